Source: an optimization exercise on an open RTL-to-GDS flow (aim: small area, a short achievable clock period and few clock cycles per item). Production flows keep margins and buffers that such runs may drop.
Where RTL was checked, it was by simulation tests only, not by an equivalence proof against the original.
Runs are listed by start time; runs that overlapped did not see each other's results, and the first one shown may already differ from the original design.
Not every run is shown, and edits may drop behaviour that the tests do not exercise.
Function not checked in runs 1, 3 to 7, 9, 11, 12 and 16: the RTL went through the layout flow alone.
Power is estimated from default activity; no workload was simulated.

==> design.v <==
`default_nettype none
package cce_pkg;
    localparam int MAX_TERMS_DEF = 16;
    localparam int KIND_W  = 1;
    localparam int INDEX_W = 4;
    localparam int COEFF_W = 18;
    localparam int POINT_W = 16;
    localparam int DEG_W   = 4;
    localparam int ACC_W   = 32;
    localparam int FRAC_BITS = 14;
    localparam int PROD_W = POINT_W + ACC_W;
    localparam int SUM_W  = ACC_W + 5;
    localparam logic signed [ACC_W-1:0] ACC_MAX = 32'sh7FFF_FFFF;
    localparam logic signed [ACC_W-1:0] ACC_MIN = 32'sh8000_0000;
    localparam logic [KIND_W-1:0] KIND_LOAD = 1'b0;
    localparam logic [KIND_W-1:0] KIND_EVAL = 1'b1;
    typedef enum logic [1:0] {
        ST_IDLE,
        ST_MUL,
        ST_ACC
    } seq_state_t;
    typedef struct packed {
        logic start;    
        logic mul;      
        logic acc;      
        logic last;     
    } step_ctrl_t;
endpackage
`default_nettype wire
`default_nettype none
module cce_coeff_store #(
    parameter int MAX_TERMS = cce_pkg::MAX_TERMS_DEF
) (
    input  wire logic                                aclk,
    input  wire logic                                aresetn,
    input  wire logic                                wr_en,
    input  wire logic [cce_pkg::INDEX_W-1:0]         wr_index,
    input  wire logic signed [cce_pkg::COEFF_W-1:0]  wr_data,
    input  wire logic                                rd_en,
    input  wire logic [((MAX_TERMS > 1) ? $clog2(MAX_TERMS) : 1)-1:0] rd_addr,
    output logic signed [cce_pkg::COEFF_W-1:0]       rd_data
);
    localparam int AW = (MAX_TERMS > 1) ? $clog2(MAX_TERMS) : 1;
    localparam int XW = (AW > cce_pkg::INDEX_W) ? AW : cce_pkg::INDEX_W;
    logic signed [cce_pkg::COEFF_W-1:0] mem [MAX_TERMS];
    logic [MAX_TERMS-1:0]               vld_reg;
    logic [MAX_TERMS-1:0]               vld_next;
    logic signed [cce_pkg::COEFF_W-1:0] rd_data_reg;
    logic [XW-1:0] idx_ext;
    logic          idx_in_range;
    logic [AW-1:0] wr_addr;
    always_comb begin
        idx_ext      = XW'(wr_index);
        idx_in_range = ({1'b0, idx_ext} < (XW+1)'(MAX_TERMS));
        wr_addr      = idx_ext[AW-1:0];
    end
    always_comb begin
        vld_next = vld_reg;
        if (wr_en && idx_in_range) begin
            vld_next[wr_addr] = 1'b1;
        end
    end
    always_ff @(posedge aclk) begin
        if (!aresetn) begin
            vld_reg <= '0;
        end else begin
            vld_reg <= vld_next;
        end
    end
    always_ff @(posedge aclk) begin
        if (wr_en && idx_in_range) begin
            mem[wr_addr] <= wr_data;
        end
        if (rd_en) begin
            rd_data_reg <= vld_reg[rd_addr] ? mem[rd_addr] : '0;
        end
    end
    assign rd_data = rd_data_reg;
endmodule
`default_nettype wire
`default_nettype none
module cce_step_unit (
    input  wire logic                                aclk,
    input  wire cce_pkg::step_ctrl_t                 ctrl,
    input  wire logic signed [cce_pkg::POINT_W-1:0]  point,
    input  wire logic signed [cce_pkg::COEFF_W-1:0]  coeff,
    output logic signed [cce_pkg::ACC_W-1:0]         res_value,
    output logic                                     res_saturated
);
    localparam int PW = cce_pkg::PROD_W;
    localparam int SW = cce_pkg::SUM_W;
    logic signed [cce_pkg::POINT_W-1:0] t_reg;
    logic signed [cce_pkg::ACC_W-1:0]   b1_reg;
    logic signed [cce_pkg::ACC_W-1:0]   b2_reg;
    logic signed [PW-1:0]               prod_reg;
    logic                               flag_reg;
    logic signed [cce_pkg::ACC_W-1:0]   res_value_reg;
    logic                               res_sat_reg;
    logic signed [PW-1:0]               prod_next;
    logic signed [PW-1:0]               shifted;
    logic signed [SW-1:0]               sum;
    logic signed [cce_pkg::ACC_W-1:0]   sum_sat;
    logic                               clip;
    assign prod_next = PW'(t_reg) * PW'(b1_reg);
    always_comb begin
        if (ctrl.last) begin
            shifted = prod_reg >>> cce_pkg::FRAC_BITS;
        end else begin
            shifted = prod_reg >>> (cce_pkg::FRAC_BITS - 1);
        end
        sum = SW'(shifted) - SW'(b2_reg) + SW'(coeff);
    end
    always_comb begin
        clip    = 1'b0;
        sum_sat = sum[cce_pkg::ACC_W-1:0];
        if (sum > SW'(cce_pkg::ACC_MAX)) begin
            clip    = 1'b1;
            sum_sat = cce_pkg::ACC_MAX;
        end else if (sum < SW'(cce_pkg::ACC_MIN)) begin
            clip    = 1'b1;
            sum_sat = cce_pkg::ACC_MIN;
        end
    end
    always_ff @(posedge aclk) begin
        if (ctrl.start) begin
            t_reg    <= point;
            b1_reg   <= '0;
            b2_reg   <= '0;
            flag_reg <= 1'b0;
        end else if (ctrl.acc) begin
            b2_reg   <= b1_reg;
            b1_reg   <= sum_sat;
            flag_reg <= flag_reg | clip;
        end
        if (ctrl.mul) begin
            prod_reg <= prod_next;
        end
        if (ctrl.acc && ctrl.last) begin
            res_value_reg <= sum_sat;
            res_sat_reg   <= flag_reg | clip;
        end
    end
    assign res_value     = res_value_reg;
    assign res_saturated = res_sat_reg;
endmodule
`default_nettype wire
`default_nettype none
module cce_seq #(
    parameter int MAX_TERMS = cce_pkg::MAX_TERMS_DEF
) (
    input  wire logic                         aclk,
    input  wire logic                         aresetn,
    input  wire logic                         cfg_valid,
    output logic                              cfg_ready,
    input  wire logic [cce_pkg::DEG_W-1:0]    cfg_data,
    input  wire logic                         s_valid,
    output logic                              s_ready,
    input  wire logic [cce_pkg::KIND_W-1:0]   s_kind,
    output logic                              m_valid,
    input  wire logic                         m_ready,
    output logic                              ld_en,
    output logic                              rd_en,
    output logic [((MAX_TERMS > 1) ? $clog2(MAX_TERMS) : 1)-1:0] rd_addr,
    output cce_pkg::step_ctrl_t               ctrl
);
    localparam int AW = (MAX_TERMS > 1) ? $clog2(MAX_TERMS) : 1;
    localparam int XW = (AW > cce_pkg::DEG_W) ? AW : cce_pkg::DEG_W;
    cce_pkg::seq_state_t          state_reg;
    cce_pkg::seq_state_t          state_next;
    logic [AW-1:0]                k_reg;
    logic [AW-1:0]                k_next;
    logic [cce_pkg::DEG_W-1:0]    degree_reg;
    logic [cce_pkg::DEG_W-1:0]    degree_next;
    logic                         m_valid_reg;
    logic                         m_valid_next;
    logic [XW-1:0]                deg_ext;
    logic [XW-1:0]                top_ext;
    logic                         out_free;
    assign cfg_ready = 1'b1;
    always_comb begin
        degree_next = degree_reg;
        if (cfg_valid) begin
            degree_next = cfg_data;
        end
    end
    always_comb begin
        deg_ext = XW'(degree_reg);
        top_ext = deg_ext;
        if (deg_ext > XW'(MAX_TERMS - 1)) begin
            top_ext = XW'(MAX_TERMS - 1);
        end
    end
    assign out_free = !m_valid_reg || m_ready;
    always_comb begin
        state_next   = state_reg;
        k_next       = k_reg;
        m_valid_next = m_valid_reg && !m_ready;
        s_ready      = 1'b0;
        ld_en        = 1'b0;
        rd_en        = 1'b0;
        rd_addr      = k_reg;
        ctrl         = '0;
        case (state_reg)
            cce_pkg::ST_IDLE: begin
                s_ready = 1'b1;
                if (s_valid) begin
                    if (s_kind == cce_pkg::KIND_EVAL) begin
                        ctrl.start = 1'b1;
                        rd_en      = 1'b1;
                        rd_addr    = top_ext[AW-1:0];
                        k_next     = top_ext[AW-1:0];
                        state_next = cce_pkg::ST_MUL;
                    end else begin
                        ld_en = 1'b1;
                    end
                end
            end
            cce_pkg::ST_MUL: begin
                ctrl.mul   = 1'b1;
                state_next = cce_pkg::ST_ACC;
            end
            cce_pkg::ST_ACC: begin
                ctrl.last = (k_reg == '0);
                if (k_reg != '0) begin
                    ctrl.acc   = 1'b1;
                    rd_en      = 1'b1;
                    rd_addr    = k_reg - 1'b1;
                    k_next     = k_reg - 1'b1;
                    state_next = cce_pkg::ST_MUL;
                end else if (out_free) begin
                    ctrl.acc     = 1'b1;
                    m_valid_next = 1'b1;
                    state_next   = cce_pkg::ST_IDLE;
                end
            end
            default: begin
                state_next = cce_pkg::ST_IDLE;
            end
        endcase
    end
    always_ff @(posedge aclk) begin
        if (!aresetn) begin
            state_reg   <= cce_pkg::ST_IDLE;
            k_reg       <= '0;
            degree_reg  <= '0;
            m_valid_reg <= 1'b0;
        end else begin
            state_reg   <= state_next;
            k_reg       <= k_next;
            degree_reg  <= degree_next;
            m_valid_reg <= m_valid_next;
        end
    end
    assign m_valid = m_valid_reg;
endmodule
`default_nettype wire
`default_nettype none
module chebyshev_clenshaw_evaluator_top #(
    parameter int MAX_TERMS = cce_pkg::MAX_TERMS_DEF
) (
    input  wire logic                                aclk,
    input  wire logic                                aresetn,
    input  wire logic                                cfg_valid,
    output logic                                     cfg_ready,
    input  wire logic [cce_pkg::DEG_W-1:0]           cfg_data,
    input  wire logic                                s_valid,
    output logic                                     s_ready,
    input  wire logic [cce_pkg::KIND_W-1:0]          s_kind,
    input  wire logic [cce_pkg::INDEX_W-1:0]         s_coeff_index,
    input  wire logic signed [cce_pkg::COEFF_W-1:0]  s_coeff_value,
    input  wire logic signed [cce_pkg::POINT_W-1:0]  s_point,
    output logic                                     m_valid,
    input  wire logic                                m_ready,
    output logic signed [cce_pkg::ACC_W-1:0]         m_value,
    output logic                                     m_saturated
);
    localparam int AW = (MAX_TERMS > 1) ? $clog2(MAX_TERMS) : 1;
    logic                               ld_en;
    logic                               rd_en;
    logic [AW-1:0]                      rd_addr;
    logic signed [cce_pkg::COEFF_W-1:0] rd_data;
    cce_pkg::step_ctrl_t                ctrl;
    cce_seq #(
        .MAX_TERMS (MAX_TERMS)
    ) u_seq (
        .aclk      (aclk),
        .aresetn   (aresetn),
        .cfg_valid (cfg_valid),
        .cfg_ready (cfg_ready),
        .cfg_data  (cfg_data),
        .s_valid   (s_valid),
        .s_ready   (s_ready),
        .s_kind    (s_kind),
        .m_valid   (m_valid),
        .m_ready   (m_ready),
        .ld_en     (ld_en),
        .rd_en     (rd_en),
        .rd_addr   (rd_addr),
        .ctrl      (ctrl)
    );
    cce_coeff_store #(
        .MAX_TERMS (MAX_TERMS)
    ) u_store (
        .aclk     (aclk),
        .aresetn  (aresetn),
        .wr_en    (ld_en),
        .wr_index (s_coeff_index),
        .wr_data  (s_coeff_value),
        .rd_en    (rd_en),
        .rd_addr  (rd_addr),
        .rd_data  (rd_data)
    );
    cce_step_unit u_step (
        .aclk          (aclk),
        .ctrl          (ctrl),
        .point         (s_point),
        .coeff         (rd_data),
        .res_value     (m_value),
        .res_saturated (m_saturated)
    );
endmodule
`default_nettype wire
==> run.sh <==
#!/bin/bash
# synth_recipe.tcl (not shown) runs the flow's synth.tcl, then flattens the netlist and writes it again
# the make line also repeats each setting of config.mk as NAME=value (left out here)
make -C /OpenROAD-flow-scripts/flow DESIGN_CONFIG=/design/flow/config.mk WORK_HOME=/design/flow/orfs CLKGATE_MAP_FILE= SYNTH_SCRIPT=/design/flow/synth_recipe.tcl finish
==> config.mk <==
export PLATFORM = sky130hd
export DESIGN_NAME = chebyshev_clenshaw_evaluator_top
export DESIGN_NICKNAME = chebyshev_clenshaw_evaluator_top
export VERILOG_FILES = /design/flow/design.v
export SDC_FILE = /design/flow/constraint.sdc
export NUM_CORES = 4
export LEC_CHECK = 0
export CAP_MARGIN = 20
export CORE_MARGIN = 2
export CORE_UTILIZATION = 40
export SLEW_MARGIN = 20
==> constraint.sdc <==
create_clock -name core_clock -period 11.0 [get_ports {aclk}]
set_input_delay 2.2000 -clock core_clock [delete_from_list [all_inputs] [get_ports {aclk}]]
set_output_delay 2.2000 -clock core_clock [all_outputs]
set_load 0.01 [all_outputs]
==> summary.md, run 1 <==
| Metric | Value |
|---|---|
| Layout overhead on the synthesized area | 10.94% |
| Slew Viols, Final | 0 |
| Hold Path Stages | 2 |
| Largest net degree at the start of global routing | 70 |
| Yosys cell types | 80 |
| Clk_skew | 0.1089 ns |
| Worst slew pin tran | 1.072 ns |
| Detailed-route vias per instance | 5.184 |
| Die Width | approximately 320 um |
| Final hold viol count | 0 |
| Endpoints failing setup | 0 |
| Fin cells | 5217 |
| Cell with the most instances after synthesis | nand2_1 |
| Routed WL per cell | 19.67 um |
| Avg Synthesized Cell Area | around 10 sq um |
| Smallest hold slack | between 0.4 and 0.5 ns |
| WS Path Type | reg -> reg |
| Hold Crit Start | u_step.b2_reg[29]$_SDFFE_PP0P_ |
| WL final | approximately 100 mm |
| Sequential fraction of the synthesis area | 34.49% |
| Hold Path Class | reg -> reg |
| Inserted Clock Buffers | 56 |
| # IOs | 84 |
| Clock Latency Late Sink | 0.69 ns |
| Core Region | 0.09699 sq mm |
| Fin crit period | 7.488 ns |
| Max-cap violations | 0 |
| RR Startpoint | u_step.b1_reg[10]$_SDFFE_PP0P_ |
| Site row count | 114 |
| Fmax achieved | 133.5 MHz |
| Synth warn | 3 |
| Vias in the first global route | between 20000 and 30000 |
| Via count | 27050 |
| Dpl hpwl | roughly 70 mm |
| Worst-path fanout max | 18 |
| Antenna Violating Nets Remaining | 0 |
| Share of cells above drive strength 1 | roughly 6% |
| Async SR Flop Fraction | 0% |
| Post-synthesis register bit count | 482 |
| Placer Congestion | 0.8689 |
| Setup TNS | 0 ns |
| Antenna violations before repair | 5 |
| 1st-pass router iterations | 5 |
| Synth Instances | ~3900 |
| ANT cells | 0 |
| Worst-path clk slew | 0.06 ns |
| GRT Total Usage | 20.67% |
| First-pass GRT wire length | between 150 and 200 mm |
| Port bufs | between 80 and 90 |
| Clock sinks | about 480 |
| Post-CTS resize count | 0 |
| R2R setup slack | around 3.5 ns |
| Starting Density | 40.51% |
| Ys flop type | edfxtp_1 |
| Final Util | roughly 45% |
| Die boundary height | 317.4 um |
| RSZ-0062 raised after global routing | false |
| Full die area | 0.1008 sq mm |
| CTS H-Tree Depth | 2 |
| Status | complete, no violations |
| Critical Path End Type | flop |
| Startpoint Class | flop |
| Critical Path AT | 7.95 ns |
| DRT iter0 DRCs | between 1500 and 2000 |
| CTS max path bufs | 3 |
| Reg2Reg Depth | 21 |
| CTS hold repair buffers | 0 |
| Number of setup buffers added after CTS | 0 |
| Max reg flops | between 200 and 300 |
| Hold Path Sink | u_step.b2_reg[29]$_SDFFE_PP0P_ |
| Gr ovfl total | 0 |
| Top post-synthesis cells by count | 758 x nand2_1, 671 x inv_1, 520 x fa_1 |
| Yosys top cell area share | roughly 30% |
| Post-synth EDFFs | 390 |
| Final net count | 4615 |
| Syn nets | roughly 4600 |
| CTS root buffer | clkbuf_16 |
| Reg2Reg Capture Point | u_step.prod_reg[47]$_DFFE_PN_ |
| DRC | 0 |
| Rel. slew slack | 28.46% |
| Data required, critical path | ~11 ns |
| Cells after DPL | approximately 5100 |
| CTS tree | built |
| Leading post-synthesis cells by cell area | edfxtp_1 30%, fa_1 26%, nand2_1 7.2% |
| Period utilisation layout | between 60% and 70% |
| Post-Synthesis Cell Area | approximately 0.039 sq mm |
| Area leader, netlist | edfxtp_1 |
## worst max path at each step
stage	endpoint	slack, ns	start
floorplan	u_step.prod_reg[47]$_DFFE_PN_	4.61	u_step.b1_reg[10]$_SDFFE_PP0P_
CTS	u_step.prod_reg[47]$_DFFE_PN_	3.51	u_step.b1_reg[10]$_SDFFE_PP0P_
finish	u_step.prod_reg[47]$_DFFE_PN_	3.51	u_step.b1_reg[10]$_SDFFE_PP0P_
detailed placement	u_step.prod_reg[47]$_DFFE_PN_	3.57	u_step.b1_reg[10]$_SDFFE_PP0P_
global route	u_step.prod_reg[47]$_DFFE_PN_	3.08	u_step.b1_reg[10]$_SDFFE_PP0P_
global placement	u_step.prod_reg[47]$_DFFE_PN_	3.52	u_step.t_reg[5]$_DFFE_PP_
## metrics by stage
step	setup slack (ns)	cell area, sq um
3_3_place_gp	3.522	41550
6_report	3.512	43590
4_1_cts	3.508	43580
5_1_grt	3.076	43590
3_5_place_dp	3.567	41580
2_1_floorplan	4.608	39300
## final cells by class
type | instances | area [sq um]
Fill cell | 9176 | 53400
Multi-Input combinational cell | 2537 | 22610
Sequential cell | 482 | 13550
Inverter | 671 | 2519
Tap cell | 1276 | 1597
Clock buffer | 65 | 1466
Timing Repair Buffer | 145 | 1316
Clock inverter | 41 | 534.3
## kinds of logic (layout without fill, tap and decap cells)
logic type               Yosys count  in the layout  share of synthesized area [%]
XOR/XNOR                          76             76                          1.694
flip-flops                       482            482                          34.49
adder cells (fa/ha/maj)          674            674                          31.40
multiplexers                      38             38                         0.9775
AO/OA/AOI/OAI                    419            419                          7.397
AND/OR/NAND/NOR                 1329           1329                          15.61
other                              1              1                       0.009543
buffers and inverters            865            922                          8.422
## metal layers
| metal | share of wire [%] | global-route usage [%] | wire length, um | up-vias |
|---|---|---|---|---|
| met5 | 0.046 | 0 | 47 | - |
| met4 | 2.4 | 5.354 | 2496 | 6 |
| met3 | 7.1 | 3.685 | 7332 | 157 |
| met2 | 47 | 33.91 | 48170 | 834 |
| met1 | 43 | 28.39 | 44590 | 13630 |
| li1 | - | - | - | 12420 |
## placed cells by master (no fill, tap or decap), types with 7 or more instances in the layout
cell / Yosys / final
o21bai_1: 11 / 11
nor3_1: 15 / 11
buf_4: 2 / 60
clkinv_1: 0 / 7
nand3_1: 96 / 96
clkinvlp_4: 0 / 7
mux2i_1: 35 / 35
nor2b_1: 27 / 26
dfxtp_1: 92 / 92
a311oi_1: 74 / 74
inv_1: 671 / 670
nor2_1: 86 / 73
nand2b_1: 12 / 12
nor2_4: 0 / 8
a21oi_2: 31 / 31
edfxtp_1: 390 / 390
clkbuf_1: 154 / 7
nand4_1: 10 / 10
o211ai_1: 8 / 8
clkinv_2: 0 / 8
xnor2_1: 57 / 57
a21oi_1: 114 / 114
o21a_1: 15 / 14
xor2_1: 19 / 19
nand2_1: 758 / 757
clkdlybuf4s50_1: 0 / 82
clkbuf_16: 0 / 57
bufinv_16: 0 / 8
nor3b_1: 19 / 19
fa_1: 520 / 520
and3_1: 52 / 52
o21ai_0: 68 / 66
a21o_1: 26 / 26
ha_1: 154 / 154
a31oi_1: 8 / 8
and2_1: 220 / 218
## critical path, cell delays in order, from the launching register on
cell	delay [ns]
dfxtp_1	0.97
nand2_1	0.18
fa_1	0.56
fa_1	0.57
fa_1	0.45
fa_1	0.57
inv_1	0.06
fa_1	0.49
inv_1	0.05
fa_1	0.48
inv_1	0.04
ha_1	0.30
a21o_1	0.18
a221o_1	0.36
a21oi_1	0.12
o21ai_1	0.13
nor3b_1	0.48
o31ai_2	0.20
a31o_2	0.30
a221o_1	0.36
and4_1	0.22
nor3_1	0.19
Power of run 1 is not shown: the default activity estimate is doubtful for this run.
==> run 2: changes to the inputs <==
==> design.v (replaced) <==
`default_nettype none
package cce_pkg;
    localparam int MAX_TERMS_DEF = 16;
    localparam int KIND_W  = 1;
    localparam int INDEX_W = 4;
    localparam int COEFF_W = 18;
    localparam int POINT_W = 16;
    localparam int DEG_W   = 4;
    localparam int ACC_W   = 32;
    localparam int DD_W    = 35;
    localparam int ROW_W   = 48;
    localparam logic [DD_W-1:0] DD_BIAS = DD_W'(-(64'sd21845 <<< 19));
    localparam logic signed [ACC_W-1:0] ACC_MAX = 32'sh7FFF_FFFF;
    localparam logic signed [ACC_W-1:0] ACC_MIN = 32'sh8000_0000;
    localparam logic [KIND_W-1:0] KIND_LOAD = 1'b0;
    localparam logic [KIND_W-1:0] KIND_EVAL = 1'b1;
    localparam logic [1:0] LN_IDLE = 2'd0;   
    localparam logic [1:0] LN_RUN  = 2'd1;   
    localparam logic [1:0] LN_PARK = 2'd2;   
endpackage
`default_nettype wire
`default_nettype none
module cce_coeff_store (
    input  wire logic                                aclk,
    input  wire logic                                aresetn,
    input  wire logic                                wr_en,
    input  wire logic [cce_pkg::INDEX_W-1:0]         wr_index,
    input  wire logic signed [cce_pkg::COEFF_W-1:0]  wr_data,
    input  wire logic [cce_pkg::INDEX_W-1:0]         rd_addr,
    output logic signed [cce_pkg::COEFF_W-1:0]       rd_data
);
    logic signed [cce_pkg::COEFF_W-1:0] mem [16];
    logic [15:0]                        vld_reg;
    always_ff @(posedge aclk) begin
        if (!aresetn) begin
            vld_reg <= '0;
        end else if (wr_en) begin
            vld_reg[wr_index] <= 1'b1;
        end
    end
    always_ff @(posedge aclk) begin
        if (wr_en) begin
            mem[wr_index] <= wr_data;
        end
    end
    assign rd_data = vld_reg[rd_addr] ? mem[rd_addr] : '0;
endmodule
`default_nettype wire
`default_nettype none
module cce_step_unit (
    input  wire logic [15:0] t,
    input  wire logic [31:0] b,
    input  wire logic [34:0] dd,
    output logic      [47:0] ra,
    output logic      [47:0] rb
);
    wire one0 = t[0] ^ 1'b0;
    wire two0 = (t[1] & ~t[0] & ~1'b0) | (~t[1] & t[0] & 1'b0);
    wire neg0 = t[1];
    wire one1 = t[2] ^ t[1];
    wire two1 = (t[3] & ~t[2] & ~t[1]) | (~t[3] & t[2] & t[1]);
    wire neg1 = t[3];
    wire one2 = t[4] ^ t[3];
    wire two2 = (t[5] & ~t[4] & ~t[3]) | (~t[5] & t[4] & t[3]);
    wire neg2 = t[5];
    wire one3 = t[6] ^ t[5];
    wire two3 = (t[7] & ~t[6] & ~t[5]) | (~t[7] & t[6] & t[5]);
    wire neg3 = t[7];
    wire one4 = t[8] ^ t[7];
    wire two4 = (t[9] & ~t[8] & ~t[7]) | (~t[9] & t[8] & t[7]);
    wire neg4 = t[9];
    wire one5 = t[10] ^ t[9];
    wire two5 = (t[11] & ~t[10] & ~t[9]) | (~t[11] & t[10] & t[9]);
    wire neg5 = t[11];
    wire one6 = t[12] ^ t[11];
    wire two6 = (t[13] & ~t[12] & ~t[11]) | (~t[13] & t[12] & t[11]);
    wire neg6 = t[13];
    wire one7 = t[14] ^ t[13];
    wire two7 = (t[15] & ~t[14] & ~t[13]) | (~t[15] & t[14] & t[13]);
    wire neg7 = t[15];
    wire pp0_0 = ((one0 & b[0])) ^ neg0;
    wire pp0_1 = ((one0 & b[1]) | (two0 & b[0])) ^ neg0;
    wire pp0_2 = ((one0 & b[2]) | (two0 & b[1])) ^ neg0;
    wire pp0_3 = ((one0 & b[3]) | (two0 & b[2])) ^ neg0;
    wire pp0_4 = ((one0 & b[4]) | (two0 & b[3])) ^ neg0;
    wire pp0_5 = ((one0 & b[5]) | (two0 & b[4])) ^ neg0;
    wire pp0_6 = ((one0 & b[6]) | (two0 & b[5])) ^ neg0;
    wire pp0_7 = ((one0 & b[7]) | (two0 & b[6])) ^ neg0;
    wire pp0_8 = ((one0 & b[8]) | (two0 & b[7])) ^ neg0;
    wire pp0_9 = ((one0 & b[9]) | (two0 & b[8])) ^ neg0;
    wire pp0_10 = ((one0 & b[10]) | (two0 & b[9])) ^ neg0;
    wire pp0_11 = ((one0 & b[11]) | (two0 & b[10])) ^ neg0;
    wire pp0_12 = ((one0 & b[12]) | (two0 & b[11])) ^ neg0;
    wire pp0_13 = ((one0 & b[13]) | (two0 & b[12])) ^ neg0;
    wire pp0_14 = ((one0 & b[14]) | (two0 & b[13])) ^ neg0;
    wire pp0_15 = ((one0 & b[15]) | (two0 & b[14])) ^ neg0;
    wire pp0_16 = ((one0 & b[16]) | (two0 & b[15])) ^ neg0;
    wire pp0_17 = ((one0 & b[17]) | (two0 & b[16])) ^ neg0;
    wire pp0_18 = ((one0 & b[18]) | (two0 & b[17])) ^ neg0;
    wire pp0_19 = ((one0 & b[19]) | (two0 & b[18])) ^ neg0;
    wire pp0_20 = ((one0 & b[20]) | (two0 & b[19])) ^ neg0;
    wire pp0_21 = ((one0 & b[21]) | (two0 & b[20])) ^ neg0;
    wire pp0_22 = ((one0 & b[22]) | (two0 & b[21])) ^ neg0;
    wire pp0_23 = ((one0 & b[23]) | (two0 & b[22])) ^ neg0;
    wire pp0_24 = ((one0 & b[24]) | (two0 & b[23])) ^ neg0;
    wire pp0_25 = ((one0 & b[25]) | (two0 & b[24])) ^ neg0;
    wire pp0_26 = ((one0 & b[26]) | (two0 & b[25])) ^ neg0;
    wire pp0_27 = ((one0 & b[27]) | (two0 & b[26])) ^ neg0;
    wire pp0_28 = ((one0 & b[28]) | (two0 & b[27])) ^ neg0;
    wire pp0_29 = ((one0 & b[29]) | (two0 & b[28])) ^ neg0;
    wire pp0_30 = ((one0 & b[30]) | (two0 & b[29])) ^ neg0;
    wire pp0_31 = ((one0 & b[31]) | (two0 & b[30])) ^ neg0;
    wire pp0_32 = ~(((one0 & b[31]) | (two0 & b[31])) ^ neg0);
    wire pp1_0 = ((one1 & b[0])) ^ neg1;
    wire pp1_1 = ((one1 & b[1]) | (two1 & b[0])) ^ neg1;
    wire pp1_2 = ((one1 & b[2]) | (two1 & b[1])) ^ neg1;
    wire pp1_3 = ((one1 & b[3]) | (two1 & b[2])) ^ neg1;
    wire pp1_4 = ((one1 & b[4]) | (two1 & b[3])) ^ neg1;
    wire pp1_5 = ((one1 & b[5]) | (two1 & b[4])) ^ neg1;
    wire pp1_6 = ((one1 & b[6]) | (two1 & b[5])) ^ neg1;
    wire pp1_7 = ((one1 & b[7]) | (two1 & b[6])) ^ neg1;
    wire pp1_8 = ((one1 & b[8]) | (two1 & b[7])) ^ neg1;
    wire pp1_9 = ((one1 & b[9]) | (two1 & b[8])) ^ neg1;
    wire pp1_10 = ((one1 & b[10]) | (two1 & b[9])) ^ neg1;
    wire pp1_11 = ((one1 & b[11]) | (two1 & b[10])) ^ neg1;
    wire pp1_12 = ((one1 & b[12]) | (two1 & b[11])) ^ neg1;
    wire pp1_13 = ((one1 & b[13]) | (two1 & b[12])) ^ neg1;
    wire pp1_14 = ((one1 & b[14]) | (two1 & b[13])) ^ neg1;
    wire pp1_15 = ((one1 & b[15]) | (two1 & b[14])) ^ neg1;
    wire pp1_16 = ((one1 & b[16]) | (two1 & b[15])) ^ neg1;
    wire pp1_17 = ((one1 & b[17]) | (two1 & b[16])) ^ neg1;
    wire pp1_18 = ((one1 & b[18]) | (two1 & b[17])) ^ neg1;
    wire pp1_19 = ((one1 & b[19]) | (two1 & b[18])) ^ neg1;
    wire pp1_20 = ((one1 & b[20]) | (two1 & b[19])) ^ neg1;
    wire pp1_21 = ((one1 & b[21]) | (two1 & b[20])) ^ neg1;
    wire pp1_22 = ((one1 & b[22]) | (two1 & b[21])) ^ neg1;
    wire pp1_23 = ((one1 & b[23]) | (two1 & b[22])) ^ neg1;
    wire pp1_24 = ((one1 & b[24]) | (two1 & b[23])) ^ neg1;
    wire pp1_25 = ((one1 & b[25]) | (two1 & b[24])) ^ neg1;
    wire pp1_26 = ((one1 & b[26]) | (two1 & b[25])) ^ neg1;
    wire pp1_27 = ((one1 & b[27]) | (two1 & b[26])) ^ neg1;
    wire pp1_28 = ((one1 & b[28]) | (two1 & b[27])) ^ neg1;
    wire pp1_29 = ((one1 & b[29]) | (two1 & b[28])) ^ neg1;
    wire pp1_30 = ((one1 & b[30]) | (two1 & b[29])) ^ neg1;
    wire pp1_31 = ((one1 & b[31]) | (two1 & b[30])) ^ neg1;
    wire pp1_32 = ~(((one1 & b[31]) | (two1 & b[31])) ^ neg1);
    wire pp2_0 = ((one2 & b[0])) ^ neg2;
    wire pp2_1 = ((one2 & b[1]) | (two2 & b[0])) ^ neg2;
    wire pp2_2 = ((one2 & b[2]) | (two2 & b[1])) ^ neg2;
    wire pp2_3 = ((one2 & b[3]) | (two2 & b[2])) ^ neg2;
    wire pp2_4 = ((one2 & b[4]) | (two2 & b[3])) ^ neg2;
    wire pp2_5 = ((one2 & b[5]) | (two2 & b[4])) ^ neg2;
    wire pp2_6 = ((one2 & b[6]) | (two2 & b[5])) ^ neg2;
    wire pp2_7 = ((one2 & b[7]) | (two2 & b[6])) ^ neg2;
    wire pp2_8 = ((one2 & b[8]) | (two2 & b[7])) ^ neg2;
    wire pp2_9 = ((one2 & b[9]) | (two2 & b[8])) ^ neg2;
    wire pp2_10 = ((one2 & b[10]) | (two2 & b[9])) ^ neg2;
    wire pp2_11 = ((one2 & b[11]) | (two2 & b[10])) ^ neg2;
    wire pp2_12 = ((one2 & b[12]) | (two2 & b[11])) ^ neg2;
    wire pp2_13 = ((one2 & b[13]) | (two2 & b[12])) ^ neg2;
    wire pp2_14 = ((one2 & b[14]) | (two2 & b[13])) ^ neg2;
    wire pp2_15 = ((one2 & b[15]) | (two2 & b[14])) ^ neg2;
    wire pp2_16 = ((one2 & b[16]) | (two2 & b[15])) ^ neg2;
    wire pp2_17 = ((one2 & b[17]) | (two2 & b[16])) ^ neg2;
    wire pp2_18 = ((one2 & b[18]) | (two2 & b[17])) ^ neg2;
    wire pp2_19 = ((one2 & b[19]) | (two2 & b[18])) ^ neg2;
    wire pp2_20 = ((one2 & b[20]) | (two2 & b[19])) ^ neg2;
    wire pp2_21 = ((one2 & b[21]) | (two2 & b[20])) ^ neg2;
    wire pp2_22 = ((one2 & b[22]) | (two2 & b[21])) ^ neg2;
    wire pp2_23 = ((one2 & b[23]) | (two2 & b[22])) ^ neg2;
    wire pp2_24 = ((one2 & b[24]) | (two2 & b[23])) ^ neg2;
    wire pp2_25 = ((one2 & b[25]) | (two2 & b[24])) ^ neg2;
    wire pp2_26 = ((one2 & b[26]) | (two2 & b[25])) ^ neg2;
    wire pp2_27 = ((one2 & b[27]) | (two2 & b[26])) ^ neg2;
    wire pp2_28 = ((one2 & b[28]) | (two2 & b[27])) ^ neg2;
    wire pp2_29 = ((one2 & b[29]) | (two2 & b[28])) ^ neg2;
    wire pp2_30 = ((one2 & b[30]) | (two2 & b[29])) ^ neg2;
    wire pp2_31 = ((one2 & b[31]) | (two2 & b[30])) ^ neg2;
    wire pp2_32 = ~(((one2 & b[31]) | (two2 & b[31])) ^ neg2);
    wire pp3_0 = ((one3 & b[0])) ^ neg3;
    wire pp3_1 = ((one3 & b[1]) | (two3 & b[0])) ^ neg3;
    wire pp3_2 = ((one3 & b[2]) | (two3 & b[1])) ^ neg3;
    wire pp3_3 = ((one3 & b[3]) | (two3 & b[2])) ^ neg3;
    wire pp3_4 = ((one3 & b[4]) | (two3 & b[3])) ^ neg3;
    wire pp3_5 = ((one3 & b[5]) | (two3 & b[4])) ^ neg3;
    wire pp3_6 = ((one3 & b[6]) | (two3 & b[5])) ^ neg3;
    wire pp3_7 = ((one3 & b[7]) | (two3 & b[6])) ^ neg3;
    wire pp3_8 = ((one3 & b[8]) | (two3 & b[7])) ^ neg3;
    wire pp3_9 = ((one3 & b[9]) | (two3 & b[8])) ^ neg3;
    wire pp3_10 = ((one3 & b[10]) | (two3 & b[9])) ^ neg3;
    wire pp3_11 = ((one3 & b[11]) | (two3 & b[10])) ^ neg3;
    wire pp3_12 = ((one3 & b[12]) | (two3 & b[11])) ^ neg3;
    wire pp3_13 = ((one3 & b[13]) | (two3 & b[12])) ^ neg3;
    wire pp3_14 = ((one3 & b[14]) | (two3 & b[13])) ^ neg3;
    wire pp3_15 = ((one3 & b[15]) | (two3 & b[14])) ^ neg3;
    wire pp3_16 = ((one3 & b[16]) | (two3 & b[15])) ^ neg3;
    wire pp3_17 = ((one3 & b[17]) | (two3 & b[16])) ^ neg3;
    wire pp3_18 = ((one3 & b[18]) | (two3 & b[17])) ^ neg3;
    wire pp3_19 = ((one3 & b[19]) | (two3 & b[18])) ^ neg3;
    wire pp3_20 = ((one3 & b[20]) | (two3 & b[19])) ^ neg3;
    wire pp3_21 = ((one3 & b[21]) | (two3 & b[20])) ^ neg3;
    wire pp3_22 = ((one3 & b[22]) | (two3 & b[21])) ^ neg3;
    wire pp3_23 = ((one3 & b[23]) | (two3 & b[22])) ^ neg3;
    wire pp3_24 = ((one3 & b[24]) | (two3 & b[23])) ^ neg3;
    wire pp3_25 = ((one3 & b[25]) | (two3 & b[24])) ^ neg3;
    wire pp3_26 = ((one3 & b[26]) | (two3 & b[25])) ^ neg3;
    wire pp3_27 = ((one3 & b[27]) | (two3 & b[26])) ^ neg3;
    wire pp3_28 = ((one3 & b[28]) | (two3 & b[27])) ^ neg3;
    wire pp3_29 = ((one3 & b[29]) | (two3 & b[28])) ^ neg3;
    wire pp3_30 = ((one3 & b[30]) | (two3 & b[29])) ^ neg3;
    wire pp3_31 = ((one3 & b[31]) | (two3 & b[30])) ^ neg3;
    wire pp3_32 = ~(((one3 & b[31]) | (two3 & b[31])) ^ neg3);
    wire pp4_0 = ((one4 & b[0])) ^ neg4;
    wire pp4_1 = ((one4 & b[1]) | (two4 & b[0])) ^ neg4;
    wire pp4_2 = ((one4 & b[2]) | (two4 & b[1])) ^ neg4;
    wire pp4_3 = ((one4 & b[3]) | (two4 & b[2])) ^ neg4;
    wire pp4_4 = ((one4 & b[4]) | (two4 & b[3])) ^ neg4;
    wire pp4_5 = ((one4 & b[5]) | (two4 & b[4])) ^ neg4;
    wire pp4_6 = ((one4 & b[6]) | (two4 & b[5])) ^ neg4;
    wire pp4_7 = ((one4 & b[7]) | (two4 & b[6])) ^ neg4;
    wire pp4_8 = ((one4 & b[8]) | (two4 & b[7])) ^ neg4;
    wire pp4_9 = ((one4 & b[9]) | (two4 & b[8])) ^ neg4;
    wire pp4_10 = ((one4 & b[10]) | (two4 & b[9])) ^ neg4;
    wire pp4_11 = ((one4 & b[11]) | (two4 & b[10])) ^ neg4;
    wire pp4_12 = ((one4 & b[12]) | (two4 & b[11])) ^ neg4;
    wire pp4_13 = ((one4 & b[13]) | (two4 & b[12])) ^ neg4;
    wire pp4_14 = ((one4 & b[14]) | (two4 & b[13])) ^ neg4;
    wire pp4_15 = ((one4 & b[15]) | (two4 & b[14])) ^ neg4;
    wire pp4_16 = ((one4 & b[16]) | (two4 & b[15])) ^ neg4;
    wire pp4_17 = ((one4 & b[17]) | (two4 & b[16])) ^ neg4;
    wire pp4_18 = ((one4 & b[18]) | (two4 & b[17])) ^ neg4;
    wire pp4_19 = ((one4 & b[19]) | (two4 & b[18])) ^ neg4;
    wire pp4_20 = ((one4 & b[20]) | (two4 & b[19])) ^ neg4;
    wire pp4_21 = ((one4 & b[21]) | (two4 & b[20])) ^ neg4;
    wire pp4_22 = ((one4 & b[22]) | (two4 & b[21])) ^ neg4;
    wire pp4_23 = ((one4 & b[23]) | (two4 & b[22])) ^ neg4;
    wire pp4_24 = ((one4 & b[24]) | (two4 & b[23])) ^ neg4;
    wire pp4_25 = ((one4 & b[25]) | (two4 & b[24])) ^ neg4;
    wire pp4_26 = ((one4 & b[26]) | (two4 & b[25])) ^ neg4;
    wire pp4_27 = ((one4 & b[27]) | (two4 & b[26])) ^ neg4;
    wire pp4_28 = ((one4 & b[28]) | (two4 & b[27])) ^ neg4;
    wire pp4_29 = ((one4 & b[29]) | (two4 & b[28])) ^ neg4;
    wire pp4_30 = ((one4 & b[30]) | (two4 & b[29])) ^ neg4;
    wire pp4_31 = ((one4 & b[31]) | (two4 & b[30])) ^ neg4;
    wire pp4_32 = ~(((one4 & b[31]) | (two4 & b[31])) ^ neg4);
    wire pp5_0 = ((one5 & b[0])) ^ neg5;
    wire pp5_1 = ((one5 & b[1]) | (two5 & b[0])) ^ neg5;
    wire pp5_2 = ((one5 & b[2]) | (two5 & b[1])) ^ neg5;
    wire pp5_3 = ((one5 & b[3]) | (two5 & b[2])) ^ neg5;
    wire pp5_4 = ((one5 & b[4]) | (two5 & b[3])) ^ neg5;
    wire pp5_5 = ((one5 & b[5]) | (two5 & b[4])) ^ neg5;
    wire pp5_6 = ((one5 & b[6]) | (two5 & b[5])) ^ neg5;
    wire pp5_7 = ((one5 & b[7]) | (two5 & b[6])) ^ neg5;
    wire pp5_8 = ((one5 & b[8]) | (two5 & b[7])) ^ neg5;
    wire pp5_9 = ((one5 & b[9]) | (two5 & b[8])) ^ neg5;
    wire pp5_10 = ((one5 & b[10]) | (two5 & b[9])) ^ neg5;
    wire pp5_11 = ((one5 & b[11]) | (two5 & b[10])) ^ neg5;
    wire pp5_12 = ((one5 & b[12]) | (two5 & b[11])) ^ neg5;
    wire pp5_13 = ((one5 & b[13]) | (two5 & b[12])) ^ neg5;
    wire pp5_14 = ((one5 & b[14]) | (two5 & b[13])) ^ neg5;
    wire pp5_15 = ((one5 & b[15]) | (two5 & b[14])) ^ neg5;
    wire pp5_16 = ((one5 & b[16]) | (two5 & b[15])) ^ neg5;
    wire pp5_17 = ((one5 & b[17]) | (two5 & b[16])) ^ neg5;
    wire pp5_18 = ((one5 & b[18]) | (two5 & b[17])) ^ neg5;
    wire pp5_19 = ((one5 & b[19]) | (two5 & b[18])) ^ neg5;
    wire pp5_20 = ((one5 & b[20]) | (two5 & b[19])) ^ neg5;
    wire pp5_21 = ((one5 & b[21]) | (two5 & b[20])) ^ neg5;
    wire pp5_22 = ((one5 & b[22]) | (two5 & b[21])) ^ neg5;
    wire pp5_23 = ((one5 & b[23]) | (two5 & b[22])) ^ neg5;
    wire pp5_24 = ((one5 & b[24]) | (two5 & b[23])) ^ neg5;
    wire pp5_25 = ((one5 & b[25]) | (two5 & b[24])) ^ neg5;
    wire pp5_26 = ((one5 & b[26]) | (two5 & b[25])) ^ neg5;
    wire pp5_27 = ((one5 & b[27]) | (two5 & b[26])) ^ neg5;
    wire pp5_28 = ((one5 & b[28]) | (two5 & b[27])) ^ neg5;
    wire pp5_29 = ((one5 & b[29]) | (two5 & b[28])) ^ neg5;
    wire pp5_30 = ((one5 & b[30]) | (two5 & b[29])) ^ neg5;
    wire pp5_31 = ((one5 & b[31]) | (two5 & b[30])) ^ neg5;
    wire pp5_32 = ~(((one5 & b[31]) | (two5 & b[31])) ^ neg5);
    wire pp6_0 = ((one6 & b[0])) ^ neg6;
    wire pp6_1 = ((one6 & b[1]) | (two6 & b[0])) ^ neg6;
    wire pp6_2 = ((one6 & b[2]) | (two6 & b[1])) ^ neg6;
    wire pp6_3 = ((one6 & b[3]) | (two6 & b[2])) ^ neg6;
    wire pp6_4 = ((one6 & b[4]) | (two6 & b[3])) ^ neg6;
    wire pp6_5 = ((one6 & b[5]) | (two6 & b[4])) ^ neg6;
    wire pp6_6 = ((one6 & b[6]) | (two6 & b[5])) ^ neg6;
    wire pp6_7 = ((one6 & b[7]) | (two6 & b[6])) ^ neg6;
    wire pp6_8 = ((one6 & b[8]) | (two6 & b[7])) ^ neg6;
    wire pp6_9 = ((one6 & b[9]) | (two6 & b[8])) ^ neg6;
    wire pp6_10 = ((one6 & b[10]) | (two6 & b[9])) ^ neg6;
    wire pp6_11 = ((one6 & b[11]) | (two6 & b[10])) ^ neg6;
    wire pp6_12 = ((one6 & b[12]) | (two6 & b[11])) ^ neg6;
    wire pp6_13 = ((one6 & b[13]) | (two6 & b[12])) ^ neg6;
    wire pp6_14 = ((one6 & b[14]) | (two6 & b[13])) ^ neg6;
    wire pp6_15 = ((one6 & b[15]) | (two6 & b[14])) ^ neg6;
    wire pp6_16 = ((one6 & b[16]) | (two6 & b[15])) ^ neg6;
    wire pp6_17 = ((one6 & b[17]) | (two6 & b[16])) ^ neg6;
    wire pp6_18 = ((one6 & b[18]) | (two6 & b[17])) ^ neg6;
    wire pp6_19 = ((one6 & b[19]) | (two6 & b[18])) ^ neg6;
    wire pp6_20 = ((one6 & b[20]) | (two6 & b[19])) ^ neg6;
    wire pp6_21 = ((one6 & b[21]) | (two6 & b[20])) ^ neg6;
    wire pp6_22 = ((one6 & b[22]) | (two6 & b[21])) ^ neg6;
    wire pp6_23 = ((one6 & b[23]) | (two6 & b[22])) ^ neg6;
    wire pp6_24 = ((one6 & b[24]) | (two6 & b[23])) ^ neg6;
    wire pp6_25 = ((one6 & b[25]) | (two6 & b[24])) ^ neg6;
    wire pp6_26 = ((one6 & b[26]) | (two6 & b[25])) ^ neg6;
    wire pp6_27 = ((one6 & b[27]) | (two6 & b[26])) ^ neg6;
    wire pp6_28 = ((one6 & b[28]) | (two6 & b[27])) ^ neg6;
    wire pp6_29 = ((one6 & b[29]) | (two6 & b[28])) ^ neg6;
    wire pp6_30 = ((one6 & b[30]) | (two6 & b[29])) ^ neg6;
    wire pp6_31 = ((one6 & b[31]) | (two6 & b[30])) ^ neg6;
    wire pp6_32 = ~(((one6 & b[31]) | (two6 & b[31])) ^ neg6);
    wire pp7_0 = ((one7 & b[0])) ^ neg7;
    wire pp7_1 = ((one7 & b[1]) | (two7 & b[0])) ^ neg7;
    wire pp7_2 = ((one7 & b[2]) | (two7 & b[1])) ^ neg7;
    wire pp7_3 = ((one7 & b[3]) | (two7 & b[2])) ^ neg7;
    wire pp7_4 = ((one7 & b[4]) | (two7 & b[3])) ^ neg7;
    wire pp7_5 = ((one7 & b[5]) | (two7 & b[4])) ^ neg7;
    wire pp7_6 = ((one7 & b[6]) | (two7 & b[5])) ^ neg7;
    wire pp7_7 = ((one7 & b[7]) | (two7 & b[6])) ^ neg7;
    wire pp7_8 = ((one7 & b[8]) | (two7 & b[7])) ^ neg7;
    wire pp7_9 = ((one7 & b[9]) | (two7 & b[8])) ^ neg7;
    wire pp7_10 = ((one7 & b[10]) | (two7 & b[9])) ^ neg7;
    wire pp7_11 = ((one7 & b[11]) | (two7 & b[10])) ^ neg7;
    wire pp7_12 = ((one7 & b[12]) | (two7 & b[11])) ^ neg7;
    wire pp7_13 = ((one7 & b[13]) | (two7 & b[12])) ^ neg7;
    wire pp7_14 = ((one7 & b[14]) | (two7 & b[13])) ^ neg7;
    wire pp7_15 = ((one7 & b[15]) | (two7 & b[14])) ^ neg7;
    wire pp7_16 = ((one7 & b[16]) | (two7 & b[15])) ^ neg7;
    wire pp7_17 = ((one7 & b[17]) | (two7 & b[16])) ^ neg7;
    wire pp7_18 = ((one7 & b[18]) | (two7 & b[17])) ^ neg7;
    wire pp7_19 = ((one7 & b[19]) | (two7 & b[18])) ^ neg7;
    wire pp7_20 = ((one7 & b[20]) | (two7 & b[19])) ^ neg7;
    wire pp7_21 = ((one7 & b[21]) | (two7 & b[20])) ^ neg7;
    wire pp7_22 = ((one7 & b[22]) | (two7 & b[21])) ^ neg7;
    wire pp7_23 = ((one7 & b[23]) | (two7 & b[22])) ^ neg7;
    wire pp7_24 = ((one7 & b[24]) | (two7 & b[23])) ^ neg7;
    wire pp7_25 = ((one7 & b[25]) | (two7 & b[24])) ^ neg7;
    wire pp7_26 = ((one7 & b[26]) | (two7 & b[25])) ^ neg7;
    wire pp7_27 = ((one7 & b[27]) | (two7 & b[26])) ^ neg7;
    wire pp7_28 = ((one7 & b[28]) | (two7 & b[27])) ^ neg7;
    wire pp7_29 = ((one7 & b[29]) | (two7 & b[28])) ^ neg7;
    wire pp7_30 = ((one7 & b[30]) | (two7 & b[29])) ^ neg7;
    wire pp7_31 = ((one7 & b[31]) | (two7 & b[30])) ^ neg7;
    wire pp7_32 = ~(((one7 & b[31]) | (two7 & b[31])) ^ neg7);
    wire s1 = pp0_8 ^ pp1_6;
    wire c2 = pp0_8 & pp1_6;
    wire s3 = pp0_9 ^ pp1_7;
    wire c4 = pp0_9 & pp1_7;
    wire s5 = pp0_10 ^ pp1_8 ^ pp2_6;
    wire c6 = (pp0_10 & pp1_8) | (pp2_6 & (pp0_10 ^ pp1_8));
    wire s7 = pp3_4 ^ pp4_2;
    wire c8 = pp3_4 & pp4_2;
    wire s9 = pp0_11 ^ pp1_9 ^ pp2_7;
    wire c10 = (pp0_11 & pp1_9) | (pp2_7 & (pp0_11 ^ pp1_9));
    wire s11 = pp3_5 ^ pp4_3;
    wire c12 = pp3_5 & pp4_3;
    wire s13 = pp0_12 ^ pp1_10 ^ pp2_8;
    wire c14 = (pp0_12 & pp1_10) | (pp2_8 & (pp0_12 ^ pp1_10));
    wire s15 = pp3_6 ^ pp4_4 ^ pp5_2;
    wire c16 = (pp3_6 & pp4_4) | (pp5_2 & (pp3_6 ^ pp4_4));
    wire s17 = pp6_0 ^ neg6;
    wire c18 = pp6_0 & neg6;
    wire s19 = pp0_13 ^ pp1_11 ^ pp2_9;
    wire c20 = (pp0_13 & pp1_11) | (pp2_9 & (pp0_13 ^ pp1_11));
    wire s21 = pp3_7 ^ pp4_5 ^ pp5_3;
    wire c22 = (pp3_7 & pp4_5) | (pp5_3 & (pp3_7 ^ pp4_5));
    wire s23 = pp6_1 ^ neg7 ^ dd[0];
    wire c24 = (pp6_1 & neg7) | (dd[0] & (pp6_1 ^ neg7));
    wire s25 = pp0_14 ^ pp1_12 ^ pp2_10;
    wire c26 = (pp0_14 & pp1_12) | (pp2_10 & (pp0_14 ^ pp1_12));
    wire s27 = pp3_8 ^ pp4_6 ^ pp5_4;
    wire c28 = (pp3_8 & pp4_6) | (pp5_4 & (pp3_8 ^ pp4_6));
    wire s29 = pp6_2 ^ pp7_0 ^ dd[1];
    wire c30 = (pp6_2 & pp7_0) | (dd[1] & (pp6_2 ^ pp7_0));
    wire s31 = pp0_15 ^ pp1_13 ^ pp2_11;
    wire c32 = (pp0_15 & pp1_13) | (pp2_11 & (pp0_15 ^ pp1_13));
    wire s33 = pp3_9 ^ pp4_7 ^ pp5_5;
    wire c34 = (pp3_9 & pp4_7) | (pp5_5 & (pp3_9 ^ pp4_7));
    wire s35 = pp6_3 ^ pp7_1 ^ dd[2];
    wire c36 = (pp6_3 & pp7_1) | (dd[2] & (pp6_3 ^ pp7_1));
    wire s37 = pp0_16 ^ pp1_14 ^ pp2_12;
    wire c38 = (pp0_16 & pp1_14) | (pp2_12 & (pp0_16 ^ pp1_14));
    wire s39 = pp3_10 ^ pp4_8 ^ pp5_6;
    wire c40 = (pp3_10 & pp4_8) | (pp5_6 & (pp3_10 ^ pp4_8));
    wire s41 = pp6_4 ^ pp7_2 ^ dd[3];
    wire c42 = (pp6_4 & pp7_2) | (dd[3] & (pp6_4 ^ pp7_2));
    wire s43 = pp0_17 ^ pp1_15 ^ pp2_13;
    wire c44 = (pp0_17 & pp1_15) | (pp2_13 & (pp0_17 ^ pp1_15));
    wire s45 = pp3_11 ^ pp4_9 ^ pp5_7;
    wire c46 = (pp3_11 & pp4_9) | (pp5_7 & (pp3_11 ^ pp4_9));
    wire s47 = pp6_5 ^ pp7_3 ^ dd[4];
    wire c48 = (pp6_5 & pp7_3) | (dd[4] & (pp6_5 ^ pp7_3));
    wire s49 = pp0_18 ^ pp1_16 ^ pp2_14;
    wire c50 = (pp0_18 & pp1_16) | (pp2_14 & (pp0_18 ^ pp1_16));
    wire s51 = pp3_12 ^ pp4_10 ^ pp5_8;
    wire c52 = (pp3_12 & pp4_10) | (pp5_8 & (pp3_12 ^ pp4_10));
    wire s53 = pp6_6 ^ pp7_4 ^ dd[5];
    wire c54 = (pp6_6 & pp7_4) | (dd[5] & (pp6_6 ^ pp7_4));
    wire s55 = pp0_19 ^ pp1_17 ^ pp2_15;
    wire c56 = (pp0_19 & pp1_17) | (pp2_15 & (pp0_19 ^ pp1_17));
    wire s57 = pp3_13 ^ pp4_11 ^ pp5_9;
    wire c58 = (pp3_13 & pp4_11) | (pp5_9 & (pp3_13 ^ pp4_11));
    wire s59 = pp6_7 ^ pp7_5 ^ dd[6];
    wire c60 = (pp6_7 & pp7_5) | (dd[6] & (pp6_7 ^ pp7_5));
    wire s61 = pp0_20 ^ pp1_18 ^ pp2_16;
    wire c62 = (pp0_20 & pp1_18) | (pp2_16 & (pp0_20 ^ pp1_18));
    wire s63 = pp3_14 ^ pp4_12 ^ pp5_10;
    wire c64 = (pp3_14 & pp4_12) | (pp5_10 & (pp3_14 ^ pp4_12));
    wire s65 = pp6_8 ^ pp7_6 ^ dd[7];
    wire c66 = (pp6_8 & pp7_6) | (dd[7] & (pp6_8 ^ pp7_6));
    wire s67 = pp0_21 ^ pp1_19 ^ pp2_17;
    wire c68 = (pp0_21 & pp1_19) | (pp2_17 & (pp0_21 ^ pp1_19));
    wire s69 = pp3_15 ^ pp4_13 ^ pp5_11;
    wire c70 = (pp3_15 & pp4_13) | (pp5_11 & (pp3_15 ^ pp4_13));
    wire s71 = pp6_9 ^ pp7_7 ^ dd[8];
    wire c72 = (pp6_9 & pp7_7) | (dd[8] & (pp6_9 ^ pp7_7));
    wire s73 = pp0_22 ^ pp1_20 ^ pp2_18;
    wire c74 = (pp0_22 & pp1_20) | (pp2_18 & (pp0_22 ^ pp1_20));
    wire s75 = pp3_16 ^ pp4_14 ^ pp5_12;
    wire c76 = (pp3_16 & pp4_14) | (pp5_12 & (pp3_16 ^ pp4_14));
    wire s77 = pp6_10 ^ pp7_8 ^ dd[9];
    wire c78 = (pp6_10 & pp7_8) | (dd[9] & (pp6_10 ^ pp7_8));
    wire s79 = pp0_23 ^ pp1_21 ^ pp2_19;
    wire c80 = (pp0_23 & pp1_21) | (pp2_19 & (pp0_23 ^ pp1_21));
    wire s81 = pp3_17 ^ pp4_15 ^ pp5_13;
    wire c82 = (pp3_17 & pp4_15) | (pp5_13 & (pp3_17 ^ pp4_15));
    wire s83 = pp6_11 ^ pp7_9 ^ dd[10];
    wire c84 = (pp6_11 & pp7_9) | (dd[10] & (pp6_11 ^ pp7_9));
    wire s85 = pp0_24 ^ pp1_22 ^ pp2_20;
    wire c86 = (pp0_24 & pp1_22) | (pp2_20 & (pp0_24 ^ pp1_22));
    wire s87 = pp3_18 ^ pp4_16 ^ pp5_14;
    wire c88 = (pp3_18 & pp4_16) | (pp5_14 & (pp3_18 ^ pp4_16));
    wire s89 = pp6_12 ^ pp7_10 ^ dd[11];
    wire c90 = (pp6_12 & pp7_10) | (dd[11] & (pp6_12 ^ pp7_10));
    wire s91 = pp0_25 ^ pp1_23 ^ pp2_21;
    wire c92 = (pp0_25 & pp1_23) | (pp2_21 & (pp0_25 ^ pp1_23));
    wire s93 = pp3_19 ^ pp4_17 ^ pp5_15;
    wire c94 = (pp3_19 & pp4_17) | (pp5_15 & (pp3_19 ^ pp4_17));
    wire s95 = pp6_13 ^ pp7_11 ^ dd[12];
    wire c96 = (pp6_13 & pp7_11) | (dd[12] & (pp6_13 ^ pp7_11));
    wire s97 = pp0_26 ^ pp1_24 ^ pp2_22;
    wire c98 = (pp0_26 & pp1_24) | (pp2_22 & (pp0_26 ^ pp1_24));
    wire s99 = pp3_20 ^ pp4_18 ^ pp5_16;
    wire c100 = (pp3_20 & pp4_18) | (pp5_16 & (pp3_20 ^ pp4_18));
    wire s101 = pp6_14 ^ pp7_12 ^ dd[13];
    wire c102 = (pp6_14 & pp7_12) | (dd[13] & (pp6_14 ^ pp7_12));
    wire s103 = pp0_27 ^ pp1_25 ^ pp2_23;
    wire c104 = (pp0_27 & pp1_25) | (pp2_23 & (pp0_27 ^ pp1_25));
    wire s105 = pp3_21 ^ pp4_19 ^ pp5_17;
    wire c106 = (pp3_21 & pp4_19) | (pp5_17 & (pp3_21 ^ pp4_19));
    wire s107 = pp6_15 ^ pp7_13 ^ dd[14];
    wire c108 = (pp6_15 & pp7_13) | (dd[14] & (pp6_15 ^ pp7_13));
    wire s109 = pp0_28 ^ pp1_26 ^ pp2_24;
    wire c110 = (pp0_28 & pp1_26) | (pp2_24 & (pp0_28 ^ pp1_26));
    wire s111 = pp3_22 ^ pp4_20 ^ pp5_18;
    wire c112 = (pp3_22 & pp4_20) | (pp5_18 & (pp3_22 ^ pp4_20));
    wire s113 = pp6_16 ^ pp7_14 ^ dd[15];
    wire c114 = (pp6_16 & pp7_14) | (dd[15] & (pp6_16 ^ pp7_14));
    wire s115 = pp0_29 ^ pp1_27 ^ pp2_25;
    wire c116 = (pp0_29 & pp1_27) | (pp2_25 & (pp0_29 ^ pp1_27));
    wire s117 = pp3_23 ^ pp4_21 ^ pp5_19;
    wire c118 = (pp3_23 & pp4_21) | (pp5_19 & (pp3_23 ^ pp4_21));
    wire s119 = pp6_17 ^ pp7_15 ^ dd[16];
    wire c120 = (pp6_17 & pp7_15) | (dd[16] & (pp6_17 ^ pp7_15));
    wire s121 = pp0_30 ^ pp1_28 ^ pp2_26;
    wire c122 = (pp0_30 & pp1_28) | (pp2_26 & (pp0_30 ^ pp1_28));
    wire s123 = pp3_24 ^ pp4_22 ^ pp5_20;
    wire c124 = (pp3_24 & pp4_22) | (pp5_20 & (pp3_24 ^ pp4_22));
    wire s125 = pp6_18 ^ pp7_16 ^ dd[17];
    wire c126 = (pp6_18 & pp7_16) | (dd[17] & (pp6_18 ^ pp7_16));
    wire s127 = pp0_31 ^ pp1_29 ^ pp2_27;
    wire c128 = (pp0_31 & pp1_29) | (pp2_27 & (pp0_31 ^ pp1_29));
    wire s129 = pp3_25 ^ pp4_23 ^ pp5_21;
    wire c130 = (pp3_25 & pp4_23) | (pp5_21 & (pp3_25 ^ pp4_23));
    wire s131 = pp6_19 ^ pp7_17 ^ dd[18];
    wire c132 = (pp6_19 & pp7_17) | (dd[18] & (pp6_19 ^ pp7_17));
    wire s133 = pp0_32 ^ pp1_30 ^ pp2_28;
    wire c134 = (pp0_32 & pp1_30) | (pp2_28 & (pp0_32 ^ pp1_30));
    wire s135 = pp3_26 ^ pp4_24 ^ pp5_22;
    wire c136 = (pp3_26 & pp4_24) | (pp5_22 & (pp3_26 ^ pp4_24));
    wire s137 = pp6_20 ^ pp7_18 ^ dd[19];
    wire c138 = (pp6_20 & pp7_18) | (dd[19] & (pp6_20 ^ pp7_18));
    wire s139 = pp1_31 ^ pp2_29 ^ pp3_27;
    wire c140 = (pp1_31 & pp2_29) | (pp3_27 & (pp1_31 ^ pp2_29));
    wire s141 = pp4_25 ^ pp5_23 ^ pp6_21;
    wire c142 = (pp4_25 & pp5_23) | (pp6_21 & (pp4_25 ^ pp5_23));
    wire s143 = pp7_19 ^ dd[20];
    wire c144 = pp7_19 & dd[20];
    wire s145 = pp1_32 ^ pp2_30 ^ pp3_28;
    wire c146 = (pp1_32 & pp2_30) | (pp3_28 & (pp1_32 ^ pp2_30));
    wire s147 = pp4_26 ^ pp5_24 ^ pp6_22;
    wire c148 = (pp4_26 & pp5_24) | (pp6_22 & (pp4_26 ^ pp5_24));
    wire s149 = pp7_20 ^ dd[21];
    wire c150 = pp7_20 & dd[21];
    wire s151 = pp2_31 ^ pp3_29 ^ pp4_27;
    wire c152 = (pp2_31 & pp3_29) | (pp4_27 & (pp2_31 ^ pp3_29));
    wire s153 = pp5_25 ^ pp6_23 ^ pp7_21;
    wire c154 = (pp5_25 & pp6_23) | (pp7_21 & (pp5_25 ^ pp6_23));
    wire s155 = pp2_32 ^ pp3_30 ^ pp4_28;
    wire c156 = (pp2_32 & pp3_30) | (pp4_28 & (pp2_32 ^ pp3_30));
    wire s157 = pp5_26 ^ pp6_24;
    wire c158 = pp5_26 & pp6_24;
    wire s159 = pp3_31 ^ pp4_29 ^ pp5_27;
    wire c160 = (pp3_31 & pp4_29) | (pp5_27 & (pp3_31 ^ pp4_29));
    wire s161 = pp3_32 ^ pp4_30;
    wire c162 = pp3_32 & pp4_30;
    wire s163 = pp0_4 ^ pp1_2;
    wire c164 = pp0_4 & pp1_2;
    wire s165 = pp0_5 ^ pp1_3;
    wire c166 = pp0_5 & pp1_3;
    wire s167 = pp0_6 ^ pp1_4 ^ pp2_2;
    wire c168 = (pp0_6 & pp1_4) | (pp2_2 & (pp0_6 ^ pp1_4));
    wire s169 = pp3_0 ^ neg3;
    wire c170 = pp3_0 & neg3;
    wire s171 = pp0_7 ^ pp1_5 ^ pp2_3;
    wire c172 = (pp0_7 & pp1_5) | (pp2_3 & (pp0_7 ^ pp1_5));
    wire s173 = pp3_1 ^ neg7;
    wire c174 = pp3_1 & neg7;
    wire s175 = pp2_4 ^ pp3_2 ^ pp4_0;
    wire c176 = (pp2_4 & pp3_2) | (pp4_0 & (pp2_4 ^ pp3_2));
    wire s177 = neg4 ^ neg7 ^ s1;
    wire c178 = (neg4 & neg7) | (s1 & (neg4 ^ neg7));
    wire s179 = pp2_5 ^ pp3_3 ^ pp4_1;
    wire c180 = (pp2_5 & pp3_3) | (pp4_1 & (pp2_5 ^ pp3_3));
    wire s181 = neg7 ^ s3 ^ c2;
    wire c182 = (neg7 & s3) | (c2 & (neg7 ^ s3));
    wire s183 = pp5_0 ^ neg5 ^ neg7;
    wire c184 = (pp5_0 & neg5) | (neg7 & (pp5_0 ^ neg5));
    wire s185 = s5 ^ s7 ^ c4;
    wire c186 = (s5 & s7) | (c4 & (s5 ^ s7));
    wire s187 = pp5_1 ^ neg7 ^ s9;
    wire c188 = (pp5_1 & neg7) | (s9 & (pp5_1 ^ neg7));
    wire s189 = s11 ^ c6 ^ c8;
    wire c190 = (s11 & c6) | (c8 & (s11 ^ c6));
    wire s191 = neg7 ^ s13 ^ s15;
    wire c192 = (neg7 & s13) | (s15 & (neg7 ^ s13));
    wire s193 = s17 ^ c10 ^ c12;
    wire c194 = (s17 & c10) | (c12 & (s17 ^ c10));
    wire s195 = s19 ^ s21 ^ s23;
    wire c196 = (s19 & s21) | (s23 & (s19 ^ s21));
    wire s197 = c14 ^ c16 ^ c18;
    wire c198 = (c14 & c16) | (c18 & (c14 ^ c16));
    wire s199 = s25 ^ s27 ^ s29;
    wire c200 = (s25 & s27) | (s29 & (s25 ^ s27));
    wire s201 = c20 ^ c22 ^ c24;
    wire c202 = (c20 & c22) | (c24 & (c20 ^ c22));
    wire s203 = s31 ^ s33 ^ s35;
    wire c204 = (s31 & s33) | (s35 & (s31 ^ s33));
    wire s205 = c26 ^ c28 ^ c30;
    wire c206 = (c26 & c28) | (c30 & (c26 ^ c28));
    wire s207 = s37 ^ s39 ^ s41;
    wire c208 = (s37 & s39) | (s41 & (s37 ^ s39));
    wire s209 = c32 ^ c34 ^ c36;
    wire c210 = (c32 & c34) | (c36 & (c32 ^ c34));
    wire s211 = s43 ^ s45 ^ s47;
    wire c212 = (s43 & s45) | (s47 & (s43 ^ s45));
    wire s213 = c38 ^ c40 ^ c42;
    wire c214 = (c38 & c40) | (c42 & (c38 ^ c40));
    wire s215 = s49 ^ s51 ^ s53;
    wire c216 = (s49 & s51) | (s53 & (s49 ^ s51));
    wire s217 = c44 ^ c46 ^ c48;
    wire c218 = (c44 & c46) | (c48 & (c44 ^ c46));
    wire s219 = s55 ^ s57 ^ s59;
    wire c220 = (s55 & s57) | (s59 & (s55 ^ s57));
    wire s221 = c50 ^ c52 ^ c54;
    wire c222 = (c50 & c52) | (c54 & (c50 ^ c52));
    wire s223 = s61 ^ s63 ^ s65;
    wire c224 = (s61 & s63) | (s65 & (s61 ^ s63));
    wire s225 = c56 ^ c58 ^ c60;
    wire c226 = (c56 & c58) | (c60 & (c56 ^ c58));
    wire s227 = s67 ^ s69 ^ s71;
    wire c228 = (s67 & s69) | (s71 & (s67 ^ s69));
    wire s229 = c62 ^ c64 ^ c66;
    wire c230 = (c62 & c64) | (c66 & (c62 ^ c64));
    wire s231 = s73 ^ s75 ^ s77;
    wire c232 = (s73 & s75) | (s77 & (s73 ^ s75));
    wire s233 = c68 ^ c70 ^ c72;
    wire c234 = (c68 & c70) | (c72 & (c68 ^ c70));
    wire s235 = s79 ^ s81 ^ s83;
    wire c236 = (s79 & s81) | (s83 & (s79 ^ s81));
    wire s237 = c74 ^ c76 ^ c78;
    wire c238 = (c74 & c76) | (c78 & (c74 ^ c76));
    wire s239 = s85 ^ s87 ^ s89;
    wire c240 = (s85 & s87) | (s89 & (s85 ^ s87));
    wire s241 = c80 ^ c82 ^ c84;
    wire c242 = (c80 & c82) | (c84 & (c80 ^ c82));
    wire s243 = s91 ^ s93 ^ s95;
    wire c244 = (s91 & s93) | (s95 & (s91 ^ s93));
    wire s245 = c86 ^ c88 ^ c90;
    wire c246 = (c86 & c88) | (c90 & (c86 ^ c88));
    wire s247 = s97 ^ s99 ^ s101;
    wire c248 = (s97 & s99) | (s101 & (s97 ^ s99));
    wire s249 = c92 ^ c94 ^ c96;
    wire c250 = (c92 & c94) | (c96 & (c92 ^ c94));
    wire s251 = s103 ^ s105 ^ s107;
    wire c252 = (s103 & s105) | (s107 & (s103 ^ s105));
    wire s253 = c98 ^ c100 ^ c102;
    wire c254 = (c98 & c100) | (c102 & (c98 ^ c100));
    wire s255 = s109 ^ s111 ^ s113;
    wire c256 = (s109 & s111) | (s113 & (s109 ^ s111));
    wire s257 = c104 ^ c106 ^ c108;
    wire c258 = (c104 & c106) | (c108 & (c104 ^ c106));
    wire s259 = s115 ^ s117 ^ s119;
    wire c260 = (s115 & s117) | (s119 & (s115 ^ s117));
    wire s261 = c110 ^ c112 ^ c114;
    wire c262 = (c110 & c112) | (c114 & (c110 ^ c112));
    wire s263 = s121 ^ s123 ^ s125;
    wire c264 = (s121 & s123) | (s125 & (s121 ^ s123));
    wire s265 = c116 ^ c118 ^ c120;
    wire c266 = (c116 & c118) | (c120 & (c116 ^ c118));
    wire s267 = s127 ^ s129 ^ s131;
    wire c268 = (s127 & s129) | (s131 & (s127 ^ s129));
    wire s269 = c122 ^ c124 ^ c126;
    wire c270 = (c122 & c124) | (c126 & (c122 ^ c124));
    wire s271 = s133 ^ s135 ^ s137;
    wire c272 = (s133 & s135) | (s137 & (s133 ^ s135));
    wire s273 = c128 ^ c130 ^ c132;
    wire c274 = (c128 & c130) | (c132 & (c128 ^ c130));
    wire s275 = s139 ^ s141 ^ s143;
    wire c276 = (s139 & s141) | (s143 & (s139 ^ s141));
    wire s277 = c134 ^ c136 ^ c138;
    wire c278 = (c134 & c136) | (c138 & (c134 ^ c136));
    wire s279 = s145 ^ s147 ^ s149;
    wire c280 = (s145 & s147) | (s149 & (s145 ^ s147));
    wire s281 = c140 ^ c142 ^ c144;
    wire c282 = (c140 & c142) | (c144 & (c140 ^ c142));
    wire s283 = dd[22] ^ s151 ^ s153;
    wire c284 = (dd[22] & s151) | (s153 & (dd[22] ^ s151));
    wire s285 = c146 ^ c148 ^ c150;
    wire c286 = (c146 & c148) | (c150 & (c146 ^ c148));
    wire s287 = pp7_22 ^ dd[23] ^ s155;
    wire c288 = (pp7_22 & dd[23]) | (s155 & (pp7_22 ^ dd[23]));
    wire s289 = s157 ^ c152 ^ c154;
    wire c290 = (s157 & c152) | (c154 & (s157 ^ c152));
    wire s291 = pp6_25 ^ pp7_23 ^ dd[24];
    wire c292 = (pp6_25 & pp7_23) | (dd[24] & (pp6_25 ^ pp7_23));
    wire s293 = s159 ^ c156 ^ c158;
    wire c294 = (s159 & c156) | (c158 & (s159 ^ c156));
    wire s295 = pp5_28 ^ pp6_26 ^ pp7_24;
    wire c296 = (pp5_28 & pp6_26) | (pp7_24 & (pp5_28 ^ pp6_26));
    wire s297 = dd[25] ^ s161 ^ c160;
    wire c298 = (dd[25] & s161) | (c160 & (dd[25] ^ s161));
    wire s299 = pp4_31 ^ pp5_29 ^ pp6_27;
    wire c300 = (pp4_31 & pp5_29) | (pp6_27 & (pp4_31 ^ pp5_29));
    wire s301 = pp7_25 ^ dd[26] ^ c162;
    wire c302 = (pp7_25 & dd[26]) | (c162 & (pp7_25 ^ dd[26]));
    wire s303 = pp4_32 ^ pp5_30 ^ pp6_28;
    wire c304 = (pp4_32 & pp5_30) | (pp6_28 & (pp4_32 ^ pp5_30));
    wire s305 = pp7_26 ^ dd[27];
    wire c306 = pp7_26 & dd[27];
    wire s307 = pp5_31 ^ pp6_29 ^ pp7_27;
    wire c308 = (pp5_31 & pp6_29) | (pp7_27 & (pp5_31 ^ pp6_29));
    wire s309 = pp5_32 ^ pp6_30;
    wire c310 = pp5_32 & pp6_30;
    wire s311 = pp0_0 ^ neg0;
    wire c312 = pp0_0 & neg0;
    wire s313 = pp0_2 ^ pp1_0;
    wire c314 = pp0_2 & pp1_0;
    wire s315 = pp0_3 ^ pp1_1;
    wire c316 = pp0_3 & pp1_1;
    wire s317 = pp2_0 ^ neg2 ^ neg7;
    wire c318 = (pp2_0 & neg2) | (neg7 & (pp2_0 ^ neg2));
    wire s319 = pp2_1 ^ neg7 ^ s165;
    wire c320 = (pp2_1 & neg7) | (s165 & (pp2_1 ^ neg7));
    wire s321 = neg7 ^ s167 ^ s169;
    wire c322 = (neg7 & s167) | (s169 & (neg7 ^ s167));
    wire s323 = s171 ^ s173 ^ c168;
    wire c324 = (s171 & s173) | (c168 & (s171 ^ s173));
    wire s325 = s175 ^ s177 ^ c172;
    wire c326 = (s175 & s177) | (c172 & (s175 ^ s177));
    wire s327 = s179 ^ s181 ^ c176;
    wire c328 = (s179 & s181) | (c176 & (s179 ^ s181));
    wire s329 = s183 ^ s185 ^ c180;
    wire c330 = (s183 & s185) | (c180 & (s183 ^ s185));
    wire s331 = s187 ^ s189 ^ c184;
    wire c332 = (s187 & s189) | (c184 & (s187 ^ s189));
    wire s333 = s191 ^ s193 ^ c188;
    wire c334 = (s191 & s193) | (c188 & (s191 ^ s193));
    wire s335 = s195 ^ s197 ^ c192;
    wire c336 = (s195 & s197) | (c192 & (s195 ^ s197));
    wire s337 = s199 ^ s201 ^ c196;
    wire c338 = (s199 & s201) | (c196 & (s199 ^ s201));
    wire s339 = s203 ^ s205 ^ c200;
    wire c340 = (s203 & s205) | (c200 & (s203 ^ s205));
    wire s341 = s207 ^ s209 ^ c204;
    wire c342 = (s207 & s209) | (c204 & (s207 ^ s209));
    wire s343 = s211 ^ s213 ^ c208;
    wire c344 = (s211 & s213) | (c208 & (s211 ^ s213));
    wire s345 = s215 ^ s217 ^ c212;
    wire c346 = (s215 & s217) | (c212 & (s215 ^ s217));
    wire s347 = s219 ^ s221 ^ c216;
    wire c348 = (s219 & s221) | (c216 & (s219 ^ s221));
    wire s349 = s223 ^ s225 ^ c220;
    wire c350 = (s223 & s225) | (c220 & (s223 ^ s225));
    wire s351 = s227 ^ s229 ^ c224;
    wire c352 = (s227 & s229) | (c224 & (s227 ^ s229));
    wire s353 = s231 ^ s233 ^ c228;
    wire c354 = (s231 & s233) | (c228 & (s231 ^ s233));
    wire s355 = s235 ^ s237 ^ c232;
    wire c356 = (s235 & s237) | (c232 & (s235 ^ s237));
    wire s357 = s239 ^ s241 ^ c236;
    wire c358 = (s239 & s241) | (c236 & (s239 ^ s241));
    wire s359 = s243 ^ s245 ^ c240;
    wire c360 = (s243 & s245) | (c240 & (s243 ^ s245));
    wire s361 = s247 ^ s249 ^ c244;
    wire c362 = (s247 & s249) | (c244 & (s247 ^ s249));
    wire s363 = s251 ^ s253 ^ c248;
    wire c364 = (s251 & s253) | (c248 & (s251 ^ s253));
    wire s365 = s255 ^ s257 ^ c252;
    wire c366 = (s255 & s257) | (c252 & (s255 ^ s257));
    wire s367 = s259 ^ s261 ^ c256;
    wire c368 = (s259 & s261) | (c256 & (s259 ^ s261));
    wire s369 = s263 ^ s265 ^ c260;
    wire c370 = (s263 & s265) | (c260 & (s263 ^ s265));
    wire s371 = s267 ^ s269 ^ c264;
    wire c372 = (s267 & s269) | (c264 & (s267 ^ s269));
    wire s373 = s271 ^ s273 ^ c268;
    wire c374 = (s271 & s273) | (c268 & (s271 ^ s273));
    wire s375 = s275 ^ s277 ^ c272;
    wire c376 = (s275 & s277) | (c272 & (s275 ^ s277));
    wire s377 = s279 ^ s281 ^ c276;
    wire c378 = (s279 & s281) | (c276 & (s279 ^ s281));
    wire s379 = s283 ^ s285 ^ c280;
    wire c380 = (s283 & s285) | (c280 & (s283 ^ s285));
    wire s381 = s287 ^ s289 ^ c284;
    wire c382 = (s287 & s289) | (c284 & (s287 ^ s289));
    wire s383 = s291 ^ s293 ^ c288;
    wire c384 = (s291 & s293) | (c288 & (s291 ^ s293));
    wire s385 = s295 ^ s297 ^ c292;
    wire c386 = (s295 & s297) | (c292 & (s295 ^ s297));
    wire s387 = s299 ^ s301 ^ c296;
    wire c388 = (s299 & s301) | (c296 & (s299 ^ s301));
    wire s389 = s303 ^ s305 ^ c300;
    wire c390 = (s303 & s305) | (c300 & (s303 ^ s305));
    wire s391 = dd[28] ^ s307 ^ c304;
    wire c392 = (dd[28] & s307) | (c304 & (dd[28] ^ s307));
    wire s393 = pp7_28 ^ dd[29] ^ s309;
    wire c394 = (pp7_28 & dd[29]) | (s309 & (pp7_28 ^ dd[29]));
    wire s395 = pp6_31 ^ pp7_29 ^ dd[30];
    wire c396 = (pp6_31 & pp7_29) | (dd[30] & (pp6_31 ^ pp7_29));
    wire s397 = pp6_32 ^ pp7_30;
    wire c398 = pp6_32 & pp7_30;
    wire s399 = neg7 ^ neg7;
    wire c400 = neg7 & neg7;
    wire s401 = pp0_1 ^ neg7 ^ c312;
    wire c402 = (pp0_1 & neg7) | (c312 & (pp0_1 ^ neg7));
    wire s403 = neg1 ^ neg7 ^ s313;
    wire c404 = (neg1 & neg7) | (s313 & (neg1 ^ neg7));
    wire s405 = neg7 ^ s315 ^ c314;
    wire c406 = (neg7 & s315) | (c314 & (neg7 ^ s315));
    wire s407 = s163 ^ s317 ^ c316;
    wire c408 = (s163 & s317) | (c316 & (s163 ^ s317));
    wire s409 = c164 ^ s319 ^ c318;
    wire c410 = (c164 & s319) | (c318 & (c164 ^ s319));
    wire s411 = c166 ^ s321 ^ c320;
    wire c412 = (c166 & s321) | (c320 & (c166 ^ s321));
    wire s413 = c170 ^ s323 ^ c322;
    wire c414 = (c170 & s323) | (c322 & (c170 ^ s323));
    wire s415 = c174 ^ s325 ^ c324;
    wire c416 = (c174 & s325) | (c324 & (c174 ^ s325));
    wire s417 = c178 ^ s327 ^ c326;
    wire c418 = (c178 & s327) | (c326 & (c178 ^ s327));
    wire s419 = c182 ^ s329 ^ c328;
    wire c420 = (c182 & s329) | (c328 & (c182 ^ s329));
    wire s421 = c186 ^ s331 ^ c330;
    wire c422 = (c186 & s331) | (c330 & (c186 ^ s331));
    wire s423 = c190 ^ s333 ^ c332;
    wire c424 = (c190 & s333) | (c332 & (c190 ^ s333));
    wire s425 = c194 ^ s335 ^ c334;
    wire c426 = (c194 & s335) | (c334 & (c194 ^ s335));
    wire s427 = c198 ^ s337 ^ c336;
    wire c428 = (c198 & s337) | (c336 & (c198 ^ s337));
    wire s429 = c202 ^ s339 ^ c338;
    wire c430 = (c202 & s339) | (c338 & (c202 ^ s339));
    wire s431 = c206 ^ s341 ^ c340;
    wire c432 = (c206 & s341) | (c340 & (c206 ^ s341));
    wire s433 = c210 ^ s343 ^ c342;
    wire c434 = (c210 & s343) | (c342 & (c210 ^ s343));
    wire s435 = c214 ^ s345 ^ c344;
    wire c436 = (c214 & s345) | (c344 & (c214 ^ s345));
    wire s437 = c218 ^ s347 ^ c346;
    wire c438 = (c218 & s347) | (c346 & (c218 ^ s347));
    wire s439 = c222 ^ s349 ^ c348;
    wire c440 = (c222 & s349) | (c348 & (c222 ^ s349));
    wire s441 = c226 ^ s351 ^ c350;
    wire c442 = (c226 & s351) | (c350 & (c226 ^ s351));
    wire s443 = c230 ^ s353 ^ c352;
    wire c444 = (c230 & s353) | (c352 & (c230 ^ s353));
    wire s445 = c234 ^ s355 ^ c354;
    wire c446 = (c234 & s355) | (c354 & (c234 ^ s355));
    wire s447 = c238 ^ s357 ^ c356;
    wire c448 = (c238 & s357) | (c356 & (c238 ^ s357));
    wire s449 = c242 ^ s359 ^ c358;
    wire c450 = (c242 & s359) | (c358 & (c242 ^ s359));
    wire s451 = c246 ^ s361 ^ c360;
    wire c452 = (c246 & s361) | (c360 & (c246 ^ s361));
    wire s453 = c250 ^ s363 ^ c362;
    wire c454 = (c250 & s363) | (c362 & (c250 ^ s363));
    wire s455 = c254 ^ s365 ^ c364;
    wire c456 = (c254 & s365) | (c364 & (c254 ^ s365));
    wire s457 = c258 ^ s367 ^ c366;
    wire c458 = (c258 & s367) | (c366 & (c258 ^ s367));
    wire s459 = c262 ^ s369 ^ c368;
    wire c460 = (c262 & s369) | (c368 & (c262 ^ s369));
    wire s461 = c266 ^ s371 ^ c370;
    wire c462 = (c266 & s371) | (c370 & (c266 ^ s371));
    wire s463 = c270 ^ s373 ^ c372;
    wire c464 = (c270 & s373) | (c372 & (c270 ^ s373));
    wire s465 = c274 ^ s375 ^ c374;
    wire c466 = (c274 & s375) | (c374 & (c274 ^ s375));
    wire s467 = c278 ^ s377 ^ c376;
    wire c468 = (c278 & s377) | (c376 & (c278 ^ s377));
    wire s469 = c282 ^ s379 ^ c378;
    wire c470 = (c282 & s379) | (c378 & (c282 ^ s379));
    wire s471 = c286 ^ s381 ^ c380;
    wire c472 = (c286 & s381) | (c380 & (c286 ^ s381));
    wire s473 = c290 ^ s383 ^ c382;
    wire c474 = (c290 & s383) | (c382 & (c290 ^ s383));
    wire s475 = c294 ^ s385 ^ c384;
    wire c476 = (c294 & s385) | (c384 & (c294 ^ s385));
    wire s477 = c298 ^ s387 ^ c386;
    wire c478 = (c298 & s387) | (c386 & (c298 ^ s387));
    wire s479 = c302 ^ s389 ^ c388;
    wire c480 = (c302 & s389) | (c388 & (c302 ^ s389));
    wire s481 = c306 ^ s391 ^ c390;
    wire c482 = (c306 & s391) | (c390 & (c306 ^ s391));
    wire s483 = c308 ^ s393 ^ c392;
    wire c484 = (c308 & s393) | (c392 & (c308 ^ s393));
    wire s485 = c310 ^ s395 ^ c394;
    wire c486 = (c310 & s395) | (c394 & (c310 ^ s395));
    wire s487 = dd[31] ^ s397 ^ c396;
    wire c488 = (dd[31] & s397) | (c396 & (dd[31] ^ s397));
    wire s489 = pp7_31 ^ dd[32] ^ c398;
    wire c490 = (pp7_31 & dd[32]) | (c398 & (pp7_31 ^ dd[32]));
    wire s491 = pp7_32 ^ dd[33];
    wire c492 = pp7_32 & dd[33];
    assign ra = {dd[34], s491, s489, s487, s485, s483, s481, s479, s477, s475, s473, s471, s469, s467, s465, s463, s461, s459, s457, s455, s453, s451, s449, s447, s445, s443, s441, s439, s437, s435, s433, s431, s429, s427, s425, s423, s421, s419, s417, s415, s413, s411, s409, s407, s405, s403, s401, s311};
    assign rb = {c492, c490, c488, c486, c484, c482, c480, c478, c476, c474, c472, c470, c468, c466, c464, c462, c460, c458, c456, c454, c452, c450, c448, c446, c444, c442, c440, c438, c436, c434, c432, c430, c428, c426, c424, c422, c420, c418, c416, c414, c412, c410, c408, c406, c404, c402, c400, s399};
endmodule
`default_nettype wire
`default_nettype none
module cce_seq (
    input  wire logic [cce_pkg::ROW_W-1:0]          ra,
    input  wire logic [cce_pkg::ROW_W-1:0]          rb,
    output logic signed [cce_pkg::ACC_W-1:0]        mid_value,
    output logic                                    mid_clip,
    output logic signed [cce_pkg::ACC_W-1:0]        last_value,
    output logic                                    last_clip
);
    logic [cce_pkg::ROW_W-1:0] s;
    assign s = ra + rb;
    always_comb begin
        mid_clip  = !((s[47:44] == 4'b0000) || (s[47:44] == 4'b1111));
        mid_value = s[44:13];
        if (mid_clip) begin
            mid_value = s[47] ? cce_pkg::ACC_MIN : cce_pkg::ACC_MAX;
        end
    end
    always_comb begin
        last_clip  = !((s[47:45] == 3'b000) || (s[47:45] == 3'b111));
        last_value = s[45:14];
        if (last_clip) begin
            last_value = s[47] ? cce_pkg::ACC_MIN : cce_pkg::ACC_MAX;
        end
    end
endmodule
`default_nettype wire
`default_nettype none
module chebyshev_clenshaw_evaluator_top #(
    parameter int MAX_TERMS = cce_pkg::MAX_TERMS_DEF
) (
    input  wire logic                                aclk,
    input  wire logic                                aresetn,
    input  wire logic                                cfg_valid,
    output logic                                     cfg_ready,
    input  wire logic [cce_pkg::DEG_W-1:0]           cfg_data,
    input  wire logic                                s_valid,
    output logic                                     s_ready,
    input  wire logic [cce_pkg::KIND_W-1:0]          s_kind,
    input  wire logic [cce_pkg::INDEX_W-1:0]         s_coeff_index,
    input  wire logic signed [cce_pkg::COEFF_W-1:0]  s_coeff_value,
    input  wire logic signed [cce_pkg::POINT_W-1:0]  s_point,
    output logic                                     m_valid,
    input  wire logic                                m_ready,
    output logic signed [cce_pkg::ACC_W-1:0]         m_value,
    output logic                                     m_saturated
);
    localparam int CW = cce_pkg::COEFF_W;
    localparam int PW = cce_pkg::POINT_W;
    localparam int AW = cce_pkg::ACC_W;
    localparam int DW = cce_pkg::DD_W;
    localparam int RW = cce_pkg::ROW_W;
    logic                 s_ready_reg;
    logic                 buf_v_reg;
    logic                 buf_kind_reg;
    logic [3:0]           buf_idx_reg;
    logic [CW-1:0]        buf_val_reg;
    logic [3:0]           degree_reg;
    logic [CW-1:0]        ctop_reg;       
    logic                 dirty_reg;      
    logic [1:0]           st1_reg;
    logic [3:0]           k1_reg;
    logic                 f1_reg;
    logic [PW-1:0]        t1_reg;
    logic [AW-1:0]        b1_reg;
    logic [DW-1:0]        dd1_reg;
    logic [1:0]           st2_reg;
    logic [3:0]           k2_reg;
    logic                 f2_reg;
    logic [PW-1:0]        t2_reg;
    logic [AW-1:0]        b2_reg;         
    logic [RW-1:0]        ra2_reg;
    logic [RW-1:0]        rb2_reg;
    logic                 ph_reg;         
    logic                 head_reg;       
    logic                 out_v_reg;
    logic [AW-1:0]        out_val_reg;
    logic                 out_sat_reg;
    logic [RW-1:0] ra_n, rb_n;
    cce_step_unit u_step (
        .t  (t1_reg),
        .b  (b1_reg),
        .dd (dd1_reg),
        .ra (ra_n),
        .rb (rb_n)
    );
    logic signed [AW-1:0] mid_value, last_value;
    logic                 mid_clip, last_clip;
    cce_seq u_fin (
        .ra         (ra2_reg),
        .rb         (rb2_reg),
        .mid_value  (mid_value),
        .mid_clip   (mid_clip),
        .last_value (last_value),
        .last_clip  (last_clip)
    );
    logic mid2, fin2, park2, idle2;
    assign mid2  = (st2_reg == cce_pkg::LN_RUN) && (k2_reg != 4'd0);
    assign fin2  = (st2_reg == cce_pkg::LN_RUN) && (k2_reg == 4'd0);
    assign park2 = (st2_reg == cce_pkg::LN_PARK);
    assign idle2 = !(mid2 || fin2 || park2);
    logic [AW-1:0] res_val;
    logic          res_sat;
    assign res_val = park2 ? b2_reg : last_value;
    assign res_sat = park2 ? f2_reg : (f2_reg | last_clip);
    logic deliver;
    assign deliver = (fin2 || park2) && (head_reg == !ph_reg) && (!out_v_reg || m_ready);
    logic          req_v, req_kind;
    logic [3:0]    req_idx;
    logic [CW-1:0] req_val;
    logic [PW-1:0] req_pt;
    assign req_v    = buf_v_reg || s_valid;
    assign req_kind = buf_v_reg ? buf_kind_reg : s_kind;
    assign req_idx  = buf_v_reg ? buf_idx_reg : s_coeff_index;
    assign req_val  = buf_v_reg ? buf_val_reg : s_coeff_value;
    assign req_pt   = buf_v_reg ? buf_val_reg[PW-1:0] : s_point;
    logic no_reads, ins, ld;
    assign no_reads = !((st1_reg == cce_pkg::LN_RUN) && (k1_reg != 4'd0)) && !mid2;
    assign ins = req_v && (req_kind == cce_pkg::KIND_EVAL) && (idle2 || deliver) && !dirty_reg;
    assign ld  = req_v && (req_kind == cce_pkg::KIND_LOAD) && no_reads;
    assign s_ready   = s_ready_reg;
    assign cfg_ready = 1'b1;
    logic [3:0]           ins_addr;
    logic                 ins_last;
    logic [3:0]           rd_addr;
    logic signed [CW-1:0] rd_data;
    assign ins_addr = (degree_reg == 4'd0) ? 4'd0 : degree_reg - 4'd1;
    assign ins_last = (degree_reg <= 4'd1);
    assign rd_addr  = mid2 ? (k2_reg - 4'd1) : (dirty_reg ? degree_reg : ins_addr);
    cce_coeff_store u_store (
        .aclk     (aclk),
        .aresetn  (aresetn),
        .wr_en    (ld),
        .wr_index (req_idx),
        .wr_data  (req_val),
        .rd_addr  (rd_addr),
        .rd_data  (rd_data)
    );
    logic signed [AW:0]   diff;
    logic                 last_n;
    logic [DW-1:0]        dd_n;
    assign diff   = (AW+1)'(rd_data) - (mid2 ? (AW+1)'(signed'(b2_reg)) : '0);
    assign last_n = mid2 ? (k2_reg == 4'd1) : ins_last;
    assign dd_n   = (last_n ? {DW'(diff), 1'b0} : DW'(diff)) + cce_pkg::DD_BIAS;
    always_ff @(posedge aclk) begin
        st2_reg <= st1_reg;
        k2_reg  <= k1_reg;
        f2_reg  <= f1_reg;
        t2_reg  <= t1_reg;
        b2_reg  <= b1_reg;
        ra2_reg <= ra_n;
        rb2_reg <= rb_n;
        dd1_reg <= dd_n;
        if (mid2 || ins) begin
            st1_reg <= cce_pkg::LN_RUN;
        end else if (fin2 || park2) begin
            st1_reg <= deliver ? cce_pkg::LN_IDLE : cce_pkg::LN_PARK;
        end else begin
            st1_reg <= cce_pkg::LN_IDLE;
        end
        k1_reg <= ins ? ins_addr : (k2_reg - 4'd1);
        f1_reg <= ins ? 1'b0 : (mid2 ? (f2_reg | mid_clip) : res_sat);
        t1_reg <= ins ? req_pt : t2_reg;
        b1_reg <= mid2 ? mid_value : (ins ? AW'(signed'(ctop_reg)) : res_val);
        ph_reg <= !ph_reg;
        if (deliver || ins) begin
            head_reg <= (st1_reg != cce_pkg::LN_IDLE) ? ph_reg : !ph_reg;
        end
        if (deliver) begin
            out_val_reg <= res_val;
            out_sat_reg <= res_sat;
        end
        out_v_reg <= deliver || (out_v_reg && !m_ready);
        if (!buf_v_reg) begin
            buf_kind_reg <= s_kind;
            buf_idx_reg  <= s_coeff_index;
            buf_val_reg  <= (s_kind == cce_pkg::KIND_EVAL) ? CW'(s_point) : s_coeff_value;
        end
        buf_v_reg   <= req_v && !(ins || ld);
        s_ready_reg <= !(req_v && !(ins || ld));
        if (cfg_valid) begin
            degree_reg <= cfg_data;
        end
        if (ld && (req_idx == degree_reg)) begin
            ctop_reg <= (degree_reg == 4'd0) ? '0 : req_val;
        end else if (dirty_reg && !mid2) begin
            ctop_reg <= (degree_reg == 4'd0) ? '0 : rd_data;
        end
        if (cfg_valid) begin
            dirty_reg <= 1'b1;
        end else if (!mid2) begin
            dirty_reg <= 1'b0;
        end
        if (!aresetn) begin
            st1_reg     <= cce_pkg::LN_IDLE;
            st2_reg     <= cce_pkg::LN_IDLE;
            ph_reg      <= 1'b0;
            head_reg    <= 1'b0;
            out_v_reg   <= 1'b0;
            buf_v_reg   <= 1'b0;
            s_ready_reg <= 1'b1;
            degree_reg  <= '0;
            ctop_reg    <= '0;
            dirty_reg   <= 1'b0;
        end
    end
    assign m_valid     = out_v_reg;
    assign m_value     = out_val_reg;
    assign m_saturated = out_sat_reg;
endmodule
`default_nettype wire
==> run 2 against run 1 <==
  * Highest routed layer unchanged
  * Sequential cell count up 144
  * Still clean on timing, DRC and antenna
  * Critical path depth is 2 higher
  * Final cell count up 17%
  * Fmax is 2.2% higher
  * Global-route usage increased by 3.8 points
  * Die area up 12%
  * Non-clock buffer count grew 39
  * Wire length grew 37%
  * Core utilization is 0.68 points lower
==> summary.md, run 2 <==
| Metric | Value |
|---|---|
| Status | complete, no violations |
| Worst-path fanout max | 44 |
| Synth warn | 3 |
| Fin crit period | between 7 and 8 ns |
| Area leader, netlist | edfxtp_1 |
| Period utilisation layout | 66.63% |
| Top post-synthesis cells by count | 580 x nand2_1, 397 x nor2_1, 339 x edfxtp_1 |
| CTS max path bufs | 3 |
| Final hold viol count | 0 |
| Setup TNS | 0 ns |
| Avg Synthesized Cell Area | around 9.3 sq um |
| DRC | 0 |
| Post-synth EDFFs | between 300 and 400 |
| Syn nets | approximately 5100 |
| Vias in the first global route | 33320 |
| Ys flop type | edfxtp_1 |
| Most frequent cells in the layout | 579 x nand2_1, 378 x nor2_1, 339 x edfxtp_1 |
| Synth Instances | roughly 4800 |
| Worst slew pin tran | ~1.0 ns |
| XOR/XNOR Fraction of Synth Area | 2.436% |
| Port bufs | between 80 and 90 |
| Clock sinks | about 630 |
| Post-Synthesis Cell Area | between 0.04 and 0.05 sq mm |
| Sequential fraction of the synthesis area | around 36% |
| CTS root buffer | clkbuf_16 |
| Detailed-route vias per instance | between 5 and 6 |
| Leading post-synthesis cells by cell area | edfxtp_1 23%, dfxtp_1 13%, fa_1 10% |
| Critical Path AT | around 7.9 ns |
| Cell with the most instances after synthesis | nand2_1 |
| Data required, critical path | about 12 ns |
| Layout fillers | ~10000 |
| Worst-path clk slew | 0.06 ns |
| Placer Congestion | 0.9027 |
| Largest family of logic cells by synthesized area | compound AO/OA/AOI/OAI gates |
| CP max stage delay | around 0.61 ns |
| Max reg flops | roughly 290 |
| Clock Latency Late Sink | 0.64 ns |
| Starting Density | between 40% and 50% |
| Core Region | around 0.11 sq mm |
| # IOs | 84 |
| Adder-Cell Fraction of Synth Area | 15.79% |
| Crit-path slowest cell | ha_1 |
| CTS hold repair buffers | 0 |
| Critical Path End Type | flop |
| Slew Viols, Final | 0 |
| Sequential cell area | about 0.016 sq mm |
| Dpl hpwl | roughly 100 mm |
| 1st-pass router iterations | 6 |
| Share of cells above drive strength 1 | 9.097% |
| Full die area | between 0.1 and 0.15 sq mm |
| Most common cell after layout, fill and taps aside | nand2_1 |
| Antenna Violating Nets Remaining | 0 |
| Rel. slew slack | between 20% and 30% |
| GRT Total Usage | about 24% |
| Yosys top cell area share | 23.05% |
| WP buf/inv | 3 |
| Max-cap violations | 0 |
| DRT iter0 DRCs | roughly 3700 |
| Post-synthesis register bit count | 626 |
| Hold Path Class | reg -> reg |
| Fmax achieved | 136.4 MHz |
| Endpoints failing setup | 0 |
| Layout overhead on the synthesized area | 9.385% |
| Yosys cell types | a little under 100 |
| Via count | about 36000 |
| RSZ-0062 raised after global routing | false |
| Site row count | 121 |
| Clk_skew | ~0.024 ns |
| Antenna violations before repair | 5 |
| Smallest hold slack | 0.3265 ns |
| Async SR Flop Fraction | 0% |
| Largest delay share family, worst path | compound AO/OA/AOI/OAI gates |
| Footprint of the multi-input gates | about 0.026 sq mm |
| Post-CTS resize count | 0 |
| CTS tree | built |
| Startpoint Class | flop |
| Largest net degree at the start of global routing | ~100 |
| Post-synthesis simple-gate area fraction | roughly 13% |
| Cell mode on critical path | nand2_1 |
| First-pass GRT wire length | approximately 210 mm |
| WL final | around 140 mm |
| Routed WL per cell | ~23 um |
| CTS H-Tree Depth | 3 |
| WS Path Type | reg -> reg |
| Die Width | about 340 um |
| Final net count | between 4000 and 5000 |
| Inserted Clock Buffers | 68 |
| Number of setup buffers added after CTS | 0 |
| Complex-gate fraction of the synthesized area | between 15 and 20% |
| Cells along the critical path | inv_1, ha_1, a21boi_4, a211oi_1, a21oi_4, buf_4, buf_4, mux4_2, mux2i_1, nand2_1, and3_1, ha_1, nand2_1, nor3_1, nor3_1, a21oi_1, nand2_1, xnor2_1, o21ai_1, a221oi_4, o211ai_2, or3_1, nand3_1 |
| Gr ovfl total | 0 |
| Die boundary height | 336.3 um |
| Mux cell area share after synthesis | about 7% |
-- run 2: final cells by class --
class	count	area share [%]
multi-input cells	3427	53.15
flip-flops and latches	626	33.06
well taps	1476	3.822
clock buffers	81	3.664
repair buffers	184	3.284
inverters	272	2.113
clock inverters	38	0.8960
diodes	1	0.005179
-- run 2: metrics by stage --
| stage | instances | cell area (sq um) | setup WS, ns | util (%) |
|---|---|---|---|---|
| final | 6105 | 48310 | 3.671 | 44.26 |
| after floorplan | 4760 | 44170 | 4.503 | - |
| after global placement | 5985 | 46100 | 3.767 | 42.24 |
| after detailed placement | 5985 | 46110 | 3.666 | 42.24 |
| after CTS | 6104 | 48310 | 3.648 | 44.26 |
| after global routing | 6104 | 48310 | 3.109 | 44.26 |
-- run 2: cells by family (layout without fill, tap and decap cells) --
kind of cell    after synthesis  in the layout
compound gates             1340           1340
simple gates               1316           1316
buf+inv                     707            575
flops                       626            626
fa+ha+maj                   446            446
mux                         202            202
xor+xnor                    122            122
other cells                   1              2
-- run 2: final timing paths --
kind,startpoint,depth (start not counted),slack (ns),endpoint
worst max register to register,k2_reg[0]$_DFF_P_,23,3.67,dd1_reg[33]$_DFF_P_
worst min register to register,f1_reg$_SDFF_PP0_,0,0.33,f2_reg$_DFF_P_
worst max-delay path,k2_reg[0]$_DFF_P_,23,3.67,dd1_reg[33]$_DFF_P_
worst min-delay path,f1_reg$_SDFF_PP0_,0,0.33,f2_reg$_DFF_P_
-- run 2: per-layer routing --
metal  GRT usage, %  part of all wire, %  up-vias  wire [um]
met3          3.195                  6.7      259       9351
met4          9.102                  4.0        4       5621
met1          33.47                   43    17450      60220
met5              0                0.034        -         48
met2          39.43                   46     1413      64930
li1               -                    -    16670          -
-- run 2: worst reg2reg max path, cell delays in order, from the launching register on --
cell and delay [ns]:
dfxtp_1 0.44, inv_1 0.07, ha_1 0.29, a21boi_4 0.41, a211oi_1 0.15, a21oi_4 0.13
buf_4 0.55, buf_4 0.63, mux4_2 0.40, mux2i_1 0.13, nand2_1 0.06, and3_1 0.49
ha_1 0.61, nand2_1 0.12, nor3_1 0.48, nor3_1 0.11, a21oi_1 0.38, nand2_1 0.12
xnor2_1 0.34, o21ai_1 0.26, a221oi_4 0.47, o211ai_2 0.18, or3_1 0.38, nand3_1 0.08
Testbench counts for the RTL of run 2, summed over its fixed seeds: cycles 39,104, items 4,096.
Power of run 2 is left out: the tool's default activity adds up to more than one toggle a clock period on the data nets, which glitch-free logic cannot reach.
==> run 3: changes to the inputs <==
==> design.v (replaced) <==
`default_nettype none
package cce_pkg;
    localparam int MAX_TERMS_DEF = 16;
    localparam int KIND_W  = 1;
    localparam int INDEX_W = 4;
    localparam int COEFF_W = 18;
    localparam int POINT_W = 16;
    localparam int DEG_W   = 4;
    localparam int ACC_W   = 32;
    localparam int DD_W    = 35;
    localparam int ROW_W   = 48;
    localparam int BTH_W   = 24;
    localparam logic signed [ACC_W-1:0] ACC_MAX = 32'sh7FFF_FFFF;
    localparam logic signed [ACC_W-1:0] ACC_MIN = 32'sh8000_0000;
    localparam logic [KIND_W-1:0] KIND_LOAD = 1'b0;
    localparam logic [KIND_W-1:0] KIND_EVAL = 1'b1;
    localparam logic [1:0] LN_IDLE = 2'd0;   
    localparam logic [1:0] LN_RUN  = 2'd1;   
    localparam logic [1:0] LN_PARK = 2'd2;   
    function automatic logic [BTH_W-1:0] booth(input logic [POINT_W-1:0] t);
        logic [7:0]         one, two, neg;
        logic [POINT_W:0]   te;
        te = {t, 1'b0};
        for (int i = 0; i < 8; i++) begin
            one[i] = te[2*i+1] ^ te[2*i];
            two[i] = (te[2*i+2] & ~te[2*i+1] & ~te[2*i]) | (~te[2*i+2] & te[2*i+1] & te[2*i]);
            neg[i] = te[2*i+2];
        end
        booth = {neg, two, one};
    endfunction
endpackage
`default_nettype wire
`default_nettype none
module cce_coeff_store #(
    parameter int NRD = 1
) (
    input  wire logic                                aclk,
    input  wire logic                                aresetn,
    input  wire logic                                wr_en,
    input  wire logic [cce_pkg::INDEX_W-1:0]         wr_index,
    input  wire logic signed [cce_pkg::COEFF_W-1:0]  wr_data,
    input  wire logic [NRD-1:0][cce_pkg::INDEX_W-1:0] rd_addr,
    output logic [NRD-1:0][cce_pkg::COEFF_W-1:0]     rd_data
);
    logic [cce_pkg::COEFF_W-1:0] mem [16];
    logic [15:0]                 vld_reg;
    always_ff @(posedge aclk) begin
        if (!aresetn) begin
            vld_reg <= '0;
        end else if (wr_en) begin
            vld_reg[wr_index] <= 1'b1;
        end
    end
    always_ff @(posedge aclk) begin
        if (wr_en) begin
            mem[wr_index] <= wr_data;
        end
    end
    for (genvar r = 0; r < NRD; r++) begin : g_rd
        assign rd_data[r] = vld_reg[rd_addr[r]] ? mem[rd_addr[r]] : '0;
    end
endmodule
`default_nettype wire
`default_nettype none
module cce_step_unit (
    input  wire logic [7:0]  one,
    input  wire logic [7:0]  two,
    input  wire logic [7:0]  neg,
    input  wire logic [31:0] b,
    input  wire logic [34:0] dd,
    output logic      [47:0] ra,
    output logic      [47:0] rb
);
    wire pp0_0 = ((one[0] & b[0])) ^ neg[0];
    wire pp0_1 = ((one[0] & b[1]) | (two[0] & b[0])) ^ neg[0];
    wire pp0_2 = ((one[0] & b[2]) | (two[0] & b[1])) ^ neg[0];
    wire pp0_3 = ((one[0] & b[3]) | (two[0] & b[2])) ^ neg[0];
    wire pp0_4 = ((one[0] & b[4]) | (two[0] & b[3])) ^ neg[0];
    wire pp0_5 = ((one[0] & b[5]) | (two[0] & b[4])) ^ neg[0];
    wire pp0_6 = ((one[0] & b[6]) | (two[0] & b[5])) ^ neg[0];
    wire pp0_7 = ((one[0] & b[7]) | (two[0] & b[6])) ^ neg[0];
    wire pp0_8 = ((one[0] & b[8]) | (two[0] & b[7])) ^ neg[0];
    wire pp0_9 = ((one[0] & b[9]) | (two[0] & b[8])) ^ neg[0];
    wire pp0_10 = ((one[0] & b[10]) | (two[0] & b[9])) ^ neg[0];
    wire pp0_11 = ((one[0] & b[11]) | (two[0] & b[10])) ^ neg[0];
    wire pp0_12 = ((one[0] & b[12]) | (two[0] & b[11])) ^ neg[0];
    wire pp0_13 = ((one[0] & b[13]) | (two[0] & b[12])) ^ neg[0];
    wire pp0_14 = ((one[0] & b[14]) | (two[0] & b[13])) ^ neg[0];
    wire pp0_15 = ((one[0] & b[15]) | (two[0] & b[14])) ^ neg[0];
    wire pp0_16 = ((one[0] & b[16]) | (two[0] & b[15])) ^ neg[0];
    wire pp0_17 = ((one[0] & b[17]) | (two[0] & b[16])) ^ neg[0];
    wire pp0_18 = ((one[0] & b[18]) | (two[0] & b[17])) ^ neg[0];
    wire pp0_19 = ((one[0] & b[19]) | (two[0] & b[18])) ^ neg[0];
    wire pp0_20 = ((one[0] & b[20]) | (two[0] & b[19])) ^ neg[0];
    wire pp0_21 = ((one[0] & b[21]) | (two[0] & b[20])) ^ neg[0];
    wire pp0_22 = ((one[0] & b[22]) | (two[0] & b[21])) ^ neg[0];
    wire pp0_23 = ((one[0] & b[23]) | (two[0] & b[22])) ^ neg[0];
    wire pp0_24 = ((one[0] & b[24]) | (two[0] & b[23])) ^ neg[0];
    wire pp0_25 = ((one[0] & b[25]) | (two[0] & b[24])) ^ neg[0];
    wire pp0_26 = ((one[0] & b[26]) | (two[0] & b[25])) ^ neg[0];
    wire pp0_27 = ((one[0] & b[27]) | (two[0] & b[26])) ^ neg[0];
    wire pp0_28 = ((one[0] & b[28]) | (two[0] & b[27])) ^ neg[0];
    wire pp0_29 = ((one[0] & b[29]) | (two[0] & b[28])) ^ neg[0];
    wire pp0_30 = ((one[0] & b[30]) | (two[0] & b[29])) ^ neg[0];
    wire pp0_31 = ((one[0] & b[31]) | (two[0] & b[30])) ^ neg[0];
    wire pp0_32 = ((one[0] & b[31]) | (two[0] & b[31])) ^ neg[0];
    wire pp0_32_n = ~pp0_32;
    wire pp1_0 = ((one[1] & b[0])) ^ neg[1];
    wire pp1_1 = ((one[1] & b[1]) | (two[1] & b[0])) ^ neg[1];
    wire pp1_2 = ((one[1] & b[2]) | (two[1] & b[1])) ^ neg[1];
    wire pp1_3 = ((one[1] & b[3]) | (two[1] & b[2])) ^ neg[1];
    wire pp1_4 = ((one[1] & b[4]) | (two[1] & b[3])) ^ neg[1];
    wire pp1_5 = ((one[1] & b[5]) | (two[1] & b[4])) ^ neg[1];
    wire pp1_6 = ((one[1] & b[6]) | (two[1] & b[5])) ^ neg[1];
    wire pp1_7 = ((one[1] & b[7]) | (two[1] & b[6])) ^ neg[1];
    wire pp1_8 = ((one[1] & b[8]) | (two[1] & b[7])) ^ neg[1];
    wire pp1_9 = ((one[1] & b[9]) | (two[1] & b[8])) ^ neg[1];
    wire pp1_10 = ((one[1] & b[10]) | (two[1] & b[9])) ^ neg[1];
    wire pp1_11 = ((one[1] & b[11]) | (two[1] & b[10])) ^ neg[1];
    wire pp1_12 = ((one[1] & b[12]) | (two[1] & b[11])) ^ neg[1];
    wire pp1_13 = ((one[1] & b[13]) | (two[1] & b[12])) ^ neg[1];
    wire pp1_14 = ((one[1] & b[14]) | (two[1] & b[13])) ^ neg[1];
    wire pp1_15 = ((one[1] & b[15]) | (two[1] & b[14])) ^ neg[1];
    wire pp1_16 = ((one[1] & b[16]) | (two[1] & b[15])) ^ neg[1];
    wire pp1_17 = ((one[1] & b[17]) | (two[1] & b[16])) ^ neg[1];
    wire pp1_18 = ((one[1] & b[18]) | (two[1] & b[17])) ^ neg[1];
    wire pp1_19 = ((one[1] & b[19]) | (two[1] & b[18])) ^ neg[1];
    wire pp1_20 = ((one[1] & b[20]) | (two[1] & b[19])) ^ neg[1];
    wire pp1_21 = ((one[1] & b[21]) | (two[1] & b[20])) ^ neg[1];
    wire pp1_22 = ((one[1] & b[22]) | (two[1] & b[21])) ^ neg[1];
    wire pp1_23 = ((one[1] & b[23]) | (two[1] & b[22])) ^ neg[1];
    wire pp1_24 = ((one[1] & b[24]) | (two[1] & b[23])) ^ neg[1];
    wire pp1_25 = ((one[1] & b[25]) | (two[1] & b[24])) ^ neg[1];
    wire pp1_26 = ((one[1] & b[26]) | (two[1] & b[25])) ^ neg[1];
    wire pp1_27 = ((one[1] & b[27]) | (two[1] & b[26])) ^ neg[1];
    wire pp1_28 = ((one[1] & b[28]) | (two[1] & b[27])) ^ neg[1];
    wire pp1_29 = ((one[1] & b[29]) | (two[1] & b[28])) ^ neg[1];
    wire pp1_30 = ((one[1] & b[30]) | (two[1] & b[29])) ^ neg[1];
    wire pp1_31 = ((one[1] & b[31]) | (two[1] & b[30])) ^ neg[1];
    wire pp1_32 = ~(((one[1] & b[31]) | (two[1] & b[31])) ^ neg[1]);
    wire pp2_0 = ((one[2] & b[0])) ^ neg[2];
    wire pp2_1 = ((one[2] & b[1]) | (two[2] & b[0])) ^ neg[2];
    wire pp2_2 = ((one[2] & b[2]) | (two[2] & b[1])) ^ neg[2];
    wire pp2_3 = ((one[2] & b[3]) | (two[2] & b[2])) ^ neg[2];
    wire pp2_4 = ((one[2] & b[4]) | (two[2] & b[3])) ^ neg[2];
    wire pp2_5 = ((one[2] & b[5]) | (two[2] & b[4])) ^ neg[2];
    wire pp2_6 = ((one[2] & b[6]) | (two[2] & b[5])) ^ neg[2];
    wire pp2_7 = ((one[2] & b[7]) | (two[2] & b[6])) ^ neg[2];
    wire pp2_8 = ((one[2] & b[8]) | (two[2] & b[7])) ^ neg[2];
    wire pp2_9 = ((one[2] & b[9]) | (two[2] & b[8])) ^ neg[2];
    wire pp2_10 = ((one[2] & b[10]) | (two[2] & b[9])) ^ neg[2];
    wire pp2_11 = ((one[2] & b[11]) | (two[2] & b[10])) ^ neg[2];
    wire pp2_12 = ((one[2] & b[12]) | (two[2] & b[11])) ^ neg[2];
    wire pp2_13 = ((one[2] & b[13]) | (two[2] & b[12])) ^ neg[2];
    wire pp2_14 = ((one[2] & b[14]) | (two[2] & b[13])) ^ neg[2];
    wire pp2_15 = ((one[2] & b[15]) | (two[2] & b[14])) ^ neg[2];
    wire pp2_16 = ((one[2] & b[16]) | (two[2] & b[15])) ^ neg[2];
    wire pp2_17 = ((one[2] & b[17]) | (two[2] & b[16])) ^ neg[2];
    wire pp2_18 = ((one[2] & b[18]) | (two[2] & b[17])) ^ neg[2];
    wire pp2_19 = ((one[2] & b[19]) | (two[2] & b[18])) ^ neg[2];
    wire pp2_20 = ((one[2] & b[20]) | (two[2] & b[19])) ^ neg[2];
    wire pp2_21 = ((one[2] & b[21]) | (two[2] & b[20])) ^ neg[2];
    wire pp2_22 = ((one[2] & b[22]) | (two[2] & b[21])) ^ neg[2];
    wire pp2_23 = ((one[2] & b[23]) | (two[2] & b[22])) ^ neg[2];
    wire pp2_24 = ((one[2] & b[24]) | (two[2] & b[23])) ^ neg[2];
    wire pp2_25 = ((one[2] & b[25]) | (two[2] & b[24])) ^ neg[2];
    wire pp2_26 = ((one[2] & b[26]) | (two[2] & b[25])) ^ neg[2];
    wire pp2_27 = ((one[2] & b[27]) | (two[2] & b[26])) ^ neg[2];
    wire pp2_28 = ((one[2] & b[28]) | (two[2] & b[27])) ^ neg[2];
    wire pp2_29 = ((one[2] & b[29]) | (two[2] & b[28])) ^ neg[2];
    wire pp2_30 = ((one[2] & b[30]) | (two[2] & b[29])) ^ neg[2];
    wire pp2_31 = ((one[2] & b[31]) | (two[2] & b[30])) ^ neg[2];
    wire pp2_32 = ~(((one[2] & b[31]) | (two[2] & b[31])) ^ neg[2]);
    wire pp3_0 = ((one[3] & b[0])) ^ neg[3];
    wire pp3_1 = ((one[3] & b[1]) | (two[3] & b[0])) ^ neg[3];
    wire pp3_2 = ((one[3] & b[2]) | (two[3] & b[1])) ^ neg[3];
    wire pp3_3 = ((one[3] & b[3]) | (two[3] & b[2])) ^ neg[3];
    wire pp3_4 = ((one[3] & b[4]) | (two[3] & b[3])) ^ neg[3];
    wire pp3_5 = ((one[3] & b[5]) | (two[3] & b[4])) ^ neg[3];
    wire pp3_6 = ((one[3] & b[6]) | (two[3] & b[5])) ^ neg[3];
    wire pp3_7 = ((one[3] & b[7]) | (two[3] & b[6])) ^ neg[3];
    wire pp3_8 = ((one[3] & b[8]) | (two[3] & b[7])) ^ neg[3];
    wire pp3_9 = ((one[3] & b[9]) | (two[3] & b[8])) ^ neg[3];
    wire pp3_10 = ((one[3] & b[10]) | (two[3] & b[9])) ^ neg[3];
    wire pp3_11 = ((one[3] & b[11]) | (two[3] & b[10])) ^ neg[3];
    wire pp3_12 = ((one[3] & b[12]) | (two[3] & b[11])) ^ neg[3];
    wire pp3_13 = ((one[3] & b[13]) | (two[3] & b[12])) ^ neg[3];
    wire pp3_14 = ((one[3] & b[14]) | (two[3] & b[13])) ^ neg[3];
    wire pp3_15 = ((one[3] & b[15]) | (two[3] & b[14])) ^ neg[3];
    wire pp3_16 = ((one[3] & b[16]) | (two[3] & b[15])) ^ neg[3];
    wire pp3_17 = ((one[3] & b[17]) | (two[3] & b[16])) ^ neg[3];
    wire pp3_18 = ((one[3] & b[18]) | (two[3] & b[17])) ^ neg[3];
    wire pp3_19 = ((one[3] & b[19]) | (two[3] & b[18])) ^ neg[3];
    wire pp3_20 = ((one[3] & b[20]) | (two[3] & b[19])) ^ neg[3];
    wire pp3_21 = ((one[3] & b[21]) | (two[3] & b[20])) ^ neg[3];
    wire pp3_22 = ((one[3] & b[22]) | (two[3] & b[21])) ^ neg[3];
    wire pp3_23 = ((one[3] & b[23]) | (two[3] & b[22])) ^ neg[3];
    wire pp3_24 = ((one[3] & b[24]) | (two[3] & b[23])) ^ neg[3];
    wire pp3_25 = ((one[3] & b[25]) | (two[3] & b[24])) ^ neg[3];
    wire pp3_26 = ((one[3] & b[26]) | (two[3] & b[25])) ^ neg[3];
    wire pp3_27 = ((one[3] & b[27]) | (two[3] & b[26])) ^ neg[3];
    wire pp3_28 = ((one[3] & b[28]) | (two[3] & b[27])) ^ neg[3];
    wire pp3_29 = ((one[3] & b[29]) | (two[3] & b[28])) ^ neg[3];
    wire pp3_30 = ((one[3] & b[30]) | (two[3] & b[29])) ^ neg[3];
    wire pp3_31 = ((one[3] & b[31]) | (two[3] & b[30])) ^ neg[3];
    wire pp3_32 = ~(((one[3] & b[31]) | (two[3] & b[31])) ^ neg[3]);
    wire pp4_0 = ((one[4] & b[0])) ^ neg[4];
    wire pp4_1 = ((one[4] & b[1]) | (two[4] & b[0])) ^ neg[4];
    wire pp4_2 = ((one[4] & b[2]) | (two[4] & b[1])) ^ neg[4];
    wire pp4_3 = ((one[4] & b[3]) | (two[4] & b[2])) ^ neg[4];
    wire pp4_4 = ((one[4] & b[4]) | (two[4] & b[3])) ^ neg[4];
    wire pp4_5 = ((one[4] & b[5]) | (two[4] & b[4])) ^ neg[4];
    wire pp4_6 = ((one[4] & b[6]) | (two[4] & b[5])) ^ neg[4];
    wire pp4_7 = ((one[4] & b[7]) | (two[4] & b[6])) ^ neg[4];
    wire pp4_8 = ((one[4] & b[8]) | (two[4] & b[7])) ^ neg[4];
    wire pp4_9 = ((one[4] & b[9]) | (two[4] & b[8])) ^ neg[4];
    wire pp4_10 = ((one[4] & b[10]) | (two[4] & b[9])) ^ neg[4];
    wire pp4_11 = ((one[4] & b[11]) | (two[4] & b[10])) ^ neg[4];
    wire pp4_12 = ((one[4] & b[12]) | (two[4] & b[11])) ^ neg[4];
    wire pp4_13 = ((one[4] & b[13]) | (two[4] & b[12])) ^ neg[4];
    wire pp4_14 = ((one[4] & b[14]) | (two[4] & b[13])) ^ neg[4];
    wire pp4_15 = ((one[4] & b[15]) | (two[4] & b[14])) ^ neg[4];
    wire pp4_16 = ((one[4] & b[16]) | (two[4] & b[15])) ^ neg[4];
    wire pp4_17 = ((one[4] & b[17]) | (two[4] & b[16])) ^ neg[4];
    wire pp4_18 = ((one[4] & b[18]) | (two[4] & b[17])) ^ neg[4];
    wire pp4_19 = ((one[4] & b[19]) | (two[4] & b[18])) ^ neg[4];
    wire pp4_20 = ((one[4] & b[20]) | (two[4] & b[19])) ^ neg[4];
    wire pp4_21 = ((one[4] & b[21]) | (two[4] & b[20])) ^ neg[4];
    wire pp4_22 = ((one[4] & b[22]) | (two[4] & b[21])) ^ neg[4];
    wire pp4_23 = ((one[4] & b[23]) | (two[4] & b[22])) ^ neg[4];
    wire pp4_24 = ((one[4] & b[24]) | (two[4] & b[23])) ^ neg[4];
    wire pp4_25 = ((one[4] & b[25]) | (two[4] & b[24])) ^ neg[4];
    wire pp4_26 = ((one[4] & b[26]) | (two[4] & b[25])) ^ neg[4];
    wire pp4_27 = ((one[4] & b[27]) | (two[4] & b[26])) ^ neg[4];
    wire pp4_28 = ((one[4] & b[28]) | (two[4] & b[27])) ^ neg[4];
    wire pp4_29 = ((one[4] & b[29]) | (two[4] & b[28])) ^ neg[4];
    wire pp4_30 = ((one[4] & b[30]) | (two[4] & b[29])) ^ neg[4];
    wire pp4_31 = ((one[4] & b[31]) | (two[4] & b[30])) ^ neg[4];
    wire pp4_32 = ~(((one[4] & b[31]) | (two[4] & b[31])) ^ neg[4]);
    wire pp5_0 = ((one[5] & b[0])) ^ neg[5];
    wire pp5_1 = ((one[5] & b[1]) | (two[5] & b[0])) ^ neg[5];
    wire pp5_2 = ((one[5] & b[2]) | (two[5] & b[1])) ^ neg[5];
    wire pp5_3 = ((one[5] & b[3]) | (two[5] & b[2])) ^ neg[5];
    wire pp5_4 = ((one[5] & b[4]) | (two[5] & b[3])) ^ neg[5];
    wire pp5_5 = ((one[5] & b[5]) | (two[5] & b[4])) ^ neg[5];
    wire pp5_6 = ((one[5] & b[6]) | (two[5] & b[5])) ^ neg[5];
    wire pp5_7 = ((one[5] & b[7]) | (two[5] & b[6])) ^ neg[5];
    wire pp5_8 = ((one[5] & b[8]) | (two[5] & b[7])) ^ neg[5];
    wire pp5_9 = ((one[5] & b[9]) | (two[5] & b[8])) ^ neg[5];
    wire pp5_10 = ((one[5] & b[10]) | (two[5] & b[9])) ^ neg[5];
    wire pp5_11 = ((one[5] & b[11]) | (two[5] & b[10])) ^ neg[5];
    wire pp5_12 = ((one[5] & b[12]) | (two[5] & b[11])) ^ neg[5];
    wire pp5_13 = ((one[5] & b[13]) | (two[5] & b[12])) ^ neg[5];
    wire pp5_14 = ((one[5] & b[14]) | (two[5] & b[13])) ^ neg[5];
    wire pp5_15 = ((one[5] & b[15]) | (two[5] & b[14])) ^ neg[5];
    wire pp5_16 = ((one[5] & b[16]) | (two[5] & b[15])) ^ neg[5];
    wire pp5_17 = ((one[5] & b[17]) | (two[5] & b[16])) ^ neg[5];
    wire pp5_18 = ((one[5] & b[18]) | (two[5] & b[17])) ^ neg[5];
    wire pp5_19 = ((one[5] & b[19]) | (two[5] & b[18])) ^ neg[5];
    wire pp5_20 = ((one[5] & b[20]) | (two[5] & b[19])) ^ neg[5];
    wire pp5_21 = ((one[5] & b[21]) | (two[5] & b[20])) ^ neg[5];
    wire pp5_22 = ((one[5] & b[22]) | (two[5] & b[21])) ^ neg[5];
    wire pp5_23 = ((one[5] & b[23]) | (two[5] & b[22])) ^ neg[5];
    wire pp5_24 = ((one[5] & b[24]) | (two[5] & b[23])) ^ neg[5];
    wire pp5_25 = ((one[5] & b[25]) | (two[5] & b[24])) ^ neg[5];
    wire pp5_26 = ((one[5] & b[26]) | (two[5] & b[25])) ^ neg[5];
    wire pp5_27 = ((one[5] & b[27]) | (two[5] & b[26])) ^ neg[5];
    wire pp5_28 = ((one[5] & b[28]) | (two[5] & b[27])) ^ neg[5];
    wire pp5_29 = ((one[5] & b[29]) | (two[5] & b[28])) ^ neg[5];
    wire pp5_30 = ((one[5] & b[30]) | (two[5] & b[29])) ^ neg[5];
    wire pp5_31 = ((one[5] & b[31]) | (two[5] & b[30])) ^ neg[5];
    wire pp5_32 = ~(((one[5] & b[31]) | (two[5] & b[31])) ^ neg[5]);
    wire pp6_0 = ((one[6] & b[0])) ^ neg[6];
    wire pp6_1 = ((one[6] & b[1]) | (two[6] & b[0])) ^ neg[6];
    wire pp6_2 = ((one[6] & b[2]) | (two[6] & b[1])) ^ neg[6];
    wire pp6_3 = ((one[6] & b[3]) | (two[6] & b[2])) ^ neg[6];
    wire pp6_4 = ((one[6] & b[4]) | (two[6] & b[3])) ^ neg[6];
    wire pp6_5 = ((one[6] & b[5]) | (two[6] & b[4])) ^ neg[6];
    wire pp6_6 = ((one[6] & b[6]) | (two[6] & b[5])) ^ neg[6];
    wire pp6_7 = ((one[6] & b[7]) | (two[6] & b[6])) ^ neg[6];
    wire pp6_8 = ((one[6] & b[8]) | (two[6] & b[7])) ^ neg[6];
    wire pp6_9 = ((one[6] & b[9]) | (two[6] & b[8])) ^ neg[6];
    wire pp6_10 = ((one[6] & b[10]) | (two[6] & b[9])) ^ neg[6];
    wire pp6_11 = ((one[6] & b[11]) | (two[6] & b[10])) ^ neg[6];
    wire pp6_12 = ((one[6] & b[12]) | (two[6] & b[11])) ^ neg[6];
    wire pp6_13 = ((one[6] & b[13]) | (two[6] & b[12])) ^ neg[6];
    wire pp6_14 = ((one[6] & b[14]) | (two[6] & b[13])) ^ neg[6];
    wire pp6_15 = ((one[6] & b[15]) | (two[6] & b[14])) ^ neg[6];
    wire pp6_16 = ((one[6] & b[16]) | (two[6] & b[15])) ^ neg[6];
    wire pp6_17 = ((one[6] & b[17]) | (two[6] & b[16])) ^ neg[6];
    wire pp6_18 = ((one[6] & b[18]) | (two[6] & b[17])) ^ neg[6];
    wire pp6_19 = ((one[6] & b[19]) | (two[6] & b[18])) ^ neg[6];
    wire pp6_20 = ((one[6] & b[20]) | (two[6] & b[19])) ^ neg[6];
    wire pp6_21 = ((one[6] & b[21]) | (two[6] & b[20])) ^ neg[6];
    wire pp6_22 = ((one[6] & b[22]) | (two[6] & b[21])) ^ neg[6];
    wire pp6_23 = ((one[6] & b[23]) | (two[6] & b[22])) ^ neg[6];
    wire pp6_24 = ((one[6] & b[24]) | (two[6] & b[23])) ^ neg[6];
    wire pp6_25 = ((one[6] & b[25]) | (two[6] & b[24])) ^ neg[6];
    wire pp6_26 = ((one[6] & b[26]) | (two[6] & b[25])) ^ neg[6];
    wire pp6_27 = ((one[6] & b[27]) | (two[6] & b[26])) ^ neg[6];
    wire pp6_28 = ((one[6] & b[28]) | (two[6] & b[27])) ^ neg[6];
    wire pp6_29 = ((one[6] & b[29]) | (two[6] & b[28])) ^ neg[6];
    wire pp6_30 = ((one[6] & b[30]) | (two[6] & b[29])) ^ neg[6];
    wire pp6_31 = ((one[6] & b[31]) | (two[6] & b[30])) ^ neg[6];
    wire pp6_32 = ~(((one[6] & b[31]) | (two[6] & b[31])) ^ neg[6]);
    wire pp7_0 = ((one[7] & b[0])) ^ neg[7];
    wire pp7_1 = ((one[7] & b[1]) | (two[7] & b[0])) ^ neg[7];
    wire pp7_2 = ((one[7] & b[2]) | (two[7] & b[1])) ^ neg[7];
    wire pp7_3 = ((one[7] & b[3]) | (two[7] & b[2])) ^ neg[7];
    wire pp7_4 = ((one[7] & b[4]) | (two[7] & b[3])) ^ neg[7];
    wire pp7_5 = ((one[7] & b[5]) | (two[7] & b[4])) ^ neg[7];
    wire pp7_6 = ((one[7] & b[6]) | (two[7] & b[5])) ^ neg[7];
    wire pp7_7 = ((one[7] & b[7]) | (two[7] & b[6])) ^ neg[7];
    wire pp7_8 = ((one[7] & b[8]) | (two[7] & b[7])) ^ neg[7];
    wire pp7_9 = ((one[7] & b[9]) | (two[7] & b[8])) ^ neg[7];
    wire pp7_10 = ((one[7] & b[10]) | (two[7] & b[9])) ^ neg[7];
    wire pp7_11 = ((one[7] & b[11]) | (two[7] & b[10])) ^ neg[7];
    wire pp7_12 = ((one[7] & b[12]) | (two[7] & b[11])) ^ neg[7];
    wire pp7_13 = ((one[7] & b[13]) | (two[7] & b[12])) ^ neg[7];
    wire pp7_14 = ((one[7] & b[14]) | (two[7] & b[13])) ^ neg[7];
    wire pp7_15 = ((one[7] & b[15]) | (two[7] & b[14])) ^ neg[7];
    wire pp7_16 = ((one[7] & b[16]) | (two[7] & b[15])) ^ neg[7];
    wire pp7_17 = ((one[7] & b[17]) | (two[7] & b[16])) ^ neg[7];
    wire pp7_18 = ((one[7] & b[18]) | (two[7] & b[17])) ^ neg[7];
    wire pp7_19 = ((one[7] & b[19]) | (two[7] & b[18])) ^ neg[7];
    wire pp7_20 = ((one[7] & b[20]) | (two[7] & b[19])) ^ neg[7];
    wire pp7_21 = ((one[7] & b[21]) | (two[7] & b[20])) ^ neg[7];
    wire pp7_22 = ((one[7] & b[22]) | (two[7] & b[21])) ^ neg[7];
    wire pp7_23 = ((one[7] & b[23]) | (two[7] & b[22])) ^ neg[7];
    wire pp7_24 = ((one[7] & b[24]) | (two[7] & b[23])) ^ neg[7];
    wire pp7_25 = ((one[7] & b[25]) | (two[7] & b[24])) ^ neg[7];
    wire pp7_26 = ((one[7] & b[26]) | (two[7] & b[25])) ^ neg[7];
    wire pp7_27 = ((one[7] & b[27]) | (two[7] & b[26])) ^ neg[7];
    wire pp7_28 = ((one[7] & b[28]) | (two[7] & b[27])) ^ neg[7];
    wire pp7_29 = ((one[7] & b[29]) | (two[7] & b[28])) ^ neg[7];
    wire pp7_30 = ((one[7] & b[30]) | (two[7] & b[29])) ^ neg[7];
    wire pp7_31 = ((one[7] & b[31]) | (two[7] & b[30])) ^ neg[7];
    wire pp7_32 = ~(((one[7] & b[31]) | (two[7] & b[31])) ^ neg[7]);
    wire s1 = pp0_8 ^ pp1_6;
    wire c2 = pp0_8 & pp1_6;
    wire s3 = pp0_9 ^ pp1_7;
    wire c4 = pp0_9 & pp1_7;
    wire s5 = pp0_10 ^ pp1_8 ^ pp2_6;
    wire c6 = (pp0_10 & pp1_8) | (pp2_6 & (pp0_10 ^ pp1_8));
    wire s7 = pp3_4 ^ pp4_2;
    wire c8 = pp3_4 & pp4_2;
    wire s9 = pp0_11 ^ pp1_9 ^ pp2_7;
    wire c10 = (pp0_11 & pp1_9) | (pp2_7 & (pp0_11 ^ pp1_9));
    wire s11 = pp3_5 ^ pp4_3;
    wire c12 = pp3_5 & pp4_3;
    wire s13 = pp0_12 ^ pp1_10 ^ pp2_8;
    wire c14 = (pp0_12 & pp1_10) | (pp2_8 & (pp0_12 ^ pp1_10));
    wire s15 = pp3_6 ^ pp4_4 ^ pp5_2;
    wire c16 = (pp3_6 & pp4_4) | (pp5_2 & (pp3_6 ^ pp4_4));
    wire s17 = pp6_0 ^ neg[6];
    wire c18 = pp6_0 & neg[6];
    wire s19 = pp0_13 ^ pp1_11 ^ pp2_9;
    wire c20 = (pp0_13 & pp1_11) | (pp2_9 & (pp0_13 ^ pp1_11));
    wire s21 = pp3_7 ^ pp4_5 ^ pp5_3;
    wire c22 = (pp3_7 & pp4_5) | (pp5_3 & (pp3_7 ^ pp4_5));
    wire s23 = pp6_1 ^ neg[7] ^ dd[0];
    wire c24 = (pp6_1 & neg[7]) | (dd[0] & (pp6_1 ^ neg[7]));
    wire s25 = pp0_14 ^ pp1_12 ^ pp2_10;
    wire c26 = (pp0_14 & pp1_12) | (pp2_10 & (pp0_14 ^ pp1_12));
    wire s27 = pp3_8 ^ pp4_6 ^ pp5_4;
    wire c28 = (pp3_8 & pp4_6) | (pp5_4 & (pp3_8 ^ pp4_6));
    wire s29 = pp6_2 ^ pp7_0 ^ dd[1];
    wire c30 = (pp6_2 & pp7_0) | (dd[1] & (pp6_2 ^ pp7_0));
    wire s31 = pp0_15 ^ pp1_13 ^ pp2_11;
    wire c32 = (pp0_15 & pp1_13) | (pp2_11 & (pp0_15 ^ pp1_13));
    wire s33 = pp3_9 ^ pp4_7 ^ pp5_5;
    wire c34 = (pp3_9 & pp4_7) | (pp5_5 & (pp3_9 ^ pp4_7));
    wire s35 = pp6_3 ^ pp7_1 ^ dd[2];
    wire c36 = (pp6_3 & pp7_1) | (dd[2] & (pp6_3 ^ pp7_1));
    wire s37 = pp0_16 ^ pp1_14 ^ pp2_12;
    wire c38 = (pp0_16 & pp1_14) | (pp2_12 & (pp0_16 ^ pp1_14));
    wire s39 = pp3_10 ^ pp4_8 ^ pp5_6;
    wire c40 = (pp3_10 & pp4_8) | (pp5_6 & (pp3_10 ^ pp4_8));
    wire s41 = pp6_4 ^ pp7_2 ^ dd[3];
    wire c42 = (pp6_4 & pp7_2) | (dd[3] & (pp6_4 ^ pp7_2));
    wire s43 = pp0_17 ^ pp1_15 ^ pp2_13;
    wire c44 = (pp0_17 & pp1_15) | (pp2_13 & (pp0_17 ^ pp1_15));
    wire s45 = pp3_11 ^ pp4_9 ^ pp5_7;
    wire c46 = (pp3_11 & pp4_9) | (pp5_7 & (pp3_11 ^ pp4_9));
    wire s47 = pp6_5 ^ pp7_3 ^ dd[4];
    wire c48 = (pp6_5 & pp7_3) | (dd[4] & (pp6_5 ^ pp7_3));
    wire s49 = pp0_18 ^ pp1_16 ^ pp2_14;
    wire c50 = (pp0_18 & pp1_16) | (pp2_14 & (pp0_18 ^ pp1_16));
    wire s51 = pp3_12 ^ pp4_10 ^ pp5_8;
    wire c52 = (pp3_12 & pp4_10) | (pp5_8 & (pp3_12 ^ pp4_10));
    wire s53 = pp6_6 ^ pp7_4 ^ dd[5];
    wire c54 = (pp6_6 & pp7_4) | (dd[5] & (pp6_6 ^ pp7_4));
    wire s55 = pp0_19 ^ pp1_17 ^ pp2_15;
    wire c56 = (pp0_19 & pp1_17) | (pp2_15 & (pp0_19 ^ pp1_17));
    wire s57 = pp3_13 ^ pp4_11 ^ pp5_9;
    wire c58 = (pp3_13 & pp4_11) | (pp5_9 & (pp3_13 ^ pp4_11));
    wire s59 = pp6_7 ^ pp7_5 ^ dd[6];
    wire c60 = (pp6_7 & pp7_5) | (dd[6] & (pp6_7 ^ pp7_5));
    wire s61 = pp0_20 ^ pp1_18 ^ pp2_16;
    wire c62 = (pp0_20 & pp1_18) | (pp2_16 & (pp0_20 ^ pp1_18));
    wire s63 = pp3_14 ^ pp4_12 ^ pp5_10;
    wire c64 = (pp3_14 & pp4_12) | (pp5_10 & (pp3_14 ^ pp4_12));
    wire s65 = pp6_8 ^ pp7_6 ^ dd[7];
    wire c66 = (pp6_8 & pp7_6) | (dd[7] & (pp6_8 ^ pp7_6));
    wire s67 = pp0_21 ^ pp1_19 ^ pp2_17;
    wire c68 = (pp0_21 & pp1_19) | (pp2_17 & (pp0_21 ^ pp1_19));
    wire s69 = pp3_15 ^ pp4_13 ^ pp5_11;
    wire c70 = (pp3_15 & pp4_13) | (pp5_11 & (pp3_15 ^ pp4_13));
    wire s71 = pp6_9 ^ pp7_7 ^ dd[8];
    wire c72 = (pp6_9 & pp7_7) | (dd[8] & (pp6_9 ^ pp7_7));
    wire s73 = pp0_22 ^ pp1_20 ^ pp2_18;
    wire c74 = (pp0_22 & pp1_20) | (pp2_18 & (pp0_22 ^ pp1_20));
    wire s75 = pp3_16 ^ pp4_14 ^ pp5_12;
    wire c76 = (pp3_16 & pp4_14) | (pp5_12 & (pp3_16 ^ pp4_14));
    wire s77 = pp6_10 ^ pp7_8 ^ dd[9];
    wire c78 = (pp6_10 & pp7_8) | (dd[9] & (pp6_10 ^ pp7_8));
    wire s79 = pp0_23 ^ pp1_21 ^ pp2_19;
    wire c80 = (pp0_23 & pp1_21) | (pp2_19 & (pp0_23 ^ pp1_21));
    wire s81 = pp3_17 ^ pp4_15 ^ pp5_13;
    wire c82 = (pp3_17 & pp4_15) | (pp5_13 & (pp3_17 ^ pp4_15));
    wire s83 = pp6_11 ^ pp7_9 ^ dd[10];
    wire c84 = (pp6_11 & pp7_9) | (dd[10] & (pp6_11 ^ pp7_9));
    wire s85 = pp0_24 ^ pp1_22 ^ pp2_20;
    wire c86 = (pp0_24 & pp1_22) | (pp2_20 & (pp0_24 ^ pp1_22));
    wire s87 = pp3_18 ^ pp4_16 ^ pp5_14;
    wire c88 = (pp3_18 & pp4_16) | (pp5_14 & (pp3_18 ^ pp4_16));
    wire s89 = pp6_12 ^ pp7_10 ^ dd[11];
    wire c90 = (pp6_12 & pp7_10) | (dd[11] & (pp6_12 ^ pp7_10));
    wire s91 = pp0_25 ^ pp1_23 ^ pp2_21;
    wire c92 = (pp0_25 & pp1_23) | (pp2_21 & (pp0_25 ^ pp1_23));
    wire s93 = pp3_19 ^ pp4_17 ^ pp5_15;
    wire c94 = (pp3_19 & pp4_17) | (pp5_15 & (pp3_19 ^ pp4_17));
    wire s95 = pp6_13 ^ pp7_11 ^ dd[12];
    wire c96 = (pp6_13 & pp7_11) | (dd[12] & (pp6_13 ^ pp7_11));
    wire s97 = pp0_26 ^ pp1_24 ^ pp2_22;
    wire c98 = (pp0_26 & pp1_24) | (pp2_22 & (pp0_26 ^ pp1_24));
    wire s99 = pp3_20 ^ pp4_18 ^ pp5_16;
    wire c100 = (pp3_20 & pp4_18) | (pp5_16 & (pp3_20 ^ pp4_18));
    wire s101 = pp6_14 ^ pp7_12 ^ dd[13];
    wire c102 = (pp6_14 & pp7_12) | (dd[13] & (pp6_14 ^ pp7_12));
    wire s103 = pp0_27 ^ pp1_25 ^ pp2_23;
    wire c104 = (pp0_27 & pp1_25) | (pp2_23 & (pp0_27 ^ pp1_25));
    wire s105 = pp3_21 ^ pp4_19 ^ pp5_17;
    wire c106 = (pp3_21 & pp4_19) | (pp5_17 & (pp3_21 ^ pp4_19));
    wire s107 = pp6_15 ^ pp7_13 ^ dd[14];
    wire c108 = (pp6_15 & pp7_13) | (dd[14] & (pp6_15 ^ pp7_13));
    wire s109 = pp0_28 ^ pp1_26 ^ pp2_24;
    wire c110 = (pp0_28 & pp1_26) | (pp2_24 & (pp0_28 ^ pp1_26));
    wire s111 = pp3_22 ^ pp4_20 ^ pp5_18;
    wire c112 = (pp3_22 & pp4_20) | (pp5_18 & (pp3_22 ^ pp4_20));
    wire s113 = pp6_16 ^ pp7_14 ^ dd[15];
    wire c114 = (pp6_16 & pp7_14) | (dd[15] & (pp6_16 ^ pp7_14));
    wire s115 = pp0_29 ^ pp1_27 ^ pp2_25;
    wire c116 = (pp0_29 & pp1_27) | (pp2_25 & (pp0_29 ^ pp1_27));
    wire s117 = pp3_23 ^ pp4_21 ^ pp5_19;
    wire c118 = (pp3_23 & pp4_21) | (pp5_19 & (pp3_23 ^ pp4_21));
    wire s119 = pp6_17 ^ pp7_15 ^ dd[16];
    wire c120 = (pp6_17 & pp7_15) | (dd[16] & (pp6_17 ^ pp7_15));
    wire s121 = pp0_30 ^ pp1_28 ^ pp2_26;
    wire c122 = (pp0_30 & pp1_28) | (pp2_26 & (pp0_30 ^ pp1_28));
    wire s123 = pp3_24 ^ pp4_22 ^ pp5_20;
    wire c124 = (pp3_24 & pp4_22) | (pp5_20 & (pp3_24 ^ pp4_22));
    wire s125 = pp6_18 ^ pp7_16 ^ dd[17];
    wire c126 = (pp6_18 & pp7_16) | (dd[17] & (pp6_18 ^ pp7_16));
    wire s127 = pp0_31 ^ pp1_29 ^ pp2_27;
    wire c128 = (pp0_31 & pp1_29) | (pp2_27 & (pp0_31 ^ pp1_29));
    wire s129 = pp3_25 ^ pp4_23 ^ pp5_21;
    wire c130 = (pp3_25 & pp4_23) | (pp5_21 & (pp3_25 ^ pp4_23));
    wire s131 = pp6_19 ^ pp7_17 ^ dd[18];
    wire c132 = (pp6_19 & pp7_17) | (dd[18] & (pp6_19 ^ pp7_17));
    wire s133 = pp0_32 ^ pp1_30 ^ pp2_28;
    wire c134 = (pp0_32 & pp1_30) | (pp2_28 & (pp0_32 ^ pp1_30));
    wire s135 = pp3_26 ^ pp4_24 ^ pp5_22;
    wire c136 = (pp3_26 & pp4_24) | (pp5_22 & (pp3_26 ^ pp4_24));
    wire s137 = pp6_20 ^ pp7_18 ^ dd[19];
    wire c138 = (pp6_20 & pp7_18) | (dd[19] & (pp6_20 ^ pp7_18));
    wire s139 = pp0_32 ^ pp1_31 ^ pp2_29;
    wire c140 = (pp0_32 & pp1_31) | (pp2_29 & (pp0_32 ^ pp1_31));
    wire s141 = pp3_27 ^ pp4_25 ^ pp5_23;
    wire c142 = (pp3_27 & pp4_25) | (pp5_23 & (pp3_27 ^ pp4_25));
    wire s143 = pp6_21 ^ pp7_19 ^ dd[20];
    wire c144 = (pp6_21 & pp7_19) | (dd[20] & (pp6_21 ^ pp7_19));
    wire s145 = pp0_32_n ^ pp1_32 ^ pp2_30;
    wire c146 = (pp0_32_n & pp1_32) | (pp2_30 & (pp0_32_n ^ pp1_32));
    wire s147 = pp3_28 ^ pp4_26 ^ pp5_24;
    wire c148 = (pp3_28 & pp4_26) | (pp5_24 & (pp3_28 ^ pp4_26));
    wire s149 = pp6_22 ^ pp7_20 ^ dd[21];
    wire c150 = (pp6_22 & pp7_20) | (dd[21] & (pp6_22 ^ pp7_20));
    wire s151 = 1'b1 ^ pp2_31 ^ pp3_29;
    wire c152 = (1'b1 & pp2_31) | (pp3_29 & (1'b1 ^ pp2_31));
    wire s153 = pp4_27 ^ pp5_25 ^ pp6_23;
    wire c154 = (pp4_27 & pp5_25) | (pp6_23 & (pp4_27 ^ pp5_25));
    wire s155 = pp7_21 ^ dd[22];
    wire c156 = pp7_21 & dd[22];
    wire s157 = pp2_32 ^ pp3_30 ^ pp4_28;
    wire c158 = (pp2_32 & pp3_30) | (pp4_28 & (pp2_32 ^ pp3_30));
    wire s159 = pp5_26 ^ pp6_24 ^ pp7_22;
    wire c160 = (pp5_26 & pp6_24) | (pp7_22 & (pp5_26 ^ pp6_24));
    wire s161 = 1'b1 ^ pp3_31 ^ pp4_29;
    wire c162 = (1'b1 & pp3_31) | (pp4_29 & (1'b1 ^ pp3_31));
    wire s163 = pp5_27 ^ pp6_25;
    wire c164 = pp5_27 & pp6_25;
    wire s165 = pp3_32 ^ pp4_30 ^ pp5_28;
    wire c166 = (pp3_32 & pp4_30) | (pp5_28 & (pp3_32 ^ pp4_30));
    wire s167 = 1'b1 ^ pp4_31;
    wire c168 = 1'b1 & pp4_31;
    wire s169 = pp0_4 ^ pp1_2;
    wire c170 = pp0_4 & pp1_2;
    wire s171 = pp0_5 ^ pp1_3;
    wire c172 = pp0_5 & pp1_3;
    wire s173 = pp0_6 ^ pp1_4 ^ pp2_2;
    wire c174 = (pp0_6 & pp1_4) | (pp2_2 & (pp0_6 ^ pp1_4));
    wire s175 = pp3_0 ^ neg[3];
    wire c176 = pp3_0 & neg[3];
    wire s177 = pp0_7 ^ pp1_5 ^ pp2_3;
    wire c178 = (pp0_7 & pp1_5) | (pp2_3 & (pp0_7 ^ pp1_5));
    wire s179 = pp3_1 ^ neg[7];
    wire c180 = pp3_1 & neg[7];
    wire s181 = pp2_4 ^ pp3_2 ^ pp4_0;
    wire c182 = (pp2_4 & pp3_2) | (pp4_0 & (pp2_4 ^ pp3_2));
    wire s183 = neg[4] ^ neg[7] ^ s1;
    wire c184 = (neg[4] & neg[7]) | (s1 & (neg[4] ^ neg[7]));
    wire s185 = pp2_5 ^ pp3_3 ^ pp4_1;
    wire c186 = (pp2_5 & pp3_3) | (pp4_1 & (pp2_5 ^ pp3_3));
    wire s187 = neg[7] ^ s3 ^ c2;
    wire c188 = (neg[7] & s3) | (c2 & (neg[7] ^ s3));
    wire s189 = pp5_0 ^ neg[5] ^ neg[7];
    wire c190 = (pp5_0 & neg[5]) | (neg[7] & (pp5_0 ^ neg[5]));
    wire s191 = s5 ^ s7 ^ c4;
    wire c192 = (s5 & s7) | (c4 & (s5 ^ s7));
    wire s193 = pp5_1 ^ neg[7] ^ s9;
    wire c194 = (pp5_1 & neg[7]) | (s9 & (pp5_1 ^ neg[7]));
    wire s195 = s11 ^ c6 ^ c8;
    wire c196 = (s11 & c6) | (c8 & (s11 ^ c6));
    wire s197 = neg[7] ^ s13 ^ s15;
    wire c198 = (neg[7] & s13) | (s15 & (neg[7] ^ s13));
    wire s199 = s17 ^ c10 ^ c12;
    wire c200 = (s17 & c10) | (c12 & (s17 ^ c10));
    wire s201 = s19 ^ s21 ^ s23;
    wire c202 = (s19 & s21) | (s23 & (s19 ^ s21));
    wire s203 = c14 ^ c16 ^ c18;
    wire c204 = (c14 & c16) | (c18 & (c14 ^ c16));
    wire s205 = s25 ^ s27 ^ s29;
    wire c206 = (s25 & s27) | (s29 & (s25 ^ s27));
    wire s207 = c20 ^ c22 ^ c24;
    wire c208 = (c20 & c22) | (c24 & (c20 ^ c22));
    wire s209 = s31 ^ s33 ^ s35;
    wire c210 = (s31 & s33) | (s35 & (s31 ^ s33));
    wire s211 = c26 ^ c28 ^ c30;
    wire c212 = (c26 & c28) | (c30 & (c26 ^ c28));
    wire s213 = s37 ^ s39 ^ s41;
    wire c214 = (s37 & s39) | (s41 & (s37 ^ s39));
    wire s215 = c32 ^ c34 ^ c36;
    wire c216 = (c32 & c34) | (c36 & (c32 ^ c34));
    wire s217 = s43 ^ s45 ^ s47;
    wire c218 = (s43 & s45) | (s47 & (s43 ^ s45));
    wire s219 = c38 ^ c40 ^ c42;
    wire c220 = (c38 & c40) | (c42 & (c38 ^ c40));
    wire s221 = s49 ^ s51 ^ s53;
    wire c222 = (s49 & s51) | (s53 & (s49 ^ s51));
    wire s223 = c44 ^ c46 ^ c48;
    wire c224 = (c44 & c46) | (c48 & (c44 ^ c46));
    wire s225 = s55 ^ s57 ^ s59;
    wire c226 = (s55 & s57) | (s59 & (s55 ^ s57));
    wire s227 = c50 ^ c52 ^ c54;
    wire c228 = (c50 & c52) | (c54 & (c50 ^ c52));
    wire s229 = s61 ^ s63 ^ s65;
    wire c230 = (s61 & s63) | (s65 & (s61 ^ s63));
    wire s231 = c56 ^ c58 ^ c60;
    wire c232 = (c56 & c58) | (c60 & (c56 ^ c58));
    wire s233 = s67 ^ s69 ^ s71;
    wire c234 = (s67 & s69) | (s71 & (s67 ^ s69));
    wire s235 = c62 ^ c64 ^ c66;
    wire c236 = (c62 & c64) | (c66 & (c62 ^ c64));
    wire s237 = s73 ^ s75 ^ s77;
    wire c238 = (s73 & s75) | (s77 & (s73 ^ s75));
    wire s239 = c68 ^ c70 ^ c72;
    wire c240 = (c68 & c70) | (c72 & (c68 ^ c70));
    wire s241 = s79 ^ s81 ^ s83;
    wire c242 = (s79 & s81) | (s83 & (s79 ^ s81));
    wire s243 = c74 ^ c76 ^ c78;
    wire c244 = (c74 & c76) | (c78 & (c74 ^ c76));
    wire s245 = s85 ^ s87 ^ s89;
    wire c246 = (s85 & s87) | (s89 & (s85 ^ s87));
    wire s247 = c80 ^ c82 ^ c84;
    wire c248 = (c80 & c82) | (c84 & (c80 ^ c82));
    wire s249 = s91 ^ s93 ^ s95;
    wire c250 = (s91 & s93) | (s95 & (s91 ^ s93));
    wire s251 = c86 ^ c88 ^ c90;
    wire c252 = (c86 & c88) | (c90 & (c86 ^ c88));
    wire s253 = s97 ^ s99 ^ s101;
    wire c254 = (s97 & s99) | (s101 & (s97 ^ s99));
    wire s255 = c92 ^ c94 ^ c96;
    wire c256 = (c92 & c94) | (c96 & (c92 ^ c94));
    wire s257 = s103 ^ s105 ^ s107;
    wire c258 = (s103 & s105) | (s107 & (s103 ^ s105));
    wire s259 = c98 ^ c100 ^ c102;
    wire c260 = (c98 & c100) | (c102 & (c98 ^ c100));
    wire s261 = s109 ^ s111 ^ s113;
    wire c262 = (s109 & s111) | (s113 & (s109 ^ s111));
    wire s263 = c104 ^ c106 ^ c108;
    wire c264 = (c104 & c106) | (c108 & (c104 ^ c106));
    wire s265 = s115 ^ s117 ^ s119;
    wire c266 = (s115 & s117) | (s119 & (s115 ^ s117));
    wire s267 = c110 ^ c112 ^ c114;
    wire c268 = (c110 & c112) | (c114 & (c110 ^ c112));
    wire s269 = s121 ^ s123 ^ s125;
    wire c270 = (s121 & s123) | (s125 & (s121 ^ s123));
    wire s271 = c116 ^ c118 ^ c120;
    wire c272 = (c116 & c118) | (c120 & (c116 ^ c118));
    wire s273 = s127 ^ s129 ^ s131;
    wire c274 = (s127 & s129) | (s131 & (s127 ^ s129));
    wire s275 = c122 ^ c124 ^ c126;
    wire c276 = (c122 & c124) | (c126 & (c122 ^ c124));
    wire s277 = s133 ^ s135 ^ s137;
    wire c278 = (s133 & s135) | (s137 & (s133 ^ s135));
    wire s279 = c128 ^ c130 ^ c132;
    wire c280 = (c128 & c130) | (c132 & (c128 ^ c130));
    wire s281 = s139 ^ s141 ^ s143;
    wire c282 = (s139 & s141) | (s143 & (s139 ^ s141));
    wire s283 = c134 ^ c136 ^ c138;
    wire c284 = (c134 & c136) | (c138 & (c134 ^ c136));
    wire s285 = s145 ^ s147 ^ s149;
    wire c286 = (s145 & s147) | (s149 & (s145 ^ s147));
    wire s287 = c140 ^ c142 ^ c144;
    wire c288 = (c140 & c142) | (c144 & (c140 ^ c142));
    wire s289 = s151 ^ s153 ^ s155;
    wire c290 = (s151 & s153) | (s155 & (s151 ^ s153));
    wire s291 = c146 ^ c148 ^ c150;
    wire c292 = (c146 & c148) | (c150 & (c146 ^ c148));
    wire s293 = dd[23] ^ s157 ^ s159;
    wire c294 = (dd[23] & s157) | (s159 & (dd[23] ^ s157));
    wire s295 = c152 ^ c154 ^ c156;
    wire c296 = (c152 & c154) | (c156 & (c152 ^ c154));
    wire s297 = pp7_23 ^ dd[24] ^ s161;
    wire c298 = (pp7_23 & dd[24]) | (s161 & (pp7_23 ^ dd[24]));
    wire s299 = s163 ^ c158 ^ c160;
    wire c300 = (s163 & c158) | (c160 & (s163 ^ c158));
    wire s301 = pp6_26 ^ pp7_24 ^ dd[25];
    wire c302 = (pp6_26 & pp7_24) | (dd[25] & (pp6_26 ^ pp7_24));
    wire s303 = s165 ^ c162 ^ c164;
    wire c304 = (s165 & c162) | (c164 & (s165 ^ c162));
    wire s305 = pp5_29 ^ pp6_27 ^ pp7_25;
    wire c306 = (pp5_29 & pp6_27) | (pp7_25 & (pp5_29 ^ pp6_27));
    wire s307 = dd[26] ^ s167 ^ c166;
    wire c308 = (dd[26] & s167) | (c166 & (dd[26] ^ s167));
    wire s309 = pp4_32 ^ pp5_30 ^ pp6_28;
    wire c310 = (pp4_32 & pp5_30) | (pp6_28 & (pp4_32 ^ pp5_30));
    wire s311 = pp7_26 ^ dd[27] ^ c168;
    wire c312 = (pp7_26 & dd[27]) | (c168 & (pp7_26 ^ dd[27]));
    wire s313 = 1'b1 ^ pp5_31 ^ pp6_29;
    wire c314 = (1'b1 & pp5_31) | (pp6_29 & (1'b1 ^ pp5_31));
    wire s315 = pp7_27 ^ dd[28];
    wire c316 = pp7_27 & dd[28];
    wire s317 = pp5_32 ^ pp6_30 ^ pp7_28;
    wire c318 = (pp5_32 & pp6_30) | (pp7_28 & (pp5_32 ^ pp6_30));
    wire s319 = 1'b1 ^ pp6_31;
    wire c320 = 1'b1 & pp6_31;
    wire s321 = pp0_0 ^ neg[0];
    wire c322 = pp0_0 & neg[0];
    wire s323 = pp0_2 ^ pp1_0;
    wire c324 = pp0_2 & pp1_0;
    wire s325 = pp0_3 ^ pp1_1;
    wire c326 = pp0_3 & pp1_1;
    wire s327 = pp2_0 ^ neg[2] ^ neg[7];
    wire c328 = (pp2_0 & neg[2]) | (neg[7] & (pp2_0 ^ neg[2]));
    wire s329 = pp2_1 ^ neg[7] ^ s171;
    wire c330 = (pp2_1 & neg[7]) | (s171 & (pp2_1 ^ neg[7]));
    wire s331 = neg[7] ^ s173 ^ s175;
    wire c332 = (neg[7] & s173) | (s175 & (neg[7] ^ s173));
    wire s333 = s177 ^ s179 ^ c174;
    wire c334 = (s177 & s179) | (c174 & (s177 ^ s179));
    wire s335 = s181 ^ s183 ^ c178;
    wire c336 = (s181 & s183) | (c178 & (s181 ^ s183));
    wire s337 = s185 ^ s187 ^ c182;
    wire c338 = (s185 & s187) | (c182 & (s185 ^ s187));
    wire s339 = s189 ^ s191 ^ c186;
    wire c340 = (s189 & s191) | (c186 & (s189 ^ s191));
    wire s341 = s193 ^ s195 ^ c190;
    wire c342 = (s193 & s195) | (c190 & (s193 ^ s195));
    wire s343 = s197 ^ s199 ^ c194;
    wire c344 = (s197 & s199) | (c194 & (s197 ^ s199));
    wire s345 = s201 ^ s203 ^ c198;
    wire c346 = (s201 & s203) | (c198 & (s201 ^ s203));
    wire s347 = s205 ^ s207 ^ c202;
    wire c348 = (s205 & s207) | (c202 & (s205 ^ s207));
    wire s349 = s209 ^ s211 ^ c206;
    wire c350 = (s209 & s211) | (c206 & (s209 ^ s211));
    wire s351 = s213 ^ s215 ^ c210;
    wire c352 = (s213 & s215) | (c210 & (s213 ^ s215));
    wire s353 = s217 ^ s219 ^ c214;
    wire c354 = (s217 & s219) | (c214 & (s217 ^ s219));
    wire s355 = s221 ^ s223 ^ c218;
    wire c356 = (s221 & s223) | (c218 & (s221 ^ s223));
    wire s357 = s225 ^ s227 ^ c222;
    wire c358 = (s225 & s227) | (c222 & (s225 ^ s227));
    wire s359 = s229 ^ s231 ^ c226;
    wire c360 = (s229 & s231) | (c226 & (s229 ^ s231));
    wire s361 = s233 ^ s235 ^ c230;
    wire c362 = (s233 & s235) | (c230 & (s233 ^ s235));
    wire s363 = s237 ^ s239 ^ c234;
    wire c364 = (s237 & s239) | (c234 & (s237 ^ s239));
    wire s365 = s241 ^ s243 ^ c238;
    wire c366 = (s241 & s243) | (c238 & (s241 ^ s243));
    wire s367 = s245 ^ s247 ^ c242;
    wire c368 = (s245 & s247) | (c242 & (s245 ^ s247));
    wire s369 = s249 ^ s251 ^ c246;
    wire c370 = (s249 & s251) | (c246 & (s249 ^ s251));
    wire s371 = s253 ^ s255 ^ c250;
    wire c372 = (s253 & s255) | (c250 & (s253 ^ s255));
    wire s373 = s257 ^ s259 ^ c254;
    wire c374 = (s257 & s259) | (c254 & (s257 ^ s259));
    wire s375 = s261 ^ s263 ^ c258;
    wire c376 = (s261 & s263) | (c258 & (s261 ^ s263));
    wire s377 = s265 ^ s267 ^ c262;
    wire c378 = (s265 & s267) | (c262 & (s265 ^ s267));
    wire s379 = s269 ^ s271 ^ c266;
    wire c380 = (s269 & s271) | (c266 & (s269 ^ s271));
    wire s381 = s273 ^ s275 ^ c270;
    wire c382 = (s273 & s275) | (c270 & (s273 ^ s275));
    wire s383 = s277 ^ s279 ^ c274;
    wire c384 = (s277 & s279) | (c274 & (s277 ^ s279));
    wire s385 = s281 ^ s283 ^ c278;
    wire c386 = (s281 & s283) | (c278 & (s281 ^ s283));
    wire s387 = s285 ^ s287 ^ c282;
    wire c388 = (s285 & s287) | (c282 & (s285 ^ s287));
    wire s389 = s289 ^ s291 ^ c286;
    wire c390 = (s289 & s291) | (c286 & (s289 ^ s291));
    wire s391 = s293 ^ s295 ^ c290;
    wire c392 = (s293 & s295) | (c290 & (s293 ^ s295));
    wire s393 = s297 ^ s299 ^ c294;
    wire c394 = (s297 & s299) | (c294 & (s297 ^ s299));
    wire s395 = s301 ^ s303 ^ c298;
    wire c396 = (s301 & s303) | (c298 & (s301 ^ s303));
    wire s397 = s305 ^ s307 ^ c302;
    wire c398 = (s305 & s307) | (c302 & (s305 ^ s307));
    wire s399 = s309 ^ s311 ^ c306;
    wire c400 = (s309 & s311) | (c306 & (s309 ^ s311));
    wire s401 = s313 ^ s315 ^ c310;
    wire c402 = (s313 & s315) | (c310 & (s313 ^ s315));
    wire s403 = dd[29] ^ s317 ^ c314;
    wire c404 = (dd[29] & s317) | (c314 & (dd[29] ^ s317));
    wire s405 = pp7_29 ^ dd[30] ^ s319;
    wire c406 = (pp7_29 & dd[30]) | (s319 & (pp7_29 ^ dd[30]));
    wire s407 = pp6_32 ^ pp7_30 ^ dd[31];
    wire c408 = (pp6_32 & pp7_30) | (dd[31] & (pp6_32 ^ pp7_30));
    wire s409 = 1'b1 ^ pp7_31;
    wire c410 = 1'b1 & pp7_31;
    wire s411 = neg[7] ^ neg[7];
    wire c412 = neg[7] & neg[7];
    wire s413 = pp0_1 ^ neg[7] ^ c322;
    wire c414 = (pp0_1 & neg[7]) | (c322 & (pp0_1 ^ neg[7]));
    wire s415 = neg[1] ^ neg[7] ^ s323;
    wire c416 = (neg[1] & neg[7]) | (s323 & (neg[1] ^ neg[7]));
    wire s417 = neg[7] ^ s325 ^ c324;
    wire c418 = (neg[7] & s325) | (c324 & (neg[7] ^ s325));
    wire s419 = s169 ^ s327 ^ c326;
    wire c420 = (s169 & s327) | (c326 & (s169 ^ s327));
    wire s421 = c170 ^ s329 ^ c328;
    wire c422 = (c170 & s329) | (c328 & (c170 ^ s329));
    wire s423 = c172 ^ s331 ^ c330;
    wire c424 = (c172 & s331) | (c330 & (c172 ^ s331));
    wire s425 = c176 ^ s333 ^ c332;
    wire c426 = (c176 & s333) | (c332 & (c176 ^ s333));
    wire s427 = c180 ^ s335 ^ c334;
    wire c428 = (c180 & s335) | (c334 & (c180 ^ s335));
    wire s429 = c184 ^ s337 ^ c336;
    wire c430 = (c184 & s337) | (c336 & (c184 ^ s337));
    wire s431 = c188 ^ s339 ^ c338;
    wire c432 = (c188 & s339) | (c338 & (c188 ^ s339));
    wire s433 = c192 ^ s341 ^ c340;
    wire c434 = (c192 & s341) | (c340 & (c192 ^ s341));
    wire s435 = c196 ^ s343 ^ c342;
    wire c436 = (c196 & s343) | (c342 & (c196 ^ s343));
    wire s437 = c200 ^ s345 ^ c344;
    wire c438 = (c200 & s345) | (c344 & (c200 ^ s345));
    wire s439 = c204 ^ s347 ^ c346;
    wire c440 = (c204 & s347) | (c346 & (c204 ^ s347));
    wire s441 = c208 ^ s349 ^ c348;
    wire c442 = (c208 & s349) | (c348 & (c208 ^ s349));
    wire s443 = c212 ^ s351 ^ c350;
    wire c444 = (c212 & s351) | (c350 & (c212 ^ s351));
    wire s445 = c216 ^ s353 ^ c352;
    wire c446 = (c216 & s353) | (c352 & (c216 ^ s353));
    wire s447 = c220 ^ s355 ^ c354;
    wire c448 = (c220 & s355) | (c354 & (c220 ^ s355));
    wire s449 = c224 ^ s357 ^ c356;
    wire c450 = (c224 & s357) | (c356 & (c224 ^ s357));
    wire s451 = c228 ^ s359 ^ c358;
    wire c452 = (c228 & s359) | (c358 & (c228 ^ s359));
    wire s453 = c232 ^ s361 ^ c360;
    wire c454 = (c232 & s361) | (c360 & (c232 ^ s361));
    wire s455 = c236 ^ s363 ^ c362;
    wire c456 = (c236 & s363) | (c362 & (c236 ^ s363));
    wire s457 = c240 ^ s365 ^ c364;
    wire c458 = (c240 & s365) | (c364 & (c240 ^ s365));
    wire s459 = c244 ^ s367 ^ c366;
    wire c460 = (c244 & s367) | (c366 & (c244 ^ s367));
    wire s461 = c248 ^ s369 ^ c368;
    wire c462 = (c248 & s369) | (c368 & (c248 ^ s369));
    wire s463 = c252 ^ s371 ^ c370;
    wire c464 = (c252 & s371) | (c370 & (c252 ^ s371));
    wire s465 = c256 ^ s373 ^ c372;
    wire c466 = (c256 & s373) | (c372 & (c256 ^ s373));
    wire s467 = c260 ^ s375 ^ c374;
    wire c468 = (c260 & s375) | (c374 & (c260 ^ s375));
    wire s469 = c264 ^ s377 ^ c376;
    wire c470 = (c264 & s377) | (c376 & (c264 ^ s377));
    wire s471 = c268 ^ s379 ^ c378;
    wire c472 = (c268 & s379) | (c378 & (c268 ^ s379));
    wire s473 = c272 ^ s381 ^ c380;
    wire c474 = (c272 & s381) | (c380 & (c272 ^ s381));
    wire s475 = c276 ^ s383 ^ c382;
    wire c476 = (c276 & s383) | (c382 & (c276 ^ s383));
    wire s477 = c280 ^ s385 ^ c384;
    wire c478 = (c280 & s385) | (c384 & (c280 ^ s385));
    wire s479 = c284 ^ s387 ^ c386;
    wire c480 = (c284 & s387) | (c386 & (c284 ^ s387));
    wire s481 = c288 ^ s389 ^ c388;
    wire c482 = (c288 & s389) | (c388 & (c288 ^ s389));
    wire s483 = c292 ^ s391 ^ c390;
    wire c484 = (c292 & s391) | (c390 & (c292 ^ s391));
    wire s485 = c296 ^ s393 ^ c392;
    wire c486 = (c296 & s393) | (c392 & (c296 ^ s393));
    wire s487 = c300 ^ s395 ^ c394;
    wire c488 = (c300 & s395) | (c394 & (c300 ^ s395));
    wire s489 = c304 ^ s397 ^ c396;
    wire c490 = (c304 & s397) | (c396 & (c304 ^ s397));
    wire s491 = c308 ^ s399 ^ c398;
    wire c492 = (c308 & s399) | (c398 & (c308 ^ s399));
    wire s493 = c312 ^ s401 ^ c400;
    wire c494 = (c312 & s401) | (c400 & (c312 ^ s401));
    wire s495 = c316 ^ s403 ^ c402;
    wire c496 = (c316 & s403) | (c402 & (c316 ^ s403));
    wire s497 = c318 ^ s405 ^ c404;
    wire c498 = (c318 & s405) | (c404 & (c318 ^ s405));
    wire s499 = c320 ^ s407 ^ c406;
    wire c500 = (c320 & s407) | (c406 & (c320 ^ s407));
    wire s501 = dd[32] ^ s409 ^ c408;
    wire c502 = (dd[32] & s409) | (c408 & (dd[32] ^ s409));
    wire s503 = pp7_32 ^ dd[33] ^ c410;
    wire c504 = (pp7_32 & dd[33]) | (c410 & (pp7_32 ^ dd[33]));
    wire s505 = 1'b1 ^ dd[34];
    wire c506 = 1'b1 & dd[34];
    assign ra = {s505, s503, s501, s499, s497, s495, s493, s491, s489, s487, s485, s483, s481, s479, s477, s475, s473, s471, s469, s467, s465, s463, s461, s459, s457, s455, s453, s451, s449, s447, s445, s443, s441, s439, s437, s435, s433, s431, s429, s427, s425, s423, s421, s419, s417, s415, s413, s321};
    assign rb = {c504, c502, c500, c498, c496, c494, c492, c490, c488, c486, c484, c482, c480, c478, c476, c474, c472, c470, c468, c466, c464, c462, c460, c458, c456, c454, c452, c450, c448, c446, c444, c442, c440, c438, c436, c434, c432, c430, c428, c426, c424, c422, c420, c418, c416, c414, c412, s411};
endmodule
`default_nettype wire
`default_nettype none
module cce_seq #(
    parameter int TAG_W = 2
) (
    input  wire logic                               aclk,
    input  wire logic                               aresetn,
    output logic                                    mid2,      
    output logic                                    idle2,     
    output logic                                    fin2,      
    output logic                                    done2,     
    output logic [TAG_W-1:0]                        tag2,
    output logic                                    reads,     
    output logic [cce_pkg::ACC_W-1:0]               res_val,
    output logic                                    res_sat,
    output logic [cce_pkg::INDEX_W-1:0]             rd_addr,
    input  wire logic [cce_pkg::COEFF_W-1:0]        rd_data,
    input  wire logic                               rd_top,     
    input  wire logic [cce_pkg::INDEX_W-1:0]        degree,
    input  wire logic [cce_pkg::INDEX_W-1:0]        ins_addr,   
    input  wire logic                               ins_last,   
    input  wire logic                               deliver,
    input  wire logic                               ins,
    input  wire logic [TAG_W-1:0]                   ins_tag,
    input  wire logic [cce_pkg::BTH_W-1:0]          ins_bth,
    input  wire logic [cce_pkg::COEFF_W-1:0]        ins_b       
);
    localparam int AW = cce_pkg::ACC_W;
    localparam int DW = cce_pkg::DD_W;
    localparam int RW = cce_pkg::ROW_W;
    localparam int BW = cce_pkg::BTH_W;
    logic [1:0]       st1_reg;
    logic [3:0]       k1_reg;
    logic             f1_reg;
    logic [TAG_W-1:0] g1_reg;
    logic [BW-1:0]    bth1_reg;
    logic [AW-1:0]    b1_reg;
    logic [DW-1:0]    dd1_reg;
    logic [1:0]       st2_reg;
    logic [3:0]       k2_reg;
    logic             f2_reg;
    logic [TAG_W-1:0] g2_reg;
    logic [BW-1:0]    bth2_reg;
    logic [DW-1:0]    dd2_reg;
    logic [RW-1:0]    ra2_reg;
    logic [RW-1:0]    rb2_reg;
    logic [RW-1:0] ra_n, rb_n;
    cce_step_unit u_step (
        .one (bth1_reg[7:0]),
        .two (bth1_reg[15:8]),
        .neg (bth1_reg[23:16]),
        .b   (b1_reg),
        .dd  (dd1_reg),
        .ra  (ra_n),
        .rb  (rb_n)
    );
    logic               reads1, park1, last_n;
    logic [DW-1:0]      x, y, dd_n;
    assign reads1  = (st1_reg == cce_pkg::LN_RUN) && (k1_reg != 4'd0);
    assign park1   = (st1_reg == cce_pkg::LN_PARK);
    assign rd_addr = rd_top ? degree : (reads1 ? (k1_reg - 4'd1) : ins_addr);
    assign last_n  = reads1 ? (k1_reg == 4'd1) : ins_last;
    assign x       = last_n ? {DW'(signed'(rd_data)), 1'b0} : DW'(signed'(rd_data));
    assign y       = reads1 ? (last_n ? {b1_reg[AW-1], b1_reg[AW-1], b1_reg, 1'b0}
                                      : {{3{b1_reg[AW-1]}}, b1_reg})
                            : '0;
    assign dd_n    = park1 ? DW'(b1_reg) : (x - y);
    logic [RW-1:0]  s;
    logic [AW-1:0]  mid_value, last_value;
    logic           mid_clip, last_clip;
    assign s = ra2_reg + rb2_reg;
    always_comb begin
        mid_clip  = !((s[47:44] == 4'b0000) || (s[47:44] == 4'b1111));
        mid_value = s[44:13];
        if (mid_clip) begin
            mid_value = s[47] ? cce_pkg::ACC_MIN : cce_pkg::ACC_MAX;
        end
        last_clip  = !((s[47:45] == 3'b000) || (s[47:45] == 3'b111));
        last_value = s[45:14];
        if (last_clip) begin
            last_value = s[47] ? cce_pkg::ACC_MIN : cce_pkg::ACC_MAX;
        end
    end
    logic park2, park_now;
    assign mid2     = (st2_reg == cce_pkg::LN_RUN) && (k2_reg != 4'd0);
    assign fin2     = (st2_reg == cce_pkg::LN_RUN) && (k2_reg == 4'd0);
    assign park2    = (st2_reg == cce_pkg::LN_PARK);
    assign idle2    = !(mid2 || fin2 || park2);
    assign done2    = fin2 || park2;
    assign tag2     = g2_reg;
    assign park_now = done2 && !deliver;
    assign reads    = ((st1_reg == cce_pkg::LN_RUN) && (k1_reg != 4'd0)) || mid2;
    assign res_val = park2 ? dd2_reg[AW-1:0] : last_value;
    assign res_sat = park2 ? f2_reg : (f2_reg | last_clip);
    always_ff @(posedge aclk) begin
        st2_reg  <= st1_reg;
        k2_reg   <= k1_reg;
        f2_reg   <= f1_reg;
        g2_reg   <= g1_reg;
        bth2_reg <= bth1_reg;
        dd2_reg  <= dd_n;
        ra2_reg  <= ra_n;
        rb2_reg  <= rb_n;
        if (mid2) begin
            st1_reg <= cce_pkg::LN_RUN;
        end else if (park_now) begin
            st1_reg <= cce_pkg::LN_PARK;
        end else if (ins) begin
            st1_reg <= cce_pkg::LN_RUN;
        end else begin
            st1_reg <= cce_pkg::LN_IDLE;
        end
        k1_reg   <= mid2 ? (k2_reg - 4'd1) : ins_addr;
        bth1_reg <= mid2 ? bth2_reg : ins_bth;
        dd1_reg  <= dd2_reg;
        g1_reg   <= (mid2 || park_now) ? g2_reg : ins_tag;
        f1_reg   <= mid2 ? (f2_reg | mid_clip) : (park_now && res_sat);
        b1_reg   <= mid2 ? mid_value : (park_now ? res_val : AW'(signed'(ins_b)));
        if (!aresetn) begin
            st1_reg <= cce_pkg::LN_IDLE;
            st2_reg <= cce_pkg::LN_IDLE;
        end
    end
endmodule
`default_nettype wire
`default_nettype none
module chebyshev_clenshaw_evaluator_top #(
    parameter int MAX_TERMS = cce_pkg::MAX_TERMS_DEF,
    parameter int NRING     = 2
) (
    input  wire logic                                aclk,
    input  wire logic                                aresetn,
    input  wire logic                                cfg_valid,
    output logic                                     cfg_ready,
    input  wire logic [cce_pkg::DEG_W-1:0]           cfg_data,
    input  wire logic                                s_valid,
    output logic                                     s_ready,
    input  wire logic [cce_pkg::KIND_W-1:0]          s_kind,
    input  wire logic [cce_pkg::INDEX_W-1:0]         s_coeff_index,
    input  wire logic signed [cce_pkg::COEFF_W-1:0]  s_coeff_value,
    input  wire logic signed [cce_pkg::POINT_W-1:0]  s_point,
    output logic                                     m_valid,
    input  wire logic                                m_ready,
    output logic signed [cce_pkg::ACC_W-1:0]         m_value,
    output logic                                     m_saturated
);
    localparam int CW = cce_pkg::COEFF_W;
    localparam int PW = cce_pkg::POINT_W;
    localparam int AW = cce_pkg::ACC_W;
    localparam int BW = cce_pkg::BTH_W;
    localparam int NR = NRING;
    localparam int TW = (NRING > 2) ? 3 : 2;
    logic                 s_ready_reg;
    logic                 buf_v_reg;
    logic                 buf_kind_reg;
    logic [3:0]           buf_idx_reg;
    logic [CW-1:0]        buf_val_reg;
    logic                 ldq_v_reg;
    logic [3:0]           ldq_idx_reg;
    logic [CW-1:0]        ldq_val_reg;
    logic [3:0]           degree_reg;
    logic [CW-1:0]        ctop_reg;       
    logic                 dirty_reg;      
    logic                 blk1_reg;       
    logic                 blk2_reg;
    logic [TW-1:0]        ins_cnt_reg;
    logic [TW-1:0]        del_cnt_reg;
    logic                 out_v_reg;
    logic [AW-1:0]        out_val_reg;
    logic                 out_sat_reg;
    logic          req_v, req_kind;
    logic [3:0]    req_idx;
    logic [CW-1:0] req_val;
    logic [PW-1:0] req_pt;
    logic [BW-1:0] req_bth;
    assign req_v    = buf_v_reg || s_valid;
    assign req_kind = buf_v_reg ? buf_kind_reg : s_kind;
    assign req_idx  = buf_v_reg ? buf_idx_reg : s_coeff_index;
    assign req_val  = buf_v_reg ? buf_val_reg : s_coeff_value;
    assign req_pt   = buf_v_reg ? buf_val_reg[PW-1:0] : s_point;
    assign req_bth  = cce_pkg::booth(req_pt);
    logic [NR-1:0]          mid2, idle2, fin2, done2, reads;
    logic [NR-1:0][TW-1:0]  tag2;
    logic [NR-1:0][AW-1:0]  res_val;
    logic [NR-1:0]          res_sat;
    logic [NR-1:0][3:0]     rd_addr;
    logic [NR-1:0][CW-1:0]  rd_data;
    logic [NR-1:0]          deliver_r, free_r, ins_r;
    logic [3:0] ins_addr;
    logic       ins_last;
    assign ins_addr = (degree_reg == 4'd0) ? 4'd0 : degree_reg - 4'd1;
    assign ins_last = (degree_reg <= 4'd1);
    logic ins_any, ld, deliver;
    assign ld      = req_v && (req_kind == cce_pkg::KIND_LOAD) && !(|reads);
    assign ins_any = req_v && (req_kind == cce_pkg::KIND_EVAL) && (|free_r) && !blk1_reg && !blk2_reg;
    assign deliver = |deliver_r;
    for (genvar r = 0; r < NR; r++) begin : g_ring
        assign deliver_r[r] = done2[r] && (tag2[r] == del_cnt_reg) && (!out_v_reg || m_ready);
        assign free_r[r]    = idle2[r] || (fin2[r] && deliver_r[r]);
        if (r == 0) begin : g_first
            assign ins_r[r] = ins_any && free_r[r];
        end else begin : g_next
            assign ins_r[r] = ins_any && free_r[r] && !(|free_r[r-1:0]);
        end
        cce_seq #(
            .TAG_W (TW)
        ) u_ring (
            .aclk     (aclk),
            .aresetn  (aresetn),
            .mid2     (mid2[r]),
            .idle2    (idle2[r]),
            .fin2     (fin2[r]),
            .done2    (done2[r]),
            .tag2     (tag2[r]),
            .reads    (reads[r]),
            .res_val  (res_val[r]),
            .res_sat  (res_sat[r]),
            .rd_addr  (rd_addr[r]),
            .rd_data  (rd_data[r]),
            .rd_top   ((r == 0) && dirty_reg),
            .degree   (degree_reg),
            .ins_addr (ins_addr),
            .ins_last (ins_last),
            .deliver  (deliver_r[r]),
            .ins      (ins_r[r]),
            .ins_tag  (ins_cnt_reg),
            .ins_bth  (req_bth),
            .ins_b    (ctop_reg)
        );
    end
    logic [AW-1:0] dlv_val;
    logic          dlv_sat;
    always_comb begin
        dlv_val = res_val[0];
        dlv_sat = res_sat[0];
        for (int r = 1; r < NR; r++) begin
            if (done2[r] && (tag2[r] == del_cnt_reg)) begin
                dlv_val = res_val[r];
                dlv_sat = res_sat[r];
            end
        end
    end
    cce_coeff_store #(
        .NRD (NR)
    ) u_store (
        .aclk     (aclk),
        .aresetn  (aresetn),
        .wr_en    (ldq_v_reg),
        .wr_index (ldq_idx_reg),
        .wr_data  (ldq_val_reg),
        .rd_addr  (rd_addr),
        .rd_data  (rd_data)
    );
    assign s_ready   = s_ready_reg;
    assign cfg_ready = 1'b1;
    always_ff @(posedge aclk) begin
        if (ins_any) begin
            ins_cnt_reg <= ins_cnt_reg + 1'b1;
        end
        if (deliver) begin
            del_cnt_reg <= del_cnt_reg + 1'b1;
            out_val_reg <= dlv_val;
            out_sat_reg <= dlv_sat;
        end
        out_v_reg <= deliver || (out_v_reg && !m_ready);
        if (!buf_v_reg) begin
            buf_kind_reg <= s_kind;
            buf_idx_reg  <= s_coeff_index;
            buf_val_reg  <= (s_kind == cce_pkg::KIND_EVAL) ? CW'(s_point) : s_coeff_value;
        end
        buf_v_reg   <= req_v && !(ins_any || ld);
        s_ready_reg <= !(req_v && !(ins_any || ld));
        ldq_v_reg   <= ld;
        ldq_idx_reg <= req_idx;
        ldq_val_reg <= req_val;
        if (cfg_valid) begin
            degree_reg <= cfg_data;
        end
        if (ldq_v_reg && (ldq_idx_reg == degree_reg)) begin
            ctop_reg <= (degree_reg == 4'd0) ? '0 : ldq_val_reg;
        end else if (dirty_reg) begin
            ctop_reg <= (degree_reg == 4'd0) ? '0 : rd_data[0];
        end
        dirty_reg <= cfg_valid;
        blk1_reg  <= cfg_valid || ld;
        blk2_reg  <= blk1_reg;
        if (!aresetn) begin
            ins_cnt_reg <= '0;
            del_cnt_reg <= '0;
            out_v_reg   <= 1'b0;
            buf_v_reg   <= 1'b0;
            s_ready_reg <= 1'b1;
            ldq_v_reg   <= 1'b0;
            degree_reg  <= '0;
            ctop_reg    <= '0;
            dirty_reg   <= 1'b0;
            blk1_reg    <= 1'b1;
            blk2_reg    <= 1'b1;
        end
    end
    assign m_valid     = out_v_reg;
    assign m_value     = out_val_reg;
    assign m_saturated = out_sat_reg;
endmodule
`default_nettype wire
==> run 3 against run 2 <==
  * Critical path type unchanged
  * Highest routed layer unchanged
  * Clock skew up 0.061 ns
  * Critical path depth up 4
  * Critical endpoint is now g_ring[0].u_ring.dd2_reg[33]$_SDFF_PP0_
  * Synthesized area up 47%
  * Final cell count up 45%
  * Worst hold slack worse by 0.0037 ns
  * Sequential share of layout area down 2.1 points
  * Register-to-register slack worse by 1.2 ns
  * Fmax down 14%
  * Core utilization up 0.24 points
  * Still clean
==> summary.md, run 3 <==
| Metric | Value |
|---|---|
| Status | complete, no violations |
| Avg Synthesized Cell Area | 9.507 sq um |
| WL final | 229.1 mm |
| Largest net degree at the start of global routing | 101 |
| Critical Path End Type | flop |
| CTS max path bufs | 3 |
| Leak Pwr | approximately 28 nW |
| WS Path Type | reg -> reg |
| Via count | around 53000 |
| Post-synthesis register bit count | between 900 and 1000 |
| CP Launch Point | degree_reg[0]$_SDFFE_PN0P_ |
| CTS tree | built |
| Post-Synthesis Cell Area | 0.06504 sq mm |
| Async SR Flop Fraction | 0% |
| RR Startpoint | degree_reg[0]$_SDFFE_PN0P_ |
| Post-CTS resize count | 0 |
| Sequential fraction of the synthesis area | about a third |
| Clock Latency Late Sink | 0.77 ns |
| Clk_skew | roughly 0.085 ns |
| DRC | 0 |
| Cell mode on critical path | buf_4 |
| Fin crit period | approximately 8.5 ns |
| Worst slew pin tran | between 1 and 1.5 ns |
| Final Util | between 40% and 50% |
| Layout fillers | 15200 |
| Vias in the first global route | around 53000 |
| Share of cells above drive strength 1 | 8.418% |
| Most frequent cells in the layout | 769 x nand2_1, 558 x dfxtp_1, 544 x inv_1 |
| First-pass GRT wire length | approximately 340 mm |
| Fmax achieved | 117.8 MHz |
| Clock sinks | 933 |
| CTS root buffer | clkbuf_16 |
| Antenna Violating Nets Remaining | 0 |
| Yosys cell types | slightly above 90 |
| Site row count | about 150 |
| WP buf/inv | 4 |
| Final hold viol count | 0 |
| Hold Path Class | reg -> reg |
| Die boundary height | 407.3 um |
| GRT Total Usage | 27.04% |
| Yosys top cell area share | 18.16% |
| Setup TNS | 0 ns |
| Startpoint Class | flop |
| IR drop worst, VDD | between 200 and 250 uV |
| Post-synth EDFFs | around 340 |
| Die Width | roughly 410 um |
| Final net count | about 7300 |
| Footprint of the multi-input gates | approximately 0.039 sq mm |
| Gr ovfl total | 0 |
| Crit-path slowest cell | a211oi_1 |
| Worst-path fanout max | 39 |
| Slew Viols, Final | 0 |
| Placer Congestion | around 0.94 |
| Starting Density | 40.42% |
| Period utilisation layout | between 70% and 80% |
| CTS H-Tree Depth | 3 |
| Ys flop type | dfxtp_1 |
| Data required, critical path | about 12 ns |
| Hold Crit Start | g_ring[1].u_ring.dd2_reg[33]$_SDFF_PP0_ |
| DRT iter0 DRCs | around 6100 |
| Antenna violations before repair | 10 |
| Max reg flops | around 290 |
| Sequential cell area | 0.02215 sq mm |
| Syn nets | 7540 |
| Core Region | 0.1609 sq mm |
| Pwr Density | between 300 and 400 mW/mm^2 |
| Cell with the most instances after synthesis | nand2_1 |
| Leading post-synthesis cells by cell area | dfxtp_1 18%, edfxtp_1 16%, fa_1 14% |
| Worst-path clk slew | approximately 0.06 ns |
| Number of setup buffers added after CTS | 0 |
| Area leader, netlist | dfxtp_1 |
| Dpl hpwl | around 150 mm |
| Critical Path AT | 9.07 ns |
| Detailed-route vias per instance | 5.939 |
| CTS hold repair buffers | 0 |
| Top post-synthesis cells by count | 771 x nand2_1, 590 x dfxtp_1, 544 x inv_1 |
| Synth Instances | 6842 |
| Max-cap violations | 0 |
| Routed WL per cell | about 26 um |
| Most common cell after layout, fill and taps aside | nand2_1 |
| 1st-pass router iterations | 6 |
| # IOs | 84 |
| CP max stage delay | ~0.65 ns |
| Port bufs | 82 |
| Largest delay share family, worst path | compound AO/OA/AOI/OAI gates |
| Rel. slew slack | between 15 and 20% |
| RSZ-0062 raised after global routing | false |
| Layout overhead on the synthesized area | 10.11% |
| Full die area | 0.1659 sq mm |
| Endpoints failing setup | 0 |
| Synth warn | 3 |
| Inserted Clock Buffers | 107 |
-- run 3: cell count changes after synthesis, sizes merged, moves of 142 or more --
cell    before  now
inv        270  550
dfxtp      287  590
nand2      581  771
xor2        61  363
fa         224  458
a22oi       33  517
xnor2       61  317
clkbuf     323  465
-- run 3: kinds of logic (layout without fill, tap and decap cells) --
| group | count (synthesis) | after routing | synth area share (%) |
|---|---|---|---|
| AND/OR/NAND/NOR | 1584 | 1584 | 10.74 |
| buffers and inverters | 1126 | 984 | 6.577 |
| adder cells (fa/ha/maj) | 651 | 651 | 17.81 |
| flip-flops | 933 | 933 | 33.99 |
| other | 1 | 4 | 0.005765 |
| multiplexers | 288 | 288 | 4.717 |
| AO/OA/AOI/OAI | 1579 | 1579 | 17.00 |
| XOR/XNOR | 680 | 680 | 9.156 |
-- run 3: final timing paths --
kind | end | slack (ns) | cells after the start
worst min-delay path | g_ring[1].u_ring.dd1_reg[33]$_DFF_P_ | 0.32 | 0
worst max-delay path | g_ring[0].u_ring.dd2_reg[33]$_SDFF_PP0_ | 2.51 | 27
worst max register to register | g_ring[0].u_ring.dd2_reg[33]$_SDFF_PP0_ | 2.51 | 27
worst min register to register | g_ring[1].u_ring.dd1_reg[33]$_DFF_P_ | 0.32 | 0
-- run 3: per-layer routing --
layer | vias up | GRT usage (%) | wire length [um]
li1 | 23180 | - | -
met1 | 26040 | 35.76 | 94240
met2 | 2840 | 42.48 | 102000
met3 | 566 | 6.156 | 22640
met4 | 12 | 11.40 | 10090
met5 | - | 0.1149 | 76
-- run 3: cell type report --
type / count / share of cell area, %
multi-input cells: 4783 / 54.33
flip-flops and latches: 933 / 30.93
clock buffers: 134 / 4.006
well taps: 2160 / 3.774
inverters: 552 / 2.893
repair buffers: 234 / 2.792
clock inverters: 64 / 1.267
diodes: 3 / 0.01048
-- run 3: worst reg2reg max path, delay by kind of cell (launching register included) --
| kind | cells | cell delay [ns] |
|---|---|---|
| AO/OA/AOI/OAI | 15 | 4.61 |
| adder cells (fa/ha/maj) | 2 | 0.57 |
| buffers and inverters | 4 | 1.17 |
| flip-flops | 1 | 0.58 |
| multiplexers | 1 | 0.30 |
| AND/OR/NAND/NOR | 5 | 1.11 |
-- run 3: where the power goes --
part | total (mW) | switching, mW | internal (mW)
clock | 3.82 | 1.60 | 2.23
combinational | 12.9 | 8.19 | 4.69
sequential | 5.32 | 0.710 | 4.61
-- run 3: metrics by stage --
stage                     total power [mW]  hold slack (ns)  worst slack [ns]  instances  instance area, sq um
after floorplan                      13.41           0.3096             4.662       6842                 65040
after detailed placement             17.86           0.3121             2.697       8661                 67820
after global routing                 23.55           0.3243             2.178       8860                 71610
final                                22.03           0.3228             2.514       8863                 71620
after CTS                            21.82           0.3184             2.580       8859                 71590
after global placement               17.78           0.3116             2.834       8661                 67820
==> run 4: changes to the inputs <==
--- a/design.v
+++ b/design.v
@@ -973,7 +973,7 @@
 `default_nettype none
 module chebyshev_clenshaw_evaluator_top #(
     parameter int MAX_TERMS = cce_pkg::MAX_TERMS_DEF,
-    parameter int NRING     = 2
+    parameter int NRING     = 1
 ) (
     input  wire logic                                aclk,
     input  wire logic                                aresetn,
==> run 4 against run 3 <==
  * Still clean on timing, DRC and antenna
  * Setup slack gained 1.4 ns
  * Non-clock buffer count shrank 92
  * First-iteration DRC count shrank 57%
  * Core utilization grew 0.77 points
  * Clock skew shrank 0.053 ns
  * Wire length shrank 52%
  * Global-route usage shrank 4.6 points
  * Largest cell class unchanged
==> summary.md, run 4 <==
| Metric | Value |
|---|---|
| Status | complete, no violations |
| 1st-pass router iterations | 6 |
| Share of cells above drive strength 1 | a little under an eighth |
| Routed WL per cell | around 24 um |
| Rel. slew slack | around a fifth |
| Inserted Clock Buffers | 74 |
| Detailed-route vias per instance | 5.637 |
| Post-Synthesis Cell Area | ~0.039 sq mm |
| Worst slew pin tran | 1.163 ns |
| Most frequent cells in the layout | 343 x edfxtp_1, 315 x dfxtp_1, 285 x inv_1 |
| # IOs | 84 |
| Via count | approximately 26000 |
| Cell with the most instances after synthesis | edfxtp_1 |
| DRT iter0 DRCs | around 2600 |
| Post-route cell area | 0.04314 sq mm |
| Layout overhead on the synthesized area | 11.83% |
| CTS hold repair buffers | 0 |
| WL final | 110.8 mm |
| DRC | 0 |
| Hold Path Class | reg -> reg |
| CTS H-Tree Depth | 3 |
| CTS tree | built |
| Max reg flops | 288 |
| Leading post-synthesis cells by cell area | edfxtp_1 27%, dfxtp_1 17%, fa_1 12% |
| Ys flop type | edfxtp_1 |
| Fin crit period | about 7 ns |
| Critical Path End Type | flop |
| Post-CTS resize count | 0 |
| Worst-path clk slew | 0.06 ns |
| RSZ-0062 raised after global routing | false |
| Post-synthesis register bit count | approximately 670 |
| Max-cap violations | 0 |
| First-pass GRT wire length | 168.0 mm |
| Number of setup buffers added after CTS | 0 |
| Placer Congestion | around 0.91 |
| Syn nets | about 3800 |
| Endpoints failing setup | 0 |
| Clock sinks | ~670 |
| Antenna violations before repair | 2 |
| Starting Density | between 40% and 50% |
| CTS root buffer | clkbuf_16 |
| Critical Path AT | roughly 7.6 ns |
| Worst-path fanout max | between 40 and 50 |
| Pwr Density | 246.9 mW/mm^2 |
| WS Path Type | reg -> reg |
| Fmax achieved | ~140 MHz |
| Avg Synthesized Cell Area | around 11 sq um |
| Area leader, netlist | edfxtp_1 |
| Met1 GRT Util | between 30% and 40% |
| Top post-synthesis cells by count | 343 x edfxtp_1, 329 x dfxtp_1, 285 x inv_1 |
| Vias in the first global route | between 20000 and 30000 |
| Antenna Violating Nets Remaining | 0 |
| IR drop worst, VDD | approximately 130 uV |
| Data required, critical path | 11.50 ns |
| Setup TNS | 0 ns |
| Die Width | between 300 and 400 um |
| Gr ovfl total | 0 |
| Placed inst area | slightly above 0.04 sq mm |
| Final net count | between 3000 and 4000 |
| Global-route met2 utilization | 34.61% |
| Startpoint Class | flop |
| Site row count | between 100 and 150 |
| Cell mode on critical path | nor2_1 |
| Power Total | 10.65 mW |
| CTS max path bufs | 3 |
| Core Region | around 0.095 sq mm |
| Final hold viol count | 0 |
| Yosys top cell area share | between 20% and 30% |
| ANT cells | 0 |
| Yosys cell types | approximately 80 |
| Post-synth EDFFs | around 340 |
| Dpl hpwl | between 70 and 80 mm |
| Layout fillers | between 8000 and 9000 |
| Port bufs | 82 |
| CP max stage delay | 0.73 ns |
| Period utilisation layout | 64.44% |
| Clk_skew | ~0.032 ns |
| Sequential fraction of the synthesis area | 43.78% |
| Leak Pwr | 15.92 nW |
| Slew Viols, Final | 0 |
| Synth warn | 3 |
| Full die area | between 0.09 and 0.1 sq mm |
| Crit-path slowest cell | buf_4 |
| Clock Latency Late Sink | ~0.65 ns |
| Die boundary height | 314.5 um |
| Most common cell after layout, fill and taps aside | edfxtp_1 |
| GRT Total Usage | 22.45% |
| Busiest grt layer | met2 |
| Async SR Flop Fraction | 0% |
| Synth Instances | around 3400 |
| Met3 GRT Util | about 4.5% |
| Largest net degree at the start of global routing | between 50 and 60 |
run 4: per-stage QoR:
stage	std cells	util [%]	worst slack (ns)	hold WS, ns
after floorplan	3379	-	5.290	0.3096
after global placement	4537	42.59	3.989	0.3125
after detailed placement	4537	42.59	3.892	0.3147
after CTS	4674	45.26	3.862	0.3292
after global routing	4675	45.27	3.283	0.3358
final	4675	45.27	3.911	0.3277
run 4: area by class of cell:
| type | count | area, sq um | share of cell area, % |
|---|---|---|---|
| multi-input combinational | 2171 | 19760 | 45.80 |
| sequential | 672 | 16900 | 39.19 |
| clock buffer | 107 | 2208 | 5.119 |
| tap | 1265 | 1583 | 3.669 |
| timing repair buffer | 142 | 1275 | 2.956 |
| inverter | 288 | 1081 | 2.506 |
| clock inverter | 30 | 327.8 | 0.7599 |
run 4: worst paths after layout:
check                                      from                                       to  slack, ns  cells past startpoint
max                  degree_reg[0]$_SDFFE_PN0P_  g_ring[0].u_ring.dd2_reg[32]$_SDFF_PP0_       3.91                     25
min          g_ring[0].u_ring.g1_reg[0]$_DFF_P_       g_ring[0].u_ring.g2_reg[0]$_DFF_P_       0.33                      0
max reg2reg          degree_reg[0]$_SDFFE_PN0P_  g_ring[0].u_ring.dd2_reg[32]$_SDFF_PP0_       3.91                     25
min reg2reg  g_ring[0].u_ring.g1_reg[0]$_DFF_P_       g_ring[0].u_ring.g2_reg[0]$_DFF_P_       0.33                      0
run 4: cell families after synthesis:
| logic type | count (synthesis) | share of synthesized area [%] |
|---|---|---|
| buffers and inverters | 536 | 5.339 |
| xor gates and xnor gates | 342 | 7.765 |
| adders and majority gates | 335 | 15.32 |
| and+or+nand+nor | 522 | 6.218 |
| other | 1 | 0.009722 |
| muxes | 203 | 7.996 |
| DFF | 672 | 43.78 |
| AOI/OAI and AO/OA | 768 | 13.57 |
run 4: where the power goes:
group / internal, mW / leakage [nW] / switching [mW]
combinational: 1.59 / 8.83 / 3.23
clock: 1.49 / 1.25 / 1.07
sequential: 3.07 / 5.84 / 0.204
total: 6.14 / 15.9 / 4.51
run 4: routing by layer:
layer	part of all wire, %	vias to the layer above
li1	-	11860
met1	44	13080
met2	45	1191
met3	8.1	220
met4	3.4	2
met5	0.012	-
run 4: worst max-delay path: cells and delay by family (launching register included):
family                     cells  cell delay [ns]
AOI/OAI and AO/OA             11             2.71
buffers and inverters          3             1.46
muxes                          3             0.98
adders and majority gates      2             0.61
and+or+nand+nor                5             0.52
DFF                            1             0.40
xor gates and xnor gates       1             0.17
==> run 5: changes to the inputs <==
--- a/design.v
+++ b/design.v
@@ -863,7 +863,7 @@
     output logic [cce_pkg::INDEX_W-1:0]             rd_addr,
     input  wire logic [cce_pkg::COEFF_W-1:0]        rd_data,
     input  wire logic                               rd_top,     
-    input  wire logic [cce_pkg::INDEX_W-1:0]        degree,
+    input  wire logic [cce_pkg::INDEX_W-1:0]        top_addr,   
     input  wire logic [cce_pkg::INDEX_W-1:0]        ins_addr,   
     input  wire logic                               ins_last,   
     input  wire logic                               deliver,
@@ -883,6 +883,9 @@
     logic [BW-1:0]    bth1_reg;
     logic [AW-1:0]    b1_reg;
     logic [DW-1:0]    dd1_reg;
+    logic [3:0]       rda1_reg;       
+    logic             rds1_reg;       
+    logic             lst1_reg;       
     logic [1:0]       st2_reg;
     logic [3:0]       k2_reg;
     logic             f2_reg;
@@ -901,16 +904,14 @@
         .ra  (ra_n),
         .rb  (rb_n)
     );
-    logic               reads1, park1, last_n;
+    logic               park1;
     logic [DW-1:0]      x, y, dd_n;
-    assign reads1  = (st1_reg == cce_pkg::LN_RUN) && (k1_reg != 4'd0);
     assign park1   = (st1_reg == cce_pkg::LN_PARK);
-    assign rd_addr = rd_top ? degree : (reads1 ? (k1_reg - 4'd1) : ins_addr);
-    assign last_n  = reads1 ? (k1_reg == 4'd1) : ins_last;
-    assign x       = last_n ? {DW'(signed'(rd_data)), 1'b0} : DW'(signed'(rd_data));
-    assign y       = reads1 ? (last_n ? {b1_reg[AW-1], b1_reg[AW-1], b1_reg, 1'b0}
-                                      : {{3{b1_reg[AW-1]}}, b1_reg})
-                            : '0;
+    assign rd_addr = rda1_reg;
+    assign x       = lst1_reg ? {DW'(signed'(rd_data)), 1'b0} : DW'(signed'(rd_data));
+    assign y       = rds1_reg ? (lst1_reg ? {b1_reg[AW-1], b1_reg[AW-1], b1_reg, 1'b0}
+                                          : {{3{b1_reg[AW-1]}}, b1_reg})
+                              : '0;
     assign dd_n    = park1 ? DW'(b1_reg) : (x - y);
     logic [RW-1:0]  s;
     logic [AW-1:0]  mid_value, last_value;
@@ -960,6 +961,22 @@
         k1_reg   <= mid2 ? (k2_reg - 4'd1) : ins_addr;
         bth1_reg <= mid2 ? bth2_reg : ins_bth;
         dd1_reg  <= dd2_reg;
+        if (mid2 && (k2_reg != 4'd1)) begin
+            rds1_reg <= 1'b1;
+            lst1_reg <= (k2_reg == 4'd2);
+            rda1_reg <= k2_reg - 4'd2;
+        end else if (!mid2 && ins && (ins_addr != 4'd0)) begin
+            rds1_reg <= 1'b1;
+            lst1_reg <= (ins_addr == 4'd1);
+            rda1_reg <= ins_addr - 4'd1;
+        end else begin
+            rds1_reg <= 1'b0;
+            lst1_reg <= ins_last;
+            rda1_reg <= ins_addr;
+        end
+        if (rd_top) begin
+            rda1_reg <= top_addr;
+        end
         g1_reg   <= (mid2 || park_now) ? g2_reg : ins_tag;
         f1_reg   <= mid2 ? (f2_reg | mid_clip) : (park_now && res_sat);
         b1_reg   <= mid2 ? mid_value : (park_now ? res_val : AW'(signed'(ins_b)));
@@ -1064,8 +1081,8 @@
             .res_sat  (res_sat[r]),
             .rd_addr  (rd_addr[r]),
             .rd_data  (rd_data[r]),
-            .rd_top   ((r == 0) && dirty_reg),
-            .degree   (degree_reg),
+            .rd_top   ((r == 0) && cfg_valid),
+            .top_addr (cfg_data),
             .ins_addr (ins_addr),
             .ins_last (ins_last),
             .deliver  (deliver_r[r]),
--- a/config.mk
+++ b/config.mk
@@ -5,6 +5,7 @@
 export SDC_FILE = /design/flow/constraint.sdc
 export NUM_CORES = 4
 export LEC_CHECK = 0
+export ABC_CLOCK_PERIOD_IN_PS = 3000
 export CAP_MARGIN = 20
 export CORE_MARGIN = 2
 export CORE_UTILIZATION = 40
==> run 5 against run 4 <==
  * Worst hold slack got worse by 0.0040 ns
  * Via count grew 4.6%
  * Count of clock-buffer cells in the layout down 4
  * Wire length up 8.6%
  * Fmax up 15%
  * Sequential power is 2% higher
  * Clock power is 5% higher
  * Clock skew fell by 0.0028 ns
  * Core utilization is 0.33 points lower
==> summary.md, run 5 <==
| Metric | Value |
|---|---|
| Status | complete, no violations |
| Yosys cell types | 88 |
| Syn nets | slightly below 4000 |
| Placer Congestion | around 0.91 |
| CTS tree | built |
| Fmax achieved | between 150 and 200 MHz |
| Max-cap violations | 0 |
| Largest net degree at the start of global routing | 74 |
| Reg2Reg Depth | 17 |
| Area leader, netlist | edfxtp_1 |
| Sequential fraction of the synthesis area | a little over two fifths |
| Final Util | roughly 45% |
| Clock Power Share | between 20% and 30% |
| Synth Instances | 3500 |
| GRT Total Usage | between 20% and 30% |
| Max reg flops | ~290 |
| Ys flop type | edfxtp_1 |
| Starting Density | approximately two fifths |
| Clk_skew | approximately 0.03 ns |
| Share of cells above drive strength 1 | ~12% |
| DRC | 0 |
| Slew Viols, Final | 0 |
| Sw frac | approximately 43% |
| # IOs | 84 |
| Antenna Violating Nets Remaining | 0 |
| Die Width | 317.7 um |
| Pwr Density | around 260 mW/mm^2 |
| Fin crit period | slightly above 6 ns |
| Die boundary height | between 300 and 400 um |
| Setup TNS | 0 ns |
| CTS root buffer | clkbuf_16 |
| Endpoints failing setup | 0 |
| Port bufs | ~80 |
| Vias in the first global route | around 28000 |
| CTS hold repair buffers | 0 |
| Leading post-synthesis cells by cell area | edfxtp_1 26%, dfxtp_1 17%, fa_1 12% |
| WL final | between 100 and 150 mm |
| Core Region | ~0.098 sq mm |
| CP Launch Point | g_ring[0].u_ring.rda1_reg[0]$_DFF_P_ |
| IR drop worst, VDD | ~200 uV |
| Post-Synthesis Cell Area | just under 0.04 sq mm |
| Routed WL per cell | approximately 25 um |
| Startpoint Class | flop |
| Final hold viol count | 0 |
| DRT iter0 DRCs | between 2000 and 3000 |
| Post-synthesis register bit count | slightly below 700 |
| Detailed-route vias per instance | about 5.7 |
| Worst-path clk slew | about 0.06 ns |
| Final net count | around 3800 |
| Period utilisation layout | 55.81% |
| Reg2Reg Capture Point | g_ring[0].u_ring.dd2_reg[34]$_SDFF_PP0_ |
| Async SR Flop Fraction | 0% |
| Layout overhead on the synthesized area | 11.90% |
| Most frequent cells in the layout | 343 x edfxtp_1, 316 x dfxtp_1, 272 x inv_1 |
| Smallest hold slack | 0.3237 ns |
| Yosys top cell area share | approximately a quarter |
| Clock Latency Late Sink | around 0.64 ns |
| Top post-synthesis cells by count | 343 x edfxtp_1, 335 x dfxtp_1, 272 x inv_1 |
| Worst-path fanout max | 47 |
| Sequential Power Share | between 20% and 30% |
| Dpl hpwl | ~79 mm |
| Critical Path AT | roughly 6.7 ns |
| Cell with the most instances after synthesis | edfxtp_1 |
| Site row count | between 100 and 150 |
| Comb power frac | between 40 and 50% |
| First-pass GRT wire length | approximately 180 mm |
| Hold Path Class | reg -> reg |
| Synth warn | 3 |
| CTS max path bufs | 3 |
| Clock sinks | roughly 680 |
| Inserted Clock Buffers | 76 |
| Worst setup path endpoint | g_ring[0].u_ring.dd2_reg[34]$_SDFF_PP0_ |
| Number of setup buffers added after CTS | 0 |
| CTS H-Tree Depth | 3 |
| Via count | between 20000 and 30000 |
| Rel. slew slack | 23.69% |
| Data required, critical path | 11.57 ns |
| ANT cells | 0 |
| Full die area | between 0.1 and 0.15 sq mm |
| Antenna violations before repair | 2 |
| RSZ-0062 raised after global routing | false |
| Post-synth EDFFs | about 340 |
| 1st-pass router iterations | 6 |
| RR Startpoint | g_ring[0].u_ring.rda1_reg[0]$_DFF_P_ |
| Most common cell after layout, fill and taps aside | edfxtp_1 |
| Critical Path End Type | flop |
| Worst slew pin tran | 1.143 ns |
| Internal power | ~6.5 mW |
| Post-CTS resize count | 0 |
| R2R setup slack | slightly below 5 ns |
| Avg Synthesized Cell Area | 11.24 sq um |
| Gr ovfl total | 0 |
| WS Path Type | reg -> reg |
| Leak Pwr | between 15 and 20 nW |
| Switch Pwr | between 4 and 5 mW |
[run 5: worst min path at each step]
stage,depth (start not counted),endpoint,slack (ns),startpoint
2_1_floorplan,0,g_ring[0].u_ring.dd1_reg[32]$_DFF_P_,0.31,g_ring[0].u_ring.dd2_reg[32]$_SDFF_PP0_
3_3_place_gp,0,g_ring[0].u_ring.f2_reg$_DFF_P_,0.31,g_ring[0].u_ring.f1_reg$_DFF_P_
3_5_place_dp,0,g_ring[0].u_ring.dd1_reg[33]$_DFF_P_,0.31,g_ring[0].u_ring.dd2_reg[33]$_SDFF_PP0_
4_1_cts,0,g_ring[0].u_ring.dd1_reg[33]$_DFF_P_,0.32,g_ring[0].u_ring.dd2_reg[33]$_SDFF_PP0_
5_1_grt,0,g_ring[0].u_ring.g2_reg[1]$_DFF_P_,0.34,g_ring[0].u_ring.g1_reg[1]$_DFF_P_
6_report,0,g_ring[0].u_ring.dd1_reg[33]$_DFF_P_,0.32,g_ring[0].u_ring.dd2_reg[33]$_SDFF_PP0_
[run 5: kinds of logic after synthesis]
logic type,Yosys count,synth area share [%]
buffers and inverters,544,5.342
AND/OR/NAND/NOR,596,7.043
AO/OA/AOI/OAI,820,13.85
adder cells (fa/ha/maj),336,15.05
multiplexers,179,7.781
flip-flops,678,43.22
XOR/XNOR,346,7.701
other,1,0.009530
[run 5: final cells by class]
class,instances,area [sq um]
Fill cell,8963,53950
Timing Repair Buffer,153,1354
Tap cell,1287,1610
Inverter,276,1036
Clock inverter,36,440.4
Sequential cell,678,17040
Multi-Input combinational cell,2278,20340
Clock buffer,103,2222
[run 5: per-layer routing]
layer,part of all wire [%],vias to the layer above,global-route usage (%)
li1,-,12260,-
met1,40,13640,30.71
met2,46,1410,38.24
met5,0.017,-,0
met3,9.6,253,5.381
met4,3.5,2,8.794
[run 5: power groups by stage]
stage	clock network (mW)	logic, mW	registers [mW]
2_1_floorplan	0	3.46	3.24
3_5_place_dp	0	5.25	3.40
5_1_grt	2.85	5.86	3.37
3_3_place_gp	0	5.25	3.39
6_report	2.70	5.44	3.35
4_1_cts	2.74	5.29	3.34
[run 5: through the flow]
step | area [sq um] | power, mW | setup WS [ns] | cells
6_report | 44030 | 11.49 | 4.861 | 4811
5_1_grt | 44030 | 12.08 | 4.428 | 4811
4_1_cts | 44030 | 11.38 | 4.769 | 4811
3_5_place_dp | 41370 | 8.648 | 4.818 | 4672
3_3_place_gp | 41360 | 8.637 | 4.847 | 4671
2_1_floorplan | 39350 | 6.697 | 4.927 | 3500
[run 5: worst max-delay path: stages, from the launching register on]
cell	delay [ns]
dfxtp_4	0.95
mux4_2	0.62
mux4_2	0.78
nand2_1	0.16
or2_2	0.12
ha_1	0.17
inv_1	0.05
fa_1	0.43
a211oi_1	0.22
o21ai_0	0.19
o311ai_0	0.68
a211oi_1	0.22
o211ai_1	0.31
a21oi_1	0.15
a31oi_1	0.25
a21oi_1	0.14
or3b_2	0.48
a21oi_1	0.16
==> run 6: changes to the inputs <==
--- a/design.v
+++ b/design.v
@@ -990,7 +990,7 @@
 `default_nettype none
 module chebyshev_clenshaw_evaluator_top #(
     parameter int MAX_TERMS = cce_pkg::MAX_TERMS_DEF,
-    parameter int NRING     = 1
+    parameter int NRING     = 2
 ) (
     input  wire logic                                aclk,
     input  wire logic                                aresetn,
==> run 6 against run 5 <==
  * Clock power up 34%
  * Critical path depth is 1 higher
  * Fmax shrank 9.5%
  * Setup slack got worse by 0.64 ns
  * Critical endpoint is now g_ring[0].u_ring.dd2_reg[31]$_DFF_P_
  * Largest cell class unchanged
  * Highest routed layer unchanged
==> summary.md, run 6 <==
| Metric | Value |
|---|---|
| Antenna violations before repair | 2 |
| Worst slew pin tran | 1.205 ns |
| Via count | 48390 |
| Post-route cell area | 0.07037 sq mm |
| Max reg flops | between 200 and 300 |
| Period utilisation layout | between 60 and 70% |
| Post-synthesis register bit count | between 900 and 1000 |
| Ys flop type | dfxtp_1 |
| Most frequent cells in the layout | 568 x dfxtp_1, 539 x inv_1, 522 x a22oi_1 |
| Pwr Density | about 260 mW/mm^2 |
| Internal power | 9.939 mW |
| Die Width | 404.8 um |
| Cell with the most instances after synthesis | dfxtp_1 |
| # IOs | 84 |
| CP max stage delay | 0.82 ns |
| Clock Power Share | 20.0% |
| Syn nets | slightly below 7000 |
| Status | complete, no violations |
| Full die area | 0.1639 sq mm |
| Rel. slew slack | about a fifth |
| Detailed-route vias per instance | between 5 and 6 |
| Leak Pwr | roughly 27 nW |
| Largest delay share family, worst path | compound AO/OA/AOI/OAI gates |
| Avg Synthesized Cell Area | between 10 and 15 sq um |
| Site row count | 147 |
| Port bufs | slightly above 80 |
| Global-route met2 utilization | between 30% and 40% |
| Layout overhead on the synthesized area | 9.501% |
| Most common cell after layout, fill and taps aside | dfxtp_1 |
| Synth Instances | just over 6000 |
| WL final | approximately 210 mm |
| Sw frac | 45.32% |
| Clock sinks | 945 |
| Met3 GRT Util | approximately 4.9% |
| Placer Congestion | about 0.96 |
| Inserted Clock Buffers | 103 |
| CTS H-Tree Depth | 3 |
| Sequential fraction of the synthesis area | 34.78% |
| Yosys cell types | 103 |
| Cells along the critical path | buf_4, mux4_2, mux4_2, nand3_1, o21ai_0, ha_1, nor2b_1, o21ai_0, a21boi_1, o2111ai_1, a21oi_1, o21bai_1, a2111oi_1, nor3_1, o31a_1, o21ai_1, xnor2_1, o21ai_1 |
| Core Region | approximately 0.16 sq mm |
| Post-synth EDFFs | 343 |
| CTS root buffer | clkbuf_16 |
| Leading post-synthesis cells by cell area | dfxtp_1 19%, edfxtp_1 16%, fa_1 14% |
| Switch Pwr | slightly above 8 mW |
| Worst-path clk slew | about 0.07 ns |
| Crit-path slowest cell | buf_4 |
| Post-CTS resize count | 0 |
| Startpoint Class | flop |
| GRT Total Usage | 25.65% |
| Gr ovfl total | 0 |
| DRT iter0 DRCs | 5390 |
| Worst-path fanout max | 46 |
| Critical Path End Type | flop |
| Async SR Flop Fraction | 0% |
| Antenna Violating Nets Remaining | 0 |
| Clock Latency Late Sink | around 0.75 ns |
| Met1 GRT Util | between 30 and 40% |
| Hold Path Class | reg -> reg |
| Placed inst area | 0.06681 sq mm |
| Slew Viols, Final | 0 |
| Max-cap violations | 0 |
| Share of cells above drive strength 1 | between 10 and 15% |
| Top post-synthesis cells by count | 602 x dfxtp_1, 539 x inv_1, 522 x a22oi_1 |
| Fmax achieved | about 150 MHz |
| Largest net degree at the start of global routing | 71 |
| Area leader, netlist | dfxtp_1 |
| Clk_skew | between 0.05 and 0.06 ns |
| CTS max path bufs | 3 |
| Vias in the first global route | roughly 49000 |
| WP buf/inv | 1 |
| Synth warn | 3 |
| WS Path Type | reg -> reg |
| Post-Synthesis Cell Area | approximately 0.064 sq mm |
| First-pass GRT wire length | 316.5 mm |
| Fin crit period | around 6.8 ns |
| Sequential Power Share | 26.5% |
| Busiest grt layer | met2 |
| Dpl hpwl | roughly 140 mm |
| Endpoints failing setup | 0 |
| Die boundary height | 404.8 um |
| Critical Path AT | ~7.4 ns |
| 1st-pass router iterations | 6 |
| CTS hold repair buffers | 0 |
| Routed WL per cell | 26.01 um |
| RSZ-0062 raised after global routing | false |
| Final hold viol count | 0 |
| Number of setup buffers added after CTS | 0 |
| Final net count | ~6700 |
| Final setup margin | roughly 4.2 ns |
| Comb power frac | a little over half |
| Yosys top cell area share | a little under a fifth |
| DRC | 0 |
| Worst slack, placed | roughly 4 ns |
| CTS tree | built |
| IR drop worst, VDD | around 180 uV |
| Starting Density | around two fifths |
| Setup TNS | 0 ns |
| Data required, critical path | about 12 ns |
## run 6: routing by layer
layer / up-vias / wire (um) / part of all wire [%]
met1: 24220 / 87690 / 42
met3: 509 / 19700 / 9.3
met4: 2 / 9207 / 4.4
met2: 2615 / 94550 / 45
li1: 21050 / - / -
met5: - / 20 / 0.0095
## run 6: per-stage QoR
stage | total power, mW | cells | util (%) | hold WS (ns)
after floorplan | 11.12 | 6149 | - | 0.3096
after global placement | 14.30 | 7922 | 41.74 | 0.3103
after detailed placement | 14.41 | 7923 | 41.75 | 0.3121
after CTS | 18.10 | 8115 | 43.96 | 0.3262
after global routing | 19.38 | 8116 | 43.98 | 0.3319
final | 18.18 | 8118 | 43.98 | 0.3266
## run 6: area by class of cell
| class | instances | area (sq um) |
|---|---|---|
| Clock inverter | 44 | 553.0 |
| Sequential cell | 945 | 22400 |
| Fill cell | 14950 | 89640 |
| Clock buffer | 148 | 2983 |
| Antenna cell | 2 | 5.005 |
| Tap cell | 2086 | 2610 |
| Inverter | 546 | 2049 |
| Timing Repair Buffer | 193 | 1654 |
| Multi-Input combinational cell | 4154 | 38110 |
## run 6: worst register-to-register path, cell delays in order, from the launching register on
cell and delay (ns):
dfxtp_4 0.76, buf_4 0.84, mux4_2 0.61, mux4_2 0.80
nand3_1 0.21, o21ai_0 0.13, ha_1 0.33, nor2b_1 0.12
o21ai_0 0.11, a21boi_1 0.26, o2111ai_1 0.17, a21oi_1 0.29
o21bai_1 0.21, a2111oi_1 0.81, nor3_1 0.18, o31a_1 0.36
o21ai_1 0.22, xnor2_1 0.16, o21ai_1 0.08
## run 6: kinds of logic (layout without fill, tap and decap cells)
kind of cell | count (synthesis) | count (layout) | share of synthesized area, %
other | 1 | 3 | 0.005835
XOR/XNOR | 665 | 665 | 9.063
AND/OR/NAND/NOR | 1058 | 1058 | 7.482
flip-flops | 945 | 945 | 34.78
buffers and inverters | 1050 | 931 | 6.209
adder cells (fa/ha/maj) | 669 | 669 | 18.37
multiplexers | 327 | 327 | 8.973
AO/OA/AOI/OAI | 1434 | 1434 | 15.11
## run 6: worst paths after layout
kind	startpoint	endpoint	slack [ns]	cells past startpoint
worst max-delay path	g_ring[0].u_ring.rda1_reg[0]$_DFF_P_	g_ring[0].u_ring.dd2_reg[31]$_DFF_P_	4.22	18
worst min-delay path	g_ring[1].u_ring.dd2_reg[33]$_SDFF_PP0_	g_ring[1].u_ring.dd1_reg[33]$_DFF_P_	0.33	0
worst max register to register	g_ring[0].u_ring.rda1_reg[0]$_DFF_P_	g_ring[0].u_ring.dd2_reg[31]$_DFF_P_	4.22	18
worst min register to register	g_ring[1].u_ring.dd2_reg[33]$_SDFF_PP0_	g_ring[1].u_ring.dd1_reg[33]$_DFF_P_	0.33	0
## run 6: power by group through the flow
stage	registers [mW]	clock network, mW	logic, mW
after global placement	4.88	0	9.43
after CTS	4.81	3.68	9.61
after global routing	4.86	3.81	10.7
after floorplan	4.63	0	6.50
final	4.82	3.63	9.73
after detailed placement	4.88	0	9.52
==> run 7: changes to the inputs <==
--- a/design.v
+++ b/design.v
@@ -990,7 +990,7 @@
 `default_nettype none
 module chebyshev_clenshaw_evaluator_top #(
     parameter int MAX_TERMS = cce_pkg::MAX_TERMS_DEF,
-    parameter int NRING     = 2
+    parameter int NRING     = 1
 ) (
     input  wire logic                                aclk,
     input  wire logic                                aresetn,
==> flow/run.sh (new file) <==
#!/bin/bash
set -euo pipefail
MARGIN=${MARGIN:-7}
bash standard.sh finish \
  "SETUP_SLACK_MARGIN=${MARGIN}" \
  "BUFFER_PORTS_ARGS=-buffer_cell sky130_fd_sc_hd__buf_4" \
  > standard_make.log 2>&1
==> standard.sh (new file) <==
#!/bin/bash
# synth_recipe.tcl (not shown) runs the flow's synth.tcl, then flattens the netlist and writes it again
# the make line also repeats each setting of config.mk as NAME=value (left out here)
make -C /OpenROAD-flow-scripts/flow DESIGN_CONFIG=/design/flow/config.mk WORK_HOME=/design/flow/orfs CLKGATE_MAP_FILE= SYNTH_SCRIPT=/design/flow/synth_recipe.tcl "${@:-finish}"
removed: run.sh
==> run 7 against run 6 <==
  * Cell area shrank 35%
  * Count of clock-buffer cells in the layout shrank 47
  * Largest cell class unchanged
  * Clock skew shrank 0.038 ns
  * First-iteration DRC count shrank 45%
  * Combinational power shrank about 40%
==> summary.md, run 7 <==
| Metric | Value |
|---|---|
| Status | complete, no violations |
| Clock Latency Late Sink | between 0.6 and 0.7 ns |
| RR Startpoint | g_ring[0].u_ring.rda1_reg[0]$_DFF_P_ |
| IR drop worst, VDD | around 210 uV |
| Cell with the most instances after synthesis | edfxtp_1 |
| Worst slew pin tran | approximately 1.2 ns |
| Final setup margin | approximately 6.5 ns |
| Port bufs | 82 |
| Antenna Violating Nets Remaining | 0 |
| Worst-path clk slew | approximately 0.060 ns |
| Final hold viol count | 0 |
| Final net count | 3934 |
| Dpl hpwl | a little under 80 mm |
| Hold Path Sink | g_ring[0].u_ring.g2_reg[0]$_DFF_P_ |
| Endpoints failing setup | 0 |
| Post-synthesis register bit count | slightly below 700 |
| Smallest hold slack | around 0.32 ns |
| Max-cap violations | 0 |
| Fin cells | 4900 |
| Fmax achieved | roughly 220 MHz |
| Post-Synthesis Cell Area | about 0.039 sq mm |
| Max reg flops | ~290 |
| 1st-pass router iterations | 6 |
| Antenna violations before repair | 0 |
| Reg2Reg Capture Point | g_ring[0].u_ring.dd2_reg[31]$_DFF_P_ |
| Rel. slew slack | 21.96% |
| Leading post-synthesis cells by cell area | edfxtp_1 26%, dfxtp_1 17%, fa_1 12% |
| XOR/XNOR Fraction of Synth Area | just under 8% |
| Startpoint Class | flop |
| Routed WL per cell | between 20 and 30 um |
| Internal power | ~6.6 mW |
| Placed inst area | between 0.04 and 0.05 sq mm |
| Via count | 28400 |
| Placer Congestion | about 0.9 |
| Sw frac | between 40% and 50% |
| Adder-Cell Fraction of Synth Area | ~15% |
| Crit-path slowest cell | mux4_2 |
| Full die area | slightly above 0.1 sq mm |
| CTS max path bufs | 3 |
| Avg Synthesized Cell Area | approximately 11 sq um |
| Post-synth EDFFs | around 340 |
| ANT cells | 0 |
| Mux cell area share after synthesis | 7.781% |
| DRC | 0 |
| First-pass GRT wire length | between 150 and 200 mm |
| Area leader, netlist | edfxtp_1 |
| Complex-gate fraction of the synthesized area | 13.85% |
| RSZ-0062 raised after global routing | true |
| Yosys cell types | approximately 90 |
| Die Width | roughly 320 um |
| Site row count | 115 |
| Data required, critical path | 11.50 ns |
| Die boundary height | ~320 um |
| Post-route cell area | between 0.04 and 0.05 sq mm |
| Power Total | 11.75 mW |
| Syn nets | between 3000 and 4000 |
| Gr ovfl total | 0 |
| Most common cell after layout, fill and taps aside | edfxtp_1 |
| Detailed-route vias per instance | 5.795 |
| R2R setup slack | 6.50 ns |
| Largest net degree at the start of global routing | 76 |
| Async SR Flop Fraction | 0% |
| Synth Instances | between 3000 and 4000 |
| Worst-path fanout max | 6 |
| Vias in the first global route | approximately 28000 |
| Most frequent cells in the layout | 343 x edfxtp_1, 313 x dfxtp_1, 270 x inv_1 |
| Clock sinks | 678 |
| DRT iter0 DRCs | roughly 3000 |
| Sequential Power Share | between 20% and 30% |
| Yosys top cell area share | 26.17% |
| WL final | approximately 120 mm |
| Hold Path Class | reg -> reg |
| GRT Total Usage | between 20% and 30% |
| Hold Path Stages | 0 |
| Comb power frac | 49.2% |
| WS Path Type | reg -> reg |
| CTS H-Tree Depth | 3 |
| WP buf/inv | 5 |
| Cells after DPL | approximately 4700 |
| Largest delay share family, worst path | compound AO/OA/AOI/OAI gates |
| Synth warn | 3 |
| Post-synthesis simple-gate area fraction | just over 7% |
| Critical Path End Type | flop |
| Core Region | ~0.1 sq mm |
| Slew Viols, Final | 0 |
| Largest family of logic cells by synthesized area | adder cells |
| Sequential fraction of the synthesis area | around 43% |
| Critical Path AT | approximately 5.0 ns |
| Starting Density | about 40% |
| Period utilisation layout | 40.90% |
| Hold Crit Start | g_ring[0].u_ring.g1_reg[0]$_DFF_P_ |
| CP max stage delay | 0.56 ns |
| Reg2Reg Depth | 20 |
| # IOs | between 80 and 90 |
| Fin crit period | ~4.5 ns |
| CTS tree | built |
| Top post-synthesis cells by count | 343 x edfxtp_1, 335 x dfxtp_1, 272 x inv_1 |
| Clock Power Share | between 20 and 25% |
| Clk_skew | 0.02051 ns |
| CTS hold repair buffers | 0 |
| Inserted Clock Buffers | between 70 and 80 |
| Switch Pwr | 5.105 mW |
| Share of cells above drive strength 1 | approximately a fifth |
| Setup TNS | 0 ns |
| Layout overhead on the synthesized area | 15.65% |
| Pwr Density | roughly 260 mW/mm^2 |
| Cells along the critical path | buf_12, buf_12, buf_16, mux4_2, mux4_2, nand2_2, o21ai_1, ha_1, buf_4, nand2_1, o21ai_0, a32o_2, nor3_4, a21oi_4, o41ai_2, buf_4, o31ai_4, o41ai_4, xor2_1, o21ai_1 |
| Leak Pwr | 16.88 nW |
| Final Util | a little under half |
| Worst slack, placed | ~5.1 ns |
| Ys flop type | edfxtp_1 |
| CTS root buffer | clkbuf_16 |
[run 7: power by group through the flow]
stage                     combinational (mW)  sequential [mW]  clock (mW)
after CTS                               5.54             3.31        2.69
final                                   5.79             3.32        2.65
after global routing                    6.24             3.34        2.80
after floorplan                         3.49             3.24           0
after global placement                  5.31             3.37           0
after detailed placement                5.35             3.38           0
[run 7: worst register-to-register path, stage by stage (launching register included)]
cell and delay [ns]:
dfxtp_4 0.40, buf_12 0.17, buf_12 0.15, buf_16 0.13, mux4_2 0.51, mux4_2 0.56
nand2_2 0.10, o21ai_1 0.11, ha_1 0.40, buf_4 0.17, nand2_1 0.09, o21ai_0 0.10
a32o_2 0.26, nor3_4 0.15, a21oi_4 0.09, o41ai_2 0.22, buf_4 0.18, o31ai_4 0.08
o41ai_4 0.27, xor2_1 0.17, o21ai_1 0.07
[run 7: final cells by class]
class	count	area (sq um)
clock buffers	101	2170
clock inverters	42	447.9
fillers	8831	52480
inverters	276	1041
multi-input cells	2281	21060
flip-flops and latches	678	17050
well taps	1287	1610
repair buffers	235	2130
[run 7: metal layers]
layer | part of all wire, % | global-route usage (%)
met5 | 0 | 0
met4 | 4.8 | 9.460
met3 | 9.6 | 6.146
met2 | 46 | 39.47
met1 | 39 | 30.99
[run 7: cells by family after synthesis]
family / count (synthesis)
xor gates and xnor gates: 346
AOI/OAI and AO/OA: 820
and+or+nand+nor: 596
adders and majority gates: 336
muxes: 179
DFF: 678
buffers and inverters: 544
other: 1
[run 7: worst max-delay path by stage]
stage / cells past startpoint / startpoint / endpoint
global placement: 18 / g_ring[0].u_ring.rda1_reg[0]$_DFF_P_ / g_ring[0].u_ring.dd2_reg[34]$_SDFF_PP0_
CTS: 19 / g_ring[0].u_ring.rda1_reg[0]$_DFF_P_ / g_ring[0].u_ring.dd2_reg[31]$_DFF_P_
global route: 20 / g_ring[0].u_ring.rda1_reg[0]$_DFF_P_ / g_ring[0].u_ring.dd2_reg[31]$_DFF_P_
floorplan: 11 / m_ready / g_ring[0].u_ring.rda1_reg[3]$_DFF_P_
detailed placement: 18 / g_ring[0].u_ring.rda1_reg[0]$_DFF_P_ / g_ring[0].u_ring.dd2_reg[34]$_SDFF_PP0_
finish: 20 / g_ring[0].u_ring.rda1_reg[0]$_DFF_P_ / g_ring[0].u_ring.dd2_reg[31]$_DFF_P_
[run 7: timing repair]
item	in CTS	in global routing
pin swaps	55	49
gates cloned	7	3
setup endpoints to repair	99	65
resized for setup	89	71
setup buffers	59	24
==> run 8: changes to the inputs <==
--- a/design.v
+++ b/design.v
@@ -886,12 +886,17 @@
     logic [3:0]       rda1_reg;       
     logic             rds1_reg;       
     logic             lst1_reg;       
-    logic [1:0]       st2_reg;
+    logic             mid2_reg;       
+    logic             fin2_reg;       
+    logic             park2_reg;      
     logic [3:0]       k2_reg;
     logic             f2_reg;
     logic [TAG_W-1:0] g2_reg;
     logic [BW-1:0]    bth2_reg;
-    logic [DW-1:0]    dd2_reg;
+    logic [AW-1:0]    b2_reg;
+    logic [cce_pkg::COEFF_W-1:0] c2_reg;
+    logic             rds2_reg;
+    logic             lst2_reg;
     logic [RW-1:0]    ra2_reg;
     logic [RW-1:0]    rb2_reg;
     logic [RW-1:0] ra_n, rb_n;
@@ -904,15 +909,7 @@
         .ra  (ra_n),
         .rb  (rb_n)
     );
-    logic               park1;
-    logic [DW-1:0]      x, y, dd_n;
-    assign park1   = (st1_reg == cce_pkg::LN_PARK);
     assign rd_addr = rda1_reg;
-    assign x       = lst1_reg ? {DW'(signed'(rd_data)), 1'b0} : DW'(signed'(rd_data));
-    assign y       = rds1_reg ? (lst1_reg ? {b1_reg[AW-1], b1_reg[AW-1], b1_reg, 1'b0}
-                                          : {{3{b1_reg[AW-1]}}, b1_reg})
-                              : '0;
-    assign dd_n    = park1 ? DW'(b1_reg) : (x - y);
     logic [RW-1:0]  s;
     logic [AW-1:0]  mid_value, last_value;
     logic           mid_clip, last_clip;
@@ -929,26 +926,37 @@
             last_value = s[47] ? cce_pkg::ACC_MIN : cce_pkg::ACC_MAX;
         end
     end
+    logic [DW-1:0] x, y, dd_n;
+    assign x    = lst2_reg ? {DW'(signed'(c2_reg)), 1'b0} : DW'(signed'(c2_reg));
+    assign y    = rds2_reg ? (lst2_reg ? {b2_reg[AW-1], b2_reg[AW-1], b2_reg, 1'b0}
+                                       : {{3{b2_reg[AW-1]}}, b2_reg})
+                           : '0;
+    assign dd_n = x - y;
     logic park2, park_now;
-    assign mid2     = (st2_reg == cce_pkg::LN_RUN) && (k2_reg != 4'd0);
-    assign fin2     = (st2_reg == cce_pkg::LN_RUN) && (k2_reg == 4'd0);
-    assign park2    = (st2_reg == cce_pkg::LN_PARK);
+    assign mid2     = mid2_reg;
+    assign fin2     = fin2_reg;
+    assign park2    = park2_reg;
     assign idle2    = !(mid2 || fin2 || park2);
     assign done2    = fin2 || park2;
     assign tag2     = g2_reg;
     assign park_now = done2 && !deliver;
     assign reads    = ((st1_reg == cce_pkg::LN_RUN) && (k1_reg != 4'd0)) || mid2;
-    assign res_val = park2 ? dd2_reg[AW-1:0] : last_value;
+    assign res_val = park2 ? b2_reg : last_value;
     assign res_sat = park2 ? f2_reg : (f2_reg | last_clip);
     always_ff @(posedge aclk) begin
-        st2_reg  <= st1_reg;
-        k2_reg   <= k1_reg;
-        f2_reg   <= f1_reg;
-        g2_reg   <= g1_reg;
-        bth2_reg <= bth1_reg;
-        dd2_reg  <= dd_n;
-        ra2_reg  <= ra_n;
-        rb2_reg  <= rb_n;
+        mid2_reg  <= (st1_reg == cce_pkg::LN_RUN) && (k1_reg != 4'd0);
+        fin2_reg  <= (st1_reg == cce_pkg::LN_RUN) && (k1_reg == 4'd0);
+        park2_reg <= (st1_reg == cce_pkg::LN_PARK);
+        k2_reg    <= k1_reg;
+        f2_reg    <= f1_reg;
+        g2_reg    <= g1_reg;
+        bth2_reg  <= bth1_reg;
+        b2_reg    <= b1_reg;
+        c2_reg    <= rd_data;
+        rds2_reg  <= rds1_reg;
+        lst2_reg  <= lst1_reg;
+        ra2_reg   <= ra_n;
+        rb2_reg   <= rb_n;
         if (mid2) begin
             st1_reg <= cce_pkg::LN_RUN;
         end else if (park_now) begin
@@ -960,7 +968,7 @@
         end
         k1_reg   <= mid2 ? (k2_reg - 4'd1) : ins_addr;
         bth1_reg <= mid2 ? bth2_reg : ins_bth;
-        dd1_reg  <= dd2_reg;
+        dd1_reg  <= dd_n;
         if (mid2 && (k2_reg != 4'd1)) begin
             rds1_reg <= 1'b1;
             lst1_reg <= (k2_reg == 4'd2);
@@ -982,7 +990,9 @@
         b1_reg   <= mid2 ? mid_value : (park_now ? res_val : AW'(signed'(ins_b)));
         if (!aresetn) begin
             st1_reg <= cce_pkg::LN_IDLE;
-            st2_reg <= cce_pkg::LN_IDLE;
+            mid2_reg  <= 1'b0;
+            fin2_reg  <= 1'b0;
+            park2_reg <= 1'b0;
         end
     end
 endmodule
==> run 8 against run 7 <==
  * Still clean
  * Non-clock buffer count down 97
  * Cell area decreased by 3.3%
  * Final cell count is 2.9% lower
  * Clock skew is 0.0022 ns lower
  * Clock power down 3%
  * Critical path type unchanged
  * Critical endpoint is now g_ring[0].u_ring.dd1_reg[27]$_DFF_P_
==> summary.md, run 8 <==
| Metric | Value |
|---|---|
| Status | complete, no violations |
| Critical Path End Type | flop |
| Setup TNS | 0 ns |
| CTS tree | built |
| Placer Congestion | between 0.8 and 0.9 |
| Clk_skew | roughly 0.018 ns |
| Syn nets | 3833 |
| Largest net degree at the start of global routing | 66 |
| WS Path Type | reg -> reg |
| Period utilisation layout | 35.80% |
| Routed WL per cell | about 23 um |
| CP max stage delay | between 0.5 and 0.6 ns |
| GRT Total Usage | a little over a fifth |
| Full die area | between 0.1 and 0.15 sq mm |
| Clock sinks | ~700 |
| Crit-path slowest cell | or4_1 |
| Critical Path AT | between 4 and 5 ns |
| Sequential fraction of the synthesis area | between 40% and 50% |
| Pwr Density | 255.7 mW/mm^2 |
| Hold Path Class | reg -> reg |
| # IOs | between 80 and 90 |
| Vias in the first global route | ~27000 |
| DRT iter0 DRCs | approximately 2400 |
| Worst-path clk slew | 0.06 ns |
| Inserted Clock Buffers | between 70 and 80 |
| Post-synth EDFFs | approximately 340 |
| Gr ovfl total | 0 |
| Max reg flops | 288 |
| Leak Pwr | ~16 nW |
| Die Width | between 300 and 400 um |
| IR drop worst, VDD | 206.1 uV |
| CTS H-Tree Depth | 3 |
| Avg Synthesized Cell Area | ~11 sq um |
| 1st-pass router iterations | 8 |
| RR Startpoint | g_ring[0].u_ring.lst2_reg$_DFF_P_ |
| Leading post-synthesis cells by cell area | edfxtp_1 26%, dfxtp_1 18%, fa_1 12% |
| Post-Synthesis Cell Area | between 0.03 and 0.04 sq mm |
| Layout fillers | between 9000 and 10000 |
| ANT cells | 0 |
| CP Launch Point | g_ring[0].u_ring.lst2_reg$_DFF_P_ |
| Share of cells above drive strength 1 | 15.91% |
| Hold Crit Start | g_ring[0].u_ring.lst1_reg$_DFF_P_ |
| Startpoint Class | flop |
| Slew Viols, Final | 0 |
| RSZ-0062 raised after global routing | true |
| Max-cap violations | 0 |
| Endpoints failing setup | 0 |
| Async SR Flop Fraction | 0% |
| DRC | 0 |
| CTS hold repair buffers | 0 |
| Final net count | between 3000 and 4000 |
| Fin crit period | roughly 4 ns |
| Most common cell after layout, fill and taps aside | edfxtp_1 |
| Dpl hpwl | between 70 and 80 mm |
| Via count | approximately 27000 |
| Worst-path fanout max | 26 |
| Post-synthesis register bit count | ~700 |
| Top post-synthesis cells by count | 353 x dfxtp_1, 343 x edfxtp_1, 306 x inv_1 |
| Rel. slew slack | about 19% |
| Ys flop type | dfxtp_1 |
| Final hold viol count | 0 |
| WL final | 110.7 mm |
| Antenna violations before repair | 2 |
| Cells along the critical path | buf_12, mux2_2, nand2_1, ha_1, nor2b_1, o21ai_1, a21oi_1, o21ai_0, a21oi_1, or4_1, a31oi_2, o21ai_1, a211oi_2, a22oi_1, xor2_1 |
| Port bufs | 82 |
| CTS root buffer | clkbuf_16 |
| Area leader, netlist | edfxtp_1 |
| Yosys top cell area share | a little over a quarter |
| Worst slew pin tran | 1.209 ns |
| Die boundary height | about 320 um |
| Antenna Violating Nets Remaining | 0 |
| Clock Latency Late Sink | approximately 0.63 ns |
| Synth warn | 3 |
| First-pass GRT wire length | about 170 mm |
| Core Region | between 0.09 and 0.1 sq mm |
| Detailed-route vias per instance | about 5.6 |
| Most frequent cells in the layout | 343 x edfxtp_1, 334 x dfxtp_1, 306 x inv_1 |
| Yosys cell types | 96 |
| Fmax achieved | about 250 MHz |
| Synth Instances | roughly 3400 |
| Power Total | 11.25 mW |
| Site row count | 115 |
| Starting Density | between 40 and 50% |
| Layout overhead on the synthesized area | 11.47% |
| Data required, critical path | ~11 ns |
| CTS max path bufs | 3 |
| Cell with the most instances after synthesis | dfxtp_1 |
## run 8: cell types whose count changed after synthesis, sizes merged, moves of 17 or more
cell   previous run  this run
buf              73        55
nand3            44        27
mux4             95        77
nand2           249       228
mux2             65        90
a21oi           175       114
inv             274       308
dfxtp           335       353
## run 8: path summary, 6_finish.rpt
kind / cells after the start / to / slack, ns
worst max-delay path: 15 / g_ring[0].u_ring.dd1_reg[27]$_DFF_P_ / 7.06
worst min-delay path: 0 / g_ring[0].u_ring.lst2_reg$_DFF_P_ / 0.33
worst max register to register: 15 / g_ring[0].u_ring.dd1_reg[27]$_DFF_P_ / 7.06
worst min register to register: 0 / g_ring[0].u_ring.lst2_reg$_DFF_P_ / 0.33
## run 8: repair_timing
action / CTS / global route
gates resized for setup: 9 / 22
setup buffers: 1 / 3
endpoints found under the setup margin: 50 / 75
cloned: 0 / 5
pin swaps: 0 / 3
## run 8: logic make-up after synthesis
logic type | after synthesis | synth area share (%)
AOI/OAI and AO/OA | 735 | 12.90
DFF | 696 | 44.00
buffers and inverters | 565 | 5.572
and+or+nand+nor | 558 | 6.650
xor gates and xnor gates | 354 | 7.988
adders and majority gates | 337 | 15.04
muxes | 202 | 7.848
other | 1 | 0.009500
## run 8: through the flow
stage / util (%) / std cells / setup WS [ns] / hold slack, ns / instance area, sq um
2_1_floorplan: - / 3448 / 6.021 / 0.3096 / 39530
3_3_place_gp: 41.96 / 4612 / 6.156 / 0.3111 / 41180
3_5_place_dp: 41.98 / 4612 / 6.111 / 0.3157 / 41190
4_1_cts: 44.64 / 4748 / 6.929 / 0.3320 / 43800
5_1_grt: 44.84 / 4756 / 6.852 / 0.3374 / 44000
6_report: 44.84 / 4756 / 7.062 / 0.3322 / 44000
## run 8: layout make-up
type                    instances  area, sq um  area share [%]
well taps                    1287         1610           3.659
clock inverters                33        362.8          0.8246
repair buffers                138         1091           2.479
clock buffers                 102         2196           4.990
inverters                     309         1160           2.636
multi-input cells            2191        20180           45.87
flip-flops and latches        696        17400           39.54
## run 8: metal layers
| metal | vias up | track usage (%) | routed length, um |
|---|---|---|---|
| met5 | - | 0 | 0 |
| met4 | 0 | 6.888 | 3262 |
| met3 | 192 | 3.504 | 7910 |
| met2 | 1056 | 33.95 | 50290 |
| met1 | 13390 | 30.39 | 49210 |
| li1 | 11990 | - | - |
## run 8: report_power, final
part / internal (mW) / leakage [nW] / switching, mW
sequential: 3.18 / 6.04 / 0.217
clock: 1.53 / 1.24 / 1.06
combinational: 1.89 / 9.16 / 3.38
total: 6.60 / 16.4 / 4.66
## run 8: worst max-delay path: cells and delay by family, from the launching register on
kind | cells | cell delay (ns)
AOI/OAI and AO/OA | 8 | 1.64
muxes | 1 | 0.35
and+or+nand+nor | 3 | 0.76
xor gates and xnor gates | 1 | 0.16
DFF | 1 | 0.42
buffers and inverters | 1 | 0.21
adders and majority gates | 1 | 0.22
Testbench counts for the RTL of run 8, summed over its fixed seeds: cycles 39,168, items 4,096.
==> run 9: changes to the inputs <==
--- a/design.v
+++ b/design.v
@@ -865,7 +865,6 @@
     input  wire logic                               rd_top,     
     input  wire logic [cce_pkg::INDEX_W-1:0]        top_addr,   
     input  wire logic [cce_pkg::INDEX_W-1:0]        ins_addr,   
-    input  wire logic                               ins_last,   
     input  wire logic                               deliver,
     input  wire logic                               ins,
     input  wire logic [TAG_W-1:0]                   ins_tag,
@@ -885,7 +884,6 @@
     logic [DW-1:0]    dd1_reg;
     logic [3:0]       rda1_reg;       
     logic             rds1_reg;       
-    logic             lst1_reg;       
     logic             mid2_reg;       
     logic             fin2_reg;       
     logic             park2_reg;      
@@ -896,16 +894,17 @@
     logic [AW-1:0]    b2_reg;
     logic [cce_pkg::COEFF_W-1:0] c2_reg;
     logic             rds2_reg;
-    logic             lst2_reg;
     logic [RW-1:0]    ra2_reg;
     logic [RW-1:0]    rb2_reg;
     logic [RW-1:0] ra_n, rb_n;
+    logic [DW-1:0] dd_row;
+    assign dd_row = (k1_reg == 4'd0) ? {dd1_reg[DW-2:0], 1'b0} : dd1_reg;
     cce_step_unit u_step (
         .one (bth1_reg[7:0]),
         .two (bth1_reg[15:8]),
         .neg (bth1_reg[23:16]),
         .b   (b1_reg),
-        .dd  (dd1_reg),
+        .dd  (dd_row),
         .ra  (ra_n),
         .rb  (rb_n)
     );
@@ -926,12 +925,8 @@
             last_value = s[47] ? cce_pkg::ACC_MIN : cce_pkg::ACC_MAX;
         end
     end
-    logic [DW-1:0] x, y, dd_n;
-    assign x    = lst2_reg ? {DW'(signed'(c2_reg)), 1'b0} : DW'(signed'(c2_reg));
-    assign y    = rds2_reg ? (lst2_reg ? {b2_reg[AW-1], b2_reg[AW-1], b2_reg, 1'b0}
-                                       : {{3{b2_reg[AW-1]}}, b2_reg})
-                           : '0;
-    assign dd_n = x - y;
+    logic [DW-1:0] dd_n;
+    assign dd_n = DW'(signed'(c2_reg)) - (rds2_reg ? DW'(signed'(b2_reg)) : '0);
     logic park2, park_now;
     assign mid2     = mid2_reg;
     assign fin2     = fin2_reg;
@@ -954,7 +949,6 @@
         b2_reg    <= b1_reg;
         c2_reg    <= rd_data;
         rds2_reg  <= rds1_reg;
-        lst2_reg  <= lst1_reg;
         ra2_reg   <= ra_n;
         rb2_reg   <= rb_n;
         if (mid2) begin
@@ -971,15 +965,12 @@
         dd1_reg  <= dd_n;
         if (mid2 && (k2_reg != 4'd1)) begin
             rds1_reg <= 1'b1;
-            lst1_reg <= (k2_reg == 4'd2);
             rda1_reg <= k2_reg - 4'd2;
         end else if (!mid2 && ins && (ins_addr != 4'd0)) begin
             rds1_reg <= 1'b1;
-            lst1_reg <= (ins_addr == 4'd1);
             rda1_reg <= ins_addr - 4'd1;
         end else begin
             rds1_reg <= 1'b0;
-            lst1_reg <= ins_last;
             rda1_reg <= ins_addr;
         end
         if (rd_top) begin
@@ -1061,9 +1052,7 @@
     logic [NR-1:0][CW-1:0]  rd_data;
     logic [NR-1:0]          deliver_r, free_r, ins_r;
     logic [3:0] ins_addr;
-    logic       ins_last;
     assign ins_addr = (degree_reg == 4'd0) ? 4'd0 : degree_reg - 4'd1;
-    assign ins_last = (degree_reg <= 4'd1);
     logic ins_any, ld, deliver;
     assign ld      = req_v && (req_kind == cce_pkg::KIND_LOAD) && !(|reads);
     assign ins_any = req_v && (req_kind == cce_pkg::KIND_EVAL) && (|free_r) && !blk1_reg && !blk2_reg;
@@ -1094,7 +1083,6 @@
             .rd_top   ((r == 0) && cfg_valid),
             .top_addr (cfg_data),
             .ins_addr (ins_addr),
-            .ins_last (ins_last),
             .deliver  (deliver_r[r]),
             .ins      (ins_r[r]),
             .ins_tag  (ins_cnt_reg),
==> flow/run.sh (replaced) <==
#!/bin/bash
set -euo pipefail
MARGIN=${MARGIN:-7.6}
bash standard.sh finish \
  "SETUP_SLACK_MARGIN=${MARGIN}" \
  "BUFFER_PORTS_ARGS=-buffer_cell sky130_fd_sc_hd__buf_4" \
  > standard_make.log 2>&1
==> run 9 against run 8 <==
  * Non-clock buffer count rose by 117
  * Sequential share of layout area fell by 2.2 points
  * Synthesized area fell by 0.92%
  * Final cell count rose by 1.3%
  * Count of clock-buffer cells in the layout fell by 5
  * Worst hold slack got worse by 0.0049 ns
  * Critical path type unchanged
==> summary.md, run 9 <==
| Metric | Value |
|---|---|
| Leading post-synthesis cells by cell area | edfxtp_1 26%, dfxtp_1 18%, fa_1 12% |
| Worst slew pin tran | ~1.1 ns |
| CTS tree | built |
| # IOs | 84 |
| WS Path Type | reg -> reg |
| CTS hold repair buffers | 0 |
| Worst-path fanout max | 18 |
| DRC | 0 |
| Port bufs | 82 |
| Placer Congestion | approximately 0.95 |
| Startpoint Class | flop |
| 1st-pass router iterations | 7 |
| Core Region | 0.09685 sq mm |
| Avg Synthesized Cell Area | roughly 12 sq um |
| Yosys top cell area share | a little over a quarter |
| Final net count | slightly below 4000 |
| Clock sinks | between 600 and 700 |
| Antenna violations before repair | 2 |
| Gr ovfl total | 0 |
| Synth warn | 3 |
| Period utilisation layout | 33.20% |
| ANT cells | 0 |
| CTS H-Tree Depth | 3 |
| Reg2Reg Depth | 8 |
| Layout overhead on the synthesized area | 19.71% |
| Fin cells | 4820 |
| Clk_skew | 0.02150 ns |
| RSZ-0062 raised after global routing | true |
| Starting Density | about two fifths |
| Syn nets | between 3000 and 4000 |
| Detailed-route vias per instance | 5.781 |
| Final hold viol count | 0 |
| Slew Viols, Final | 0 |
| Async SR Flop Fraction | 0% |
| DRT iter0 DRCs | 2798 |
| Sequential fraction of the synthesis area | approximately 44% |
| Area leader, netlist | edfxtp_1 |
| Setup TNS | 0 ns |
| WL final | 124.8 mm |
| Die boundary height | ~320 um |
| Ys flop type | dfxtp_1 |
| Clock Latency Late Sink | between 0.6 and 0.7 ns |
| Hold Path Class | reg -> reg |
| Vias in the first global route | between 20000 and 30000 |
| Fin crit period | between 3 and 4 ns |
| Post-synthesis register bit count | 694 |
| Die Width | roughly 320 um |
| GRT Total Usage | between 20% and 30% |
| Routed WL per cell | ~26 um |
| Post-Synthesis Cell Area | ~0.039 sq mm |
| Largest net degree at the start of global routing | 74 |
| Fmax achieved | around 270 MHz |
| Max-cap violations | 0 |
| Top post-synthesis cells by count | 351 x dfxtp_1, 343 x edfxtp_1, 281 x inv_1 |
| Worst-path clk slew | approximately 0.06 ns |
| Data required, critical path | roughly 11 ns |
| Critical Path End Type | flop |
| Hold Path Stages | 0 |
| Cell with the most instances after synthesis | dfxtp_1 |
| Inserted Clock Buffers | 76 |
| Full die area | 0.1003 sq mm |
| Rel. slew slack | roughly a quarter |
| Most common cell after layout, fill and taps aside | edfxtp_1 |
| CTS root buffer | clkbuf_16 |
| Antenna Violating Nets Remaining | 0 |
| First-pass GRT wire length | roughly 180 mm |
| Yosys cell types | 85 |
| Dpl hpwl | between 80 and 90 mm |
| Most frequent cells in the layout | 343 x edfxtp_1, 288 x dfxtp_1, 273 x inv_1 |
| Via count | around 28000 |
| Max reg flops | roughly 290 |
| CTS max path bufs | 3 |
| Synth Instances | approximately 3400 |
| Site row count | around 110 |
| Cells after DPL | 4554 |
| Endpoints failing setup | 0 |
| Post-synth EDFFs | 343 |
| Status | complete, no violations |
| Critical Path AT | 4.14 ns |
| Share of cells above drive strength 1 | 24.32% |
## run 9: changes by cell type after synthesis, moves of 13 or more
cell and delta:
mux2_2 -45, xnor2_1 -34, xor2_1 +26, inv_1 -25
o21ai_2 -21, o21ai_0 -19, mux4_2 +17, nor2b_1 +13
nor3_1 -13
## run 9: critical path, cell delays in order, from the launching register on
cell	delay [ns]
dfxtp_2	0.32
or4_4	0.57
buf_12	0.20
mux2i_4	0.24
fa_1	0.54
fa_1	0.46
fa_1	0.55
inv_1	0.05
fa_1	0.52
## run 9: metrics by stage
step	hold slack, ns	setup WS [ns]	util, %	instance area, sq um
after global placement	0.3109	6.432	42.27	40940
after CTS	0.3270	7.411	46.79	45310
after detailed placement	0.3136	6.409	42.27	40940
after floorplan	0.3096	6.216	-	39280
final	0.3273	7.348	48.34	46820
after global routing	0.3323	7.299	48.34	46820
## run 9: path summary, 6_finish.rpt
| check | from | slack [ns] | endpoint |
|---|---|---|---|
| worst max-delay path | g_ring[0].u_ring.k1_reg[1]$_DFF_P_ | 7.35 | g_ring[0].u_ring.ra2_reg[26]$_DFF_P_ |
| worst max register to register | g_ring[0].u_ring.k1_reg[1]$_DFF_P_ | 7.35 | g_ring[0].u_ring.ra2_reg[26]$_DFF_P_ |
| worst min-delay path | g_ring[0].u_ring.g1_reg[1]$_DFF_P_ | 0.33 | g_ring[0].u_ring.g2_reg[1]$_DFF_P_ |
| worst min register to register | g_ring[0].u_ring.g1_reg[1]$_DFF_P_ | 0.33 | g_ring[0].u_ring.g2_reg[1]$_DFF_P_ |
## run 9: cell type report
type	instances	area, sq um
Clock buffer	97	2062
Clock inverter	44	490.5
Fill cell	8497	50030
Inverter	283	1071
Multi-Input combinational cell	2171	21490
Sequential cell	694	17470
Tap cell	1276	1597
Timing Repair Buffer	255	2639
## run 9: cell families after synthesis
family / synth area share, %
AOI/OAI and AO/OA: 12.96
xor gates and xnor gates: 7.729
adders and majority gates: 14.98
buffers and inverters: 5.176
DFF: 44.30
muxes: 7.809
other: 0.009588
and+or+nand+nor: 7.035
## run 9: layer usage
layer	part of all wire, %	GRT usage (%)	up-vias
li1	-	-	12160
met3	8.5	5.367	359
met5	0.022	0	-
met2	46	38.66	1396
met4	4.7	9.488	4
met1	41	33.02	13950
## run 9: timing repair
item,CTS,global route
pin swaps,58,67
cloned,7,1
setup endpoints to repair,181,153
gates resized for setup,290,183
setup buffers,62,55
Power of run 9 is not shown: the default activity estimate is doubtful for this run.
==> run 10: changes to the inputs <==
--- a/design.v
+++ b/design.v
@@ -865,6 +865,7 @@
     input  wire logic                               rd_top,     
     input  wire logic [cce_pkg::INDEX_W-1:0]        top_addr,   
     input  wire logic [cce_pkg::INDEX_W-1:0]        ins_addr,   
+    input  wire logic                               ins_last,   
     input  wire logic                               deliver,
     input  wire logic                               ins,
     input  wire logic [TAG_W-1:0]                   ins_tag,
@@ -884,6 +885,7 @@
     logic [DW-1:0]    dd1_reg;
     logic [3:0]       rda1_reg;       
     logic             rds1_reg;       
+    logic             lst1_reg;       
     logic             mid2_reg;       
     logic             fin2_reg;       
     logic             park2_reg;      
@@ -894,17 +896,16 @@
     logic [AW-1:0]    b2_reg;
     logic [cce_pkg::COEFF_W-1:0] c2_reg;
     logic             rds2_reg;
+    logic             lst2_reg;
     logic [RW-1:0]    ra2_reg;
     logic [RW-1:0]    rb2_reg;
     logic [RW-1:0] ra_n, rb_n;
-    logic [DW-1:0] dd_row;
-    assign dd_row = (k1_reg == 4'd0) ? {dd1_reg[DW-2:0], 1'b0} : dd1_reg;
     cce_step_unit u_step (
         .one (bth1_reg[7:0]),
         .two (bth1_reg[15:8]),
         .neg (bth1_reg[23:16]),
         .b   (b1_reg),
-        .dd  (dd_row),
+        .dd  (dd1_reg),
         .ra  (ra_n),
         .rb  (rb_n)
     );
@@ -925,8 +926,12 @@
             last_value = s[47] ? cce_pkg::ACC_MIN : cce_pkg::ACC_MAX;
         end
     end
-    logic [DW-1:0] dd_n;
-    assign dd_n = DW'(signed'(c2_reg)) - (rds2_reg ? DW'(signed'(b2_reg)) : '0);
+    logic [DW-1:0] x, y, dd_n;
+    assign x    = lst2_reg ? {DW'(signed'(c2_reg)), 1'b0} : DW'(signed'(c2_reg));
+    assign y    = rds2_reg ? (lst2_reg ? {b2_reg[AW-1], b2_reg[AW-1], b2_reg, 1'b0}
+                                       : {{3{b2_reg[AW-1]}}, b2_reg})
+                           : '0;
+    assign dd_n = x - y;
     logic park2, park_now;
     assign mid2     = mid2_reg;
     assign fin2     = fin2_reg;
@@ -949,6 +954,7 @@
         b2_reg    <= b1_reg;
         c2_reg    <= rd_data;
         rds2_reg  <= rds1_reg;
+        lst2_reg  <= lst1_reg;
         ra2_reg   <= ra_n;
         rb2_reg   <= rb_n;
         if (mid2) begin
@@ -965,12 +971,15 @@
         dd1_reg  <= dd_n;
         if (mid2 && (k2_reg != 4'd1)) begin
             rds1_reg <= 1'b1;
+            lst1_reg <= (k2_reg == 4'd2);
             rda1_reg <= k2_reg - 4'd2;
         end else if (!mid2 && ins && (ins_addr != 4'd0)) begin
             rds1_reg <= 1'b1;
+            lst1_reg <= (ins_addr == 4'd1);
             rda1_reg <= ins_addr - 4'd1;
         end else begin
             rds1_reg <= 1'b0;
+            lst1_reg <= ins_last;
             rda1_reg <= ins_addr;
         end
         if (rd_top) begin
@@ -991,7 +1000,7 @@
 `default_nettype none
 module chebyshev_clenshaw_evaluator_top #(
     parameter int MAX_TERMS = cce_pkg::MAX_TERMS_DEF,
-    parameter int NRING     = 1
+    parameter int NRING     = 2
 ) (
     input  wire logic                                aclk,
     input  wire logic                                aresetn,
@@ -1052,7 +1061,9 @@
     logic [NR-1:0][CW-1:0]  rd_data;
     logic [NR-1:0]          deliver_r, free_r, ins_r;
     logic [3:0] ins_addr;
+    logic       ins_last;
     assign ins_addr = (degree_reg == 4'd0) ? 4'd0 : degree_reg - 4'd1;
+    assign ins_last = (degree_reg <= 4'd1);
     logic ins_any, ld, deliver;
     assign ld      = req_v && (req_kind == cce_pkg::KIND_LOAD) && !(|reads);
     assign ins_any = req_v && (req_kind == cce_pkg::KIND_EVAL) && (|free_r) && !blk1_reg && !blk2_reg;
@@ -1083,6 +1094,7 @@
             .rd_top   ((r == 0) && cfg_valid),
             .top_addr (cfg_data),
             .ins_addr (ins_addr),
+            .ins_last (ins_last),
             .deliver  (deliver_r[r]),
             .ins      (ins_r[r]),
             .ins_tag  (ins_cnt_reg),
==> flow/run.sh (replaced) <==
#!/bin/bash
set -euo pipefail
MARGIN=${MARGIN:-7}
bash standard.sh finish \
  "SETUP_SLACK_MARGIN=${MARGIN}" \
  "BUFFER_PORTS_ARGS=-buffer_cell sky130_fd_sc_hd__buf_4" \
  > standard_make.log 2>&1
==> run 10 against run 9 <==
  * Count of clock-buffer cells in the layout is 51 higher
  * Synthesized area is 67% higher
  * Cell area is 53% higher
  * Critical path type unchanged
==> summary.md, run 10 <==
| Metric | Value |
|---|---|
| Post-synthesis register bit count | 981 |
| CTS tree | built |
| Status | complete, no violations |
| Post-synth EDFFs | between 300 and 400 |
| Post-route cell area | about 0.072 sq mm |
| Top post-synthesis cells by count | 638 x dfxtp_1, 574 x inv_1, 526 x a22oi_1 |
| Yosys top cell area share | ~20% |
| Dpl hpwl | approximately 150 mm |
| Ys flop type | dfxtp_1 |
| GRT Total Usage | approximately 25% |
| Async SR Flop Fraction | 0% |
| Cells along the critical path | ha_1, a211o_1, a211o_1, o21a_1, a21oi_2, a211oi_1, a211oi_2, mux2i_2, nand3_1, nand2_2, nand3_1, a221o_1 |
| WP buf/inv | 0 |
| CTS H-Tree Depth | 3 |
| Die Width | between 400 and 500 um |
| Leading post-synthesis cells by cell area | dfxtp_1 20%, edfxtp_1 16%, fa_1 14% |
| Avg Synthesized Cell Area | 10.78 sq um |
| Vias in the first global route | between 40000 and 50000 |
| Max-cap violations | 0 |
| Starting Density | about two fifths |
| Startpoint Class | flop |
| Inserted Clock Buffers | between 100 and 150 |
| Worst-path fanout max | 5 |
| Endpoints failing setup | 0 |
| Area leader, netlist | dfxtp_1 |
| Cell with the most instances after synthesis | dfxtp_1 |
| Placed inst area | 0.06753 sq mm |
| Final net count | 6586 |
| Worst-path clk slew | ~0.07 ns |
| Fmax achieved | around 260 MHz |
| First-pass GRT wire length | ~320 mm |
| # IOs | 84 |
| CP max stage delay | a little over 0.4 ns |
| Synth warn | 3 |
| Share of cells above drive strength 1 | 15.30% |
| Placer Congestion | ~0.94 |
| Critical Path AT | 4.55 ns |
| Routed WL per cell | 26.20 um |
| Worst slew pin tran | ~1.2 ns |
| Sequential fraction of the synthesis area | ~35% |
| WS Path Type | reg -> reg |
| CTS root buffer | clkbuf_16 |
| Port bufs | slightly above 80 |
| Antenna violations before repair | 16 |
| Clock Latency Late Sink | approximately 0.76 ns |
| Critical Path End Type | flop |
| Detailed-route vias per instance | between 5 and 6 |
| Layout overhead on the synthesized area | 9.896% |
| Most common cell after layout, fill and taps aside | dfxtp_1 |
| Largest delay share family, worst path | compound AO/OA/AOI/OAI gates |
| Core Region | 0.1624 sq mm |
| Final hold viol count | 0 |
| Data required, critical path | 11.64 ns |
| Yosys cell types | approximately 110 |
| Max reg flops | 288 |
| Via count | around 48000 |
| Synth Instances | 6056 |
| Hold Path Class | reg -> reg |
| DRC | 0 |
| Gr ovfl total | 0 |
| IR drop worst, VDD | approximately 190 uV |
| Die boundary height | between 400 and 500 um |
| Setup TNS | 0 ns |
| Leak Pwr | 27.25 nW |
| Rel. slew slack | a little over a fifth |
| Clk_skew | between 0.06 and 0.07 ns |
| Period utilisation layout | a little over a third |
| DRT iter0 DRCs | 5088 |
| Site row count | around 150 |
| CTS max path bufs | 3 |
| Syn nets | around 6800 |
| Crit-path slowest cell | a211oi_2 |
| Most frequent cells in the layout | 592 x dfxtp_1, 574 x inv_1, 525 x a22oi_1 |
| Pwr Density | 281.4 mW/mm^2 |
| Full die area | about 0.17 sq mm |
| Antenna Violating Nets Remaining | 0 |
| Clock sinks | 981 |
| 1st-pass router iterations | 6 |
| Post-Synthesis Cell Area | ~0.065 sq mm |
| Slew Viols, Final | 0 |
| WL final | 213.5 mm |
| RSZ-0062 raised after global routing | true |
| Fin crit period | around 4 ns |
| Largest net degree at the start of global routing | 64 |
## run 10: metal layers
metal  track usage [%]  up-vias  part of all wire, %
met3             4.492      485                  8.4
li1                  -    20870                    -
met5                 0        -                    0
met1             33.57    24470                   41
met4             9.221        0                  3.6
met2             40.74     2239                   47
## run 10: per-stage QoR
stage | util (%) | cells | worst slack, ns | hold slack [ns] | total power [mW]
after global routing | 44.17 | 8143 | 6.987 | 0.3398 | 21.56
after detailed placement | 41.58 | 7919 | 6.236 | 0.3120 | 15.94
after global placement | 41.57 | 7918 | 6.284 | 0.3118 | 15.91
after CTS | 43.98 | 8132 | 7.010 | 0.3267 | 19.94
after floorplan | - | 6056 | 7.072 | 0.3096 | 12.47
final | 44.18 | 8148 | 7.084 | 0.3245 | 20.19
## run 10: logic make-up (layout without fill, tap and decap cells)
group / count (synthesis) / after routing / share of synthesized area, %
AO/OA/AOI/OAI: 1374 / 1374 / 14.73
XOR/XNOR: 669 / 669 / 8.975
adder cells (fa/ha/maj): 665 / 665 / 18.01
buffers and inverters: 1057 / 967 / 6.280
flip-flops: 981 / 981 / 35.34
multiplexers: 396 / 396 / 9.720
other: 1 / 8 / 0.005744
AND/OR/NAND/NOR: 913 / 913 / 6.943
## run 10: repair_timing
item / in CTS / in global routing
endpoints found under the setup margin: 104 / 108
pin swaps: 1 / 6
hold buffers: 0 / 0
gates resized for setup: 23 / 51
gates cloned: 0 / 1
setup buffers: 11 / 8
## run 10: final cells by class
| class | count | area (sq um) |
|---|---|---|
| fillers | 15180 | 90650 |
| multi-input cells | 4018 | 38510 |
| flip-flops and latches | 981 | 23150 |
| clock buffers | 148 | 3118 |
| well taps | 2175 | 2721 |
| inverters | 579 | 2178 |
| repair buffers | 186 | 1459 |
| clock inverters | 54 | 591.8 |
| diodes | 7 | 17.52 |
## run 10: where the power goes
group / switching [mW] / internal, mW
clock: 1.61 / 2.13
combinational: 7.27 / 4.18
sequential: 0.451 / 4.55
## run 10: worst paths after layout
check             cells after the start                           startpoint  slack (ns)                                  to
hold reg to reg                       0    g_ring[1].u_ring.lst1_reg$_DFF_P_        0.32   g_ring[1].u_ring.lst2_reg$_DFF_P_
hold / removal                        0    g_ring[1].u_ring.lst1_reg$_DFF_P_        0.32   g_ring[1].u_ring.lst2_reg$_DFF_P_
setup / recovery                     12  g_ring[1].u_ring.rb2_reg[9]$_DFF_P_        7.08  g_ring[1].u_ring.b1_reg[8]$_DFF_P_
setup reg to reg                     12  g_ring[1].u_ring.rb2_reg[9]$_DFF_P_        7.08  g_ring[1].u_ring.b1_reg[8]$_DFF_P_
Testbench counts for the RTL of run 10, summed over its fixed seeds: cycles 20,416, items 4,096.
==> run 11: changes to the inputs <==
==> design.v: back to that of run 9 <==
==> flow/run.sh (replaced) <==
#!/bin/bash
set -euo pipefail
MARGIN=${MARGIN:-7.6}
bash standard.sh finish \
  "SETUP_SLACK_MARGIN=${MARGIN}" \
  "BUFFER_PORTS_ARGS=-buffer_cell sky130_fd_sc_hd__buf_4" \
  "MATCH_CELL_FOOTPRINT=0" \
  > standard_make.log 2>&1
==> run 11 against run 10 <==
  * Sequential share of layout area increased by 5.4 points
  * Synthesized area fell by 40%
  * Via count fell by 43%
  * Register-to-register slack better by 0.24 ns
  * Count of clock-buffer cells in the layout down 41
  * Final cell count down 41%
  * Critical endpoint is now g_ring[0].u_ring.ra2_reg[27]$_DFF_P_
  * Largest cell class unchanged
==> summary.md, run 11 <==
| Metric | Value |
|---|---|
| Status | complete, no violations |
| Slew Viols, Final | 0 |
| CTS root buffer | clkbuf_16 |
| Reg2Reg Depth | 8 |
| Starting Density | 40.38% |
| Post-synthesis simple-gate area fraction | under 10% |
| Area leader, netlist | edfxtp_1 |
| Critical Path End Type | flop |
| Post-synthesis register bit count | ~690 |
| CTS max path bufs | 3 |
| Antenna Violating Nets Remaining | 0 |
| Endpoints failing setup | 0 |
| Period utilisation layout | about a third |
| Rel. slew slack | about a third |
| Critical Path AT | 4.17 ns |
| CTS hold repair buffers | 0 |
| WS Path Type | reg -> reg |
| Site row count | 114 |
| Fin crit period | 3.680 ns |
| CTS tree | built |
| XOR/XNOR Fraction of Synth Area | 7.729% |
| Mux cell area share after synthesis | under 10% |
| # IOs | 84 |
| CTS H-Tree Depth | 3 |
| Setup TNS | 0 ns |
| Routed WL per cell | around 25 um |
| Layout overhead on the synthesized area | 18.61% |
| Largest net degree at the start of global routing | just under 60 |
| Sequential fraction of the synthesis area | about 44% |
| Complex-gate fraction of the synthesized area | approximately an eighth |
| Final hold viol count | 0 |
| Max-cap violations | 0 |
| Fmax achieved | between 200 and 300 MHz |
| Inserted Clock Buffers | 76 |
| WL final | 121.7 mm |
| 1st-pass router iterations | 6 |
| Data required, critical path | approximately 11 ns |
| Clock sinks | between 600 and 700 |
| Layout fillers | about 8600 |
| Antenna violations before repair | 2 |
| Die Width | around 320 um |
| Worst slew pin tran | roughly 0.99 ns |
| Dpl hpwl | approximately 80 mm |
| Footprint of the multi-input gates | 0.02127 sq mm |
| Yosys top cell area share | 26.33% |
| CP Launch Point | g_ring[0].u_ring.k1_reg[1]$_DFF_P_ |
| Avg Synthesized Cell Area | roughly 12 sq um |
| Clock Latency Late Sink | 0.65 ns |
| DRT iter0 DRCs | roughly 3200 |
| Full die area | approximately 0.1 sq mm |
| Reg2Reg Capture Point | g_ring[0].u_ring.ra2_reg[27]$_DFF_P_ |
| RSZ-0062 raised after global routing | true |
| Detailed-route vias per instance | around 5.7 |
| Port bufs | 82 |
| Most frequent cells in the layout | 343 x edfxtp_1, 283 x dfxtp_1, 273 x inv_1 |
| Hold Path Class | reg -> reg |
| Startpoint Class | flop |
| Vias in the first global route | roughly 27000 |
| Ys flop type | dfxtp_1 |
| Most common cell after layout, fill and taps aside | edfxtp_1 |
| Clk_skew | between 0.03 and 0.04 ns |
| Worst setup path endpoint | g_ring[0].u_ring.ra2_reg[27]$_DFF_P_ |
| Adder-Cell Fraction of Synth Area | ~15% |
| Synth Instances | ~3400 |
| Synth warn | 3 |
| Yosys cell types | 85 |
| Gr ovfl total | 0 |
| Post-Synthesis Cell Area | between 0.03 and 0.04 sq mm |
| Placer Congestion | between 0.9 and 1 |
| Worst-path clk slew | roughly 0.06 ns |
| Final net count | slightly below 4000 |
| First-pass GRT wire length | roughly 180 mm |
| Worst-path fanout max | 18 |
| GRT Total Usage | between 20% and 30% |
| Max reg flops | around 290 |
| Core Region | 0.09685 sq mm |
| Largest family of logic cells by synthesized area | adder cells |
| Post-synth EDFFs | between 300 and 400 |
| Leading post-synthesis cells by cell area | edfxtp_1 26%, dfxtp_1 18%, fa_1 12% |
| Syn nets | between 3000 and 4000 |
| Share of cells above drive strength 1 | between 20% and 30% |
| Via count | between 20000 and 30000 |
| Sequential cell area | 0.01748 sq mm |
| RR Startpoint | g_ring[0].u_ring.k1_reg[1]$_DFF_P_ |
| DRC | 0 |
| Async SR Flop Fraction | 0% |
| R2R setup slack | around 7.3 ns |
| Die boundary height | 316.7 um |
| Cell with the most instances after synthesis | dfxtp_1 |
| Top post-synthesis cells by count | 351 x dfxtp_1, 343 x edfxtp_1, 281 x inv_1 |
==> run 11: changes by cell type after synthesis, sizes merged, moves of 142 or more <==
cell / change
a22oi: -256
clkbuf: -159
dfxtp: -287
fa: -229
inv: -296
xnor2: -184
xor2: -142
==> run 11: kinds of logic after synthesis <==
kind of cell,Yosys count
AO/OA/AOI/OAI,736
flip-flops,694
AND/OR/NAND/NOR,574
buffers and inverters,531
XOR/XNOR,343
adder cells (fa/ha/maj),331
multiplexers,182
other,1
==> run 11: timing repair <==
action | 4_1_cts | 5_1_grt
setup buffers | 48 | 57
resized for setup | 270 | 176
pin swaps | 56 | 82
cloned | 2 | 1
setup endpoints to repair | 183 | 161
==> run 11: layout make-up <==
type,count,area share (%)
diodes,1,0.005394
clock buffers,107,4.671
clock inverters,34,0.8792
inverters,283,2.301
multi-input cells,2168,45.85
flip-flops and latches,694,37.68
well taps,1276,3.441
repair buffers,239,5.170
==> run 11: layer usage <==
metal | wire length, um | GRT usage [%]
met3 | 11550 | 5.628
met5 | 8 | 0
met4 | 5155 | 8.608
met2 | 55960 | 37.94
met1 | 49040 | 31.97
==> run 11: worst min path at each step <==
stage	startpoint	endpoint	depth (start not counted)
2_1_floorplan	g_ring[0].u_ring.f1_reg$_DFF_P_	g_ring[0].u_ring.f2_reg$_DFF_P_	0
3_5_place_dp	g_ring[0].u_ring.rds1_reg$_SDFF_PP1_	g_ring[0].u_ring.rds2_reg$_DFF_P_	0
4_1_cts	g_ring[0].u_ring.rds1_reg$_SDFF_PP1_	g_ring[0].u_ring.rds2_reg$_DFF_P_	0
6_report	g_ring[0].u_ring.g1_reg[1]$_DFF_P_	g_ring[0].u_ring.g2_reg[1]$_DFF_P_	0
5_1_grt	g_ring[0].u_ring.rds1_reg$_SDFF_PP1_	g_ring[0].u_ring.rds2_reg$_DFF_P_	0
3_3_place_gp	g_ring[0].u_ring.g1_reg[1]$_DFF_P_	g_ring[0].u_ring.g2_reg[1]$_DFF_P_	0
==> run 11: critical path: stages, from the launching register on <==
cell and delay, ns:
dfxtp_2 0.33, or4_4 0.60, buf_12 0.20, mux2i_1 0.24, fa_1 0.50, fa_1 0.50
fa_1 0.57, inv_1 0.06, fa_1 0.51
==> run 11: metrics by stage <==
step / util (%) / std cells / area (sq um) / hold slack (ns) / setup WS (ns)
global placement: 42.26 / 4552 / 40930 / 0.3101 / 6.409
detailed placement: 42.26 / 4552 / 40930 / 0.3121 / 6.378
floorplan: - / 3392 / 39250 / 0.3096 / 6.216
finish: 47.90 / 4802 / 46390 / 0.3254 / 7.320
global route: 47.90 / 4802 / 46390 / 0.3295 / 7.280
CTS: 46.47 / 4743 / 45010 / 0.3265 / 7.381
Power of run 11 is not shown: the default activity estimate is doubtful for this run.
==> run 12: changes to the inputs <==
--- a/design.v
+++ b/design.v
@@ -991,7 +991,7 @@
 `default_nettype none
 module chebyshev_clenshaw_evaluator_top #(
     parameter int MAX_TERMS = cce_pkg::MAX_TERMS_DEF,
-    parameter int NRING     = 1
+    parameter int NRING     = 2
 ) (
     input  wire logic                                aclk,
     input  wire logic                                aresetn,
==> flow/run.sh (replaced) <==
#!/bin/bash
# The standard layout (standard.sh: the standard synthesis, then ORFS to
# finish) with these changes to how the layout is made:
#  - the port buffers that buffer_ports inserts are buf_4 instead of the
#    delay cell it picks itself;
#  - clock tree synthesis uses clkbuf_8 buffers and no dummy loads.
# The clock period and the SDC are the standard flow's, unchanged.
set -euo pipefail
MARGIN=${MARGIN:-7.6}
bash standard.sh finish \
  "SETUP_SLACK_MARGIN=${MARGIN}" \
  "BUFFER_PORTS_ARGS=-buffer_cell sky130_fd_sc_hd__buf_4" \
  "CTS_ARGS=-sink_clustering_enable -repair_clock_nets -dont_use_dummy_load -buf_list sky130_fd_sc_hd__clkbuf_8" \
  > standard_make.log 2>&1
==> run 12 against run 11 <==
  * First-iteration DRC count up 95%
  * Core utilization shrank 0.10 points
  * Sequential share of layout area shrank 7.4 points
  * Synthesized area grew 66%
  * Non-clock buffer count is 199 higher
  * Wire length grew 96%
  * Clock skew grew 0.091 ns
  * Via count up 86%
  * Still clean on timing, DRC and antenna
  * Fmax shrank 5.1%
  * Cell area up 66%
  * Highest routed layer unchanged
  * Count of clock-buffer cells in the layout is 62 higher
  * Synthesized cell count up 78%
==> summary.md, run 12 <==
| Metric | Value |
|---|---|
| Post-Synthesis Cell Area | approximately 0.065 sq mm |
| Complex-gate fraction of the synthesized area | roughly 16% |
| Slew Viols, Final | 0 |
| CTS max path bufs | 3 |
| Syn nets | 6758 |
| WL final | around 240 mm |
| Dpl hpwl | 153.9 mm |
| Leading post-synthesis cells by cell area | dfxtp_1 20%, edfxtp_1 16%, fa_1 14% |
| Max reg flops | 288 |
| Max-cap violations | 0 |
| Synth Instances | just over 6000 |
| Setup TNS | 0 ns |
| Critical Path AT | roughly 1.7 ns |
| # IOs | 84 |
| Die boundary height | about 410 um |
| Stages on worst setup path | 1 |
| Full die area | between 0.15 and 0.2 sq mm |
| Adder-Cell Fraction of Synth Area | roughly 18% |
| Site row count | around 150 |
| Antenna violations before repair | 19 |
| CP max stage delay | 0.58 ns |
| RSZ-0062 raised after global routing | true |
| Fin crit period | 3.879 ns |
| CTS root buffer | clkbuf_8 |
| CTS hold repair buffers | 0 |
| Detailed-route vias per instance | between 6 and 7 |
| Area leader, netlist | dfxtp_1 |
| Most common cell after layout, fill and taps aside | a22oi_1 |
| WS Path Type | reg -> out |
| CTS H-Tree Depth | 4 |
| Cell with the most instances after synthesis | dfxtp_1 |
| Reg2Reg Capture Point | g_ring[0].u_ring.ra2_reg[31]$_DFF_P_ |
| Rel. slew slack | between 10 and 15% |
| Reg2Reg Depth | 10 |
| Avg Synthesized Cell Area | roughly 11 sq um |
| GRT Total Usage | 27.71% |
| DRT iter0 DRCs | ~6200 |
| Async SR Flop Fraction | 0% |
| Routed WL per cell | roughly 29 um |
| Most frequent cells in the layout | 522 x a22oi_1, 513 x dfxtp_1, 486 x inv_1 |
| Period utilisation layout | between 30% and 40% |
| Gr ovfl total | 0 |
| Largest delay share family, worst path | flip-flops |
| Layout overhead on the synthesized area | 18.48% |
| Clock sinks | between 900 and 1000 |
| DRC | 0 |
| WP buf/inv | 1 |
| Clock Latency Late Sink | between 0.9 and 1 ns |
| Crit-path slowest cell | edfxtp_1 |
| Data required, critical path | between 8 and 9 ns |
| CP Launch Point | out_val_reg[14]$_DFFE_PP_ |
| Ys flop type | dfxtp_1 |
| Hold Path Class | reg -> reg |
| Final net count | between 6000 and 7000 |
| Vias in the first global route | 50720 |
| XOR/XNOR Fraction of Synth Area | just over 9% |
| Worst-path clk slew | around 0.070 ns |
| Largest family of logic cells by synthesized area | adder cells |
| Post-synthesis register bit count | ~980 |
| Top post-synthesis cells by count | 634 x dfxtp_1, 537 x a22oi_1, 533 x inv_1 |
| Yosys top cell area share | between 10% and 20% |
| Antenna Violating Nets Remaining | 0 |
| Sequential fraction of the synthesis area | a little over a third |
| Die Width | just over 400 um |
| Worst setup path endpoint | m_value[14] |
| Status | complete, no violations |
| Cells along the critical path | buf_6 |
| Yosys cell types | around 100 |
| Mux cell area share after synthesis | under 10% |
| Largest net degree at the start of global routing | 67 |
| Synth warn | 3 |
| Post-synth EDFFs | roughly 340 |
| Worst-path fanout max | 1 |
| Inserted Clock Buffers | 169 |
| Placer Congestion | 0.9600 |
| First-pass GRT wire length | 338.4 mm |
| Worst slew pin tran | between 1 and 1.5 ns |
| 1st-pass router iterations | 6 |
| Post-synthesis simple-gate area fraction | between 6 and 7% |
| Critical Path End Type | output port |
| Fmax achieved | between 200 and 300 MHz |
| CTS tree | built |
| Core Region | between 0.15 and 0.2 sq mm |
| Port bufs | between 80 and 90 |
| Share of cells above drive strength 1 | about a quarter |
| RR Startpoint | g_ring[0].u_ring.k1_reg[0]$_DFF_P_ |
| Final hold viol count | 0 |
| Startpoint Class | flop |
| Layout fillers | 14590 |
| Clk_skew | around 0.13 ns |
| Via count | between 50000 and 60000 |
| Starting Density | 40.34% |
| Endpoints failing setup | 0 |
| R2R setup slack | a little over 7 ns |
==> run 12: changes by cell type after synthesis, moves of 126 or more <==
cell | before | now
dfxtp_1 | 351 | 634
clkbuf_1 | 204 | 385
a22oi_1 | 270 | 537
xor2_1 | 205 | 398
xnor2_1 | 137 | 273
fa_1 | 229 | 458
inv_1 | 281 | 533
a21oi_1 | 121 | 256
nand2_1 | 219 | 345
==> run 12: area by class of cell <==
| cell class | count | area [sq um] | area share (%) |
|---|---|---|---|
| multi-input combinational | 4070 | 41420 | 53.90 |
| sequential | 977 | 23250 | 30.26 |
| timing repair buffer | 438 | 5060 | 6.585 |
| tap | 2160 | 2703 | 3.517 |
| clock buffer | 169 | 2326 | 3.027 |
| inverter | 541 | 2061 | 2.682 |
| antenna | 7 | 17.52 | 0.02280 |
==> run 12: how the worst min path moves through the flow <==
| stage | slack (ns) | to | from | cells after the start |
|---|---|---|---|---|
| global route | 0.33 | g_ring[1].u_ring.f2_reg$_DFF_P_ | g_ring[1].u_ring.f1_reg$_DFF_P_ | 0 |
| CTS | 0.32 | g_ring[1].u_ring.rds2_reg$_DFF_P_ | g_ring[1].u_ring.rds1_reg$_SDFF_PP1_ | 0 |
| finish | 0.32 | g_ring[1].u_ring.rds2_reg$_DFF_P_ | g_ring[1].u_ring.rds1_reg$_SDFF_PP1_ | 0 |
| detailed placement | 0.31 | g_ring[0].u_ring.f2_reg$_DFF_P_ | g_ring[0].u_ring.f1_reg$_DFF_P_ | 0 |
| global placement | 0.31 | g_ring[1].u_ring.rds2_reg$_DFF_P_ | g_ring[1].u_ring.rds1_reg$_SDFF_PP1_ | 0 |
| floorplan | 0.31 | g_ring[0].u_ring.f2_reg$_DFF_P_ | g_ring[0].u_ring.f1_reg$_DFF_P_ | 0 |
==> run 12: through the flow <==
| step | cells | hold slack, ns | instance area (sq um) | setup slack (ns) | util (%) |
|---|---|---|---|---|---|
| 6_report | 8362 | 0.3209 | 76840 | 7.121 | 47.80 |
| 5_1_grt | 8360 | 0.3322 | 76830 | 7.105 | 47.80 |
| 4_1_cts | 8244 | 0.3234 | 73960 | 7.129 | 46.01 |
| 3_5_place_dp | 7917 | 0.3128 | 67390 | 6.494 | 41.92 |
| 3_3_place_gp | 7916 | 0.3112 | 67380 | 6.469 | 41.92 |
| 2_1_floorplan | 6054 | 0.3096 | 65140 | 6.949 | - |
==> run 12: metal layers <==
| metal | up-vias | track usage [%] | routed length (um) |
|---|---|---|---|
| met5 | - | 0 | 63 |
| met4 | 8 | 12.72 | 11920 |
| met1 | 25730 | 37.23 | 95540 |
| met2 | 3066 | 42.04 | 104800 |
| li1 | 21580 | - | - |
| met3 | 678 | 6.885 | 26030 |
==> run 12: cell families (layout without fill, tap and decap cells) <==
logic type                 after synthesis  in the layout
other                                    1              8
muxes                                  351            353
buffers and inverters                 1022           1148
and+or+nand+nor                        900            908
xor gates and xnor gates               671            671
adders and majority gates              656            656
AOI/OAI and AO/OA                     1476           1481
DFF                                    977            977
==> run 12: worst reg2reg max path, delay by kind of cell (launching register included) <==
| kind | cells | cell delay (ns) |
|---|---|---|
| mux | 1 | 0.18 |
| flops | 1 | 0.32 |
| fa+ha+maj | 4 | 2.12 |
| buf+inv | 4 | 0.49 |
| simple gates | 1 | 0.56 |
==> run 12: timing repair <==
action | in CTS | in global routing
setup endpoints to repair | 318 | 289
cloned | 29 | 9
pin swaps | 252 | 273
gates resized for setup | 653 | 410
setup buffers | 129 | 101
Power of run 12 is not shown: the default activity estimate is doubtful for this run.
==> run 13: changes to the inputs <==
--- a/design.v
+++ b/design.v
@@ -1050,20 +1050,28 @@
     logic [NR-1:0]          res_sat;
     logic [NR-1:0][3:0]     rd_addr;
     logic [NR-1:0][CW-1:0]  rd_data;
-    logic [NR-1:0]          deliver_r, free_r, ins_r;
+    logic [NR-1:0]          deliver_r, free_r, can_r, ins_r;
+    logic [NR-1:0]          ins_d_reg;      
+    logic [NR-1:0][CW-1:0]  rdd_reg;        
     logic [3:0] ins_addr;
     assign ins_addr = (degree_reg == 4'd0) ? 4'd0 : degree_reg - 4'd1;
     logic ins_any, ld, deliver;
     assign ld      = req_v && (req_kind == cce_pkg::KIND_LOAD) && !(|reads);
-    assign ins_any = req_v && (req_kind == cce_pkg::KIND_EVAL) && (|free_r) && !blk1_reg && !blk2_reg;
+    assign ins_any = req_v && (req_kind == cce_pkg::KIND_EVAL) && (|can_r);
     assign deliver = |deliver_r;
     for (genvar r = 0; r < NR; r++) begin : g_ring
         assign deliver_r[r] = done2[r] && (tag2[r] == del_cnt_reg) && (!out_v_reg || m_ready);
         assign free_r[r]    = idle2[r] || (fin2[r] && deliver_r[r]);
         if (r == 0) begin : g_first
-            assign ins_r[r] = ins_any && free_r[r];
+            assign can_r[r] = free_r[r] && !blk1_reg && !blk2_reg;
         end else begin : g_next
-            assign ins_r[r] = ins_any && free_r[r] && !(|free_r[r-1:0]);
+            assign can_r[r] = free_r[r] && ins_d_reg[r-1];
+            assign rd_data[r] = rdd_reg[r-1];
+        end
+        if (r == NR - 1) begin : g_top
+            assign ins_r[r] = ins_any && can_r[r];
+        end else begin : g_low
+            assign ins_r[r] = ins_any && can_r[r] && !(|can_r[NR-1:r+1]);
         end
         cce_seq #(
             .TAG_W (TW)
@@ -1103,15 +1111,15 @@
         end
     end
     cce_coeff_store #(
-        .NRD (NR)
+        .NRD (1)
     ) u_store (
         .aclk     (aclk),
         .aresetn  (aresetn),
         .wr_en    (ldq_v_reg),
         .wr_index (ldq_idx_reg),
         .wr_data  (ldq_val_reg),
-        .rd_addr  (rd_addr),
-        .rd_data  (rd_data)
+        .rd_addr  (rd_addr[0]),
+        .rd_data  (rd_data[0])
     );
     assign s_ready   = s_ready_reg;
     assign cfg_ready = 1'b1;
@@ -1125,6 +1133,8 @@
             out_sat_reg <= dlv_sat;
         end
         out_v_reg <= deliver || (out_v_reg && !m_ready);
+        ins_d_reg <= ins_r;
+        rdd_reg   <= rd_data;
         if (!buf_v_reg) begin
             buf_kind_reg <= s_kind;
             buf_idx_reg  <= s_coeff_index;
@@ -1148,6 +1158,7 @@
         blk2_reg  <= blk1_reg;
         if (!aresetn) begin
             ins_cnt_reg <= '0;
+            ins_d_reg   <= '0;
             del_cnt_reg <= '0;
             out_v_reg   <= 1'b0;
             buf_v_reg   <= 1'b0;
==> run 13 against run 12 <==
  * Still clean on timing, DRC and antenna
  * First-iteration DRC count decreased by 28%
  * Synthesized area down 5.7%
  * Worst hold slack improved by 0.0029 ns
  * Synthesized cell count down 7.0%
  * Highest routed layer unchanged
==> summary.md, run 13 <==
| Metric | Value |
|---|---|
| Status | complete, no violations |
| First-pass GRT wire length | roughly 300 mm |
| Synth warn | 3 |
| Largest net degree at the start of global routing | 55 |
| Period utilisation layout | around 35% |
| Hold Crit Start | g_ring[1].u_ring.rds1_reg$_SDFF_PP1_ |
| WS Path Type | reg -> out |
| Via count | ~46000 |
| Max reg flops | 288 |
| RSZ-0062 raised after global routing | true |
| Global-route met2 utilization | between 40% and 50% |
| Fin cells | between 7000 and 8000 |
| Worst-path clk slew | about 0.060 ns |
| Ys flop type | dfxtp_1 |
| Max-cap violations | 0 |
| Hold Path Sink | g_ring[1].u_ring.rds2_reg$_DFF_P_ |
| Async SR Flop Fraction | 0% |
| CP max stage delay | ~0.6 ns |
| Largest family of logic cells by synthesized area | adder cells |
| Vias in the first global route | 47250 |
| Worst-path fanout max | 1 |
| CTS root buffer | clkbuf_8 |
| Gr ovfl total | 0 |
| Placer Congestion | a little over 0.9 |
| GRT Total Usage | 25.92% |
| Critical Path End Type | output port |
| WL final | 211.8 mm |
| Core Region | about 0.15 sq mm |
| Post-synthesis register bit count | between 900 and 1000 |
| Top post-synthesis cells by count | 631 x dfxtp_1, 546 x a22oi_1, 518 x inv_1 |
| Reg2Reg Capture Point | g_ring[0].u_ring.b1_reg[27]$_DFF_P_ |
| Critical Path AT | 1.70 ns |
| Port bufs | 82 |
| # IOs | 84 |
| CTS H-Tree Depth | 4 |
| Setup TNS | 0 ns |
| Routed WL per cell | approximately 27 um |
| CTS hold repair buffers | 0 |
| Cells after DPL | 7356 |
| Fin crit period | 3.901 ns |
| CTS max path bufs | 3 |
| Area leader, netlist | dfxtp_1 |
| CTS tree | built |
| Busiest grt layer | met2 |
| Post-synth EDFFs | 343 |
| DRC | 0 |
| Clk_skew | slightly below 0.1 ns |
| Full die area | ~0.16 sq mm |
| Synth Instances | roughly 5600 |
| 1st-pass router iterations | 6 |
| Site row count | 143 |
| Starting Density | approximately 40% |
| R2R setup slack | around 7.3 ns |
| Die Width | between 300 and 400 um |
| Die boundary height | between 300 and 400 um |
| DRT iter0 DRCs | roughly 4500 |
| XOR/XNOR Fraction of Synth Area | under 10% |
| Hold Path Stages | 0 |
| Most common cell after layout, fill and taps aside | a22oi_1 |
| Syn nets | between 6000 and 7000 |
| Sequential fraction of the synthesis area | 37.49% |
| Share of cells above drive strength 1 | 27.29% |
| Adder-Cell Fraction of Synth Area | 19.00% |
| Hold Path Class | reg -> reg |
| WP buf/inv | 1 |
| Avg Synthesized Cell Area | ~11 sq um |
| Final net count | about 6500 |
| Startpoint Class | flop |
| Post-synthesis simple-gate area fraction | under 10% |
| Antenna violations before repair | 6 |
| Clock Latency Late Sink | 0.90 ns |
| Dpl hpwl | roughly 130 mm |
| Clock sinks | around 970 |
| RR Startpoint | g_ring[0].u_ring.ra2_reg[21]$_DFF_P_ |
| Worst slew pin tran | ~1.2 ns |
| Post-Synthesis Cell Area | between 0.06 and 0.07 sq mm |
| Met1 GRT Util | between 30% and 40% |
| Smallest hold slack | 0.3239 ns |
| Crit-path slowest cell | edfxtp_1 |
| Largest delay share family, worst path | flip-flops |
| Mux cell area share after synthesis | 6.767% |
| Most frequent cells in the layout | 517 x a22oi_1, 497 x dfxtp_1, 476 x inv_1 |
| Final hold viol count | 0 |
| Rel. slew slack | roughly 20% |
| Data required, critical path | 8.80 ns |
| Layout overhead on the synthesized area | 20.49% |
| Cells along the critical path | buf_6 |
| Antenna Violating Nets Remaining | 0 |
| Detailed-route vias per instance | approximately 5.9 |
| Slew Viols, Final | 0 |
| Complex-gate fraction of the synthesized area | between 10 and 15% |
| Inserted Clock Buffers | between 150 and 200 |
| Reg2Reg Depth | 17 |
| Fmax achieved | roughly 260 MHz |
| Yosys cell types | about 110 |
| Met3 GRT Util | 5.178% |
| Leading post-synthesis cells by cell area | dfxtp_1 21%, edfxtp_1 17%, fa_1 15% |
| Endpoints failing setup | 0 |
| Yosys top cell area share | between 20% and 30% |
| Cell with the most instances after synthesis | dfxtp_1 |
run 13: cell types whose count changed after synthesis, sizes merged, moves of 17 or more:
| cell | previous run | this run |
|---|---|---|
| nand2 | 345 | 250 |
| mux4 | 188 | 94 |
| o21ai | 241 | 189 |
| o211ai | 75 | 27 |
| a21oi | 264 | 217 |
| clkbuf | 387 | 351 |
| a221oi | 9 | 30 |
| a32oi | 21 | 0 |
| o21bai | 24 | 45 |
| o21a | 36 | 17 |
| buf | 94 | 111 |
run 13: area by class of cell:
cell class              count  area, sq um
diodes                      4        10.01
clock buffers             166         2285
fillers                 13330        78210
inverters                 523         1979
multi-input cells        3681        38470
flip-flops and latches    974        23200
well taps                2030         2540
repair buffers            453         5214
run 13: metrics by stage:
step | worst slack (ns) | util (%) | area [sq um]
after floorplan | 6.537 | - | 61240
after global placement | 6.009 | 41.61 | 63200
after detailed placement | 6.104 | 41.61 | 63210
after CTS | 7.075 | 46.76 | 71030
after global routing | 7.083 | 48.51 | 73690
final | 7.099 | 48.51 | 73700
run 13: how the worst max path moves through the flow:
stage	cells after the start	from	end	slack, ns
detailed placement	12	m_ready	g_ring[0].u_ring.rda1_reg[3]$_DFF_P_	6.10
finish	1	out_val_reg[13]$_DFFE_PP_	m_value[13]	7.10
global route	1	out_val_reg[0]$_DFFE_PP_	m_value[0]	7.08
global placement	12	m_ready	g_ring[0].u_ring.rda1_reg[3]$_DFF_P_	6.01
floorplan	12	m_ready	g_ring[0].u_ring.rda1_reg[3]$_DFF_P_	6.54
CTS	1	out_val_reg[13]$_DFFE_PP_	m_value[13]	7.07
run 13: logic make-up (layout without fill, tap and decap cells):
logic type	after synthesis	after routing
flip-flops	974	974
AO/OA/AOI/OAI	1301	1308
adder cells (fa/ha/maj)	654	654
multiplexers	283	283
other	1	5
XOR/XNOR	670	670
AND/OR/NAND/NOR	764	765
buffers and inverters	985	1142
run 13: metal layers:
layer	wire length [um]	vias up
met4	10700	2
met3	19690	642
met5	7	-
met1	83950	23340
li1	-	19890
met2	97410	2504
run 13: timing repair:
action                                  4_1_cts  5_1_grt
gates cloned                                 28        3
setup buffers                               170      104
endpoints found under the setup margin      305      273
gates resized for setup                     797      352
pin swaps                                   338      309
Testbench counts for the RTL of run 13, summed over its fixed seeds: cycles 20,480, items 4,096.
Power of run 13 is not shown: the default activity estimate is doubtful for this run.
==> run 14: changes to the inputs <==
==> flow/run.sh (replaced) <==
#!/bin/bash
set -euo pipefail
MARGIN=${MARGIN:-7}
bash standard.sh finish \
  "SETUP_SLACK_MARGIN=${MARGIN}" \
  "BUFFER_PORTS_ARGS=-buffer_cell sky130_fd_sc_hd__buf_4" \
  > standard_make.log 2>&1
--- a/config.mk
+++ b/config.mk
@@ -5,7 +5,6 @@
 export SDC_FILE = /design/flow/constraint.sdc
 export NUM_CORES = 4
 export LEC_CHECK = 0
-export ABC_CLOCK_PERIOD_IN_PS = 3000
 export CAP_MARGIN = 20
 export CORE_MARGIN = 2
 export CORE_UTILIZATION = 40
==> run 14 against run 13 <==
  * Core utilization decreased by 4.1 points
  * Critical path depth up 6
  * Via count fell by 5.7%
  * Synthesized area unchanged
  * Clock skew decreased by 0.047 ns
  * First-iteration DRC count down 2.1%
  * Final cell count is 3.3% lower
  * Critical path type is now reg -> reg
  * Critical endpoint is now g_ring[1].u_ring.ra2_reg[36]$_DFF_P_
==> summary.md, run 14 <==
| Metric | Value |
|---|---|
| Status | complete, no violations |
| Gr ovfl total | 0 |
| Routed WL per cell | between 20 and 30 um |
| Leading post-synthesis cells by cell area | dfxtp_1 21%, edfxtp_1 17%, fa_1 15% |
| Worst-path fanout max | 33 |
| Pwr Density | ~310 mW/mm^2 |
| Reg2Reg Capture Point | g_ring[1].u_ring.ra2_reg[36]$_DFF_P_ |
| Power Total | ~21 mW |
| DRT iter0 DRCs | about 4400 |
| RSZ-0062 raised after global routing | true |
| Hold Crit Start | g_ring[0].u_ring.g1_reg[0]$_DFF_P_ |
| Full die area | ~0.16 sq mm |
| Site row count | between 100 and 150 |
| Period utilisation layout | 35.97% |
| Share of cells above drive strength 1 | between 10% and 20% |
| Avg Synthesized Cell Area | approximately 11 sq um |
| # IOs | 84 |
| Largest family of logic cells by synthesized area | adder cells |
| CTS hold repair buffers | 0 |
| Critical Path End Type | flop |
| Slew Viols, Final | 0 |
| Synth Instances | between 5000 and 6000 |
| Final setup margin | roughly 7 ns |
| Syn nets | 6334 |
| Hold Path Class | reg -> reg |
| Core Region | around 0.15 sq mm |
| CTS tree | built |
| RR Startpoint | g_ring[1].u_ring.bth1_reg[13]$_DFF_P_ |
| Post-Synthesis Cell Area | 0.06116 sq mm |
| Adder-Cell Fraction of Synth Area | around a fifth |
| Worst slew pin tran | roughly 1.2 ns |
| Complex-gate fraction of the synthesized area | 14.73% |
| Placer Congestion | 0.9188 |
| Startpoint Class | flop |
| Yosys cell types | around 110 |
| Smallest hold slack | 0.3180 ns |
| ANT cells | 0 |
| Fmax achieved | between 200 and 300 MHz |
| Post-route cell area | roughly 0.067 sq mm |
| Fin crit period | 3.956 ns |
| CP max stage delay | 1.02 ns |
| Top post-synthesis cells by count | 631 x dfxtp_1, 546 x a22oi_1, 518 x inv_1 |
| GRT Total Usage | 24.03% |
| Cell with the most instances after synthesis | dfxtp_1 |
| Mux cell area share after synthesis | 6.767% |
| Worst setup path endpoint | g_ring[1].u_ring.ra2_reg[36]$_DFF_P_ |
| Layout overhead on the synthesized area | 10.35% |
| Port bufs | between 80 and 90 |
| Post-synthesis register bit count | between 900 and 1000 |
| XOR/XNOR Fraction of Synth Area | around a tenth |
| Clock sinks | roughly 970 |
| Most frequent cells in the layout | 584 x dfxtp_1, 545 x a22oi_1, 517 x inv_1 |
| Ys flop type | dfxtp_1 |
| Rel. slew slack | a little under a fifth |
| R2R setup slack | around 7.0 ns |
| Post-synthesis simple-gate area fraction | around 6.1% |
| Data required, critical path | roughly 12 ns |
| Critical Path AT | about 4.5 ns |
| Async SR Flop Fraction | 0% |
| CTS H-Tree Depth | 3 |
| Clk_skew | around 0.05 ns |
| Final net count | 6159 |
| Endpoints failing setup | 0 |
| Cells along the critical path | a22oi_1, xor2_1, fa_1, fa_1, fa_1, inv_1, fa_1 |
| Max reg flops | 288 |
| Cell mode on critical path | fa_1 |
| Worst-path clk slew | ~0.070 ns |
| 1st-pass router iterations | 6 |
| Post-synth EDFFs | around 340 |
| Vias in the first global route | approximately 45000 |
| Sequential fraction of the synthesis area | between 30% and 40% |
| Yosys top cell area share | between 20% and 30% |
| Area leader, netlist | dfxtp_1 |
| DRC | 0 |
| Leak Pwr | about 26 nW |
| Setup TNS | 0 ns |
| Antenna Violating Nets Remaining | 0 |
| Worst slack, placed | a little over 6 ns |
| IR drop worst, VDD | between 200 and 300 uV |
| First-pass GRT wire length | roughly 290 mm |
| Starting Density | 40.27% |
| Reg2Reg Depth | 7 |
| CTS root buffer | clkbuf_16 |
| Via count | around 44000 |
| Synth warn | 3 |
| CTS max path bufs | 3 |
| Placed inst area | around 0.063 sq mm |
| WL final | between 150 and 200 mm |
| Most common cell after layout, fill and taps aside | dfxtp_1 |
| WS Path Type | reg -> reg |
| Clock Latency Late Sink | about 0.74 ns |
| Largest net degree at the start of global routing | 75 |
| Die Width | around 400 um |
| Max-cap violations | 0 |
| CP Launch Point | g_ring[1].u_ring.bth1_reg[13]$_DFF_P_ |
| Final hold viol count | 0 |
| Detailed-route vias per instance | about 5.8 |
| Die boundary height | a little under 400 um |
| Antenna violations before repair | 3 |
| Inserted Clock Buffers | 103 |
| Crit-path slowest cell | dfxtp_2 |
| Dpl hpwl | around 130 mm |
## run 14: per-stage QoR
stage,util [%],std cells
finish,44.43,7576
global route,44.43,7576
CTS,44.08,7557
detailed placement,41.61,7360
global placement,41.61,7360
floorplan,-,5632
## run 14: worst min-delay path by stage
stage | endpoint | slack [ns] | cells past startpoint
floorplan | g_ring[0].u_ring.f2_reg$_DFF_P_ | 0.31 | 0
detailed placement | g_ring[1].u_ring.g2_reg[0]$_DFF_P_ | 0.31 | 0
finish | g_ring[0].u_ring.g2_reg[0]$_DFF_P_ | 0.32 | 0
global route | g_ring[0].u_ring.g2_reg[0]$_DFF_P_ | 0.31 | 0
CTS | g_ring[0].u_ring.g2_reg[0]$_DFF_P_ | 0.31 | 0
global placement | g_ring[0].u_ring.g2_reg[0]$_DFF_P_ | 0.31 | 0
## run 14: area by class of cell
type / instances / area (sq um)
Tap cell: 2030 / 2540
Fill cell: 14100 / 84410
Timing Repair Buffer: 179 / 1408
Clock inverter: 48 / 658.1
Multi-Input combinational cell: 3676 / 34970
Sequential cell: 974 / 23010
Inverter: 523 / 1966
Clock buffer: 146 / 2952
## run 14: metal layers
layer / wire length (um) / vias to the layer above / global-route usage [%]
li1: - / 19250 / -
met1: 80460 / 22220 / 32.69
met2: 89230 / 1869 / 38.67
met3: 13720 / 403 / 4.148
met4: 6934 / 2 / 8.267
met5: 7 / - / 0
## run 14: logic make-up (layout without fill, tap and decap cells)
kind of cell    count (synthesis)  in the layout
compound gates               1301           1304
xor+xnor                      670            670
fa+ha+maj                     654            654
buf+inv                       985            896
flops                         974            974
mux                           283            283
other cells                     1              1
simple gates                  764            764
## run 14: worst max-delay path, delay by kind of cell (launching register included)
family | cells | cell delay (ns)
adder cells (fa/ha/maj) | 4 | 2.15
buffers and inverters | 1 | 0.06
AO/OA/AOI/OAI | 1 | 0.24
flip-flops | 1 | 1.02
XOR/XNOR | 1 | 0.22
## run 14: what timing repair did
item / CTS / global route
pin swaps: 3 / 20
cloned: 0 / 3
endpoints found under the setup margin: 101 / 140
gates resized for setup: 20 / 81
setup buffers: 3 / 16
hold endpoints to repair: 0 / 0
## run 14: power by group
group          internal, mW  switching, mW
sequential             4.63          0.631
combinational          4.73           7.53
clock                  2.13           1.54
==> run 15: changes to the inputs <==
--- a/config.mk
+++ b/config.mk
@@ -5,6 +5,7 @@
 export SDC_FILE = /design/flow/constraint.sdc
 export NUM_CORES = 4
 export LEC_CHECK = 0
+export ABC_CLOCK_PERIOD_IN_PS = 3000
 export CAP_MARGIN = 20
 export CORE_MARGIN = 2
 export CORE_UTILIZATION = 40
==> run 15 against run 14 <==
  * Via count is the same
  * First-iteration DRC count unchanged
  * Synthesized cell count is the same
  * Wire length did not move
  * Sequential cell count is the same
  * Synthesized area is the same
  * Critical path type unchanged
  * Critical endpoint unchanged
  * Largest cell class unchanged
  * Largest power group unchanged
  * Highest routed layer unchanged
==> summary.md, run 15 <==
| Metric | Value |
|---|---|
| CTS max path bufs | 3 |
| WS Path Type | reg -> reg |
| Syn nets | about 6300 |
| Area leader, netlist | dfxtp_1 |
| Fin crit period | slightly below 4 ns |
| Max-cap violations | 0 |
| Post-synthesis register bit count | between 900 and 1000 |
| Startpoint Class | flop |
| Critical Path End Type | flop |
| Top post-synthesis cells by count | 631 x dfxtp_1, 546 x a22oi_1, 518 x inv_1 |
| Full die area | 0.1561 sq mm |
| Post-Synthesis Cell Area | between 0.06 and 0.07 sq mm |
| Dpl hpwl | roughly 130 mm |
| Critical Path AT | approximately 4.5 ns |
| Worst-path fanout max | 33 |
| Detailed-route vias per instance | roughly 5.8 |
| Rel. slew slack | ~18% |
| CTS root buffer | clkbuf_16 |
| Die boundary height | around 400 um |
| RSZ-0062 raised after global routing | true |
| Period utilisation layout | between 30 and 40% |
| Post-route cell area | approximately 0.067 sq mm |
| Setup TNS | 0 ns |
| GRT Total Usage | between 20% and 30% |
| 1st-pass router iterations | 6 |
| Synth Instances | 5632 |
| Most common cell after layout, fill and taps aside | dfxtp_1 |
| WL final | 190.3 mm |
| Via count | roughly 44000 |
| ANT cells | 0 |
| DRT iter0 DRCs | ~4400 |
| Fmax achieved | 252.8 MHz |
| DRC | 0 |
| Ys flop type | dfxtp_1 |
| Status | complete, no violations |
| Final Util | between 40% and 50% |
| Worst slew pin tran | between 1 and 1.5 ns |
| Smallest hold slack | about 0.32 ns |
| Slew Viols, Final | 0 |
| Layout overhead on the synthesized area | 10.35% |
| IR drop worst, VDD | about 260 uV |
| Yosys cell types | around 110 |
| CTS tree | built |
| Routed WL per cell | 25.12 um |
| Clk_skew | ~0.051 ns |
| Pwr Density | 313.9 mW/mm^2 |
| Final hold viol count | 0 |
| Most frequent cells in the layout | 584 x dfxtp_1, 545 x a22oi_1, 517 x inv_1 |
| Antenna Violating Nets Remaining | 0 |
| Share of cells above drive strength 1 | a little over an eighth |
| Worst-path clk slew | 0.07 ns |
| Site row count | 143 |
| Avg Synthesized Cell Area | around 11 sq um |
| Met1 GRT Util | approximately 33% |
| Gr ovfl total | 0 |
| Cell mode on critical path | fa_1 |
| Inserted Clock Buffers | a little over 100 |
| Leading post-synthesis cells by cell area | dfxtp_1 21%, edfxtp_1 17%, fa_1 15% |
| Largest net degree at the start of global routing | 75 |
| Post-synth EDFFs | 343 |
| CP max stage delay | around 1 ns |
| Cell with the most instances after synthesis | dfxtp_1 |
| CTS H-Tree Depth | 3 |
| Cells along the critical path | a22oi_1, xor2_1, fa_1, fa_1, fa_1, inv_1, fa_1 |
| Final net count | around 6200 |
| Clock Latency Late Sink | ~0.74 ns |
| Sequential fraction of the synthesis area | 37.49% |
| Global-route met2 utilization | about two fifths |
| # IOs | between 80 and 90 |
| Crit-path slowest cell | dfxtp_2 |
| Vias in the first global route | about 45000 |
| Busiest grt layer | met2 |
| Async SR Flop Fraction | 0% |
| First-pass GRT wire length | 287.0 mm |
| Core Region | roughly 0.15 sq mm |
| Yosys top cell area share | 20.65% |
| Data required, critical path | 11.55 ns |
| Hold Path Class | reg -> reg |
| Clock sinks | 974 |
| Die Width | around 400 um |
| Met3 GRT Util | between 4 and 5% |
| Max reg flops | around 290 |
| Leak Pwr | about 26 nW |
| Antenna violations before repair | 3 |
| Port bufs | 82 |
| Endpoints failing setup | 0 |
| Synth warn | 3 |
| Placer Congestion | 0.9188 |
| Starting Density | about 40% |
| Placed inst area | approximately 0.063 sq mm |
-- run 15: cell counts after synthesis --
No cell type changed its count.
-- run 15: power breakdown --
part / internal, mW / switching [mW]
sequential: 4.63 / 0.631
combinational: 4.73 / 7.53
clock: 2.13 / 1.54
-- run 15: through the flow --
| stage | total power, mW | setup slack [ns] | instances |
|---|---|---|---|
| finish | 21.19 | 7.044 | 7576 |
| global route | 22.78 | 6.964 | 7576 |
| CTS | 20.68 | 6.909 | 7557 |
| detailed placement | 16.78 | 6.177 | 7360 |
| global placement | 16.75 | 6.146 | 7360 |
| floorplan | 13.08 | 6.537 | 5632 |
-- run 15: logic make-up after synthesis --
group                      share of synthesized area (%)
adders and majority gates                          19.00
other                                           0.006131
DFF                                                37.49
xor gates and xnor gates                           9.631
AOI/OAI and AO/OA                                  14.73
and+or+nand+nor                                    6.114
muxes                                              6.767
buffers and inverters                              6.255
-- run 15: worst paths after layout --
path                            slack [ns]                             startpoint                              endpoint  cells after the start
worst max-delay path                  7.04  g_ring[1].u_ring.bth1_reg[13]$_DFF_P_  g_ring[1].u_ring.ra2_reg[36]$_DFF_P_                      7
worst min-delay path                  0.32     g_ring[0].u_ring.g1_reg[0]$_DFF_P_    g_ring[0].u_ring.g2_reg[0]$_DFF_P_                      0
worst max register to register        7.04  g_ring[1].u_ring.bth1_reg[13]$_DFF_P_  g_ring[1].u_ring.ra2_reg[36]$_DFF_P_                      7
worst min register to register        0.32     g_ring[0].u_ring.g1_reg[0]$_DFF_P_    g_ring[0].u_ring.g2_reg[0]$_DFF_P_                      0
-- run 15: layout make-up --
cell class | instances | area (sq um)
clock buffers | 146 | 2952
clock inverters | 48 | 658.1
fillers | 14100 | 84410
inverters | 523 | 1966
multi-input cells | 3676 | 34970
flip-flops and latches | 974 | 23010
well taps | 2030 | 2540
repair buffers | 179 | 1408
-- run 15: worst max-delay path: cells and delay by family (launching register included) --
family	cells	cell delay, ns
buf+inv	1	0.06
flops	1	1.02
xor+xnor	1	0.22
fa+ha+maj	4	2.15
compound gates	1	0.24
-- run 15: layer usage --
layer	vias to the layer above	share of wire (%)
met5	-	0.0037
met1	22220	42
met4	2	3.6
met2	1869	47
li1	19250	-
met3	403	7.2
-- run 15: what timing repair did --
action,in CTS,in global routing
setup buffers,3,16
gates resized for setup,20,81
pin swaps,3,20
hold buffers,0,0
endpoints found under the setup margin,101,140
gates cloned,0,3
==> run 16: changes to the inputs <==
--- a/design.v
+++ b/design.v
@@ -991,7 +991,7 @@
 `default_nettype none
 module chebyshev_clenshaw_evaluator_top #(
     parameter int MAX_TERMS = cce_pkg::MAX_TERMS_DEF,
-    parameter int NRING     = 2
+    parameter int NRING     = 3
 ) (
     input  wire logic                                aclk,
     input  wire logic                                aresetn,
==> run 16 against run 15 <==
  * Still clean
  * Register-to-register slack got worse by 0.05 ns
  * Global-route usage rose by 3.7 points
  * Clock skew fell by 0.0027 ns
  * Synthesized area rose by 37%
  * Non-clock buffer count rose by 103
  * Wire length rose by 57%
  * Synthesized cell count rose by 44%
  * Final cell count rose by 43%
  * Sequential share of layout area fell by 3.2 points
  * Critical endpoint is now out_val_reg[16]$_DFFE_PP_
==> summary.md, run 16 <==
| Metric | Value |
|---|---|
| Starting Density | around two fifths |
| WL final | roughly 300 mm |
| RSZ-0062 raised after global routing | true |
| Rel. slew slack | between 10% and 20% |
| Layout fillers | 19400 |
| # IOs | 84 |
| Fin crit period | between 4 and 5 ns |
| Post-Synthesis Cell Area | 0.08355 sq mm |
| Yosys cell types | between 100 and 150 |
| Post-route cell area | ~0.093 sq mm |
| Met1 GRT Util | a little over a third |
| RR Startpoint | g_ring[1].u_ring.rb2_reg[35]$_DFF_P_ |
| Site row count | between 150 and 200 |
| Final hold viol count | 0 |
| Critical Path End Type | flop |
| Most common cell after layout, fill and taps aside | dfxtp_1 |
| Yosys top cell area share | 22.02% |
| Synth warn | 3 |
| Avg Synthesized Cell Area | roughly 10 sq um |
| 1st-pass router iterations | 8 |
| Top post-synthesis cells by count | 919 x dfxtp_1, 772 x inv_1, 771 x a22oi_1 |
| Sequential fraction of the synthesis area | 34.35% |
| Detailed-route vias per instance | between 5 and 6 |
| Synth Instances | between 8000 and 9000 |
| Footprint of the multi-input gates | 0.05079 sq mm |
| Share of cells above drive strength 1 | between 10 and 15% |
| Via count | 64010 |
| Max reg flops | 288 |
| Worst-path fanout max | 8 |
| Core Region | ~0.21 sq mm |
| Routed WL per cell | 27.67 um |
| Post-synthesis register bit count | 1262 |
| Placed inst area | 0.08650 sq mm |
| Largest net degree at the start of global routing | 71 |
| Antenna violations before repair | 25 |
| Data required, critical path | roughly 12 ns |
| Global-route met2 utilization | between 40 and 50% |
| Status | complete, no violations |
| Crit-path slowest cell | ha_2 |
| CTS root buffer | clkbuf_16 |
| Worst slew pin tran | ~1.2 ns |
| Met3 GRT Util | under 10% |
| Most frequent cells in the layout | 864 x dfxtp_1, 772 x inv_1, 770 x a22oi_1 |
| R2R setup slack | roughly 7 ns |
| CP max stage delay | 0.36 ns |
| DRC | 0 |
| Endpoints failing setup | 0 |
| Clock Latency Late Sink | 0.81 ns |
| Die boundary height | 461.0 um |
| Final Util | ~45% |
| CP Launch Point | g_ring[1].u_ring.rb2_reg[35]$_DFF_P_ |
| Fmax achieved | between 200 and 250 MHz |
| Final net count | around 8900 |
| Max-cap violations | 0 |
| Hold Crit Start | g_ring[2].u_ring.rds1_reg$_SDFF_PP1_ |
| Cell mode on critical path | a21o_1 |
| Gr ovfl total | 0 |
| Area leader, netlist | dfxtp_1 |
| Syn nets | a little over 9000 |
| Busiest grt layer | met2 |
| First-pass GRT wire length | 436.8 mm |
| CTS max path bufs | 3 |
| Leading post-synthesis cells by cell area | dfxtp_1 22%, fa_1 16%, edfxtp_1 12% |
| CTS hold repair buffers | 0 |
| Full die area | between 0.2 and 0.25 sq mm |
| Port bufs | between 80 and 90 |
| Setup TNS | 0 ns |
| Antenna Violating Nets Remaining | 0 |
| Period utilisation layout | between 30% and 40% |
| CTS H-Tree Depth | 4 |
| GRT Total Usage | between 20% and 30% |
| Startpoint Class | flop |
| Clk_skew | 0.04824 ns |
| Cell with the most instances after synthesis | dfxtp_1 |
| Hold Path Class | reg -> reg |
| CTS tree | built |
| Dpl hpwl | about 210 mm |
| Ys flop type | dfxtp_1 |
| Die Width | approximately 460 um |
| Cells along the critical path | ha_2, a21o_1, a21o_1, a21oi_1, o221ai_1, nor3_2, mux2i_1, nand3_1, and2_2, mux2i_2, buf_6, nor2_4, buf_4, a211oi_2, o22ai_1 |
| DRT iter0 DRCs | between 7000 and 8000 |
| Post-synth EDFFs | 343 |
| Critical Path AT | about 4.6 ns |
| Vias in the first global route | between 60000 and 70000 |
| Placer Congestion | 1.008 |
| Layout overhead on the synthesized area | 11.61% |
| Clock sinks | 1262 |
| Async SR Flop Fraction | 0% |
| WS Path Type | reg -> reg |
| Slew Viols, Final | 0 |
| Sequential cell area | 0.02878 sq mm |
| Worst-path clk slew | 0.06 ns |
| Inserted Clock Buffers | 142 |
-- run 16: changes by cell type in the layout (fill, tap and decap cells not counted), moves of 60 or more --
| cell | delta |
|---|---|
| dfxtp_1 | +280 |
| inv_1 | +255 |
| fa_1 | +229 |
| nand2_1 | +229 |
| a22oi_1 | +225 |
| xor2_1 | +187 |
| xnor2_1 | +134 |
| ha_1 | +101 |
| buf_4 | +96 |
| nor2_1 | +96 |
| o21ai_0 | +87 |
| a21o_1 | +67 |
| a21oi_1 | +60 |
-- run 16: worst max-delay path: cells and delay by family (launching register included) --
kind,cells,cell delay (ns)
AO/OA/AOI/OAI,6,1.31
adder cells (fa/ha/maj),1,0.36
buffers and inverters,2,0.42
flip-flops,1,0.31
multiplexers,2,0.47
AND/OR/NAND/NOR,4,0.90
-- run 16: final timing paths --
| kind | endpoint | cells past startpoint |
|---|---|---|
| worst max-delay path | out_val_reg[16]$_DFFE_PP_ | 15 |
| worst min register to register | g_ring[2].u_ring.rds2_reg$_DFF_P_ | 0 |
| worst max register to register | out_val_reg[16]$_DFFE_PP_ | 15 |
| worst min-delay path | g_ring[2].u_ring.rds2_reg$_DFF_P_ | 0 |
-- run 16: layout make-up --
type | instances | area share, %
Clock buffer | 190 | 4.256
Multi-Input combinational cell | 5422 | 54.46
Tap cell | 2788 | 3.741
Timing Repair Buffer | 282 | 2.399
Sequential cell | 1262 | 30.87
Inverter | 781 | 3.149
Antenna cell | 8 | 0.02147
Clock inverter | 68 | 1.104
-- run 16: cell families (layout without fill, tap and decap cells) --
kind of cell             Yosys count  after routing  synth area share, %
AO/OA/AOI/OAI                   1956           1956                16.31
AND/OR/NAND/NOR                 1205           1208                6.669
flip-flops                      1262           1262                34.35
adder cells (fa/ha/maj)          979            979                20.83
multiplexers                     275            275                4.837
XOR/XNOR                        1003           1003                10.55
other                              1              9             0.004488
buffers and inverters           1420           1321                6.444
-- run 16: stage by stage --
step                      setup slack, ns  instances  hold slack, ns
after floorplan                     6.849       8101          0.3096
after detailed placement            6.194      10470          0.3121
final                               6.993      10800          0.3057
after global placement              6.120      10470          0.3102
after global routing                6.946      10800          0.3165
after CTS                           6.954      10750          0.3026
-- run 16: per-layer routing --
metal / vias up / wire (um)
li1: 27520 / -
met5: - / 103
met4: 16 / 19030
met3: 799 / 25910
met1: 32290 / 118000
met2: 3390 / 135800
-- run 16: repair_timing --
action,in CTS,in global routing
setup buffers,20,37
resized for setup,107,155
endpoints found under the setup margin,157,196
pin swaps,16,41
gates cloned,2,3
Power of run 16 is not shown: the default activity estimate is doubtful for this run.
==> run 17: changes to the inputs <==
--- a/design.v
+++ b/design.v
@@ -991,7 +991,7 @@
 `default_nettype none
 module chebyshev_clenshaw_evaluator_top #(
     parameter int MAX_TERMS = cce_pkg::MAX_TERMS_DEF,
-    parameter int NRING     = 3
+    parameter int NRING     = 2
 ) (
     input  wire logic                                aclk,
     input  wire logic                                aresetn,
==> flow/run.sh (replaced) <==
#!/bin/bash
set -euo pipefail
MARGIN=${MARGIN:-6.5}
bash standard.sh finish \
  "SETUP_SLACK_MARGIN=${MARGIN}" \
  "BUFFER_PORTS_ARGS=-buffer_cell sky130_fd_sc_hd__buf_4" \
  > standard_make.log 2>&1
==> run 17 against run 16 <==
  * Fmax shrank 7.1%
  * Non-clock buffer count shrank 125
  * Synthesized area shrank 27%
  * Die area shrank 27%
  * Via count shrank 32%
  * First-iteration DRC count shrank 40%
  * Wire length shrank 37%
  * Final cell count shrank 30%
  * Sequential cell count shrank 288
  * Highest routed layer is now met4
  * Critical path type unchanged
  * Critical path depth shrank 2
  * Setup slack lost 0.31 ns
  * Register-to-register slack lost 0.31 ns
  * Largest cell class unchanged
==> summary.md, run 17 <==
| Metric | Value |
|---|---|
| Share of cells above drive strength 1 | 11.77% |
| Crit-path slowest cell | nor2_2 |
| Placer Congestion | 0.9134 |
| Largest net degree at the start of global routing | between 70 and 80 |
| Synth warn | 3 |
| WL final | approximately 190 mm |
| WS Path Type | reg -> reg |
| Post-synthesis register bit count | roughly 1000 |
| Async SR Flop Fraction | 0% |
| Status | complete, no violations |
| CTS tree | built |
| Max-cap violations | 0 |
| CTS H-Tree Depth | 3 |
| Port bufs | between 80 and 90 |
| Fmax achieved | about 230 MHz |
| Reg2Reg Depth | 13 |
| Inserted Clock Buffers | around 100 |
| Pwr Density | slightly above 300 mW/mm^2 |
| CTS root buffer | clkbuf_16 |
| Startpoint Class | flop |
| Worst slack, placed | 6.101 ns |
| Via count | between 40000 and 50000 |
| Avg Synthesized Cell Area | about 11 sq um |
| DRC | 0 |
| Clock sinks | slightly below 1000 |
| Leak Pwr | around 25 nW |
| Routed WL per cell | between 20 and 25 um |
| Layout overhead on the synthesized area | 9.353% |
| CTS hold repair buffers | 0 |
| Final net count | approximately 6000 |
| Final hold viol count | 0 |
| Area leader, netlist | dfxtp_1 |
| Detailed-route vias per instance | between 5 and 6 |
| Cell mode on critical path | a21oi_2 |
| 1st-pass router iterations | 6 |
| Die Width | approximately 400 um |
| Die boundary height | 395.0 um |
| Site row count | roughly 140 |
| CP max stage delay | 0.49 ns |
| GRT Total Usage | 23.85% |
| Slew Viols, Final | 0 |
| Clk_skew | 0.08038 ns |
| # IOs | 84 |
| Antenna violations before repair | 7 |
| RR Startpoint | g_ring[0].u_ring.rb2_reg[17]$_DFF_P_ |
| Most common cell after layout, fill and taps aside | dfxtp_1 |
| Antenna Violating Nets Remaining | 0 |
| Hold Path Stages | 0 |
| Sequential fraction of the synthesis area | 37.49% |
| Setup TNS | 0 ns |
| Worst-path fanout max | 28 |
| Data required, critical path | ~12 ns |
| Hold Crit Start | g_ring[0].u_ring.f1_reg$_DFF_P_ |
| Endpoints failing setup | 0 |
| Hold Path Class | reg -> reg |
| Leading post-synthesis cells by cell area | dfxtp_1 21%, edfxtp_1 17%, fa_1 15% |
| Worst-path clk slew | 0.07 ns |
| Cells along the critical path | ha_1, nand2_1, o21ai_0, nand4_1, a31oi_4, nor3_2, a21oi_2, mux2i_1, a21oi_2, buf_4, nor2_2, o22ai_1, o2bb2ai_1 |
| WP buf/inv | 1 |
| Most frequent cells in the layout | 588 x dfxtp_1, 546 x a22oi_1, 518 x inv_1 |
| Post-synth EDFFs | ~340 |
| Dpl hpwl | between 100 and 150 mm |
| Max reg flops | approximately 290 |
| CTS max path bufs | 3 |
| Cell with the most instances after synthesis | dfxtp_1 |
| Critical Path End Type | flop |
| Yosys top cell area share | ~21% |
| Final setup margin | ~6.7 ns |
| Worst slew pin tran | 1.192 ns |
| Yosys cell types | ~110 |
| Syn nets | 6334 |
| Clock Latency Late Sink | 0.77 ns |
| Ys flop type | dfxtp_1 |
| Core Region | ~0.15 sq mm |
| Top post-synthesis cells by count | 631 x dfxtp_1, 546 x a22oi_1, 518 x inv_1 |
| Starting Density | between 40% and 50% |
| Layout fillers | ~14000 |
| Vias in the first global route | around 44000 |
| Full die area | about 0.16 sq mm |
| RSZ-0062 raised after global routing | false |
| First-pass GRT wire length | roughly 280 mm |
| Gr ovfl total | 0 |
| Fin crit period | 4.313 ns |
| Rel. slew slack | approximately 21% |
| Post-Synthesis Cell Area | 0.06116 sq mm |
| Period utilisation layout | roughly 39% |
| Synth Instances | ~5600 |
| R2R setup slack | ~6.7 ns |
| Largest delay share family, worst path | compound AO/OA/AOI/OAI gates |
| DRT iter0 DRCs | about 4300 |
| Critical Path AT | 4.82 ns |
| Hold Path Sink | g_ring[0].u_ring.f2_reg$_DFF_P_ |
| IR drop worst, VDD | about 220 uV |
| Reg2Reg Capture Point | out_val_reg[24]$_DFFE_PP_ |
## run 17: cell types whose count changed in the layout (fill, tap and decap cells not counted), sizes merged, moves of 67 or more
cell,delta
a21o,-67
a21oi,-77
a22oi,-225
buf,-124
dfxtp,-288
fa,-229
ha,-96
inv,-260
nand2,-236
nor2,-102
o21ai,-89
xnor2,-139
xor2,-194
## run 17: what timing repair did
item                                    in CTS  in global routing
setup buffers                                1                  0
endpoints found under the setup margin       2                 63
pin swaps                                    1                  0
gates resized for setup                      1                 12
## run 17: worst max-delay path by stage
stage / from / to / slack (ns) / cells after the start
after global placement: m_ready / g_ring[0].u_ring.rda1_reg[3]$_DFF_P_ / 6.03 / 12
after global routing: g_ring[1].u_ring.ra2_reg[23]$_DFF_P_ / g_ring[1].u_ring.b1_reg[1]$_DFF_P_ / 6.53 / 13
final: g_ring[0].u_ring.rb2_reg[17]$_DFF_P_ / out_val_reg[24]$_DFFE_PP_ / 6.69 / 13
after detailed placement: m_ready / g_ring[0].u_ring.rda1_reg[3]$_DFF_P_ / 6.10 / 12
after floorplan: m_ready / g_ring[0].u_ring.rda1_reg[3]$_DFF_P_ / 6.51 / 12
after CTS: g_ring[1].u_ring.rb2_reg[16]$_DFF_P_ / g_ring[1].u_ring.b1_reg[23]$_DFF_P_ / 6.56 / 12
## run 17: routing by layer
layer / up-vias / GRT usage (%) / part of all wire (%)
met1: 22140 / 32.68 / 42
met4: 0 / 7.334 / 3.0
met5: - / 0 / 0
met3: 364 / 3.481 / 7.2
met2: 1892 / 38.97 / 48
li1: 19180 / - / -
## run 17: layout make-up
type                       count  area [sq um]  share of cell area, %
clock buffer                 137          2879                  4.304
timing repair buffer         157          1199                  1.792
tap                         2030          2540                  3.797
multi-input combinational   3673         34590                  51.72
sequential                   974         22990                  34.37
inverter                     523          1963                  2.935
antenna                        1         2.502               0.003741
clock inverter                58         720.7                  1.078
## run 17: logic make-up (layout without fill, tap and decap cells)
group | count (synthesis) | after routing | share of synthesized area, %
adders and majority gates | 654 | 654 | 19.00
xor gates and xnor gates | 670 | 670 | 9.631
AOI/OAI and AO/OA | 1301 | 1301 | 14.73
and+or+nand+nor | 764 | 764 | 6.114
buffers and inverters | 985 | 875 | 6.255
DFF | 974 | 974 | 37.49
muxes | 283 | 283 | 6.767
other | 1 | 2 | 0.006131
## run 17: metrics by stage
step	power [mW]	hold slack [ns]	cell area [sq um]	cells	utilization, %
2_1_floorplan	13.08	0.3096	61160	5632	-
3_3_place_gp	16.65	0.3110	63180	7355	41.59
3_5_place_dp	16.69	0.3121	63180	7355	41.59
4_1_cts	20.50	0.3263	66790	7551	43.97
5_1_grt	22.11	0.3384	66880	7552	44.03
6_report	20.50	0.3272	66890	7553	44.03
## run 17: power by group
part,total [mW],switching (mW),internal [mW]
Clock,3.65,1.56,2.10
Sequential,5.19,0.563,4.63
Combinational,11.7,7.25,4.40
Testbench counts for the RTL of run 17, summed over its fixed seeds: cycles 20,480, items 4,096.
==> run 18: changes to the inputs <==
==> flow/run.sh (replaced) <==
#!/bin/bash
set -euo pipefail
MARGIN=${MARGIN:-7.5}
bash standard.sh finish \
  "SETUP_SLACK_MARGIN=${MARGIN}" \
  "BUFFER_PORTS_ARGS=-buffer_cell sky130_fd_sc_hd__buf_4" \
  > standard_make.log 2>&1
==> run 18 against run 17 <==
  * Die area did not move
  * Critical path depth is 1 lower
  * First-iteration DRC count is 1.4% higher
  * Highest routed layer is now met5
==> summary.md, run 18 <==
| Metric | Value |
|---|---|
| # IOs | 84 |
| Footprint of the multi-input gates | 0.03767 sq mm |
| Die boundary height | 395.0 um |
| Status | complete, no violations |
| 1st-pass router iterations | 6 |
| Largest delay share family, worst path | simple AND/OR/NAND/NOR gates |
| Avg Synthesized Cell Area | around 11 sq um |
| Crit-path slowest cell | or3b_4 |
| Die Width | about 400 um |
| Cells along the critical path | buf_6, nor2b_4, nor4_4, a21oi_1, or3_1, or3b_4, or3_4, a211o_1, a22oi_1, nor2_1, a21oi_1, o21ai_1 |
| Routed WL per cell | between 20 and 30 um |
| Reg2Reg Depth | 16 |
| Max reg flops | about 290 |
| DRC | 0 |
| Antenna Violating Nets Remaining | 0 |
| Most common cell after layout, fill and taps aside | a22oi_1 |
| CTS tree | built |
| Critical Path AT | ~4.5 ns |
| Detailed-route vias per instance | 5.892 |
| GRT Total Usage | 25.38% |
| Site row count | roughly 140 |
| Hold Crit Start | g_ring[0].u_ring.g1_reg[0]$_DFF_P_ |
| Synth Instances | 5632 |
| Top post-synthesis cells by count | 631 x dfxtp_1, 546 x a22oi_1, 518 x inv_1 |
| Post-synth EDFFs | between 300 and 400 |
| CTS root buffer | clkbuf_16 |
| Critical Path End Type | flop |
| Endpoints failing setup | 0 |
| Worst-path clk slew | approximately 0.06 ns |
| Area leader, netlist | dfxtp_1 |
| Vias in the first global route | between 40000 and 50000 |
| CTS hold repair buffers | 0 |
| Layout overhead on the synthesized area | 19.96% |
| RSZ-0062 raised after global routing | true |
| Full die area | around 0.16 sq mm |
| Clock sinks | between 900 and 1000 |
| Synth warn | 3 |
| Cell with the most instances after synthesis | dfxtp_1 |
| Post-Synthesis Cell Area | 0.06116 sq mm |
| Sequential fraction of the synthesis area | ~37% |
| Antenna violations before repair | 5 |
| Max-cap violations | 0 |
| Gr ovfl total | 0 |
| Rel. slew slack | a little over a quarter |
| Async SR Flop Fraction | 0% |
| Clk_skew | ~0.057 ns |
| R2R setup slack | roughly 7.3 ns |
| Largest net degree at the start of global routing | 55 |
| Inserted Clock Buffers | around 110 |
| ANT cells | 0 |
| Port bufs | between 80 and 90 |
| Fin crit period | around 3.9 ns |
| Layout fillers | roughly 13000 |
| Hold Path Stages | 0 |
| Placer Congestion | approximately 0.91 |
| Via count | approximately 46000 |
| WP buf/inv | 1 |
| Leading post-synthesis cells by cell area | dfxtp_1 21%, edfxtp_1 17%, fa_1 15% |
| Worst-path fanout max | 4 |
| Data required, critical path | between 10 and 15 ns |
| Period utilisation layout | between 30% and 40% |
| CTS H-Tree Depth | 3 |
| First-pass GRT wire length | between 300 and 400 mm |
| Core Region | 0.1519 sq mm |
| Syn nets | 6334 |
| Startpoint Class | input pin |
| Reg2Reg Capture Point | g_ring[0].u_ring.b1_reg[20]$_DFF_P_ |
| Setup TNS | 0 ns |
| Clock Latency Late Sink | 0.75 ns |
| Ys flop type | dfxtp_1 |
| Final hold viol count | 0 |
| RR Startpoint | g_ring[0].u_ring.rb2_reg[21]$_DFF_P_ |
| Yosys top cell area share | 20.65% |
| DRT iter0 DRCs | around 4400 |
| WL final | between 200 and 250 mm |
| Most frequent cells in the layout | 518 x a22oi_1, 504 x dfxtp_1, 500 x inv_1 |
| Sequential cell area | approximately 0.023 sq mm |
| Hold Path Class | reg -> reg |
| Post-synthesis register bit count | between 900 and 1000 |
| Yosys cell types | between 100 and 150 |
| Share of cells above drive strength 1 | between 20% and 30% |
| Fmax achieved | approximately 260 MHz |
| Dpl hpwl | about 130 mm |
| Final net count | ~6400 |
| CP max stage delay | around 0.4 ns |
| Starting Density | around 40% |
| WS Path Type | in -> reg |
| Worst slew pin tran | about 1.1 ns |
| Cell mode on critical path | a21oi_1 |
| CTS max path bufs | 3 |
| Slew Viols, Final | 0 |
| Hold Path Sink | g_ring[0].u_ring.g2_reg[0]$_DFF_P_ |
## run 18: cell counts after synthesis
No cell type changed its count.
## run 18: what timing repair did
action / 4_1_cts / 5_1_grt
pin swaps: 163 / 255
resized for setup: 530 / 360
endpoints found under the hold margin: 0 / 0
setup endpoints to repair: 295 / 252
cloned: 18 / 9
setup buffers: 105 / 107
## run 18: kinds of logic after synthesis
family | share of synthesized area [%]
AOI/OAI and AO/OA | 14.73
buffers and inverters | 6.255
DFF | 37.49
and+or+nand+nor | 6.114
xor gates and xnor gates | 9.631
adders and majority gates | 19.00
muxes | 6.767
other | 0.006131
## run 18: cell type report
type | instances | share of cell area (%)
clock buffers | 149 | 4.028
clock inverters | 47 | 0.9652
multi-input cells | 3678 | 51.33
inverters | 523 | 2.689
well taps | 2030 | 3.462
flip-flops and latches | 974 | 31.59
repair buffers | 394 | 5.936
## run 18: worst max-delay path by stage
stage / startpoint / end / slack, ns / depth (start not counted)
after floorplan: m_ready / g_ring[0].u_ring.rda1_reg[3]$_DFF_P_ / 6.54 / 12
after global placement: m_ready / g_ring[0].u_ring.rda1_reg[3]$_DFF_P_ / 6.18 / 12
after detailed placement: m_ready / g_ring[0].u_ring.rda1_reg[3]$_DFF_P_ / 6.24 / 12
after CTS: m_ready / g_ring[0].u_ring.rda1_reg[3]$_DFF_P_ / 7.18 / 12
after global routing: m_ready / g_ring[0].u_ring.rda1_reg[3]$_DFF_P_ / 7.01 / 12
final: m_ready / g_ring[0].u_ring.rda1_reg[3]$_DFF_P_ / 7.15 / 12
## run 18: worst register-to-register path: stages, from the launching register on
cell      delay, ns
dfxtp_1        0.32
ha_4           0.32
nand4_1        0.13
buf_4          0.17
nor4_4         0.28
buf_4          0.17
nand3_4        0.09
a21oi_4        0.22
buf_4          0.16
o31ai_4        0.07
nor4_2         0.24
o21a_1         0.23
or2_1          0.25
a211oi_4       0.11
buf_12         0.18
a21oi_4        0.41
o211ai_1       0.20
## run 18: per-layer routing
metal	wire length (um)	vias to the layer above	GRT usage, %
met5	46	-	0
met4	10230	4	10.74
met3	18670	582	5.384
met2	96270	2386	40.75
met1	83530	23230	33.16
li1	-	19720	-
## run 18: per-stage QoR
step	worst slack [ns]	std cells	instance area (sq um)	hold slack [ns]	utilization, %
finish	7.147	7795	73370	0.3236	48.30
global route	7.012	7795	73370	0.3334	48.30
CTS	7.180	7679	70470	0.3246	46.39
detailed placement	6.244	7360	63200	0.3138	41.61
global placement	6.183	7360	63200	0.3104	41.61
floorplan	6.537	5632	61210	0.3096	-
Power of run 18 is not shown: the default activity estimate is doubtful for this run.
==> run 19: changes to the inputs <==
==> flow/run.sh (replaced) <==
#!/bin/bash
set -euo pipefail
MARGIN=${MARGIN:-7.3}
bash standard.sh finish \
  "SETUP_SLACK_MARGIN=${MARGIN}" \
  "BUFFER_PORTS_ARGS=-buffer_cell sky130_fd_sc_hd__buf_4" \
  > standard_make.log 2>&1
==> run 19 against run 18 <==
  * Count of clock-buffer cells in the layout fell by 9
  * Register-to-register slack gained 0.03 ns
  * First-iteration DRC count is 2.8% lower
  * Largest cell class unchanged
  * Highest routed layer is now met4
==> summary.md, run 19 <==
| Metric | Value |
|---|---|
| Share of cells above drive strength 1 | approximately 17% |
| Hold Crit Start | g_ring[0].u_ring.g1_reg[1]$_DFF_P_ |
| Pwr Density | 321.2 mW/mm^2 |
| Worst slack, placed | between 6 and 7 ns |
| Yosys top cell area share | 20.65% |
| CTS max path bufs | 3 |
| DRT iter0 DRCs | approximately 4300 |
| Top post-synthesis cells by count | 631 x dfxtp_1, 546 x a22oi_1, 518 x inv_1 |
| IR drop worst, VDD | around 260 uV |
| Avg Synthesized Cell Area | ~11 sq um |
| Core Region | 0.1519 sq mm |
| Synth Instances | ~5600 |
| Worst-path fanout max | 3 |
| Rel. slew slack | a little over a quarter |
| Placed inst area | between 0.06 and 0.07 sq mm |
| First-pass GRT wire length | between 200 and 300 mm |
| Endpoints failing setup | 0 |
| Cells after DPL | around 7400 |
| Smallest hold slack | 0.3254 ns |
| Clock Latency Late Sink | ~0.77 ns |
| Largest net degree at the start of global routing | 75 |
| DRC | 0 |
| Starting Density | about two fifths |
| Area leader, netlist | dfxtp_1 |
| Final setup margin | 7.180 ns |
| Via count | about 44000 |
| Die boundary height | ~400 um |
| CTS H-Tree Depth | 3 |
| Sequential fraction of the synthesis area | approximately 37% |
| Period utilisation layout | between 30% and 40% |
| CTS tree | built |
| Layout overhead on the synthesized area | 13.89% |
| Post-Synthesis Cell Area | a little over 0.06 sq mm |
| Ys flop type | dfxtp_1 |
| RSZ-0062 raised after global routing | true |
| Power Total | 22.38 mW |
| Leading post-synthesis cells by cell area | dfxtp_1 21%, edfxtp_1 17%, fa_1 15% |
| Post-route cell area | around 0.070 sq mm |
| Most common cell after layout, fill and taps aside | a22oi_1 |
| Inserted Clock Buffers | ~110 |
| Worst slew pin tran | between 1 and 1.5 ns |
| RR Startpoint | g_ring[1].u_ring.ra2_reg[36]$_DFF_P_ |
| Final hold viol count | 0 |
| Site row count | about 140 |
| Max-cap violations | 0 |
| Antenna Violating Nets Remaining | 0 |
| Hold Path Class | reg -> reg |
| Critical Path End Type | flop |
| Post-synthesis register bit count | just under 1000 |
| Fin cells | between 7000 and 8000 |
| Post-synth EDFFs | roughly 340 |
| Synth warn | 3 |
| Fmax achieved | 261.8 MHz |
| Clk_skew | around 0.076 ns |
| Antenna violations before repair | 2 |
| Worst-path clk slew | ~0.060 ns |
| Most frequent cells in the layout | 539 x a22oi_1, 537 x dfxtp_1, 517 x inv_1 |
| Yosys cell types | 105 |
| Cell with the most instances after synthesis | dfxtp_1 |
| Die Width | between 300 and 400 um |
| Clock sinks | 974 |
| Max reg flops | 288 |
| Setup TNS | 0 ns |
| Placer Congestion | just over 0.9 |
| Layout fillers | ~14000 |
| Gr ovfl total | 0 |
| Syn nets | about 6300 |
| Startpoint Class | input pin |
| Detailed-route vias per instance | between 5 and 6 |
| Port bufs | 82 |
| Routed WL per cell | between 20 and 30 um |
| Leak Pwr | 26.30 nW |
| CP Launch Point | m_ready |
| Final net count | 6222 |
| Dpl hpwl | between 100 and 150 mm |
| WL final | 193.7 mm |
| 1st-pass router iterations | 7 |
| Critical Path AT | about 4.5 ns |
| Status | complete, no violations |
| CTS root buffer | clkbuf_16 |
| Data required, critical path | between 10 and 15 ns |
| WS Path Type | in -> reg |
| Slew Viols, Final | 0 |
| # IOs | 84 |
| Async SR Flop Fraction | 0% |
| Final Util | a little under half |
| Vias in the first global route | around 45000 |
| GRT Total Usage | 24.21% |
| Fin crit period | around 3.8 ns |
| Full die area | 0.1561 sq mm |
run 19: cell counts after synthesis:
No cell type changed its count.
run 19: path summary, 6_finish.rpt:
| path | slack (ns) | to | cells past startpoint |
|---|---|---|---|
| worst max-delay path | 7.18 | g_ring[0].u_ring.rda1_reg[3]$_DFF_P_ | 12 |
| worst min-delay path | 0.33 | g_ring[0].u_ring.g2_reg[1]$_DFF_P_ | 0 |
| worst max register to register | 7.33 | g_ring[1].u_ring.b1_reg[21]$_DFF_P_ | 16 |
| worst min register to register | 0.33 | g_ring[0].u_ring.g2_reg[1]$_DFF_P_ | 0 |
run 19: cell families after synthesis:
logic type | share of synthesized area (%)
XOR/XNOR | 9.631
buffers and inverters | 6.255
adder cells (fa/ha/maj) | 19.00
AND/OR/NAND/NOR | 6.114
other | 0.006131
flip-flops | 37.49
multiplexers | 6.767
AO/OA/AOI/OAI | 14.73
run 19: layout make-up:
class                      instances  area (sq um)  share of cell area (%)
antenna                            1         2.502                0.003592
clock buffer                     140          2944                   4.226
clock inverter                    59         864.6                   1.241
inverter                         523          1968                   2.825
multi-input combinational       3678         36020                   51.71
sequential                       974         23120                   33.19
tap                             2030          2540                   3.646
timing repair buffer             238          2197                   3.154
run 19: what timing repair did:
action | in CTS | in global routing
endpoints found under the setup margin | 254 | 234
pin swaps | 23 | 52
cloned | 4 | 7
hold buffers | 0 | 0
resized for setup | 168 | 242
setup buffers | 19 | 53
run 19: worst max-delay path: stages:
cell	delay, ns
buf_6	0.07
nor2b_4	0.06
nor4_4	0.16
a21oi_1	0.10
or3_1	0.34
or3b_4	0.39
or3_4	0.40
a211o_1	0.29
a22oi_2	0.13
nor2_1	0.06
a21oi_1	0.15
o21ai_1	0.10
run 19: power breakdown:
group | switching [mW] | leakage [nW] | internal [mW]
Sequential | 0.664 | 8.39 | 4.63
Combinational | 7.86 | 16.1 | 5.39
Clock | 1.57 | 1.82 | 2.26
run 19: layer usage:
metal | GRT usage, % | wire length [um] | vias to the layer above
li1 | - | - | 19400
met3 | 4.198 | 15810 | 430
met1 | 32.73 | 79930 | 22250
met2 | 38.79 | 90160 | 2027
met4 | 9.194 | 7833 | 0
met5 | 0 | 0 | -

==> afterwards: timing with drivers on the ports <==
In the flow no input, the clock included, has a driving cell. The finished layouts below were timed again as built, in two steps. Step 1 assumes that a clkbuf_16 drives the clock port and a buf_2 every other input. Step 2 moves the port delays by t, midway between the first and last clock arrival at a register: inputs arrive t later, outputs are due t later. That takes back most of the time a late clock gives input paths. a / b / c = ideal / step 1 / step 2; a / b = the first two.
| run | t (ns) | slack for setup (ns) | worst hold slack (ns) | worst data-port slew with drivers (ns) |
|---|---|---|---|---|
| run 1 | 0.703 | 3.512 / 3.512 / 3.512 | 0.463 / 0.463 / 0.463 | 0.09 |
| run 2 | 0.698 | 3.671 / 3.671 / 3.671 | 0.327 / 0.327 / 0.327 | 0.09 |
| run 3 | 0.807 | 2.514 / 2.514 / 2.514 | 0.323 / 0.323 / 0.323 | 0.18 |
| run 4 | 0.698 | 3.911 / 3.911 / 3.911 | 0.328 / 0.328 / 0.328 | 0.08 |
| run 5 | 0.694 | 4.861 / 4.861 / 4.861 | 0.324 / 0.324 / 0.324 | 0.06 |
| run 6 | 0.805 | 4.219 / 4.219 / 4.219 | 0.327 / 0.327 / 0.327 | 0.05 |
| run 7 | 0.700 | 6.501 / 6.501 / 6.501 | 0.319 / 0.319 / 0.319 | 0.05 |
| run 8 | 0.682 | 7.062 / 7.062 / 6.552 | 0.332 / 0.332 / 0.332 | 0.06 |
| run 9 | 0.712 | 7.348 / 7.348 / 6.964 | 0.327 / 0.327 / 0.327 | 0.06 |
| run 10 | 0.802 | 7.084 / 7.084 / 6.545 | 0.325 / 0.325 / 0.325 | 0.08 |
| run 11 | 0.712 | 7.320 / 7.320 / 6.885 | 0.325 / 0.325 / 0.325 | 0.06 |
| run 12 | 0.940 | 7.121 / 7.044 / 6.676 | 0.321 / 0.321 / 0.321 | 0.06 |
| run 13 | 0.920 | 7.099 / 7.030 / 6.350 | 0.324 / 0.324 / 0.324 | 0.07 |
| run 14 | 0.796 | 7.044 / 7.044 / 6.282 | 0.318 / 0.318 / 0.318 | 0.05 |
| run 15 | 0.796 | 7.044 / 7.044 / 6.282 | 0.318 / 0.318 / 0.318 | 0.05 |
| run 16 | 0.876 | 6.993 / 6.993 / 6.395 | 0.306 / 0.306 / 0.306 | 0.17 |
| run 17 | 0.809 | 6.687 / 6.687 / 6.083 | 0.327 / 0.327 / 0.327 | 0.05 |
| run 18 | 0.803 | 7.147 / 7.136 / 6.368 | 0.324 / 0.324 / 0.324 | 0.06 |
| run 19 | 0.804 | 7.180 / 7.153 / 6.396 | 0.325 / 0.325 / 0.325 | 0.05 |
After both steps setup and hold are still met in every run listed. For run 19, which loses most, drivers alone change the setup slack by -0.027 ns; drivers and shift together by -0.784 ns.
